This is an optimization exercise on Yosys and OpenROAD, whose aim is small area, a short achievable clock period and few clock cycles per item, not a production implementation. At most, simulation tests tie the RTL to the original design; equivalence was not proved. Runs are listed by start time; runs that overlapped did not see each other's results, and the first one shown may already differ from the original design. Not every run is shown, and edits may drop behaviour that the tests do not exercise. For runs 5 to 9, 13, 14, 16, 17, 34 and 35, only the layout was checked, not whether the RTL still works.

File: config.mk
export PLATFORM = sky130hd
export DESIGN_NAME = sha256_msg_sched
export DESIGN_NICKNAME = sha256_msg_sched
export VERILOG_FILES = /design/flow/design.v
export SDC_FILE = /design/flow/constraint.sdc
export NUM_CORES = 4
export LEC_CHECK = 0
export CAP_MARGIN = 20
export CORE_MARGIN = 2
export CORE_UTILIZATION = 40
export SLEW_MARGIN = 20
File: constraint.sdc
create_clock -name core_clock -period 4.6 [get_ports {clk}]
set_input_delay 0.9200 -clock core_clock [delete_from_list [all_inputs] [get_ports {clk}]]
set_output_delay 0.9200 -clock core_clock [all_outputs]
set_load 0.01 [all_outputs]
File: design.v
module sha256_msg_sched #(
  parameter int IN_W   = 8,
  parameter int ROUNDS = 64
) (
  input  logic            clk,
  input  logic            rst,
  input  logic            abort,
  input  logic [IN_W-1:0] in_data,
  input  logic            in_valid,
  output logic            in_ready,
  output logic [31:0]     w_data,
  output logic [5:0]      w_idx,
  output logic            w_valid,
  input  logic            w_ready,
  output logic            busy,
  output logic            dbg_state
);
  localparam int         BEATS     = 32 / IN_W;
  localparam logic [1:0] LAST_BEAT = 2'(BEATS - 1);
  localparam logic [5:0] LAST_IDX  = 6'(ROUNDS - 1);
  typedef enum logic {ST_LOAD = 1'b0, ST_EMIT = 1'b1} state_t;
  state_t      r_state;
  state_t      w_state_nxt;
  logic [31:0] r_win [16];
  logic [31:0] r_pack;
  logic [1:0]  r_beat;
  logic [3:0]  r_word;
  logic [5:0]  r_idx;
  logic        w_in_fire;
  logic        w_out_fire;
  logic        w_word_done;
  logic        w_block_done;
  logic        w_shift_en;
  logic [31:0] w_packed;
  logic [31:0] w_new;
  logic [31:0] w_shift_in;
  function automatic logic [31:0] f_sigma0(input logic [31:0] x);
    f_sigma0 = ((x >> 7) | (x << 25)) ^ ((x >> 18) | (x << 14)) ^ (x >> 3);
  endfunction
  function automatic logic [31:0] f_sigma1(input logic [31:0] x);
    f_sigma1 = ((x >> 17) | (x << 15)) ^ ((x >> 19) | (x << 13)) ^ (x >> 10);
  endfunction
  assign in_ready  = (r_state == ST_LOAD);
  assign w_valid   = (r_state == ST_EMIT);
  assign w_data    = r_win[0];
  assign w_idx     = r_idx;
  assign busy      = (r_state == ST_EMIT) | (r_beat != 2'd0) | (r_word != 4'd0);
  assign dbg_state = r_state;
  assign w_in_fire    = in_valid & in_ready;
  assign w_out_fire   = w_valid & w_ready;
  assign w_word_done  = w_in_fire & (r_beat == LAST_BEAT);
  assign w_block_done = w_word_done & (r_word == 4'd15);
  assign w_packed   = (r_pack << IN_W) | 32'(in_data);
  assign w_new      = f_sigma1(r_win[14]) + r_win[9] + f_sigma0(r_win[1]) + r_win[0];
  assign w_shift_en = (w_word_done | w_out_fire) & ~abort;
  assign w_shift_in = in_ready ? w_packed : w_new;
  always_ff @(posedge clk or posedge rst) begin
    if (rst) r_state <= ST_LOAD;
    else     r_state <= w_state_nxt;
  end
  always_comb begin
    w_state_nxt = r_state;
    if (abort) begin
      w_state_nxt = ST_LOAD;
    end else begin
      case (r_state)
        ST_LOAD: if (w_block_done) w_state_nxt = ST_EMIT;
        ST_EMIT: if (w_out_fire && (r_idx == LAST_IDX)) w_state_nxt = ST_LOAD;
        default: w_state_nxt = ST_LOAD;
      endcase
    end
  end
  always_ff @(posedge clk or posedge rst) begin
    if (rst) begin
      for (int i = 0; i < 16; i++) r_win[i] <= 32'd0;
      r_pack <= 32'd0;
      r_beat <= 2'd0;
      r_word <= 4'd0;
      r_idx  <= 6'd0;
    end else if (abort) begin
      r_beat <= 2'd0;
      r_word <= 4'd0;
      r_idx  <= 6'd0;
    end else begin
      if (w_in_fire) begin
        r_pack <= w_packed;
        r_beat <= (r_beat == LAST_BEAT) ? 2'd0 : r_beat + 2'd1;
        if (w_word_done) r_word <= r_word + 4'd1;
      end
      if (w_out_fire) r_idx <= (r_idx == LAST_IDX) ? 6'd0 : r_idx + 6'd1;
      if (w_shift_en) begin
        for (int i = 0; i < 15; i++) r_win[i] <= r_win[i+1];
        r_win[15] <= w_shift_in;
      end
    end
  end
endmodule
File: run.sh
#!/bin/bash
# synth_recipe.tcl (not shown) runs the flow's synth.tcl, then flattens the netlist and writes it again
# the make line also repeats each setting of config.mk as NAME=value (left out here)
make -C /OpenROAD-flow-scripts/flow DESIGN_CONFIG=/design/flow/config.mk WORK_HOME=/design/flow/orfs CLKGATE_MAP_FILE= SYNTH_SCRIPT=/design/flow/synth_recipe.tcl finish
==> Flow_metrics.wiki, run 1 <==
{| class="wikitable"
! Metric !! Value
|-
| Status || finished clean
|-
| Number of rows in the core area || 92
|-
| Total clock buffers created by CTS || 58
|-
| Initial DRC Count || 1537
|-
| Top cells by area, synth || sky130_fd_sc_hd__dfrtp_1 54%, sky130_fd_sc_hd__nand2_1 20%, sky130_fd_sc_hd__fa_1 4.9%
|-
| Global-route wire length before repair || 106.2 mm
|-
| Maximum fanout count along the critical path || 5
|-
| Number of different library cells in the post-synthesis netlist || 69
|-
| Async set or reset register ratio after synthesis || 100.0%
|-
| Number of global-route vias before repair || 18120
|-
| Length in cells of the worst reg-to-reg path || 17
|-
| Compound-Gate Fraction of Synth Area || 5.171%
|-
| Overall die width || 256.8 um
|-
| Max-slew violation count || 0
|-
| Antenna Cells || 0
|-
| Fraction of the cycle the final worst path needs || 93.50%
|-
| Area leader, netlist || sky130_fd_sc_hd__dfrtp_1
|-
| Part of the Yosys area used for sequential elements || 53.76%
|-
| TritonCTS clock tree || done
|-
| Remaining number of nets flagged by the antenna check after routing || 0
|-
| Area share of the leading cell type in the synthesized netlist || 53.76%
|-
| Initial antenna violation count || 0
|-
| Number of nets in the finished design || 2943
|-
| Vias || 18070
|-
| Filler Cells Inserted || 6151
|-
| Total cell area at the placement stage || 0.02687 sq mm
|-
| First-pass detailed-route iteration total || 5
|-
| Type of destination of the critical path || flop
|-
| Post-synthesis share of cell area spent on full adders, half adders and majority gates || 6.620%
|-
| Clock slew at the register clock pins of the worst setup and hold paths || 0.06 ns
|-
| Multiplexer share of the synthesized area || 1.513%
|-
| Floorplan core area || 0.06308 sq mm
|-
| Post-synth top flop || sky130_fd_sc_hd__dfrtp_1
|-
| Synth warn || 2
|-
| Tightest Hold Check Type || flop to flop
|-
| Routed via count divided by cell count || 4.854
|-
| Number of enable-type register cells in the synthesized netlist || 0
|-
| Worst slew margin || 40.13%
|-
| Combinational family with the most area after synthesis || simple AND/OR/NAND/NOR gates
|-
| Hold Buf Count CTS || 0
|-
| Number of top-level pins || 55
|-
| Critical path destination || r_win[15][27]
|-
| Maximum number of pins on one net before global-route repair || 135
|-
| Max-cap violations || 0
|-
| Net Count, Synth || 2972
|-
| Buffers added on ports || 54
|-
| Clock tree sinks || 549
|-
| Commonest cells after routing, fill and taps aside || 1387 x sky130_fd_sc_hd__nand2_1, 549 x sky130_fd_sc_hd__dfrtp_1, 146 x sky130_fd_sc_hd__inv_1
|-
| Post-synthesis sequential element count || 549
|-
| Synthesized instance count || 2861
|-
| Clk latency of the worst-skew pair || 0.62 ns
|-
| GRT Util Overall || 20.68%
|-
| Initial core utilization || 40.51%
|-
| Maximum level of the CTS H-tree || 2
|-
| Post-synthesis simple-gate area fraction || 22.47%
|-
| Area growth, synth to finish || 13.08%
|-
| Reg-to-reg critical path startpoint || r_win[1][8]
|-
| Final HPWL from detailed placement || 46.50 mm
|-
| Fmax || 0.2325 GHz
|-
| DRC || 0
|-
| Reg2reg end || r_win[15][27]
|-
| Hold violation total from the final report || 0
|-
| Final min period || 4.301 ns
|-
| Post-synthesis xor/xnor area fraction || 5.073%
|-
| Final estimated routing congestion in global placement || 0.9192
|-
| Critical Path Source Type || flop
|-
| Launch point of the critical path || r_win[1][8]
|-
| Transition time at the pin with the least slew margin || 0.8980 ns
|-
| Clock Skews || 0.02434 ns
|-
| Routed length per instance || 17.84 um
|-
| Number of endpoints failing setup at the final stage || 0
|-
| Setup repair after global routing missed its margin || no
|-
| Setup Crit Path Kind || flop to flop
|-
| Total standard cell area after synthesis || 0.02555 sq mm
|-
| Average instance area after synthesis || 8.932 sq um
|-
| Final cell area excluding filler cells || 0.02890 sq mm
|-
| Most common library cell in the layout ignoring fill and taps || sky130_fd_sc_hd__nand2_1
|-
| Data required time of the critical path || 5.13 ns
|-
| Clock Tree Root || sky130_fd_sc_hd__clkbuf_16
|-
| Setup slack on the worst flop-to-flop path || 0.30 ns
|-
| Vertical die dimension || 256.8 um
|-
| Data arrival time of the critical path || 4.83 ns
|-
| Drt total wl || 66.39 mm
|-
| Max Root-Sink Buffers || 3
|-
| Total die area || 0.06592 sq mm
|-
| Number of setup buffers added after CTS || 0
|-
| Fraction of layout instances using a drive strength above 1 || 6.572%
|-
| Utilization after layout || 45.81%
|-
| Overall overflow remaining after global route || 0
|}
==> layer usage <==
layer / share of wire [%] / vias up / track usage, %
li1: - / 8712 / -
met1: 48 / 8939 / 30.41
met2: 45 / 321 / 31.94
met3: 3.9 / 95 / 2.580
met4: 2.9 / 0 / 6.411
met5: 0 / - / 0
==> layout make-up <==
| class | instances | area (sq um) | share of cell area (%) |
|---|---|---|---|
| multi-input cells | 1979 | 10470 | 36.22 |
| clock buffers | 82 | 1692 | 5.854 |
| flip-flops and latches | 549 | 13740 | 47.54 |
| well taps | 846 | 1059 | 3.663 |
| repair buffers | 96 | 1056 | 3.655 |
| inverters | 148 | 559.3 | 1.936 |
| clock inverters | 22 | 325.3 | 1.126 |
==> registers in the layout, indices dropped and copies added, names as in the netlist <==
register	count
r_win	512
r_idx	6
r_state	1
r_word	4
r_pack	24
r_beat	2
==> cell usage after synthesis (all sizes together), types with 3 or more instances <==
cell,n
inv,147
clkbuf,150
xor2,26
o221ai,3
ha,36
a21o,12
nor2b,10
nand2,1387
xnor2,122
mux2,26
and3,8
o22ai,4
a31oi,5
buf,34
nand3,8
o21ai,92
nor2,39
dfrtp,549
fa,62
o211ai,3
a21oi,60
a21boi,3
and2,5
nor3,10
mux2i,9
nand4,15
o21a,3
o21bai,3
==> how the worst min path moves through the flow <==
stage / cells after the start / from / to
final: 2 / r_win[12][29] / r_win[11][29]
after global placement: 2 / r_win[15][0] / r_win[14][0]
after global routing: 2 / r_win[4][25] / r_win[3][25]
after detailed placement: 2 / r_win[12][29] / r_win[11][29]
after floorplan: 2 / r_win[15][16] / r_win[14][16]
after CTS: 2 / r_win[12][29] / r_win[11][29]
==> metrics by stage <==
stage | instances | hold slack (ns) | TNS [ns] | setup slack (ns)
floorplan | 2861 | 0.4334 | -2080.64 | -3.790
finish | 3722 | 0.4529 | 0 | 0.2991
CTS | 3722 | 0.4561 | 0 | 0.2105
detailed placement | 3618 | 0.4460 | 0 | 0.2678
global route | 3722 | 0.4709 | 0 | 0.03492
global placement | 3617 | 0.4442 | 0 | 0.2663
==> worst max-delay path: stages (launching register included) <==
cell and delay [ns]:
sky130_fd_sc_hd__dfrtp_1 0.44, sky130_fd_sc_hd__xnor2_1 0.17, sky130_fd_sc_hd__xnor2_1 0.26, sky130_fd_sc_hd__fa_1 0.46, sky130_fd_sc_hd__inv_1 0.10, sky130_fd_sc_hd__fa_1 0.43, sky130_fd_sc_hd__inv_1 0.10, sky130_fd_sc_hd__ha_1 0.20
sky130_fd_sc_hd__inv_1 0.06, sky130_fd_sc_hd__fa_1 0.36, sky130_fd_sc_hd__and2b_1 0.26, sky130_fd_sc_hd__o2111ai_1 0.20, sky130_fd_sc_hd__a211oi_2 0.33, sky130_fd_sc_hd__nor2_1 0.16, sky130_fd_sc_hd__o21ai_2 0.20, sky130_fd_sc_hd__nand2_1 0.08
sky130_fd_sc_hd__mux2_2 0.28, sky130_fd_sc_hd__a22oi_1 0.14
==> logic make-up after synthesis <==
family,after synthesis
and+or+nand+nor,1488
muxes,35
adders and majority gates,98
xor gates and xnor gates,148
AOI/OAI and AO/OA,210
DFF,549
buffers and inverters,333
==> what timing repair did <==
action,in CTS,in global routing
endpoints found under the setup margin,0,3
gates resized for setup,0,2
endpoints found under the hold margin,0,0
Testbench counts, summed over its fixed seeds: cycles 24,576, blocks 192.
Power of run 1 is not shown: the default activity estimate is doubtful for this run.
==> inputs of run 2 (changes only) <==
==> design.v (replaced) <==
module sha256_msg_sched #(
  parameter int IN_W   = 8,
  parameter int ROUNDS = 64
) (
  input  logic            clk,
  input  logic            rst,
  input  logic            abort,
  input  logic [IN_W-1:0] in_data,
  input  logic            in_valid,
  output logic            in_ready,
  output logic [31:0]     w_data,
  output logic [5:0]      w_idx,
  output logic            w_valid,
  input  logic            w_ready,
  output logic            busy,
  output logic            dbg_state
);
  logic [31:0] r_win [16];
  logic        r_v;      
  logic        r_ld;     
  logic [5:0]  r_idx;    
  logic [1:0]  r_b;      
  logic        w_in_fire;
  logic        w_out_fire;
  logic        w_shift;
  logic [31:0] w_new;
  function automatic logic [31:0] f_sigma0(input logic [31:0] x);
    f_sigma0 = ((x >> 7) | (x << 25)) ^ ((x >> 18) | (x << 14)) ^ (x >> 3);
  endfunction
  function automatic logic [31:0] f_sigma1(input logic [31:0] x);
    f_sigma1 = ((x >> 17) | (x << 15)) ^ ((x >> 19) | (x << 13)) ^ (x >> 10);
  endfunction
  assign in_ready   = r_ld ? (~r_v | (w_ready & (r_idx[3:0] != 4'd15)))
                           : (w_ready & (r_idx == 6'd63));
  assign w_valid    = r_v;
  assign dbg_state  = r_v;
  assign w_data     = r_win[15];
  assign w_idx      = r_idx;
  assign busy       = ~(r_ld & ~r_v & (r_b == 2'd0) & (r_idx == 6'd0));
  assign w_in_fire  = in_valid & in_ready & ~abort;
  assign w_out_fire = r_v & w_ready & ~abort;
  assign w_shift    = (w_in_fire & (r_b == 2'd0)) |
                      (w_out_fire & (~r_ld | (r_idx[3:0] == 4'd15)));
  assign w_new      = f_sigma1(r_win[14]) + r_win[9] + f_sigma0(r_win[1]) + r_win[0];
  always_ff @(posedge clk or posedge rst) begin
    if (rst) begin
      r_v   <= 1'b0;
      r_ld  <= 1'b1;
      r_idx <= 6'd0;
      r_b   <= 2'd0;
    end else if (abort) begin
      r_v   <= 1'b0;
      r_ld  <= 1'b1;
      r_idx <= 6'd0;
      r_b   <= 2'd0;
    end else begin
      if (w_in_fire) begin
        r_b <= r_b + 2'd1;
        if (r_b == 2'd3) r_v <= 1'b1;
      end
      if (w_out_fire) begin
        r_idx <= r_idx + 6'd1;
        if (r_ld) begin
          if (r_idx[3:0] == 4'd15) r_ld <= 1'b0;
          else                     r_v  <= 1'b0;
        end else if (r_idx == 6'd63) begin
          r_ld <= 1'b1;
          r_v  <= 1'b0;
        end
      end
    end
  end
  always_ff @(posedge clk) begin
    if (w_shift)
      for (int i = 0; i < 15; i++) r_win[i] <= r_win[i+1];
    if (w_in_fire)    r_win[15] <= {r_win[15][23:0], in_data};
    else if (w_shift) r_win[15] <= w_new;
  end
endmodule
==> run 2 against run 1 <==
Cell count decreased by 45%. Hold slack worse by 0.046 ns. Via count decreased by 45%. Register-to-register slack worse by 0.13 ns. Fmax fell by 3.0%. Area after synthesis decreased by 19%. Critical path depth is 4 lower. Sequential share of layout area up 17 points. Still clean. Flip-flop and latch count fell by 27. Clock-buffer cell count decreased by 21.
==> Flow_metrics.wiki, run 2 <==
{| class="wikitable"
! Metric !! Value
|-
| Top cells by area, synth || sky130_fd_sc_hd__edfxtp_1 74%, sky130_fd_sc_hd__fa_1 6.0%, sky130_fd_sc_hd__xnor2_1 5.1%
|-
| Filler Cells Inserted || 4369
|-
| Worst slew margin || 49.34%
|-
| Drt total wl || 42.52 mm
|-
| Initial antenna violation count || 0
|-
| Most common library cell in the layout ignoring fill and taps || sky130_fd_sc_hd__edfxtp_1
|-
| Cell with the most instances after synthesis || sky130_fd_sc_hd__edfxtp_1
|-
| Setup repair after global routing missed its margin || no
|-
| Fraction of the cycle the final worst path needs || 96.36%
|-
| Post-synthesis sequential element count || 522
|-
| Area leader, netlist || sky130_fd_sc_hd__edfxtp_1
|-
| Max-slew violation count || 0
|-
| Total die area || 0.05383 sq mm
|-
| Data arrival time of the critical path || 4.80 ns
|-
| Number of nets in the finished design || 1447
|-
| First-pass detailed-route iteration total || 6
|-
| Synth warn || 2
|-
| Overall overflow remaining after global route || 0
|-
| Critical Path Source Type || flop
|-
| Clock Tree Root || sky130_fd_sc_hd__clkbuf_16
|-
| Register bank with the most flops || r_win
|-
| Initial DRC Count || 1053
|-
| Clk latency of the worst-skew pair || 0.61 ns
|-
| Tightest Hold Check Type || flop to flop
|-
| Floorplan core area || 0.05141 sq mm
|-
| Number of enable-type register cells in the synthesized netlist || 512
|-
| Flip-flop count of the largest register after layout || 512
|-
| Area growth, synth to finish || 17.13%
|-
| Initial core utilization || 40.46%
|-
| Max-cap violations || 0
|-
| Setup Crit Path Kind || flop to flop
|-
| Clock Skews || 0.02243 ns
|-
| Fmax || 0.2256 GHz
|-
| Maximum level of the CTS H-tree || 2
|-
| Hold violation total from the final report || 0
|-
| Type of destination of the critical path || flop
|-
| Maximum fanout count along the critical path || 8
|-
| Transition time at the pin with the least slew margin || 0.7590 ns
|-
| Average instance area after synthesis || 17.19 sq um
|-
| Reg-to-reg critical path startpoint || r_win[14][29]
|-
| Post-synth top flop || sky130_fd_sc_hd__edfxtp_1
|-
| Maximum number of pins on one net before global-route repair || 106
|-
| Synthesized instance count || 1210
|-
| Number of top-level pins || 55
|-
| GRT Util Overall || 16.29%
|-
| Routed length per instance || 20.62 um
|-
| Antenna Cells || 0
|-
| Clock slew at the register clock pins of the worst setup and hold paths || 0.06 ns
|-
| Launch instance of the worst min-delay path || r_win[10][2]
|-
| Data required time of the critical path || 4.97 ns
|-
| Max Root-Sink Buffers || 3
|-
| Commonest cells after routing, fill and taps aside || 512 x sky130_fd_sc_hd__edfxtp_1, 149 x sky130_fd_sc_hd__inv_1, 119 x sky130_fd_sc_hd__xnor2_1
|-
| Final HPWL from detailed placement || 29.69 mm
|-
| Vias || 9992
|-
| Part of the Yosys area used for sequential elements || 75.14%
|-
| Overall die width || 232.0 um
|-
| Number of rows in the core area || 83
|-
| Worst Hold Slack || 0.4072 ns
|-
| Number of global-route vias before repair || 10130
|-
| Final estimated routing congestion in global placement || 0.9056
|-
| Fraction of layout instances using a drive strength above 1 || 10.56%
|-
| Commonest cells in the synthesized netlist || 512 x sky130_fd_sc_hd__edfxtp_1, 149 x sky130_fd_sc_hd__inv_1, 122 x sky130_fd_sc_hd__xnor2_1
|-
| Status || finished clean
|-
| Async set or reset register ratio after synthesis || 1.916%
|-
| Biggest regs || r_win (512), r_idx (6), r_b (2)
|-
| Remaining number of nets flagged by the antenna check after routing || 0
|-
| Routed via count divided by cell count || 4.846
|-
| TritonCTS clock tree || done
|-
| Vertical die dimension || 232.0 um
|-
| Global-route wire length before repair || 63.68 mm
|-
| Launch point of the critical path || r_win[14][29]
|-
| Net Count, Synth || 1320
|-
| Number of different library cells in the post-synthesis netlist || 59
|-
| Area share of the leading cell type in the synthesized netlist || 73.93%
|-
| Total clock buffers created by CTS || 54
|-
| Number of endpoints failing setup at the final stage || 0
|-
| Final min period || 4.432 ns
|-
| Clock tree sinks || 522
|-
| DRC || 0
|-
| Total standard cell area after synthesis || 0.02080 sq mm
|-
| Buffers added on ports || 54
|}
## run 2: metal layers
layer | track usage [%] | up-vias | routed length, um
met4 | 4.748 | 0 | 1071
met5 | 0 | - | 0
met3 | 3.671 | 75 | 2868
met1 | 23.75 | 5028 | 19390
met2 | 24.52 | 328 | 19190
li1 | - | 4561 | -
## run 2: layout make-up
| cell class | instances | area (sq um) | area share (%) |
|---|---|---|---|
| Clock buffer | 61 | 1378 | 5.655 |
| Clock inverter | 40 | 469.2 | 1.926 |
| Inverter | 149 | 559.3 | 2.296 |
| Multi-Input combinational cell | 521 | 4596 | 18.87 |
| Sequential cell | 522 | 15630 | 64.16 |
| Tap cell | 680 | 850.8 | 3.493 |
| Timing Repair Buffer | 89 | 878.3 | 3.606 |
## run 2: per-stage QoR
stage | TNS (ns) | area [sq um] | util (%) | std cells | setup WS (ns)
finish | 0 | 24360 | 47.38 | 2062 | 0.1676
floorplan | -2533.65 | 20830 | - | 1210 | -5.278
global placement | 0 | 22410 | 43.60 | 1952 | 0.1407
CTS | 0 | 24260 | 47.19 | 2053 | 0.1140
detailed placement | 0 | 22410 | 43.60 | 1952 | 0.1440
global route | 0 | 24360 | 47.38 | 2062 | 0.01120
## run 2: cell families after synthesis
family / share of synthesized area, %
DFF: 75.14
xor gates and xnor gates: 6.275
adders and majority gates: 8.074
and+or+nand+nor: 3.068
buffers and inverters: 3.129
muxes: 0.2407
AOI/OAI and AO/OA: 4.073
## run 2: timing repair
action,4_1_cts,5_1_grt
setup endpoints to repair,0,6
hold endpoints to repair,0,0
hold buffers,0,0
setup buffers,0,9
gates resized for setup,0,4
## run 2: worst paths after layout
kind / end / slack, ns / cells past startpoint
min reg2reg: r_win[9][2] / 0.41 / 0
min in group asynchronous: r_idx[2] / 0.61 / 2
max in group asynchronous: r_ld / 3.67 / 2
max: r_win[15][27] / 0.17 / 13
max reg2reg: r_win[15][27] / 0.17 / 13
min: r_win[9][2] / 0.41 / 0
## run 2: worst max-delay path, cell delays in order, from the launching register on
cell,delay (ns)
sky130_fd_sc_hd__edfxtp_1,0.53
sky130_fd_sc_hd__xnor2_1,0.25
sky130_fd_sc_hd__xnor2_1,0.16
sky130_fd_sc_hd__fa_1,0.54
sky130_fd_sc_hd__inv_1,0.06
sky130_fd_sc_hd__fa_1,0.63
sky130_fd_sc_hd__inv_1,0.07
sky130_fd_sc_hd__ha_1,0.41
sky130_fd_sc_hd__and3_2,0.25
sky130_fd_sc_hd__a21o_1,0.21
sky130_fd_sc_hd__a311oi_4,0.37
sky130_fd_sc_hd__a21oi_2,0.15
sky130_fd_sc_hd__o21a_1,0.20
sky130_fd_sc_hd__o31ai_1,0.38
Testbench counts for the RTL of run 2, summed over its fixed seeds: cycles 21,512, blocks 192.
Power of run 2 is not shown: the default activity estimate is doubtful for this run.
==> inputs of run 3 (changes only) <==
--- a/config.mk
+++ b/config.mk
@@ -7,5 +7,6 @@
 export LEC_CHECK = 0
 export CAP_MARGIN = 20
 export CORE_MARGIN = 2
-export CORE_UTILIZATION = 40
+export CORE_UTILIZATION = 55
+export SETUP_SLACK_MARGIN = 1.5
 export SLEW_MARGIN = 20
==> run 3 against run 2 <==
Still clean. Via count grew 1.4%. Routed wire length grew 1.7%. First-iteration DRC count grew 4.0%. Synthesized cell count is the same. Non-clock buffer count grew 42. Register-to-register slack gained 0.18 ns. Fmax grew 4.2%. Sequential share of layout area shrank 2.1 points. Clock-buffer cell count grew 4. Cell area grew 3.3%. Die area shrank 27%. Critical path depth grew 3. Critical endpoint is now r_win[15][31]. Largest cell class unchanged.
==> Flow_metrics.wiki, run 3 <==
{| class="wikitable"
! Metric !! Value
|-
| Setup Crit Path Kind || flop to flop
|-
| Status || finished clean
|-
| Worst path most repeated cell || sky130_fd_sc_hd__xnor2_1
|-
| Area leader, netlist || sky130_fd_sc_hd__edfxtp_1
|-
| Area occupied by multi-input gates || 0.005394 sq mm
|-
| Drt total wl || 43.26 mm
|-
| Max-cap violations || 0
|-
| Initial core utilization || 55.47%
|-
| Overall die width || 198.5 um
|-
| Crit-path max cell delay || 0.54 ns
|-
| Vias || 10130
|-
| Fraction of the cycle the final worst path needs || 92.44%
|-
| Series of cell instances along the critical path || buf_4 -> xnor2_1 -> xnor2_1 -> fa_1 -> inv_1 -> fa_1 -> inv_1 -> ha_2 -> and3_2 -> a21o_1 -> a311oi_4 -> buf_4 -> a21oi_4 -> o31ai_4 -> xnor2_1 -> a21oi_1
|-
| Clock Skews || 0.02136 ns
|-
| Fraction of layout instances using a drive strength above 1 || 19.82%
|-
| Tightest Hold Check Type || flop to flop
|-
| Net Count, Synth || 1320
|-
| Transition time at the pin with the least slew margin || 0.8129 ns
|-
| Antenna Cells || 0
|-
| Async set or reset register ratio after synthesis || 1.916%
|-
| Worst slew margin || 45.81%
|-
| Maximum fanout count along the critical path || 7
|-
| Average instance area after synthesis || 17.19 sq um
|-
| Total clock buffers created by CTS || 50
|-
| DRC || 0
|-
| Register bank with the most flops || r_win
|-
| Synth warn || 2
|-
| Area share of the leading cell type in the synthesized netlist || 73.93%
|-
| Hold violation total from the final report || 0
|-
| Final HPWL from detailed placement || 29.17 mm
|-
| Global-route wire length before repair || 63.14 mm
|-
| Number of rows in the core area || 71
|-
| Post-synth top flop || sky130_fd_sc_hd__edfxtp_1
|-
| GRT Util Overall || 22.66%
|-
| Max Root-Sink Buffers || 3
|-
| Number of nets in the finished design || 1485
|-
| Cell with the most instances after synthesis || sky130_fd_sc_hd__edfxtp_1
|-
| Post-synthesis sequential element count || 522
|-
| Clock Tree Root || sky130_fd_sc_hd__clkbuf_16
|-
| Clock slew at the register clock pins of the worst setup and hold paths || 0.06 ns
|-
| Final estimated routing congestion in global placement || 0.8971
|-
| Initial antenna violation count || 1
|-
| Commonest cells in the synthesized netlist || 512 x sky130_fd_sc_hd__edfxtp_1, 149 x sky130_fd_sc_hd__inv_1, 122 x sky130_fd_sc_hd__xnor2_1
|-
| Number of global-route vias before repair || 9965
|-
| Data required time of the critical path || 4.92 ns
|-
| First-pass detailed-route iteration total || 5
|-
| Buffers added on ports || 54
|-
| Fmax || 0.2352 GHz
|-
| Routed length per instance || 22.48 um
|-
| Number of different library cells in the post-synthesis netlist || 59
|-
| Number of cells in the design after placement || 1775
|-
| Total die area || 0.03938 sq mm
|-
| Slowest cell on crit path || sky130_fd_sc_hd__edfxtp_1
|-
| Maximum number of pins on one net before global-route repair || 150
|-
| Setup repair after global routing missed its margin || yes
|-
| Floorplan core area || 0.03749 sq mm
|-
| Biggest regs || r_win (512), r_idx (6), r_b (2)
|-
| Filler Cells Inserted || 2629
|-
| Non-filler cells in the finished layout || 1924
|-
| Vertical die dimension || 198.5 um
|-
| Routed via count divided by cell count || 5.265
|-
| Register Area || 0.01563 sq mm
|-
| Overall overflow remaining after global route || 0
|-
| Total standard cell area after synthesis || 0.02080 sq mm
|-
| Most common library cell in the layout ignoring fill and taps || sky130_fd_sc_hd__edfxtp_1
|-
| Number of enable-type register cells in the synthesized netlist || 512
|-
| Flip-flop count of the largest register after layout || 512
|-
| Top cells by area, synth || sky130_fd_sc_hd__edfxtp_1 74%, sky130_fd_sc_hd__fa_1 6.0%, sky130_fd_sc_hd__xnor2_1 5.1%
|-
| Type of destination of the critical path || flop
|-
| Final min period || 4.252 ns
|-
| Number of endpoints failing setup at the final stage || 0
|-
| Synthesized instance count || 1210
|-
| Data arrival time of the critical path || 4.57 ns
|-
| Maximum level of the CTS H-tree || 2
|-
| Clk latency of the worst-skew pair || 0.60 ns
|-
| Max-slew violation count || 0
|-
| Part of the Yosys area used for sequential elements || 75.14%
|-
| Number of top-level pins || 55
|-
| Remaining number of nets flagged by the antenna check after routing || 0
|-
| Critical Path Source Type || flop
|-
| Area growth, synth to finish || 21.02%
|-
| Commonest cells after routing, fill and taps aside || 512 x sky130_fd_sc_hd__edfxtp_1, 142 x sky130_fd_sc_hd__inv_1, 80 x sky130_fd_sc_hd__xnor2_1
|-
| Initial DRC Count || 1095
|-
| TritonCTS clock tree || done
|-
| Clock tree sinks || 522
|}
==> run 3: path summary, 6_finish.rpt <==
kind | startpoint | end | slack [ns] | cells past startpoint
worst min register to register | r_win[11][18] | r_win[10][18] | 0.41 | 0
worst max-delay path | r_win[1][20] | r_win[15][31] | 0.35 | 16
max in group asynchronous | rst | r_ld | 3.67 | 2
min in group asynchronous | rst | r_idx[2] | 0.60 | 2
worst max register to register | r_win[1][20] | r_win[15][31] | 0.35 | 16
worst min-delay path | r_win[11][18] | r_win[10][18] | 0.41 | 0
==> run 3: worst max-delay path: cells and delay by family, from the launching register on <==
kind,cells,cell delay (ns)
adders and majority gates,3,1.24
AOI/OAI and AO/OA,5,0.81
DFF,1,0.54
buffers and inverters,4,0.60
and+or+nand+nor,1,0.27
xor gates and xnor gates,3,0.53
==> run 3: area by class of cell <==
cell class | instances | area share, %
clock buffer | 65 | 5.275
clock inverter | 25 | 1.472
inverter | 149 | 2.222
multi-input combinational | 521 | 21.43
sequential | 522 | 62.10
tap | 511 | 2.541
timing repair buffer | 131 | 4.962
==> run 3: cells by family after synthesis <==
logic type / synth area share [%]
multiplexers: 0.2407
buffers and inverters: 3.129
XOR/XNOR: 6.275
adder cells (fa/ha/maj): 8.074
flip-flops: 75.14
AO/OA/AOI/OAI: 4.073
AND/OR/NAND/NOR: 3.068
==> run 3: what timing repair did <==
item / 4_1_cts / 5_1_grt
setup buffers: 39 / 20
endpoints found under the setup margin: 31 / 32
hold buffers: 0 / 0
gates resized for setup: 77 / 60
pin swaps: 25 / 43
hold endpoints to repair: 0 / 0
==> run 3: layer usage <==
| layer | vias to the layer above | global-route usage [%] | part of all wire (%) |
|---|---|---|---|
| met3 | 61 | 3.815 | 5.9 |
| met2 | 341 | 32.40 | 45 |
| li1 | 4621 | - | - |
| met1 | 5105 | 35.73 | 47 |
| met5 | - | 0 | 0.037 |
| met4 | 2 | 7.407 | 2.2 |
==> run 3: per-stage QoR <==
stage	utilization, %	worst slack, ns	area (sq um)	hold WS (ns)	setup TNS, ns
6_report	67.13	0.3479	25170	0.4105	0
5_1_grt	67.13	0.2178	25170	0.4116	0
4_1_cts	65.82	0.3878	24680	0.4135	0
3_5_place_dp	59.35	0.2245	22250	0.4045	0
3_3_place_gp	59.35	0.2543	22250	0.4001	0
2_1_floorplan	-	-5.278	20940	0.4003	-2533.65
Power of run 3 is not shown: the default activity estimate is doubtful for this run.
==> inputs of run 4 (changes only) <==
--- a/config.mk
+++ b/config.mk
@@ -5,8 +5,8 @@
 export SDC_FILE = /design/flow/constraint.sdc
 export NUM_CORES = 4
 export LEC_CHECK = 0
+export ABC_CLOCK_PERIOD_IN_PS = 2500
 export CAP_MARGIN = 20
 export CORE_MARGIN = 2
 export CORE_UTILIZATION = 55
-export SETUP_SLACK_MARGIN = 1.5
 export SLEW_MARGIN = 20
==> run 4 against run 3 <==
Highest routed layer is now met4. Global-route usage decreased by 0.86 points. Critical path type unchanged. Core utilization decreased by 3.2 points. First-iteration DRC count decreased by 23%.
==> Flow_metrics.wiki, run 4 <==
{| class="wikitable"
! Metric !! Value
|-
| Status || finished clean
|-
| Worst Hold Slack || 0.4040 ns
|-
| Clk latency of the worst-skew pair || 0.60 ns
|-
| Initial core utilization || 55.47%
|-
| Setup total negative slack || 0 ns
|-
| Tightest Hold Check Type || flop to flop
|-
| Average instance area after synthesis || 17.19 sq um
|-
| Drt total wl || 41.02 mm
|-
| Clock Skews || 0.02012 ns
|-
| Number of cells in the design after placement || 1774
|-
| Synthesized instance count || 1210
|-
| Total die area || 0.03938 sq mm
|-
| Setup Crit Path Kind || flop to flop
|-
| Vias || 9663
|-
| Max-slew violation count || 0
|-
| Post-synthesis sequential element count || 522
|-
| Clock Tree Root || sky130_fd_sc_hd__clkbuf_16
|-
| Flip-flop count of the largest register after layout || 512
|-
| Number of rows in the core area || 71
|-
| Buffers added on ports || 54
|-
| Synth warn || 2
|-
| Maximum fanout count along the critical path || 5
|-
| Clock tree sinks || 522
|-
| Number of top-level pins || 55
|-
| Final HPWL from detailed placement || 28.87 mm
|-
| Number of global-route vias before repair || 9642
|-
| Clock slew at the register clock pins of the worst setup and hold paths || 0.06 ns
|-
| Routed length per instance || 21.78 um
|-
| Routed via count divided by cell count || 5.132
|-
| Launch point of the critical path || r_win[14][23]
|-
| Net Count, Synth || 1320
|-
| Vertical die dimension || 198.5 um
|-
| Overall die width || 198.5 um
|-
| DRC || 0
|-
| Overall overflow remaining after global route || 0
|-
| Fraction of the cycle the final worst path needs || 97.37%
|-
| Slowest cell on crit path || sky130_fd_sc_hd__fa_1
|-
| Total clock buffers created by CTS || 51
|-
| Total standard cell area after synthesis || 0.02080 sq mm
|-
| Critical Path Source Type || flop
|-
| First-pass detailed-route iteration total || 5
|-
| Async set or reset register ratio after synthesis || 1.916%
|-
| Data required time of the critical path || 4.92 ns
|-
| Initial DRC Count || 843
|-
| Number of endpoints failing setup at the final stage || 0
|-
| Maximum number of pins on one net before global-route repair || 158
|-
| Worst Setup Slack, final || 0.1211 ns
|-
| Series of cell instances along the critical path || buf_4 -> xnor2_1 -> xnor2_1 -> fa_1 -> inv_1 -> fa_1 -> inv_1 -> ha_1 -> a21o_1 -> a21oi_2 -> o21ai_4 -> buf_4 -> a311oi_4 -> a21oi_4 -> buf_4 -> buf_4 -> nor3_2 -> o31ai_1
|-
| Type of destination of the critical path || flop
|-
| Floorplan core area || 0.03749 sq mm
|-
| Setup repair after global routing missed its margin || yes
|-
| Antenna Cells || 0
|-
| Worst path most repeated cell || sky130_fd_sc_hd__buf_4
|-
| Area leader, netlist || sky130_fd_sc_hd__edfxtp_1
|-
| Final estimated routing congestion in global placement || 0.9205
|-
| Hold violation total from the final report || 0
|-
| Max-cap violations || 0
|-
| Launch instance of the worst min-delay path || r_win[6][7]
|-
| Cell with the most instances after synthesis || sky130_fd_sc_hd__edfxtp_1
|-
| Worst setup slack before clock tree synthesis || -0.02347 ns
|-
| Global-route wire length before repair || 60.84 mm
|-
| Commonest cells after routing, fill and taps aside || 512 x sky130_fd_sc_hd__edfxtp_1, 149 x sky130_fd_sc_hd__inv_1, 116 x sky130_fd_sc_hd__xnor2_1
|-
| Hold Buf Count CTS || 0
|-
| Top cells by area, synth || sky130_fd_sc_hd__edfxtp_1 74%, sky130_fd_sc_hd__fa_1 6.0%, sky130_fd_sc_hd__xnor2_1 5.1%
|-
| Worst slew margin || 38.89%
|-
| Number of enable-type register cells in the synthesized netlist || 512
|-
| Crit-path max cell delay || 0.57 ns
|-
| Reg-to-reg critical path startpoint || r_win[14][23]
|-
| Non-filler cells in the finished layout || 1883
|-
| Biggest regs || r_win (512), r_idx (6), r_b (2)
|-
| Fraction of layout instances using a drive strength above 1 || 10.86%
|-
| Area growth, synth to finish || 15.20%
|-
| Maximum level of the CTS H-tree || 2
|-
| Number of nets in the finished design || 1439
|-
| Remaining number of nets flagged by the antenna check after routing || 0
|-
| Final min period || 4.479 ns
|-
| Max Root-Sink Buffers || 3
|-
| Initial antenna violation count || 1
|-
| Data arrival time of the critical path || 4.80 ns
|-
| Post-synth top flop || sky130_fd_sc_hd__edfxtp_1
|-
| Fmax || 0.2233 GHz
|-
| Most common library cell in the layout ignoring fill and taps || sky130_fd_sc_hd__edfxtp_1
|-
| TritonCTS clock tree || done
|-
| Area share of the leading cell type in the synthesized netlist || 73.93%
|-
| Transition time at the pin with the least slew margin || 0.9166 ns
|-
| Part of the Yosys area used for sequential elements || 75.14%
|-
| GRT Util Overall || 21.79%
|-
| Commonest cells in the synthesized netlist || 512 x sky130_fd_sc_hd__edfxtp_1, 149 x sky130_fd_sc_hd__inv_1, 122 x sky130_fd_sc_hd__xnor2_1
|-
| Number of different library cells in the post-synthesis netlist || 59
|-
| Register bank with the most flops || r_win
|}
[run 4: cell count changes in the layout (fill, tap and decap cells not counted), sizes merged]
cell,change
inv,-1
clkinv,+14
clkinvlp,+4
clkbuf,-7
buf,-47
bufinv,-5
clkdlybuf4s50,+2
dlymetal6s2s,-1
[run 4: cells by family after synthesis]
logic type,share of synthesized area (%)
DFF,75.14
buffers and inverters,3.129
xor gates and xnor gates,6.275
and+or+nand+nor,3.068
AOI/OAI and AO/OA,4.073
adders and majority gates,8.074
muxes,0.2407
[run 4: worst max-delay path, delay by kind of cell, from the launching register on]
| kind | cells | cell delay (ns) |
|---|---|---|
| compound gates | 6 | 1.11 |
| xor+xnor | 2 | 0.33 |
| simple gates | 1 | 0.14 |
| buf+inv | 6 | 0.76 |
| fa+ha+maj | 3 | 1.29 |
| flops | 1 | 0.56 |
[run 4: final cells by class]
type	instances	area [sq um]
clock buffers	59	1328
inverters	149	559.3
well taps	511	639.4
fillers	2790	13530
clock inverters	37	286.5
multi-input cells	521	4690
flip-flops and latches	522	15630
repair buffers	84	828.3
[run 4: layer usage]
layer	global-route usage, %	share of wire, %	routed length [um]
met3	4.357	5.7	2320
met2	31.11	44	17870
met4	7.629	2.6	1073
met1	33.67	48	19750
met5	0	0	0
[run 4: through the flow]
stage | utilization [%] | instance area (sq um)
after floorplan | - | 20830
final | 63.91 | 23960
after global routing | 63.91 | 23960
after CTS | 63.33 | 23740
after global placement | 59.00 | 22120
after detailed placement | 59.00 | 22120
[run 4: repair_timing]
item,CTS,global route
hold endpoints to repair,0,0
gates resized for setup,1,21
pin swaps,0,13
setup buffers,0,13
setup endpoints to repair,2,7
gates cloned,0,0
[run 4: worst paths after layout]
kind,endpoint,slack (ns),depth (start not counted)
worst max register to register,r_win[15][27],0.12,18
worst min register to register,r_win[5][7],0.40,0
max in group asynchronous,r_ld,3.66,2
worst min-delay path,r_win[5][7],0.40,0
min in group asynchronous,r_idx[2],0.62,2
worst max-delay path,r_win[15][27],0.12,18
Power of run 4 is not shown: the default activity estimate is doubtful for this run.
==> inputs of run 5 (changes only) <==
--- a/design.v
+++ b/design.v
@@ -24,6 +24,7 @@
   logic        w_out_fire;
   logic        w_shift;
   logic [31:0] w_new;
+  logic [31:0] r_p, r_q;
   function automatic logic [31:0] f_sigma0(input logic [31:0] x);
     f_sigma0 = ((x >> 7) | (x << 25)) ^ ((x >> 18) | (x << 14)) ^ (x >> 3);
   endfunction
@@ -41,7 +42,7 @@
   assign w_out_fire = r_v & w_ready & ~abort;
   assign w_shift    = (w_in_fire & (r_b == 2'd0)) |
                       (w_out_fire & (~r_ld | (r_idx[3:0] == 4'd15)));
-  assign w_new      = f_sigma1(r_win[14]) + r_win[9] + f_sigma0(r_win[1]) + r_win[0];
+  assign w_new      = f_sigma1(r_win[14]) + r_p;
   always_ff @(posedge clk or posedge rst) begin
     if (rst) begin
       r_v   <= 1'b0;
@@ -71,6 +72,10 @@
     end
   end
   always_ff @(posedge clk) begin
+    if (w_shift) begin
+      r_p <= r_q + r_win[10];
+      r_q <= f_sigma0(r_win[3]) + r_win[2];
+    end
     if (w_shift)
       for (int i = 0; i < 15; i++) r_win[i] <= r_win[i+1];
     if (w_in_fire)    r_win[15] <= {r_win[15][23:0], in_data};
--- a/config.mk
+++ b/config.mk
@@ -5,8 +5,8 @@
 export SDC_FILE = /design/flow/constraint.sdc
 export NUM_CORES = 4
 export LEC_CHECK = 0
-export ABC_CLOCK_PERIOD_IN_PS = 2500
 export CAP_MARGIN = 20
 export CORE_MARGIN = 2
 export CORE_UTILIZATION = 55
+export SETUP_SLACK_MARGIN = 1.2
 export SLEW_MARGIN = 20
==> run 5 against run 4 <==
Still clean. Non-clock buffer count rose by 25. Core utilization rose by 0.71 points. Hold slack improved by 0.0056 ns. Die area rose by 5.0%. Setup slack improved by 1.1 ns. Global-route usage fell by 0.43 points. Cell count rose by 13%. Largest cell class unchanged. Highest routed layer unchanged.
==> Flow_metrics.wiki, run 5 <==
{| class="wikitable"
! Metric !! Value
|-
| Drt total wl || 43.32 mm
|-
| Buffers added on ports || 54
|-
| Clock Tree Root || sky130_fd_sc_hd__clkbuf_16
|-
| Total clock buffers created by CTS || 53
|-
| Launch instance of the worst min-delay path || r_win[9][15]
|-
| Top cells by area, synth || sky130_fd_sc_hd__edfxtp_1 70%, sky130_fd_sc_hd__xnor2_1 6.6%, sky130_fd_sc_hd__ha_1 5.7%
|-
| Part of the Yosys area used for sequential elements || 71.50%
|-
| Synthesized instance count || 1413
|-
| Initial core utilization || 55.39%
|-
| Number of endpoints failing setup at the final stage || 0
|-
| Critical Path Source Type || flop
|-
| Hold violation total from the final report || 0
|-
| Initial antenna violation count || 0
|-
| Number of rows in the core area || 73
|-
| Commonest cells in the synthesized netlist || 512 x sky130_fd_sc_hd__edfxtp_1, 164 x sky130_fd_sc_hd__xnor2_1, 99 x sky130_fd_sc_hd__ha_1
|-
| Setup total negative slack || 0 ns
|-
| Overall overflow remaining after global route || 0
|-
| Clock Skews || 0.01615 ns
|-
| Biggest regs || r_win (448), r_p (32), r_q (32)
|-
| Hold path endpoint || r_win[8][15]
|-
| Total die area || 0.04135 sq mm
|-
| Routed length per instance || 20.38 um
|-
| Number of top-level pins || 55
|-
| DRC || 0
|-
| Tightest Hold Check Type || flop to flop
|-
| Flip-flop count of the largest register after layout || 448
|-
| Max Root-Sink Buffers || 3
|-
| Async set or reset register ratio after synthesis || 1.916%
|-
| Global-route wire length before repair || 65.92 mm
|-
| Synth warn || 2
|-
| Number of global-route vias before repair || 11270
|-
| Status || finished clean
|-
| Reg2reg end || r_win[15][30]
|-
| Clk latency of the worst-skew pair || 0.59 ns
|-
| GRT Util Overall || 21.37%
|-
| Post-synth top flop || sky130_fd_sc_hd__edfxtp_1
|-
| Final min period || 3.331 ns
|-
| TritonCTS clock tree || done
|-
| Final HPWL from detailed placement || 29.78 mm
|-
| Max-slew violation count || 0
|-
| Worst slew margin || 30.24%
|-
| Setup repair after global routing missed its margin || yes
|-
| Number of cells in the design after placement || 1989
|-
| Data required time of the critical path || 4.92 ns
|-
| Area growth, synth to finish || 16.66%
|-
| Maximum fanout count along the critical path || 5
|-
| Slowest cell on crit path || sky130_fd_sc_hd__edfxtp_1
|-
| Maximum number of pins on one net before global-route repair || 71
|-
| Initial DRC Count || 739
|-
| Floorplan core area || 0.03946 sq mm
|-
| Area share of the leading cell type in the synthesized netlist || 70.35%
|-
| First-pass detailed-route iteration total || 7
|-
| Max-cap violations || 0
|-
| Vias || 11600
|-
| Transition time at the pin with the least slew margin || 1.044 ns
|-
| Remaining number of nets flagged by the antenna check after routing || 0
|-
| Overall die width || 203.3 um
|-
| Net Count, Synth || 1528
|-
| Clock slew at the register clock pins of the worst setup and hold paths || 0.06 ns
|-
| Maximum level of the CTS H-tree || 2
|-
| Number of nets in the finished design || 1673
|-
| Worst setup slack before clock tree synthesis || 0.7555 ns
|-
| Final estimated routing congestion in global placement || 0.8960
|-
| Non-filler cells in the finished layout || 2126
|-
| Series of cell instances along the critical path || xnor2_1 -> xnor2_1 -> ha_2 -> inv_1 -> fa_1 -> nor2b_1 -> o2111ai_1 -> a311o_1 -> nand2_2 -> o21ba_4 -> nand3_1 -> a21oi_2 -> xnor2_1 -> o21ai_0
|-
| Average instance area after synthesis || 15.47 sq um
|-
| Hold Buf Count CTS || 0
|-
| Fraction of layout instances using a drive strength above 1 || 12.68%
|-
| Type of destination of the critical path || flop
|-
| Area leader, netlist || sky130_fd_sc_hd__edfxtp_1
|-
| Fraction of the cycle the final worst path needs || 72.42%
|-
| Post-synthesis sequential element count || 522
|-
| Register bank with the most flops || r_win
|-
| Fmax || 0.3002 GHz
|-
| Filler Cells Inserted || 2903
|-
| Routed via count divided by cell count || 5.458
|-
| Total standard cell area after synthesis || 0.02186 sq mm
|-
| Reg-to-reg critical path startpoint || r_win[14][19]
|-
| Worst path most repeated cell || sky130_fd_sc_hd__xnor2_1
|-
| Crit-path max cell delay || 0.45 ns
|-
| Setup slack on the worst flop-to-flop path || 1.27 ns
|-
| Number of enable-type register cells in the synthesized netlist || 512
|-
| Number of different library cells in the post-synthesis netlist || 52
|-
| Data arrival time of the critical path || 3.66 ns
|-
| Most common library cell in the layout ignoring fill and taps || sky130_fd_sc_hd__edfxtp_1
|-
| Worst Setup Slack, final || 1.269 ns
|-
| Vertical die dimension || 203.3 um
|-
| Length in cells of the worst reg-to-reg path || 14
|-
| Setup Crit Path Kind || flop to flop
|-
| Antenna Cells || 0
|-
| Worst Hold Path Cells || 0
|-
| Cell with the most instances after synthesis || sky130_fd_sc_hd__edfxtp_1
|-
| Commonest cells after routing, fill and taps aside || 512 x sky130_fd_sc_hd__edfxtp_1, 156 x sky130_fd_sc_hd__xnor2_1, 92 x sky130_fd_sc_hd__ha_1
|-
| Clock tree sinks || 522
|}
[run 5: logic make-up (layout without fill, tap and decap cells)]
kind of cell	count (synthesis)	count (layout)	share of synthesized area, %
simple gates	230	230	4.889
flops	522	522	71.50
fa+ha+maj	102	102	5.942
buf+inv	48	236	0.8415
mux	1	1	0.05152
compound gates	300	300	8.364
xor+xnor	210	210	8.415
[run 5: layout make-up]
cell class | instances | area, sq um | area share (%)
repair buffers | 109 | 1041 | 4.083
well taps | 525 | 656.9 | 2.576
clock buffers | 61 | 1439 | 5.643
inverters | 29 | 108.9 | 0.4269
multi-input cells | 843 | 6330 | 24.83
clock inverters | 37 | 294.0 | 1.153
flip-flops and latches | 522 | 15630 | 61.29
[run 5: repair_timing]
item,CTS,global route
pin swaps,5,16
endpoints found under the setup margin,27,29
setup buffers,5,34
resized for setup,24,29
[run 5: worst max path at each step]
stage                             start             to  slack, ns  cells past startpoint
after CTS                   r_win[3][7]        r_q[26]       1.17                     14
after global routing       r_win[3][20]        r_q[18]       1.18                     12
after global placement      r_win[3][7]        r_q[26]       0.81                     14
final                     r_win[14][19]  r_win[15][30]       1.27                     14
after floorplan                 w_ready         r_p[0]      -5.21                      6
after detailed placement    r_win[3][7]        r_q[26]       0.76                     14
[run 5: metal layers]
layer | up-vias | wire length (um) | GRT usage [%]
li1 | 5638 | - | -
met1 | 5611 | 20450 | 31.12
met2 | 286 | 19870 | 33.23
met3 | 69 | 1804 | 2.988
met4 | 0 | 1197 | 7.716
met5 | - | 0 | 0
[run 5: worst max-delay path: cells and delay by family, from the launching register on]
family	cells	cell delay, ns
flip-flops	1	0.45
adder cells (fa/ha/maj)	2	0.63
AND/OR/NAND/NOR	3	0.39
AO/OA/AOI/OAI	5	0.94
buffers and inverters	1	0.05
XOR/XNOR	3	0.60
[run 5: stage by stage]
| stage | util (%) | hold slack, ns | area (sq um) |
|---|---|---|---|
| 6_report | 64.62 | 0.4095 | 25500 |
| 5_1_grt | 64.62 | 0.4194 | 25500 |
| 4_1_cts | 63.64 | 0.4064 | 25110 |
| 3_5_place_dp | 58.93 | 0.4045 | 23250 |
| 3_3_place_gp | 58.93 | 0.4006 | 23250 |
| 2_1_floorplan | - | 0.4003 | 21900 |
Power of run 5 is not shown: the default activity estimate is doubtful for this run.
==> inputs of run 6 (changes only) <==
--- a/config.mk
+++ b/config.mk
@@ -8,5 +8,4 @@
 export CAP_MARGIN = 20
 export CORE_MARGIN = 2
 export CORE_UTILIZATION = 55
-export SETUP_SLACK_MARGIN = 1.2
 export SLEW_MARGIN = 20
==> run 6 against run 5 <==
Die area unchanged. Area after synthesis unchanged. Global-route usage down 0.099 points. Fmax down 14%. Core utilization down 1.3 points. Cell area down 2.0%. Clock skew up 0.0019 ns. Largest cell class unchanged.
==> Flow_metrics.wiki, run 6 <==
{| class="wikitable"
! Metric !! Value
|-
| Status || finished clean
|-
| Initial antenna violation count || 0
|-
| Synthesized instance count || 1413
|-
| Clock slew at the register clock pins of the worst setup and hold paths || 0.06 ns
|-
| Part of the Yosys area used for sequential elements || 71.50%
|-
| Buffers added on ports || 54
|-
| Area share of the leading cell type in the synthesized netlist || 70.35%
|-
| Max-slew violation count || 0
|-
| Total standard cell area after synthesis || 0.02186 sq mm
|-
| Fmax || 0.2596 GHz
|-
| Final cell area excluding filler cells || 0.02499 sq mm
|-
| Filler Cells Inserted || 2940
|-
| Vias || 11420
|-
| Commonest cells in the synthesized netlist || 512 x sky130_fd_sc_hd__edfxtp_1, 164 x sky130_fd_sc_hd__xnor2_1, 99 x sky130_fd_sc_hd__ha_1
|-
| Area growth, synth to finish || 14.32%
|-
| Total cell area at the placement stage || 0.02325 sq mm
|-
| Data required time of the critical path || 4.93 ns
|-
| Register bank with the most flops || r_win
|-
| Hold violation total from the final report || 0
|-
| Area occupied by multi-input gates || 0.006111 sq mm
|-
| Maximum number of pins on one net before global-route repair || 71
|-
| GRT Util Overall || 21.27%
|-
| Vertical die dimension || 203.3 um
|-
| Max-cap violations || 0
|-
| Most common library cell in the layout ignoring fill and taps || sky130_fd_sc_hd__edfxtp_1
|-
| First-pass detailed-route iteration total || 7
|-
| Drt total wl || 42.77 mm
|-
| Worst path most repeated cell || sky130_fd_sc_hd__xnor2_1
|-
| Slowest cell on crit path || sky130_fd_sc_hd__a211oi_1
|-
| Fraction of the cycle the final worst path needs || 83.75%
|-
| Setup repair after global routing missed its margin || no
|-
| Type of destination of the critical path || flop
|-
| Number of global-route vias before repair || 11230
|-
| Number of top-level pins || 55
|-
| Average instance area after synthesis || 15.47 sq um
|-
| Area leader, netlist || sky130_fd_sc_hd__edfxtp_1
|-
| Maximum level of the CTS H-tree || 2
|-
| Global-route wire length before repair || 65.67 mm
|-
| Top cells by area, synth || sky130_fd_sc_hd__edfxtp_1 70%, sky130_fd_sc_hd__xnor2_1 6.6%, sky130_fd_sc_hd__ha_1 5.7%
|-
| Clock Skews || 0.01804 ns
|-
| Total die area || 0.04135 sq mm
|-
| Number of gates given a new drive strength after cts || 0
|-
| Overall overflow remaining after global route || 0
|-
| Maximum fanout count along the critical path || 4
|-
| Remaining number of nets flagged by the antenna check after routing || 0
|-
| Commonest cells after routing, fill and taps aside || 512 x sky130_fd_sc_hd__edfxtp_1, 164 x sky130_fd_sc_hd__xnor2_1, 98 x sky130_fd_sc_hd__ha_1
|-
| Final min period || 3.853 ns
|-
| Worst slew margin || 30.40%
|-
| Number of different library cells in the post-synthesis netlist || 52
|-
| Crit-path max cell delay || 0.56 ns
|-
| Final estimated routing congestion in global placement || 0.8960
|-
| DRC || 0
|-
| Clock tree sinks || 522
|-
| Number of setup buffers added after CTS || 0
|-
| Clock Tree Root || sky130_fd_sc_hd__clkbuf_16
|-
| Routed length per instance || 20.49 um
|-
| Cell with the most instances after synthesis || sky130_fd_sc_hd__edfxtp_1
|-
| Number of enable-type register cells in the synthesized netlist || 512
|-
| Net Count, Synth || 1528
|-
| Synth warn || 2
|-
| Initial DRC Count || 794
|-
| Floorplan core area || 0.03946 sq mm
|-
| Post-synthesis sequential element count || 522
|-
| Flip-flop count of the largest register after layout || 448
|-
| Hold Buf Count CTS || 0
|-
| Tightest Hold Check Type || flop to flop
|-
| TritonCTS clock tree || done
|-
| Initial core utilization || 55.39%
|-
| Overall die width || 203.3 um
|-
| Setup Crit Path Kind || flop to flop
|-
| Register Area || 0.01563 sq mm
|-
| Fraction of layout instances using a drive strength above 1 || 8.131%
|-
| Critical Path Source Type || flop
|-
| Data arrival time of the critical path || 4.18 ns
|-
| Final HPWL from detailed placement || 29.78 mm
|-
| Routed via count divided by cell count || 5.471
|-
| Post-synth top flop || sky130_fd_sc_hd__edfxtp_1
|-
| Antenna Cells || 0
|-
| Clk latency of the worst-skew pair || 0.59 ns
|-
| Number of rows in the core area || 73
|-
| Number of nets in the finished design || 1634
|-
| Max Root-Sink Buffers || 3
|-
| Transition time at the pin with the least slew margin || 1.042 ns
|-
| Biggest regs || r_win (448), r_p (32), r_q (32)
|-
| Total clock buffers created by CTS || 53
|-
| Async set or reset register ratio after synthesis || 1.916%
|-
| Series of cell instances along the critical path || xnor2_1 -> xnor2_1 -> ha_1 -> a211oi_1 -> nor2_1 -> a31oi_1 -> nand3_1 -> a211oi_1 -> o31ai_1 -> a31oi_1 -> xnor2_1 -> o21ai_0
|-
| Number of endpoints failing setup at the final stage || 0
|}
[run 6: cell counts after synthesis]
No cell type changed its count.
[run 6: logic make-up (layout without fill, tap and decap cells)]
kind of cell | Yosys count | in the layout | synth area share, %
flip-flops | 522 | 522 | 71.50
AO/OA/AOI/OAI | 300 | 300 | 8.364
AND/OR/NAND/NOR | 230 | 230 | 4.889
XOR/XNOR | 210 | 210 | 8.415
adder cells (fa/ha/maj) | 102 | 102 | 5.942
buffers and inverters | 48 | 197 | 0.8415
multiplexers | 1 | 1 | 0.05152
[run 6: routing by layer]
metal	track usage, %	wire (um)	share of wire [%]
met1	31.10	20460	48
met2	32.87	19550	46
met3	2.988	1534	3.6
met4	7.795	1220	2.9
met5	0	0	0
[run 6: critical path, delay by kind of cell (launching register included)]
| kind | cells | cell delay [ns] |
|---|---|---|
| AOI/OAI and AO/OA | 6 | 1.76 |
| xor gates and xnor gates | 3 | 0.71 |
| DFF | 1 | 0.46 |
| adders and majority gates | 1 | 0.33 |
| and+or+nand+nor | 2 | 0.33 |
[run 6: layout make-up]
cell class,count,area share (%)
clock buffers,61,5.759
clock inverters,37,1.177
inverters,29,0.4357
multi-input cells,843,24.46
flip-flops and latches,522,62.55
well taps,525,2.629
repair buffers,70,2.995
[run 6: final timing paths]
check,from,to,slack (ns),cells after the start
worst max-delay path,r_win[14][20],r_win[15][31],0.75,12
worst min-delay path,r_win[9][15],r_win[8][15],0.41,0
worst max register to register,r_win[14][20],r_win[15][31],0.75,12
worst min register to register,r_win[9][15],r_win[8][15],0.41,0
max in group asynchronous,rst,r_ld,3.66,2
min in group asynchronous,rst,r_v,0.62,2
[run 6: per-stage QoR]
step                utilization, %  hold slack, ns  std cells  TNS (ns)  worst slack [ns]
floorplan                        -          0.4003       1413  -2499.72            -5.208
global placement             58.93          0.4006       1989         0            0.8141
detailed placement           58.93          0.4045       1989         0            0.7555
CTS                          63.32          0.4064       2087         0            0.7280
global route                 63.32          0.4194       2087         0            0.3891
finish                       63.32          0.4077       2087         0            0.7474
Power of run 6 is not shown: the default activity estimate is doubtful for this run.
==> inputs of run 7 (changes only) <==
==> design.v (replaced) <==
module sha256_msg_sched #(
  parameter int IN_W   = 8,
  parameter int ROUNDS = 64
) (
  input  logic            clk,
  input  logic            rst,
  input  logic            abort,
  input  logic [IN_W-1:0] in_data,
  input  logic            in_valid,
  output logic            in_ready,
  output logic [31:0]     w_data,
  output logic [5:0]      w_idx,
  output logic            w_valid,
  input  logic            w_ready,
  output logic            busy,
  output logic            dbg_state
);
  logic [31:0] r_win [16];
  logic [31:0] r_s1, r_q, r_p;
  logic [31:0] r_out;    
  logic [23:0] r_pk;     
  logic [1:0]  r_b;      
  logic        r_v;      
  logic        r_wp;     
  logic [5:0]  r_idxn;   
  logic [3:0]  r_ph;     
  logic        r_nrdy;   
  logic        r_busy;
  logic [5:0]  r_idx;
  logic [5:0]  w_nxt;
  logic        w_ld;
  logic [3:0]  w_d;
  logic        w_wr_now;
  logic        w_in_fire;
  logic        w_cmpl;
  logic        w_take;
  logic        w_comp;
  logic [31:0] w_word;
  logic [31:0] w_new;
  logic [1:0]  n_b;
  logic        n_v, n_wp;
  logic [5:0]  n_idx;
  logic [3:0]  n_ph;
  logic [3:0]  n_d;
  logic        n_rdy;
  function automatic logic [31:0] f_sigma0(input logic [31:0] x);
    f_sigma0 = ((x >> 7) | (x << 25)) ^ ((x >> 18) | (x << 14)) ^ (x >> 3);
  endfunction
  function automatic logic [31:0] f_sigma1(input logic [31:0] x);
    f_sigma1 = ((x >> 17) | (x << 15)) ^ ((x >> 19) | (x << 13)) ^ (x >> 10);
  endfunction
  assign r_idx      = ~r_idxn;
  assign w_nxt      = r_idx + 6'd1;
  assign w_ld       = (w_nxt[5:4] == 2'd0);           
  assign w_d        = r_idx[3:0] - r_ph;              
  assign w_wr_now   = r_wp & (w_d[1:0] == 2'd0);
  assign in_ready   = ~r_nrdy;
  assign w_valid    = r_v;
  assign dbg_state  = r_v;
  assign w_data     = r_out;
  assign w_idx      = r_idx;
  assign busy       = r_busy;
  assign w_in_fire  = in_valid & ~r_nrdy & ~abort;
  assign w_cmpl     = w_in_fire & (r_b == 2'd3);
  assign w_take     = r_v & w_ready & ~abort;
  assign w_comp     = ~w_ld & ~r_wp & (r_ph == w_nxt[3:0]) & (~r_v | w_ready) & ~abort;
  assign w_word     = {r_pk, in_data};
  assign w_new      = r_s1 + r_p;
  always_comb begin
    n_b   = r_b;
    n_v   = r_v;
    n_wp  = r_wp;
    n_idx = r_idx;
    n_ph  = r_ph + 4'd1;
    if (abort) begin
      n_b   = 2'd0;
      n_v   = 1'b0;
      n_wp  = 1'b0;
      n_idx = 6'd63;
    end else begin
      if (w_in_fire) n_b = r_b + 2'd1;
      if (w_take) n_v = 1'b0;
      if (w_wr_now) n_wp = 1'b0;
      if (w_cmpl) begin
        n_v   = 1'b1;
        n_wp  = 1'b1;
        n_idx = w_nxt;
        if (w_nxt == 6'd0) n_ph = 4'd3;
      end
      if (w_comp) begin
        n_v   = 1'b1;
        n_idx = w_nxt;
      end
    end
    n_d   = n_idx[3:0] - n_ph;
    n_rdy = (n_b != 2'd3) |
            (((n_idx == 6'd63) | ((n_idx[5:4] == 2'd0) & (n_idx[3:0] != 4'd15))) &
             ~n_v & (~n_wp | (n_d[1:0] == 2'd0)));
  end
  always_ff @(posedge clk or posedge rst) begin
    if (rst) begin
      r_b    <= 2'd0;
      r_v    <= 1'b0;
      r_wp   <= 1'b0;
      r_idxn <= 6'd0;
      r_nrdy <= 1'b0;
      r_busy <= 1'b0;
    end else begin
      r_b    <= n_b;
      r_v    <= n_v;
      r_wp   <= n_wp;
      r_idxn <= ~n_idx;
      r_nrdy <= ~n_rdy;
      r_busy <= (n_b != 2'd0) | n_v | (n_idx != 6'd63);
    end
  end
  always_ff @(posedge clk) begin
    r_ph <= n_ph;
    if (w_in_fire && r_b != 2'd3) r_pk <= {r_pk[15:0], in_data};
    if (w_cmpl)      r_out <= w_word;
    else if (w_comp) r_out <= w_new;
    for (int i = 0; i < 15; i++) r_win[i] <= r_win[i+1];
    if (r_wp && w_d == 4'd4)  r_win[3]  <= r_out;
    if (r_wp && w_d == 4'd8)  r_win[7]  <= r_out;
    if (r_wp && w_d == 4'd12) r_win[11] <= r_out;
    if (w_comp)                      r_win[15] <= w_new;
    else if (r_wp && w_d == 4'd0)    r_win[15] <= r_out;
    else                             r_win[15] <= r_win[0];
    r_s1 <= f_sigma1(r_win[15]);
    r_q  <= f_sigma0(r_win[3]) + r_win[2];
    r_p  <= r_q + r_win[10];
  end
endmodule
--- a/config.mk
+++ b/config.mk
@@ -8,4 +8,5 @@
 export CAP_MARGIN = 20
 export CORE_MARGIN = 2
 export CORE_UTILIZATION = 55
+export SETUP_SLACK_MARGIN = 1.5
 export SLEW_MARGIN = 20
==> run 7 against run 6 <==
Routed wire length grew 35%. Critical endpoint is now r_q[31]. Critical path depth is the same. Synthesized cell count grew 31%. Hold slack lost 0.093 ns. Fmax grew 20%. Cell area grew 8.0%. Flip-flop and latch count grew 158. Critical path type unchanged. Die area grew 4.3%. Non-clock buffer count grew 28.
==> Flow_metrics.wiki, run 7 <==
{| class="wikitable"
! Metric !! Value
|-
| Number of nets in the finished design || 2099
|-
| DRC || 0
|-
| Total die area || 0.04313 sq mm
|-
| Area share of the leading cell type in the synthesized netlist || 53.70%
|-
| Worst slew margin || 54.88%
|-
| Total clock buffers created by CTS || 68
|-
| Utilization after layout || 65.95%
|-
| Fraction of the cycle the final worst path needs || 69.58%
|-
| Filler Cells Inserted || 3138
|-
| Setup total negative slack || 0 ns
|-
| Vertical die dimension || 207.7 um
|-
| Routed length per instance || 22.41 um
|-
| Reg2reg end || r_q[31]
|-
| Initial DRC Count || 898
|-
| Clock tree sinks || 680
|-
| Data required time of the critical path || 5.07 ns
|-
| Max-cap violations || 0
|-
| Max Root-Sink Buffers || 3
|-
| Hold violation total from the final report || 0
|-
| Cell with the most instances after synthesis || sky130_fd_sc_hd__dfxtp_1
|-
| Clock Tree Root || sky130_fd_sc_hd__clkbuf_16
|-
| Fmax || 0.3124 GHz
|-
| Top cells by area, synth || sky130_fd_sc_hd__dfxtp_1 54%, sky130_fd_sc_hd__edfxtp_1 7.4%, sky130_fd_sc_hd__mux2_2 6.2%
|-
| Number of endpoints failing setup at the final stage || 0
|-
| Synthesized instance count || 1852
|-
| Average instance area after synthesis || 12.32 sq um
|-
| Maximum number of pins on one net before global-route repair || 65
|-
| Register bank with the most flops || r_win
|-
| Critical Path Source Type || flop
|-
| TritonCTS clock tree || done
|-
| Setup repair after global routing missed its margin || yes
|-
| Remaining number of nets flagged by the antenna check after routing || 0
|-
| Routed via count divided by cell count || 5.435
|-
| Transition time at the pin with the least slew margin || 0.6753 ns
|-
| Type of destination of the critical path || flop
|-
| Hold Buf Count CTS || 0
|-
| Post-synth top flop || sky130_fd_sc_hd__dfxtp_1
|-
| Clk latency of the worst-skew pair || 0.59 ns
|-
| Number of enable-type register cells in the synthesized netlist || 56
|-
| Fraction of layout instances using a drive strength above 1 || 17.53%
|-
| Most common library cell in the layout ignoring fill and taps || sky130_fd_sc_hd__dfxtp_1
|-
| Global-route wire length before repair || 85.67 mm
|-
| Drt total wl || 57.59 mm
|-
| Overall die width || 207.7 um
|-
| Commonest cells after routing, fill and taps aside || 601 x sky130_fd_sc_hd__dfxtp_1, 152 x sky130_fd_sc_hd__xnor2_1, 126 x sky130_fd_sc_hd__mux2_2
|-
| Setup Crit Path Kind || flop to flop
|-
| Final estimated routing congestion in global placement || 0.9476
|-
| Number of rows in the core area || 74
|-
| Overall overflow remaining after global route || 0
|-
| Post-synthesis sequential element count || 680
|-
| Commonest cells in the synthesized netlist || 612 x sky130_fd_sc_hd__dfxtp_1, 159 x sky130_fd_sc_hd__xnor2_1, 126 x sky130_fd_sc_hd__mux2_2
|-
| Number of global-route vias before repair || 13750
|-
| Clock Skews || 0.01624 ns
|-
| Clock slew at the register clock pins of the worst setup and hold paths || 0.06 ns
|-
| Reg-to-reg critical path startpoint || r_win[3][8]
|-
| Length in cells of the worst reg-to-reg path || 12
|-
| Maximum fanout count along the critical path || 4
|-
| Async set or reset register ratio after synthesis || 1.765%
|-
| Number of different library cells in the post-synthesis netlist || 73
|-
| GRT Util Overall || 26.62%
|-
| Buffers added on ports || 54
|-
| Data arrival time of the critical path || 3.67 ns
|-
| Floorplan core area || 0.04092 sq mm
|-
| Initial core utilization || 55.75%
|-
| Max-slew violation count || 0
|-
| Number of top-level pins || 55
|-
| Area occupied by multi-input gates || 0.008611 sq mm
|-
| First-pass detailed-route iteration total || 5
|-
| Critical path destination || r_q[31]
|-
| Vias || 13970
|-
| Flip-flop count of the largest register after layout || 512
|-
| Final HPWL from detailed placement || 42.61 mm
|-
| Net Count, Synth || 1967
|-
| Total standard cell area after synthesis || 0.02282 sq mm
|-
| Setup slack on the worst flop-to-flop path || 1.40 ns
|-
| Final min period || 3.201 ns
|-
| Register Area || 0.01426 sq mm
|-
| Area growth, synth to finish || 18.30%
|-
| Maximum level of the CTS H-tree || 3
|-
| Tightest Hold Check Type || flop to flop
|-
| Synth warn || 2
|-
| Status || finished clean
|-
| Part of the Yosys area used for sequential elements || 62.39%
|-
| Initial antenna violation count || 10
|-
| Launch point of the critical path || r_win[3][8]
|-
| Area leader, netlist || sky130_fd_sc_hd__dfxtp_1
|}
[run 7: how the worst min path moves through the flow]
stage	from	endpoint	slack [ns]	cells past startpoint
after detailed placement	r_win[1][4]	r_win[0][4]	0.31	0
final	r_win[11][14]	r_win[10][14]	0.31	0
after global routing	r_win[1][18]	r_win[0][18]	0.32	0
after floorplan	r_win[1][0]	r_win[0][0]	0.31	0
after CTS	r_win[13][18]	r_win[12][18]	0.31	0
after global placement	r_win[7][31]	r_win[6][31]	0.31	0
[run 7: per-stage QoR]
step	std cells	setup WS, ns	area [sq um]	hold WS, ns
final	2570	1.399	26990	0.3145
after global routing	2569	1.260	26990	0.3208
after CTS	2555	1.423	26740	0.3142
after detailed placement	2414	0.8793	24030	0.3121
after global placement	2414	0.8499	24020	0.3095
after floorplan	1852	1.505	22840	0.3096
[run 7: what timing repair did]
action | CTS | global route
setup buffers | 18 | 14
gates resized for setup | 52 | 32
pin swaps | 27 | 22
setup endpoints to repair | 42 | 106
[run 7: final cells by class]
| cell class | instances | share of cell area [%] |
|---|---|---|
| tap | 532 | 2.466 |
| sequential | 680 | 52.83 |
| clock buffer | 103 | 7.941 |
| antenna | 1 | 0.009271 |
| inverter | 45 | 0.6258 |
| multi-input combinational | 1091 | 31.90 |
| clock inverter | 20 | 0.9271 |
| timing repair buffer | 98 | 3.301 |
[run 7: logic make-up (layout without fill, tap and decap cells)]
logic type | count (synthesis) | in the layout | share of synthesized area [%]
AOI/OAI and AO/OA | 344 | 344 | 9.613
xor gates and xnor gates | 205 | 205 | 7.902
adders and majority gates | 102 | 102 | 5.692
buffers and inverters | 81 | 266 | 1.382
DFF | 680 | 680 | 62.39
muxes | 134 | 134 | 6.592
other | 0 | 1 | 0
and+or+nand+nor | 306 | 306 | 6.433
[run 7: routing by layer]
layer	share of wire, %	GRT usage, %
met5	0	0
met4	2.6	7.777
met3	4.4	3.419
met2	46	42.74
met1	47	37.89
[run 7: critical path, stage by stage (launching register included)]
cell and delay, ns:
sky130_fd_sc_hd__dfxtp_4 0.37, sky130_fd_sc_hd__xnor2_4 0.15, sky130_fd_sc_hd__xnor2_2 0.21, sky130_fd_sc_hd__ha_1 0.28, sky130_fd_sc_hd__a211oi_2 0.21, sky130_fd_sc_hd__nor2_2 0.07
sky130_fd_sc_hd__o31a_1 0.31, sky130_fd_sc_hd__a311o_1 0.41, sky130_fd_sc_hd__a41oi_2 0.32, sky130_fd_sc_hd__o21ai_2 0.12, sky130_fd_sc_hd__a221oi_2 0.31, sky130_fd_sc_hd__nor2_1 0.08
sky130_fd_sc_hd__a211o_1 0.23
Power of run 7 is not shown: the default activity estimate is doubtful for this run.
==> inputs of run 8 (changes only) <==
--- a/design.v
+++ b/design.v
@@ -16,7 +16,7 @@
   output logic            dbg_state
 );
   logic [31:0] r_win [16];
-  logic [31:0] r_s1, r_q, r_p;
+  logic [31:0] r_sa, r_sb;  
   logic [31:0] r_out;    
   logic [23:0] r_pk;     
   logic [1:0]  r_b;      
@@ -65,7 +65,7 @@
   assign w_take     = r_v & w_ready & ~abort;
   assign w_comp     = ~w_ld & ~r_wp & (r_ph == w_nxt[3:0]) & (~r_v | w_ready) & ~abort;
   assign w_word     = {r_pk, in_data};
-  assign w_new      = r_s1 + r_p;
+  assign w_new      = r_sa + r_sb;
   always_comb begin
     n_b   = r_b;
     n_v   = r_v;
@@ -126,8 +126,7 @@
     if (w_comp)                      r_win[15] <= w_new;
     else if (r_wp && w_d == 4'd0)    r_win[15] <= r_out;
     else                             r_win[15] <= r_win[0];
-    r_s1 <= f_sigma1(r_win[15]);
-    r_q  <= f_sigma0(r_win[3]) + r_win[2];
-    r_p  <= r_q + r_win[10];
+    r_sa <= f_sigma1(r_win[15]) + r_win[10];
+    r_sb <= f_sigma0(r_win[2]) + r_win[1];
   end
 endmodule
--- a/config.mk
+++ b/config.mk
@@ -8,5 +8,8 @@
 export CAP_MARGIN = 20
 export CORE_MARGIN = 2
 export CORE_UTILIZATION = 55
+export CTS_BUF_LIST = sky130_fd_sc_hd__clkbuf_8
+export CTS_CLUSTER_DIAMETER = 45
+export CTS_CLUSTER_SIZE = 20
 export SETUP_SLACK_MARGIN = 1.5
 export SLEW_MARGIN = 20
==> run 8 against run 7 <==
Non-clock buffer count is 3 higher. Hold slack better by 0.0039 ns. Area after synthesis is 3.6% lower. Critical endpoint is now r_sb[29]. Global-route usage is 1.1 points higher. Cell area is 5.8% lower. Via count is 3.5% lower. Register-to-register slack better by 0.03 ns. Flip-flop and latch count is 32 lower.
==> Flow_metrics.wiki, run 8 <==
{| class="wikitable"
! Metric !! Value
|-
| Hold violation total from the final report || 0
|-
| Setup slack on the worst flop-to-flop path || 1.43 ns
|-
| Total die area || 0.04159 sq mm
|-
| Final HPWL from detailed placement || 42.15 mm
|-
| Vertical die dimension || 203.9 um
|-
| Area share of the leading cell type in the synthesized netlist || 52.81%
|-
| Net Count, Synth || 1916
|-
| Commonest cells in the synthesized netlist || 580 x sky130_fd_sc_hd__dfxtp_1, 165 x sky130_fd_sc_hd__xnor2_1, 121 x sky130_fd_sc_hd__a21oi_1, 121 x sky130_fd_sc_hd__mux2_2, 100 x sky130_fd_sc_hd__nor2_1
|-
| Status || finished clean
|-
| Area growth, synth to finish || 15.66%
|-
| Most common library cell in the layout ignoring fill and taps || sky130_fd_sc_hd__dfxtp_1
|-
| Top cells by area, synth || sky130_fd_sc_hd__dfxtp_1 53%, sky130_fd_sc_hd__edfxtp_1 7.6%, sky130_fd_sc_hd__xnor2_1 6.6%
|-
| Floorplan core area || 0.03955 sq mm
|-
| Setup repair after global routing missed its margin || yes
|-
| Clock tree sinks || 648
|-
| Filler Cells Inserted || 3076
|-
| Worst slew margin || 41.89%
|-
| Launch instance of the worst min-delay path || r_win[6][12]
|-
| Length in cells of the worst reg-to-reg path || 14
|-
| Tightest Hold Check Type || flop to flop
|-
| Fraction of the cycle the final worst path needs || 68.97%
|-
| Final min period || 3.173 ns
|-
| First-pass detailed-route iteration total || 7
|-
| Overall die width || 203.9 um
|-
| Number of different library cells in the post-synthesis netlist || 65
|-
| Maximum level of the CTS H-tree || 2
|-
| Clock Tree Root || sky130_fd_sc_hd__clkbuf_8
|-
| Part of the Yosys area used for sequential elements || 61.83%
|-
| Number of buffers and inverters on the critical path || 2
|-
| Reg2reg end || r_sb[29]
|-
| Max-cap violations || 0
|-
| Max Root-Sink Buffers || 3
|-
| Routed via count divided by cell count || 5.381
|-
| Combinational family with the most area after synthesis || compound AO/OA/AOI/OAI gates
|-
| Max-slew violation count || 0
|-
| Series of cell instances along the critical path || xnor2_2 -> xnor2_2 -> ha_2 -> nor3_2 -> or3_4 -> or3_4 -> a21oi_4 -> o41ai_4 -> buf_4 -> o41ai_4 -> a21o_1 -> buf_4 -> a211oi_2 -> xnor2_1
|-
| Synthesized instance count || 1801
|-
| Hold Buf Count CTS || 0
|-
| Post-synthesis share of cell area spent on full adders, half adders and majority gates || 5.907%
|-
| Post-synthesis xor/xnor area fraction || 8.480%
|-
| Number of top-level pins || 55
|-
| TritonCTS clock tree || done
|-
| Routed length per instance || 23.04 um
|-
| Total clock buffers created by CTS || 58
|-
| Initial antenna violation count || 6
|-
| Data required time of the critical path || 5.18 ns
|-
| Transition time at the pin with the least slew margin || 0.8497 ns
|-
| Crit-path max cell delay || 0.39 ns
|-
| Final estimated routing congestion in global placement || 0.9187
|-
| Drt total wl || 57.74 mm
|-
| Post-synthesis simple-gate area fraction || 6.579%
|-
| Number of endpoints failing setup at the final stage || 0
|-
| Average instance area after synthesis || 12.21 sq um
|-
| Reg-to-reg critical path startpoint || r_win[2][7]
|-
| Async set or reset register ratio after synthesis || 1.852%
|-
| Multiplexer share of the synthesized area || 6.812%
|-
| Buffers added on ports || 54
|-
| Global-route wire length before repair || 83.82 mm
|-
| Setup total negative slack || 0 ns
|-
| DRC || 0
|-
| Compound-Gate Fraction of Synth Area || 9.112%
|-
| Synth warn || 2
|-
| Vias || 13490
|-
| Type of destination of the critical path || flop
|-
| Clk latency of the worst-skew pair || 0.70 ns
|-
| Total standard cell area after synthesis || 0.02198 sq mm
|-
| Number of nets in the finished design || 2045
|-
| Fmax || 0.3152 GHz
|-
| Post-synth top flop || sky130_fd_sc_hd__dfxtp_1
|-
| Worst Hold Path Cells || 0
|-
| Setup Crit Path Kind || flop to flop
|-
| Overall overflow remaining after global route || 0
|-
| Clock slew at the register clock pins of the worst setup and hold paths || 0.11 ns
|-
| Number of enable-type register cells in the synthesized netlist || 56
|-
| Remaining number of nets flagged by the antenna check after routing || 0
|-
| Hold path endpoint || r_win[5][12]
|-
| GRT Util Overall || 27.77%
|-
| Clock Skews || 0.03137 ns
|-
| Cell with the most instances after synthesis || sky130_fd_sc_hd__dfxtp_1
|-
| Maximum number of pins on one net before global-route repair || 50
|-
| Commonest cells after routing, fill and taps aside || 551 x sky130_fd_sc_hd__dfxtp_1, 151 x sky130_fd_sc_hd__xnor2_1, 121 x sky130_fd_sc_hd__mux2_2
|-
| Number of rows in the core area || 73
|-
| Data arrival time of the critical path || 3.75 ns
|-
| Fraction of layout instances using a drive strength above 1 || 19.60%
|-
| Number of global-route vias before repair || 13150
|-
| Register bank with the most flops || r_win
|-
| Crit path max-delay family || compound AO/OA/AOI/OAI gates
|-
| Flip-flop count of the largest register after layout || 512
|-
| Critical Path Source Type || flop
|-
| Initial DRC Count || 1130
|-
| Slowest cell on crit path || sky130_fd_sc_hd__dfxtp_4
|-
| Area leader, netlist || sky130_fd_sc_hd__dfxtp_1
|-
| Initial core utilization || 55.59%
|-
| Maximum fanout count along the critical path || 4
|-
| Post-synthesis sequential element count || 648
|}
run 8: cell families (layout without fill, tap and decap cells):
| kind of cell | Yosys count | in the layout |
|---|---|---|
| simple gates | 307 | 309 |
| flops | 648 | 648 |
| fa+ha+maj | 102 | 102 |
| xor+xnor | 212 | 212 |
| mux | 134 | 134 |
| compound gates | 324 | 324 |
| buf+inv | 74 | 251 |
| other cells | 0 | 1 |
run 8: cell type report:
class | instances | area (sq um) | area share (%)
clock buffer | 60 | 825.8 | 3.248
sequential | 648 | 13650 | 53.68
tap | 525 | 656.9 | 2.583
clock inverter | 50 | 656.9 | 2.583
antenna | 1 | 2.502 | 0.009841
inverter | 40 | 150.1 | 0.5905
timing repair buffer | 101 | 918.4 | 3.612
multi-input combinational | 1081 | 8568 | 33.70
run 8: metal layers:
layer	global-route usage [%]	up-vias	wire [um]
li1	-	6524	-
met3	3.492	64	3219
met1	40.55	6549	27250
met2	43.88	349	26090
met5	0	-	0
met4	7.065	0	1185
run 8: metrics by stage:
step,worst slack [ns],area [sq um],util (%),instances,hold slack [ns]
3_3_place_gp,1.183,23210,58.69,2359,0.3095
3_5_place_dp,1.135,23210,58.69,2359,0.3121
5_1_grt,1.316,25430,64.30,2506,0.3279
4_1_cts,1.480,24960,63.11,2478,0.3253
6_report,1.427,25430,64.30,2506,0.3184
2_1_floorplan,1.600,21990,-,1801,0.3096
run 8: worst max-delay path by stage:
stage	start	end	depth (start not counted)
finish	r_win[2][7]	r_sb[29]	14
global route	r_sb[7]	r_out[28]	10
CTS	r_win[2][28]	r_sb[29]	13
detailed placement	r_win[15][10]	r_sa[28]	12
global placement	r_win[15][19]	r_sa[28]	12
floorplan	r_win[15][19]	r_sa[28]	12
run 8: worst reg2reg max path, stage by stage, from the launching register on:
cell	delay, ns
sky130_fd_sc_hd__dfxtp_4	0.39
sky130_fd_sc_hd__xnor2_2	0.16
sky130_fd_sc_hd__xnor2_2	0.15
sky130_fd_sc_hd__ha_2	0.35
sky130_fd_sc_hd__nor3_2	0.06
sky130_fd_sc_hd__or3_4	0.36
sky130_fd_sc_hd__or3_4	0.36
sky130_fd_sc_hd__a21oi_4	0.17
sky130_fd_sc_hd__o41ai_4	0.10
sky130_fd_sc_hd__buf_4	0.16
sky130_fd_sc_hd__o41ai_4	0.29
sky130_fd_sc_hd__a21o_1	0.21
sky130_fd_sc_hd__buf_4	0.12
sky130_fd_sc_hd__a211oi_2	0.04
sky130_fd_sc_hd__xnor2_1	0.13
run 8: what timing repair did:
| action | in CTS | in global routing |
|---|---|---|
| pin swaps | 11 | 39 |
| endpoints found under the setup margin | 44 | 76 |
| resized for setup | 56 | 60 |
| setup buffers | 9 | 25 |
| gates cloned | 0 | 2 |
Power of run 8 is not shown: the default activity estimate is doubtful for this run.
==> inputs of run 9 (changes only) <==
==> flow/run.sh (new file) <==
#!/bin/bash
# Standard layout, except that synthesis maps logic with a delay-driven abc
# script and without the full/half-adder cell step. Registers are untouched:
# they are mapped before abc runs, exactly as in synth_recipe.tcl.
set -euo pipefail
here=$(pwd)
# synthesis script: synth_recipe.tcl with abc pointed at flow/abc_fast.script
{
  echo 'proc abc {args} {'
  echo '  set i [lsearch $args -script]'
  echo "  if {\$i >= 0} { lset args [expr {\$i+1}] $here/flow/abc_fast.script }"
  echo '  yosys abc {*}$args'
  echo '}'
  cat synth_recipe.tcl
} > my_synth.tcl
sed -e "s#SYNTH_SCRIPT=[^ ]*#SYNTH_SCRIPT=$here/my_synth.tcl ADDER_MAP_FILE= ABC_CLOCK_PERIOD_IN_PS=1500#" standard.sh > my_standard.sh
bash my_standard.sh > flow_make.log 2>&1
==> flow/abc_fast.script (new file) <==
&get -n
&st
&if -g
&st
&dch
&nf {D}
&put
buffer -c
topo
stime -c
upsize -c {D}
dnsize -c {D}
==> standard.sh (new file) <==
#!/bin/bash
# synth_recipe.tcl (not shown) runs the flow's synth.tcl, then flattens the netlist and writes it again
# the make line also repeats each setting of config.mk as NAME=value (left out here)
make -C /OpenROAD-flow-scripts/flow DESIGN_CONFIG=/design/flow/config.mk WORK_HOME=/design/flow/orfs CLKGATE_MAP_FILE= SYNTH_SCRIPT=/design/flow/synth_recipe.tcl "${@:-finish}"
--- a/config.mk
+++ b/config.mk
@@ -8,8 +8,5 @@
 export CAP_MARGIN = 20
 export CORE_MARGIN = 2
 export CORE_UTILIZATION = 55
-export CTS_BUF_LIST = sky130_fd_sc_hd__clkbuf_8
-export CTS_CLUSTER_DIAMETER = 45
-export CTS_CLUSTER_SIZE = 20
 export SETUP_SLACK_MARGIN = 1.5
 export SLEW_MARGIN = 20
removed: run.sh
==> run 9 against run 8 <==
Die area rose by 3.5%. Critical path depth shrank 7. Sequential share of layout area down 2.0 points. Clock skew is 0.0033 ns lower. Critical path type unchanged. Register-to-register slack better by 0.09 ns. Area after synthesis increased by 3.6%. Cell area rose by 3.4%. Fmax is 2.8% higher. First-iteration DRC count rose by 22%.
==> Flow_metrics.wiki, run 9 <==
{| class="wikitable"
! Metric !! Value
|-
| Cell with the most instances after synthesis || sky130_fd_sc_hd__dfxtp_1
|-
| Combinational family with the most area after synthesis || XOR/XNOR gates
|-
| Commonest cells after routing, fill and taps aside || 579 x sky130_fd_sc_hd__dfxtp_1, 209 x sky130_fd_sc_hd__nand2_1, 169 x sky130_fd_sc_hd__nor2_1
|-
| Series of cell instances along the critical path || xnor2_1 -> nor2_1 -> o31ai_1 -> xor2_1 -> nor2_4 -> buf_4 -> mux2_2
|-
| Setup Crit Path Kind || flop to flop
|-
| Post-synthesis xor/xnor area fraction || 13.58%
|-
| Clock tree sinks || 648
|-
| Register bank with the most flops || r_win
|-
| Flip-flop count of the largest register after layout || 512
|-
| Number of rows in the core area || 74
|-
| Vias || 15280
|-
| Crit path max-delay family || XOR/XNOR gates
|-
| Final estimated routing congestion in global placement || 0.9665
|-
| Hold violation total from the final report || 0
|-
| Remaining number of nets flagged by the antenna check after routing || 0
|-
| First-pass detailed-route iteration total || 5
|-
| Synthesized instance count || 2006
|-
| Synth warn || 2
|-
| Maximum level of the CTS H-tree || 2
|-
| Setup total negative slack || 0 ns
|-
| Max-slew violation count || 0
|-
| Buffers added on ports || 54
|-
| Average instance area after synthesis || 11.35 sq um
|-
| Tightest Hold Check Type || flop to flop
|-
| Status || finished clean
|-
| Total standard cell area after synthesis || 0.02278 sq mm
|-
| Crit-path max cell delay || 0.85 ns
|-
| Multiplexer share of the synthesized area || 5.147%
|-
| Total clock buffers created by CTS || 59
|-
| Number of different library cells in the post-synthesis netlist || 62
|-
| Number of endpoints failing setup at the final stage || 0
|-
| Max-cap violations || 0
|-
| Setup repair after global routing missed its margin || yes
|-
| Clock Skews || 0.02809 ns
|-
| Antenna Cells || 0
|-
| Transition time at the pin with the least slew margin || 1.028 ns
|-
| Area growth, synth to finish || 15.41%
|-
| Post-synthesis share of cell area spent on full adders, half adders and majority gates || 0.04394%
|-
| Number of global-route vias before repair || 15110
|-
| Floorplan core area || 0.04083 sq mm
|-
| Commonest cells in the synthesized netlist || 580 x sky130_fd_sc_hd__dfxtp_1, 209 x sky130_fd_sc_hd__nand2_1, 173 x sky130_fd_sc_hd__nor2_1
|-
| Filler Cells Inserted || 3178
|-
| Area share of the leading cell type in the synthesized netlist || 50.98%
|-
| Compound-Gate Fraction of Synth Area || 11.06%
|-
| Post-synth top flop || sky130_fd_sc_hd__dfxtp_1
|-
| Critical Path Source Type || flop
|-
| Number of enable-type register cells in the synthesized netlist || 56
|-
| TritonCTS clock tree || done
|-
| Fraction of layout instances using a drive strength above 1 || 11.88%
|-
| DRC || 0
|-
| Area leader, netlist || sky130_fd_sc_hd__dfxtp_1
|-
| Maximum number of pins on one net before global-route repair || 65
|-
| Maximum fanout count along the critical path || 10
|-
| Routed via count divided by cell count || 5.687
|-
| Data arrival time of the critical path || 3.59 ns
|-
| Total die area || 0.04306 sq mm
|-
| Worst slew margin || 31.24%
|-
| Slowest cell on crit path || sky130_fd_sc_hd__xor2_1
|-
| Fraction of the cycle the final worst path needs || 67.10%
|-
| Overall overflow remaining after global route || 0
|-
| Most common library cell in the layout ignoring fill and taps || sky130_fd_sc_hd__dfxtp_1
|-
| Global-route wire length before repair || 96.71 mm
|-
| Vertical die dimension || 207.5 um
|-
| Post-synthesis sequential element count || 648
|-
| Number of buffers and inverters on the critical path || 1
|-
| Data required time of the critical path || 5.10 ns
|-
| Top cells by area, synth || sky130_fd_sc_hd__dfxtp_1 51%, sky130_fd_sc_hd__edfxtp_1 7.4%, sky130_fd_sc_hd__xnor2_1 5.3%
|-
| Fmax || 0.3240 GHz
|-
| Final HPWL from detailed placement || 50.13 mm
|-
| Overall die width || 207.5 um
|-
| Number of nets in the finished design || 2118
|-
| Initial antenna violation count || 6
|-
| Type of destination of the critical path || flop
|-
| Clock Tree Root || sky130_fd_sc_hd__clkbuf_16
|-
| Number of top-level pins || 55
|-
| Routed length per instance || 24.92 um
|-
| Drt total wl || 66.97 mm
|-
| Part of the Yosys area used for sequential elements || 59.68%
|-
| Async set or reset register ratio after synthesis || 1.852%
|-
| GRT Util Overall || 30.65%
|-
| Final min period || 3.087 ns
|-
| Initial core utilization || 55.79%
|-
| Max Root-Sink Buffers || 3
|-
| Clock slew at the register clock pins of the worst setup and hold paths || 0.06 ns
|-
| Net Count, Synth || 2019
|-
| Post-synthesis simple-gate area fraction || 9.558%
|-
| Clk latency of the worst-skew pair || 0.63 ns
|-
| Initial DRC Count || 1377
|}
[run 9: cell families (layout without fill, tap and decap cells)]
family | after synthesis | in the layout
buffers and inverters | 50 | 196
multiplexers | 105 | 105
adder cells (fa/ha/maj) | 1 | 1
flip-flops | 648 | 648
XOR/XNOR | 266 | 266
AO/OA/AOI/OAI | 440 | 441
AND/OR/NAND/NOR | 496 | 498
[run 9: worst paths after layout]
path | from | endpoint | slack [ns] | depth (start not counted)
setup / recovery | r_idxn[1] | r_win[11][25] | 1.51 | 7
hold / removal | r_win[6][8] | r_win[5][8] | 0.32 | 0
setup reg to reg | r_idxn[1] | r_win[11][25] | 1.51 | 7
hold reg to reg | r_win[6][8] | r_win[5][8] | 0.32 | 0
max in group asynchronous | rst | r_nrdy | 3.65 | 2
min in group asynchronous | rst | r_busy | 0.62 | 2
[run 9: what timing repair did]
item                                    CTS  global route
hold buffers                              0             0
pin swaps                                 4             2
gates cloned                              2             1
endpoints found under the setup margin   31            49
setup buffers                             3             3
gates resized for setup                   3            14
[run 9: routing by layer]
| metal | vias to the layer above | GRT usage (%) | share of wire (%) |
|---|---|---|---|
| li1 | 7156 | - | - |
| met1 | 7388 | 42.27 | 44 |
| met2 | 624 | 49.55 | 46 |
| met3 | 110 | 5.280 | 7.1 |
| met4 | 2 | 9.507 | 2.9 |
| met5 | - | 0 | 0.013 |
[run 9: cell type report]
cell class	count	area, sq um	area share [%]
Sequential cell	648	13590	51.71
Multi-Input combinational cell	1311	9120	34.69
Clock buffer	85	1799	6.844
Timing Repair Buffer	70	698.2	2.656
Tap cell	532	665.6	2.532
Clock inverter	26	355.3	1.352
Inverter	15	56.30	0.2142
[run 9: per-stage QoR]
| stage | cell area, sq um | hold slack (ns) | util (%) | cells | setup slack, ns |
|---|---|---|---|---|---|
| 3_5_place_dp | 23960 | 0.3121 | 58.67 | 2567 | 0.8122 |
| 5_1_grt | 26290 | 0.3278 | 64.38 | 2687 | 1.457 |
| 2_1_floorplan | 22780 | 0.3096 | - | 2006 | 1.519 |
| 4_1_cts | 26150 | 0.3236 | 64.05 | 2683 | 1.525 |
| 3_3_place_gp | 23960 | 0.3096 | 58.67 | 2567 | 0.7867 |
| 6_report | 26290 | 0.3225 | 64.38 | 2687 | 1.513 |
Power of run 9 is not shown: the default activity estimate is doubtful for this run.
==> inputs of run 10 (changes only) <==
--- a/design.v
+++ b/design.v
@@ -26,10 +26,10 @@
   logic [3:0]  r_ph;     
   logic        r_nrdy;   
   logic        r_busy;
+  logic [3:0]  r_we;     
+  logic        r_al;     
   logic [5:0]  r_idx;
   logic [5:0]  w_nxt;
-  logic        w_ld;
-  logic [3:0]  w_d;
   logic        w_wr_now;
   logic        w_in_fire;
   logic        w_cmpl;
@@ -42,6 +42,7 @@
   logic [5:0]  n_idx;
   logic [3:0]  n_ph;
   logic [3:0]  n_d;
+  logic [5:0]  n_nxt;
   logic        n_rdy;
   function automatic logic [31:0] f_sigma0(input logic [31:0] x);
     f_sigma0 = ((x >> 7) | (x << 25)) ^ ((x >> 18) | (x << 14)) ^ (x >> 3);
@@ -51,9 +52,7 @@
   endfunction
   assign r_idx      = ~r_idxn;
   assign w_nxt      = r_idx + 6'd1;
-  assign w_ld       = (w_nxt[5:4] == 2'd0);           
-  assign w_d        = r_idx[3:0] - r_ph;              
-  assign w_wr_now   = r_wp & (w_d[1:0] == 2'd0);
+  assign w_wr_now   = |r_we;
   assign in_ready   = ~r_nrdy;
   assign w_valid    = r_v;
   assign dbg_state  = r_v;
@@ -63,7 +62,7 @@
   assign w_in_fire  = in_valid & ~r_nrdy & ~abort;
   assign w_cmpl     = w_in_fire & (r_b == 2'd3);
   assign w_take     = r_v & w_ready & ~abort;
-  assign w_comp     = ~w_ld & ~r_wp & (r_ph == w_nxt[3:0]) & (~r_v | w_ready) & ~abort;
+  assign w_comp     = r_al & (~r_v | w_ready) & ~abort;
   assign w_word     = {r_pk, in_data};
   assign w_new      = r_sa + r_sb;
   always_comb begin
@@ -92,10 +91,17 @@
         n_idx = w_nxt;
       end
     end
-    n_d   = n_idx[3:0] - n_ph;
+    n_d   = n_idx[3:0] - n_ph;                        
+    n_nxt = n_idx + 6'd1;
     n_rdy = (n_b != 2'd3) |
             (((n_idx == 6'd63) | ((n_idx[5:4] == 2'd0) & (n_idx[3:0] != 4'd15))) &
              ~n_v & (~n_wp | (n_d[1:0] == 2'd0)));
+  end
+  always_ff @(posedge clk) begin
+    r_we[0] <= n_wp & (n_d == 4'd4);
+    r_we[1] <= n_wp & (n_d == 4'd8);
+    r_we[2] <= n_wp & (n_d == 4'd12);
+    r_we[3] <= n_wp & (n_d == 4'd0);
   end
   always_ff @(posedge clk or posedge rst) begin
     if (rst) begin
@@ -105,6 +111,7 @@
       r_idxn <= 6'd0;
       r_nrdy <= 1'b0;
       r_busy <= 1'b0;
+      r_al   <= 1'b0;
     end else begin
       r_b    <= n_b;
       r_v    <= n_v;
@@ -112,6 +119,7 @@
       r_idxn <= ~n_idx;
       r_nrdy <= ~n_rdy;
       r_busy <= (n_b != 2'd0) | n_v | (n_idx != 6'd63);
+      r_al   <= (n_nxt[5:4] != 2'd0) & ~n_wp & (n_ph == n_nxt[3:0]);
     end
   end
   always_ff @(posedge clk) begin
@@ -120,12 +128,12 @@
     if (w_cmpl)      r_out <= w_word;
     else if (w_comp) r_out <= w_new;
     for (int i = 0; i < 15; i++) r_win[i] <= r_win[i+1];
-    if (r_wp && w_d == 4'd4)  r_win[3]  <= r_out;
-    if (r_wp && w_d == 4'd8)  r_win[7]  <= r_out;
-    if (r_wp && w_d == 4'd12) r_win[11] <= r_out;
-    if (w_comp)                      r_win[15] <= w_new;
-    else if (r_wp && w_d == 4'd0)    r_win[15] <= r_out;
-    else                             r_win[15] <= r_win[0];
+    if (r_we[0]) r_win[3]  <= r_out;
+    if (r_we[1]) r_win[7]  <= r_out;
+    if (r_we[2]) r_win[11] <= r_out;
+    if (w_comp)       r_win[15] <= w_new;
+    else if (r_we[3]) r_win[15] <= r_out;
+    else              r_win[15] <= r_win[0];
     r_sa <= f_sigma1(r_win[15]) + r_win[10];
     r_sb <= f_sigma0(r_win[2]) + r_win[1];
   end
--- a/config.mk
+++ b/config.mk
@@ -8,5 +8,8 @@
 export CAP_MARGIN = 20
 export CORE_MARGIN = 2
 export CORE_UTILIZATION = 55
+export CTS_BUF_LIST = sky130_fd_sc_hd__clkbuf_8
+export CTS_CLUSTER_DIAMETER = 45
+export CTS_CLUSTER_SIZE = 20
 export SETUP_SLACK_MARGIN = 1.5
 export SLEW_MARGIN = 20
==> run 10 against run 9 <==
Still clean. Die area increased by 0.43%. Hold slack got worse by 0.0099 ns. Routed wire length is 5.7% lower. Critical endpoint is now r_sa[28].
==> Flow_metrics.wiki, run 10 <==
{| class="wikitable"
! Metric !! Value
|-
| Overall overflow remaining after global route || 0
|-
| Drt total wl || 63.16 mm
|-
| Number of different library cells in the post-synthesis netlist || 72
|-
| Number of global-route vias before repair || 14440
|-
| Global-route wire length before repair || 92.96 mm
|-
| Initial antenna violation count || 4
|-
| Total clock buffers created by CTS || 52
|-
| Data required time of the critical path || 5.14 ns
|-
| Commonest cells after routing, fill and taps aside || 580 x sky130_fd_sc_hd__dfxtp_1, 242 x sky130_fd_sc_hd__nand2_1, 195 x sky130_fd_sc_hd__o21ai_0
|-
| First-pass detailed-route iteration total || 5
|-
| Clock Tree Root || sky130_fd_sc_hd__clkbuf_8
|-
| Routed via count divided by cell count || 5.606
|-
| Final estimated routing congestion in global placement || 0.9563
|-
| Tightest Hold Check Type || flop to flop
|-
| Hold violation total from the final report || 0
|-
| Overall die width || 208.0 um
|-
| Fmax || 0.3247 GHz
|-
| Fraction of layout instances using a drive strength above 1 || 12.41%
|-
| Async set or reset register ratio after synthesis || 1.991%
|-
| Number of endpoints failing setup at the final stage || 0
|-
| Critical Path Source Type || flop
|-
| Maximum fanout count along the critical path || 4
|-
| Final min period || 3.079 ns
|-
| Data arrival time of the critical path || 3.62 ns
|-
| Number of rows in the core area || 74
|-
| Average instance area after synthesis || 11.49 sq um
|-
| Setup total negative slack || 0 ns
|-
| Post-synthesis sequential element count || 653
|-
| Post-synth top flop || sky130_fd_sc_hd__dfxtp_1
|-
| Setup repair after global routing missed its margin || yes
|-
| Setup Crit Path Kind || flop to flop
|-
| Vias || 14820
|-
| DRC || 0
|-
| Clock slew at the register clock pins of the worst setup and hold paths || 0.11 ns
|-
| Area growth, synth to finish || 10.45%
|-
| TritonCTS clock tree || done
|-
| Top cells by area, synth || sky130_fd_sc_hd__dfxtp_1 51%, sky130_fd_sc_hd__edfxtp_1 7.4%, sky130_fd_sc_hd__mux2_2 6.3%
|-
| Flip-flop count of the largest register after layout || 512
|-
| Max-slew violation count || 0
|-
| Remaining number of nets flagged by the antenna check after routing || 0
|-
| Initial core utilization || 55.90%
|-
| Part of the Yosys area used for sequential elements || 59.87%
|-
| Commonest cells in the synthesized netlist || 584 x sky130_fd_sc_hd__dfxtp_1, 243 x sky130_fd_sc_hd__nand2_1, 196 x sky130_fd_sc_hd__o21ai_0
|-
| Vertical die dimension || 208.0 um
|-
| Maximum number of pins on one net before global-route repair || 65
|-
| Number of nets in the finished design || 2086
|-
| Clock Skews || 0.03859 ns
|-
| GRT Util Overall || 29.11%
|-
| Clk latency of the worst-skew pair || 0.68 ns
|-
| Clock tree sinks || 653
|-
| Status || finished clean
|-
| Number of top-level pins || 55
|-
| Register bank with the most flops || r_win
|-
| Worst slew margin || 28.81%
|-
| Area leader, netlist || sky130_fd_sc_hd__dfxtp_1
|-
| Synthesized instance count || 1992
|-
| Max-cap violations || 0
|-
| Floorplan core area || 0.04092 sq mm
|-
| Total die area || 0.04324 sq mm
|-
| Hold Buf Count CTS || 0
|-
| Final HPWL from detailed placement || 48.75 mm
|-
| Transition time at the pin with the least slew margin || 1.068 ns
|-
| Routed length per instance || 23.89 um
|-
| Fraction of the cycle the final worst path needs || 66.94%
|-
| Buffers added on ports || 54
|-
| Type of destination of the critical path || flop
|-
| Initial DRC Count || 1155
|-
| Synth warn || 2
|-
| Total standard cell area after synthesis || 0.02288 sq mm
|-
| Number of enable-type register cells in the synthesized netlist || 56
|-
| Most common library cell in the layout ignoring fill and taps || sky130_fd_sc_hd__dfxtp_1
|-
| Area share of the leading cell type in the synthesized netlist || 51.10%
|-
| Filler Cells Inserted || 3347
|-
| Cell with the most instances after synthesis || sky130_fd_sc_hd__dfxtp_1
|-
| Net Count, Synth || 2005
|-
| Maximum level of the CTS H-tree || 2
|-
| Max Root-Sink Buffers || 3
|}
==> run 10: worst paths after layout <==
path,slack (ns),start,endpoint,cells past startpoint
max reg2reg,1.52,r_win[15][28],r_sa[28],8
min reg2reg,0.31,r_win[3][17],r_win[2][17],0
min,0.31,r_win[3][17],r_win[2][17],0
min in group asynchronous,0.56,rst,r_wp,2
max,1.52,r_win[15][28],r_sa[28],8
max in group asynchronous,3.68,rst,r_v,2
==> run 10: final cells by class <==
class                      instances  area (sq um)  area share [%]
clock inverter                    36         410.4           1.624
tap                              532         665.6           2.634
multi-input combinational       1292          9064           35.87
timing repair buffer              59         593.1           2.347
antenna                            1         2.502        0.009903
sequential                       653         13710           54.24
clock buffer                      56         770.7           3.050
inverter                          15         56.30          0.2228
==> run 10: worst max-delay path, cell delays in order (launching register included) <==
cell and delay (ns):
sky130_fd_sc_hd__dfxtp_1 0.56, sky130_fd_sc_hd__xor3_1 0.52, sky130_fd_sc_hd__xnor2_1 0.34, sky130_fd_sc_hd__o21ai_0 0.22, sky130_fd_sc_hd__a21oi_1 0.37, sky130_fd_sc_hd__o21a_1 0.19, sky130_fd_sc_hd__o31ai_2 0.14, sky130_fd_sc_hd__a311oi_1 0.48
sky130_fd_sc_hd__xor2_1 0.14
==> run 10: layer usage <==
metal	share of wire, %	global-route usage [%]
met5	0	0
met4	2.7	8.388
met3	6.3	3.925
met2	46	46.28
met1	45	41.81
==> run 10: logic make-up (layout without fill, tap and decap cells) <==
family / Yosys count / after routing / share of synthesized area, %
xor+xnor: 261 / 261 / 13.44
buf+inv: 47 / 166 / 0.7875
other cells: 0 / 1 / 0
fa+ha+maj: 1 / 1 / 0.04375
simple gates: 494 / 494 / 9.035
flops: 653 / 653 / 59.87
compound gates: 406 / 406 / 10.43
mux: 130 / 130 / 6.388
==> run 10: timing repair <==
action,in CTS,in global routing
gates resized for setup,1,7
endpoints found under the setup margin,1,15
setup buffers,0,0
==> run 10: through the flow <==
step	hold WS (ns)	utilization, %	area [sq um]	cells	setup WS [ns]
after floorplan	0.3096	-	22890	1992	1.562
after global placement	0.3097	58.69	24020	2550	0.9124
after detailed placement	0.3121	58.69	24020	2550	0.8053
after CTS	0.3131	61.59	25200	2642	1.522
after global routing	0.3112	61.74	25270	2643	1.471
final	0.3125	61.74	25270	2644	1.521
Testbench counts for the RTL of run 10, summed over its fixed seeds: cycles 21,336, blocks 192.
Power of run 10 is not shown: the default activity estimate is doubtful for this run.
==> inputs of run 11 (changes only) <==
==> run.sh (new file) <==
#!/bin/bash
# synth_recipe.tcl (not shown) runs the flow's synth.tcl, then flattens the netlist and writes it again
# the make line also repeats each setting of config.mk as NAME=value (left out here)
make -C /OpenROAD-flow-scripts/flow DESIGN_CONFIG=/design/flow/config.mk WORK_HOME=/design/flow/orfs CLKGATE_MAP_FILE= SYNTH_SCRIPT=/design/flow/synth_recipe.tcl finish
removed: flow/run.sh
removed: flow/abc_fast.script
removed: standard.sh
==> run 11 against run 10 <==
Clock-buffer cell count rose by 3. Register-to-register slack worse by 0.14 ns. Setup slack got worse by 0.14 ns. Cell area fell by 0.90%. Critical path depth grew 4. Via count is 11% lower. Routed wire length decreased by 12%. Highest routed layer unchanged.
==> Flow_metrics.wiki, run 11 <==
{| class="wikitable"
! Metric !! Value
|-
| Fmax || 0.3106 GHz
|-
| Number of cells in the design after placement || 2322
|-
| Overall die width || 203.4 um
|-
| Slowest cell on crit path || sky130_fd_sc_hd__a311o_2
|-
| Series of cell instances along the critical path || xnor2_2 -> xnor2_2 -> ha_1 -> a211oi_4 -> o21ai_2 -> a311o_2 -> a211oi_4 -> o31ai_2 -> a21oi_2 -> o21ai_2 -> or4_1 -> nand3_1
|-
| Fraction of met2 tracks used by global routing || 43.82%
|-
| Routed length per instance || 22.59 um
|-
| Vertical die dimension || 203.4 um
|-
| Number of enable-type register cells in the synthesized netlist || 56
|-
| Initial core utilization || 55.44%
|-
| Cell with the most instances after synthesis || sky130_fd_sc_hd__dfxtp_1
|-
| Transition time at the pin with the least slew margin || 0.8275 ns
|-
| Data required time of the critical path || 5.24 ns
|-
| Status || finished clean
|-
| Antenna Cells || 0
|-
| First-pass detailed-route iteration total || 5
|-
| Synthesized instance count || 1772
|-
| Clock slew at the register clock pins of the worst setup and hold paths || 0.11 ns
|-
| Area leader, netlist || sky130_fd_sc_hd__dfxtp_1
|-
| Async set or reset register ratio after synthesis || 1.991%
|-
| Tightest Hold Check Type || flop to flop
|-
| Remaining number of nets flagged by the antenna check after routing || 0
|-
| Post-synthesis sequential element count || 653
|-
| Max-slew violation count || 0
|-
| Clock Skews || 0.03576 ns
|-
| Number of top-level pins || 55
|-
| Clock Tree Root || sky130_fd_sc_hd__clkbuf_8
|-
| GRT Util Overall || 26.85%
|-
| Number of different library cells in the post-synthesis netlist || 73
|-
| Register bank with the most flops || r_win
|-
| Initial DRC Count || 787
|-
| Post-synth top flop || sky130_fd_sc_hd__dfxtp_1
|-
| Final min period || 3.220 ns
|-
| Clk latency of the worst-skew pair || 0.69 ns
|-
| Vias || 13250
|-
| Worst Hold Path Cells || 0
|-
| Total number of cells along the worst setup path || 12
|-
| Buffers added on ports || 54
|-
| Crit-path max cell delay || 0.48 ns
|-
| Max Root-Sink Buffers || 3
|-
| Setup Crit Path Kind || flop to flop
|-
| Area share of the leading cell type in the synthesized netlist || 53.44%
|-
| Part of the Yosys area used for sequential elements || 62.62%
|-
| Max-cap violations || 0
|-
| Total die area || 0.04139 sq mm
|-
| Top cells by area, synth || sky130_fd_sc_hd__dfxtp_1 53%, sky130_fd_sc_hd__edfxtp_1 7.7%, sky130_fd_sc_hd__xnor2_1 6.6%
|-
| Synth warn || 2
|-
| Worst Hold Slack || 0.3170 ns
|-
| Utilization after layout || 63.46%
|-
| Floorplan core area || 0.03946 sq mm
|-
| Setup total negative slack || 0 ns
|-
| Length in cells of the worst reg-to-reg path || 12
|-
| Type of destination of the critical path || flop
|-
| Final HPWL from detailed placement || 40.19 mm
|-
| Number of global-route vias before repair || 12910
|-
| Flip-flop count of the largest register after layout || 512
|-
| Global-route wire length before repair || 80.39 mm
|-
| Final estimated routing congestion in global placement || 0.9366
|-
| Data arrival time of the critical path || 3.86 ns
|-
| Routed via count divided by cell count || 5.404
|-
| Overall overflow remaining after global route || 0
|-
| TritonCTS clock tree || done
|-
| Area growth, synth to finish || 14.47%
|-
| Number of nets in the finished design || 1995
|-
| Commonest cells in the synthesized netlist || 584 x sky130_fd_sc_hd__dfxtp_1, 166 x sky130_fd_sc_hd__xnor2_1, 102 x sky130_fd_sc_hd__a21oi_1
|-
| Clock tree sinks || 653
|-
| DRC || 0
|-
| Number of buffers and inverters on the critical path || 0
|-
| Number of rows in the core area || 73
|-
| Critical Path Source Type || flop
|-
| Setup repair after global routing missed its margin || yes
|-
| Most common library cell in the layout ignoring fill and taps || sky130_fd_sc_hd__dfxtp_1
|-
| Fraction of layout instances using a drive strength above 1 || 17.55%
|-
| Hold violation total from the final report || 0
|-
| Average instance area after synthesis || 12.35 sq um
|-
| Non-filler cells in the finished layout || 2451
|-
| Fraction of the cycle the final worst path needs || 69.99%
|-
| Net Count, Synth || 1887
|-
| Crit path max-delay family || compound AO/OA/AOI/OAI gates
|-
| Initial antenna violation count || 1
|-
| Hold Buf Count CTS || 0
|-
| Maximum number of pins on one net before global-route repair || 65
|-
| Maximum fanout count along the critical path || 4
|-
| Commonest cells after routing, fill and taps aside || 548 x sky130_fd_sc_hd__dfxtp_1, 149 x sky130_fd_sc_hd__xnor2_1, 96 x sky130_fd_sc_hd__a21oi_1, 96 x sky130_fd_sc_hd__mux2_2, 96 x sky130_fd_sc_hd__ha_1
|-
| Met3 layer usage reported by global route || 3.244%
|-
| GRT Max-Usage Layer || met2
|-
| Met1 capacity usage during global routing || 36.26%
|-
| Number of endpoints failing setup at the final stage || 0
|-
| Worst slew margin || 44.83%
|-
| Total clock buffers created by CTS || 56
|-
| Total standard cell area after synthesis || 0.02188 sq mm
|-
| Maximum level of the CTS H-tree || 2
|-
| Drt total wl || 55.36 mm
|}
## run 11: stage by stage
| step | area, sq um | setup slack, ns |
|---|---|---|
| global route | 25040 | 1.330 |
| finish | 25040 | 1.380 |
| floorplan | 21890 | 1.341 |
| global placement | 23030 | 0.8991 |
| detailed placement | 23030 | 0.8406 |
| CTS | 24660 | 1.418 |
## run 11: cells by family after synthesis
logic type / share of synthesized area (%)
flops: 62.62
simple gates: 6.332
fa+ha+maj: 5.937
buf+inv: 1.327
mux: 5.033
compound gates: 10.11
xor+xnor: 8.648
## run 11: what timing repair did
action / 4_1_cts / 5_1_grt
cloned: 0 / 0
endpoints found under the setup margin: 26 / 29
resized for setup: 54 / 57
pin swaps: 19 / 45
setup buffers: 9 / 16
## run 11: final timing paths
check	from	to	slack, ns
worst max-delay path	r_win[15][20]	r_sa[31]	1.38
worst min-delay path	r_win[7][14]	r_win[6][14]	0.32
worst max register to register	r_win[15][20]	r_sa[31]	1.38
worst min register to register	r_win[7][14]	r_win[6][14]	0.32
max in group asynchronous	rst	r_idxn[0]	3.64
min in group asynchronous	rst	r_v	0.58
## run 11: layout make-up
type / instances / area [sq um]
repair buffers: 89 / 810.8
clock inverters: 45 / 560.5
flip-flops and latches: 653 / 13760
well taps: 525 / 656.9
clock buffers: 59 / 812.0
inverters: 37 / 143.9
multi-input cells: 1043 / 8294
fillers: 3159 / 14420
## run 11: metal layers
layer	part of all wire, %	vias up
met4	4.0	0
met2	46	296
met5	0	-
li1	-	6396
met3	3.7	92
met1	46	6462
Power of run 11 is not shown: the default activity estimate is doubtful for this run.
==> inputs of run 12 (changes only) <==
--- a/config.mk
+++ b/config.mk
@@ -11,5 +11,5 @@
 export CTS_BUF_LIST = sky130_fd_sc_hd__clkbuf_8
 export CTS_CLUSTER_DIAMETER = 45
 export CTS_CLUSTER_SIZE = 20
-export SETUP_SLACK_MARGIN = 1.5
+export SETUP_SLACK_MARGIN = 2.2
 export SLEW_MARGIN = 20
==> run 12 against run 11 <==
Critical path depth increased by 1. Cell area increased by 8.4%. Global-route usage increased by 2.2 points.
==> Flow_metrics.wiki, run 12 <==
{| class="wikitable"
! Metric !! Value
|-
| Status || finished clean
|-
| Maximum fanout count along the critical path || 3
|-
| Vertical die dimension || 203.4 um
|-
| Initial core utilization || 55.44%
|-
| Clock Tree Root || sky130_fd_sc_hd__clkbuf_8
|-
| Vias || 13980
|-
| Final HPWL from detailed placement || 40.23 mm
|-
| Floorplan core area || 0.03946 sq mm
|-
| Setup Crit Path Kind || flop to flop
|-
| Total die area || 0.04139 sq mm
|-
| Data required time of the critical path || 5.22 ns
|-
| Post-synthesis sequential element count || 653
|-
| Number of different library cells in the post-synthesis netlist || 73
|-
| Type of destination of the critical path || flop
|-
| Post-synthesis share of cell area spent on full adders, half adders and majority gates || 5.937%
|-
| Reg-to-reg critical path startpoint || r_win[2][7]
|-
| Hold Buf Count CTS || 0
|-
| Synth warn || 2
|-
| Max-slew violation count || 0
|-
| Transition time at the pin with the least slew margin || 1.037 ns
|-
| Cell with the most instances after synthesis || sky130_fd_sc_hd__dfxtp_1
|-
| Total standard cell area after synthesis || 0.02188 sq mm
|-
| Length in cells of the worst reg-to-reg path || 13
|-
| Final min period || 3.211 ns
|-
| Critical Path Source Type || flop
|-
| DRC || 0
|-
| Combinational family with the most area after synthesis || compound AO/OA/AOI/OAI gates
|-
| First-pass detailed-route iteration total || 5
|-
| Setup repair after global routing missed its margin || yes
|-
| Number of rows in the core area || 73
|-
| Net Count, Synth || 1887
|-
| Post-synthesis simple-gate area fraction || 6.332%
|-
| Number of nets in the finished design || 2121
|-
| Met2 routed wirelength || 27.87 mm
|-
| Post-synth top flop || sky130_fd_sc_hd__dfxtp_1
|-
| Setup slack on the worst flop-to-flop path || 1.39 ns
|-
| Final estimated routing congestion in global placement || 0.9078
|-
| Hold violation total from the final report || 0
|-
| Highest metal layer with signal wires || met4
|-
| Number of enable-type register cells in the synthesized netlist || 56
|-
| Post-synthesis xor/xnor area fraction || 8.648%
|-
| Number of top-level pins || 55
|-
| Global-route wire length before repair || 86.97 mm
|-
| Clk latency of the worst-skew pair || 0.70 ns
|-
| Overall overflow remaining after global route || 0
|-
| Launch instance of the worst min-delay path || r_win[3][3]
|-
| Drt total wl || 59.68 mm
|-
| Buffers added on ports || 54
|-
| Slowest cell on crit path || sky130_fd_sc_hd__dfxtp_4
|-
| Setup total negative slack || 0 ns
|-
| Routed length per instance || 23.14 um
|-
| Number of endpoints failing setup at the final stage || 0
|-
| Area share of the leading cell type in the synthesized netlist || 53.44%
|-
| Initial antenna violation count || 2
|-
| Register bank with the most flops || r_win
|-
| Worst Hold Path Cells || 0
|-
| Number of global-route vias before repair || 13880
|-
| Filler Cells Inserted || 2953
|-
| Clock Skews || 0.04394 ns
|-
| Fmax || 0.3114 GHz
|-
| Maximum number of pins on one net before global-route repair || 65
|-
| Clock tree sinks || 653
|-
| Average instance area after synthesis || 12.35 sq um
|-
| Routed via count divided by cell count || 5.419
|-
| Commonest cells in the synthesized netlist || 584 x sky130_fd_sc_hd__dfxtp_1, 166 x sky130_fd_sc_hd__xnor2_1, 102 x sky130_fd_sc_hd__a21oi_1
|-
| Flip-flop count of the largest register after layout || 512
|-
| Initial DRC Count || 973
|-
| Met1 WL || 26.32 mm
|-
| Data arrival time of the critical path || 3.83 ns
|-
| Fraction of the cycle the final worst path needs || 69.80%
|-
| Series of cell instances along the critical path || xnor2_4 -> xnor2_2 -> ha_2 -> fa_2 -> a211o_1 -> a211oi_2 -> o31a_1 -> o31ai_4 -> a31oi_4 -> buf_6 -> o2111ai_2 -> a21oi_2 -> xnor2_1
|-
| Clock slew at the register clock pins of the worst setup and hold paths || 0.11 ns
|-
| Area growth, synth to finish || 24.08%
|-
| TritonCTS clock tree || done
|-
| Max Root-Sink Buffers || 3
|-
| GRT Util Overall || 29.02%
|-
| Area occupied by multi-input gates || 0.009407 sq mm
|-
| Met3 Wirelength || 2.856 mm
|-
| Fraction of layout instances using a drive strength above 1 || 31.76%
|-
| Max-cap violations || 0
|-
| Crit-path max cell delay || 0.39 ns
|-
| Async set or reset register ratio after synthesis || 1.991%
|-
| Most common library cell in the layout ignoring fill and taps || sky130_fd_sc_hd__dfxtp_1
|-
| Remaining number of nets flagged by the antenna check after routing || 0
|-
| Commonest cells after routing, fill and taps aside || 531 x sky130_fd_sc_hd__dfxtp_1, 130 x sky130_fd_sc_hd__xnor2_1, 124 x sky130_fd_sc_hd__buf_4
|-
| Maximum level of the CTS H-tree || 2
|-
| Compound-Gate Fraction of Synth Area || 10.11%
|-
| Area leader, netlist || sky130_fd_sc_hd__dfxtp_1
|-
| Synthesized instance count || 1772
|-
| Register Area || 0.01381 sq mm
|-
| Worst slew margin || 30.89%
|-
| Tightest Hold Check Type || flop to flop
|-
| Top cells by area, synth || sky130_fd_sc_hd__dfxtp_1 53%, sky130_fd_sc_hd__edfxtp_1 7.7%, sky130_fd_sc_hd__xnor2_1 6.6%
|-
| Reg2reg end || r_sb[26]
|-
| Hold path endpoint || r_win[2][3]
|-
| Multiplexer share of the synthesized area || 5.033%
|-
| Overall die width || 203.4 um
|-
| Total clock buffers created by CTS || 55
|-
| Part of the Yosys area used for sequential elements || 62.62%
|}
## run 12: kinds of logic after synthesis
| kind of cell | Yosys count |
|---|---|
| adders and majority gates | 102 |
| and+or+nand+nor | 282 |
| buffers and inverters | 76 |
| AOI/OAI and AO/OA | 345 |
| muxes | 98 |
| DFF | 653 |
| xor gates and xnor gates | 216 |
## run 12: routing by layer
metal | vias to the layer above | track usage (%)
li1 | 6627 | -
met1 | 6894 | 38.62
met2 | 346 | 48.26
met3 | 108 | 4.330
met4 | 0 | 10.56
met5 | - | 0
## run 12: worst max path at each step
| stage | startpoint | endpoint |
|---|---|---|
| 3_5_place_dp | abort | r_al |
| 2_1_floorplan | in_valid | r_al |
| 6_report | r_win[2][7] | r_sb[26] |
| 5_1_grt | r_win[2][7] | r_sb[26] |
| 3_3_place_gp | abort | r_al |
| 4_1_cts | r_win[2][18] | r_sb[26] |
## run 12: layout make-up
class / count / share of cell area, %
diodes: 1 / 0.009219
clock buffers: 61 / 3.093
clock inverters: 43 / 1.650
inverters: 37 / 0.5854
multi-input cells: 1043 / 34.65
flip-flops and latches: 653 / 50.88
well taps: 525 / 2.420
repair buffers: 215 / 6.679
repair inverters: 1 / 0.03227
## run 12: what timing repair did
item	in CTS	in global routing
gates resized for setup	321	120
setup buffers	112	39
endpoints found under the setup margin	133	114
gates cloned	1	0
pin swaps	130	90
## run 12: per-stage QoR
stage	area (sq um)	utilization, %	setup WS [ns]	hold slack [ns]	instances
2_1_floorplan	22110	-	1.503	0.3089	1772
3_3_place_gp	23240	58.89	0.8351	0.3095	2322
3_5_place_dp	23240	58.89	0.8720	0.3121	2322
4_1_cts	26390	66.89	1.455	0.3128	2539
5_1_grt	27140	68.78	1.291	0.3102	2578
6_report	27140	68.79	1.389	0.3122	2579
## run 12: critical path, delay by kind of cell, from the launching register on
kind | cells | cell delay [ns]
XOR/XNOR | 3 | 0.49
adder cells (fa/ha/maj) | 2 | 0.57
buffers and inverters | 1 | 0.14
flip-flops | 1 | 0.39
AO/OA/AOI/OAI | 7 | 1.53
Power of run 12 is not shown: the default activity estimate is doubtful for this run.
==> inputs of run 13 (changes only) <==
--- a/design.v
+++ b/design.v
@@ -16,7 +16,10 @@
   output logic            dbg_state
 );
   logic [31:0] r_win [16];
-  logic [31:0] r_sa, r_sb;  
+  logic [31:0] r_s0x;      
+  logic [31:0] r_s0a;      
+  logic [31:0] r_e;        
+  logic [31:0] r_s1x;      
   logic [31:0] r_out;    
   logic [23:0] r_pk;     
   logic [1:0]  r_b;      
@@ -64,7 +67,7 @@
   assign w_take     = r_v & w_ready & ~abort;
   assign w_comp     = r_al & (~r_v | w_ready) & ~abort;
   assign w_word     = {r_pk, in_data};
-  assign w_new      = r_sa + r_sb;
+  assign w_new      = r_s1x + r_e;
   always_comb begin
     n_b   = r_b;
     n_v   = r_v;
@@ -134,7 +137,9 @@
     if (w_comp)       r_win[15] <= w_new;
     else if (r_we[3]) r_win[15] <= r_out;
     else              r_win[15] <= r_win[0];
-    r_sa <= f_sigma1(r_win[15]) + r_win[10];
-    r_sb <= f_sigma0(r_win[2]) + r_win[1];
+    r_s0x <= f_sigma0(r_win[4]);
+    r_s0a <= r_s0x + r_win[2];
+    r_e   <= r_s0a + r_win[10];
+    r_s1x <= f_sigma1(r_win[15]);
   end
 endmodule
==> flow/run.sh (new file) <==
#!/bin/bash
# Standard layout, except that synthesis maps logic with a delay-driven abc
# script and without the full/half-adder cell step. Registers are untouched:
# they are mapped before abc runs, exactly as in synth_recipe.tcl.
set -euo pipefail
here=$(pwd)
# synthesis script: synth_recipe.tcl with abc pointed at flow/abc_fast.script
{
  echo 'proc abc {args} {'
  echo '  set i [lsearch $args -script]'
  echo "  if {\$i >= 0} { lset args [expr {\$i+1}] $here/flow/abc_fast.script }"
  echo '  yosys abc {*}$args'
  echo '}'
  cat synth_recipe.tcl
} > my_synth.tcl
sed -e "s#SYNTH_SCRIPT=[^ ]*#SYNTH_SCRIPT=$here/my_synth.tcl ADDER_MAP_FILE= ABC_CLOCK_PERIOD_IN_PS=1500#" standard.sh > my_standard.sh
bash my_standard.sh > flow_make.log 2>&1
==> flow/abc_fast.script (new file) <==
&get -n
&st
&if -g
&st
&dch
&nf {D}
&put
buffer -c
topo
stime -c
upsize -c {D}
dnsize -c {D}
==> standard.sh (new file) <==
#!/bin/bash
# synth_recipe.tcl (not shown) runs the flow's synth.tcl, then flattens the netlist and writes it again
# the make line also repeats each setting of config.mk as NAME=value (left out here)
make -C /OpenROAD-flow-scripts/flow DESIGN_CONFIG=/design/flow/config.mk WORK_HOME=/design/flow/orfs CLKGATE_MAP_FILE= SYNTH_SCRIPT=/design/flow/synth_recipe.tcl "${@:-finish}"
removed: run.sh
==> run 13 against run 12 <==
Clock skew fell by 0.0052 ns. Largest cell class unchanged. Clock-buffer cell count grew 4. Global-route usage grew 2.1 points. Register-to-register slack improved by 0.78 ns. Cell area rose by 2.0%. Non-clock buffer count decreased by 70. Flip-flop and latch count increased by 64. Fmax is 32% higher.
==> Flow_metrics.wiki, run 13 <==
{| class="wikitable"
! Metric !! Value
|-
| Number of global-route vias before repair || 15220
|-
| TritonCTS clock tree || done
|-
| Met3 layer usage reported by global route || 4.237%
|-
| Global-route wire length before repair || 99.39 mm
|-
| Number of endpoints failing setup at the final stage || 0
|-
| Data arrival time of the critical path || 3.00 ns
|-
| Buffers added on ports || 54
|-
| Hold violation total from the final report || 0
|-
| Post-synthesis sequential element count || 717
|-
| Flip-flop count of the largest register after layout || 512
|-
| Commonest cells after routing, fill and taps aside || 637 x sky130_fd_sc_hd__dfxtp_1, 204 x sky130_fd_sc_hd__nand2_1, 192 x sky130_fd_sc_hd__xnor2_1
|-
| Worst slew margin || 45.04%
|-
| Fraction of layout instances using a drive strength above 1 || 21.44%
|-
| Setup repair after global routing missed its margin || yes
|-
| Fraction of the cycle the final worst path needs || 52.82%
|-
| Transition time at the pin with the least slew margin || 0.8224 ns
|-
| Total standard cell area after synthesis || 0.02350 sq mm
|-
| Data required time of the critical path || 5.17 ns
|-
| Routed length per instance || 24.50 um
|-
| Total die area || 0.04440 sq mm
|-
| Number of different library cells in the post-synthesis netlist || 61
|-
| Tightest Hold Check Type || flop to flop
|-
| Maximum number of pins on one net before global-route repair || 65
|-
| Net Count, Synth || 2081
|-
| Post-synth top flop || sky130_fd_sc_hd__dfxtp_1
|-
| Length in cells of the worst reg-to-reg path || 8
|-
| Commonest cells in the synthesized netlist || 648 x sky130_fd_sc_hd__dfxtp_1, 248 x sky130_fd_sc_hd__xnor2_1, 204 x sky130_fd_sc_hd__nand2_1
|-
| Setup slack on the worst flop-to-flop path || 2.17 ns
|-
| Critical Path Source Type || primary input
|-
| Launch instance of the worst min-delay path || r_win[11][2]
|-
| Drt total wl || 69.15 mm
|-
| Number of enable-type register cells in the synthesized netlist || 56
|-
| Met1 capacity usage during global routing || 45.50%
|-
| Synth warn || 2
|-
| Filler Cells Inserted || 3293
|-
| Worst setup slack before clock tree synthesis || 0.8360 ns
|-
| Reg-to-reg critical path startpoint || r_nrdy
|-
| Number of rows in the core area || 75
|-
| Number of nets in the finished design || 2251
|-
| Synthesized instance count || 2068
|-
| Clk latency of the worst-skew pair || 0.72 ns
|-
| Remaining number of nets flagged by the antenna check after routing || 0
|-
| Part of the Yosys area used for sequential elements || 63.74%
|-
| Maximum level of the CTS H-tree || 2
|-
| Max-cap violations || 0
|-
| Final HPWL from detailed placement || 49.32 mm
|-
| Final estimated routing congestion in global placement || 0.9814
|-
| Crit-path max cell delay || 0.60 ns
|-
| Total clock buffers created by CTS || 59
|-
| Top cells by area, synth || sky130_fd_sc_hd__dfxtp_1 55%, sky130_fd_sc_hd__xnor2_1 9.2%, sky130_fd_sc_hd__edfxtp_1 7.2%
|-
| Fraction of met2 tracks used by global routing || 47.95%
|-
| Overall overflow remaining after global route || 0
|-
| Area growth, synth to finish || 17.78%
|-
| Register bank with the most flops || r_win
|-
| Vertical die dimension || 210.7 um
|-
| Area share of the leading cell type in the synthesized netlist || 55.20%
|-
| Clock Skews || 0.03870 ns
|-
| Area leader, netlist || sky130_fd_sc_hd__dfxtp_1
|-
| Worst Hold Path Cells || 0
|-
| Overall die width || 210.7 um
|-
| Routed via count divided by cell count || 5.591
|-
| Max Root-Sink Buffers || 3
|-
| Setup Crit Path Kind || primary input to flop
|-
| Maximum fanout count along the critical path || 14
|-
| GRT Util Overall || 31.10%
|-
| DRC || 0
|-
| Clock slew at the register clock pins of the worst setup and hold paths || 0.11 ns
|-
| Reg2reg end || r_nrdy
|-
| GRT Max-Usage Layer || met2
|-
| Fmax || 0.4115 GHz
|-
| Hold Buf Count CTS || 0
|-
| Worst Setup Slack, final || 2.170 ns
|-
| Type of destination of the critical path || flop
|-
| Initial DRC Count || 1422
|-
| Number of top-level pins || 55
|-
| Status || finished clean
|-
| Average instance area after synthesis || 11.36 sq um
|-
| Async set or reset register ratio after synthesis || 1.813%
|-
| Most common library cell in the layout ignoring fill and taps || sky130_fd_sc_hd__dfxtp_1
|-
| Clock tree sinks || 717
|-
| First-pass detailed-route iteration total || 5
|-
| Cell with the most instances after synthesis || sky130_fd_sc_hd__dfxtp_1
|-
| Final min period || 2.430 ns
|-
| Setup total negative slack || 0 ns
|-
| Floorplan core area || 0.04204 sq mm
|-
| Initial core utilization || 55.90%
|-
| Worst path most repeated cell || sky130_fd_sc_hd__nor2_4
|-
| Clock Tree Root || sky130_fd_sc_hd__clkbuf_8
|-
| Hold path endpoint || r_win[10][2]
|-
| Number of cells in the design after placement || 2632
|-
| Slowest cell on crit path || sky130_fd_sc_hd__or4_4
|-
| Vias || 15780
|-
| Series of cell instances along the critical path || buf_2 -> nand2b_1 -> nor2_4 -> o21ai_0 -> a21oi_2 -> or4_4 -> nor2_4 -> o21ai_2 -> o311a_1
|-
| Initial antenna violation count || 5
|-
| Non-filler cells in the finished layout || 2822
|-
| Max-slew violation count || 0
|}
[run 13: cell types whose count changed in the layout (fill, tap and decap cells not counted), moves of 33 or more]
| cell | change |
|---|---|
| sky130_fd_sc_hd__o21ai_0 | +97 |
| sky130_fd_sc_hd__buf_4 | -40 |
| sky130_fd_sc_hd__nor2_1 | +81 |
| sky130_fd_sc_hd__nand2_1 | +138 |
| sky130_fd_sc_hd__ha_1 | -75 |
| sky130_fd_sc_hd__buf_6 | -33 |
| sky130_fd_sc_hd__xnor2_1 | +62 |
| sky130_fd_sc_hd__dfxtp_1 | +106 |
| sky130_fd_sc_hd__a21oi_1 | +76 |
[run 13: per-stage QoR]
step	cell area, sq um	utilization [%]	hold WS (ns)
3_5_place_dp	24650	58.63	0.3121
2_1_floorplan	23510	-	0.3096
5_1_grt	27670	65.82	0.3036
6_report	27680	65.84	0.3086
4_1_cts	26790	63.72	0.3021
3_3_place_gp	24650	58.63	0.3097
[run 13: timing repair]
action | in CTS | in global routing
resized for setup | 210 | 142
endpoints found under the setup margin | 135 | 87
setup buffers | 55 | 28
hold endpoints to repair | 0 | 0
pin swaps | 6 | 30
[run 13: area by class of cell]
type	count	area [sq um]	area share [%]
clock inverter	39	485.5	1.754
sequential	717	15000	54.20
clock buffer	65	894.6	3.232
inverter	22	82.58	0.2984
multi-input combinational	1293	9427	34.06
tap	539	674.4	2.437
antenna	2	5.005	0.01808
timing repair buffer	145	1109	4.005
[run 13: cell families (layout without fill, tap and decap cells)]
family | Yosys count | in the layout | share of synthesized area (%)
other | 0 | 2 | 0
multiplexers | 98 | 98 | 4.685
AO/OA/AOI/OAI | 415 | 415 | 10.39
adder cells (fa/ha/maj) | 1 | 1 | 0.04260
AND/OR/NAND/NOR | 463 | 463 | 8.402
XOR/XNOR | 316 | 316 | 11.78
flip-flops | 717 | 717 | 63.74
buffers and inverters | 58 | 271 | 0.9637
[run 13: how the worst max path moves through the flow]
stage              from  endpoint  slack [ns]  cells past startpoint
2_1_floorplan  in_valid    r_nrdy        1.83                      9
4_1_cts         w_ready    r_nrdy        2.01                      9
3_5_place_dp      abort    r_nrdy        0.84                      9
6_report          abort    r_nrdy        2.17                      9
5_1_grt          r_nrdy    r_nrdy        2.05                      8
3_3_place_gp      abort    r_nrdy        0.90                      9
[run 13: layer usage]
layer	wire length, um	vias to the layer above
met5	0	-
met1	31740	7680
met2	30420	599
li1	-	7359
met3	4568	141
met4	2414	0
[run 13: worst max-delay path, delay by kind of cell]
kind	cells	cell delay (ns)
AOI/OAI and AO/OA	4	0.76
and+or+nand+nor	4	1.01
buffers and inverters	1	0.30
Power of run 13 is not shown: the default activity estimate is doubtful for this run.
==> inputs of run 14 (changes only) <==
--- a/config.mk
+++ b/config.mk
@@ -11,5 +11,5 @@
 export CTS_BUF_LIST = sky130_fd_sc_hd__clkbuf_8
 export CTS_CLUSTER_DIAMETER = 45
 export CTS_CLUSTER_SIZE = 20
-export SETUP_SLACK_MARGIN = 2.2
+export SETUP_SLACK_MARGIN = 2.5
 export SLEW_MARGIN = 20
==> run 14 against run 13 <==
Synthesized cell count unchanged. Clock-buffer cell count decreased by 7. Cell area increased by 9.0%. Via count increased by 5.6%. First-iteration DRC count increased by 1.1%. Critical path depth decreased by 8. Cell count increased by 4.7%. Hold slack improved by 0.0032 ns. Global-route usage increased by 0.37 points.
==> Flow_metrics.wiki, run 14 <==
{| class="wikitable"
! Metric !! Value
|-
| Overall die width || 210.7 um
|-
| Final estimated routing congestion in global placement || 1.008
|-
| Global-route wire length before repair || 101.0 mm
|-
| Clock slew at the register clock pins of the worst setup and hold paths || 0.11 ns
|-
| DRC || 0
|-
| Data arrival time of the critical path || 1.56 ns
|-
| Fraction of layout instances using a drive strength above 1 || 35.11%
|-
| Number of endpoints failing setup at the final stage || 0
|-
| Routed length per instance || 24.75 um
|-
| First-pass detailed-route iteration total || 5
|-
| Flip-flop count of the largest register after layout || 512
|-
| Setup repair after global routing missed its margin || yes
|-
| Data required time of the critical path || 3.68 ns
|-
| Commonest cells in the synthesized netlist || 648 x sky130_fd_sc_hd__dfxtp_1, 248 x sky130_fd_sc_hd__xnor2_1, 204 x sky130_fd_sc_hd__nand2_1
|-
| Number of enable-type register cells in the synthesized netlist || 56
|-
| Number of rows in the core area || 75
|-
| Synth warn || 2
|-
| Status || finished clean
|-
| Total die area || 0.04440 sq mm
|-
| Number of different library cells in the post-synthesis netlist || 61
|-
| Series of cell instances along the critical path || buf_2
|-
| Hold violation total from the final report || 0
|-
| Area leader, netlist || sky130_fd_sc_hd__dfxtp_1
|-
| GRT Max-Usage Layer || met2
|-
| Net Count, Synth || 2081
|-
| Total clock buffers created by CTS || 58
|-
| Part of the Yosys area used for sequential elements || 63.74%
|-
| Routed via count divided by cell count || 5.638
|-
| Buffers added on ports || 54
|-
| Overall overflow remaining after global route || 0
|-
| Max Root-Sink Buffers || 3
|-
| Critical Path Source Type || flop
|-
| TritonCTS clock tree || done
|-
| Area share of the leading cell type in the synthesized netlist || 55.20%
|-
| Maximum level of the CTS H-tree || 2
|-
| Number of global-route vias before repair || 15780
|-
| Max-slew violation count || 0
|-
| Floorplan core area || 0.04204 sq mm
|-
| Clock Skews || 0.05807 ns
|-
| Commonest cells after routing, fill and taps aside || 580 x sky130_fd_sc_hd__dfxtp_1, 202 x sky130_fd_sc_hd__buf_4, 199 x sky130_fd_sc_hd__nand2_1
|-
| Initial antenna violation count || 4
|-
| Cell with the most instances after synthesis || sky130_fd_sc_hd__dfxtp_1
|-
| Maximum fanout count along the critical path || 2
|-
| Fraction of the cycle the final worst path needs || 53.82%
|-
| Clock tree sinks || 717
|-
| Worst setup slack before clock tree synthesis || 0.8353 ns
|-
| Async set or reset register ratio after synthesis || 1.813%
|-
| Maximum number of pins on one net before global-route repair || 65
|-
| Clk latency of the worst-skew pair || 0.73 ns
|-
| Number of top-level pins || 55
|-
| Crit path max-delay family || flip-flops
|-
| Total standard cell area after synthesis || 0.02350 sq mm
|-
| Remaining number of nets flagged by the antenna check after routing || 0
|-
| Tightest Hold Check Type || flop to flop
|-
| Clock Tree Root || sky130_fd_sc_hd__clkbuf_8
|-
| Final HPWL from detailed placement || 49.16 mm
|-
| Slowest cell on crit path || sky130_fd_sc_hd__edfxtp_1
|-
| Top cells by area, synth || sky130_fd_sc_hd__dfxtp_1 55%, sky130_fd_sc_hd__xnor2_1 9.2%, sky130_fd_sc_hd__edfxtp_1 7.2%
|-
| Number of nets in the finished design || 2387
|-
| Register Area || 0.01511 sq mm
|-
| Final min period || 2.476 ns
|-
| Vias || 16660
|-
| Post-synth top flop || sky130_fd_sc_hd__dfxtp_1
|-
| Met3 layer usage reported by global route || 5.085%
|-
| Crit-path max cell delay || 0.61 ns
|-
| Register bank with the most flops || r_win
|-
| Drt total wl || 73.15 mm
|-
| Fraction of met2 tracks used by global routing || 47.22%
|-
| Setup Crit Path Kind || flop to output port
|-
| Initial core utilization || 55.90%
|-
| Type of destination of the critical path || output port
|-
| Area growth, synth to finish || 28.35%
|-
| Initial DRC Count || 1437
|-
| Setup total negative slack || 0 ns
|-
| Post-synthesis sequential element count || 717
|-
| Worst Setup Slack, final || 2.124 ns
|-
| Met1 capacity usage during global routing || 45.12%
|-
| Worst slew margin || 49.35%
|-
| GRT Util Overall || 31.46%
|-
| Area occupied by multi-input gates || 0.01073 sq mm
|-
| Vertical die dimension || 210.7 um
|-
| Fmax || 0.4039 GHz
|-
| Number of buffers and inverters on the critical path || 1
|-
| Transition time at the pin with the least slew margin || 0.7597 ns
|-
| Filler Cells Inserted || 2905
|-
| Max-cap violations || 0
|-
| Average instance area after synthesis || 11.36 sq um
|-
| Most common library cell in the layout ignoring fill and taps || sky130_fd_sc_hd__dfxtp_1
|-
| Synthesized instance count || 2068
|}
-- run 14: cell counts after synthesis --
Identical to the previous run, type by type.
-- run 14: kinds of logic after synthesis --
logic type | after synthesis | synth area share, %
AOI/OAI and AO/OA | 415 | 10.39
xor gates and xnor gates | 316 | 11.78
adders and majority gates | 1 | 0.04260
buffers and inverters | 58 | 0.9637
DFF | 717 | 63.74
muxes | 98 | 4.685
and+or+nand+nor | 463 | 8.402
-- run 14: final cells by class --
| class | count | area share, % |
|---|---|---|
| sequential | 717 | 50.09 |
| multi-input combinational | 1293 | 35.57 |
| timing repair buffer | 282 | 7.405 |
| clock buffer | 58 | 2.647 |
| tap | 539 | 2.236 |
| clock inverter | 43 | 1.767 |
| inverter | 22 | 0.2738 |
| antenna | 1 | 0.008297 |
-- run 14: timing repair --
item | in CTS | in global routing
endpoints found under the setup margin | 214 | 128
hold buffers | 0 | 0
setup buffers | 132 | 89
pin swaps | 83 | 122
gates resized for setup | 489 | 247
-- run 14: worst paths after layout --
| kind | slack [ns] | cells after the start | startpoint | endpoint |
|---|---|---|---|---|
| setup / recovery | 2.12 | 1 | r_out[19] | w_data[19] |
| hold reg to reg | 0.31 | 0 | r_win[9][18] | r_win[8][18] |
| hold / removal | 0.31 | 0 | r_win[9][18] | r_win[8][18] |
| min in group asynchronous | 0.51 | 2 | rst | r_wp |
| setup reg to reg | 2.15 | 8 | r_nrdy | r_nrdy |
| max in group asynchronous | 3.72 | 2 | rst | r_b[1] |
-- run 14: routing by layer --
layer | up-vias | part of all wire, %
met4 | 0 | 4.8
li1 | 7650 | -
met2 | 682 | 44
met3 | 184 | 6.8
met5 | - | 0
met1 | 8143 | 44
-- run 14: per-stage QoR --
stage          hold WS (ns)  instance area (sq um)  cells  util (%)
2_1_floorplan        0.3096                  23520   2068         -
3_3_place_gp         0.3096                  24650   2632     58.63
3_5_place_dp         0.3121                  24650   2632     58.63
4_1_cts              0.3135                  28380   2865     67.50
5_1_grt              0.3245                  30160   2954     71.74
6_report             0.3117                  30160   2955     71.74
Power of run 14 is not shown: the default activity estimate is doubtful for this run.
==> inputs of run 15 (changes only) <==
--- a/design.v
+++ b/design.v
@@ -16,10 +16,7 @@
   output logic            dbg_state
 );
   logic [31:0] r_win [16];
-  logic [31:0] r_s0x;      
-  logic [31:0] r_s0a;      
-  logic [31:0] r_e;        
-  logic [31:0] r_s1x;      
+  logic [31:0] r_sa, r_sb;  
   logic [31:0] r_out;    
   logic [23:0] r_pk;     
   logic [1:0]  r_b;      
@@ -67,7 +64,7 @@
   assign w_take     = r_v & w_ready & ~abort;
   assign w_comp     = r_al & (~r_v | w_ready) & ~abort;
   assign w_word     = {r_pk, in_data};
-  assign w_new      = r_s1x + r_e;
+  assign w_new      = r_sa + r_sb;
   always_comb begin
     n_b   = r_b;
     n_v   = r_v;
@@ -137,9 +134,7 @@
     if (w_comp)       r_win[15] <= w_new;
     else if (r_we[3]) r_win[15] <= r_out;
     else              r_win[15] <= r_win[0];
-    r_s0x <= f_sigma0(r_win[4]);
-    r_s0a <= r_s0x + r_win[2];
-    r_e   <= r_s0a + r_win[10];
-    r_s1x <= f_sigma1(r_win[15]);
+    r_sa <= f_sigma1(r_win[15]) + r_win[10];
+    r_sb <= f_sigma0(r_win[2]) + r_win[1];
   end
 endmodule
--- a/config.mk
+++ b/config.mk
@@ -11,5 +11,5 @@
 export CTS_BUF_LIST = sky130_fd_sc_hd__clkbuf_8
 export CTS_CLUSTER_DIAMETER = 45
 export CTS_CLUSTER_SIZE = 20
-export SETUP_SLACK_MARGIN = 2.5
+export SETUP_SLACK_MARGIN = 2.2
 export SLEW_MARGIN = 20
==> run 15 against run 14 <==
Clock skew decreased by 0.027 ns. Clock-buffer cell count is 1 lower. Hold slack got worse by 0.0070 ns. Setup slack worse by 0.10 ns. Non-clock buffer count is 50 lower. Via count down 2.7%. Largest cell class unchanged.
==> Flow_metrics.wiki, run 15 <==
{| class="wikitable"
! Metric !! Value
|-
| Status || finished clean
|-
| Synthesized instance count || 1992
|-
| Series of cell instances along the critical path || xor3_2 -> buf_4 -> nor2_2 -> o21ai_2 -> or3_4 -> o21ai_4 -> o21ai_4 -> a311oi_2 -> xor2_1
|-
| Top cells by area, synth || sky130_fd_sc_hd__dfxtp_1 51%, sky130_fd_sc_hd__edfxtp_1 7.4%, sky130_fd_sc_hd__mux2_2 6.3%
|-
| Synth warn || 2
|-
| Max-slew violation count || 0
|-
| Number of rows in the core area || 74
|-
| Maximum level of the CTS H-tree || 2
|-
| Overall die width || 208.0 um
|-
| Number of buffers and inverters on the critical path || 1
|-
| Clock Skews || 0.03091 ns
|-
| Number of different library cells in the post-synthesis netlist || 72
|-
| Area growth, synth to finish || 27.71%
|-
| Vertical die dimension || 208.0 um
|-
| Total die area || 0.04324 sq mm
|-
| Cell with the most instances after synthesis || sky130_fd_sc_hd__dfxtp_1
|-
| Setup total negative slack || 0 ns
|-
| Setup repair after global routing missed its margin || yes
|-
| Worst setup slack before clock tree synthesis || 0.7660 ns
|-
| Tightest Hold Check Type || flop to flop
|-
| Crit-path max cell delay || 0.53 ns
|-
| Launch instance of the worst min-delay path || r_win[3][31]
|-
| Final HPWL from detailed placement || 48.83 mm
|-
| Max Root-Sink Buffers || 3
|-
| Worst Setup Slack, final || 2.021 ns
|-
| Number of enable-type register cells in the synthesized netlist || 56
|-
| Clock slew at the register clock pins of the worst setup and hold paths || 0.11 ns
|-
| Launch point of the critical path || r_win[2][20]
|-
| Maximum fanout count along the critical path || 3
|-
| Drt total wl || 72.04 mm
|-
| Fraction of the cycle the final worst path needs || 56.08%
|-
| Initial DRC Count || 1378
|-
| Total standard cell area after synthesis || 0.02288 sq mm
|-
| Area leader, netlist || sky130_fd_sc_hd__dfxtp_1
|-
| Transition time at the pin with the least slew margin || 1.076 ns
|-
| Reg-to-reg critical path startpoint || r_win[2][20]
|-
| Routed via count divided by cell count || 5.756
|-
| Vias || 16220
|-
| Async set or reset register ratio after synthesis || 1.991%
|-
| Clk latency of the worst-skew pair || 0.67 ns
|-
| Routed length per instance || 25.57 um
|-
| Flip-flop count of the largest register after layout || 512
|-
| Fmax || 0.3877 GHz
|-
| Clock Tree Root || sky130_fd_sc_hd__clkbuf_8
|-
| Overall overflow remaining after global route || 0
|-
| Initial core utilization || 55.90%
|-
| Fraction of layout instances using a drive strength above 1 || 37.68%
|-
| TritonCTS clock tree || done
|-
| Register bank with the most flops || r_win
|-
| Setup Crit Path Kind || flop to flop
|-
| GRT Util Overall || 31.69%
|-
| Hold path endpoint || r_win[2][31]
|-
| Final min period || 2.579 ns
|-
| Antenna Cells || 0
|-
| Reg2reg end || r_sb[25]
|-
| Worst Hold Path Cells || 0
|-
| Type of destination of the critical path || flop
|-
| Buffers added on ports || 54
|-
| Number of endpoints failing setup at the final stage || 0
|-
| Net Count, Synth || 2005
|-
| Worst Hold Slack || 0.3047 ns
|-
| Max-cap violations || 0
|-
| First-pass detailed-route iteration total || 7
|-
| Hold Buf Count CTS || 0
|-
| Utilization after layout || 71.39%
|-
| Number of global-route vias before repair || 15530
|-
| Worst path most repeated cell || sky130_fd_sc_hd__o21ai_4
|-
| Critical Path Source Type || flop
|-
| Maximum number of pins on one net before global-route repair || 65
|-
| Post-synthesis sequential element count || 653
|-
| Commonest cells in the synthesized netlist || 584 x sky130_fd_sc_hd__dfxtp_1, 243 x sky130_fd_sc_hd__nand2_1, 196 x sky130_fd_sc_hd__o21ai_0
|-
| Most common library cell in the layout ignoring fill and taps || sky130_fd_sc_hd__dfxtp_1
|-
| Worst slew margin || 28.25%
|-
| Remaining number of nets flagged by the antenna check after routing || 0
|-
| Data required time of the critical path || 5.20 ns
|-
| Number of nets in the finished design || 2258
|-
| Global-route wire length before repair || 100.4 mm
|-
| Final estimated routing congestion in global placement || 0.9611
|-
| Crit path max-delay family || XOR/XNOR gates
|-
| Data arrival time of the critical path || 3.18 ns
|-
| Post-synth top flop || sky130_fd_sc_hd__dfxtp_1
|-
| Average instance area after synthesis || 11.49 sq um
|-
| Clock tree sinks || 653
|-
| Part of the Yosys area used for sequential elements || 59.87%
|-
| DRC || 0
|-
| Initial antenna violation count || 5
|-
| Filler Cells Inserted || 2854
|-
| Length in cells of the worst reg-to-reg path || 9
|-
| Slowest cell on crit path || sky130_fd_sc_hd__xor3_2
|-
| Area share of the leading cell type in the synthesized netlist || 51.10%
|-
| Number of top-level pins || 55
|-
| Setup slack on the worst flop-to-flop path || 2.02 ns
|-
| Total clock buffers created by CTS || 51
|-
| Floorplan core area || 0.04092 sq mm
|-
| Hold violation total from the final report || 0
|-
| Commonest cells after routing, fill and taps aside || 500 x sky130_fd_sc_hd__dfxtp_1, 220 x sky130_fd_sc_hd__nand2_1, 161 x sky130_fd_sc_hd__buf_4
|}
run 15: area by class of cell:
type	count	area (sq um)	share of cell area [%]
Sequential cell	653	13910	47.61
Multi-Input combinational cell	1292	11460	39.22
Timing Repair Buffer	232	1946	6.659
Clock buffer	57	784.5	2.685
Tap cell	532	665.6	2.278
Clock inverter	36	395.4	1.353
Inverter	15	56.30	0.1927
run 15: worst register-to-register path: cells and delay by family (launching register included):
| kind | cells | cell delay (ns) |
|---|---|---|
| AND/OR/NAND/NOR | 2 | 0.51 |
| flip-flops | 1 | 0.42 |
| AO/OA/AOI/OAI | 4 | 0.69 |
| buffers and inverters | 1 | 0.18 |
| XOR/XNOR | 2 | 0.74 |
run 15: worst max path at each step:
stage,to,slack (ns),cells past startpoint
final,r_sb[25],2.02,9
after global routing,r_sb[20],1.97,9
after CTS,r_we[1],2.01,8
after detailed placement,r_we[1],0.77,8
after global placement,r_we[1],0.87,8
after floorplan,r_nrdy,1.67,8
run 15: logic make-up (layout without fill, tap and decap cells):
group           after synthesis  after routing  synth area share (%)
flops                       653            653                 59.87
simple gates                494            494                 9.035
compound gates              406            406                 10.43
xor+xnor                    261            261                 13.44
mux                         130            130                 6.388
buf+inv                      47            340                0.7875
fa+ha+maj                     1              1               0.04375
run 15: layer usage:
metal  global-route usage [%]  part of all wire [%]
met1                    44.69                    43
met3                    4.634                   6.9
met4                    10.64                   4.3
met5                        0                 0.024
met2                    50.45                    46
run 15: metrics by stage:
stage,instances,instance area (sq um)
2_1_floorplan,1992,22910
3_3_place_gp,2551,24060
3_5_place_dp,2551,24060
4_1_cts,2739,27240
5_1_grt,2817,29220
6_report,2817,29220
run 15: repair_timing:
item | in CTS | in global routing
pin swaps | 66 | 119
endpoints found under the hold margin | 0 | 0
setup buffers | 95 | 75
gates cloned | 0 | 2
gates resized for setup | 429 | 293
endpoints found under the setup margin | 180 | 97
Testbench counts for the RTL of run 15, summed over its fixed seeds: cycles 21,336, blocks 192.
Power of run 15 is not shown: the default activity estimate is doubtful for this run.
==> inputs of run 16 (changes only) <==
--- a/design.v
+++ b/design.v
@@ -16,7 +16,10 @@
   output logic            dbg_state
 );
   logic [31:0] r_win [16];
-  logic [31:0] r_sa, r_sb;  
+  logic [31:0] r_s0x;      
+  logic [31:0] r_s0a;      
+  logic [31:0] r_e;        
+  logic [31:0] r_s1x;      
   logic [31:0] r_out;    
   logic [23:0] r_pk;     
   logic [1:0]  r_b;      
@@ -64,7 +67,7 @@
   assign w_take     = r_v & w_ready & ~abort;
   assign w_comp     = r_al & (~r_v | w_ready) & ~abort;
   assign w_word     = {r_pk, in_data};
-  assign w_new      = r_sa + r_sb;
+  assign w_new      = r_s1x + r_e;
   always_comb begin
     n_b   = r_b;
     n_v   = r_v;
@@ -134,7 +137,9 @@
     if (w_comp)       r_win[15] <= w_new;
     else if (r_we[3]) r_win[15] <= r_out;
     else              r_win[15] <= r_win[0];
-    r_sa <= f_sigma1(r_win[15]) + r_win[10];
-    r_sb <= f_sigma0(r_win[2]) + r_win[1];
+    r_s0x <= f_sigma0(r_win[4]);
+    r_s0a <= r_s0x + r_win[2];
+    r_e   <= r_s0a + r_win[10];
+    r_s1x <= f_sigma1(r_win[15]);
   end
 endmodule
--- a/config.mk
+++ b/config.mk
@@ -11,5 +11,5 @@
 export CTS_BUF_LIST = sky130_fd_sc_hd__clkbuf_8
 export CTS_CLUSTER_DIAMETER = 45
 export CTS_CLUSTER_SIZE = 20
-export SETUP_SLACK_MARGIN = 2.2
+export SETUP_SLACK_MARGIN = 2.35
 export SLEW_MARGIN = 20
==> run 16 against run 15 <==
Now fails the layout checks on antenna violations. Register-to-register slack better by 0.20 ns. Non-clock buffer count down 33. Sequential share of layout area up 4.7 points. Routed wire length down 0.99%. Clock-buffer cell count up 8. Global-route usage down 0.17 points. Largest cell class unchanged. Highest routed layer is now met4.
==> Flow_metrics.wiki, run 16 <==
{| class="wikitable"
! Metric !! Value
|-
| Fraction of the cycle the final worst path needs || 52.72%
|-
| Setup slack on the worst flop-to-flop path || 2.22 ns
|-
| Routed length per instance || 24.77 um
|-
| Number of enable-type register cells in the synthesized netlist || 56
|-
| Worst Hold Path Cells || 0
|-
| First-pass detailed-route iteration total || 7
|-
| Number of rows in the core area || 75
|-
| Average instance area after synthesis || 11.36 sq um
|-
| Crit-path max cell delay || 0.59 ns
|-
| Post-synthesis sequential element count || 717
|-
| Cell with the most instances after synthesis || sky130_fd_sc_hd__dfxtp_1
|-
| Buffers added on ports || 54
|-
| Initial antenna violation count || 9
|-
| Total clock buffers created by CTS || 59
|-
| Routed via count divided by cell count || 5.648
|-
| Max Root-Sink Buffers || 3
|-
| Critical Path Source Type || flop
|-
| Hold path endpoint || r_win[10][2]
|-
| Met1 capacity usage during global routing || 45.47%
|-
| Reg-to-reg critical path startpoint || r_idxn[0]
|-
| Final min period || 2.425 ns
|-
| Total die area || 0.04440 sq mm
|-
| Flip-flop count of the largest register after layout || 512
|-
| Reg2reg end || r_we[0]
|-
| Overall overflow remaining after global route || 0
|-
| Async set or reset register ratio after synthesis || 1.813%
|-
| Filler Cells Inserted || 3130
|-
| GRT Max-Usage Layer || met2
|-
| GRT Util Overall || 31.53%
|-
| Violated checks || antenna violations
|-
| Launch instance of the worst min-delay path || r_win[11][2]
|-
| Worst slew margin || 52.28%
|-
| Worst setup slack before clock tree synthesis || 0.8360 ns
|-
| Top cells by area, synth || sky130_fd_sc_hd__dfxtp_1 55%, sky130_fd_sc_hd__xnor2_1 9.2%, sky130_fd_sc_hd__edfxtp_1 7.2%
|-
| Met3 layer usage reported by global route || 4.758%
|-
| Synth warn || 2
|-
| Area occupied by multi-input gates || 0.01003 sq mm
|-
| Data required time of the critical path || 3.68 ns
|-
| Fraction of layout instances using a drive strength above 1 || 28.22%
|-
| Final HPWL from detailed placement || 49.32 mm
|-
| Setup total negative slack || 0 ns
|-
| Clk latency of the worst-skew pair || 0.72 ns
|-
| Commonest cells after routing, fill and taps aside || 607 x sky130_fd_sc_hd__dfxtp_1, 200 x sky130_fd_sc_hd__nand2_1, 167 x sky130_fd_sc_hd__xnor2_1
|-
| Number of endpoints failing setup at the final stage || 0
|-
| Vias || 16260
|-
| Remaining number of nets flagged by the antenna check after routing || 1
|-
| Initial DRC Count || 1547
|-
| Clock slew at the register clock pins of the worst setup and hold paths || 0.11 ns
|-
| Number of top-level pins || 55
|-
| Slowest cell on crit path || sky130_fd_sc_hd__edfxtp_1
|-
| Total standard cell area after synthesis || 0.02350 sq mm
|-
| Global-route wire length before repair || 100.8 mm
|-
| Commonest cells in the synthesized netlist || 648 x sky130_fd_sc_hd__dfxtp_1, 248 x sky130_fd_sc_hd__xnor2_1, 204 x sky130_fd_sc_hd__nand2_1
|-
| Hold violation total from the final report || 0
|-
| Status || failed layout checks
|-
| DRC || 0
|-
| Maximum level of the CTS H-tree || 2
|-
| Most common library cell in the layout ignoring fill and taps || sky130_fd_sc_hd__dfxtp_1
|-
| Crit path max-delay family || flip-flops
|-
| Post-synth top flop || sky130_fd_sc_hd__dfxtp_1
|-
| Maximum fanout count along the critical path || 2
|-
| Utilization after layout || 68.40%
|-
| Synthesized instance count || 2068
|-
| Hold Buf Count CTS || 0
|-
| Register bank with the most flops || r_win
|-
| Clock tree sinks || 717
|-
| TritonCTS clock tree || done
|-
| Register Area || 0.01505 sq mm
|-
| Setup repair after global routing missed its margin || yes
|-
| Data arrival time of the critical path || 1.51 ns
|-
| Floorplan core area || 0.04204 sq mm
|-
| Area share of the leading cell type in the synthesized netlist || 55.20%
|-
| Tightest Hold Check Type || flop to flop
|-
| Part of the Yosys area used for sequential elements || 63.74%
|-
| Max-cap violations || 0
|-
| Type of destination of the critical path || output port
|-
| Overall die width || 210.7 um
|-
| Number of buffers and inverters on the critical path || 1
|-
| Final estimated routing congestion in global placement || 0.9814
|-
| Number of different library cells in the post-synthesis netlist || 61
|-
| Worst Setup Slack, final || 2.175 ns
|-
| Clock Tree Root || sky130_fd_sc_hd__clkbuf_8
|-
| Drt total wl || 71.33 mm
|-
| Area leader, netlist || sky130_fd_sc_hd__dfxtp_1
|-
| Fraction of met2 tracks used by global routing || 48.59%
|-
| Max-slew violation count || 0
|-
| Length in cells of the worst reg-to-reg path || 8
|-
| Fmax || 0.4123 GHz
|-
| Transition time at the pin with the least slew margin || 0.7159 ns
|-
| Series of cell instances along the critical path || buf_2
|-
| Number of global-route vias before repair || 15510
|-
| Area growth, synth to finish || 22.37%
|-
| Number of nets in the finished design || 2305
|-
| Vertical die dimension || 210.7 um
|-
| Initial core utilization || 55.90%
|-
| Clock Skews || 0.03251 ns
|-
| Net Count, Synth || 2081
|-
| Setup Crit Path Kind || flop to output port
|-
| Maximum number of pins on one net before global-route repair || 65
|}
## run 16: how the worst max path moves through the flow
stage,startpoint,endpoint,slack [ns],cells after the start
after floorplan,in_valid,r_nrdy,1.83,9
after global placement,abort,r_nrdy,0.90,9
after detailed placement,abort,r_nrdy,0.84,9
after CTS,r_out[15],w_data[15],2.17,1
after global routing,r_idxn[2],r_al,2.10,9
final,r_out[15],w_data[15],2.17,1
## run 16: metal layers
| layer | routed length (um) | up-vias |
|---|---|---|
| met4 | 3226 | 0 |
| met2 | 31400 | 664 |
| li1 | - | 7492 |
| met3 | 5099 | 160 |
| met1 | 31600 | 7944 |
| met5 | 0 | - |
## run 16: area by class of cell
type / instances / share of cell area [%]
Clock inverter: 39 / 1.688
Sequential cell: 717 / 52.32
Inverter: 22 / 0.2872
Clock buffer: 65 / 3.111
Timing Repair Buffer: 199 / 5.312
Multi-Input combinational cell: 1293 / 34.89
Antenna cell: 5 / 0.04351
Tap cell: 539 / 2.345
## run 16: cells by family (layout without fill, tap and decap cells)
family	Yosys count	count (layout)	share of synthesized area, %
other	0	5	0
multiplexers	98	98	4.685
AO/OA/AOI/OAI	415	415	10.39
adder cells (fa/ha/maj)	1	1	0.04260
flip-flops	717	717	63.74
AND/OR/NAND/NOR	463	463	8.402
buffers and inverters	58	325	0.9637
XOR/XNOR	316	316	11.78
## run 16: per-stage QoR
stage | hold WS [ns] | area (sq um) | std cells
after floorplan | 0.3096 | 23510 | 2068
after global placement | 0.3097 | 24650 | 2632
after detailed placement | 0.3121 | 24650 | 2632
after CTS | 0.3011 | 27460 | 2818
after global routing | 0.2977 | 28750 | 2874
final | 0.3119 | 28760 | 2879
## run 16: what timing repair did
action | 4_1_cts | 5_1_grt
resized for setup | 357 | 188
endpoints found under the setup margin | 191 | 108
gates cloned | 0 | 0
hold endpoints to repair | 0 | 0
setup buffers | 82 | 55
pin swaps | 47 | 67
Power of run 16 is not shown: the default activity estimate is doubtful for this run.
==> inputs of run 17 (changes only) <==
==> design.v (replaced) <==
module sha256_msg_sched #(
  parameter int IN_W   = 8,
  parameter int ROUNDS = 64
) (
  input  logic            clk,
  input  logic            rst,
  input  logic            abort,
  input  logic [IN_W-1:0] in_data,
  input  logic            in_valid,
  output logic            in_ready,
  output logic [31:0]     w_data,
  output logic [5:0]      w_idx,
  output logic            w_valid,
  input  logic            w_ready,
  output logic            busy,
  output logic            dbg_state
);
  logic [31:0] r_win [16];
  logic [31:0] r_s0x;      
  logic [31:0] r_s0a;      
  logic [31:0] r_e;        
  logic [31:0] r_s1x;      
  logic [31:0] r_out;    
  logic [23:0] r_pk;     
  logic [1:0]  r_b;      
  logic        r_v;      
  logic        r_wp;     
  logic [5:0]  r_idxn;   
  logic [3:0]  r_ph;     
  logic        r_nrdy;   
  logic        r_busy;
  logic [3:0]  r_we;     
  logic        r_al;     
  logic [5:0]  r_idx;
  logic        w_wr_now;
  logic        w_in_fire;
  logic        w_cmpl;
  logic        w_comp;
  logic [31:0] w_word;
  logic [31:0] w_new;
  typedef logic [20:0] ns_t;
  ns_t         w_ns00, w_ns01, w_ns10, w_ns11, w_ns;
  logic        w_f;
  function automatic ns_t f_ns(input logic f, input logic t,
                               input logic [1:0] b, input logic v, input logic wp,
                               input logic [5:0] idx, input logic [3:0] ph,
                               input logic al, input logic wr_now);
    logic [1:0] n_b;
    logic       n_v, n_wp, cmpl, take, comp, rdy, bsy, n_al;
    logic [5:0] n_idx, nxt, n_nxt;
    logic [3:0] n_ph, n_d, we;
    nxt   = idx + 6'd1;
    cmpl  = f & (b == 2'd3);
    take  = v & t;
    comp  = al & (~v | t);
    n_b   = f ? b + 2'd1 : b;
    n_v   = v;
    n_wp  = wp;
    n_idx = idx;
    n_ph  = ph + 4'd1;
    if (take) n_v = 1'b0;
    if (wr_now) n_wp = 1'b0;
    if (cmpl) begin
      n_v   = 1'b1;
      n_wp  = 1'b1;
      n_idx = nxt;
      if (nxt == 6'd0) n_ph = 4'd3;
    end
    if (comp) begin
      n_v   = 1'b1;
      n_idx = nxt;
    end
    n_d   = n_idx[3:0] - n_ph;                        
    n_nxt = n_idx + 6'd1;
    rdy   = (n_b != 2'd3) |
            (((n_idx == 6'd63) | ((n_idx[5:4] == 2'd0) & (n_idx[3:0] != 4'd15))) &
             ~n_v & (~n_wp | (n_d[1:0] == 2'd0)));
    bsy   = (n_b != 2'd0) | n_v | (n_idx != 6'd63);
    n_al  = (n_nxt[5:4] != 2'd0) & ~n_wp & (n_ph == n_nxt[3:0]);
    we[0] = n_wp & (n_d == 4'd4);
    we[1] = n_wp & (n_d == 4'd8);
    we[2] = n_wp & (n_d == 4'd12);
    we[3] = n_wp & (n_d == 4'd0);
    f_ns  = {n_b, n_v, n_wp, n_idx, n_ph, rdy, bsy, n_al, we};
  endfunction
  function automatic logic [31:0] f_sigma0(input logic [31:0] x);
    f_sigma0 = ((x >> 7) | (x << 25)) ^ ((x >> 18) | (x << 14)) ^ (x >> 3);
  endfunction
  function automatic logic [31:0] f_sigma1(input logic [31:0] x);
    f_sigma1 = ((x >> 17) | (x << 15)) ^ ((x >> 19) | (x << 13)) ^ (x >> 10);
  endfunction
  assign r_idx      = ~r_idxn;
  assign w_wr_now   = |r_we;
  assign in_ready   = ~r_nrdy;
  assign w_valid    = r_v;
  assign dbg_state  = r_v;
  assign w_data     = r_out;
  assign w_idx      = r_idx;
  assign busy       = r_busy;
  assign w_in_fire  = in_valid & ~r_nrdy & ~abort;
  assign w_cmpl     = w_in_fire & (r_b == 2'd3);
  assign w_comp     = r_al & (~r_v | w_ready) & ~abort;
  assign w_word     = {r_pk, in_data};
  assign w_new      = r_s1x + r_e;
  assign w_ns00 = f_ns(1'b0, 1'b0, r_b, r_v, r_wp, r_idx, r_ph, r_al, w_wr_now);
  assign w_ns01 = f_ns(1'b0, 1'b1, r_b, r_v, r_wp, r_idx, r_ph, r_al, w_wr_now);
  assign w_ns10 = f_ns(1'b1, 1'b0, r_b, r_v, r_wp, r_idx, r_ph, r_al, w_wr_now);
  assign w_ns11 = f_ns(1'b1, 1'b1, r_b, r_v, r_wp, r_idx, r_ph, r_al, w_wr_now);
  assign w_f    = in_valid & ~r_nrdy;
  assign w_ns   = abort ? {2'd0, 1'b0, 1'b0, 6'd63, r_ph + 4'd1, 1'b1, 1'b0, 1'b0, 4'd0}
                        : (w_f ? (w_ready ? w_ns11 : w_ns10) : (w_ready ? w_ns01 : w_ns00));
  always_ff @(posedge clk) r_we <= w_ns[3:0];
  always_ff @(posedge clk or posedge rst) begin
    if (rst) begin
      r_b    <= 2'd0;
      r_v    <= 1'b0;
      r_wp   <= 1'b0;
      r_idxn <= 6'd0;
      r_nrdy <= 1'b0;
      r_busy <= 1'b0;
      r_al   <= 1'b0;
    end else begin
      r_b    <= w_ns[20:19];
      r_v    <= w_ns[18];
      r_wp   <= w_ns[17];
      r_idxn <= ~w_ns[16:11];
      r_nrdy <= ~w_ns[6];
      r_busy <= w_ns[5];
      r_al   <= w_ns[4];
    end
  end
  always_ff @(posedge clk) begin
    r_ph <= w_ns[10:7];
    if (w_in_fire && r_b != 2'd3) r_pk <= {r_pk[15:0], in_data};
    if (w_cmpl)      r_out <= w_word;
    else if (w_comp) r_out <= w_new;
    for (int i = 0; i < 15; i++) r_win[i] <= r_win[i+1];
    if (r_we[0]) r_win[3]  <= r_out;
    if (r_we[1]) r_win[7]  <= r_out;
    if (r_we[2]) r_win[11] <= r_out;
    if (w_comp)       r_win[15] <= w_new;
    else if (r_we[3]) r_win[15] <= r_out;
    else              r_win[15] <= r_win[0];
    r_s0x <= f_sigma0(r_win[4]);
    r_s0a <= r_s0x + r_win[2];
    r_e   <= r_s0a + r_win[10];
    r_s1x <= f_sigma1(r_win[15]);
  end
endmodule
--- a/config.mk
+++ b/config.mk
@@ -11,5 +11,5 @@
 export CTS_BUF_LIST = sky130_fd_sc_hd__clkbuf_8
 export CTS_CLUSTER_DIAMETER = 45
 export CTS_CLUSTER_SIZE = 20
-export SETUP_SLACK_MARGIN = 2.35
+export SETUP_SLACK_MARGIN = 2.3
 export SLEW_MARGIN = 20
==> run 17 against run 16 <==
Now clean on timing, DRC and antenna. Cell area up 4.9%. Routed wire length is 4.3% higher. Core utilization shrank 0.22 points. Critical path type is now flop to flop. Cell count is 6.5% higher. Area after synthesis is 4.9% higher.
==> Flow_metrics.wiki, run 17 <==
{| class="wikitable"
! Metric !! Value
|-
| Worst setup slack before clock tree synthesis || 1.223 ns
|-
| Series of cell instances along the critical path || or4_4 -> or4_4 -> buf_4 -> a311oi_4 -> o31ai_2 -> nor4_2 -> nor2_1 -> o32ai_1
|-
| Clock Skews || 0.03927 ns
|-
| Clk latency of the worst-skew pair || 0.69 ns
|-
| Clock slew at the register clock pins of the worst setup and hold paths || 0.10 ns
|-
| Area share of the leading cell type in the synthesized netlist || 52.62%
|-
| Data required time of the critical path || 5.17 ns
|-
| Number of nets in the finished design || 2438
|-
| Type of destination of the critical path || flop
|-
| Status || finished clean
|-
| TritonCTS clock tree || done
|-
| Worst Setup Slack, final || 1.620 ns
|-
| Number of cells in the design after placement || 2819
|-
| Fraction of the cycle the final worst path needs || 64.79%
|-
| Part of the Yosys area used for sequential elements || 60.77%
|-
| Clock Tree Root || sky130_fd_sc_hd__clkbuf_8
|-
| Non-filler cells in the finished layout || 3066
|-
| Setup total negative slack || 0 ns
|-
| Overall overflow remaining after global route || 0
|-
| Commonest cells after routing, fill and taps aside || 585 x sky130_fd_sc_hd__dfxtp_1, 212 x sky130_fd_sc_hd__nand2_1, 201 x sky130_fd_sc_hd__xnor2_1
|-
| Crit path max-delay family || simple AND/OR/NAND/NOR gates
|-
| DRC || 0
|-
| Hold violation total from the final report || 0
|-
| Synthesized instance count || 2211
|-
| Fmax || 0.3355 GHz
|-
| Initial DRC Count || 1629
|-
| Worst slew margin || 23.93%
|-
| Fraction of layout instances using a drive strength above 1 || 30.19%
|-
| Routed length per instance || 24.25 um
|-
| Synth warn || 2
|-
| Antenna Cells || 0
|-
| Maximum fanout count along the critical path || 7
|-
| Setup Crit Path Kind || flop to flop
|-
| Final min period || 2.980 ns
|-
| Drt total wl || 74.36 mm
|-
| Hold Buf Count CTS || 0
|-
| Overall die width || 215.7 um
|-
| Average instance area after synthesis || 11.15 sq um
|-
| Post-synthesis sequential element count || 717
|-
| Area leader, netlist || sky130_fd_sc_hd__dfxtp_1
|-
| Initial core utilization || 55.75%
|-
| Number of buffers and inverters on the critical path || 1
|-
| Final estimated routing congestion in global placement || 0.9924
|-
| Number of top-level pins || 55
|-
| Routed via count divided by cell count || 5.746
|-
| GRT Util Overall || 31.49%
|-
| Critical Path Source Type || flop
|-
| Worst path most repeated cell || sky130_fd_sc_hd__or4_4
|-
| Worst Hold Slack || 0.3142 ns
|-
| Maximum level of the CTS H-tree || 3
|-
| Cell with the most instances after synthesis || sky130_fd_sc_hd__dfxtp_1
|-
| Tightest Hold Check Type || flop to flop
|-
| Vertical die dimension || 215.7 um
|-
| Flip-flop count of the largest register after layout || 512
|-
| Remaining number of nets flagged by the antenna check after routing || 0
|-
| Transition time at the pin with the least slew margin || 1.141 ns
|-
| Top cells by area, synth || sky130_fd_sc_hd__dfxtp_1 53%, sky130_fd_sc_hd__xnor2_1 9.6%, sky130_fd_sc_hd__edfxtp_1 6.8%
|-
| Commonest cells in the synthesized netlist || 648 x sky130_fd_sc_hd__dfxtp_1, 270 x sky130_fd_sc_hd__xnor2_1, 222 x sky130_fd_sc_hd__nand2_1
|-
| Number of rows in the core area || 77
|-
| Maximum number of pins on one net before global-route repair || 38
|-
| Max-cap violations || 0
|-
| Floorplan core area || 0.04422 sq mm
|-
| Post-synth top flop || sky130_fd_sc_hd__dfxtp_1
|-
| Register bank with the most flops || r_win
|-
| Vias || 17620
|-
| Data arrival time of the critical path || 3.55 ns
|-
| Number of different library cells in the post-synthesis netlist || 78
|-
| Setup repair after global routing missed its margin || yes
|-
| Max-slew violation count || 0
|-
| Final HPWL from detailed placement || 50.59 mm
|-
| Most common library cell in the layout ignoring fill and taps || sky130_fd_sc_hd__dfxtp_1
|-
| Total standard cell area after synthesis || 0.02465 sq mm
|-
| Slowest cell on crit path || sky130_fd_sc_hd__or4_4
|-
| Buffers added on ports || 54
|-
| Global-route wire length before repair || 108.1 mm
|-
| Area growth, synth to finish || 22.32%
|-
| Number of enable-type register cells in the synthesized netlist || 56
|-
| Max Root-Sink Buffers || 3
|-
| Async set or reset register ratio after synthesis || 1.813%
|-
| First-pass detailed-route iteration total || 5
|-
| Number of global-route vias before repair || 17110
|-
| Total clock buffers created by CTS || 66
|-
| Crit-path max cell delay || 0.63 ns
|-
| Net Count, Synth || 2224
|-
| Total die area || 0.04653 sq mm
|-
| Number of endpoints failing setup at the final stage || 0
|-
| Initial antenna violation count || 0
|-
| Clock tree sinks || 717
|}
[run 17: cell types whose count changed in the layout (fill, tap and decap cells not counted), moves of 11 or more]
| cell | delta |
|---|---|
| sky130_fd_sc_hd__a211oi_1 | -20 |
| sky130_fd_sc_hd__a21oi_1 | -14 |
| sky130_fd_sc_hd__dfxtp_1 | -22 |
| sky130_fd_sc_hd__dfxtp_4 | +12 |
| sky130_fd_sc_hd__inv_1 | -11 |
| sky130_fd_sc_hd__mux2_2 | +34 |
| sky130_fd_sc_hd__nand2_1 | +12 |
| sky130_fd_sc_hd__nor2b_1 | -28 |
| sky130_fd_sc_hd__nor3_1 | +12 |
| sky130_fd_sc_hd__o21ai_0 | +25 |
| sky130_fd_sc_hd__xnor2_1 | +34 |
[run 17: cell families after synthesis]
| logic type | synth area share [%] |
|---|---|
| compound gates | 10.64 |
| mux | 6.152 |
| flops | 60.77 |
| buf+inv | 1.325 |
| xor+xnor | 12.04 |
| fa+ha+maj | 0.1624 |
| simple gates | 8.908 |
[run 17: through the flow]
step | util [%] | area (sq um)
after CTS | 65.35 | 28900
final | 68.19 | 30150
after floorplan | - | 24700
after global placement | 58.35 | 25800
after global routing | 68.19 | 30150
after detailed placement | 58.35 | 25800
[run 17: worst paths after layout]
check                         startpoint            end  slack (ns)  cells past startpoint
min in group asynchronous            rst         r_busy        0.59                      2
min                        r_win[14][20]  r_win[13][20]        0.31                      0
max in group asynchronous            rst      r_idxn[4]        3.57                      2
max reg2reg                    r_idxn[3]        r_we[3]        1.62                      8
min reg2reg                r_win[14][20]  r_win[13][20]        0.31                      0
max                            r_idxn[3]        r_we[3]        1.62                      8
[run 17: repair_timing]
item | 4_1_cts | 5_1_grt
resized for setup | 419 | 186
setup endpoints to repair | 179 | 146
setup buffers | 80 | 47
pin swaps | 54 | 67
cloned | 3 | 0
[run 17: worst reg2reg max path, cell delays in order, from the launching register on]
cell                       delay (ns)
sky130_fd_sc_hd__dfrtp_2         0.43
sky130_fd_sc_hd__or4_4           0.61
sky130_fd_sc_hd__or4_4           0.63
sky130_fd_sc_hd__buf_4           0.18
sky130_fd_sc_hd__a311oi_4        0.27
sky130_fd_sc_hd__o31ai_2         0.14
sky130_fd_sc_hd__nor4_2          0.28
sky130_fd_sc_hd__nor2_1          0.08
sky130_fd_sc_hd__o32ai_1         0.25
[run 17: layout make-up]
class	count	area, sq um
flip-flops and latches	717	15110
clock inverters	44	511.7
clock buffers	73	1005
inverters	13	60.06
repair buffers	193	1488
multi-input cells	1434	11240
well taps	592	740.7
fillers	3265	14070
[run 17: per-layer routing]
layer	up-vias	routed length (um)	part of all wire, %	track usage [%]
li1	8049	-	-	-
met1	8603	31930	43	43.33
met2	743	33450	45	49.17
met3	223	4906	6.6	4.412
met4	0	4069	5.5	15.10
met5	-	0	0	0
Power of run 17 is not shown: the default activity estimate is doubtful for this run.
==> inputs of run 18 (changes only) <==
==> design.v (replaced) <==
module sha256_msg_sched #(
  parameter int IN_W   = 8,
  parameter int ROUNDS = 64
) (
  input  logic            clk,
  input  logic            rst,
  input  logic            abort,
  input  logic [IN_W-1:0] in_data,
  input  logic            in_valid,
  output logic            in_ready,
  output logic [31:0]     w_data,
  output logic [5:0]      w_idx,
  output logic            w_valid,
  input  logic            w_ready,
  output logic            busy,
  output logic            dbg_state
);
  logic [31:0] r_a [16];   
  logic [31:0] r_f [16];   
  logic [15:0] r_fv;       
  logic [31:0] r_s0x;      
  logic [31:0] r_s0a;      
  logic [31:0] r_e;        
  logic [31:0] r_s1x;      
  logic [31:0] r_out;      
  logic [31:0] r_h;        
  logic [23:0] r_pk;       
  logic [1:0]  r_b;        
  logic        r_hv;       
  logic [3:0]  r_hidx;
  logic [3:0]  r_lidx;     
  logic        r_v;        
  logic [5:0]  r_idxn;     
  logic [3:0]  r_ph;       
  logic [3:0]  r_fwe;      
  logic        r_alx;      
  logic        r_alc;      
  logic        r_nrdy;     
  logic        r_busy;
  logic [5:0]  r_idx;
  logic        w_fin;
  logic        w_cmpl;
  logic        w_fwr;
  logic        w_take;
  logic        w_go;
  logic        w_xfer;
  logic        w_comp;
  logic [31:0] w_new;
  logic [15:0] w_fv;
  logic [1:0]  n_b;
  logic        n_hv, n_v, n_relabel;
  logic [3:0]  n_hidx, n_lidx, n_ph, n_d, n_fwe;
  logic [5:0]  n_idx, n_nxt;
  function automatic logic [31:0] f_sigma0(input logic [31:0] x);
    f_sigma0 = ((x >> 7) | (x << 25)) ^ ((x >> 18) | (x << 14)) ^ (x >> 3);
  endfunction
  function automatic logic [31:0] f_sigma1(input logic [31:0] x);
    f_sigma1 = ((x >> 17) | (x << 15)) ^ ((x >> 19) | (x << 13)) ^ (x >> 10);
  endfunction
  assign r_idx     = ~r_idxn;
  assign in_ready  = ~r_nrdy;
  assign w_valid   = r_v;
  assign dbg_state = r_v;
  assign w_data    = r_out;
  assign w_idx     = r_idx;
  assign busy      = r_busy;
  assign w_fin  = in_valid & ~r_nrdy & ~abort;
  assign w_cmpl = w_fin & (r_b == 2'd3);
  assign w_fwr  = |r_fwe;
  assign w_take = r_v & w_ready & ~abort;
  assign w_go   = (~r_v | w_ready) & ~abort;
  assign w_xfer = r_alx & w_go;
  assign w_comp = r_alc & w_go;
  assign w_new  = r_s1x + r_e;
  always_comb begin
    for (int k = 0; k < 15; k++) w_fv[k] = r_fv[k+1];
    w_fv[3]  = r_fwe[0] | r_fv[4];
    w_fv[7]  = r_fwe[1] | r_fv[8];
    w_fv[11] = r_fwe[2] | r_fv[12];
    w_fv[15] = r_fwe[3] | (r_fv[0] & ~w_xfer);
    if (abort) w_fv = 16'd0;
  end
  always_comb begin
    n_b    = r_b;
    n_hv   = r_hv;
    n_hidx = r_hidx;
    n_lidx = r_lidx;
    n_v    = r_v;
    n_idx  = r_idx;
    n_ph   = r_ph + 4'd1;
    n_relabel = 1'b0;
    if (abort) begin
      n_b    = 2'd0;
      n_hv   = 1'b0;
      n_lidx = 4'd0;
      n_v    = 1'b0;
      n_idx  = 6'd63;
    end else begin
      if (w_fin) n_b = r_b + 2'd1;
      if (w_fwr) n_hv = 1'b0;
      if (w_cmpl) begin
        n_hv   = 1'b1;
        n_hidx = r_lidx;
        n_lidx = r_lidx + 4'd1;
        n_relabel = (r_lidx == 4'd0) & (r_idx == 6'd63) & ~r_v & ~r_hv & ~(|r_fv);
        if (n_relabel) n_ph = 4'd15;
      end
      if (w_take) n_v = 1'b0;
      if (w_xfer | w_comp) begin
        n_v   = 1'b1;
        n_idx = r_idx + 6'd1;
      end
    end
    n_nxt = n_idx + 6'd1;
    n_d   = n_hidx - n_ph;                   
    n_fwe[0] = n_hv & (n_d == 4'd4)  & ~w_fv[4];
    n_fwe[1] = n_hv & (n_d == 4'd8)  & ~w_fv[8];
    n_fwe[2] = n_hv & (n_d == 4'd12) & ~w_fv[12];
    n_fwe[3] = n_hv & (n_d == 4'd0)  & ~w_fv[0];
  end
  always_ff @(posedge clk or posedge rst) begin
    if (rst) begin
      r_b    <= 2'd0;
      r_hv   <= 1'b0;
      r_lidx <= 4'd0;
      r_v    <= 1'b0;
      r_idxn <= 6'd0;
      r_fv   <= 16'd0;
      r_fwe  <= 4'd0;
      r_alx  <= 1'b0;
      r_alc  <= 1'b0;
      r_nrdy <= 1'b0;
      r_busy <= 1'b0;
    end else begin
      r_b    <= n_b;
      r_hv   <= n_hv;
      r_lidx <= n_lidx;
      r_v    <= n_v;
      r_idxn <= ~n_idx;
      r_fv   <= w_fv;
      r_fwe  <= n_fwe;
      r_alx  <= ~abort & (n_nxt[5:4] == 2'd0) & (n_ph == n_nxt[3:0]) & w_fv[0] &
                ((n_nxt[3:0] != 4'd0) | (&w_fv[11:0]));
      r_alc  <= ~abort & (n_nxt[5:4] != 2'd0) & (n_ph == n_nxt[3:0]);
      r_nrdy <= ~((n_b != 2'd3) | ~n_hv | (|n_fwe));
      r_busy <= (n_b != 2'd0) | n_hv | (|w_fv) | n_v | (n_idx != 6'd63);
    end
  end
  always_ff @(posedge clk) begin
    r_ph   <= n_ph;
    r_hidx <= n_hidx;
    if (w_fin && r_b != 2'd3) r_pk <= {r_pk[15:0], in_data};
    if (w_cmpl) r_h <= {r_pk, in_data};
    if (w_comp)      r_out <= w_new;
    else if (w_xfer) r_out <= r_f[0];
    for (int i = 0; i < 15; i++) r_f[i] <= r_f[i+1];
    if (r_fwe[0]) r_f[3]  <= r_h;
    if (r_fwe[1]) r_f[7]  <= r_h;
    if (r_fwe[2]) r_f[11] <= r_h;
    if (r_fwe[3]) r_f[15] <= r_h;
    else          r_f[15] <= r_f[0];
    for (int i = 0; i < 15; i++) r_a[i] <= r_a[i+1];
    if (w_comp)      r_a[15] <= w_new;
    else if (w_xfer) r_a[15] <= r_f[0];
    else             r_a[15] <= r_a[0];
    r_s0x <= f_sigma0(r_a[4]);
    r_s0a <= r_s0x + r_a[2];
    r_e   <= r_s0a + r_a[10];
    r_s1x <= f_sigma1(r_a[15]);
  end
endmodule
--- a/config.mk
+++ b/config.mk
@@ -11,5 +11,5 @@
 export CTS_BUF_LIST = sky130_fd_sc_hd__clkbuf_8
 export CTS_CLUSTER_DIAMETER = 45
 export CTS_CLUSTER_SIZE = 20
-export SETUP_SLACK_MARGIN = 2.3
+export SETUP_SLACK_MARGIN = 2.2
 export SLEW_MARGIN = 20
==> run 18 against run 17 <==
Core utilization fell by 3.7 points. Hold slack improved by 0.0016 ns. Cell count is 27% higher. Global-route usage down 8.4 points. Critical path type is now primary input to flop.
==> Flow_metrics.wiki, run 18 <==
{| class="wikitable"
! Metric !! Value
|-
| Status || finished clean
|-
| Maximum fanout count along the critical path || 7
|-
| Register Area || 0.02686 sq mm
|-
| DRC || 0
|-
| Clock tree sinks || 1286
|-
| Total clock buffers created by CTS || 110
|-
| Overall die width || 259.5 um
|-
| Number of different library cells in the post-synthesis netlist || 64
|-
| Synth warn || 3
|-
| Max Root-Sink Buffers || 3
|-
| Filler Cells Inserted || 4805
|-
| Floorplan core area || 0.06446 sq mm
|-
| Number of rows in the core area || 93
|-
| Final estimated routing congestion in global placement || 0.9357
|-
| Setup Crit Path Kind || primary input to flop
|-
| Global-route wire length before repair || 116.7 mm
|-
| Fraction of the cycle the final worst path needs || 59.99%
|-
| Total die area || 0.06732 sq mm
|-
| Clk latency of the worst-skew pair || 0.74 ns
|-
| Number of global-route vias before repair || 19720
|-
| Buffers added on ports || 54
|-
| GRT Util Overall || 23.12%
|-
| Top cells by area, synth || sky130_fd_sc_hd__dfxtp_1 65%, sky130_fd_sc_hd__edfxtp_1 7.4%, sky130_fd_sc_hd__xnor2_1 6.1%
|-
| Number of enable-type register cells in the synthesized netlist || 88
|-
| Area growth, synth to finish || 15.80%
|-
| Drt total wl || 77.70 mm
|-
| First-pass detailed-route iteration total || 7
|-
| Hold violation total from the final report || 0
|-
| Area leader, netlist || sky130_fd_sc_hd__dfxtp_1
|-
| Worst slew margin || 32.82%
|-
| Area share of the leading cell type in the synthesized netlist || 64.69%
|-
| Number of endpoints failing setup at the final stage || 0
|-
| Most common library cell in the layout ignoring fill and taps || sky130_fd_sc_hd__dfxtp_1
|-
| Launch instance of the worst min-delay path || r_a[9][11]
|-
| Vias || 19560
|-
| Overall overflow remaining after global route || 0
|-
| Clock slew at the register clock pins of the worst setup and hold paths || 0.10 ns
|-
| Final min period || 2.760 ns
|-
| Routed via count divided by cell count || 5.035
|-
| Number of top-level pins || 55
|-
| Worst Hold Slack || 0.3158 ns
|-
| Area occupied by multi-input gates || 0.01007 sq mm
|-
| Initial DRC Count || 1098
|-
| Commonest cells after routing, fill and taps aside || 1136 x sky130_fd_sc_hd__dfxtp_1, 243 x sky130_fd_sc_hd__nand2_1, 200 x sky130_fd_sc_hd__xnor2_1
|-
| Net Count, Synth || 2747
|-
| Transition time at the pin with the least slew margin || 1.005 ns
|-
| Non-filler cells in the finished layout || 3884
|-
| Post-synth top flop || sky130_fd_sc_hd__dfxtp_1
|-
| Number of cells in the design after placement || 3617
|-
| Clock Tree Root || sky130_fd_sc_hd__clkbuf_8
|-
| Vertical die dimension || 259.5 um
|-
| Biggest regs || r_a (512), r_f (512)
|-
| Maximum level of the CTS H-tree || 3
|-
| Tightest Hold Check Type || flop to flop
|-
| Maximum number of pins on one net before global-route repair || 50
|-
| Max-slew violation count || 0
|-
| Part of the Yosys area used for sequential elements || 74.70%
|-
| Async set or reset register ratio after synthesis || 2.955%
|-
| Fraction of layout instances using a drive strength above 1 || 20.21%
|-
| Launch point of the critical path || abort
|-
| Number of nets in the finished design || 2941
|-
| Data arrival time of the critical path || 3.40 ns
|-
| Setup total negative slack || 0 ns
|-
| Total standard cell area after synthesis || 0.03590 sq mm
|-
| Synthesized instance count || 2734
|-
| Remaining number of nets flagged by the antenna check after routing || 0
|-
| Initial core utilization || 55.68%
|-
| Type of destination of the critical path || flop
|-
| Clock Skews || 0.02678 ns
|-
| TritonCTS clock tree || done
|-
| Initial antenna violation count || 3
|-
| Final HPWL from detailed placement || 53.86 mm
|-
| Average instance area after synthesis || 13.13 sq um
|-
| Commonest cells in the synthesized netlist || 1160 x sky130_fd_sc_hd__dfxtp_1, 248 x sky130_fd_sc_hd__xnor2_1, 245 x sky130_fd_sc_hd__nand2_1
|-
| Setup repair after global routing missed its margin || yes
|-
| Data required time of the critical path || 5.24 ns
|-
| Reg-to-reg critical path startpoint || r_nrdy
|-
| Critical Path Source Type || primary input
|-
| Max-cap violations || 0
|-
| Fmax || 0.3624 GHz
|-
| Cell with the most instances after synthesis || sky130_fd_sc_hd__dfxtp_1
|-
| Post-synthesis sequential element count || 1286
|-
| Routed length per instance || 20.01 um
|}
-- run 18: changes by cell type after synthesis, sizes merged, moves of 8 or more --
| cell | change |
|---|---|
| dfxtp | +512 |
| edfxtp | +32 |
| o21ai | +27 |
| dfrtp | +25 |
| a21oi | -24 |
| nand2 | +23 |
| xnor2 | -22 |
| nor3 | -10 |
| inv | +9 |
| xor2 | -9 |
| nor2b | +8 |
-- run 18: kinds of logic (layout without fill, tap and decap cells) --
group	Yosys count	after routing	share of synthesized area [%]
other	0	6	0
buffers and inverters	60	349	0.6588
DFF	1286	1286	74.70
muxes	131	131	4.099
xor gates and xnor gates	308	308	7.515
AOI/OAI and AO/OA	417	417	6.651
and+or+nand+nor	532	532	6.372
-- run 18: path summary, 6_finish.rpt --
path | to | slack, ns | cells after the start
setup / recovery | r_nrdy | 1.84 | 10
setup reg to reg | r_nrdy | 1.89 | 9
hold reg to reg | r_a[8][11] | 0.32 | 0
hold / removal | r_a[8][11] | 0.32 | 0
min in group asynchronous | r_idxn[1] | 0.60 | 3
max in group asynchronous | r_fwe[1] | 3.62 | 3
-- run 18: layout make-up --
cell class | count | area share, %
clock buffers | 116 | 3.841
repair buffers | 121 | 2.348
flip-flops and latches | 1286 | 64.62
multi-input cells | 1388 | 24.23
clock inverters | 91 | 2.137
diodes | 6 | 0.03612
inverters | 21 | 0.2167
well taps | 855 | 2.574
-- run 18: timing repair --
action / CTS / global route
setup buffers: 26 / 28
endpoints found under the hold margin: 0 / 0
endpoints found under the setup margin: 132 / 63
resized for setup: 227 / 146
pin swaps: 23 / 31
hold buffers: 0 / 0
-- run 18: per-layer routing --
metal	vias up	global-route usage, %	part of all wire (%)
met1	9288	30.86	45
met3	209	3.408	3.3
li1	9595	-	-
met4	0	10.94	5.3
met5	-	0	0
met2	464	37.29	46
-- run 18: worst max-delay path, cell delays in order --
cell and delay [ns]:
sky130_fd_sc_hd__dlygate4sd2_1 0.27, sky130_fd_sc_hd__or3b_4 0.44, sky130_fd_sc_hd__or2_4 0.33, sky130_fd_sc_hd__mux2i_2 0.33, sky130_fd_sc_hd__nor3_2 0.08, sky130_fd_sc_hd__o31ai_2 0.29, sky130_fd_sc_hd__xnor2_2 0.10, sky130_fd_sc_hd__buf_4 0.15
sky130_fd_sc_hd__a31o_2 0.22, sky130_fd_sc_hd__nor4_4 0.27
-- run 18: through the flow --
stage / worst slack, ns / instance area, sq um / util, %
floorplan: 1.550 / 35990 / -
global placement: 0.8392 / 37560 / 58.27
detailed placement: 0.7325 / 37560 / 58.27
CTS: 1.929 / 40710 / 63.16
global route: 1.772 / 41560 / 64.48
finish: 1.840 / 41570 / 64.48
Testbench counts for the RTL of run 18, summed over its fixed seeds: cycles 12,720, blocks 192.
Power of run 18 is not shown: the default activity estimate is doubtful for this run.
==> inputs of run 19 (changes only) <==
--- a/config.mk
+++ b/config.mk
@@ -11,5 +11,5 @@
 export CTS_BUF_LIST = sky130_fd_sc_hd__clkbuf_8
 export CTS_CLUSTER_DIAMETER = 45
 export CTS_CLUSTER_SIZE = 20
-export SETUP_SLACK_MARGIN = 2.2
+export SETUP_SLACK_MARGIN = 1.9
 export SLEW_MARGIN = 20
==> run 19 against run 18 <==
Global-route usage fell by 0.18 points. Clock-buffer cell count increased by 2. Still clean. Critical endpoint is now r_out[31]. Critical path type is now flop to flop. Cell count fell by 1.2%. Clock skew up 0.012 ns.
==> Flow_metrics.wiki, run 19 <==
{| class="wikitable"
! Metric !! Value
|-
| Status || finished clean
|-
| Initial DRC Count || 1226
|-
| Part of the Yosys area used for sequential elements || 74.70%
|-
| Clock Skews || 0.03911 ns
|-
| Area growth, synth to finish || 13.15%
|-
| Max Root-Sink Buffers || 3
|-
| DRC || 0
|-
| Area leader, netlist || sky130_fd_sc_hd__dfxtp_1
|-
| GRT Util Overall || 22.95%
|-
| Post-synthesis sequential element count || 1286
|-
| Cell with the most instances after synthesis || sky130_fd_sc_hd__dfxtp_1
|-
| TritonCTS clock tree || done
|-
| Number of endpoints failing setup at the final stage || 0
|-
| Maximum level of the CTS H-tree || 3
|-
| Clock slew at the register clock pins of the worst setup and hold paths || 0.11 ns
|-
| Post-synth top flop || sky130_fd_sc_hd__dfxtp_1
|-
| Data required time of the critical path || 5.10 ns
|-
| Number of top-level pins || 55
|-
| Vias || 19130
|-
| Crit-path max cell delay || 0.47 ns
|-
| Series of cell instances along the critical path || xnor2_4 -> nor4_2 -> o21ai_0 -> a2111oi_2 -> a211oi_2 -> o31ai_2 -> xnor2_1 -> o21ai_0
|-
| Vertical die dimension || 259.5 um
|-
| Highest metal layer with signal wires || met4
|-
| Average instance area after synthesis || 13.13 sq um
|-
| Hold Buf Count CTS || 0
|-
| Fraction of the cycle the final worst path needs || 58.21%
|-
| Hold violation total from the final report || 0
|-
| Maximum number of pins on one net before global-route repair || 50
|-
| Tightest Hold Check Type || flop to flop
|-
| Global-route wire length before repair || 115.5 mm
|-
| Synthesized instance count || 2734
|-
| Remaining number of nets flagged by the antenna check after routing || 0
|-
| Biggest regs || r_a (512), r_f (512)
|-
| Total clock buffers created by CTS || 109
|-
| Async set or reset register ratio after synthesis || 2.955%
|-
| Clk latency of the worst-skew pair || 0.76 ns
|-
| Type of destination of the critical path || flop
|-
| Area share of the leading cell type in the synthesized netlist || 64.69%
|-
| Met3 Wirelength || 2.530 mm
|-
| Data arrival time of the critical path || 3.18 ns
|-
| Number of rows in the core area || 93
|-
| Transition time at the pin with the least slew margin || 0.9981 ns
|-
| Initial antenna violation count || 8
|-
| Most common library cell in the layout ignoring fill and taps || sky130_fd_sc_hd__dfxtp_1
|-
| Routed length per instance || 19.91 um
|-
| First-pass detailed-route iteration total || 5
|-
| Number of different library cells in the post-synthesis netlist || 64
|-
| Maximum fanout count along the critical path || 9
|-
| Setup total negative slack || 0 ns
|-
| Critical Path Source Type || flop
|-
| Met2 routed wirelength || 36.51 mm
|-
| Final HPWL from detailed placement || 53.95 mm
|-
| Number of nets in the finished design || 2903
|-
| Setup Crit Path Kind || flop to flop
|-
| Net Count, Synth || 2747
|-
| Overall overflow remaining after global route || 0
|-
| Worst path most repeated cell || sky130_fd_sc_hd__o21ai_0
|-
| Clock tree sinks || 1286
|-
| Synth warn || 3
|-
| Total die area || 0.06732 sq mm
|-
| Worst slew margin || 33.31%
|-
| Fraction of layout instances using a drive strength above 1 || 14.56%
|-
| Final estimated routing congestion in global placement || 0.9095
|-
| Fmax || 0.3735 GHz
|-
| Final min period || 2.678 ns
|-
| Buffers added on ports || 54
|-
| Top cells by area, synth || sky130_fd_sc_hd__dfxtp_1 65%, sky130_fd_sc_hd__edfxtp_1 7.4%, sky130_fd_sc_hd__xnor2_1 6.1%
|-
| Commonest cells in the synthesized netlist || 1160 x sky130_fd_sc_hd__dfxtp_1, 248 x sky130_fd_sc_hd__xnor2_1, 245 x sky130_fd_sc_hd__nand2_1
|-
| Number of enable-type register cells in the synthesized netlist || 88
|-
| Floorplan core area || 0.06446 sq mm
|-
| Total standard cell area after synthesis || 0.03590 sq mm
|-
| Drt total wl || 76.41 mm
|-
| Clock Tree Root || sky130_fd_sc_hd__clkbuf_8
|-
| Max-cap violations || 0
|-
| Initial core utilization || 55.68%
|-
| Commonest cells after routing, fill and taps aside || 1159 x sky130_fd_sc_hd__dfxtp_1, 244 x sky130_fd_sc_hd__nand2_1, 232 x sky130_fd_sc_hd__xnor2_1
|-
| Overall die width || 259.5 um
|-
| Number of global-route vias before repair || 19650
|-
| Routed via count divided by cell count || 4.987
|-
| Max-slew violation count || 0
|-
| Slowest cell on crit path || sky130_fd_sc_hd__dfxtp_1
|-
| Met1 WL || 34.24 mm
|-
| Setup repair after global routing missed its margin || yes
|}
[run 19: cell counts after synthesis]
Identical to the previous run, type by type.
[run 19: repair_timing]
action / in CTS / in global routing
resized for setup: 39 / 47
hold endpoints to repair: 0 / 0
setup buffers: 8 / 9
pin swaps: 8 / 11
endpoints found under the setup margin: 47 / 46
[run 19: cell families after synthesis]
logic type      Yosys count  synth area share [%]
simple gates            532                 6.372
xor+xnor                308                 7.515
flops                  1286                 74.70
mux                     131                 4.099
buf+inv                  60                0.6588
compound gates          417                 6.651
[run 19: final cells by class]
type	count	area (sq um)
Timing Repair Buffer	84	763.2
Antenna cell	1	2.502
Multi-Input combinational cell	1388	9268
Sequential cell	1286	26820
Fill cell	5001	23850
Inverter	21	81.33
Clock buffer	118	1624
Clock inverter	84	984.7
Tap cell	855	1070
[run 19: stage by stage]
step	hold slack (ns)	utilization, %	setup slack, ns	area [sq um]	cells
2_1_floorplan	0.3096	-	1.550	35960	2734
3_3_place_gp	0.3096	58.23	0.8379	37540	3617
3_5_place_dp	0.3121	58.23	0.8036	37540	3617
4_1_cts	0.2975	62.51	1.754	40300	3827
5_1_grt	0.2981	63.01	1.747	40620	3837
6_report	0.3080	63.01	1.922	40620	3837
[run 19: routing by layer]
layer | vias up | GRT usage (%)
met5 | - | 0
met4 | 0 | 9.706
met3 | 154 | 3.583
met2 | 392 | 38.42
met1 | 9081 | 29.70
li1 | 9507 | -
[run 19: path summary, 6_finish.rpt]
path	startpoint	end	slack, ns	cells after the start
setup / recovery	r_s1x[4]	r_out[31]	1.92	8
hold / removal	r_a[9][15]	r_a[8][15]	0.31	0
setup reg to reg	r_s1x[4]	r_out[31]	1.92	8
hold reg to reg	r_a[9][15]	r_a[8][15]	0.31	0
max in group asynchronous	rst	r_fv[4]	3.41	3
min in group asynchronous	rst	r_fwe[2]	0.58	2
[run 19: worst max-delay path, delay by kind of cell, from the launching register on]
| kind | cells | cell delay [ns] |
|---|---|---|
| AND/OR/NAND/NOR | 1 | 0.36 |
| flip-flops | 1 | 0.47 |
| AO/OA/AOI/OAI | 5 | 1.29 |
| XOR/XNOR | 2 | 0.33 |
Power of run 19 is not shown: the default activity estimate is doubtful for this run.
==> inputs of run 20 (changes only) <==
==> flow/run.sh (replaced) <==
#!/bin/bash
# Standard layout (standard.sh), except that
#  - synthesis maps logic with a delay-driven abc script (flow/abc_fast.script)
#    and without the full/half-adder cell step; registers are mapped before abc
#    runs, exactly as in synth_recipe.tcl, so they are the standard ones;
#  - every input and output port is buffered with buf_4 rather than the
#    default (a slow delay buffer that the resizer may not swap);
#  - clock tree synthesis adds no dummy loads.
# Each step's full log is in orfs/logs/; make's own output is in flow_make.log.
set -euo pipefail
here=$(pwd)
{
  echo 'proc abc {args} {'
  echo '  set i [lsearch $args -script]'
  echo "  if {\$i >= 0} { lset args [expr {\$i+1}] $here/flow/abc_fast.script }"
  echo '  yosys abc {*}$args'
  echo '}'
  cat synth_recipe.tcl
} > my_synth.tcl
cts="-sink_clustering_enable -repair_clock_nets -sink_clustering_size 20 -sink_clustering_max_diameter 45 -buf_list sky130_fd_sc_hd__clkbuf_8 -dont_use_dummy_load"
extra="ADDER_MAP_FILE= ABC_CLOCK_PERIOD_IN_PS=1500 CTS_ARGS=\"$cts\" BUFFER_PORTS_ARGS=\"-buffer_cell sky130_fd_sc_hd__buf_4\""
sed -e "s#SYNTH_SCRIPT=[^ ]*#SYNTH_SCRIPT=$here/my_synth.tcl $extra#" standard.sh > my_standard.sh
bash my_standard.sh > flow_make.log 2>&1
--- a/config.mk
+++ b/config.mk
@@ -11,5 +11,5 @@
 export CTS_BUF_LIST = sky130_fd_sc_hd__clkbuf_8
 export CTS_CLUSTER_DIAMETER = 45
 export CTS_CLUSTER_SIZE = 20
-export SETUP_SLACK_MARGIN = 1.9
+export SETUP_SLACK_MARGIN = 2.2
 export SLEW_MARGIN = 20
==> run 20 against run 19 <==
Non-clock buffer count rose by 30. Register-to-register slack improved by 0.06 ns. Global-route usage rose by 0.094 points. Critical path type is now primary input to flop. Clock-buffer cell count fell by 8. Cell area fell by 0.31%. Critical path depth did not move.
==> Flow_metrics.wiki, run 20 <==
{| class="wikitable"
! Metric !! Value
|-
| Total clock buffers created by CTS || 110
|-
| Net Count, Synth || 2747
|-
| Global-route wire length before repair || 115.7 mm
|-
| Fraction of the cycle the final worst path needs || 57.14%
|-
| Synth warn || 3
|-
| Maximum number of pins on one net before global-route repair || 58
|-
| Clock tree sinks || 1286
|-
| Area share of the leading cell type in the synthesized netlist || 64.69%
|-
| Overall overflow remaining after global route || 0
|-
| TritonCTS clock tree || done
|-
| First-pass detailed-route iteration total || 5
|-
| Drt total wl || 77.27 mm
|-
| GRT Util Overall || 23.04%
|-
| Multiplexer share of the synthesized area || 4.099%
|-
| Final estimated routing congestion in global placement || 0.9380
|-
| Worst Hold Slack || 0.2606 ns
|-
| Synthesized instance count || 2734
|-
| Compound-Gate Fraction of Synth Area || 6.651%
|-
| Maximum level of the CTS H-tree || 3
|-
| Initial core utilization || 55.68%
|-
| Max-cap violations || 0
|-
| Crit-path max cell delay || 0.47 ns
|-
| Vias || 19360
|-
| Commonest cells after routing, fill and taps aside || 1134 x sky130_fd_sc_hd__dfxtp_1, 242 x sky130_fd_sc_hd__nand2_1, 201 x sky130_fd_sc_hd__xnor2_1
|-
| Post-synthesis xor/xnor area fraction || 7.515%
|-
| Hold violation total from the final report || 0
|-
| Critical Path Source Type || primary input
|-
| Initial DRC Count || 1204
|-
| Number of top-level pins || 55
|-
| Status || finished clean
|-
| Area leader, netlist || sky130_fd_sc_hd__dfxtp_1
|-
| Area growth, synth to finish || 12.80%
|-
| Number of rows in the core area || 93
|-
| Data required time of the critical path || 5.16 ns
|-
| Async set or reset register ratio after synthesis || 2.955%
|-
| Floorplan core area || 0.06446 sq mm
|-
| Post-synth top flop || sky130_fd_sc_hd__dfxtp_1
|-
| Remaining number of nets flagged by the antenna check after routing || 0
|-
| Commonest cells in the synthesized netlist || 1160 x sky130_fd_sc_hd__dfxtp_1, 248 x sky130_fd_sc_hd__xnor2_1, 245 x sky130_fd_sc_hd__nand2_1
|-
| Slowest cell on crit path || sky130_fd_sc_hd__or3b_4
|-
| Post-synthesis simple-gate area fraction || 6.372%
|-
| Transition time at the pin with the least slew margin || 0.6564 ns
|-
| Maximum fanout count along the critical path || 34
|-
| Total die area || 0.06732 sq mm
|-
| Final min period || 2.628 ns
|-
| Final HPWL from detailed placement || 53.14 mm
|-
| Setup total negative slack || 0 ns
|-
| Number of endpoints failing setup at the final stage || 0
|-
| Max-slew violation count || 0
|-
| Type of destination of the critical path || flop
|-
| Number of enable-type register cells in the synthesized netlist || 88
|-
| Fraction of layout instances using a drive strength above 1 || 18.84%
|-
| Initial antenna violation count || 3
|-
| Tightest Hold Check Type || flop to flop
|-
| Cell with the most instances after synthesis || sky130_fd_sc_hd__dfxtp_1
|-
| Setup repair after global routing missed its margin || yes
|-
| Biggest regs || r_a (512), r_f (512)
|-
| Combinational family with the most area after synthesis || XOR/XNOR gates
|-
| Clk latency of the worst-skew pair || 0.74 ns
|-
| Average instance area after synthesis || 13.13 sq um
|-
| Vertical die dimension || 259.5 um
|-
| Top cells by area, synth || sky130_fd_sc_hd__dfxtp_1 65%, sky130_fd_sc_hd__edfxtp_1 7.4%, sky130_fd_sc_hd__xnor2_1 6.1%
|-
| Most common library cell in the layout ignoring fill and taps || sky130_fd_sc_hd__dfxtp_1
|-
| Worst slew margin || 56.24%
|-
| Number of different library cells in the post-synthesis netlist || 64
|-
| Max Root-Sink Buffers || 3
|-
| Routed length per instance || 20.47 um
|-
| Buffers added on ports || 54
|-
| Clock Skews || 0.09760 ns
|-
| Filler Cells Inserted || 4973
|-
| Clock Tree Root || sky130_fd_sc_hd__clkbuf_8
|-
| Part of the Yosys area used for sequential elements || 74.70%
|-
| DRC || 0
|-
| Overall die width || 259.5 um
|-
| Post-synthesis share of cell area spent on full adders, half adders and majority gates || 0%
|-
| Post-synthesis sequential element count || 1286
|-
| Routed via count divided by cell count || 5.128
|-
| Fmax || 0.3805 GHz
|-
| Series of cell instances along the critical path || buf_6 -> or3b_4 -> or2_4 -> mux2i_4 -> a22oi_2 -> or3b_4 -> nor4_2 -> nor4_2
|-
| Clock slew at the register clock pins of the worst setup and hold paths || 0.10 ns
|-
| Number of global-route vias before repair || 19770
|-
| Data arrival time of the critical path || 3.19 ns
|-
| Hold Buf Count CTS || 0
|-
| Total standard cell area after synthesis || 0.03590 sq mm
|-
| Number of nets in the finished design || 2934
|-
| Setup Crit Path Kind || primary input to flop
|}
-- run 20: cell counts after synthesis --
Identical to the previous run, type by type.
-- run 20: kinds of logic (layout without fill, tap and decap cells) --
group           after synthesis  in the layout
compound gates              417            417
flops                      1286           1286
other cells                   0              1
xor+xnor                    308            308
mux                         131            131
simple gates                532            532
buf+inv                      60            245
-- run 20: what timing repair did --
item,in CTS,in global routing
pin swaps,32,33
endpoints found under the setup margin,71,68
setup buffers,29,20
gates resized for setup,124,123
-- run 20: path summary, 6_finish.rpt --
kind / startpoint / endpoint / slack, ns / depth (start not counted)
max: abort / r_nrdy / 1.97 / 8
min: r_a[5][31] / r_a[4][31] / 0.26 / 0
max reg2reg: r_idxn[2] / r_nrdy / 1.98 / 9
min reg2reg: r_a[5][31] / r_a[4][31] / 0.26 / 0
max in group asynchronous: rst / r_fwe[1] / 3.88 / 3
min in group asynchronous: rst / r_fv[7] / 0.35 / 3
-- run 20: per-layer routing --
metal	part of all wire, %	global-route usage [%]	up-vias
met4	5.1	11.32	0
met2	46	37.39	491
met3	3.2	3.437	184
li1	-	-	9464
met1	45	30.33	9219
met5	0	0	-
-- run 20: final cells by class --
type / instances / area, sq um / area share, %
Multi-Input combinational cell: 1388 / 10060 / 24.84
Sequential cell: 1286 / 26860 / 66.35
Timing Repair Buffer: 114 / 898.4 / 2.219
Antenna cell: 1 / 2.502 / 0.006180
Inverter: 21 / 83.83 / 0.2070
Clock buffer: 110 / 1514 / 3.739
Tap cell: 855 / 1070 / 2.642
-- run 20: per-stage QoR --
step	instance area, sq um	util (%)	instances	setup WS (ns)
after floorplan	35990	-	2734	1.550
after global placement	37390	58.01	3614	1.104
after detailed placement	37390	58.01	3614	1.080
after CTS	39770	61.69	3753	2.001
after global routing	40490	62.81	3775	1.880
final	40490	62.81	3775	1.972
-- run 20: worst max-delay path: cells and delay by family --
kind / cells / cell delay [ns]
AOI/OAI and AO/OA: 1 / 0.22
buffers and inverters: 1 / 0.17
muxes: 1 / 0.22
and+or+nand+nor: 5 / 1.65
Power of run 20 is not shown: the default activity estimate is doubtful for this run.
==> inputs of run 21 (changes only) <==
--- a/flow/run.sh
+++ b/flow/run.sh
@@ -5,7 +5,7 @@
 #    runs, exactly as in synth_recipe.tcl, so they are the standard ones;
 #  - every input and output port is buffered with buf_4 rather than the
 #    default (a slow delay buffer that the resizer may not swap);
-#  - clock tree synthesis adds no dummy loads.
+
 # Each step's full log is in orfs/logs/; make's own output is in flow_make.log.
 set -euo pipefail
 here=$(pwd)
@@ -17,7 +17,7 @@
   echo '}'
   cat synth_recipe.tcl
 } > my_synth.tcl
-cts="-sink_clustering_enable -repair_clock_nets -sink_clustering_size 20 -sink_clustering_max_diameter 45 -buf_list sky130_fd_sc_hd__clkbuf_8 -dont_use_dummy_load"
+cts="-sink_clustering_enable -repair_clock_nets -sink_clustering_size 20 -sink_clustering_max_diameter 45 -buf_list sky130_fd_sc_hd__clkbuf_8"
 extra="ADDER_MAP_FILE= ABC_CLOCK_PERIOD_IN_PS=1500 CTS_ARGS=\"$cts\" BUFFER_PORTS_ARGS=\"-buffer_cell sky130_fd_sc_hd__buf_4\""
 sed -e "s#SYNTH_SCRIPT=[^ ]*#SYNTH_SCRIPT=$here/my_synth.tcl $extra#" standard.sh > my_standard.sh
 bash my_standard.sh > flow_make.log 2>&1
==> run 21 against run 20 <==
Still clean. Clock skew decreased by 0.058 ns. Setup slack got worse by 0.037 ns. Hold slack improved by 0.043 ns. Flip-flop and latch count unchanged. Core utilization increased by 1.6 points. Critical path type unchanged. Critical endpoint unchanged.
==> Flow_metrics.wiki, run 21 <==
{| class="wikitable"
! Metric !! Value
|-
| Synthesized instance count || 2734
|-
| Total die area || 0.06732 sq mm
|-
| Biggest regs || r_a (512), r_f (512)
|-
| Clk latency of the worst-skew pair || 0.75 ns
|-
| Type of destination of the critical path || flop
|-
| Number of enable-type register cells in the synthesized netlist || 88
|-
| Overall die width || 259.5 um
|-
| Post-synth top flop || sky130_fd_sc_hd__dfxtp_1
|-
| Setup repair after global routing missed its margin || yes
|-
| Routed via count divided by cell count || 5.071
|-
| Tightest Hold Check Type || flop to flop
|-
| Number of different library cells in the post-synthesis netlist || 64
|-
| Average instance area after synthesis || 13.13 sq um
|-
| Final HPWL from detailed placement || 53.14 mm
|-
| Synth warn || 3
|-
| Commonest cells after routing, fill and taps aside || 1136 x sky130_fd_sc_hd__dfxtp_1, 242 x sky130_fd_sc_hd__nand2_1, 201 x sky130_fd_sc_hd__xnor2_1
|-
| Total clock buffers created by CTS || 110
|-
| Top cells by area, synth || sky130_fd_sc_hd__dfxtp_1 65%, sky130_fd_sc_hd__edfxtp_1 7.4%, sky130_fd_sc_hd__xnor2_1 6.1%
|-
| Setup Crit Path Kind || primary input to flop
|-
| Vias || 19610
|-
| Floorplan core area || 0.06446 sq mm
|-
| Clock tree sinks || 1286
|-
| Launch instance of the worst min-delay path || r_f[5][4]
|-
| Overall overflow remaining after global route || 0
|-
| Max Root-Sink Buffers || 3
|-
| Number of top-level pins || 55
|-
| Final min period || 2.665 ns
|-
| Post-synthesis sequential element count || 1286
|-
| Maximum level of the CTS H-tree || 3
|-
| Worst path most repeated cell || sky130_fd_sc_hd__or3b_4
|-
| Most common library cell in the layout ignoring fill and taps || sky130_fd_sc_hd__dfxtp_1
|-
| Number of endpoints failing setup at the final stage || 0
|-
| Length in cells of the worst reg-to-reg path || 9
|-
| Cell with the most instances after synthesis || sky130_fd_sc_hd__dfxtp_1
|-
| Slowest cell on crit path || sky130_fd_sc_hd__or3b_4
|-
| Max-slew violation count || 0
|-
| Clock slew at the register clock pins of the worst setup and hold paths || 0.10 ns
|-
| Final cell area excluding filler cells || 0.04153 sq mm
|-
| Crit path max-delay family || simple AND/OR/NAND/NOR gates
|-
| Crit-path max cell delay || 0.49 ns
|-
| Global-route wire length before repair || 116.5 mm
|-
| Clock Skews || 0.04006 ns
|-
| DRC || 0
|-
| Fraction of layout instances using a drive strength above 1 || 20.83%
|-
| Initial core utilization || 55.68%
|-
| Reg2reg end || r_nrdy
|-
| Number of rows in the core area || 93
|-
| Non-filler cells in the finished layout || 3866
|-
| Number of buffers and inverters on the critical path || 1
|-
| Worst Hold Path Cells || 0
|-
| Maximum fanout count along the critical path || 34
|-
| Data arrival time of the critical path || 3.27 ns
|-
| Total cell area at the placement stage || 0.03739 sq mm
|-
| Reg-to-reg critical path startpoint || r_idxn[1]
|-
| Transition time at the pin with the least slew margin || 0.6505 ns
|-
| Fraction of the cycle the final worst path needs || 57.93%
|-
| Critical Path Source Type || primary input
|-
| Setup total negative slack || 0 ns
|-
| Drt total wl || 77.60 mm
|-
| Initial antenna violation count || 3
|-
| Area growth, synth to finish || 15.69%
|-
| Routed length per instance || 20.07 um
|-
| Utilization after layout || 64.42%
|-
| Series of cell instances along the critical path || buf_6 -> or3b_4 -> or2_4 -> mux2i_4 -> a22oi_2 -> or3b_4 -> nor2_2 -> and4b_2 -> nor4_2
|-
| Part of the Yosys area used for sequential elements || 74.70%
|-
| Vertical die dimension || 259.5 um
|-
| Clock Tree Root || sky130_fd_sc_hd__clkbuf_8
|-
| Hold violation total from the final report || 0
|-
| TritonCTS clock tree || done
|-
| Final estimated routing congestion in global placement || 0.9380
|-
| Remaining number of nets flagged by the antenna check after routing || 0
|-
| Async set or reset register ratio after synthesis || 2.955%
|-
| Area share of the leading cell type in the synthesized netlist || 64.69%
|-
| Max-cap violations || 0
|-
| Worst slew margin || 56.63%
|-
| Maximum number of pins on one net before global-route repair || 58
|-
| GRT Util Overall || 23.13%
|-
| Fmax || 0.3752 GHz
|-
| Number of nets in the finished design || 2929
|-
| Number of cells in the design after placement || 3614
|-
| Hold path endpoint || r_f[4][4]
|-
| Status || finished clean
|-
| Buffers added on ports || 54
|-
| Number of global-route vias before repair || 19910
|-
| Data required time of the critical path || 5.20 ns
|-
| Net Count, Synth || 2747
|-
| Area leader, netlist || sky130_fd_sc_hd__dfxtp_1
|-
| Commonest cells in the synthesized netlist || 1160 x sky130_fd_sc_hd__dfxtp_1, 248 x sky130_fd_sc_hd__xnor2_1, 245 x sky130_fd_sc_hd__nand2_1
|-
| Setup slack on the worst flop-to-flop path || 1.95 ns
|-
| First-pass detailed-route iteration total || 5
|-
| Total standard cell area after synthesis || 0.03590 sq mm
|-
| Initial DRC Count || 1260
|}
==> run 21: cell types whose count changed in the layout (fill, tap and decap cells not counted), sizes merged <==
cell and delta:
bufinv +5, inv +52, clkinv +30, buf -5
clkinvlp +3, clkbuf +6
==> run 21: worst reg2reg max path, delay by kind of cell, from the launching register on <==
family,cells,cell delay [ns]
AO/OA/AOI/OAI,3,0.72
flip-flops,1,0.45
AND/OR/NAND/NOR,5,1.22
buffers and inverters,1,0.17
==> run 21: kinds of logic after synthesis <==
kind of cell              synth area share, %
buffers and inverters                  0.6588
AOI/OAI and AO/OA                       6.651
DFF                                     74.70
xor gates and xnor gates                7.515
muxes                                   4.099
and+or+nand+nor                         6.372
==> run 21: how the worst max path moves through the flow <==
stage               slack [ns]  cells past startpoint      start      to
finish                    1.93                      9      abort  r_nrdy
global route              1.88                      9  r_idxn[1]  r_nrdy
CTS                       2.00                      9  r_idxn[2]  r_nrdy
detailed placement        1.08                      9      abort  r_nrdy
global placement          1.10                      9      abort  r_nrdy
floorplan                 1.55                      9      abort  r_nrdy
==> run 21: timing repair <==
action	in CTS	in global routing
resized for setup	115	118
setup buffers	21	23
endpoints found under the setup margin	69	74
hold buffers	0	0
pin swaps	30	34
==> run 21: stage by stage <==
stage / hold slack, ns / setup slack, ns
finish: 0.3036 / 1.935
global route: 0.2895 / 1.882
CTS: 0.2416 / 2.000
detailed placement: 0.3121 / 1.080
global placement: 0.3095 / 1.104
floorplan: 0.3096 / 1.550
==> run 21: final cells by class <==
| type | count | area (sq um) |
|---|---|---|
| repair buffers | 109 | 853.3 |
| inverters | 21 | 86.33 |
| flip-flops and latches | 1286 | 26860 |
| diodes | 1 | 2.502 |
| well taps | 855 | 1070 |
| clock buffers | 116 | 1597 |
| multi-input cells | 1388 | 10030 |
| fillers | 4873 | 22940 |
| clock inverters | 90 | 1031 |
==> run 21: metal layers <==
layer  vias to the layer above  global-route usage (%)  part of all wire [%]
li1                       9578                       -                     -
met1                      9313                   30.43                    45
met2                       515                   37.70                    47
met3                       200                   3.388                   3.5
met4                         0                   11.17                   5.2
met5                         -                       0                     0
Power of run 21 is not shown: the default activity estimate is doubtful for this run.
==> inputs of run 22 (changes only) <==
--- a/design.v
+++ b/design.v
@@ -38,24 +38,43 @@
   logic        r_nrdy;     
   logic        r_busy;
   logic [5:0]  r_idx;
-  logic        w_fin;
-  logic        w_cmpl;
+  logic        w_fin;      
+  logic        w_cmpl;     
   logic        w_fwr;
-  logic        w_take;
-  logic        w_go;
+  logic        w_gona;     
+  logic        w_gosel;    
   logic        w_xfer;
   logic        w_comp;
   logic [31:0] w_new;
   logic [15:0] w_fv;
+  logic        w_relabel_c, w_hv0, w_allv;
+  logic [3:0]  w_ph1, w_d0, w_d1, w_fwe0, w_fwe1;
+  logic        w_rdy0, w_rdy1;
+  logic [5:0]  w_nnxt0, w_nnxt1;
+  logic        w_ax0, w_ax1, w_ac0, w_ac1;
   logic [1:0]  n_b;
-  logic        n_hv, n_v, n_relabel;
-  logic [3:0]  n_hidx, n_lidx, n_ph, n_d, n_fwe;
-  logic [5:0]  n_idx, n_nxt;
+  logic        n_hv, n_v;
+  logic [3:0]  n_hidx, n_lidx, n_ph, n_fwe;
+  logic [5:0]  n_idx;
   function automatic logic [31:0] f_sigma0(input logic [31:0] x);
     f_sigma0 = ((x >> 7) | (x << 25)) ^ ((x >> 18) | (x << 14)) ^ (x >> 3);
   endfunction
   function automatic logic [31:0] f_sigma1(input logic [31:0] x);
     f_sigma1 = ((x >> 17) | (x << 15)) ^ ((x >> 19) | (x << 13)) ^ (x >> 10);
+  endfunction
+  function automatic logic [3:0] f_fwe(input logic hv, input logic [3:0] d,
+                                       input logic [15:0] fv);
+    f_fwe[0] = hv & (d == 4'd4)  & ~fv[5];
+    f_fwe[1] = hv & (d == 4'd8)  & ~fv[9];
+    f_fwe[2] = hv & (d == 4'd12) & ~fv[13];
+    f_fwe[3] = hv & (d == 4'd0)  & ~fv[1];
+  endfunction
+  function automatic logic f_ax(input logic [5:0] nxt, input logic [3:0] ph,
+                                input logic fv0, input logic allv);
+    f_ax = (nxt[5:4] == 2'd0) & (ph == nxt[3:0]) & fv0 & ((nxt[3:0] != 4'd0) | allv);
+  endfunction
+  function automatic logic f_ac(input logic [5:0] nxt, input logic [3:0] ph);
+    f_ac = (nxt[5:4] != 2'd0) & (ph == nxt[3:0]);
   endfunction
   assign r_idx     = ~r_idxn;
   assign in_ready  = ~r_nrdy;
@@ -64,14 +83,14 @@
   assign w_data    = r_out;
   assign w_idx     = r_idx;
   assign busy      = r_busy;
-  assign w_fin  = in_valid & ~r_nrdy & ~abort;
-  assign w_cmpl = w_fin & (r_b == 2'd3);
-  assign w_fwr  = |r_fwe;
-  assign w_take = r_v & w_ready & ~abort;
-  assign w_go   = (~r_v | w_ready) & ~abort;
-  assign w_xfer = r_alx & w_go;
-  assign w_comp = r_alc & w_go;
-  assign w_new  = r_s1x + r_e;
+  assign w_fin   = in_valid & ~r_nrdy;
+  assign w_cmpl  = w_fin & (r_b == 2'd3);
+  assign w_fwr   = |r_fwe;
+  assign w_gona  = ~r_v | w_ready;
+  assign w_gosel = (r_alx | r_alc) & w_gona;
+  assign w_xfer  = r_alx & w_gona & ~abort;
+  assign w_comp  = r_alc & w_gona & ~abort;
+  assign w_new   = r_s1x + r_e;
   always_comb begin
     for (int k = 0; k < 15; k++) w_fv[k] = r_fv[k+1];
     w_fv[3]  = r_fwe[0] | r_fv[4];
@@ -80,43 +99,41 @@
     w_fv[15] = r_fwe[3] | (r_fv[0] & ~w_xfer);
     if (abort) w_fv = 16'd0;
   end
+  assign w_relabel_c = (r_lidx == 4'd0) & (r_idx == 6'd63) & ~r_v & ~r_hv & ~(|r_fv);
+  assign w_ph1  = r_ph + 4'd1;
+  assign w_hv0  = r_hv & ~w_fwr;                        
+  assign w_d0   = r_hidx - w_ph1;
+  assign w_d1   = r_lidx - (w_relabel_c ? 4'd15 : w_ph1);
+  assign w_fwe0 = f_fwe(w_hv0, w_d0, r_fv);
+  assign w_fwe1 = f_fwe(1'b1, w_d1, r_fv);
+  assign w_rdy0 = (r_b != 2'd3) | ~w_hv0 | (|w_fwe0);
+  assign w_rdy1 = (r_b != 2'd2) | ~w_hv0 | (|w_fwe0);
+  assign w_allv = (r_fwe[2] | r_fv[12]) & r_fv[11] & r_fv[10] & r_fv[9] &
+                  (r_fwe[1] | r_fv[8]) & r_fv[7] & r_fv[6] & r_fv[5] &
+                  (r_fwe[0] | r_fv[4]) & r_fv[3] & r_fv[2] & r_fv[1];
+  assign w_nnxt0 = r_idx + 6'd1;
+  assign w_nnxt1 = r_idx + 6'd2;
+  assign w_ax0  = f_ax(w_nnxt0, w_ph1, r_fv[1], w_allv);
+  assign w_ax1  = f_ax(w_nnxt1, w_ph1, r_fv[1], w_allv);
+  assign w_ac0  = f_ac(w_nnxt0, w_ph1);
+  assign w_ac1  = f_ac(w_nnxt1, w_ph1);
   always_comb begin
-    n_b    = r_b;
-    n_hv   = r_hv;
-    n_hidx = r_hidx;
-    n_lidx = r_lidx;
-    n_v    = r_v;
-    n_idx  = r_idx;
-    n_ph   = r_ph + 4'd1;
-    n_relabel = 1'b0;
+    n_b    = w_fin ? r_b + 2'd1 : r_b;
+    n_hv   = w_cmpl | w_hv0;
+    n_hidx = w_cmpl ? r_lidx : r_hidx;
+    n_lidx = w_cmpl ? r_lidx + 4'd1 : r_lidx;
+    n_ph   = (w_cmpl & w_relabel_c) ? 4'd15 : w_ph1;
+    n_v    = w_gosel | (r_v & ~w_ready);
+    n_idx  = w_gosel ? r_idx + 6'd1 : r_idx;
+    n_fwe  = w_cmpl ? w_fwe1 : w_fwe0;
     if (abort) begin
       n_b    = 2'd0;
       n_hv   = 1'b0;
       n_lidx = 4'd0;
       n_v    = 1'b0;
       n_idx  = 6'd63;
-    end else begin
-      if (w_fin) n_b = r_b + 2'd1;
-      if (w_fwr) n_hv = 1'b0;
-      if (w_cmpl) begin
-        n_hv   = 1'b1;
-        n_hidx = r_lidx;
-        n_lidx = r_lidx + 4'd1;
-        n_relabel = (r_lidx == 4'd0) & (r_idx == 6'd63) & ~r_v & ~r_hv & ~(|r_fv);
-        if (n_relabel) n_ph = 4'd15;
-      end
-      if (w_take) n_v = 1'b0;
-      if (w_xfer | w_comp) begin
-        n_v   = 1'b1;
-        n_idx = r_idx + 6'd1;
-      end
+      n_fwe  = 4'd0;
     end
-    n_nxt = n_idx + 6'd1;
-    n_d   = n_hidx - n_ph;                   
-    n_fwe[0] = n_hv & (n_d == 4'd4)  & ~w_fv[4];
-    n_fwe[1] = n_hv & (n_d == 4'd8)  & ~w_fv[8];
-    n_fwe[2] = n_hv & (n_d == 4'd12) & ~w_fv[12];
-    n_fwe[3] = n_hv & (n_d == 4'd0)  & ~w_fv[0];
   end
   always_ff @(posedge clk or posedge rst) begin
     if (rst) begin
@@ -139,11 +156,13 @@
       r_idxn <= ~n_idx;
       r_fv   <= w_fv;
       r_fwe  <= n_fwe;
-      r_alx  <= ~abort & (n_nxt[5:4] == 2'd0) & (n_ph == n_nxt[3:0]) & w_fv[0] &
-                ((n_nxt[3:0] != 4'd0) | (&w_fv[11:0]));
-      r_alc  <= ~abort & (n_nxt[5:4] != 2'd0) & (n_ph == n_nxt[3:0]);
-      r_nrdy <= ~((n_b != 2'd3) | ~n_hv | (|n_fwe));
-      r_busy <= (n_b != 2'd0) | n_hv | (|w_fv) | n_v | (n_idx != 6'd63);
+      r_alx  <= ~abort & (w_gosel ? w_ax1 : w_ax0);
+      r_alc  <= ~abort & (w_gosel ? w_ac1 : w_ac0);
+      r_nrdy <= ~abort & ~(w_fin ? w_rdy1 : w_rdy0);
+      r_busy <= ~abort & ((w_fin ? (r_b != 2'd3) : (r_b != 2'd0)) | w_cmpl | w_hv0 |
+                          (|r_fv[15:1]) | w_fwr | (r_fv[0] & ~(r_alx & w_gona)) |
+                          w_gosel | (r_v & ~w_ready) |
+                          (w_gosel ? (r_idx != 6'd62) : (r_idx != 6'd63)));
     end
   end
   always_ff @(posedge clk) begin
--- a/flow/run.sh
+++ b/flow/run.sh
@@ -5,7 +5,7 @@
 #    runs, exactly as in synth_recipe.tcl, so they are the standard ones;
 #  - every input and output port is buffered with buf_4 rather than the
 #    default (a slow delay buffer that the resizer may not swap);
-
+#  - clock tree synthesis adds no dummy loads.
 # Each step's full log is in orfs/logs/; make's own output is in flow_make.log.
 set -euo pipefail
 here=$(pwd)
@@ -17,7 +17,7 @@
   echo '}'
   cat synth_recipe.tcl
 } > my_synth.tcl
-cts="-sink_clustering_enable -repair_clock_nets -sink_clustering_size 20 -sink_clustering_max_diameter 45 -buf_list sky130_fd_sc_hd__clkbuf_8"
+cts="-sink_clustering_enable -repair_clock_nets -sink_clustering_size 20 -sink_clustering_max_diameter 45 -buf_list sky130_fd_sc_hd__clkbuf_8 -dont_use_dummy_load"
 extra="ADDER_MAP_FILE= ABC_CLOCK_PERIOD_IN_PS=1500 CTS_ARGS=\"$cts\" BUFFER_PORTS_ARGS=\"-buffer_cell sky130_fd_sc_hd__buf_4\""
 sed -e "s#SYNTH_SCRIPT=[^ ]*#SYNTH_SCRIPT=$here/my_synth.tcl $extra#" standard.sh > my_standard.sh
 bash my_standard.sh > flow_make.log 2>&1
==> run 22 against run 21 <==
Die area rose by 1.9%. Critical endpoint is now r_out[30]. Highest routed layer unchanged. Sequential share of layout area rose by 1.1 points. Hold slack got worse by 0.029 ns. Core utilization fell by 2.2 points. Clock skew rose by 0.055 ns. Via count rose by 3.7%. Cell area fell by 1.5%. Critical path depth fell by 2. Routed wire length rose by 11%. Setup slack improved by 0.30 ns. Still clean on timing, DRC and antenna. First-iteration DRC count rose by 4.1%. Non-clock buffer count fell by 15.
==> Flow_metrics.wiki, run 22 <==
{| class="wikitable"
! Metric !! Value
|-
| Status || finished clean
|-
| Clock tree sinks || 1286
|-
| Routed via count divided by cell count || 5.278
|-
| Worst Hold Slack || 0.2749 ns
|-
| Global-route wire length before repair || 125.3 mm
|-
| Setup Crit Path Kind || flop to flop
|-
| Post-synthesis sequential element count || 1286
|-
| First-pass detailed-route iteration total || 6
|-
| Overall overflow remaining after global route || 0
|-
| Max-cap violations || 0
|-
| Data arrival time of the critical path || 2.76 ns
|-
| Data required time of the critical path || 5.00 ns
|-
| Number of buffers and inverters on the critical path || 0
|-
| Net Count, Synth || 2834
|-
| Type of destination of the critical path || flop
|-
| Cell with the most instances after synthesis || sky130_fd_sc_hd__dfxtp_1
|-
| Commonest cells after routing, fill and taps aside || 1149 x sky130_fd_sc_hd__dfxtp_1, 233 x sky130_fd_sc_hd__nand2_1, 215 x sky130_fd_sc_hd__xnor2_1
|-
| Number of global-route vias before repair || 20210
|-
| Part of the Yosys area used for sequential elements || 73.44%
|-
| Non-filler cells in the finished layout || 3851
|-
| Fraction of the cycle the final worst path needs || 51.37%
|-
| Hold violation total from the final report || 0
|-
| Area share of the leading cell type in the synthesized netlist || 63.28%
|-
| Clk latency of the worst-skew pair || 0.75 ns
|-
| TritonCTS clock tree || done
|-
| Clock Tree Root || sky130_fd_sc_hd__clkbuf_8
|-
| Final HPWL from detailed placement || 62.21 mm
|-
| Filler Cells Inserted || 5090
|-
| Top cells by area, synth || sky130_fd_sc_hd__dfxtp_1 63%, sky130_fd_sc_hd__edfxtp_1 7.6%, sky130_fd_sc_hd__xnor2_1 6.2%
|-
| Total clock buffers created by CTS || 112
|-
| Clock Skews || 0.09507 ns
|-
| Maximum number of pins on one net before global-route repair || 95
|-
| Number of enable-type register cells in the synthesized netlist || 92
|-
| Number of rows in the core area || 94
|-
| Worst setup slack before clock tree synthesis || 1.771 ns
|-
| Total standard cell area after synthesis || 0.03657 sq mm
|-
| Final estimated routing congestion in global placement || 0.9495
|-
| Number of different library cells in the post-synthesis netlist || 72
|-
| Post-synth top flop || sky130_fd_sc_hd__dfxtp_1
|-
| Number of endpoints failing setup at the final stage || 0
|-
| Max-slew violation count || 0
|-
| Slowest cell on crit path || sky130_fd_sc_hd__dfxtp_1
|-
| Initial DRC Count || 1312
|-
| Initial core utilization || 55.62%
|-
| Number of top-level pins || 55
|-
| Vias || 20330
|-
| Biggest regs || r_a (512), r_f (512)
|-
| Total number of cells along the worst setup path || 7
|-
| Maximum fanout count along the critical path || 6
|-
| Transition time at the pin with the least slew margin || 1.029 ns
|-
| Synth warn || 3
|-
| Fmax || 0.4232 GHz
|-
| Maximum level of the CTS H-tree || 3
|-
| Setup total negative slack || 0 ns
|-
| Total die area || 0.06857 sq mm
|-
| Commonest cells in the synthesized netlist || 1156 x sky130_fd_sc_hd__dfxtp_1, 259 x sky130_fd_sc_hd__xnor2_1, 236 x sky130_fd_sc_hd__nand2_1
|-
| Async set or reset register ratio after synthesis || 2.955%
|-
| GRT Util Overall || 24.96%
|-
| Worst Hold Path Cells || 0
|-
| Vertical die dimension || 261.9 um
|-
| DRC || 0
|-
| Routed length per instance || 22.44 um
|-
| Fraction of layout instances using a drive strength above 1 || 17.02%
|-
| Initial antenna violation count || 3
|-
| Setup repair after global routing missed its margin || yes
|-
| Drt total wl || 86.40 mm
|-
| Crit-path max cell delay || 0.37 ns
|-
| Number of nets in the finished design || 3000
|-
| Worst Setup Slack, final || 2.237 ns
|-
| Tightest Hold Check Type || flop to flop
|-
| Series of cell instances along the critical path || xnor2_4 -> o21ai_0 -> a21oi_2 -> o221ai_4 -> a311oi_2 -> xor2_1 -> o21ai_1
|-
| Clock slew at the register clock pins of the worst setup and hold paths || 0.11 ns
|-
| Number of cells in the design after placement || 3706
|-
| Most common library cell in the layout ignoring fill and taps || sky130_fd_sc_hd__dfxtp_1
|-
| Buffers added on ports || 54
|-
| Synthesized instance count || 2821
|-
| Average instance area after synthesis || 12.96 sq um
|-
| Floorplan core area || 0.06575 sq mm
|-
| Area growth, synth to finish || 11.83%
|-
| Max Root-Sink Buffers || 3
|-
| Crit path max-delay family || compound AO/OA/AOI/OAI gates
|-
| Remaining number of nets flagged by the antenna check after routing || 0
|-
| Critical Path Source Type || flop
|-
| Worst slew margin || 31.24%
|-
| Overall die width || 261.9 um
|-
| Area leader, netlist || sky130_fd_sc_hd__dfxtp_1
|-
| Final min period || 2.363 ns
|-
| Length in cells of the worst reg-to-reg path || 7
|}
run 22: cell types whose count changed in the layout (fill, tap and decap cells not counted), moves of 12 or more:
cell	delta
sky130_fd_sc_hd__inv_1	-12
sky130_fd_sc_hd__dfxtp_2	-17
sky130_fd_sc_hd__buf_4	-13
sky130_fd_sc_hd__nor2_1	+29
sky130_fd_sc_hd__clkinv_8	-14
sky130_fd_sc_hd__inv_6	-23
sky130_fd_sc_hd__dfxtp_1	+13
sky130_fd_sc_hd__inv_8	-17
sky130_fd_sc_hd__xnor2_1	+14
run 22: routing by layer:
metal  global-route usage (%)  wire, um  up-vias
met5                        0         0        -
met4                    9.848      3655        0
met3                    3.684      3199      193
met2                    42.06     41440      495
met1                    32.54     38100     9852
li1                         -         -     9786
run 22: layout make-up:
cell class | instances | area (sq um) | share of cell area [%]
diodes | 2 | 5.005 | 0.01224
clock buffers | 112 | 1541 | 3.769
inverters | 16 | 63.81 | 0.1560
multi-input cells | 1477 | 10590 | 25.89
flip-flops and latches | 1286 | 26890 | 65.75
well taps | 864 | 1081 | 2.643
repair buffers | 94 | 729.5 | 1.784
run 22: kinds of logic after synthesis:
family	count (synthesis)	synth area share, %
compound gates	445	7.219
xor+xnor	316	7.609
fa+ha+maj	5	0.1437
buf+inv	60	0.6843
simple gates	580	6.935
flops	1286	73.44
mux	129	3.972
run 22: path summary, 6_finish.rpt:
path	slack (ns)	end	from
max	2.24	r_out[30]	r_s1x[7]
min	0.27	r_a[8][11]	r_a[9][11]
max reg2reg	2.24	r_out[30]	r_s1x[7]
min reg2reg	0.27	r_a[8][11]	r_a[9][11]
max in group asynchronous	3.88	r_idxn[0]	rst
min in group asynchronous	0.30	r_fwe[2]	rst
run 22: metrics by stage:
step | area, sq um | utilization [%]
global route | 40900 | 62.20
global placement | 37990 | 57.79
CTS | 40070 | 60.94
floorplan | 36610 | -
detailed placement | 38010 | 57.82
finish | 40900 | 62.20
run 22: timing repair:
item                       CTS  global route
pin swaps                    7            13
setup buffers               11            17
setup endpoints to repair   68            55
hold buffers                 0             0
cloned                       0             2
gates resized for setup     83           113
Testbench counts for the RTL of run 22, summed over its fixed seeds: cycles 12,720, blocks 192.
Power of run 22 is not shown: the default activity estimate is doubtful for this run.
==> inputs of run 23 (changes only) <==
--- a/config.mk
+++ b/config.mk
@@ -7,9 +7,9 @@
 export LEC_CHECK = 0
 export CAP_MARGIN = 20
 export CORE_MARGIN = 2
-export CORE_UTILIZATION = 55
+export CORE_UTILIZATION = 65
 export CTS_BUF_LIST = sky130_fd_sc_hd__clkbuf_8
 export CTS_CLUSTER_DIAMETER = 45
 export CTS_CLUSTER_SIZE = 20
-export SETUP_SLACK_MARGIN = 2.2
+export SETUP_SLACK_MARGIN = 2.3
 export SLEW_MARGIN = 20
==> run 23 against run 22 <==
Still clean. Non-clock buffer count grew 24. Die area down 15%. Global-route usage rose by 4.4 points.
==> Flow_metrics.wiki, run 23 <==
{| class="wikitable"
! Metric !! Value
|-
| Status || finished clean
|-
| Remaining number of nets flagged by the antenna check after routing || 0
|-
| Number of endpoints failing setup at the final stage || 0
|-
| Global-route wire length before repair || 124.8 mm
|-
| Post-synthesis xor/xnor area fraction || 7.609%
|-
| Number of rows in the core area || 86
|-
| Total clock buffers created by CTS || 101
|-
| TritonCTS clock tree || done
|-
| Clock Tree Root || sky130_fd_sc_hd__clkbuf_8
|-
| GRT Max-Usage Layer || met2
|-
| Reg2reg end || r_fwe[1]
|-
| Routed length per instance || 22.99 um
|-
| Commonest cells after routing, fill and taps aside || 1133 x sky130_fd_sc_hd__dfxtp_1, 232 x sky130_fd_sc_hd__nand2_1, 197 x sky130_fd_sc_hd__xnor2_1
|-
| Clock Skews || 0.09083 ns
|-
| Area growth, synth to finish || 12.68%
|-
| DRC || 0
|-
| Critical Path Source Type || flop
|-
| Data required time of the critical path || 5.22 ns
|-
| Fmax || 0.4221 GHz
|-
| Register Area || 0.02690 sq mm
|-
| Critical path destination || r_fwe[1]
|-
| Max-cap violations || 0
|-
| Clock slew at the register clock pins of the worst setup and hold paths || 0.11 ns
|-
| Total die area || 0.05818 sq mm
|-
| Reg-to-reg critical path startpoint || r_fv[9]
|-
| Cell with the most instances after synthesis || sky130_fd_sc_hd__dfxtp_1
|-
| Maximum number of pins on one net before global-route repair || 95
|-
| Combinational family with the most area after synthesis || XOR/XNOR gates
|-
| Vias || 20890
|-
| Fraction of layout instances using a drive strength above 1 || 19.52%
|-
| Area occupied by multi-input gates || 0.01095 sq mm
|-
| Met3 layer usage reported by global route || 4.346%
|-
| Total standard cell area after synthesis || 0.03657 sq mm
|-
| Final cell area excluding filler cells || 0.04121 sq mm
|-
| Setup total negative slack || 0 ns
|-
| Initial core utilization || 66.12%
|-
| Data arrival time of the critical path || 2.99 ns
|-
| Number of global-route vias before repair || 20700
|-
| Net Count, Synth || 2834
|-
| Number of nets in the finished design || 3012
|-
| Vertical die dimension || 241.2 um
|-
| Launch instance of the worst min-delay path || r_f[2][25]
|-
| Worst Hold Slack || 0.2340 ns
|-
| Worst slew margin || 36.14%
|-
| Final min period || 2.369 ns
|-
| Area leader, netlist || sky130_fd_sc_hd__dfxtp_1
|-
| Total cell area at the placement stage || 0.03786 sq mm
|-
| Final estimated routing congestion in global placement || 1.035
|-
| Number of different library cells in the post-synthesis netlist || 72
|-
| Type of destination of the critical path || flop
|-
| Tightest Hold Check Type || flop to flop
|-
| Clk latency of the worst-skew pair || 0.75 ns
|-
| Clock tree sinks || 1286
|-
| Post-synthesis sequential element count || 1286
|-
| Floorplan core area || 0.05531 sq mm
|-
| Launch point of the critical path || r_fv[9]
|-
| Post-synthesis simple-gate area fraction || 6.935%
|-
| Drt total wl || 86.18 mm
|-
| Area share of the leading cell type in the synthesized netlist || 63.28%
|-
| Commonest cells in the synthesized netlist || 1156 x sky130_fd_sc_hd__dfxtp_1, 259 x sky130_fd_sc_hd__xnor2_1, 236 x sky130_fd_sc_hd__nand2_1
|-
| First-pass detailed-route iteration total || 5
|-
| Async set or reset register ratio after synthesis || 2.955%
|-
| Setup slack on the worst flop-to-flop path || 2.23 ns
|-
| Worst Setup Slack, final || 2.231 ns
|-
| Filler Cells Inserted || 3530
|-
| Buffers added on ports || 54
|-
| Synthesized instance count || 2821
|-
| Setup repair after global routing missed its margin || yes
|-
| Hold violation total from the final report || 0
|-
| GRT Util Overall || 29.38%
|-
| Transition time at the pin with the least slew margin || 0.9557 ns
|-
| Number of enable-type register cells in the synthesized netlist || 92
|-
| Overall die width || 241.2 um
|-
| Maximum fanout count along the critical path || 4
|-
| Max-slew violation count || 0
|-
| Length in cells of the worst reg-to-reg path || 8
|-
| Multiplexer share of the synthesized area || 3.972%
|-
| Most common library cell in the layout ignoring fill and taps || sky130_fd_sc_hd__dfxtp_1
|-
| Hold Buf Count CTS || 0
|-
| Routed via count divided by cell count || 5.574
|-
| Initial antenna violation count || 2
|-
| Average instance area after synthesis || 12.96 sq um
|-
| Final HPWL from detailed placement || 59.77 mm
|-
| Biggest regs || r_a (512), r_f (512)
|-
| Post-synthesis share of cell area spent on full adders, half adders and majority gates || 0.1437%
|-
| Initial DRC Count || 1706
|-
| Max Root-Sink Buffers || 3
|-
| Compound-Gate Fraction of Synth Area || 7.219%
|-
| Synth warn || 3
|-
| Met1 capacity usage during global routing || 37.45%
|-
| Setup Crit Path Kind || flop to flop
|-
| Fraction of the cycle the final worst path needs || 51.51%
|-
| Number of top-level pins || 55
|-
| Worst setup slack before clock tree synthesis || 1.608 ns
|-
| Top cells by area, synth || sky130_fd_sc_hd__dfxtp_1 63%, sky130_fd_sc_hd__edfxtp_1 7.6%, sky130_fd_sc_hd__xnor2_1 6.2%
|-
| Maximum level of the CTS H-tree || 3
|-
| Overall overflow remaining after global route || 0
|-
| Part of the Yosys area used for sequential elements || 73.44%
|-
| Post-synth top flop || sky130_fd_sc_hd__dfxtp_1
|-
| Fraction of met2 tracks used by global routing || 49.66%
|}
-- run 23: cell counts after synthesis --
Identical to the previous run, type by type.
-- run 23: layout make-up --
type                            count  share of cell area [%]
Antenna cell                        3                 0.01822
Clock buffer                      101                   3.373
Inverter                           16                  0.1549
Multi-Input combinational cell   1476                   26.57
Sequential cell                  1286                   65.29
Tap cell                          748                   2.271
Timing Repair Buffer              118                   2.320
-- run 23: per-layer routing --
metal	up-vias	routed length, um
met2	692	41670
met3	208	4280
met5	-	0
met4	0	4224
li1	9835	-
met1	10160	36000
-- run 23: worst min path at each step --
stage               cells past startpoint          end  slack [ns]
floorplan                               0    r_a[0][0]        0.31
global placement                        0    r_a[6][0]        0.31
detailed placement                      0  r_f[14][21]        0.31
CTS                                     0   r_f[1][25]        0.24
global route                            0   r_f[1][25]        0.24
finish                                  0   r_f[1][25]        0.23
-- run 23: kinds of logic (layout without fill, tap and decap cells) --
| kind of cell | after synthesis | in the layout |
|---|---|---|
| flops | 1286 | 1286 |
| simple gates | 580 | 580 |
| compound gates | 445 | 445 |
| xor+xnor | 316 | 317 |
| mux | 129 | 129 |
| buf+inv | 60 | 235 |
| fa+ha+maj | 5 | 5 |
| other cells | 0 | 3 |
-- run 23: critical path, stage by stage, from the launching register on --
cell,delay [ns]
sky130_fd_sc_hd__dfrtp_2,0.45
sky130_fd_sc_hd__nor4_4,0.27
sky130_fd_sc_hd__nand4_1,0.14
sky130_fd_sc_hd__buf_6,0.16
sky130_fd_sc_hd__o31ai_2,0.28
sky130_fd_sc_hd__xnor2_2,0.18
sky130_fd_sc_hd__nor3b_2,0.23
sky130_fd_sc_hd__o211ai_1,0.17
sky130_fd_sc_hd__o41ai_2,0.38
-- run 23: per-stage QoR --
| step | utilization (%) | cells |
|---|---|---|
| 6_report | 74.50 | 3748 |
| 5_1_grt | 74.50 | 3746 |
| 4_1_cts | 72.69 | 3726 |
| 3_5_place_dp | 68.45 | 3587 |
| 3_3_place_gp | 68.40 | 3586 |
| 2_1_floorplan | - | 2821 |
-- run 23: timing repair --
item	CTS	global route
pin swaps	27	29
endpoints found under the hold margin	0	0
setup buffers	38	18
resized for setup	122	170
gates cloned	0	1
endpoints found under the setup margin	83	83
Power of run 23 is not shown: the default activity estimate is doubtful for this run.
==> inputs of run 24 (changes only) <==
--- a/config.mk
+++ b/config.mk
@@ -7,9 +7,9 @@
 export LEC_CHECK = 0
 export CAP_MARGIN = 20
 export CORE_MARGIN = 2
-export CORE_UTILIZATION = 65
+export CORE_UTILIZATION = 55
 export CTS_BUF_LIST = sky130_fd_sc_hd__clkbuf_8
 export CTS_CLUSTER_DIAMETER = 45
 export CTS_CLUSTER_SIZE = 20
-export SETUP_SLACK_MARGIN = 2.3
+export SETUP_SLACK_MARGIN = 2.05
 export SLEW_MARGIN = 20
==> run 24 against run 23 <==
Critical path type unchanged. Still clean. Hold slack better by 0.035 ns. Fmax fell by 5.6%. Non-clock buffer count down 39. Core utilization shrank 13 points. Flip-flop and latch count is the same. Critical path depth is 1 lower.
==> Flow_metrics.wiki, run 24 <==
{| class="wikitable"
! Metric !! Value
|-
| Final estimated routing congestion in global placement || 0.9405
|-
| Vias || 19940
|-
| Cell with the most instances after synthesis || sky130_fd_sc_hd__dfxtp_1
|-
| First-pass detailed-route iteration total || 5
|-
| Setup Crit Path Kind || flop to flop
|-
| Number of top-level pins || 55
|-
| Number of rows in the core area || 94
|-
| Max Root-Sink Buffers || 3
|-
| Number of nets in the finished design || 2981
|-
| Reg2reg end || r_out[23]
|-
| Clock Tree Root || sky130_fd_sc_hd__clkbuf_8
|-
| Commonest cells after routing, fill and taps aside || 1155 x sky130_fd_sc_hd__dfxtp_1, 235 x sky130_fd_sc_hd__nand2_1, 233 x sky130_fd_sc_hd__xnor2_1
|-
| Met2 routed wirelength || 40.26 mm
|-
| Area leader, netlist || sky130_fd_sc_hd__dfxtp_1
|-
| Part of the Yosys area used for sequential elements || 73.44%
|-
| Clock slew at the register clock pins of the worst setup and hold paths || 0.08 ns
|-
| Number of endpoints failing setup at the final stage || 0
|-
| Post-synthesis simple-gate area fraction || 6.935%
|-
| Number of enable-type register cells in the synthesized netlist || 92
|-
| Clock Skews || 0.1046 ns
|-
| Status || finished clean
|-
| Remaining number of nets flagged by the antenna check after routing || 0
|-
| Compound-Gate Fraction of Synth Area || 7.219%
|-
| Drt total wl || 85.28 mm
|-
| Commonest cells in the synthesized netlist || 1156 x sky130_fd_sc_hd__dfxtp_1, 259 x sky130_fd_sc_hd__xnor2_1, 236 x sky130_fd_sc_hd__nand2_1
|-
| Type of destination of the critical path || flop
|-
| Vertical die dimension || 261.9 um
|-
| Number of global-route vias before repair || 20070
|-
| Maximum level of the CTS H-tree || 3
|-
| Area occupied by multi-input gates || 0.01002 sq mm
|-
| Total die area || 0.06857 sq mm
|-
| Fraction of layout instances using a drive strength above 1 || 14.33%
|-
| Overall die width || 261.9 um
|-
| Met3 Wirelength || 3.006 mm
|-
| Fraction of the cycle the final worst path needs || 54.53%
|-
| Area growth, synth to finish || 9.826%
|-
| Most common library cell in the layout ignoring fill and taps || sky130_fd_sc_hd__dfxtp_1
|-
| Post-synthesis xor/xnor area fraction || 7.609%
|-
| Reg-to-reg critical path startpoint || r_e[5]
|-
| Final min period || 2.509 ns
|-
| Clk latency of the worst-skew pair || 0.74 ns
|-
| Area share of the leading cell type in the synthesized netlist || 63.28%
|-
| Data required time of the critical path || 5.00 ns
|-
| Length in cells of the worst reg-to-reg path || 7
|-
| Worst slew margin || 33.60%
|-
| Async set or reset register ratio after synthesis || 2.955%
|-
| Synthesized instance count || 2821
|-
| Post-synthesis share of cell area spent on full adders, half adders and majority gates || 0.1437%
|-
| Initial core utilization || 55.62%
|-
| Data arrival time of the critical path || 2.91 ns
|-
| Total cell area at the placement stage || 0.03800 sq mm
|-
| Critical path destination || r_out[23]
|-
| Fmax || 0.3986 GHz
|-
| Transition time at the pin with the least slew margin || 0.9938 ns
|-
| Buffers added on ports || 54
|-
| Synth warn || 3
|-
| Biggest regs || r_a (512), r_f (512)
|-
| Top cells by area, synth || sky130_fd_sc_hd__dfxtp_1 63%, sky130_fd_sc_hd__edfxtp_1 7.6%, sky130_fd_sc_hd__xnor2_1 6.2%
|-
| Global-route wire length before repair || 124.6 mm
|-
| GRT Util Overall || 24.87%
|-
| DRC || 0
|-
| Clock tree sinks || 1286
|-
| Total clock buffers created by CTS || 110
|-
| Net Count, Synth || 2834
|-
| Average instance area after synthesis || 12.96 sq um
|-
| Filler Cells Inserted || 5094
|-
| Floorplan core area || 0.06575 sq mm
|-
| Setup repair after global routing missed its margin || yes
|-
| Post-synthesis sequential element count || 1286
|-
| Highest metal layer with signal wires || met4
|-
| Register Area || 0.02687 sq mm
|-
| Critical Path Source Type || flop
|-
| Routed length per instance || 22.25 um
|-
| Max-cap violations || 0
|-
| Routed via count divided by cell count || 5.204
|-
| Launch point of the critical path || r_e[5]
|-
| Maximum number of pins on one net before global-route repair || 51
|-
| Tightest Hold Check Type || flop to flop
|-
| Max-slew violation count || 0
|-
| Maximum fanout count along the critical path || 8
|-
| Setup total negative slack || 0 ns
|-
| Number of different library cells in the post-synthesis netlist || 72
|-
| Combinational family with the most area after synthesis || XOR/XNOR gates
|-
| Met1 WL || 38.43 mm
|-
| Initial DRC Count || 1392
|-
| Hold violation total from the final report || 0
|-
| Initial antenna violation count || 7
|-
| Setup slack on the worst flop-to-flop path || 2.09 ns
|-
| Final cell area excluding filler cells || 0.04016 sq mm
|-
| Post-synth top flop || sky130_fd_sc_hd__dfxtp_1
|-
| TritonCTS clock tree || done
|-
| Overall overflow remaining after global route || 0
|-
| Final HPWL from detailed placement || 62.13 mm
|-
| Total standard cell area after synthesis || 0.03657 sq mm
|-
| Multiplexer share of the synthesized area || 3.972%
|}
-- run 24: kinds of logic after synthesis --
logic type / Yosys count
AND/OR/NAND/NOR: 580
adder cells (fa/ha/maj): 5
AO/OA/AOI/OAI: 445
multiplexers: 129
buffers and inverters: 60
flip-flops: 1286
XOR/XNOR: 316
-- run 24: final cells by class --
type                       count  share of cell area [%]
inverter                      16                  0.1589
tap                          864                   2.692
timing repair buffer          79                   1.508
clock buffer                 110                   3.769
antenna                        2                 0.01246
sequential                  1286                   66.90
multi-input combinational   1475                   24.96
-- run 24: timing repair --
| action | in CTS | in global routing |
|---|---|---|
| setup buffers | 5 | 8 |
| hold buffers | 0 | 0 |
| endpoints found under the setup margin | 41 | 52 |
| gates resized for setup | 26 | 67 |
| pin swaps | 4 | 7 |
| hold endpoints to repair | 0 | 0 |
-- run 24: worst max-delay path, stage by stage (launching register included) --
cell	delay, ns
sky130_fd_sc_hd__dfxtp_1	0.45
sky130_fd_sc_hd__xnor2_4	0.14
sky130_fd_sc_hd__nor4_1	0.43
sky130_fd_sc_hd__o21ai_1	0.27
sky130_fd_sc_hd__a2111oi_2	0.44
sky130_fd_sc_hd__a211oi_1	0.12
sky130_fd_sc_hd__xnor2_1	0.26
sky130_fd_sc_hd__o21ai_0	0.11
-- run 24: worst min-delay path by stage --
| stage | from | endpoint | slack [ns] | cells past startpoint |
|---|---|---|---|---|
| after floorplan | r_a[1][0] | r_a[0][0] | 0.31 | 0 |
| after global placement | r_a[12][28] | r_a[11][28] | 0.31 | 0 |
| after detailed placement | r_a[1][11] | r_a[0][11] | 0.31 | 0 |
| after CTS | r_f[5][6] | r_f[4][6] | 0.26 | 0 |
| after global routing | r_f[5][6] | r_f[4][6] | 0.28 | 0 |
| final | r_f[5][6] | r_f[4][6] | 0.27 | 0 |
-- run 24: metrics by stage --
step	util, %	hold slack [ns]	setup WS, ns	std cells
5_1_grt	61.09	0.2766	1.926	3831
6_report	61.09	0.2695	2.091	3832
3_5_place_dp	57.80	0.3121	1.577	3706
3_3_place_gp	57.80	0.3096	1.633	3706
4_1_cts	60.35	0.2614	2.002	3821
2_1_floorplan	-	0.3096	2.055	2821
-- run 24: routing by layer --
layer,track usage [%],up-vias
li1,-,9743
met5,0,-
met2,41.26,436
met3,3.057,164
met1,32.86,9597
met4,11.11,0
Power of run 24 is not shown: the default activity estimate is doubtful for this run.
==> inputs of run 25 (changes only) <==
--- a/config.mk
+++ b/config.mk
@@ -11,5 +11,5 @@
 export CTS_BUF_LIST = sky130_fd_sc_hd__clkbuf_8
 export CTS_CLUSTER_DIAMETER = 45
 export CTS_CLUSTER_SIZE = 20
-export SETUP_SLACK_MARGIN = 2.05
+export SETUP_SLACK_MARGIN = 2.35
 export SLEW_MARGIN = 20
==> run 25 against run 24 <==
Die area unchanged. Register-to-register slack better by 0.10 ns. Synthesized cell count unchanged. Core utilization up 3.0 points. Clock-buffer cell count unchanged. Non-clock buffer count up 63.
==> Flow_metrics.wiki, run 25 <==
{| class="wikitable"
! Metric !! Value
|-
| Area leader, netlist || sky130_fd_sc_hd__dfxtp_1
|-
| Register Area || 0.02692 sq mm
|-
| Area share of the leading cell type in the synthesized netlist || 63.28%
|-
| Overall die width || 261.9 um
|-
| Overall overflow remaining after global route || 0
|-
| Max Root-Sink Buffers || 3
|-
| GRT Util Overall || 25.60%
|-
| Final min period || 2.404 ns
|-
| Data arrival time of the critical path || 2.81 ns
|-
| Setup total negative slack || 0 ns
|-
| Maximum level of the CTS H-tree || 3
|-
| Average instance area after synthesis || 12.96 sq um
|-
| Max-slew violation count || 0
|-
| Synth warn || 3
|-
| Post-synthesis xor/xnor area fraction || 7.609%
|-
| Floorplan core area || 0.06575 sq mm
|-
| Routed via count divided by cell count || 5.275
|-
| Total clock buffers created by CTS || 110
|-
| Clk latency of the worst-skew pair || 0.74 ns
|-
| Number of endpoints failing setup at the final stage || 0
|-
| Clock tree sinks || 1286
|-
| Total die area || 0.06857 sq mm
|-
| Clock Tree Root || sky130_fd_sc_hd__clkbuf_8
|-
| Most common library cell in the layout ignoring fill and taps || sky130_fd_sc_hd__dfxtp_1
|-
| Fraction of layout instances using a drive strength above 1 || 21.95%
|-
| Number of rows in the core area || 94
|-
| Transition time at the pin with the least slew margin || 1.008 ns
|-
| Filler Cells Inserted || 4942
|-
| Setup Crit Path Kind || flop to flop
|-
| Buffers added on ports || 54
|-
| Number of different library cells in the post-synthesis netlist || 72
|-
| Async set or reset register ratio after synthesis || 2.955%
|-
| Top cells by area, synth || sky130_fd_sc_hd__dfxtp_1 63%, sky130_fd_sc_hd__edfxtp_1 7.6%, sky130_fd_sc_hd__xnor2_1 6.2%
|-
| Fmax || 0.4160 GHz
|-
| Tightest Hold Check Type || flop to flop
|-
| Number of enable-type register cells in the synthesized netlist || 92
|-
| Maximum number of pins on one net before global-route repair || 50
|-
| Initial core utilization || 55.62%
|-
| First-pass detailed-route iteration total || 5
|-
| Net Count, Synth || 2834
|-
| Number of top-level pins || 55
|-
| Post-synthesis simple-gate area fraction || 6.935%
|-
| Status || finished clean
|-
| Hold Buf Count CTS || 0
|-
| Final HPWL from detailed placement || 62.03 mm
|-
| Post-synthesis share of cell area spent on full adders, half adders and majority gates || 0.1437%
|-
| Final estimated routing congestion in global placement || 0.9989
|-
| Fraction of the cycle the final worst path needs || 52.26%
|-
| Routed length per instance || 22.56 um
|-
| Multiplexer share of the synthesized area || 3.972%
|-
| Total standard cell area after synthesis || 0.03657 sq mm
|-
| Remaining number of nets flagged by the antenna check after routing || 0
|-
| Post-synth top flop || sky130_fd_sc_hd__dfxtp_1
|-
| Global-route wire length before repair || 128.4 mm
|-
| Initial antenna violation count || 4
|-
| Vias || 20560
|-
| Drt total wl || 87.92 mm
|-
| Setup repair after global routing missed its margin || yes
|-
| Part of the Yosys area used for sequential elements || 73.44%
|-
| Series of cell instances along the critical path || xnor2_4 -> buf_6 -> nor4_4 -> buf_4 -> o211ai_1 -> o211ai_1 -> buf_4 -> a311oi_4 -> xnor2_1 -> o21ai_0
|-
| Clock Skews || 0.09695 ns
|-
| Post-synthesis sequential element count || 1286
|-
| Commonest cells after routing, fill and taps aside || 1124 x sky130_fd_sc_hd__dfxtp_1, 229 x sky130_fd_sc_hd__nand2_1, 190 x sky130_fd_sc_hd__xnor2_1
|-
| Area growth, synth to finish || 15.13%
|-
| Worst slew margin || 32.62%
|-
| Critical Path Source Type || flop
|-
| Clock slew at the register clock pins of the worst setup and hold paths || 0.10 ns
|-
| Number of global-route vias before repair || 20690
|-
| Data required time of the critical path || 5.00 ns
|-
| Area occupied by multi-input gates || 0.01133 sq mm
|-
| Commonest cells in the synthesized netlist || 1156 x sky130_fd_sc_hd__dfxtp_1, 259 x sky130_fd_sc_hd__xnor2_1, 236 x sky130_fd_sc_hd__nand2_1
|-
| Combinational family with the most area after synthesis || XOR/XNOR gates
|-
| Vertical die dimension || 261.9 um
|-
| Compound-Gate Fraction of Synth Area || 7.219%
|-
| Type of destination of the critical path || flop
|-
| Slowest cell on crit path || sky130_fd_sc_hd__dfxtp_4
|-
| Crit-path max cell delay || 0.38 ns
|-
| Hold violation total from the final report || 0
|-
| Initial DRC Count || 1366
|-
| Maximum fanout count along the critical path || 6
|-
| Number of nets in the finished design || 3045
|-
| Biggest regs || r_a (512), r_f (512)
|-
| TritonCTS clock tree || done
|-
| DRC || 0
|-
| Cell with the most instances after synthesis || sky130_fd_sc_hd__dfxtp_1
|-
| Synthesized instance count || 2821
|-
| Max-cap violations || 0
|}
run 25: through the flow:
stage	hold WS (ns)	util, %	setup slack [ns]	std cells	cell area (sq um)
CTS	0.2474	62.33	2.196	3866	40980
finish	0.2689	64.04	2.196	3897	42100
global route	0.2480	64.03	2.129	3895	42100
floorplan	0.3096	-	2.053	2821	36610
detailed placement	0.3121	57.83	1.660	3707	38020
global placement	0.3096	57.82	1.655	3707	38010
run 25: final timing paths:
| path | startpoint | endpoint | slack [ns] | depth (start not counted) |
|---|---|---|---|---|
| worst max-delay path | r_e[5] | r_out[27] | 2.20 | 10 |
| worst min-delay path | r_f[2][21] | r_f[1][21] | 0.27 | 0 |
| worst max register to register | r_e[5] | r_out[27] | 2.20 | 10 |
| worst min register to register | r_f[2][21] | r_f[1][21] | 0.27 | 0 |
| max in group asynchronous | rst | r_fv[1] | 3.90 | 3 |
| min in group asynchronous | rst | r_fv[5] | 0.32 | 3 |
run 25: cells by family after synthesis:
group / count (synthesis)
AND/OR/NAND/NOR: 580
adder cells (fa/ha/maj): 5
XOR/XNOR: 316
multiplexers: 129
AO/OA/AOI/OAI: 445
buffers and inverters: 60
flip-flops: 1286
run 25: routing by layer:
| metal | wire length, um | share of wire (%) | track usage (%) | vias to the layer above |
|---|---|---|---|---|
| met5 | 0 | 0 | 0 | - |
| met4 | 3349 | 3.8 | 9.422 | 0 |
| met3 | 3168 | 3.6 | 3.057 | 180 |
| met2 | 42480 | 48 | 43.45 | 533 |
| met1 | 38920 | 44 | 33.86 | 9942 |
| li1 | - | - | - | 9903 |
run 25: worst max-delay path, delay by kind of cell, from the launching register on:
family,cells,cell delay [ns]
AOI/OAI and AO/OA,4,0.62
xor gates and xnor gates,2,0.53
buffers and inverters,3,0.53
DFF,1,0.38
and+or+nand+nor,1,0.05
run 25: timing repair:
item                       4_1_cts  5_1_grt
pin swaps                       43       44
setup endpoints to repair      106      106
cloned                           1        0
gates resized for setup        206      186
setup buffers                   48       28
run 25: area by class of cell:
cell class | instances | share of cell area [%]
inverters | 16 | 0.1516
well taps | 864 | 2.568
flip-flops and latches | 1286 | 63.94
multi-input cells | 1476 | 26.91
diodes | 3 | 0.01783
repair buffers | 142 | 2.811
clock buffers | 110 | 3.596
Power of run 25 is not shown: the default activity estimate is doubtful for this run.
==> inputs of run 26 (changes only) <==
--- a/flow/run.sh
+++ b/flow/run.sh
@@ -17,7 +17,7 @@
   echo '}'
   cat synth_recipe.tcl
 } > my_synth.tcl
-cts="-sink_clustering_enable -repair_clock_nets -sink_clustering_size 20 -sink_clustering_max_diameter 45 -buf_list sky130_fd_sc_hd__clkbuf_8 -dont_use_dummy_load"
+cts="-sink_clustering_enable -repair_clock_nets -sink_clustering_size 30 -sink_clustering_max_diameter 60 -buf_list sky130_fd_sc_hd__clkbuf_16 -dont_use_dummy_load"
 extra="ADDER_MAP_FILE= ABC_CLOCK_PERIOD_IN_PS=1500 CTS_ARGS=\"$cts\" BUFFER_PORTS_ARGS=\"-buffer_cell sky130_fd_sc_hd__buf_4\""
 sed -e "s#SYNTH_SCRIPT=[^ ]*#SYNTH_SCRIPT=$here/my_synth.tcl $extra#" standard.sh > my_standard.sh
 bash my_standard.sh > flow_make.log 2>&1
--- a/config.mk
+++ b/config.mk
@@ -11,5 +11,5 @@
 export CTS_BUF_LIST = sky130_fd_sc_hd__clkbuf_8
 export CTS_CLUSTER_DIAMETER = 45
 export CTS_CLUSTER_SIZE = 20
-export SETUP_SLACK_MARGIN = 2.35
+export SETUP_SLACK_MARGIN = 2.2
 export SLEW_MARGIN = 20
==> run 26 against run 25 <==
Register-to-register slack barely moved. Flip-flop and latch count did not move. Critical endpoint is now r_out[30]. Setup slack improved by 0.012 ns. Routed wire length fell by 3.0%. Cell count fell by 2.3%. Critical path depth fell by 3. First-iteration DRC count rose by 0.88%. Via count fell by 3.2%. Clock-buffer cell count fell by 50. Fmax rose by 0.52%.
==> Flow_metrics.wiki, run 26 <==
{| class="wikitable"
! Metric !! Value
|-
| Status || finished clean
|-
| Area share of the leading cell type in the synthesized netlist || 63.28%
|-
| Synthesized instance count || 2821
|-
| Top cells by area, synth || sky130_fd_sc_hd__dfxtp_1 63%, sky130_fd_sc_hd__edfxtp_1 7.6%, sky130_fd_sc_hd__xnor2_1 6.2%
|-
| Transition time at the pin with the least slew margin || 1.004 ns
|-
| Clock slew at the register clock pins of the worst setup and hold paths || 0.11 ns
|-
| Global-route wire length before repair || 124.0 mm
|-
| Floorplan core area || 0.06575 sq mm
|-
| Number of top-level pins || 55
|-
| Post-synthesis sequential element count || 1286
|-
| Initial core utilization || 55.62%
|-
| Cell with the most instances after synthesis || sky130_fd_sc_hd__dfxtp_1
|-
| Data required time of the critical path || 4.95 ns
|-
| Async set or reset register ratio after synthesis || 2.955%
|-
| Setup Crit Path Kind || flop to flop
|-
| Fraction of the cycle the final worst path needs || 51.99%
|-
| Routed via count divided by cell count || 5.226
|-
| Data arrival time of the critical path || 2.74 ns
|-
| Post-synth top flop || sky130_fd_sc_hd__dfxtp_1
|-
| Total die area || 0.06857 sq mm
|-
| GRT Util Overall || 24.70%
|-
| Setup total negative slack || 0 ns
|-
| Clock tree sinks || 1286
|-
| Area growth, synth to finish || 11.93%
|-
| Number of rows in the core area || 94
|-
| Buffers added on ports || 54
|-
| Worst Hold Slack || 0.2877 ns
|-
| Met1 capacity usage during global routing || 32.65%
|-
| Max-cap violations || 0
|-
| Fmax || 0.4181 GHz
|-
| Fraction of met2 tracks used by global routing || 41.53%
|-
| Hold Buf Count CTS || 0
|-
| Vias || 19890
|-
| GRT Max-Usage Layer || met2
|-
| Commonest cells in the synthesized netlist || 1156 x sky130_fd_sc_hd__dfxtp_1, 259 x sky130_fd_sc_hd__xnor2_1, 236 x sky130_fd_sc_hd__nand2_1
|-
| Overall die width || 261.9 um
|-
| Most common library cell in the layout ignoring fill and taps || sky130_fd_sc_hd__dfxtp_1
|-
| Commonest cells after routing, fill and taps aside || 1136 x sky130_fd_sc_hd__dfxtp_1, 232 x sky130_fd_sc_hd__nand2_1, 215 x sky130_fd_sc_hd__xnor2_1
|-
| Max-slew violation count || 0
|-
| Number of global-route vias before repair || 19820
|-
| TritonCTS clock tree || done
|-
| Type of destination of the critical path || flop
|-
| Number of cells in the design after placement || 3706
|-
| Maximum number of pins on one net before global-route repair || 95
|-
| Area leader, netlist || sky130_fd_sc_hd__dfxtp_1
|-
| Net Count, Synth || 2834
|-
| Routed length per instance || 22.41 um
|-
| Biggest regs || r_a (512), r_f (512)
|-
| Met3 layer usage reported by global route || 2.739%
|-
| Final cell area excluding filler cells || 0.04093 sq mm
|-
| Critical Path Source Type || flop
|-
| Vertical die dimension || 261.9 um
|-
| Final estimated routing congestion in global placement || 0.9495
|-
| Clock Skews || 0.07358 ns
|-
| Filler Cells Inserted || 5099
|-
| Drt total wl || 85.30 mm
|-
| Part of the Yosys area used for sequential elements || 73.44%
|-
| Number of endpoints failing setup at the final stage || 0
|-
| Overall overflow remaining after global route || 0
|-
| Setup repair after global routing missed its margin || yes
|-
| Max Root-Sink Buffers || 3
|-
| Synth warn || 3
|-
| Initial antenna violation count || 1
|-
| First-pass detailed-route iteration total || 5
|-
| Clk latency of the worst-skew pair || 0.67 ns
|-
| Total cell area at the placement stage || 0.03801 sq mm
|-
| Number of enable-type register cells in the synthesized netlist || 92
|-
| Total clock buffers created by CTS || 60
|-
| Worst slew margin || 32.92%
|-
| Remaining number of nets flagged by the antenna check after routing || 0
|-
| Final HPWL from detailed placement || 62.21 mm
|-
| Fraction of layout instances using a drive strength above 1 || 16.36%
|-
| DRC || 0
|-
| Number of nets in the finished design || 2955
|-
| Average instance area after synthesis || 12.96 sq um
|-
| Initial DRC Count || 1378
|-
| Tightest Hold Check Type || flop to flop
|-
| Hold violation total from the final report || 0
|-
| Non-filler cells in the finished layout || 3806
|-
| Number of different library cells in the post-synthesis netlist || 72
|-
| Maximum level of the CTS H-tree || 2
|-
| Final min period || 2.391 ns
|-
| Total standard cell area after synthesis || 0.03657 sq mm
|-
| Clock Tree Root || sky130_fd_sc_hd__clkbuf_16
|-
| Maximum fanout count along the critical path || 5
|}
## run 26: critical path, stage by stage, from the launching register on
cell,delay (ns)
sky130_fd_sc_hd__dfxtp_1,0.40
sky130_fd_sc_hd__xnor2_4,0.34
sky130_fd_sc_hd__o21ai_0,0.23
sky130_fd_sc_hd__a2bb2oi_2,0.29
sky130_fd_sc_hd__o221ai_4,0.20
sky130_fd_sc_hd__a311oi_2,0.31
sky130_fd_sc_hd__xor2_1,0.22
sky130_fd_sc_hd__o21ai_1,0.09
## run 26: worst paths after layout
| check | slack, ns | cells past startpoint | startpoint | endpoint |
|---|---|---|---|---|
| max reg2reg | 2.21 | 7 | r_s1x[11] | r_out[30] |
| max in group asynchronous | 3.81 | 3 | rst | r_fv[5] |
| max | 2.21 | 7 | r_s1x[11] | r_out[30] |
| min reg2reg | 0.29 | 0 | r_a[9][10] | r_a[8][10] |
| min in group asynchronous | 0.38 | 3 | rst | r_fwe[3] |
| min | 0.29 | 0 | r_a[9][10] | r_a[8][10] |
## run 26: layer usage
metal  vias to the layer above  wire length [um]
met2                       439             40560
met3                       167              2835
met1                      9590             38100
met5                         -                 0
li1                       9696                 -
met4                         0              3805
## run 26: cell families (layout without fill, tap and decap cells)
logic type	after synthesis	count (layout)	share of synthesized area (%)
flip-flops	1286	1286	73.44
multiplexers	129	129	3.972
adder cells (fa/ha/maj)	5	5	0.1437
AND/OR/NAND/NOR	580	580	6.935
other	0	2	0
XOR/XNOR	316	316	7.609
buffers and inverters	60	179	0.6843
AO/OA/AOI/OAI	445	445	7.219
## run 26: layout make-up
cell class	count	area, sq um	area share (%)
Inverter	16	63.81	0.1559
Multi-Input combinational cell	1475	10580	25.85
Antenna cell	2	5.005	0.01223
Tap cell	864	1081	2.641
Sequential cell	1286	26900	65.73
Clock buffer	60	1501	3.668
Timing Repair Buffer	103	797.0	1.947
## run 26: repair_timing
item                       in CTS  in global routing
gates resized for setup        87                131
pin swaps                      11                 20
setup buffers                  14                 23
setup endpoints to repair      64                 58
gates cloned                    0                  0
## run 26: stage by stage
stage	utilization (%)	setup WS, ns
2_1_floorplan	-	2.045
3_3_place_gp	57.79	1.647
3_5_place_dp	57.82	1.771
4_1_cts	60.95	2.077
5_1_grt	62.25	2.095
6_report	62.26	2.209
Power of run 26 is not shown: the default activity estimate is doubtful for this run.
==> inputs of run 27 (changes only) <==
--- a/flow/run.sh
+++ b/flow/run.sh
@@ -17,7 +17,7 @@
   echo '}'
   cat synth_recipe.tcl
 } > my_synth.tcl
-cts="-sink_clustering_enable -repair_clock_nets -sink_clustering_size 30 -sink_clustering_max_diameter 60 -buf_list sky130_fd_sc_hd__clkbuf_16 -dont_use_dummy_load"
+cts="-sink_clustering_enable -repair_clock_nets -sink_clustering_size 24 -sink_clustering_max_diameter 60 -buf_list {sky130_fd_sc_hd__clkbuf_8 sky130_fd_sc_hd__clkbuf_16} -dont_use_dummy_load"
 extra="ADDER_MAP_FILE= ABC_CLOCK_PERIOD_IN_PS=1500 CTS_ARGS=\"$cts\" BUFFER_PORTS_ARGS=\"-buffer_cell sky130_fd_sc_hd__buf_4\""
 sed -e "s#SYNTH_SCRIPT=[^ ]*#SYNTH_SCRIPT=$here/my_synth.tcl $extra#" standard.sh > my_standard.sh
 bash my_standard.sh > flow_make.log 2>&1
==> run 27 against run 26 <==
Still clean. Setup slack worse by 0.025 ns. Routed wire length is 1.0% higher. First-iteration DRC count is 0.94% lower. Critical path depth stayed put. Clock-buffer cell count is 12 higher. Register-to-register slack worse by 0.03 ns. Core utilization is 0.10 points higher. Critical endpoint is now r_out[29].
==> Flow_metrics.wiki, run 27 <==
{| class="wikitable"
! Metric !! Value
|-
| Global-route wire length before repair || 124.8 mm
|-
| Overall overflow remaining after global route || 0
|-
| Total standard cell area after synthesis || 0.03657 sq mm
|-
| TritonCTS clock tree || done
|-
| Clock tree sinks || 1286
|-
| Vias || 20050
|-
| Number of endpoints failing setup at the final stage || 0
|-
| Final min period || 2.417 ns
|-
| First-pass detailed-route iteration total || 5
|-
| Most common library cell in the layout ignoring fill and taps || sky130_fd_sc_hd__dfxtp_1
|-
| Total die area || 0.06857 sq mm
|-
| Number of nets in the finished design || 2959
|-
| Worst slew margin || 29.23%
|-
| Fmax || 0.4138 GHz
|-
| Fraction of the cycle the final worst path needs || 52.54%
|-
| Number of different library cells in the post-synthesis netlist || 72
|-
| Post-synth top flop || sky130_fd_sc_hd__dfxtp_1
|-
| Routed length per instance || 22.62 um
|-
| Floorplan core area || 0.06575 sq mm
|-
| Tightest Hold Check Type || flop to flop
|-
| Fraction of layout instances using a drive strength above 1 || 15.29%
|-
| Commonest cells in the synthesized netlist || 1156 x sky130_fd_sc_hd__dfxtp_1, 259 x sky130_fd_sc_hd__xnor2_1, 236 x sky130_fd_sc_hd__nand2_1
|-
| Maximum fanout count along the critical path || 6
|-
| Area leader, netlist || sky130_fd_sc_hd__dfxtp_1
|-
| Net Count, Synth || 2834
|-
| Hold violation total from the final report || 0
|-
| Final cell area excluding filler cells || 0.04100 sq mm
|-
| Number of top-level pins || 55
|-
| Total clock buffers created by CTS || 72
|-
| Setup repair after global routing missed its margin || yes
|-
| Transition time at the pin with the least slew margin || 1.059 ns
|-
| DRC || 0
|-
| Drt total wl || 86.15 mm
|-
| Data required time of the critical path || 4.91 ns
|-
| Synthesized instance count || 2821
|-
| Initial DRC Count || 1365
|-
| Average instance area after synthesis || 12.96 sq um
|-
| Final HPWL from detailed placement || 62.21 mm
|-
| Cell with the most instances after synthesis || sky130_fd_sc_hd__dfxtp_1
|-
| Biggest regs || r_a (512), r_f (512)
|-
| Setup Crit Path Kind || flop to flop
|-
| Met2 routed wirelength || 40.92 mm
|-
| Max Root-Sink Buffers || 3
|-
| Met3 Wirelength || 3.072 mm
|-
| Max-slew violation count || 0
|-
| Total cell area at the placement stage || 0.03801 sq mm
|-
| Initial antenna violation count || 1
|-
| Commonest cells after routing, fill and taps aside || 1151 x sky130_fd_sc_hd__dfxtp_1, 234 x sky130_fd_sc_hd__nand2_1, 217 x sky130_fd_sc_hd__xnor2_1
|-
| Top cells by area, synth || sky130_fd_sc_hd__dfxtp_1 63%, sky130_fd_sc_hd__edfxtp_1 7.6%, sky130_fd_sc_hd__xnor2_1 6.2%
|-
| Setup total negative slack || 0 ns
|-
| Initial core utilization || 55.62%
|-
| Maximum level of the CTS H-tree || 3
|-
| Clock slew at the register clock pins of the worst setup and hold paths || 0.08 ns
|-
| Part of the Yosys area used for sequential elements || 73.44%
|-
| Clk latency of the worst-skew pair || 0.63 ns
|-
| Number of enable-type register cells in the synthesized netlist || 92
|-
| Type of destination of the critical path || flop
|-
| Max-cap violations || 0
|-
| Final estimated routing congestion in global placement || 0.9495
|-
| Number of global-route vias before repair || 20020
|-
| Remaining number of nets flagged by the antenna check after routing || 0
|-
| Critical Path Source Type || flop
|-
| Routed via count divided by cell count || 5.264
|-
| Area share of the leading cell type in the synthesized netlist || 63.28%
|-
| GRT Util Overall || 24.90%
|-
| Number of rows in the core area || 94
|-
| Overall die width || 261.9 um
|-
| Clock Skews || 0.06420 ns
|-
| Highest metal layer with signal wires || met4
|-
| Buffers added on ports || 54
|-
| Clock Tree Root || sky130_fd_sc_hd__clkbuf_16
|-
| Maximum number of pins on one net before global-route repair || 95
|-
| Vertical die dimension || 261.9 um
|-
| Area growth, synth to finish || 12.12%
|-
| Synth warn || 3
|-
| Antenna Cells || 0
|-
| Async set or reset register ratio after synthesis || 2.955%
|-
| Status || finished clean
|-
| Data arrival time of the critical path || 2.73 ns
|-
| Post-synthesis sequential element count || 1286
|-
| Met1 WL || 38.05 mm
|}
[run 27: cell counts after synthesis]
Identical to the previous run, type by type.
[run 27: kinds of logic (layout without fill, tap and decap cells)]
kind of cell / count (synthesis) / in the layout / synth area share [%]
DFF: 1286 / 1286 / 73.44
adders and majority gates: 5 / 5 / 0.1437
AOI/OAI and AO/OA: 445 / 445 / 7.219
and+or+nand+nor: 580 / 581 / 6.935
muxes: 129 / 129 / 3.972
xor gates and xnor gates: 316 / 317 / 7.609
buffers and inverters: 60 / 181 / 0.6843
[run 27: what timing repair did]
| item | 4_1_cts | 5_1_grt |
|---|---|---|
| setup buffers | 12 | 15 |
| hold buffers | 0 | 0 |
| endpoints found under the hold margin | 0 | 0 |
| cloned | 0 | 2 |
| pin swaps | 8 | 18 |
| endpoints found under the setup margin | 63 | 60 |
| resized for setup | 80 | 87 |
[run 27: critical path, stage by stage, from the launching register on]
cell and delay [ns]:
sky130_fd_sc_hd__dfxtp_1 0.37, sky130_fd_sc_hd__xnor2_4 0.30, sky130_fd_sc_hd__o21ai_0 0.24, sky130_fd_sc_hd__o21ai_0 0.37
sky130_fd_sc_hd__nand2_1 0.13, sky130_fd_sc_hd__o21ai_1 0.34, sky130_fd_sc_hd__and4_1 0.28, sky130_fd_sc_hd__o31ai_1 0.08
[run 27: area by class of cell]
cell class	count	area (sq um)
multi-input combinational	1477	10450
timing repair buffer	93	721.9
fill	5081	24740
sequential	1286	26880
inverter	16	63.81
tap	864	1081
clock buffer	72	1802
[run 27: metal layers]
metal | vias to the layer above | global-route usage (%)
met5 | - | 0
met4 | 0 | 10.46
met3 | 176 | 3.221
met2 | 473 | 41.81
met1 | 9679 | 32.62
li1 | 9717 | -
[run 27: metrics by stage]
| stage | instances | setup WS [ns] | hold WS [ns] | util (%) |
|---|---|---|---|---|
| final | 3808 | 2.183 | 0.2931 | 62.37 |
| after global routing | 3808 | 2.105 | 0.2915 | 62.37 |
| after CTS | 3790 | 2.045 | 0.2940 | 61.33 |
| after detailed placement | 3706 | 1.771 | 0.3121 | 57.82 |
| after global placement | 3705 | 1.647 | 0.3095 | 57.79 |
| after floorplan | 2821 | 2.045 | 0.3096 | - |
[run 27: final timing paths]
kind,from,end,slack (ns),depth (start not counted)
hold reg to reg,r_a[9][10],r_a[8][10],0.29,0
hold / removal,r_a[9][10],r_a[8][10],0.29,0
setup reg to reg,r_s1x[8],r_out[29],2.18,7
max in group asynchronous,rst,r_idxn[1],3.80,3
setup / recovery,r_s1x[8],r_out[29],2.18,7
min in group asynchronous,rst,r_fwe[2],0.43,3
Power of run 27 is not shown: the default activity estimate is doubtful for this run.
==> inputs of run 28 (changes only) <==
--- a/flow/run.sh
+++ b/flow/run.sh
@@ -17,7 +17,7 @@
   echo '}'
   cat synth_recipe.tcl
 } > my_synth.tcl
-cts="-sink_clustering_enable -repair_clock_nets -sink_clustering_size 24 -sink_clustering_max_diameter 60 -buf_list {sky130_fd_sc_hd__clkbuf_8 sky130_fd_sc_hd__clkbuf_16} -dont_use_dummy_load"
+cts="-sink_clustering_enable -repair_clock_nets -sink_clustering_size 20 -sink_clustering_max_diameter 45 -buf_list sky130_fd_sc_hd__clkbuf_8 -dont_use_dummy_load"
 extra="ADDER_MAP_FILE= ABC_CLOCK_PERIOD_IN_PS=1500 CTS_ARGS=\"$cts\" BUFFER_PORTS_ARGS=\"-buffer_cell sky130_fd_sc_hd__buf_4\""
 sed -e "s#SYNTH_SCRIPT=[^ ]*#SYNTH_SCRIPT=$here/my_synth.tcl $extra#" standard.sh > my_standard.sh
 bash my_standard.sh > flow_make.log 2>&1
==> flow/abc_fast.script (replaced) <==
&get -n
&st
&if -g
&st
&syn2
&if -g
&st
&dch
&nf {D}
&put
buffer -c
topo
stime -c
upsize -c {D}
dnsize -c {D}
==> run 28 against run 27 <==
Flip-flop and latch count did not move. Critical path depth increased by 3. Fmax down 1.1%. Cell area grew 0.55%. Hold slack lost 0.0065 ns. Still clean. Via count grew 2.1%. First-iteration DRC count down 0.51%. Sequential share of layout area is 0.26 points lower. Area after synthesis up 0.13%.
==> Flow_metrics.wiki, run 28 <==
{| class="wikitable"
! Metric !! Value
|-
| Number of endpoints failing setup at the final stage || 0
|-
| Number of global-route vias before repair || 20330
|-
| Number of enable-type register cells in the synthesized netlist || 92
|-
| Clock Skews || 0.09321 ns
|-
| Critical Path Source Type || flop
|-
| Overall die width || 262.0 um
|-
| Global-route wire length before repair || 122.6 mm
|-
| Final estimated routing congestion in global placement || 0.9427
|-
| Post-synth top flop || sky130_fd_sc_hd__dfxtp_1
|-
| Final HPWL from detailed placement || 58.91 mm
|-
| Area leader, netlist || sky130_fd_sc_hd__dfxtp_1
|-
| Hold violation total from the final report || 0
|-
| Drt total wl || 84.16 mm
|-
| TritonCTS clock tree || done
|-
| Routed length per instance || 21.50 um
|-
| Number of rows in the core area || 94
|-
| Max-slew violation count || 0
|-
| Number of different library cells in the post-synthesis netlist || 68
|-
| Synthesized instance count || 2859
|-
| Vertical die dimension || 262.0 um
|-
| Filler Cells Inserted || 5114
|-
| Clk latency of the worst-skew pair || 0.73 ns
|-
| Worst slew margin || 34.18%
|-
| Final min period || 2.444 ns
|-
| Total clock buffers created by CTS || 113
|-
| Synth warn || 3
|-
| Setup repair after global routing missed its margin || yes
|-
| Top cells by area, synth || sky130_fd_sc_hd__dfxtp_1 63%, sky130_fd_sc_hd__edfxtp_1 7.5%, sky130_fd_sc_hd__xnor2_1 5.6%
|-
| Total standard cell area after synthesis || 0.03662 sq mm
|-
| Vias || 20460
|-
| Initial antenna violation count || 2
|-
| Data arrival time of the critical path || 2.90 ns
|-
| Type of destination of the critical path || flop
|-
| DRC || 0
|-
| Area occupied by multi-input gates || 0.01066 sq mm
|-
| Initial core utilization || 55.59%
|-
| Initial DRC Count || 1358
|-
| Maximum number of pins on one net before global-route repair || 55
|-
| Commonest cells in the synthesized netlist || 1156 x sky130_fd_sc_hd__dfxtp_1, 265 x sky130_fd_sc_hd__nor2_1, 233 x sky130_fd_sc_hd__xnor2_1
|-
| Utilization after layout || 62.60%
|-
| Async set or reset register ratio after synthesis || 2.955%
|-
| Number of nets in the finished design || 3061
|-
| Worst Hold Slack || 0.2866 ns
|-
| Fmax || 0.4092 GHz
|-
| Average instance area after synthesis || 12.81 sq um
|-
| Register Area || 0.02692 sq mm
|-
| Data required time of the critical path || 5.05 ns
|-
| Fraction of the cycle the final worst path needs || 53.13%
|-
| Floorplan core area || 0.06586 sq mm
|-
| Maximum fanout count along the critical path || 4
|-
| Max-cap violations || 0
|-
| Maximum level of the CTS H-tree || 3
|-
| Commonest cells after routing, fill and taps aside || 1123 x sky130_fd_sc_hd__dfxtp_1, 256 x sky130_fd_sc_hd__nor2_1, 215 x sky130_fd_sc_hd__nand2_1
|-
| Area share of the leading cell type in the synthesized netlist || 63.20%
|-
| Part of the Yosys area used for sequential elements || 73.34%
|-
| Transition time at the pin with the least slew margin || 0.9848 ns
|-
| Clock slew at the register clock pins of the worst setup and hold paths || 0.10 ns
|-
| Buffers added on ports || 54
|-
| GRT Util Overall || 24.18%
|-
| Biggest regs || r_a (512), r_f (512)
|-
| Routed via count divided by cell count || 5.228
|-
| Most common library cell in the layout ignoring fill and taps || sky130_fd_sc_hd__dfxtp_1
|-
| Remaining number of nets flagged by the antenna check after routing || 0
|-
| Cell with the most instances after synthesis || sky130_fd_sc_hd__dfxtp_1
|-
| Overall overflow remaining after global route || 0
|-
| Setup total negative slack || 0 ns
|-
| Area growth, synth to finish || 12.60%
|-
| Status || finished clean
|-
| Clock tree sinks || 1286
|-
| Max Root-Sink Buffers || 3
|-
| Net Count, Synth || 2872
|-
| Total die area || 0.06865 sq mm
|-
| Setup Crit Path Kind || flop to flop
|-
| Tightest Hold Check Type || flop to flop
|-
| Clock Tree Root || sky130_fd_sc_hd__clkbuf_8
|-
| Post-synthesis sequential element count || 1286
|-
| Number of top-level pins || 55
|-
| First-pass detailed-route iteration total || 5
|-
| Fraction of layout instances using a drive strength above 1 || 18.22%
|}
-- run 28: cell count changes after synthesis, sizes merged, moves of 8 or more --
cell	change
o21ai	-77
nor2	+62
a21oi	+38
xnor2	-28
nand2	-13
nor3	+12
nand2b	+11
xor2	+11
inv	+10
a31oi	+8
-- run 28: area by class of cell --
| cell class | instances | share of cell area [%] |
|---|---|---|
| Clock buffer | 113 | 3.772 |
| Antenna cell | 4 | 0.02428 |
| Timing Repair Buffer | 115 | 2.182 |
| Inverter | 26 | 0.2458 |
| Tap cell | 864 | 2.622 |
| Multi-Input combinational cell | 1506 | 25.85 |
| Sequential cell | 1286 | 65.30 |
-- run 28: path summary, 6_finish.rpt --
| kind | depth (start not counted) | slack (ns) | startpoint | endpoint |
|---|---|---|---|---|
| max in group asynchronous | 3 | 3.87 | rst | r_fwe[1] |
| worst max register to register | 10 | 2.16 | r_s1x[3] | r_out[14] |
| min in group asynchronous | 3 | 0.31 | rst | r_fv[12] |
| worst max-delay path | 10 | 2.16 | r_s1x[3] | r_out[14] |
| worst min-delay path | 0 | 0.29 | r_a[7][31] | r_a[6][31] |
| worst min register to register | 0 | 0.29 | r_a[7][31] | r_a[6][31] |
-- run 28: cell families (layout without fill, tap and decap cells) --
kind of cell	count (synthesis)	count (layout)	share of synthesized area (%)
adder cells (fa/ha/maj)	1	1	0.02734
XOR/XNOR	299	299	7.152
other	0	4	0
buffers and inverters	69	254	0.7244
flip-flops	1286	1286	73.34
AO/OA/AOI/OAI	420	420	6.950
AND/OR/NAND/NOR	649	651	7.675
multiplexers	135	135	4.128
-- run 28: routing by layer --
layer	up-vias	share of wire (%)	global-route usage, %
li1	9928	-	-
met1	9865	45	32.20
met2	490	48	39.83
met3	179	3.8	3.501
met4	0	4.0	10.06
met5	-	0	0
-- run 28: stage by stage --
step                instances  instance area [sq um]  setup slack [ns]
floorplan                2859                  36660             2.196
global placement         3746                  38090             1.467
detailed placement       3746                  38090             1.485
CTS                      3875                  40180             2.062
global route             3911                  41220             2.041
finish                   3914                  41230             2.156
-- run 28: worst max-delay path, cell delays in order (launching register included) --
cell and delay [ns]:
sky130_fd_sc_hd__dfxtp_1 0.36, sky130_fd_sc_hd__xnor2_2 0.33, sky130_fd_sc_hd__a211oi_4 0.08, sky130_fd_sc_hd__o31ai_4 0.34
sky130_fd_sc_hd__o2111ai_4 0.16, sky130_fd_sc_hd__a31oi_4 0.35, sky130_fd_sc_hd__buf_6 0.16, sky130_fd_sc_hd__buf_4 0.10
sky130_fd_sc_hd__xor2_1 0.05, sky130_fd_sc_hd__nor2_1 0.19, sky130_fd_sc_hd__nor2_1 0.07
-- run 28: repair_timing --
action,CTS,global route
endpoints found under the hold margin,0,0
cloned,0,2
gates resized for setup,96,147
endpoints found under the setup margin,86,55
setup buffers,16,33
hold buffers,0,0
pin swaps,14,52
Power of run 28 is not shown: the default activity estimate is doubtful for this run.
==> inputs of run 29 (changes only) <==
==> flow/abc_fast.script (replaced) <==
&get -n
&st
&dch
&nf {D}
&put
buffer -c
topo
stime -c
upsize -c {D}
dnsize -c {D}
==> run 29 against run 28 <==
Synthesized cell count shrank 4.4%. Cell count down 3.9%. Via count fell by 4.9%. Sequential share of layout area rose by 1.1 points. Clock skew rose by 0.022 ns. Highest routed layer unchanged.
==> Flow_metrics.wiki, run 29 <==
{| class="wikitable"
! Metric !! Value
|-
| Tightest Hold Check Type || flop to flop
|-
| Clk latency of the worst-skew pair || 0.76 ns
|-
| Max-cap violations || 0
|-
| Slowest cell on crit path || sky130_fd_sc_hd__dfrtp_2
|-
| Synthesized instance count || 2732
|-
| DRC || 0
|-
| Routed length per instance || 20.80 um
|-
| Clock slew at the register clock pins of the worst setup and hold paths || 0.09 ns
|-
| Fraction of layout instances using a drive strength above 1 || 18.73%
|-
| Cell with the most instances after synthesis || sky130_fd_sc_hd__dfxtp_1
|-
| Drt total wl || 78.20 mm
|-
| Number of nets in the finished design || 2919
|-
| Net Count, Synth || 2745
|-
| Floorplan core area || 0.06458 sq mm
|-
| Combinational family with the most area after synthesis || XOR/XNOR gates
|-
| GRT Util Overall || 23.17%
|-
| Data required time of the critical path || 5.18 ns
|-
| Overall die width || 259.8 um
|-
| Crit-path max cell delay || 0.43 ns
|-
| Post-synthesis xor/xnor area fraction || 7.709%
|-
| Initial DRC Count || 1071
|-
| Routed via count divided by cell count || 5.177
|-
| Remaining number of nets flagged by the antenna check after routing || 0
|-
| Most common library cell in the layout ignoring fill and taps || sky130_fd_sc_hd__dfxtp_1
|-
| Multiplexer share of the synthesized area || 4.032%
|-
| Final min period || 2.421 ns
|-
| Fraction of the cycle the final worst path needs || 52.63%
|-
| TritonCTS clock tree || done
|-
| Post-synthesis share of cell area spent on full adders, half adders and majority gates || 0.05561%
|-
| Hold violation total from the final report || 0
|-
| Met3 layer usage reported by global route || 3.294%
|-
| Commonest cells after routing, fill and taps aside || 1136 x sky130_fd_sc_hd__dfxtp_1, 233 x sky130_fd_sc_hd__nand2_1, 196 x sky130_fd_sc_hd__xnor2_1
|-
| Initial core utilization || 55.74%
|-
| Filler Cells Inserted || 4942
|-
| Maximum fanout count along the critical path || 4
|-
| Total die area || 0.06752 sq mm
|-
| Crit path max-delay family || simple AND/OR/NAND/NOR gates
|-
| Vias || 19460
|-
| Critical Path Source Type || flop
|-
| Total standard cell area after synthesis || 0.03600 sq mm
|-
| Final estimated routing congestion in global placement || 1.047
|-
| Number of buffers and inverters on the critical path || 1
|-
| Initial antenna violation count || 1
|-
| Area occupied by multi-input gates || 0.01017 sq mm
|-
| Maximum number of pins on one net before global-route repair || 47
|-
| Number of enable-type register cells in the synthesized netlist || 92
|-
| Type of destination of the critical path || flop
|-
| Global-route wire length before repair || 116.2 mm
|-
| Number of endpoints failing setup at the final stage || 0
|-
| Commonest cells in the synthesized netlist || 1156 x sky130_fd_sc_hd__dfxtp_1, 249 x sky130_fd_sc_hd__xnor2_1, 237 x sky130_fd_sc_hd__nand2_1
|-
| Synth warn || 3
|-
| Worst Hold Path Cells || 0
|-
| Top cells by area, synth || sky130_fd_sc_hd__dfxtp_1 64%, sky130_fd_sc_hd__edfxtp_1 7.7%, sky130_fd_sc_hd__xnor2_1 6.1%
|-
| Number of different library cells in the post-synthesis netlist || 67
|-
| Fmax || 0.4130 GHz
|-
| Fraction of met2 tracks used by global routing || 38.11%
|-
| Number of global-route vias before repair || 19380
|-
| Max Root-Sink Buffers || 3
|-
| Post-synth top flop || sky130_fd_sc_hd__dfxtp_1
|-
| Data arrival time of the critical path || 3.00 ns
|-
| Post-synthesis sequential element count || 1286
|-
| Length in cells of the worst reg-to-reg path || 8
|-
| Buffers added on ports || 54
|-
| First-pass detailed-route iteration total || 7
|-
| Setup Crit Path Kind || flop to flop
|-
| Area share of the leading cell type in the synthesized netlist || 64.28%
|-
| Compound-Gate Fraction of Synth Area || 6.677%
|-
| Transition time at the pin with the least slew margin || 1.046 ns
|-
| Area leader, netlist || sky130_fd_sc_hd__dfxtp_1
|-
| Met1 capacity usage during global routing || 30.61%
|-
| Part of the Yosys area used for sequential elements || 74.60%
|-
| Area growth, synth to finish || 12.52%
|-
| Final HPWL from detailed placement || 53.34 mm
|-
| Post-synthesis simple-gate area fraction || 6.308%
|-
| Clock Skews || 0.1147 ns
|-
| Clock Tree Root || sky130_fd_sc_hd__clkbuf_8
|-
| Setup repair after global routing missed its margin || yes
|-
| Average instance area after synthesis || 13.18 sq um
|-
| Vertical die dimension || 259.8 um
|-
| Worst slew margin || 30.09%
|-
| Clock tree sinks || 1286
|-
| Status || finished clean
|-
| Overall overflow remaining after global route || 0
|-
| Max-slew violation count || 0
|-
| Total clock buffers created by CTS || 107
|-
| Series of cell instances along the critical path || nor4_4 -> nand4_1 -> buf_6 -> or2_4 -> and3_4 -> or3_4 -> nor4_2 -> o21a_1
|-
| Setup total negative slack || 0 ns
|-
| Number of rows in the core area || 93
|-
| Maximum level of the CTS H-tree || 3
|-
| Number of top-level pins || 55
|-
| Async set or reset register ratio after synthesis || 2.955%
|-
| Register Area || 0.02690 sq mm
|-
| Biggest regs || r_a (512), r_f (512)
|-
| Total number of cells along the worst setup path || 8
|-
| GRT Max-Usage Layer || met2
|}
## run 29: cell types whose count changed after synthesis, sizes merged, moves of 13 or more
cell    previous run  this run
a21oi            141       123
nand2            223       237
nand2b            16         3
nor2             265       175
o21ai            123       182
xnor2            233       250
## run 29: final cells by class
type | count | area share (%)
diodes | 1 | 0.006178
clock buffers | 107 | 3.636
inverters | 16 | 0.1823
multi-input cells | 1391 | 25.10
flip-flops and latches | 1286 | 66.42
well taps | 855 | 2.641
repair buffers | 104 | 2.014
## run 29: metal layers
metal | wire, um | up-vias
li1 | - | 9471
met1 | 34910 | 9320
met2 | 36890 | 485
met3 | 2817 | 188
met4 | 3592 | 0
met5 | 0 | -
## run 29: logic make-up after synthesis
logic type | count (synthesis)
flops | 1286
simple gates | 527
compound gates | 416
xor+xnor | 316
mux | 129
buf+inv | 56
fa+ha+maj | 2
## run 29: path summary, 6_finish.rpt
check | start | to | slack [ns]
max reg2reg | r_fv[1] | r_fwe[3] | 2.18
min | r_f[5][22] | r_f[4][22] | 0.24
min in group asynchronous | rst | r_idxn[3] | 0.33
max | r_fv[1] | r_fwe[3] | 2.18
min reg2reg | r_f[5][22] | r_f[4][22] | 0.24
max in group asynchronous | rst | r_fwe[3] | 3.82
## run 29: what timing repair did
action | in CTS | in global routing
endpoints found under the setup margin | 101 | 89
gates cloned | 0 | 1
hold buffers | 0 | 0
setup buffers | 24 | 18
resized for setup | 111 | 153
endpoints found under the hold margin | 0 | 0
pin swaps | 19 | 30
## run 29: through the flow
step / utilization [%] / cells / hold WS, ns / cell area (sq um) / setup WS (ns)
floorplan: - / 2732 / 0.3096 / 36030 / 2.137
global placement: 57.94 / 3609 / 0.3095 / 37420 / 1.463
detailed placement: 57.94 / 3609 / 0.3121 / 37420 / 1.487
CTS: 61.39 / 3740 / 0.2377 / 39650 / 2.145
global route: 62.72 / 3760 / 0.2455 / 40510 / 2.071
finish: 62.72 / 3760 / 0.2397 / 40510 / 2.179
Power of run 29 is not shown: the default activity estimate is doubtful for this run.
==> inputs of run 30 (changes only) <==
--- a/flow/run.sh
+++ b/flow/run.sh
@@ -17,7 +17,7 @@
   echo '}'
   cat synth_recipe.tcl
 } > my_synth.tcl
-cts="-sink_clustering_enable -repair_clock_nets -sink_clustering_size 20 -sink_clustering_max_diameter 45 -buf_list sky130_fd_sc_hd__clkbuf_8 -dont_use_dummy_load"
+cts="-sink_clustering_enable -repair_clock_nets -sink_clustering_size 12 -sink_clustering_max_diameter 35 -buf_list {sky130_fd_sc_hd__clkbuf_4 sky130_fd_sc_hd__clkbuf_8} -dont_use_dummy_load"
 extra="ADDER_MAP_FILE= ABC_CLOCK_PERIOD_IN_PS=1500 CTS_ARGS=\"$cts\" BUFFER_PORTS_ARGS=\"-buffer_cell sky130_fd_sc_hd__buf_4\""
 sed -e "s#SYNTH_SCRIPT=[^ ]*#SYNTH_SCRIPT=$here/my_synth.tcl $extra#" standard.sh > my_standard.sh
 bash my_standard.sh > flow_make.log 2>&1
==> flow/abc_fast.script (replaced) <==
&get -n
&st
&if -g
&st
&dch
&nf {D}
&put
buffer -c
topo
stime -c
upsize -c {D}
dnsize -c {D}
==> run 30 against run 29 <==
Highest routed layer unchanged. Via count rose by 5.9%. Setup slack improved by 0.0041 ns. Fmax rose by 0.17%. Flip-flop and latch count did not move. Cell area rose by 3.1%. Global-route usage rose by 2.3 points. Largest cell class unchanged. Critical path depth did not move. Still clean. Hold slack improved by 0.033 ns.
==> Flow_metrics.wiki, run 30 <==
{| class="wikitable"
! Metric !! Value
|-
| Net Count, Synth || 2834
|-
| Initial antenna violation count || 2
|-
| Final HPWL from detailed placement || 62.21 mm
|-
| Number of rows in the core area || 94
|-
| Area share of the leading cell type in the synthesized netlist || 63.28%
|-
| Number of nets in the finished design || 3064
|-
| Max-slew violation count || 0
|-
| Initial DRC Count || 1190
|-
| Maximum fanout count along the critical path || 6
|-
| Clock tree sinks || 1286
|-
| Initial core utilization || 55.62%
|-
| Clock slew at the register clock pins of the worst setup and hold paths || 0.07 ns
|-
| Routed length per instance || 22.36 um
|-
| Clock Tree Root || sky130_fd_sc_hd__clkbuf_8
|-
| Cell with the most instances after synthesis || sky130_fd_sc_hd__dfxtp_1
|-
| Transition time at the pin with the least slew margin || 1.026 ns
|-
| Average instance area after synthesis || 12.96 sq um
|-
| Number of endpoints failing setup at the final stage || 0
|-
| Number of different library cells in the post-synthesis netlist || 72
|-
| Top cells by area, synth || sky130_fd_sc_hd__dfxtp_1 63%, sky130_fd_sc_hd__edfxtp_1 7.6%, sky130_fd_sc_hd__xnor2_1 6.2%
|-
| Synthesized instance count || 2821
|-
| Floorplan core area || 0.06575 sq mm
|-
| Total clock buffers created by CTS || 159
|-
| Number of enable-type register cells in the synthesized netlist || 92
|-
| Area leader, netlist || sky130_fd_sc_hd__dfxtp_1
|-
| Async set or reset register ratio after synthesis || 2.955%
|-
| Total die area || 0.06857 sq mm
|-
| Hold Buf Count CTS || 0
|-
| Drt total wl || 87.51 mm
|-
| Filler Cells Inserted || 5047
|-
| Post-synthesis sequential element count || 1286
|-
| Commonest cells in the synthesized netlist || 1156 x sky130_fd_sc_hd__dfxtp_1, 259 x sky130_fd_sc_hd__xnor2_1, 236 x sky130_fd_sc_hd__nand2_1
|-
| Routed via count divided by cell count || 5.267
|-
| GRT Max-Usage Layer || met2
|-
| TritonCTS clock tree || done
|-
| Post-synth top flop || sky130_fd_sc_hd__dfxtp_1
|-
| Biggest regs || r_a (512), r_f (512)
|-
| Commonest cells after routing, fill and taps aside || 1140 x sky130_fd_sc_hd__dfxtp_1, 233 x sky130_fd_sc_hd__nand2_1, 215 x sky130_fd_sc_hd__xnor2_1
|-
| Final estimated routing congestion in global placement || 0.9495
|-
| Hold violation total from the final report || 0
|-
| Setup Crit Path Kind || flop to flop
|-
| Worst slew margin || 31.47%
|-
| Clk latency of the worst-skew pair || 0.79 ns
|-
| Number of top-level pins || 55
|-
| GRT Util Overall || 25.44%
|-
| Buffers added on ports || 54
|-
| Fraction of met2 tracks used by global routing || 41.96%
|-
| Fraction of layout instances using a drive strength above 1 || 19.42%
|-
| Met3 layer usage reported by global route || 4.350%
|-
| Number of global-route vias before repair || 20860
|-
| Most common library cell in the layout ignoring fill and taps || sky130_fd_sc_hd__dfxtp_1
|-
| Fraction of the cycle the final worst path needs || 52.54%
|-
| Overall die width || 261.9 um
|-
| Part of the Yosys area used for sequential elements || 73.44%
|-
| Setup total negative slack || 0 ns
|-
| Data arrival time of the critical path || 2.86 ns
|-
| Maximum number of pins on one net before global-route repair || 95
|-
| Total standard cell area after synthesis || 0.03657 sq mm
|-
| Remaining number of nets flagged by the antenna check after routing || 0
|-
| Max-cap violations || 0
|-
| Max Root-Sink Buffers || 3
|-
| Global-route wire length before repair || 127.0 mm
|-
| Clock Skews || 0.09732 ns
|-
| First-pass detailed-route iteration total || 5
|-
| Maximum level of the CTS H-tree || 4
|-
| Vertical die dimension || 261.9 um
|-
| Critical Path Source Type || flop
|-
| Tightest Hold Check Type || flop to flop
|-
| Data required time of the critical path || 5.05 ns
|-
| Synth warn || 3
|-
| Type of destination of the critical path || flop
|-
| Final min period || 2.417 ns
|-
| DRC || 0
|-
| Overall overflow remaining after global route || 0
|-
| Status || finished clean
|-
| Area growth, synth to finish || 14.21%
|-
| Met1 capacity usage during global routing || 32.59%
|-
| Setup repair after global routing missed its margin || yes
|-
| Vias || 20620
|-
| Fmax || 0.4137 GHz
|}
run 30: cells by family (layout without fill, tap and decap cells):
logic type	count (synthesis)	after routing	share of synthesized area (%)
compound gates	445	445	7.219
xor+xnor	316	316	7.609
fa+ha+maj	5	5	0.1437
buf+inv	60	287	0.6843
flops	1286	1286	73.44
mux	129	129	3.972
other cells	0	1	0
simple gates	580	581	6.935
run 30: stage by stage:
step           worst slack (ns)  cells  hold WS, ns  cell area (sq um)  util [%]
2_1_floorplan             2.045   2821       0.3096              36610         -
3_3_place_gp              1.647   3705       0.3095              37990     57.79
3_5_place_dp              1.771   3706       0.3121              38010     57.82
4_1_cts                   2.062   3886       0.2247              40890     62.20
5_1_grt                   2.059   3914       0.2662              41770     63.53
6_report                  2.183   3914       0.2723              41770     63.53
run 30: path summary, 6_finish.rpt:
kind / cells past startpoint / slack (ns) / start / end
setup / recovery: 8 / 2.18 / r_e[5] / r_out[30]
hold / removal: 0 / 0.27 / r_f[1][25] / r_f[0][25]
setup reg to reg: 8 / 2.18 / r_e[5] / r_out[30]
hold reg to reg: 0 / 0.27 / r_f[1][25] / r_f[0][25]
max in group asynchronous: 3 / 3.94 / rst / r_fwe[2]
min in group asynchronous: 3 / 0.28 / rst / r_fv[6]
run 30: metal layers:
metal | part of all wire [%] | vias to the layer above
met1 | 44 | 9938
met3 | 4.0 | 197
li1 | - | 9918
met2 | 48 | 562
met4 | 4.6 | 0
met5 | 0 | -
run 30: critical path, stage by stage (launching register included):
cell                       delay [ns]
sky130_fd_sc_hd__dfxtp_2         0.35
sky130_fd_sc_hd__xnor2_4         0.33
sky130_fd_sc_hd__o21ai_0         0.24
sky130_fd_sc_hd__a221oi_2        0.21
sky130_fd_sc_hd__buf_4           0.18
sky130_fd_sc_hd__o221ai_4        0.14
sky130_fd_sc_hd__a311oi_2        0.32
sky130_fd_sc_hd__xor2_1          0.22
sky130_fd_sc_hd__o21ai_1         0.09
run 30: layout make-up:
type	instances	area, sq um	area share, %
multi-input combinational	1476	10640	25.47
tap	864	1081	2.588
sequential	1286	26900	64.41
inverter	16	63.81	0.1528
timing repair buffer	112	892.1	2.136
antenna	1	2.502	0.005992
clock buffer	159	2188	5.240
run 30: what timing repair did:
action | 4_1_cts | 5_1_grt
setup buffers | 21 | 25
cloned | 0 | 1
setup endpoints to repair | 79 | 61
resized for setup | 104 | 122
pin swaps | 11 | 29
Power of run 30 is not shown: the default activity estimate is doubtful for this run.
==> inputs of run 31 (changes only) <==
--- a/flow/run.sh
+++ b/flow/run.sh
@@ -17,7 +17,7 @@
   echo '}'
   cat synth_recipe.tcl
 } > my_synth.tcl
-cts="-sink_clustering_enable -repair_clock_nets -sink_clustering_size 12 -sink_clustering_max_diameter 35 -buf_list {sky130_fd_sc_hd__clkbuf_4 sky130_fd_sc_hd__clkbuf_8} -dont_use_dummy_load"
+cts="-sink_clustering_enable -repair_clock_nets -sink_clustering_size 20 -sink_clustering_max_diameter 45 -buf_list sky130_fd_sc_hd__clkbuf_8 -dont_use_dummy_load"
 extra="ADDER_MAP_FILE= ABC_CLOCK_PERIOD_IN_PS=1500 CTS_ARGS=\"$cts\" BUFFER_PORTS_ARGS=\"-buffer_cell sky130_fd_sc_hd__buf_4\""
 sed -e "s#SYNTH_SCRIPT=[^ ]*#SYNTH_SCRIPT=$here/my_synth.tcl $extra#" standard.sh > my_standard.sh
 bash my_standard.sh > flow_make.log 2>&1
--- a/config.mk
+++ b/config.mk
@@ -7,7 +7,7 @@
 export LEC_CHECK = 0
 export CAP_MARGIN = 20
 export CORE_MARGIN = 2
-export CORE_UTILIZATION = 55
+export CORE_UTILIZATION = 48
 export CTS_BUF_LIST = sky130_fd_sc_hd__clkbuf_8
 export CTS_CLUSTER_DIAMETER = 45
 export CTS_CLUSTER_SIZE = 20
==> run 31 against run 30 <==
Still clean. Clock-buffer cell count is 47 lower. Via count hardly changed. Flip-flop and latch count stayed put. Register-to-register slack worse by 0.05 ns. Critical path depth is 1 lower. Global-route usage is 3.1 points lower. Critical endpoint is now r_fwe[1]. Largest cell class unchanged.
==> Flow_metrics.wiki, run 31 <==
{| class="wikitable"
! Metric !! Value
|-
| Total number of cells along the worst setup path || 7
|-
| Vertical die dimension || 280.0 um
|-
| Setup Crit Path Kind || flop to flop
|-
| Number of endpoints failing setup at the final stage || 0
|-
| Top cells by area, synth || sky130_fd_sc_hd__dfxtp_1 63%, sky130_fd_sc_hd__edfxtp_1 7.6%, sky130_fd_sc_hd__xnor2_1 6.2%
|-
| Area share of the leading cell type in the synthesized netlist || 63.28%
|-
| Status || finished clean
|-
| Fraction of layout instances using a drive strength above 1 || 16.53%
|-
| Number of buffers and inverters on the critical path || 0
|-
| Number of top-level pins || 55
|-
| Area occupied by multi-input gates || 0.01032 sq mm
|-
| Global-route wire length before repair || 128.9 mm
|-
| Clock tree sinks || 1286
|-
| Filler Cells Inserted || 6289
|-
| TritonCTS clock tree || done
|-
| Clock Skews || 0.07043 ns
|-
| Maximum number of pins on one net before global-route repair || 95
|-
| Launch instance of the worst min-delay path || r_a[9][11]
|-
| Remaining number of nets flagged by the antenna check after routing || 0
|-
| Post-synth top flop || sky130_fd_sc_hd__dfxtp_1
|-
| Final estimated routing congestion in global placement || 0.9842
|-
| Worst Hold Slack || 0.2488 ns
|-
| Initial DRC Count || 1530
|-
| Routed via count divided by cell count || 5.190
|-
| Biggest regs || r_a (512), r_f (512)
|-
| Initial core utilization || 48.31%
|-
| Commonest cells in the synthesized netlist || 1156 x sky130_fd_sc_hd__dfxtp_1, 259 x sky130_fd_sc_hd__xnor2_1, 236 x sky130_fd_sc_hd__nand2_1
|-
| Type of destination of the critical path || flop
|-
| Critical Path Source Type || flop
|-
| Async set or reset register ratio after synthesis || 2.955%
|-
| Buffers added on ports || 54
|-
| Max-cap violations || 0
|-
| Number of global-route vias before repair || 20460
|-
| Slowest cell on crit path || sky130_fd_sc_hd__or3_4
|-
| Worst Hold Path Cells || 0
|-
| Setup total negative slack || 0 ns
|-
| Total standard cell area after synthesis || 0.03657 sq mm
|-
| Synth warn || 3
|-
| Routed length per instance || 22.25 um
|-
| Overall overflow remaining after global route || 0
|-
| Data arrival time of the critical path || 3.10 ns
|-
| Crit path max-delay family || simple AND/OR/NAND/NOR gates
|-
| Area leader, netlist || sky130_fd_sc_hd__dfxtp_1
|-
| Clock Tree Root || sky130_fd_sc_hd__clkbuf_8
|-
| Clk latency of the worst-skew pair || 0.74 ns
|-
| Crit-path max cell delay || 0.50 ns
|-
| Vias || 20630
|-
| Fmax || 0.4056 GHz
|-
| Utilization after layout || 53.94%
|-
| Worst Setup Slack, final || 2.134 ns
|-
| Number of enable-type register cells in the synthesized netlist || 92
|-
| Transition time at the pin with the least slew margin || 0.9830 ns
|-
| Maximum fanout count along the critical path || 5
|-
| First-pass detailed-route iteration total || 6
|-
| GRT Util Overall || 22.30%
|-
| Final min period || 2.466 ns
|-
| Total clock buffers created by CTS || 112
|-
| Reg-to-reg critical path startpoint || r_fv[9]
|-
| Overall die width || 280.0 um
|-
| Cell with the most instances after synthesis || sky130_fd_sc_hd__dfxtp_1
|-
| Number of nets in the finished design || 3010
|-
| Synthesized instance count || 2821
|-
| Commonest cells after routing, fill and taps aside || 1153 x sky130_fd_sc_hd__dfxtp_1, 235 x sky130_fd_sc_hd__nand2_1, 218 x sky130_fd_sc_hd__xnor2_1
|-
| Clock slew at the register clock pins of the worst setup and hold paths || 0.11 ns
|-
| Reg2reg end || r_fwe[1]
|-
| Setup repair after global routing missed its margin || yes
|-
| Most common library cell in the layout ignoring fill and taps || sky130_fd_sc_hd__dfxtp_1
|-
| Average instance area after synthesis || 12.96 sq um
|-
| Worst setup slack before clock tree synthesis || 1.600 ns
|-
| Initial antenna violation count || 3
|-
| Floorplan core area || 0.07570 sq mm
|-
| Tightest Hold Check Type || flop to flop
|-
| Maximum level of the CTS H-tree || 3
|-
| Fraction of the cycle the final worst path needs || 53.60%
|-
| Part of the Yosys area used for sequential elements || 73.44%
|-
| Drt total wl || 88.41 mm
|-
| Number of rows in the core area || 101
|-
| Data required time of the critical path || 5.23 ns
|-
| Net Count, Synth || 2834
|-
| DRC || 0
|-
| Hold path endpoint || r_a[8][11]
|-
| Number of different library cells in the post-synthesis netlist || 72
|-
| Max Root-Sink Buffers || 3
|-
| Series of cell instances along the critical path || nor4_4 -> nand4_1 -> or3_4 -> a21o_1 -> nand4b_1 -> o211ai_1 -> o41ai_2
|-
| Final HPWL from detailed placement || 63.11 mm
|-
| Setup slack on the worst flop-to-flop path || 2.13 ns
|-
| Register Area || 0.02688 sq mm
|-
| Post-synthesis sequential element count || 1286
|-
| Max-slew violation count || 0
|-
| Hold violation total from the final report || 0
|-
| Length in cells of the worst reg-to-reg path || 7
|-
| Worst slew margin || 34.32%
|-
| Area growth, synth to finish || 11.66%
|-
| Total die area || 0.07841 sq mm
|}
==> run 31: how the worst max path moves through the flow <==
stage / startpoint / endpoint / slack [ns]
6_report: r_fv[9] / r_fwe[1] / 2.13
5_1_grt: r_fv[9] / r_fwe[1] / 2.05
4_1_cts: r_e[4] / r_out[27] / 2.12
3_5_place_dp: w_ready / r_a[15][29] / 1.60
3_3_place_gp: w_ready / r_a[15][29] / 1.68
2_1_floorplan: in_valid / r_lidx[0] / 2.04
==> run 31: metrics by stage <==
step,std cells,instance area (sq um)
after global placement,3823,38170
after CTS,3946,40190
after detailed placement,3823,38170
final,3974,40830
after floorplan,2821,36610
after global routing,3974,40830
==> run 31: per-layer routing <==
metal / GRT usage, % / vias to the layer above / wire length (um) / share of wire (%)
li1: - / 9817 / - / -
met1: 29.74 / 10010 / 39140 / 44
met2: 36.38 / 607 / 41150 / 47
met3: 3.481 / 195 / 4030 / 4.6
met4: 9.118 / 0 / 4085 / 4.6
met5: 0 / - / 0 / 0
==> run 31: cell families after synthesis <==
group                    after synthesis  synth area share, %
flip-flops                          1286                73.44
AND/OR/NAND/NOR                      580                6.935
AO/OA/AOI/OAI                        445                7.219
XOR/XNOR                             316                7.609
multiplexers                         129                3.972
buffers and inverters                 60               0.6843
adder cells (fa/ha/maj)                5               0.1437
==> run 31: worst reg2reg max path, cell delays in order (launching register included) <==
cell,delay [ns]
sky130_fd_sc_hd__dfrtp_2,0.45
sky130_fd_sc_hd__nor4_4,0.29
sky130_fd_sc_hd__nand4_1,0.27
sky130_fd_sc_hd__or3_4,0.50
sky130_fd_sc_hd__a21o_1,0.21
sky130_fd_sc_hd__nand4b_1,0.12
sky130_fd_sc_hd__o211ai_1,0.16
sky130_fd_sc_hd__o41ai_2,0.35
==> run 31: repair_timing <==
item                                    CTS  global route
gates resized for setup                  76            80
endpoints found under the setup margin   70            64
pin swaps                                 9            24
setup buffers                            11            25
hold buffers                              0             0
cloned                                    0             2
==> run 31: cell type report <==
cell class                 count  area share [%]
timing repair buffer         104           1.970
multi-input combinational   1477           25.27
tap                          978           2.997
clock buffer                 112           3.775
sequential                  1286           65.83
antenna                        1        0.006128
inverter                      16          0.1563
Power of run 31 is not shown: the default activity estimate is doubtful for this run.
==> inputs of run 32 (changes only) <==
==> run.sh (new file) <==
#!/bin/bash
# synth_recipe.tcl (not shown) runs the flow's synth.tcl, then flattens the netlist and writes it again
# the make line also repeats each setting of config.mk as NAME=value (left out here)
make -C /OpenROAD-flow-scripts/flow DESIGN_CONFIG=/design/flow/config.mk WORK_HOME=/design/flow/orfs CLKGATE_MAP_FILE= SYNTH_SCRIPT=/design/flow/synth_recipe.tcl finish
--- a/config.mk
+++ b/config.mk
@@ -7,9 +7,9 @@
 export LEC_CHECK = 0
 export CAP_MARGIN = 20
 export CORE_MARGIN = 2
-export CORE_UTILIZATION = 48
+export CORE_UTILIZATION = 55
 export CTS_BUF_LIST = sky130_fd_sc_hd__clkbuf_8
 export CTS_CLUSTER_DIAMETER = 45
 export CTS_CLUSTER_SIZE = 20
-export SETUP_SLACK_MARGIN = 2.2
+export SETUP_SLACK_MARGIN = 2.1
 export SLEW_MARGIN = 20
removed: flow/run.sh
removed: flow/abc_fast.script
removed: standard.sh
==> run 32 against run 31 <==
Still clean. Largest cell class unchanged. Setup slack worse by 0.36 ns. Hold slack improved by 0.058 ns. Routed wire length fell by 16%. Die area is 13% lower. Global-route usage fell by 0.45 points. Synthesized cell count decreased by 7.7%. First-iteration DRC count fell by 41%. Register-to-register slack got worse by 0.36 ns. Cell count fell by 4.6%.
==> Flow_metrics.wiki, run 32 <==
{| class="wikitable"
! Metric !! Value
|-
| Status || finished clean
|-
| Cell with the most instances after synthesis || sky130_fd_sc_hd__dfxtp_1
|-
| Series of cell instances along the critical path || or4_1 -> nor4_4 -> nand4_1 -> and2_4 -> ha_4 -> a21oi_4 -> inv_2 -> a21oi_4 -> xnor2_2 -> xor2_1 -> o22a_1 -> nor2_1
|-
| Total standard cell area after synthesis || 0.03625 sq mm
|-
| Slowest cell on crit path || sky130_fd_sc_hd__or4_1
|-
| Initial antenna violation count || 3
|-
| Worst path most repeated cell || sky130_fd_sc_hd__a21oi_4
|-
| Overall overflow remaining after global route || 0
|-
| TritonCTS clock tree || done
|-
| Net Count, Synth || 2727
|-
| Vertical die dimension || 260.7 um
|-
| Number of global-route vias before repair || 19100
|-
| Total die area || 0.06799 sq mm
|-
| Post-synthesis xor/xnor area fraction || 5.363%
|-
| Vias || 18840
|-
| Data arrival time of the critical path || 3.47 ns
|-
| GRT Util Overall || 21.85%
|-
| Commonest cells after routing, fill and taps aside || 1127 x sky130_fd_sc_hd__dfxtp_1, 162 x sky130_fd_sc_hd__xnor2_1, 129 x sky130_fd_sc_hd__mux2_2
|-
| Clock tree sinks || 1286
|-
| Initial DRC Count || 910
|-
| Max-cap violations || 0
|-
| Setup repair after global routing missed its margin || yes
|-
| Area leader, netlist || sky130_fd_sc_hd__dfxtp_1
|-
| Worst setup slack before clock tree synthesis || 1.359 ns
|-
| Most common library cell in the layout ignoring fill and taps || sky130_fd_sc_hd__dfxtp_1
|-
| Maximum level of the CTS H-tree || 3
|-
| Final min period || 2.823 ns
|-
| Average instance area after synthesis || 13.93 sq um
|-
| Combinational family with the most area after synthesis || compound AO/OA/AOI/OAI gates
|-
| Transition time at the pin with the least slew margin || 0.6762 ns
|-
| Clock slew at the register clock pins of the worst setup and hold paths || 0.11 ns
|-
| Post-synthesis simple-gate area fraction || 5.104%
|-
| Post-synth top flop || sky130_fd_sc_hd__dfxtp_1
|-
| Initial core utilization || 55.34%
|-
| Fraction of layout instances using a drive strength above 1 || 22.70%
|-
| Setup Crit Path Kind || flop to flop
|-
| Synthesized instance count || 2603
|-
| Commonest cells in the synthesized netlist || 1156 x sky130_fd_sc_hd__dfxtp_1, 169 x sky130_fd_sc_hd__xnor2_1, 131 x sky130_fd_sc_hd__mux2_2
|-
| Number of different library cells in the post-synthesis netlist || 77
|-
| Clock Skews || 0.03642 ns
|-
| Max Root-Sink Buffers || 3
|-
| Final HPWL from detailed placement || 48.99 mm
|-
| Total clock buffers created by CTS || 111
|-
| Part of the Yosys area used for sequential elements || 74.08%
|-
| Maximum number of pins on one net before global-route repair || 47
|-
| Floorplan core area || 0.06551 sq mm
|-
| Biggest regs || r_a (512), r_f (512)
|-
| Maximum fanout count along the critical path || 5
|-
| Routed length per instance || 19.59 um
|-
| Overall die width || 260.7 um
|-
| Hold violation total from the final report || 0
|-
| Buffers added on ports || 54
|-
| Remaining number of nets flagged by the antenna check after routing || 0
|-
| Number of buffers and inverters on the critical path || 1
|-
| First-pass detailed-route iteration total || 4
|-
| DRC || 0
|-
| Worst slew margin || 54.44%
|-
| Routed via count divided by cell count || 4.970
|-
| Tightest Hold Check Type || flop to flop
|-
| Number of enable-type register cells in the synthesized netlist || 92
|-
| Post-synthesis share of cell area spent on full adders, half adders and majority gates || 3.893%
|-
| Type of destination of the critical path || flop
|-
| Critical Path Source Type || flop
|-
| Multiplexer share of the synthesized area || 4.152%
|-
| Post-synthesis sequential element count || 1286
|-
| Async set or reset register ratio after synthesis || 2.955%
|-
| Max-slew violation count || 0
|-
| Crit-path max cell delay || 0.57 ns
|-
| Number of nets in the finished design || 2952
|-
| Setup total negative slack || 0 ns
|-
| Clk latency of the worst-skew pair || 0.73 ns
|-
| Final estimated routing congestion in global placement || 0.9522
|-
| Fraction of the cycle the final worst path needs || 61.37%
|-
| Drt total wl || 74.24 mm
|-
| Compound-Gate Fraction of Synth Area || 6.367%
|-
| Top cells by area, synth || sky130_fd_sc_hd__dfxtp_1 64%, sky130_fd_sc_hd__edfxtp_1 7.6%, sky130_fd_sc_hd__xnor2_1 4.1%
|-
| Crit path max-delay family || simple AND/OR/NAND/NOR gates
|-
| Fmax || 0.3542 GHz
|-
| Synth warn || 3
|-
| Area share of the leading cell type in the synthesized netlist || 63.83%
|-
| Global-route wire length before repair || 111.6 mm
|-
| Number of endpoints failing setup at the final stage || 0
|-
| Clock Tree Root || sky130_fd_sc_hd__clkbuf_8
|-
| Area growth, synth to finish || 17.07%
|-
| Number of top-level pins || 55
|-
| Data required time of the critical path || 5.24 ns
|-
| Number of rows in the core area || 94
|-
| Worst Setup Slack, final || 1.777 ns
|}
## run 32: cell count changes after synthesis, moves of 19 or more
cell	delta
sky130_fd_sc_hd__inv_1	+34
sky130_fd_sc_hd__nand2_1	-114
sky130_fd_sc_hd__a21o_1	+30
sky130_fd_sc_hd__nor2_1	-86
sky130_fd_sc_hd__nor2b_1	+19
sky130_fd_sc_hd__nor4_1	-26
sky130_fd_sc_hd__xnor2_1	-90
sky130_fd_sc_hd__ha_1	+108
sky130_fd_sc_hd__o21ai_0	-127
## run 32: path summary, 6_finish.rpt
path / start / endpoint / slack, ns / cells after the start
max in group asynchronous: rst / r_idxn[4] / 3.61 / 3
setup / recovery: r_fv[15] / r_fwe[1] / 1.78 / 12
hold / removal: r_a[8][5] / r_a[7][5] / 0.31 / 0
setup reg to reg: r_fv[15] / r_fwe[1] / 1.78 / 12
hold reg to reg: r_a[8][5] / r_a[7][5] / 0.31 / 0
min in group asynchronous: rst / r_fwe[3] / 0.60 / 3
## run 32: cells by family after synthesis
group,after synthesis
and+or+nand+nor,391
muxes,134
AOI/OAI and AO/OA,359
xor gates and xnor gates,222
buffers and inverters,100
DFF,1286
adders and majority gates,111
## run 32: final cells by class
class,instances,area [sq um]
clock buffers,115,1583
diodes,1,2.502
clock inverters,95,1095
fillers,4868,23070
repair buffers,161,1396
flip-flops and latches,1286,26900
inverters,51,192.7
multi-input cells,1217,10190
well taps,864,1081
## run 32: repair_timing
item                                    in CTS  in global routing
pin swaps                                   84                 79
hold buffers                                 0                  0
setup buffers                               58                 33
endpoints found under the hold margin        0                  0
gates resized for setup                    211                123
endpoints found under the setup margin     103                 95
## run 32: through the flow
step,area (sq um),hold slack [ns],cells,util (%)
2_1_floorplan,36330,0.3095,2603,-
3_3_place_gp,37890,0.3095,3488,57.84
3_5_place_dp,37890,0.3121,3488,57.84
4_1_cts,41680,0.3110,3756,63.63
5_1_grt,42440,0.3152,3790,64.79
6_report,42440,0.3066,3790,64.79
## run 32: metal layers
metal  global-route usage (%)  routed length (um)  vias up
met2                    35.54               34780      338
met4                    10.71                3430        2
met3                    2.933                1940      168
met1                    28.88               34080     9038
met5                        0                  13        -
li1                         -                   -     9290
Power of run 32 is not shown: the default activity estimate is doubtful for this run.
==> inputs of run 33 (changes only) <==
--- a/config.mk
+++ b/config.mk
@@ -11,5 +11,5 @@
 export CTS_BUF_LIST = sky130_fd_sc_hd__clkbuf_8
 export CTS_CLUSTER_DIAMETER = 45
 export CTS_CLUSTER_SIZE = 20
-export SETUP_SLACK_MARGIN = 2.1
+export SETUP_SLACK_MARGIN = 1.6
 export SLEW_MARGIN = 20
==> run 33 against run 32 <==
Sequential share of layout area increased by 2.4 points. Routed wire length is 3.5% lower. Setup slack lost 0.11 ns. Clock skew about the same. Highest routed layer is now met4. Cell count fell by 2.1%. Synthesized cell count unchanged. First-iteration DRC count shrank 8.2%. Clock-buffer cell count up 6. Flip-flop and latch count did not move. Non-clock buffer count shrank 81. Area after synthesis is the same. Critical path depth did not move. Still clean.
==> Flow_metrics.wiki, run 33 <==
{| class="wikitable"
! Metric !! Value
|-
| Worst path most repeated cell || sky130_fd_sc_hd__a21oi_1
|-
| Max-slew violation count || 0
|-
| Total die area || 0.06799 sq mm
|-
| Maximum number of pins on one net before global-route repair || 42
|-
| Post-synthesis sequential element count || 1286
|-
| Commonest cells in the synthesized netlist || 1156 x sky130_fd_sc_hd__dfxtp_1, 169 x sky130_fd_sc_hd__xnor2_1, 131 x sky130_fd_sc_hd__mux2_2
|-
| GRT Util Overall || 21.23%
|-
| Global-route wire length before repair || 108.3 mm
|-
| Floorplan core area || 0.06551 sq mm
|-
| Synthesized instance count || 2603
|-
| Final HPWL from detailed placement || 49.05 mm
|-
| Area share of the leading cell type in the synthesized netlist || 63.83%
|-
| Length in cells of the worst reg-to-reg path || 12
|-
| Fraction of the cycle the final worst path needs || 63.76%
|-
| Clock Tree Root || sky130_fd_sc_hd__clkbuf_8
|-
| Maximum level of the CTS H-tree || 3
|-
| Average instance area after synthesis || 13.93 sq um
|-
| Post-synth top flop || sky130_fd_sc_hd__dfxtp_1
|-
| Number of buffers and inverters on the critical path || 1
|-
| Initial core utilization || 55.34%
|-
| DRC || 0
|-
| Number of rows in the core area || 94
|-
| Worst Hold Path Cells || 0
|-
| Biggest regs || r_a (512), r_f (512)
|-
| Routed length per instance || 19.30 um
|-
| Initial antenna violation count || 2
|-
| Type of destination of the critical path || flop
|-
| Number of different library cells in the post-synthesis netlist || 77
|-
| Setup repair after global routing missed its margin || no
|-
| Buffers added on ports || 54
|-
| Overall die width || 260.7 um
|-
| Final min period || 2.933 ns
|-
| Fraction of layout instances using a drive strength above 1 || 14.77%
|-
| Remaining number of nets flagged by the antenna check after routing || 0
|-
| Number of enable-type register cells in the synthesized netlist || 92
|-
| Critical Path Source Type || flop
|-
| Top cells by area, synth || sky130_fd_sc_hd__dfxtp_1 64%, sky130_fd_sc_hd__edfxtp_1 7.6%, sky130_fd_sc_hd__xnor2_1 4.1%
|-
| Async set or reset register ratio after synthesis || 2.955%
|-
| Series of cell instances along the critical path || ha_2 -> inv_2 -> fa_2 -> nor2b_1 -> o2111ai_2 -> a31o_2 -> a21oi_1 -> o21ai_0 -> a21oi_1 -> o31a_1 -> nor2_1 -> xnor2_1
|-
| Crit-path max cell delay || 0.36 ns
|-
| Synth warn || 3
|-
| Overall overflow remaining after global route || 0
|-
| Setup Crit Path Kind || flop to flop
|-
| Most common library cell in the layout ignoring fill and taps || sky130_fd_sc_hd__dfxtp_1
|-
| Number of global-route vias before repair || 18540
|-
| Number of nets in the finished design || 2872
|-
| Status || finished clean
|-
| Commonest cells after routing, fill and taps aside || 1156 x sky130_fd_sc_hd__dfxtp_1, 167 x sky130_fd_sc_hd__xnor2_1, 131 x sky130_fd_sc_hd__mux2_2
|-
| Clock slew at the register clock pins of the worst setup and hold paths || 0.11 ns
|-
| Total standard cell area after synthesis || 0.03625 sq mm
|-
| Area leader, netlist || sky130_fd_sc_hd__dfxtp_1
|-
| Part of the Yosys area used for sequential elements || 74.08%
|-
| Clock tree sinks || 1286
|-
| Number of top-level pins || 55
|-
| Total number of cells along the worst setup path || 12
|-
| Hold violation total from the final report || 0
|-
| Fmax || 0.3409 GHz
|-
| Clk latency of the worst-skew pair || 0.73 ns
|-
| Clock Skews || 0.03635 ns
|-
| TritonCTS clock tree || done
|-
| Transition time at the pin with the least slew margin || 0.9171 ns
|-
| Drt total wl || 71.61 mm
|-
| First-pass detailed-route iteration total || 5
|-
| Net Count, Synth || 2727
|-
| Final estimated routing congestion in global placement || 0.9597
|-
| Maximum fanout count along the critical path || 3
|-
| Crit path max-delay family || compound AO/OA/AOI/OAI gates
|-
| Area growth, synth to finish || 12.67%
|-
| Max Root-Sink Buffers || 3
|-
| Vias || 18230
|-
| Setup total negative slack || 0 ns
|-
| Routed via count divided by cell count || 4.913
|-
| Initial DRC Count || 835
|-
| Total clock buffers created by CTS || 112
|-
| Hold Buf Count CTS || 0
|-
| Slowest cell on crit path || sky130_fd_sc_hd__fa_2
|-
| Data required time of the critical path || 5.22 ns
|-
| Data arrival time of the critical path || 3.56 ns
|-
| Cell with the most instances after synthesis || sky130_fd_sc_hd__dfxtp_1
|-
| Max-cap violations || 0
|-
| Vertical die dimension || 260.7 um
|-
| Worst slew margin || 38.86%
|-
| Number of endpoints failing setup at the final stage || 0
|-
| Tightest Hold Check Type || flop to flop
|}
[run 33: cells by family after synthesis]
logic type,count (synthesis),synth area share [%]
AOI/OAI and AO/OA,359,6.367
and+or+nand+nor,391,5.104
xor gates and xnor gates,222,5.363
muxes,134,4.152
DFF,1286,74.08
buffers and inverters,100,1.046
adders and majority gates,111,3.893
[run 33: metrics by stage]
step                worst slack (ns)  cells  util (%)  instance area [sq um]  hold WS, ns
floorplan                      1.702   2603         -                  36250       0.3096
finish                         1.667   3710     62.36                  40850       0.3077
global placement               1.430   3487     57.72                  37810       0.3095
detailed placement             1.344   3487     57.72                  37810       0.3121
global route                   1.590   3710     62.36                  40850       0.3126
CTS                            1.593   3699     61.96                  40590       0.3022
[run 33: worst paths after layout]
path                             start     endpoint  slack [ns]
setup / recovery            r_a[10][0]      r_e[20]        1.67
max in group asynchronous          rst    r_idxn[4]        3.29
hold reg to reg            r_f[11][29]  r_f[10][29]        0.31
setup reg to reg            r_a[10][0]      r_e[20]        1.67
min in group asynchronous          rst     r_fwe[1]        0.55
hold / removal             r_f[11][29]  r_f[10][29]        0.31
[run 33: timing repair]
| action | 4_1_cts | 5_1_grt |
|---|---|---|
| gates resized for setup | 9 | 39 |
| setup endpoints to repair | 7 | 25 |
| setup buffers | 2 | 9 |
| gates cloned | 0 | 0 |
| pin swaps | 7 | 25 |
[run 33: area by class of cell]
type,count,area [sq um]
Fill cell,5044,24660
Clock inverter,89,1055
Inverter,51,191.4
Tap cell,864,1081
Sequential cell,1286,26860
Clock buffer,121,1665
Timing Repair Buffer,80,735.7
Multi-Input combinational cell,1217,9254
Antenna cell,2,5.005
[run 33: worst reg2reg max path: stages (launching register included)]
cell and delay (ns):
sky130_fd_sc_hd__dfxtp_1 0.34, sky130_fd_sc_hd__ha_2 0.21, sky130_fd_sc_hd__inv_2 0.05, sky130_fd_sc_hd__fa_2 0.36
sky130_fd_sc_hd__nor2b_1 0.20, sky130_fd_sc_hd__o2111ai_2 0.21, sky130_fd_sc_hd__a31o_2 0.29, sky130_fd_sc_hd__a21oi_1 0.28
sky130_fd_sc_hd__o21ai_0 0.19, sky130_fd_sc_hd__a21oi_1 0.29, sky130_fd_sc_hd__o31a_1 0.24, sky130_fd_sc_hd__nor2_1 0.08
sky130_fd_sc_hd__xnor2_1 0.13
[run 33: metal layers]
metal	vias up	wire (um)	GRT usage [%]	share of wire, %
li1	9120	-	-	-
met1	8664	33590	28.53	47
met2	330	33590	35.09	47
met3	115	2219	2.982	3.1
met4	0	2220	7.873	3.1
met5	-	0	0	0
Power of run 33 is not shown: the default activity estimate is doubtful for this run.
==> inputs of run 34 (changes only) <==
--- a/design.v
+++ b/design.v
@@ -46,6 +46,7 @@
   logic        w_xfer;
   logic        w_comp;
   logic [31:0] w_new;
+  logic [31:0] w_a15;      
   logic [15:0] w_fv;
   logic        w_relabel_c, w_hv0, w_allv;
   logic [3:0]  w_ph1, w_d0, w_d1, w_fwe0, w_fwe1;
@@ -91,6 +92,7 @@
   assign w_xfer  = r_alx & w_gona & ~abort;
   assign w_comp  = r_alc & w_gona & ~abort;
   assign w_new   = r_s1x + r_e;
+  assign w_a15   = w_comp ? w_new : (w_xfer ? r_f[0] : r_a[0]);
   always_comb begin
     for (int k = 0; k < 15; k++) w_fv[k] = r_fv[k+1];
     w_fv[3]  = r_fwe[0] | r_fv[4];
@@ -170,8 +172,7 @@
     r_hidx <= n_hidx;
     if (w_fin && r_b != 2'd3) r_pk <= {r_pk[15:0], in_data};
     if (w_cmpl) r_h <= {r_pk, in_data};
-    if (w_comp)      r_out <= w_new;
-    else if (w_xfer) r_out <= r_f[0];
+    if (w_comp | w_xfer) r_out <= w_a15;
     for (int i = 0; i < 15; i++) r_f[i] <= r_f[i+1];
     if (r_fwe[0]) r_f[3]  <= r_h;
     if (r_fwe[1]) r_f[7]  <= r_h;
@@ -179,9 +180,7 @@
     if (r_fwe[3]) r_f[15] <= r_h;
     else          r_f[15] <= r_f[0];
     for (int i = 0; i < 15; i++) r_a[i] <= r_a[i+1];
-    if (w_comp)      r_a[15] <= w_new;
-    else if (w_xfer) r_a[15] <= r_f[0];
-    else             r_a[15] <= r_a[0];
+    r_a[15] <= w_a15;
     r_s0x <= f_sigma0(r_a[4]);
     r_s0a <= r_s0x + r_a[2];
     r_e   <= r_s0a + r_a[10];
==> flow/run.sh (new file) <==
#!/bin/bash
# Standard layout (standard.sh), except that
#  - synthesis maps logic with a delay-driven abc script (flow/abc_fast.script)
#    and without the full/half-adder cell step; registers are mapped before abc
#    runs, exactly as in synth_recipe.tcl, so they are the standard ones;
#  - every input and output port is buffered with buf_4 rather than the
#    default (a slow delay buffer that the resizer may not swap);
#  - clock tree synthesis adds no dummy loads.
# Each step's full log is in orfs/logs/; make's own output is in flow_make.log.
set -euo pipefail
here=$(pwd)
{
  echo 'proc abc {args} {'
  echo '  set i [lsearch $args -script]'
  echo "  if {\$i >= 0} { lset args [expr {\$i+1}] $here/flow/abc_fast.script }"
  echo '  yosys abc {*}$args'
  echo '}'
  cat synth_recipe.tcl
} > my_synth.tcl
cts="-sink_clustering_enable -repair_clock_nets -sink_clustering_size 20 -sink_clustering_max_diameter 45 -buf_list sky130_fd_sc_hd__clkbuf_8 -dont_use_dummy_load"
extra="ADDER_MAP_FILE= ABC_CLOCK_PERIOD_IN_PS=1500 CTS_ARGS=\"$cts\" BUFFER_PORTS_ARGS=\"-buffer_cell sky130_fd_sc_hd__buf_4\""
sed -e "s#SYNTH_SCRIPT=[^ ]*#SYNTH_SCRIPT=$here/my_synth.tcl $extra#" standard.sh > my_standard.sh
bash my_standard.sh > flow_make.log 2>&1
==> flow/abc_fast.script (new file) <==
&get -n
&st
&if -g
&st
&dch
&nf {D}
&put
buffer -c
topo
stime -c
upsize -c {D}
dnsize -c {D}
==> standard.sh (new file) <==
#!/bin/bash
# synth_recipe.tcl (not shown) runs the flow's synth.tcl, then flattens the netlist and writes it again
# the make line also repeats each setting of config.mk as NAME=value (left out here)
make -C /OpenROAD-flow-scripts/flow DESIGN_CONFIG=/design/flow/config.mk WORK_HOME=/design/flow/orfs CLKGATE_MAP_FILE= SYNTH_SCRIPT=/design/flow/synth_recipe.tcl "${@:-finish}"
--- a/config.mk
+++ b/config.mk
@@ -11,5 +11,5 @@
 export CTS_BUF_LIST = sky130_fd_sc_hd__clkbuf_8
 export CTS_CLUSTER_DIAMETER = 45
 export CTS_CLUSTER_SIZE = 20
-export SETUP_SLACK_MARGIN = 1.6
+export SETUP_SLACK_MARGIN = 2.2
 export SLEW_MARGIN = 20
removed: run.sh
==> run 34 against run 33 <==
First-iteration DRC count rose by 73%. Critical path type unchanged. Highest routed layer unchanged. Core utilization fell by 0.61 points. Flip-flop and latch count did not move. Routed wire length rose by 17%.
==> Flow_metrics.wiki, run 34 <==
{| class="wikitable"
! Metric !! Value
|-
| Area growth, synth to finish || 11.39%
|-
| Setup repair after global routing missed its margin || yes
|-
| Synthesized instance count || 2752
|-
| Initial DRC Count || 1448
|-
| Floorplan core area || 0.06563 sq mm
|-
| Cell with the most instances after synthesis || sky130_fd_sc_hd__dfxtp_1
|-
| Vias || 19930
|-
| Clock tree sinks || 1286
|-
| Final estimated routing congestion in global placement || 0.9600
|-
| Routed via count divided by cell count || 5.271
|-
| Clock Tree Root || sky130_fd_sc_hd__clkbuf_8
|-
| Maximum fanout count along the critical path || 3
|-
| Number of different library cells in the post-synthesis netlist || 74
|-
| Average instance area after synthesis || 13.22 sq um
|-
| Total standard cell area after synthesis || 0.03638 sq mm
|-
| Net Count, Synth || 2765
|-
| Number of nets in the finished design || 2931
|-
| Commonest cells in the synthesized netlist || 1156 x sky130_fd_sc_hd__dfxtp_1, 253 x sky130_fd_sc_hd__xnor2_1, 218 x sky130_fd_sc_hd__nand2_1
|-
| First-pass detailed-route iteration total || 5
|-
| Commonest cells after routing, fill and taps aside || 1144 x sky130_fd_sc_hd__dfxtp_1, 216 x sky130_fd_sc_hd__nand2_1, 214 x sky130_fd_sc_hd__xnor2_1
|-
| Final min period || 2.483 ns
|-
| Slowest cell on crit path || sky130_fd_sc_hd__dfrtp_1
|-
| TritonCTS clock tree || done
|-
| Series of cell instances along the critical path || nor4_4 -> nand4_4 -> buf_6 -> o31ai_4 -> maj3_2 -> nand2b_1 -> o211ai_1 -> o41ai_2
|-
| Part of the Yosys area used for sequential elements || 73.83%
|-
| Tightest Hold Check Type || flop to flop
|-
| Status || finished clean
|-
| Maximum level of the CTS H-tree || 3
|-
| Setup Crit Path Kind || flop to flop
|-
| Async set or reset register ratio after synthesis || 2.955%
|-
| Vertical die dimension || 261.2 um
|-
| Total die area || 0.06822 sq mm
|-
| Post-synthesis sequential element count || 1286
|-
| Fmax || 0.4027 GHz
|-
| Overall overflow remaining after global route || 0
|-
| Maximum number of pins on one net before global-route repair || 39
|-
| Crit path max-delay family || compound AO/OA/AOI/OAI gates
|-
| Initial antenna violation count || 2
|-
| Data arrival time of the critical path || 3.10 ns
|-
| Data required time of the critical path || 5.22 ns
|-
| Type of destination of the critical path || flop
|-
| Post-synth top flop || sky130_fd_sc_hd__dfxtp_1
|-
| Crit-path max cell delay || 0.41 ns
|-
| Max-slew violation count || 0
|-
| DRC || 0
|-
| Area leader, netlist || sky130_fd_sc_hd__dfxtp_1
|-
| Number of enable-type register cells in the synthesized netlist || 92
|-
| Transition time at the pin with the least slew margin || 1.066 ns
|-
| Final HPWL from detailed placement || 59.92 mm
|-
| Drt total wl || 84.06 mm
|-
| Area share of the leading cell type in the synthesized netlist || 63.62%
|-
| Number of global-route vias before repair || 19810
|-
| Global-route wire length before repair || 122.3 mm
|-
| Number of buffers and inverters on the critical path || 1
|-
| Clk latency of the worst-skew pair || 0.76 ns
|-
| Hold Buf Count CTS || 0
|-
| Number of top-level pins || 55
|-
| GRT Util Overall || 24.44%
|-
| Overall die width || 261.2 um
|-
| Hold violation total from the final report || 0
|-
| Critical Path Source Type || flop
|-
| Most common library cell in the layout ignoring fill and taps || sky130_fd_sc_hd__dfxtp_1
|-
| Number of endpoints failing setup at the final stage || 0
|-
| Max Root-Sink Buffers || 3
|-
| Buffers added on ports || 54
|-
| Setup total negative slack || 0 ns
|-
| Clock Skews || 0.1035 ns
|-
| Top cells by area, synth || sky130_fd_sc_hd__dfxtp_1 64%, sky130_fd_sc_hd__edfxtp_1 7.6%, sky130_fd_sc_hd__xnor2_1 6.1%
|-
| Max-cap violations || 0
|-
| Biggest regs || r_a (512), r_f (512)
|-
| Remaining number of nets flagged by the antenna check after routing || 0
|-
| Routed length per instance || 22.23 um
|-
| Total clock buffers created by CTS || 108
|-
| Synth warn || 3
|-
| Fraction of layout instances using a drive strength above 1 || 17.42%
|-
| Filler Cells Inserted || 5130
|-
| Clock slew at the register clock pins of the worst setup and hold paths || 0.10 ns
|-
| Fraction of the cycle the final worst path needs || 53.98%
|-
| Initial core utilization || 55.43%
|-
| Worst slew margin || 28.78%
|-
| Number of rows in the core area || 94
|}
[run 34: cell count changes in the layout (fill, tap and decap cells not counted), sizes merged, moves of 72 or more]
cell / delta
nor2: +72
o21ai: +80
inv: -83
xnor2: +89
ha: -108
nand2: +97
[run 34: cell families after synthesis]
family / share of synthesized area, %
multiplexers: 3.993
adder cells (fa/ha/maj): 0.1445
AO/OA/AOI/OAI: 7.113
XOR/XNOR: 7.739
buffers and inverters: 0.6088
AND/OR/NAND/NOR: 6.576
flip-flops: 73.83
[run 34: worst reg2reg max path, stage by stage, from the launching register on]
cell and delay (ns):
sky130_fd_sc_hd__dfrtp_1 0.41, sky130_fd_sc_hd__nor4_4 0.39, sky130_fd_sc_hd__nand4_4 0.17, sky130_fd_sc_hd__buf_6 0.16, sky130_fd_sc_hd__o31ai_4 0.31, sky130_fd_sc_hd__maj3_2 0.29
sky130_fd_sc_hd__nand2b_1 0.12, sky130_fd_sc_hd__o211ai_1 0.17, sky130_fd_sc_hd__o41ai_2 0.38
[run 34: metal layers]
metal / up-vias / routed length [um] / global-route usage (%)
met3: 194 / 3076 / 3.862
li1: 9580 / - / -
met2: 514 / 40690 / 41.22
met5: - / 0 / 0
met4: 0 / 3913 / 10.75
met1: 9642 / 36380 / 31.26
[run 34: area by class of cell]
class                           instances  area, sq um  share of cell area (%)
Antenna cell                            1        2.502                0.006176
Clock buffer                          108         1486                   3.668
Inverter                               12        48.80                  0.1204
Multi-Input combinational cell       1413        10270                   25.34
Sequential cell                      1286        26890                   66.35
Tap cell                              864         1081                   2.668
Timing Repair Buffer                   97        748.2                   1.847
[run 34: what timing repair did]
action	in CTS	in global routing
endpoints found under the setup margin	63	68
pin swaps	7	21
resized for setup	43	128
hold endpoints to repair	0	0
setup buffers	11	22
[run 34: path summary, 6_finish.rpt]
kind                                  from    endpoint  cells past startpoint  slack [ns]
worst max-delay path              r_fv[15]    r_fwe[2]                      8        2.12
worst min-delay path            r_a[9][11]  r_a[8][11]                      0        0.23
worst max register to register    r_fv[15]    r_fwe[2]                      8        2.12
worst min register to register  r_a[9][11]  r_a[8][11]                      0        0.23
max in group asynchronous              rst   r_idxn[2]                      3        3.87
min in group asynchronous              rst    r_fv[12]                      3        0.32
[run 34: per-stage QoR]
stage	hold WS (ns)	area [sq um]	setup slack (ns)	util (%)	instances
after detailed placement	0.3121	37830	1.619	57.65	3639
after global routing	0.2334	40520	2.015	61.74	3781
after CTS	0.2385	39620	2.067	60.36	3758
after floorplan	0.3096	36420	2.183	-	2752
final	0.2317	40520	2.117	61.74	3781
after global placement	0.3097	37810	1.606	57.62	3638
Power of run 34 is not shown: the default activity estimate is doubtful for this run.
==> inputs of run 35 (changes only) <==
--- a/config.mk
+++ b/config.mk
@@ -11,5 +11,5 @@
 export CTS_BUF_LIST = sky130_fd_sc_hd__clkbuf_8
 export CTS_CLUSTER_DIAMETER = 45
 export CTS_CLUSTER_SIZE = 20
-export SETUP_SLACK_MARGIN = 2.2
+export SETUP_SLACK_MARGIN = 2.3
 export SLEW_MARGIN = 20
==> run 35 against run 34 <==
Still clean on timing, DRC and antenna. Flip-flop and latch count did not move. Critical path depth stayed put. Routed wire length up 1.3%. Non-clock buffer count is 34 higher. First-iteration DRC count is 18% lower. Die area unchanged. Clock skew grew 0.0070 ns. Register-to-register slack better by 0.08 ns. Via count grew 0.50%. Area after synthesis stayed put.
==> Flow_metrics.wiki, run 35 <==
{| class="wikitable"
! Metric !! Value
|-
| Floorplan core area || 0.06563 sq mm
|-
| Area leader, netlist || sky130_fd_sc_hd__dfxtp_1
|-
| Max Root-Sink Buffers || 3
|-
| Average instance area after synthesis || 13.22 sq um
|-
| Setup total negative slack || 0 ns
|-
| Number of endpoints failing setup at the final stage || 0
|-
| Worst slew margin || 33.42%
|-
| Launch point of the critical path || r_fv[9]
|-
| Fmax || 0.4154 GHz
|-
| Utilization after layout || 62.86%
|-
| Met3 layer usage reported by global route || 3.436%
|-
| Number of different library cells in the post-synthesis netlist || 74
|-
| Final estimated routing congestion in global placement || 0.9717
|-
| Number of top-level pins || 55
|-
| Area occupied by multi-input gates || 0.01067 sq mm
|-
| Cell with the most instances after synthesis || sky130_fd_sc_hd__dfxtp_1
|-
| Number of global-route vias before repair || 20400
|-
| Remaining number of nets flagged by the antenna check after routing || 0
|-
| GRT Max-Usage Layer || met2
|-
| Buffers added on ports || 54
|-
| Number of cells in the design after placement || 3640
|-
| Number of rows in the core area || 94
|-
| GRT Util Overall || 24.91%
|-
| Final HPWL from detailed placement || 59.91 mm
|-
| Synth warn || 3
|-
| Setup Crit Path Kind || flop to flop
|-
| Fraction of met2 tracks used by global routing || 42.28%
|-
| Clock tree sinks || 1286
|-
| Async set or reset register ratio after synthesis || 2.955%
|-
| Global-route wire length before repair || 125.0 mm
|-
| Launch instance of the worst min-delay path || r_a[11][13]
|-
| Clock slew at the register clock pins of the worst setup and hold paths || 0.11 ns
|-
| Area share of the leading cell type in the synthesized netlist || 63.62%
|-
| Top cells by area, synth || sky130_fd_sc_hd__dfxtp_1 64%, sky130_fd_sc_hd__edfxtp_1 7.6%, sky130_fd_sc_hd__xnor2_1 6.1%
|-
| Post-synth top flop || sky130_fd_sc_hd__dfxtp_1
|-
| Part of the Yosys area used for sequential elements || 73.83%
|-
| Clock Tree Root || sky130_fd_sc_hd__clkbuf_8
|-
| Hold violation total from the final report || 0
|-
| Initial core utilization || 55.43%
|-
| Number of enable-type register cells in the synthesized netlist || 92
|-
| Synthesized instance count || 2752
|-
| Type of destination of the critical path || flop
|-
| Final min period || 2.407 ns
|-
| Initial antenna violation count || 3
|-
| Register Area || 0.02689 sq mm
|-
| Transition time at the pin with the least slew margin || 0.9961 ns
|-
| Routed length per instance || 22.31 um
|-
| Fraction of the cycle the final worst path needs || 52.33%
|-
| Maximum fanout count along the critical path || 5
|-
| TritonCTS clock tree || done
|-
| Total die area || 0.06822 sq mm
|-
| Total standard cell area after synthesis || 0.03638 sq mm
|-
| Reg-to-reg critical path startpoint || r_fv[9]
|-
| Setup repair after global routing missed its margin || yes
|-
| First-pass detailed-route iteration total || 5
|-
| Net Count, Synth || 2765
|-
| Fraction of layout instances using a drive strength above 1 || 20.32%
|-
| Met1 capacity usage during global routing || 31.65%
|-
| Commonest cells in the synthesized netlist || 1156 x sky130_fd_sc_hd__dfxtp_1, 253 x sky130_fd_sc_hd__xnor2_1, 218 x sky130_fd_sc_hd__nand2_1
|-
| Clk latency of the worst-skew pair || 0.75 ns
|-
| Most common library cell in the layout ignoring fill and taps || sky130_fd_sc_hd__dfxtp_1
|-
| Initial DRC Count || 1194
|-
| Max-cap violations || 0
|-
| Max-slew violation count || 0
|-
| Data required time of the critical path || 5.21 ns
|-
| Filler Cells Inserted || 5098
|-
| Tightest Hold Check Type || flop to flop
|-
| Maximum number of pins on one net before global-route repair || 39
|-
| Total clock buffers created by CTS || 110
|-
| Critical Path Source Type || flop
|-
| Post-synthesis sequential element count || 1286
|-
| Status || finished clean
|-
| Overall overflow remaining after global route || 0
|-
| Non-filler cells in the finished layout || 3818
|-
| Routed via count divided by cell count || 5.246
|-
| DRC || 0
|-
| Data arrival time of the critical path || 3.01 ns
|-
| Maximum level of the CTS H-tree || 3
|-
| Commonest cells after routing, fill and taps aside || 1147 x sky130_fd_sc_hd__dfxtp_1, 216 x sky130_fd_sc_hd__nand2_1, 202 x sky130_fd_sc_hd__xnor2_1
|-
| Area growth, synth to finish || 13.40%
|-
| Drt total wl || 85.18 mm
|-
| Overall die width || 261.2 um
|-
| Biggest regs || r_a (512), r_f (512)
|-
| Vias || 20030
|-
| Clock Skews || 0.1105 ns
|-
| Vertical die dimension || 261.2 um
|-
| Number of nets in the finished design || 2968
|}
[run 35: cell counts after synthesis]
Identical to the previous run, type by type.
[run 35: kinds of logic after synthesis]
logic type	synth area share (%)
mux	3.993
compound gates	7.113
simple gates	6.576
flops	73.83
xor+xnor	7.739
fa+ha+maj	0.1445
buf+inv	0.6088
[run 35: worst paths after layout]
check	end	cells past startpoint	slack [ns]
min in group asynchronous	r_b[1]	3	0.30
max reg2reg	r_fwe[1]	8	2.19
max in group asynchronous	r_fv[1]	3	3.88
min reg2reg	r_a[10][13]	0	0.23
max	r_fwe[1]	8	2.19
min	r_a[10][13]	0	0.23
[run 35: layer usage]
| metal | up-vias | part of all wire (%) |
|---|---|---|
| met5 | - | 0 |
| li1 | 9659 | - |
| met2 | 459 | 48 |
| met4 | 0 | 5.5 |
| met1 | 9696 | 43 |
| met3 | 216 | 3.3 |
[run 35: through the flow]
step / worst slack, ns / instance area [sq um] / hold slack, ns
CTS: 2.235 / 40490 / 0.2270
finish: 2.193 / 41250 / 0.2346
global placement: 1.407 / 37820 / 0.3098
detailed placement: 1.377 / 37850 / 0.3121
global route: 2.119 / 41250 / 0.2285
floorplan: 2.183 / 36420 / 0.3096
[run 35: area by class of cell]
type                       count  share of cell area (%)
multi-input combinational   1413                   25.86
inverter                      12                  0.1183
sequential                  1286                   65.18
tap                          864                   2.621
timing repair inverter         1                 0.01820
antenna                        1                0.006066
clock buffer                 110                   3.670
timing repair buffer         131                   2.527
[run 35: critical path, cell delays in order, from the launching register on]
cell                      delay [ns]
sky130_fd_sc_hd__dfrtp_2        0.41
sky130_fd_sc_hd__nor4_2         0.31
sky130_fd_sc_hd__nand2_2        0.19
sky130_fd_sc_hd__or3_4          0.45
sky130_fd_sc_hd__buf_6          0.14
sky130_fd_sc_hd__nand3_2        0.06
sky130_fd_sc_hd__nand4_1        0.16
sky130_fd_sc_hd__buf_4          0.21
sky130_fd_sc_hd__o41ai_4        0.34
[run 35: what timing repair did]
| item | CTS | global route |
|---|---|---|
| setup endpoints to repair | 91 | 88 |
| hold buffers | 0 | 0 |
| resized for setup | 141 | 110 |
| pin swaps | 35 | 27 |
| gates cloned | 1 | 0 |
| setup buffers | 52 | 14 |
Power of run 35 is not shown: the default activity estimate is doubtful for this run.

-- static timing again, ports no longer ideal --
Ports are ideal in the flow. The routed layouts listed here were re-timed in OpenROAD.
Step 1 assumes that a clkbuf_16 drives the clock port and a buf_2 every other input.
Step 2 times the ports against the registers' clock, not the clock port: input delays grow and output delays shrink by t, the midpoint of the rising clock arrivals with the driver on.
a / b / c = ideal / step 1 / step 2; a / b = the first two.
run | t (ns) | setup WS [ns] | clock arrival spread, ns
run 1 | 0.669 | 0.299 / 0.299 / 0.299 | 0.027 / 0.028
run 2 | 0.651 | 0.168 / 0.168 / 0.168 | 0.024 / 0.024
run 3 | 0.649 | 0.348 / 0.348 / 0.348 | 0.022 / 0.022
run 4 | 0.645 | 0.121 / 0.121 / 0.121 | 0.023 / 0.023
run 5 | 0.637 | 1.269 / 1.269 / 1.047 | 0.017 / 0.017
run 6 | 0.631 | 0.747 / 0.747 / 0.747 | 0.018 / 0.018
run 7 | 0.639 | 1.399 / 1.399 / 1.092 | 0.017 / 0.017
run 8 | 0.739 | 1.427 / 1.427 / 1.142 | 0.032 / 0.032
run 9 | 0.681 | 1.513 / 1.513 / 0.995 | 0.030 / 0.030
run 10 | 0.720 | 1.521 / 1.521 / 0.980 | 0.040 / 0.039
run 11 | 0.727 | 1.380 / 1.380 / 0.871 | 0.045 / 0.044
run 12 | 0.727 | 1.389 / 1.389 / 1.252 | 0.048 / 0.048
run 13 | 0.753 | 2.170 / 2.135 / 1.443 | 0.042 / 0.042
run 14 | 0.757 | 2.124 / 2.067 / 1.451 | 0.058 / 0.058
run 15 | 0.714 | 2.021 / 2.021 / 1.522 | 0.034 / 0.035
run 16 | 0.757 | 2.175 / 2.121 / 1.488 | 0.035 / 0.036
run 17 | 0.726 | 1.620 / 1.620 / 1.411 | 0.040 / 0.039
run 18 | 0.788 | 1.840 / 1.885 / 1.098 | 0.027 / 0.027
run 19 | 0.798 | 1.922 / 1.922 / 1.181 | 0.045 / 0.045
run 20 | 0.760 | 1.972 / 1.976 / 1.245 | 0.104 / 0.104
run 21 | 0.790 | 1.935 / 1.947 / 1.170 | 0.041 / 0.041
run 22 | 0.761 | 2.237 / 2.212 / 1.686 | 0.105 / 0.105
run 23 | 0.758 | 2.231 / 2.231 / 1.704 | 0.106 / 0.106
run 24 | 0.744 | 2.091 / 2.091 / 1.792 | 0.107 / 0.107
run 25 | 0.748 | 2.196 / 2.196 / 1.839 | 0.110 / 0.110
run 26 | 0.693 | 2.209 / 2.209 / 1.731 | 0.074 / 0.074
run 27 | 0.663 | 2.183 / 2.183 / 1.637 | 0.064 / 0.065
run 28 | 0.752 | 2.156 / 2.156 / 1.755 | 0.100 / 0.101
run 29 | 0.751 | 2.179 / 2.179 / 1.821 | 0.125 / 0.125
run 30 | 0.805 | 2.183 / 2.183 / 1.694 | 0.102 / 0.102
run 31 | 0.773 | 2.134 / 2.134 / 1.673 | 0.081 / 0.081
run 32 | 0.776 | 1.777 / 1.777 / 1.445 | 0.038 / 0.039
run 33 | 0.775 | 1.667 / 1.667 / 1.472 | 0.038 / 0.038
run 34 | 0.770 | 2.117 / 2.117 / 1.717 | 0.109 / 0.108
run 35 | 0.753 | 2.193 / 2.193 / 1.862 | 0.114 / 0.114
The setup slack of run 21, which loses most, moves by +0.012 ns with the drivers and by -0.765 ns with both steps.
